Context: an optimization exercise on an open-source flow, tuned for small area, a short achievable clock period and few clock cycles per item. The choices shown serve that exercise and are no tape-out recipe.
Where RTL was checked, it was by simulation tests only, not by an equivalence proof against the original.
Runs are listed by start time; runs that overlapped did not see each other's results, and the first one shown may already differ from the original design.
The series may have gaps, and a smaller design here may also do less where the tests do not look.
Function not checked in runs 2 to 11, 14, 16, 22 and 23: the RTL went through the layout flow alone.
No activity file was given, so power comes from the tool's default toggle rates.

==> flow/design.v <==
`default_nettype none
package trk_tmr_pkg;
    localparam int unsigned EXP_W     = 5;
    localparam int unsigned CNT_W     = 8;
    localparam int unsigned TICK_W    = 22;
    localparam int unsigned HALF_W    = TICK_W - 1;
    localparam int unsigned RAND_W    = 16;
    localparam int unsigned CFG_IDX_W = 2;
    localparam int unsigned CFG_DAT_W = 8;
    localparam int unsigned MAX_EXP_DEF          = 24;
    localparam int unsigned TICKS_PER_SECOND_DEF = 128;
    localparam int unsigned MS_PER_SEC           = 1000;
    localparam int unsigned RAND_TOP             = (1 << RAND_W) - 1;
    localparam logic [TICK_W-1:0] TICK_MAX  = {TICK_W{1'b1}};
    localparam logic [CNT_W-1:0]  COUNT_MAX = {CNT_W{1'b1}};
    localparam logic [EXP_W-1:0] MIN_EXP_RST    = 5'd12;
    localparam logic [EXP_W-1:0] DOUBLINGS_RST  = 5'd8;
    localparam logic [CNT_W-1:0] REDUNDANCY_RST = 8'd10;
    typedef enum logic [1:0] {
        OP_TICK  = 2'd0,
        OP_HEARD = 2'd1,
        OP_RESET = 2'd2,
        OP_START = 2'd3
    } t_op;
    typedef enum logic [2:0] {
        EV_NONE     = 3'd0,
        EV_TRANSMIT = 3'd1,
        EV_SUPPRESS = 3'd2,
        EV_POSTPONE = 3'd3,
        EV_NEW_INTV = 3'd4
    } t_event;
    typedef enum logic [CFG_IDX_W-1:0] {
        CFG_MIN_EXP    = 2'd0,
        CFG_DOUBLINGS  = 2'd1,
        CFG_REDUNDANCY = 2'd2
    } t_cfg_idx;
    typedef struct packed {
        t_op               op;
        logic [RAND_W-1:0] rand_word;
        logic              addr_ready;
    } t_in_item;
    typedef struct packed {
        t_event            event_res;
        logic [EXP_W-1:0]  interval_exp;
        logic [CNT_W-1:0]  consistent_count;
    } t_out_item;
    typedef logic [(1 << EXP_W)-1:0][TICK_W-1:0] t_tick_tbl;
    function automatic t_tick_tbl ticks_table(input int unsigned tps);
        logic [(1 << EXP_W)*TICK_W-1:0] tbl;
        logic [63:0] t;
        for (int e = 0; e < (1 << EXP_W); e++) begin
            t = ((64'd1 << e) * 64'(tps)) / MS_PER_SEC;
            if (t > 64'(TICK_MAX)) begin
                t = 64'(TICK_MAX);
            end
            tbl[e*TICK_W +: TICK_W] = t[TICK_W-1:0];
        end
        ticks_table = tbl;
    endfunction
endpackage
`default_nettype wire
`default_nettype none
module trickle_interval_timer_unit #(
    parameter int unsigned TICKS_PER_SECOND = trk_tmr_pkg::TICKS_PER_SECOND_DEF,
    parameter int unsigned MAX_EXP          = trk_tmr_pkg::MAX_EXP_DEF
) (
    input  wire                                  i_clk,
    input  wire                                  i_rst_n,
    input  wire                                  i_in_valid,
    output logic                                 o_in_ready,
    input  wire [18:0]                           i_in,
    output logic                                 o_out_valid,
    input  wire                                  i_out_ready,
    output logic [15:0]                          o_out,
    input  wire                                  i_cfg_valid,
    output logic                                 o_cfg_ready,
    input  wire [trk_tmr_pkg::CFG_IDX_W-1:0]     i_cfg_index,
    input  wire [trk_tmr_pkg::CFG_DAT_W-1:0]     i_cfg_data
);
    localparam int unsigned EXP_W  = trk_tmr_pkg::EXP_W;
    localparam int unsigned CNT_W  = trk_tmr_pkg::CNT_W;
    localparam int unsigned TICK_W = trk_tmr_pkg::TICK_W;
    localparam int unsigned HALF_W = trk_tmr_pkg::HALF_W;
    localparam int unsigned RAND_W = trk_tmr_pkg::RAND_W;
    localparam int unsigned PROD_W = HALF_W + RAND_W;
    localparam logic [(1 << EXP_W)*TICK_W-1:0] TICK_TBL =
        trk_tmr_pkg::ticks_table(TICKS_PER_SECOND);
    localparam logic [EXP_W-1:0]  MAX_EXP_V  = EXP_W'(MAX_EXP);
    localparam logic [TICK_W-1:0] POSTPONE_T = TICK_W'(TICKS_PER_SECOND);
    logic [EXP_W-1:0] r_min_exp;
    logic [EXP_W-1:0] r_doublings;
    logic [CNT_W-1:0] r_redundancy;
    logic [EXP_W-1:0]  r_cur_exp,      n_cur_exp;
    logic [CNT_W-1:0]  r_heard,        n_heard;
    logic              r_fire_pending, n_fire_pending;
    logic [TICK_W-1:0] r_ticks_left,   n_ticks_left;
    logic [TICK_W-1:0] r_tail_ticks,   n_tail_ticks;
    logic              r_running,      n_running;
    logic              r_addr_ok,      n_addr_ok;
    logic                   r_out_valid;
    trk_tmr_pkg::t_out_item r_out;
    trk_tmr_pkg::t_event    n_event;
    trk_tmr_pkg::t_in_item in_s;
    logic             in_xfer;
    logic             do_begin;
    logic [EXP_W-1:0] eff_min;
    logic [EXP_W:0]   ceil_sum;
    logic [EXP_W-1:0] exp_ceil;
    logic [TICK_W-1:0] intv_ticks;
    logic [HALF_W-1:0] half;
    logic [PROD_W-1:0] prod;
    logic [TICK_W-1:0] fold1;
    logic [RAND_W:0]   fold2;
    logic [TICK_W-1:0] quot;
    logic [TICK_W-1:0] fire;
    assign in_s        = i_in;
    assign o_cfg_ready = 1'b1;
    assign o_in_ready  = !r_out_valid || i_out_ready;
    assign in_xfer     = i_in_valid && o_in_ready;
    assign o_out_valid = r_out_valid;
    assign o_out       = r_out;
    always_comb begin
        eff_min  = (r_min_exp > MAX_EXP_V) ? MAX_EXP_V : r_min_exp;
        ceil_sum = {1'b0, r_min_exp} + {1'b0, r_doublings};
        exp_ceil = (ceil_sum > {1'b0, MAX_EXP_V}) ? MAX_EXP_V : ceil_sum[EXP_W-1:0];
    end
    always_comb begin
        n_cur_exp      = r_cur_exp;
        n_heard        = r_heard;
        n_fire_pending = r_fire_pending;
        n_ticks_left   = r_ticks_left;
        n_tail_ticks   = r_tail_ticks;
        n_running      = r_running;
        n_addr_ok      = r_addr_ok;
        n_event        = trk_tmr_pkg::EV_NONE;
        do_begin       = 1'b0;
        case (in_s.op)
            trk_tmr_pkg::OP_TICK: begin
                if (r_running) begin
                    if (r_ticks_left > TICK_W'(1)) begin
                        n_ticks_left = r_ticks_left - TICK_W'(1);
                    end else if (!r_addr_ok && !in_s.addr_ready) begin
                        n_ticks_left = POSTPONE_T;
                        n_event      = trk_tmr_pkg::EV_POSTPONE;
                    end else begin
                        n_addr_ok = 1'b1;
                        if (r_fire_pending) begin
                            n_event = (r_heard < r_redundancy) ?
                                      trk_tmr_pkg::EV_TRANSMIT : trk_tmr_pkg::EV_SUPPRESS;
                            n_fire_pending = 1'b0;
                            n_ticks_left   = r_tail_ticks;
                        end else begin
                            if (r_cur_exp < exp_ceil) begin
                                n_cur_exp = r_cur_exp + EXP_W'(1);
                            end
                            do_begin = 1'b1;
                        end
                    end
                end
            end
            trk_tmr_pkg::OP_HEARD: begin
                if (r_heard != trk_tmr_pkg::COUNT_MAX) begin
                    n_heard = r_heard + CNT_W'(1);
                end
            end
            trk_tmr_pkg::OP_RESET: begin
                if (r_cur_exp > eff_min) begin
                    n_cur_exp = eff_min;
                    do_begin  = 1'b1;
                end
            end
            trk_tmr_pkg::OP_START: begin
                n_cur_exp = eff_min;
                do_begin  = 1'b1;
            end
            default: begin
                n_event = trk_tmr_pkg::EV_NONE;
            end
        endcase
        intv_ticks = TICK_TBL[n_cur_exp*TICK_W +: TICK_W];
        half       = intv_ticks[TICK_W-1:1];
        prod       = PROD_W'(half) * PROD_W'(in_s.rand_word);
        fold1      = TICK_W'(prod[PROD_W-1:RAND_W]) + TICK_W'(prod[RAND_W-1:0]);
        fold2      = (RAND_W+1)'(fold1[TICK_W-1:RAND_W]) + (RAND_W+1)'(fold1[RAND_W-1:0]);
        quot       = TICK_W'(prod[PROD_W-1:RAND_W]) + TICK_W'(fold1[TICK_W-1:RAND_W])
                   + TICK_W'(fold2 >= (RAND_W+1)'(trk_tmr_pkg::RAND_TOP));
        fire       = TICK_W'(half) + quot;
        if (do_begin) begin
            n_ticks_left   = fire;
            n_tail_ticks   = intv_ticks - fire;
            n_fire_pending = 1'b1;
            n_heard        = '0;
            n_running      = 1'b1;
            n_event        = trk_tmr_pkg::EV_NEW_INTV;
        end
    end
    always_ff @(posedge i_clk) begin
        if (!i_rst_n) begin
            r_min_exp    <= trk_tmr_pkg::MIN_EXP_RST;
            r_doublings  <= trk_tmr_pkg::DOUBLINGS_RST;
            r_redundancy <= trk_tmr_pkg::REDUNDANCY_RST;
        end else if (i_cfg_valid && o_cfg_ready) begin
            case (i_cfg_index)
                trk_tmr_pkg::CFG_MIN_EXP:    r_min_exp    <= i_cfg_data[EXP_W-1:0];
                trk_tmr_pkg::CFG_DOUBLINGS:  r_doublings  <= i_cfg_data[EXP_W-1:0];
                trk_tmr_pkg::CFG_REDUNDANCY: r_redundancy <= i_cfg_data[CNT_W-1:0];
                default: begin
                end
            endcase
        end
    end
    always_ff @(posedge i_clk) begin
        if (!i_rst_n) begin
            r_cur_exp      <= '0;
            r_heard        <= '0;
            r_fire_pending <= 1'b0;
            r_ticks_left   <= '0;
            r_tail_ticks   <= '0;
            r_running      <= 1'b0;
            r_addr_ok      <= 1'b0;
            r_out_valid    <= 1'b0;
        end else begin
            if (in_xfer) begin
                r_cur_exp      <= n_cur_exp;
                r_heard        <= n_heard;
                r_fire_pending <= n_fire_pending;
                r_ticks_left   <= n_ticks_left;
                r_tail_ticks   <= n_tail_ticks;
                r_running      <= n_running;
                r_addr_ok      <= n_addr_ok;
                r_out_valid    <= 1'b1;
            end else if (i_out_ready) begin
                r_out_valid <= 1'b0;
            end
        end
    end
    always_ff @(posedge i_clk) begin
        if (in_xfer) begin
            r_out.event_res        <= n_event;
            r_out.interval_exp     <= n_cur_exp;
            r_out.consistent_count <= n_heard;
        end
    end
endmodule
`default_nettype wire
==> flow/run.sh <==
#!/bin/bash
# synth_recipe.tcl (not shown) runs the flow's synth.tcl, then flattens the netlist and writes it again
# the make line also repeats each setting of config.mk as NAME=value (left out here)
make -C /OpenROAD-flow-scripts/flow DESIGN_CONFIG=/design/flow/config.mk WORK_HOME=/design/flow/orfs CLKGATE_MAP_FILE= SYNTH_SCRIPT=/design/flow/synth_recipe.tcl finish
==> flow/config.mk <==
export PLATFORM = sky130hd
export DESIGN_NAME = trickle_interval_timer_unit
export DESIGN_NICKNAME = trickle_interval_timer_unit
export VERILOG_FILES = /design/flow/design.v
export SDC_FILE = /design/flow/constraint.sdc
export NUM_CORES = 4
export LEC_CHECK = 0
export CAP_MARGIN = 20
export CORE_MARGIN = 2
export CORE_UTILIZATION = 40
export PLACE_DENSITY = 0.6
export SLEW_MARGIN = 20
==> flow/constraint.sdc <==
create_clock -name core_clock -period 22.0 [get_ports {i_clk}]
set_input_delay 4.4000 -clock core_clock [delete_from_list [all_inputs] [get_ports {i_clk}]]
set_output_delay 4.4000 -clock core_clock [all_outputs]
set_load 0.01 [all_outputs]
==> notes.md, run 1 <==
Setup crit start kind=input port; Die W=229.6 µm; Syn Area/Cell=8.218 µm²; setup TNS=0 ps; Gate Count Post-Synth=2477; gpl congestion=0.9048; clock sinks=95; leading area contributor after synthesis=fa_1; Yosys reg bits=95; Slew Limit Fails=0; Unique masters post-synth=96; initial antenna violation count=1; Post-CTS Hold Fix Bufs=0; Max Root-Sink Buffers=2; Hold Path Class=reg -> reg; pin count of the biggest net entering global routing=46; Clk pin slew, worst setup/hold paths=80 ps; die footprint=52710 µm²; sequential area share after synthesis=0.1013; worst skew pair latency=360 ps; first-pass GRT wire length=91.75 mm; Hold Vio Cnt, Final=0; H-tree depth=3; share of layout cells above drive strength 1=0.06327; final-report setup violation count=0; GRT overflow=0; post-route ant nets=0; flop2flop setup slack=3580 ps; Post-Route WL=55.88 mm; CP Max Fanout=18; Post-synth EDFFs=16; top cells by area, synth=fa_1, ha_1, dfxtp_1, inv_1, nand2_1; Worst Skew=12.64 ps; CTS buffer count=9; Least-Margin Pin Slew=1114 ps; vias in the first global route=17441; Max Cap Violations=0; vias per std cell=5.331; Peak Freq=47.97 MHz; Die Span Y=229.6 µm; Detailed Routing Iterations Pass 1=5; Slowest-stage cell, CP=fa_1; synth warn=1; most common cell after layout, fill and taps aside=inv_1; Critical Path RT=22290 ps; IO Pins=53; RSZ-0062 raised after global routing=no; crit path kind=in -> reg; Setup crit end kind=flip-flop; Synth Net Count=3004; core footprint=50170 µm²; final net count=3035; Rows=82; Critical Path AT=21140 ps; Top FF cell, synth=dfxtp_1; slowest stage delay, CP=580 ps; initial drt markers=916; relative slew slack=0.2548; crit share post-route=0.9476; most frequent CP cell=fa_1; DPL Wire Length=45.07 mm; clock root cell=clkbuf_16; Initial Util=0.4058; IO buf count=51; min Tclk post-route=20850 ps; Total Routing Usage GR=0.2156; synthesized cell area=20360 µm²; CTS tree=done; status=complete, no violations; commonest non-fill, non-tap cells in the layout=inv_1, nand2_1, fa_1, ha_1, and2_1; ys async rst share=0; Area Overhead vs Synth=9.244%; Synth top area share=0.2704; DR WL/cell=17.54 µm; via count=16985; Remaining DRCs=0
per-layer routing:
metal  track usage  vias to the layer above  part of all wire
met5             0                        -                 0
met4       0.05844                        0             0.023
met3       0.02278                       68             0.048
met2        0.3673                      409              0.48
met1        0.2904                     8395              0.45
li1              -                     8113                 -
stage by stage:
stage               hold WS (ps)  std cells  instance area [µm²]  utilization  setup slack [ps]
detailed placement         443.4       3168                21810       0.4348             102.9
finish                     452.8       3186                22240       0.4433              1153
floorplan                  426.7       2477                20360            -              1935
global route               475.2       3186                22240       0.4433             31.34
global placement           435.9       3168                21810       0.4348             312.8
CTS                        454.0       3184                22140       0.4412             419.8
repair_timing:
item,CTS,global route
setup endpoints to repair,0,7
setup buffers,0,1
resized for setup,0,20
endpoints found under the hold margin,0,0
worst max-delay path, delay by kind of cell:
kind,cells,cell delay (ps)
AOI/OAI and AO/OA,23,4510
xor gates and xnor gates,2,510
adders and majority gates,13,5240
buffers and inverters,10,1580
muxes,2,460
and+or+nand+nor,21,4340
path summary, 6_finish.rpt:
kind	startpoint	to	cells past startpoint
setup / recovery	i_in[17]	r_tail_ticks[21]	71
hold reg to reg	r_tail_ticks[7]	r_tail_ticks[7]	2
setup reg to reg	r_min_exp[0]	r_tail_ticks[21]	81
hold / removal	r_tail_ticks[7]	r_tail_ticks[7]	2
cells in the mapped netlist, types with 7 or more instances:
master     number
a21o_1         31
inv_1         368
nor3b_1         8
and2_1        159
o211ai_1       18
nand4_1        13
or2_2           7
nand2_1       306
mux2i_1        26
fa_1          275
xnor2_1        63
xor2_1         36
buf_2          22
and3_1         10
a211oi_1       23
or3_1          25
nand3b_1        9
nor2_1        147
nor2b_1        29
o22ai_1         9
nand3_1        36
o21a_1         14
dfxtp_1        79
ha_1          218
a21oi_1       140
nand2b_1       36
edfxtp_1       16
o2111ai_1       7
nor3_1         25
a21boi_0        8
a31oi_1        22
clkbuf_1       73
o21ai_0        91
layout make-up:
type,count,area (µm²)
clock buffer,11,275.3
clock inverter,5,45.04
inverter,373,1403
multi-input combinational,1903,16530
antenna,1,2.502
sequential,95,2062
tap,672,840.8
fill,4967,27930
timing repair buffer,126,1077
cell families after synthesis:
logic type | share of synthesized area
AOI/OAI and AO/OA | 0.1382
xor gates and xnor gates | 0.04561
adders and majority gates | 0.4044
buffers and inverters | 0.09201
DFF | 0.1013
muxes | 0.01407
other | 0.0001842
and+or+nand+nor | 0.2042
registers in the layout, indices dropped and copies added (netlist names), 5 cells and up:
name	flops
r_out	16
r_doublings	5
r_ticks_left	22
r_heard	8
r_min_exp	5
r_tail_ticks	22
r_redundancy	8
r_cur_exp	5
Testbench counts, summed over its fixed seeds: cycles 32,008, ops 32,000.
Power of run 1 is not shown: default switching activity piles up to over one toggle a cycle in this logic, so the estimate is an artifact.
==> inputs of run 2 (changes only) <==
--- a/flow/design.v
+++ b/flow/design.v
@@ -82,5 +82,2 @@
     localparam int unsigned TICK_W = trk_tmr_pkg::TICK_W;
-    localparam int unsigned HALF_W = trk_tmr_pkg::HALF_W;
-    localparam int unsigned RAND_W = trk_tmr_pkg::RAND_W;
-    localparam int unsigned PROD_W = HALF_W + RAND_W;
     localparam logic [(1 << EXP_W)*TICK_W-1:0] TICK_TBL =
@@ -92,31 +89,32 @@
     logic [CNT_W-1:0] r_redundancy;
-    logic [EXP_W-1:0]  r_cur_exp,      n_cur_exp;
-    logic [CNT_W-1:0]  r_heard,        n_heard;
-    logic              r_fire_pending, n_fire_pending;
-    logic [TICK_W-1:0] r_ticks_left,   n_ticks_left;
-    logic [TICK_W-1:0] r_tail_ticks,   n_tail_ticks;
-    logic              r_running,      n_running;
-    logic              r_addr_ok,      n_addr_ok;
-    logic                   r_out_valid;
-    trk_tmr_pkg::t_out_item r_out;
-    trk_tmr_pkg::t_event    n_event;
-    trk_tmr_pkg::t_in_item in_s;
-    logic             in_xfer;
-    logic             do_begin;
-    logic [EXP_W-1:0] eff_min;
+    logic [EXP_W-1:0]  r_exp;
+    logic [CNT_W-1:0]  r_heard;
+    logic [2:0]        r_event;
+    logic              r_fire_pending;
+    logic              r_running;
+    logic              r_addr_ok;
+    logic              r_fresh;
+    logic [TICK_W-1:0] r_ticks;
+    logic [TICK_W-1:0] r_b;
+    logic              r_busy;
+    logic [4:0]        r_step;
+    logic              r_in_ready;
+    logic              r_out_valid;
+    logic              r_sk_valid;
+    logic [15:0]       r_sk;
+    logic [1:0]  op;
+    logic [15:0] rnd;
+    logic        rdy;
+    assign op  = i_in[18:17];
+    assign rnd = i_in[16:1];
+    assign rdy = i_in[0];
+    logic in_xfer, out_xfer;
+    assign in_xfer  = i_in_valid && r_in_ready;
+    assign out_xfer = r_out_valid && i_out_ready;
+    assign o_cfg_ready = 1'b1;
+    assign o_in_ready  = r_in_ready;
+    assign o_out_valid = r_out_valid;
+    assign o_out       = r_sk_valid ? r_sk : {r_event, r_exp, r_heard};
+    logic [EXP_W-1:0] eff_min, exp_ceil, exp_up;
     logic [EXP_W:0]   ceil_sum;
-    logic [EXP_W-1:0] exp_ceil;
-    logic [TICK_W-1:0] intv_ticks;
-    logic [HALF_W-1:0] half;
-    logic [PROD_W-1:0] prod;
-    logic [TICK_W-1:0] fold1;
-    logic [RAND_W:0]   fold2;
-    logic [TICK_W-1:0] quot;
-    logic [TICK_W-1:0] fire;
-    assign in_s        = i_in;
-    assign o_cfg_ready = 1'b1;
-    assign o_in_ready  = !r_out_valid || i_out_ready;
-    assign in_xfer     = i_in_valid && o_in_ready;
-    assign o_out_valid = r_out_valid;
-    assign o_out       = r_out;
     always_comb begin
@@ -125,21 +123,84 @@
         exp_ceil = (ceil_sum > {1'b0, MAX_EXP_V}) ? MAX_EXP_V : ceil_sum[EXP_W-1:0];
-    end
-    always_comb begin
-        n_cur_exp      = r_cur_exp;
+        exp_up   = (r_exp < exp_ceil) ? r_exp + EXP_W'(1) : r_exp;
+    end
+    logic       r_all1;
+    logic [6:0] fire_s, tail_s, t_small;
+    assign r_all1 = &r_b[15:0];
+    always_comb begin
+        fire_s  = 7'd0;
+        t_small = 7'(TICK_TBL[r_exp*TICK_W +: TICK_W]);
+        case (r_exp)
+            5'd4: fire_s = r_all1 ? 7'd2  : 7'd1;
+            5'd5: fire_s = r_all1 ? 7'd4  : {5'd0, 1'b1, r_b[15]};
+            5'd6: fire_s = r_all1 ? 7'd8  : {4'd0, 1'b1, r_b[15:14]};
+            5'd7: fire_s = r_all1 ? 7'd16 : {3'd0, 1'b1, r_b[15:13]};
+            5'd8: fire_s = r_all1 ? 7'd32 : {2'd0, 1'b1, r_b[15:12]};
+            5'd9: fire_s = r_all1 ? 7'd64 : {1'd0, 1'b1, r_b[15:11]};
+            default: fire_s = 7'd0;
+        endcase
+        tail_s = t_small - fire_s;
+    end
+    logic exp_small;
+    assign exp_small = (r_exp < 5'd10);
+    logic [TICK_W-1:0] h_big, tc_big, t_big;
+    always_comb begin
+        t_big  = TICK_TBL[r_exp*TICK_W +: TICK_W];
+        h_big  = {1'b0, t_big[TICK_W-1:1]};
+        tc_big = t_big - h_big;
+    end
+    logic [TICK_W-1:0] ticks_eff;
+    assign ticks_eff = r_fresh ? {15'd0, fire_s} : r_ticks;
+    logic              fold_c;
+    assign fold_c = (&r_b[15:6]) && (~r_b[5:0] <= r_b[21:16]);
+    logic [TICK_W-1:0] add_x, add_y, add_s;
+    logic              add_ci;
+    always_comb begin
+        add_x  = r_busy ? r_ticks : ticks_eff;
+        add_y  = {TICK_W{1'b1}};
+        add_ci = 1'b0;
+        if (r_busy) begin
+            if (r_step < 5'd16) begin
+                add_y = r_b[0] ? h_big : '0;
+            end else if (r_step == 5'd16) begin
+                add_y = {6'd0, r_b[15:0]};
+            end else if (r_step == 5'd17) begin
+                add_y  = {16'd0, r_b[21:16]};
+                add_ci = fold_c;
+            end else if (r_step == 5'd18) begin
+                add_x  = ~r_ticks;
+                add_y  = tc_big;
+                add_ci = 1'b1;
+            end else begin
+                add_y = h_big;
+            end
+        end
+        add_s = add_x + add_y + TICK_W'(add_ci);
+    end
+    logic [EXP_W-1:0]  n_exp;
+    logic [CNT_W-1:0]  n_heard;
+    logic [2:0]        n_event;
+    logic              n_fire_pending, n_running, n_addr_ok, n_fresh;
+    logic [TICK_W-1:0] n_ticks;
+    logic              do_begin;
+    logic [EXP_W-1:0]  begin_exp;
+    always_comb begin
+        n_exp          = r_exp;
         n_heard        = r_heard;
+        n_event        = trk_tmr_pkg::EV_NONE;
         n_fire_pending = r_fire_pending;
-        n_ticks_left   = r_ticks_left;
-        n_tail_ticks   = r_tail_ticks;
         n_running      = r_running;
         n_addr_ok      = r_addr_ok;
-        n_event        = trk_tmr_pkg::EV_NONE;
+        n_fresh        = r_fresh;
+        n_ticks        = r_ticks;
         do_begin       = 1'b0;
-        case (in_s.op)
+        begin_exp      = eff_min;
+        case (op)
             trk_tmr_pkg::OP_TICK: begin
                 if (r_running) begin
-                    if (r_ticks_left > TICK_W'(1)) begin
-                        n_ticks_left = r_ticks_left - TICK_W'(1);
-                    end else if (!r_addr_ok && !in_s.addr_ready) begin
-                        n_ticks_left = POSTPONE_T;
-                        n_event      = trk_tmr_pkg::EV_POSTPONE;
+                    n_fresh = 1'b0;
+                    if (ticks_eff[TICK_W-1:1] != '0) begin
+                        n_ticks = add_s;
+                    end else if (!r_addr_ok && !rdy) begin
+                        n_ticks = POSTPONE_T;
+                        n_event = trk_tmr_pkg::EV_POSTPONE;
                     end else begin
@@ -150,8 +211,6 @@
                             n_fire_pending = 1'b0;
-                            n_ticks_left   = r_tail_ticks;
+                            n_ticks = exp_small ? {15'd0, tail_s} : r_b;
                         end else begin
-                            if (r_cur_exp < exp_ceil) begin
-                                n_cur_exp = r_cur_exp + EXP_W'(1);
-                            end
-                            do_begin = 1'b1;
+                            begin_exp = exp_up;
+                            do_begin  = 1'b1;
                         end
@@ -166,32 +225,22 @@
             trk_tmr_pkg::OP_RESET: begin
-                if (r_cur_exp > eff_min) begin
-                    n_cur_exp = eff_min;
-                    do_begin  = 1'b1;
-                end
-            end
-            trk_tmr_pkg::OP_START: begin
-                n_cur_exp = eff_min;
-                do_begin  = 1'b1;
+                if (r_exp > eff_min) begin
+                    do_begin = 1'b1;
+                end
             end
             default: begin
-                n_event = trk_tmr_pkg::EV_NONE;
+                do_begin = 1'b1;
             end
         endcase
-        intv_ticks = TICK_TBL[n_cur_exp*TICK_W +: TICK_W];
-        half       = intv_ticks[TICK_W-1:1];
-        prod       = PROD_W'(half) * PROD_W'(in_s.rand_word);
-        fold1      = TICK_W'(prod[PROD_W-1:RAND_W]) + TICK_W'(prod[RAND_W-1:0]);
-        fold2      = (RAND_W+1)'(fold1[TICK_W-1:RAND_W]) + (RAND_W+1)'(fold1[RAND_W-1:0]);
-        quot       = TICK_W'(prod[PROD_W-1:RAND_W]) + TICK_W'(fold1[TICK_W-1:RAND_W])
-                   + TICK_W'(fold2 >= (RAND_W+1)'(trk_tmr_pkg::RAND_TOP));
-        fire       = TICK_W'(half) + quot;
         if (do_begin) begin
-            n_ticks_left   = fire;
-            n_tail_ticks   = intv_ticks - fire;
+            n_exp          = begin_exp;
+            n_heard        = '0;
+            n_event        = trk_tmr_pkg::EV_NEW_INTV;
             n_fire_pending = 1'b1;
-            n_heard        = '0;
             n_running      = 1'b1;
-            n_event        = trk_tmr_pkg::EV_NEW_INTV;
-        end
-    end
+            n_fresh        = (begin_exp < 5'd10);
+            n_ticks        = '0;
+        end
+    end
+    logic begin_slow;
+    assign begin_slow = do_begin && (begin_exp >= 5'd10);
     always_ff @(posedge i_clk) begin
@@ -201,3 +250,3 @@
             r_redundancy <= trk_tmr_pkg::REDUNDANCY_RST;
-        end else if (i_cfg_valid && o_cfg_ready) begin
+        end else if (i_cfg_valid) begin
             case (i_cfg_index)
@@ -213,30 +262,68 @@
         if (!i_rst_n) begin
-            r_cur_exp      <= '0;
+            r_exp          <= '0;
             r_heard        <= '0;
             r_fire_pending <= 1'b0;
-            r_ticks_left   <= '0;
-            r_tail_ticks   <= '0;
             r_running      <= 1'b0;
             r_addr_ok      <= 1'b0;
-            r_out_valid    <= 1'b0;
+            r_fresh        <= 1'b0;
+            r_busy         <= 1'b0;
+        end else if (r_busy) begin
+            if (r_step == 5'd19) begin
+                r_busy <= 1'b0;
+            end
+        end else if (in_xfer) begin
+            r_exp          <= n_exp;
+            r_heard        <= n_heard;
+            r_fire_pending <= n_fire_pending;
+            r_running      <= n_running;
+            r_addr_ok      <= n_addr_ok;
+            r_fresh        <= n_fresh;
+            r_busy         <= begin_slow;
+        end
+    end
+    always_ff @(posedge i_clk) begin
+        if (r_busy) begin
+            r_step <= r_step + 5'd1;
+            if (r_step < 5'd16) begin
+                r_ticks <= {1'b0, add_s[TICK_W-1:1]};
+                r_b     <= {6'd0, add_s[0], r_b[15:1]};
+            end else if (r_step == 5'd16 || r_step == 5'd18) begin
+                r_b     <= add_s;
+            end else begin
+                r_ticks <= add_s;
+            end
+        end else if (in_xfer) begin
+            r_event <= n_event;
+            r_ticks <= n_ticks;
+            r_step  <= '0;
+            if (do_begin) begin
+                r_b <= {6'd0, rnd};
+            end
+        end
+    end
+    logic keep_cur;
+    assign keep_cur = r_out_valid && !(out_xfer && !r_sk_valid);
+    always_ff @(posedge i_clk) begin
+        if (!i_rst_n) begin
+            r_out_valid <= 1'b0;
+            r_sk_valid  <= 1'b0;
+            r_in_ready  <= 1'b1;
         end else begin
             if (in_xfer) begin
-                r_cur_exp      <= n_cur_exp;
-                r_heard        <= n_heard;
-                r_fire_pending <= n_fire_pending;
-                r_ticks_left   <= n_ticks_left;
-                r_tail_ticks   <= n_tail_ticks;
-                r_running      <= n_running;
-                r_addr_ok      <= n_addr_ok;
-                r_out_valid    <= 1'b1;
-            end else if (i_out_ready) begin
-                r_out_valid <= 1'b0;
-            end
-        end
-    end
-    always_ff @(posedge i_clk) begin
-        if (in_xfer) begin
-            r_out.event_res        <= n_event;
-            r_out.interval_exp     <= n_cur_exp;
-            r_out.consistent_count <= n_heard;
+                r_out_valid <= 1'b1;
+                r_sk_valid  <= keep_cur;
+                r_in_ready  <= !keep_cur && !begin_slow;
+            end else begin
+                if (out_xfer) begin
+                    if (r_sk_valid) r_sk_valid <= 1'b0;
+                    else            r_out_valid <= 1'b0;
+                end
+                r_in_ready <= !(r_busy && r_step != 5'd19)
+                              && !(r_sk_valid && !out_xfer);
+            end
+        end
+    end
+    always_ff @(posedge i_clk) begin
+        if (in_xfer && keep_cur) begin
+            r_sk <= {r_event, r_exp, r_heard};
         end
==> run 2 against run 1 <==
Still clean on timing, DRC and antenna. Routed wire length shrank 45%. Setup slack gained 13000 ps. Count of clock-buffer cells in the layout shrank 2. Synthesized cell count shrank 48%. Critical path type is now reg -> reg. Largest cell class unchanged.
==> notes.md, run 2 <==
Die Span Y=163.9 µm; setup TNS=0 ps; initial antenna violation count=0; XOR/XNOR share of the synthesized area=0.04453; final-report setup violation count=0; core footprint=25110 µm²; Area Overhead vs Synth=10.84%; post-synthesis mux area share=0.06887; clock sinks=107; Sequential Power Share=0.349; vias per std cell=5.848; min Tclk post-route=7376 ps; Gate Count Post-Synth=1277; Compound-Gate Fraction of Synth Area=0.2424; Slew Limit Fails=0; DR WL/cell=18.99 µm; RSZ-0062 raised after global routing=no; sequential area share after synthesis=0.2760; Hold Vio Cnt, Final=0; Hold Crit Start=r_event[0]; most frequent cell after synthesis=nand2_1; Setup crit start kind=flip-flop; Finished Layout Cells=1625; setup ws final=14620 ps; Slowest-stage cell, CP=a31oi_1; pin count of the biggest net entering global routing=68; synthesized cell area=10230 µm²; status=complete, no violations; Hold Path Class=reg -> reg; switch share=0.3799; worst skew pair latency=370 ps; Critical Path AT=7500 ps; Max Cap Violations=0; vias in the first global route=8635; pwr dens=63.30 nW/µm²; Gate power share=0.397; Peak Freq=135.6 MHz; share of layout cells above drive strength 1=0.05714; Least-Margin Pin Slew=1104 ps; Remaining DRCs=0; pre-CTS setup slack=14440 ps; top cells by area, synth=edfxtp_1, ha_1, dfxtp_1, nand2_1, a21oi_1; setup bufs post-CTS=0; Max Root-Sink Buffers=2; Post-synth top cells=nand2_1, a21oi_1, nor2_1, o21ai_0, ha_1; Layout fillers=2572; # diodes=0; Die W=163.9 µm; most common cell after layout, fill and taps aside=nand2_1; IO buf count=51; Clock Power Share=0.253; Total Routing Usage GR=0.2317; via count=9503; DPL Wire Length=23.41 mm; clock root cell=clkbuf_16; synth warn=1; CP top delay family=compound AO/OA/AOI/OAI gates; fin util=0.4515; crit path kind=reg -> reg; PostCTS Resize Cnt=0; combinational family with the most area after synthesis=compound AO/OA/AOI/OAI gates; IO Pins=53; simple-gate portion of the synthesized area=0.1972; Yosys reg bits=107; adder-cell share of the synthesized area=0.1174; most frequent CP cell=a21o_1; GRT overflow=0; commonest non-fill, non-tap cells in the layout=nand2_1, a21oi_1, nor2_1, o21ai_0, ha_1; gpl congestion=0.9541; worst vdd ir=42.11 µV; first-pass GRT wire length=48.45 mm; Synth top area share=0.1996; crit share post-route=0.3353; top flop regs=r_b x22, r_ticks x22, r_sk x16; CTS tree=done; Setup crit end kind=flip-flop; initial drt markers=823; Post-synth EDFFs=68; post-route ant nets=0; die footprint=26870 µm²; relative slew slack=0.2616; Worst Skew=12.01 ps; CP Max Fanout=13; Pleak=4.667 nW; ys async rst share=0; Internal=0.4449 mW; start point of the critical path=r_exp[1]; Rows=58; Psw=0.2726 mW; Detailed Routing Iterations Pass 1=5; Syn Area/Cell=8.010 µm²; final net count=1417; Unique masters post-synth=82; H-tree depth=3; worst reg2reg path startpoint=r_exp[1]; Post-Route WL=30.85 mm; Top FF cell, synth=edfxtp_1; leading area contributor after synthesis=edfxtp_1; Clk pin slew, worst setup/hold paths=90 ps; Post-CTS Hold Fix Bufs=0; placed cell count=1609; Critical Path RT=22120 ps; CTS buffer count=9; Initial Util=0.4074; slowest stage delay, CP=650 ps; Synth Net Count=1404; worst path bufs/invs=2
run 2: layout make-up:
cell class,count,area (µm²),share of cell area
clock buffers,9,225.2,0.01987
clock inverters,7,107.6,0.009491
inverters,77,289.0,0.02549
multi-input cells,1032,6874,0.6063
flip-flops and latches,107,2824,0.2491
well taps,330,412.9,0.03642
repair buffers,63,604.3,0.05331
run 2: through the flow:
step	hold WS [ps]	area, µm²	total power [mW]
after floorplan	422.2	10230	0.4567
after global placement	451.6	10990	0.5310
after detailed placement	441.1	11000	0.5324
after CTS	460.5	11330	0.7165
after global routing	474.8	11340	0.7574
final	470.3	11340	0.7176
run 2: worst paths after layout:
| path | end | slack [ps] | depth (start not counted) |
|---|---|---|---|
| hold / removal | r_sk[13] | 470 | 0 |
| hold reg to reg | r_sk[13] | 470 | 0 |
| setup / recovery | r_ticks[21] | 14620 | 28 |
| setup reg to reg | r_ticks[21] | 14620 | 28 |
run 2: kinds of logic (layout without fill, tap and decap cells):
family / after synthesis / count (layout)
flip-flops: 107 / 107
XOR/XNOR: 52 / 52
multiplexers: 67 / 67
AND/OR/NAND/NOR: 426 / 426
other: 1 / 1
AO/OA/AOI/OAI: 393 / 393
adder cells (fa/ha/maj): 93 / 93
buffers and inverters: 138 / 156
run 2: metal layers:
layer / track usage / wire length, µm / up-vias
met5: 0 / 0 / -
met4: 0.05781 / 578 / 0
met3: 0.02778 / 2008 / 30
met2: 0.3485 / 13150 / 318
met1: 0.3503 / 15110 / 4473
li1: - / - / 4682
run 2: power by group through the flow:
stage	Combinational, mW	Clock [mW]	Sequential (mW)
floorplan	0.210	0	0.247
global placement	0.277	0	0.255
detailed placement	0.278	0	0.255
CTS	0.280	0.186	0.250
global route	0.314	0.192	0.252
finish	0.285	0.182	0.251
==> inputs of run 3 (changes only) <==
--- a/flow/design.v
+++ b/flow/design.v
@@ -59,2 +59,24 @@
     endfunction
+    function automatic t_tick_tbl half_table(input int unsigned tps);
+        logic [(1 << EXP_W)*TICK_W-1:0] src;
+        logic [(1 << EXP_W)*TICK_W-1:0] tbl;
+        logic [TICK_W-1:0] t;
+        src = ticks_table(tps);
+        for (int e = 0; e < (1 << EXP_W); e++) begin
+            t = src[e*TICK_W +: TICK_W];
+            tbl[e*TICK_W +: TICK_W] = t >> 1;
+        end
+        half_table = tbl;
+    endfunction
+    function automatic t_tick_tbl ntail_table(input int unsigned tps);
+        logic [(1 << EXP_W)*TICK_W-1:0] src;
+        logic [(1 << EXP_W)*TICK_W-1:0] tbl;
+        logic [TICK_W-1:0] t;
+        src = ticks_table(tps);
+        for (int e = 0; e < (1 << EXP_W); e++) begin
+            t = src[e*TICK_W +: TICK_W];
+            tbl[e*TICK_W +: TICK_W] = ~(t - (t >> 1));
+        end
+        ntail_table = tbl;
+    endfunction
 endpackage
@@ -84,2 +106,6 @@
         trk_tmr_pkg::ticks_table(TICKS_PER_SECOND);
+    localparam logic [(1 << EXP_W)*TICK_W-1:0] HALF_TBL =
+        trk_tmr_pkg::half_table(TICKS_PER_SECOND);
+    localparam logic [(1 << EXP_W)*TICK_W-1:0] NTAIL_TBL =
+        trk_tmr_pkg::ntail_table(TICKS_PER_SECOND);
     localparam logic [EXP_W-1:0]  MAX_EXP_V  = EXP_W'(MAX_EXP);
@@ -89,2 +115,3 @@
     logic [CNT_W-1:0] r_redundancy;
+    logic [EXP_W-1:0] r_ceil;
     logic [EXP_W-1:0]  r_exp;
@@ -95,3 +122,2 @@
     logic              r_addr_ok;
-    logic              r_fresh;
     logic [TICK_W-1:0] r_ticks;
@@ -102,13 +128,6 @@
     logic              r_out_valid;
-    logic              r_sk_valid;
-    logic [15:0]       r_sk;
-    logic [1:0]  op;
-    logic [15:0] rnd;
-    logic        rdy;
-    assign op  = i_in[18:17];
-    assign rnd = i_in[16:1];
-    assign rdy = i_in[0];
-    logic in_xfer, out_xfer;
-    assign in_xfer  = i_in_valid && r_in_ready;
-    assign out_xfer = r_out_valid && i_out_ready;
+    logic              r_m_valid;
+    logic [18:0]       r_m;
+    logic              r_s_valid;
+    logic [18:0]       r_s;
     assign o_cfg_ready = 1'b1;
@@ -116,44 +135,26 @@
     assign o_out_valid = r_out_valid;
-    assign o_out       = r_sk_valid ? r_sk : {r_event, r_exp, r_heard};
-    logic [EXP_W-1:0] eff_min, exp_ceil, exp_up;
-    logic [EXP_W:0]   ceil_sum;
-    always_comb begin
-        eff_min  = (r_min_exp > MAX_EXP_V) ? MAX_EXP_V : r_min_exp;
-        ceil_sum = {1'b0, r_min_exp} + {1'b0, r_doublings};
-        exp_ceil = (ceil_sum > {1'b0, MAX_EXP_V}) ? MAX_EXP_V : ceil_sum[EXP_W-1:0];
-        exp_up   = (r_exp < exp_ceil) ? r_exp + EXP_W'(1) : r_exp;
-    end
-    logic       r_all1;
-    logic [6:0] fire_s, tail_s, t_small;
-    assign r_all1 = &r_b[15:0];
-    always_comb begin
-        fire_s  = 7'd0;
-        t_small = 7'(TICK_TBL[r_exp*TICK_W +: TICK_W]);
-        case (r_exp)
-            5'd4: fire_s = r_all1 ? 7'd2  : 7'd1;
-            5'd5: fire_s = r_all1 ? 7'd4  : {5'd0, 1'b1, r_b[15]};
-            5'd6: fire_s = r_all1 ? 7'd8  : {4'd0, 1'b1, r_b[15:14]};
-            5'd7: fire_s = r_all1 ? 7'd16 : {3'd0, 1'b1, r_b[15:13]};
-            5'd8: fire_s = r_all1 ? 7'd32 : {2'd0, 1'b1, r_b[15:12]};
-            5'd9: fire_s = r_all1 ? 7'd64 : {1'd0, 1'b1, r_b[15:11]};
-            default: fire_s = 7'd0;
-        endcase
-        tail_s = t_small - fire_s;
-    end
-    logic exp_small;
-    assign exp_small = (r_exp < 5'd10);
-    logic [TICK_W-1:0] h_big, tc_big, t_big;
+    assign o_out       = {r_event, r_exp, r_heard};
+    logic in_xfer, proc, m_load;
+    assign in_xfer = i_in_valid && r_in_ready;
+    assign proc    = r_m_valid && !r_busy && (!r_out_valid || i_out_ready);
+    assign m_load  = proc || !r_m_valid;
+    logic [1:0]  op;
+    logic [15:0] rnd;
+    logic        rdy;
+    assign op  = r_m[18:17];
+    assign rnd = r_m[16:1];
+    assign rdy = r_m[0];
+    logic [EXP_W-1:0] eff_min, exp_up;
     always_comb begin
-        t_big  = TICK_TBL[r_exp*TICK_W +: TICK_W];
-        h_big  = {1'b0, t_big[TICK_W-1:1]};
-        tc_big = t_big - h_big;
+        eff_min = (r_min_exp > MAX_EXP_V) ? MAX_EXP_V : r_min_exp;
+        exp_up  = (r_exp < r_ceil) ? r_exp + EXP_W'(1) : r_exp;
     end
-    logic [TICK_W-1:0] ticks_eff;
-    assign ticks_eff = r_fresh ? {15'd0, fire_s} : r_ticks;
-    logic              fold_c;
+    logic [TICK_W-1:0] h_big, ntc_big;
+    assign h_big   = HALF_TBL[r_exp*TICK_W +: TICK_W];
+    assign ntc_big = NTAIL_TBL[r_exp*TICK_W +: TICK_W];
+    logic fold_c;
     assign fold_c = (&r_b[15:6]) && (~r_b[5:0] <= r_b[21:16]);
-    logic [TICK_W-1:0] add_x, add_y, add_s;
+    logic [TICK_W-1:0] add_y, add_s;
     logic              add_ci;
     always_comb begin
-        add_x  = r_busy ? r_ticks : ticks_eff;
         add_y  = {TICK_W{1'b1}};
@@ -169,5 +170,3 @@
             end else if (r_step == 5'd18) begin
-                add_x  = ~r_ticks;
-                add_y  = tc_big;
-                add_ci = 1'b1;
+                add_y = ntc_big;
             end else begin
@@ -176,3 +175,3 @@
         end
-        add_s = add_x + add_y + TICK_W'(add_ci);
+        add_s = r_ticks + add_y + TICK_W'(add_ci);
     end
@@ -181,3 +180,3 @@
     logic [2:0]        n_event;
-    logic              n_fire_pending, n_running, n_addr_ok, n_fresh;
+    logic              n_fire_pending, n_running, n_addr_ok;
     logic [TICK_W-1:0] n_ticks;
@@ -192,3 +191,2 @@
         n_addr_ok      = r_addr_ok;
-        n_fresh        = r_fresh;
         n_ticks        = r_ticks;
@@ -199,4 +197,3 @@
                 if (r_running) begin
-                    n_fresh = 1'b0;
-                    if (ticks_eff[TICK_W-1:1] != '0) begin
+                    if (r_ticks[TICK_W-1:1] != '0) begin
                         n_ticks = add_s;
@@ -211,3 +208,3 @@
                             n_fire_pending = 1'b0;
-                            n_ticks = exp_small ? {15'd0, tail_s} : r_b;
+                            n_ticks = r_b;
                         end else begin
@@ -239,8 +236,22 @@
             n_running      = 1'b1;
-            n_fresh        = (begin_exp < 5'd10);
-            n_ticks        = '0;
         end
     end
+    logic       r_all1;
+    logic [6:0] fire_s, tail_s, t_small;
+    assign r_all1 = &rnd;
+    always_comb begin
+        t_small = 7'(TICK_TBL[begin_exp*TICK_W +: TICK_W]);
+        case (begin_exp)
+            5'd4:    fire_s = r_all1 ? 7'd2  : 7'd1;
+            5'd5:    fire_s = r_all1 ? 7'd4  : {5'd0, 1'b1, rnd[15]};
+            5'd6:    fire_s = r_all1 ? 7'd8  : {4'd0, 1'b1, rnd[15:14]};
+            5'd7:    fire_s = r_all1 ? 7'd16 : {3'd0, 1'b1, rnd[15:13]};
+            5'd8:    fire_s = r_all1 ? 7'd32 : {2'd0, 1'b1, rnd[15:12]};
+            5'd9:    fire_s = r_all1 ? 7'd64 : {1'd0, 1'b1, rnd[15:11]};
+            default: fire_s = 7'd0;
+        endcase
+        tail_s = t_small - fire_s;
+    end
     logic begin_slow;
-    assign begin_slow = do_begin && (begin_exp >= 5'd10);
+    assign begin_slow = (begin_exp >= 5'd10);
     always_ff @(posedge i_clk) begin
@@ -260,2 +271,7 @@
     end
+    logic [EXP_W:0] ceil_sum;
+    assign ceil_sum = {1'b0, r_min_exp} + {1'b0, r_doublings};
+    always_ff @(posedge i_clk) begin
+        r_ceil <= (ceil_sum > {1'b0, MAX_EXP_V}) ? MAX_EXP_V : ceil_sum[EXP_W-1:0];
+    end
     always_ff @(posedge i_clk) begin
@@ -267,3 +283,2 @@
             r_addr_ok      <= 1'b0;
-            r_fresh        <= 1'b0;
             r_busy         <= 1'b0;
@@ -273,3 +288,3 @@
             end
-        end else if (in_xfer) begin
+        end else if (proc) begin
             r_exp          <= n_exp;
@@ -279,4 +294,3 @@
             r_addr_ok      <= n_addr_ok;
-            r_fresh        <= n_fresh;
-            r_busy         <= begin_slow;
+            r_busy         <= do_begin && begin_slow;
         end
@@ -289,4 +303,6 @@
                 r_b     <= {6'd0, add_s[0], r_b[15:1]};
-            end else if (r_step == 5'd16 || r_step == 5'd18) begin
+            end else if (r_step == 5'd16) begin
                 r_b     <= add_s;
+            end else if (r_step == 5'd18) begin
+                r_b     <= ~add_s;
             end else begin
@@ -294,8 +310,15 @@
             end
-        end else if (in_xfer) begin
+        end else if (proc) begin
             r_event <= n_event;
-            r_ticks <= n_ticks;
             r_step  <= '0;
             if (do_begin) begin
-                r_b <= {6'd0, rnd};
+                if (begin_slow) begin
+                    r_ticks <= '0;
+                    r_b     <= {6'd0, rnd};
+                end else begin
+                    r_ticks <= {15'd0, fire_s};
+                    r_b     <= {15'd0, tail_s};
+                end
+            end else begin
+                r_ticks <= n_ticks;
             end
@@ -303,4 +326,2 @@
     end
-    logic keep_cur;
-    assign keep_cur = r_out_valid && !(out_xfer && !r_sk_valid);
     always_ff @(posedge i_clk) begin
@@ -308,16 +329,18 @@
             r_out_valid <= 1'b0;
-            r_sk_valid  <= 1'b0;
+            r_m_valid   <= 1'b0;
+            r_s_valid   <= 1'b0;
             r_in_ready  <= 1'b1;
         end else begin
-            if (in_xfer) begin
+            if (proc) begin
                 r_out_valid <= 1'b1;
-                r_sk_valid  <= keep_cur;
-                r_in_ready  <= !keep_cur && !begin_slow;
-            end else begin
-                if (out_xfer) begin
-                    if (r_sk_valid) r_sk_valid <= 1'b0;
-                    else            r_out_valid <= 1'b0;
-                end
-                r_in_ready <= !(r_busy && r_step != 5'd19)
-                              && !(r_sk_valid && !out_xfer);
+            end else if (i_out_ready) begin
+                r_out_valid <= 1'b0;
+            end
+            if (m_load) begin
+                r_m_valid  <= r_s_valid || in_xfer;
+                r_s_valid  <= 1'b0;
+                r_in_ready <= 1'b1;
+            end else if (in_xfer) begin
+                r_s_valid  <= 1'b1;
+                r_in_ready <= 1'b0;
             end
@@ -326,4 +349,7 @@
     always_ff @(posedge i_clk) begin
-        if (in_xfer && keep_cur) begin
-            r_sk <= {r_event, r_exp, r_heard};
+        if (m_load) begin
+            r_m <= r_s_valid ? r_s : i_in;
+        end
+        if (in_xfer) begin
+            r_s <= i_in;
         end
--- a/flow/config.mk
+++ b/flow/config.mk
@@ -7,2 +7,3 @@
 export LEC_CHECK = 0
+export ABC_CLOCK_PERIOD_IN_PS = 4000
 export CAP_MARGIN = 20
==> run 3 against run 2 <==
Via count is 3.6% lower. Clock power rose by 65%. Still clean. Utilization up 0.55 points. Register-to-register slack improved by 1200 ps. Non-clock buffer count did not move. Highest routed layer unchanged. Largest power group is now registers. Global-route usage shrank 1.8 points. Final cell count decreased by 4.1%. Fmax rose by 13%. Sequential cell count up 27. Synthesized cell count shrank 6.0%. Routed wire length down 3.6%. Critical path type is now in -> reg.
==> notes.md, run 3 <==
status=complete, no violations; final-report setup violation count=0; IO Pins=53; Setup crit start kind=input port; setup TNS=0 ps; ys async rst share=0; Detailed Routing Iterations Pass 1=5; RSZ-0062 raised after global routing=no; leading area contributor after synthesis=edfxtp_1; Clk pin slew, worst setup/hold paths=60 ps; Worst Skew=17.85 ps; top flop regs=r_b x22, r_ticks x22; Slew Limit Fails=0; Synth Net Count=1310; crit share post-route=0.2961; Internal=0.5678 mW; switch share=0.3211; Post-CTS Hold Fix Bufs=0; Top FF cell, synth=edfxtp_1; Area Overhead vs Synth=12.90%; synth warn=1; clock sinks=134; Crit path depth=6; H-tree depth=4; Die W=165.9 µm; Clock Power Share=0.360; Hold Vio Cnt, Final=0; Critical Path AT=6550 ps; Remaining DRCs=0; CTS tree=done; CP Max Fanout=22; worst path bufs/invs=2; worst reg2reg path startpoint=r_exp[1]; GRT overflow=0; Gate power share=0.267; Total Routing Usage GR=0.2142; final net count=1320; Psw=0.2685 mW; clock root cell=clkbuf_16; Setup crit end kind=flip-flop; CTS buffer count=17; vias in the first global route=8629; Post-synth top cells=nand2_1, a21oi_1, edfxtp_1, nor2_1, ha_1; Post-Route WL=29.75 mm; PostCTS Resize Cnt=0; post-route ant nets=0; commonest non-fill, non-tap cells in the layout=nand2_1, a21oi_1, edfxtp_1, nor2_1, ha_1; slowest stage delay, CP=820 ps; # diodes=0; Syn Area/Cell=8.741 µm²; Unique masters post-synth=86; start point of the critical path=i_out_ready; Least-Margin Pin Slew=1043 ps; relative slew slack=0.3031; most frequent cell after synthesis=nand2_1; Hold Path Cell Cnt=1; Finished Layout Cells=1558; Gate Count Post-Synth=1200; Hold Path Class=reg -> reg; share of layout cells above drive strength 1=0.08013; CP endpoint=r_b[13]; IO buf count=51; DPL Wire Length=21.79 mm; Rows=59; critical path cell sequence=clkdlybuf4s50_1 > nand2b_1 > nand3_1 > inv_1 > nand2_1 > nand2_1; Initial Util=0.4048; pin count of the biggest net entering global routing=63; crit path kind=in -> reg; first-pass GRT wire length=47.45 mm; min Tclk post-route=6514 ps; setup bufs post-CTS=0; via count=9157; Peak Freq=153.5 MHz; placed cell count=1526; Max Root-Sink Buffers=2; initial antenna violation count=0; CP top delay family=simple AND/OR/NAND/NOR gates; initial drt markers=920; DR WL/cell=19.09 µm; Max Cap Violations=0; sequential area share after synthesis=0.3416; die footprint=27530 µm²; pwr dens=70.62 nW/µm²; gpl congestion=0.8949; most common cell after layout, fill and taps aside=nand2_1; Post-synth EDFFs=90; flop2flop setup slack=15780 ps; reg-to-reg critical path endpoint=r_ticks[20]; fin util=0.4570; Layout fillers=2531; worst skew pair latency=430 ps; Sequential Power Share=0.373; most frequent CP cell=nand2_1; Slowest-stage cell, CP=nand2_1; Pleak=4.418 nW; Synth top area share=0.2577; vias per std cell=5.877; Yosys reg bits=134; Critical Path RT=22040 ps; R2R depth=21; synthesized cell area=10490 µm²; core footprint=25910 µm²; top cells by area, synth=edfxtp_1, ha_1, dfxtp_1, nand2_1, a21oi_1; worst vdd ir=57.24 µV; Die Span Y=165.9 µm
## run 3: cells by family after synthesis
group                    count (synthesis)  share of synthesized area
AO/OA/AOI/OAI                          371                     0.2397
XOR/XNOR                                57                    0.04891
adder cells (fa/ha/maj)                 76                    0.09352
buffers and inverters                  126                    0.04819
flip-flops                             134                     0.3416
multiplexers                            49                    0.04951
other                                    1                  0.0003575
AND/OR/NAND/NOR                        386                     0.1782
## run 3: metal layers
| layer | vias to the layer above | GRT usage | wire length, µm |
|---|---|---|---|
| li1 | 4464 | - | - |
| met1 | 4324 | 0.3063 | 13680 |
| met2 | 322 | 0.3338 | 13660 |
| met3 | 47 | 0.03170 | 1732 |
| met4 | 0 | 0.06843 | 672 |
| met5 | - | 0 | 0 |
## run 3: stage by stage
stage                     hold WS, ps  total power [mW]  worst slack (ps)  cell area [µm²]
final                           461.5            0.8363             15490            11840
after CTS                       460.4            0.8394             15490            11840
after floorplan                 433.1            0.4769             15770            10490
after global placement          440.3            0.5343             15100            11220
after global routing            470.5            0.8797             15210            11840
after detailed placement        446.2            0.5362             15020            11220
## run 3: power by group through the flow
stage          registers, mW  clock network [mW]  logic [mW]
2_1_floorplan          0.310                   0       0.166
3_3_place_gp           0.317                   0       0.217
3_5_place_dp           0.317                   0       0.219
4_1_cts                0.312               0.307       0.221
5_1_grt                0.314               0.317       0.249
6_report               0.312               0.301       0.223
## run 3: how the worst min path moves through the flow
stage                     slack [ps]       from   endpoint
after CTS                        460  r_running  r_running
final                            460  r_running  r_running
after floorplan                  430  r_running  r_running
after global routing             470  r_running  r_running
after detailed placement         450  r_running  r_running
after global placement           440  r_running  r_running
## run 3: cell type report
cell class                 instances  area, µm²  area share
clock buffer                      17      425.4     0.03593
clock inverter                    15      192.7     0.01627
inverter                          54      202.7     0.01712
multi-input combinational        940       6420      0.5422
sequential                       134       3586      0.3028
tap                              335      419.2     0.03540
timing repair buffer              63      595.6     0.05030
==> inputs of run 4 (changes only) <==
--- a/flow/config.mk
+++ b/flow/config.mk
@@ -7,3 +7,2 @@
 export LEC_CHECK = 0
-export ABC_CLOCK_PERIOD_IN_PS = 4000
 export CAP_MARGIN = 20
==> run 4 against run 3 <==
Count of clock-buffer cells in the layout is the same. Setup slack is the same. Non-clock buffer count is the same. Synthesized cell count is the same. Utilization is the same. Fmax is the same. Clock power is essentially flat. Sequential power is essentially flat. Global-route usage is the same. Via count is the same. Combinational power is essentially flat.
==> notes.md, run 4 <==
Least-Margin Pin Slew=1043 ps; commonest non-fill, non-tap cells in the layout=nand2_1, a21oi_1, edfxtp_1, nor2_1, ha_1; Hold Crit Start=r_running; initial antenna violation count=0; vias per std cell=5.877; clock root cell=clkbuf_16; H-tree depth=4; Syn Area/Cell=8.741 µm²; Post-Route WL=29.75 mm; Hold Vio Cnt, Final=0; Detailed Routing Iterations Pass 1=5; Synth Net Count=1310; post-route ant nets=0; synthesized cell area=10490 µm²; Pleak=4.418 nW; synth warn=1; Critical Path AT=6550 ps; Rows=59; share of layout cells above drive strength 1=0.08013; Post-synth EDFFs=90; pwr dens=70.62 nW/µm²; Remaining DRCs=0; die footprint=27530 µm²; sequential area share after synthesis=0.3416; Unique masters post-synth=86; placed cell count=1526; first-pass GRT wire length=47.45 mm; Initial Util=0.4048; Clk pin slew, worst setup/hold paths=60 ps; PnR Total Power=0.8363 mW; Setup crit end kind=flip-flop; worst vdd ir=57.24 µV; DR WL/cell=19.09 µm; most frequent cell after synthesis=nand2_1; Setup crit start kind=input port; IO buf count=51; final net count=1320; Die Span Y=165.9 µm; Critical Path RT=22040 ps; reg-to-reg critical path endpoint=r_ticks[20]; Top FF cell, synth=edfxtp_1; Max Cap Violations=0; min Tclk post-route=6514 ps; R2R depth=21; Worst Hold End=r_running; final-report setup violation count=0; initial drt markers=920; pin count of the biggest net entering global routing=63; Post-synth top cells=nand2_1, a21oi_1, edfxtp_1, nor2_1, ha_1; Yosys reg bits=134; RSZ-0062 raised after global routing=no; Hold Path Class=reg -> reg; core footprint=25910 µm²; gpl congestion=0.8949; # diodes=0; DPL Wire Length=21.79 mm; crit share post-route=0.2961; clock sinks=134; Gate Count Post-Synth=1200; Slew Limit Fails=0; flop2flop setup slack=15780 ps; via count=9157; GRT overflow=0; CTS buffer count=17; Peak Freq=153.5 MHz; vias in the first global route=8629; crit path kind=in -> reg; setup TNS=0 ps; Area Overhead vs Synth=12.90%; Worst Skew=17.85 ps; Hold Path Cell Cnt=1; Die W=165.9 µm; IO Pins=53; CP Max Fanout=22; PostCTS Resize Cnt=0; relative slew slack=0.3031; worst reg2reg path startpoint=r_exp[1]; top flop regs=r_b x22, r_ticks x22; Finished Layout Cells=1558; CTS tree=done; Post-CTS Hold Fix Bufs=0; Max Root-Sink Buffers=2; ys async rst share=0; setup bufs post-CTS=0; status=complete, no violations; most common cell after layout, fill and taps aside=nand2_1; top cells by area, synth=edfxtp_1, ha_1, dfxtp_1, nand2_1, a21oi_1; Total Routing Usage GR=0.2142; leading area contributor after synthesis=edfxtp_1; worst skew pair latency=430 ps; Synth top area share=0.2577
run 4: stage by stage:
stage               utilization  worst slack [ps]  cell area, µm²  hold slack, ps
floorplan                     -             15770           10490           433.1
global placement         0.4330             15100           11220           440.3
detailed placement       0.4330             15020           11220           446.2
CTS                      0.4569             15490           11840           460.4
global route             0.4570             15210           11840           470.5
finish                   0.4570             15490           11840           461.5
run 4: kinds of logic (layout without fill, tap and decap cells):
family / count (synthesis) / after routing / synth area share
XOR/XNOR: 57 / 57 / 0.04891
other: 1 / 1 / 0.0003575
flip-flops: 134 / 134 / 0.3416
multiplexers: 49 / 49 / 0.04951
buffers and inverters: 126 / 149 / 0.04819
adder cells (fa/ha/maj): 76 / 76 / 0.09352
AO/OA/AOI/OAI: 371 / 371 / 0.2397
AND/OR/NAND/NOR: 386 / 386 / 0.1782
run 4: routing by layer:
| metal | global-route usage | up-vias | share of wire |
|---|---|---|---|
| li1 | - | 4464 | - |
| met5 | 0 | - | 0 |
| met4 | 0.06843 | 0 | 0.023 |
| met2 | 0.3338 | 322 | 0.46 |
| met3 | 0.03170 | 47 | 0.058 |
| met1 | 0.3063 | 4324 | 0.46 |
run 4: how the worst max path moves through the flow:
stage	from	slack (ps)	cells past startpoint	end
2_1_floorplan	i_out_ready	15770	6	r_heard[5]
3_3_place_gp	i_out_ready	15100	6	r_b[17]
3_5_place_dp	i_out_ready	15020	6	r_b[17]
4_1_cts	i_out_ready	15490	6	r_b[16]
5_1_grt	r_exp[1]	15210	22	r_ticks[19]
6_report	i_out_ready	15490	6	r_b[13]
run 4: layout make-up:
type	count	area, µm²
Clock inverter	15	192.7
Inverter	54	202.7
Tap cell	335	419.2
Multi-Input combinational cell	940	6420
Fill cell	2531	14070
Timing Repair Buffer	63	595.6
Clock buffer	17	425.4
Sequential cell	134	3586
run 4: critical path, stage by stage:
cell and delay, ps:
clkdlybuf4s50_1 440, nand2b_1 110, nand3_1 300, inv_1 240, nand2_1 230, nand2_1 820
run 4: power breakdown:
part,internal (mW),leakage [nW],total (mW),switching [mW]
combinational,0.0903,2.89,0.223,0.133
sequential,0.296,1.23,0.312,0.0157
clock,0.181,0.297,0.301,0.120
total,0.568,4.42,0.836,0.268
==> inputs of run 5 (changes only) <==
--- a/flow/config.mk
+++ b/flow/config.mk
@@ -7,2 +7,3 @@
 export LEC_CHECK = 0
+export ABC_AREA = 1
 export CAP_MARGIN = 20
==> run 5 against run 4 <==
Final cell count grew 19%. Sequential power is essentially flat. Clock power shrank 3%. Setup slack gained 290 ps. Area after synthesis grew 0.84%. Combinational power grew 11%. Critical path type is now reg -> out. Count of clock-buffer cells in the layout grew 1. Critical endpoint is now o_out[12]. Global-route usage grew 1.8 points. Clock skew shrank 5.5 ps. Largest power group unchanged. First-iteration DRC count grew 4.7%. Non-clock buffer count shrank 3.
==> notes.md, run 5 <==
Synth Net Count=1581; worst path bufs/invs=1; Yosys reg bits=134; Post-CTS Hold Fix Bufs=0; Sequential Power Share=0.368; Max Root-Sink Buffers=2; initial drt markers=963; commonest non-fill, non-tap cells in the layout=nand2_1, inv_1, nor2_1, a21oi_1, o21ai_0; Clock Power Share=0.342; Unique masters post-synth=61; Remaining DRCs=0; Post-Route WL=32.58 mm; DR WL/cell=17.63 µm; relative slew slack=0.3753; fin util=0.4610; crit path kind=reg -> out; Die W=166.6 µm; Design Area, Final=11980 µm²; most frequent cell after synthesis=nand2_1; via count=10240; Critical Path AT=1830 ps; worst skew pair latency=430 ps; synth warn=1; vias per std cell=5.541; first-pass GRT wire length=51.81 mm; ys async rst share=0; Area Overhead vs Synth=13.26%; clock root cell=clkbuf_16; status=complete, no violations; clock sinks=134; share of layout cells above drive strength 1=0.06015; die footprint=27760 µm²; Setup crit start kind=flip-flop; Max Cap Violations=0; pwr dens=71.14 nW/µm²; CP top delay family=flip-flops; Rows=59; vias in the first global route=9667; Psw=0.3064 mW; CP Max Fanout=17; FF+latch area=3583 µm²; Clk pin slew, worst setup/hold paths=60 ps; most common cell after layout, fill and taps aside=nand2_1; Crit path depth=1; CTS buffer count=17; GRT overflow=0; Pleak=5.167 nW; Slowest-stage cell, CP=dfxtp_1; synthesized cell area=10580 µm²; Total Routing Usage GR=0.2326; top flop regs=r_b x22, r_ticks x22; worst reg2reg path startpoint=r_step[4]; Gate power share=0.290; critical path cell sequence=clkdlybuf4s50_1; Syn Area/Cell=7.190 µm²; R2R depth=16; IO Pins=53; Synth top area share=0.2555; # diodes=0; Die Span Y=166.6 µm; top cells by area, synth=edfxtp_1, nand2_1, ha_1, dfxtp_1, a21oi_1; setup TNS=0 ps; leading area contributor after synthesis=edfxtp_1; CTS tree=done; worst vdd ir=36.53 µV; min Tclk post-route=6229 ps; H-tree depth=4; PostCTS Resize Cnt=0; gpl congestion=0.9476; Internal=0.5458 mW; placed cell areas=11380 µm²; sequential area share after synthesis=0.3388; Layout fillers=2689; slowest stage delay, CP=750 ps; final-report setup violation count=0; final net count=1610; Critical Path RT=17600 ps; initial antenna violation count=0; post-route ant nets=0; Gate Count Post-Synth=1471; DPL Wire Length=24.85 mm; Setup crit end kind=primary output; multi-input logic area=6116 µm²; switch share=0.3596; Top FF cell, synth=edfxtp_1; PnR Total Power=0.8522 mW; Post-synth top cells=nand2_1, inv_1, nor2_1, a21oi_1, o21ai_0; Detailed Routing Iterations Pass 1=5; Slew Limit Fails=0; pin count of the biggest net entering global routing=36; Hold Crit Start=r_addr_ok; Hold Vio Cnt, Final=0; Worst Skew=12.35 ps; IO buf count=51; Hold Path Cell Cnt=2; crit share post-route=0.2831; Peak Freq=160.6 MHz; Least-Margin Pin Slew=934.1 ps; setup bufs post-CTS=0; Initial Util=0.4070; RSZ-0062 raised after global routing=no; start point of the critical path=r_exp[4]; Post-synth EDFFs=90; core footprint=25980 µm²; Hold Path Class=reg -> reg
-- run 5: changes by cell type after synthesis, moves of 13 or more --
cell,before,now
nand2b_1,14,1
mux2i_1,26,0
mux2_2,23,0
a21oi_1,101,130
inv_1,51,171
a21o_1,25,4
nand2_1,141,343
o21ai_0,69,93
nand3_1,37,73
o22ai_1,8,22
xnor2_1,37,10
nor2b_1,28,0
nor2_1,75,156
-- run 5: worst paths after layout --
kind | endpoint | slack [ps]
worst max-delay path | o_out[12] | 15770
worst min register to register | r_addr_ok | 460
worst max register to register | r_b[17] | 16270
worst min-delay path | r_addr_ok | 460
-- run 5: cell type report --
cell class | count | area share
Timing Repair Buffer | 60 | 0.04826
Clock inverter | 14 | 0.01285
Multi-Input combinational cell | 1104 | 0.5105
Sequential cell | 134 | 0.2991
Inverter | 183 | 0.05755
Clock buffer | 18 | 0.03666
Tap cell | 335 | 0.03499
-- run 5: metal layers --
| metal | wire length (µm) | vias to the layer above | GRT usage |
|---|---|---|---|
| met3 | 2050 | 55 | 0.04254 |
| met1 | 14570 | 4727 | 0.3112 |
| met2 | 15030 | 375 | 0.3777 |
| met4 | 925 | 0 | 0.08246 |
| li1 | - | 5083 | - |
| met5 | 0 | - | 0 |
-- run 5: stage by stage --
step           instances  hold WS, ps  setup slack (ps)
6_report            1848        455.6             15770
5_1_grt             1848        505.9             15720
4_1_cts             1848        452.5             15770
3_5_place_dp        1816        441.4             15480
3_3_place_gp        1816        442.6             15490
2_1_floorplan       1471        430.4             14710
-- run 5: cells by family (layout without fill, tap and decap cells) --
kind of cell,Yosys count,in the layout,share of synthesized area
flip-flops,134,134,0.3388
AND/OR/NAND/NOR,649,649,0.2649
adder cells (fa/ha/maj),76,76,0.09275
XOR/XNOR,25,25,0.02070
buffers and inverters,233,275,0.08459
other,1,1,0.0003546
AO/OA/AOI/OAI,353,353,0.1979
-- run 5: power groups by stage --
stage	combinational [mW]	clock (mW)	sequential, mW
2_1_floorplan	0.175	0	0.313
3_3_place_gp	0.240	0	0.318
3_5_place_dp	0.242	0	0.318
4_1_cts	0.243	0.296	0.313
5_1_grt	0.276	0.307	0.315
6_report	0.247	0.292	0.313
==> inputs of run 6 (changes only) <==
==> flow/flow/run.sh (new file) <==
#!/bin/bash
set -euo pipefail
bash standard.sh SETUP_SLACK_MARGIN=16.4 finish > make_finish.log 2>&1
==> flow/standard.sh (new file) <==
#!/bin/bash
# synth_recipe.tcl (not shown) runs the flow's synth.tcl, then flattens the netlist and writes it again
# the make line also repeats each setting of config.mk as NAME=value (left out here)
make -C /OpenROAD-flow-scripts/flow DESIGN_CONFIG=/design/flow/config.mk WORK_HOME=/design/flow/orfs CLKGATE_MAP_FILE= SYNTH_SCRIPT=/design/flow/synth_recipe.tcl "${@:-finish}"
--- a/flow/config.mk
+++ b/flow/config.mk
@@ -7,3 +7,2 @@
 export LEC_CHECK = 0
-export ABC_AREA = 1
 export CAP_MARGIN = 20
removed: flow/run.sh
==> run 6 against run 5 <==
Power grew 1.2%. Fmax grew 12%. Final cell count shrank 15%. Critical path depth grew 5. Clock power grew 7.2%. Still clean. Combinational power shrank 4%. Global-route usage shrank 0.85 points. Sequential power is essentially flat. Routed wire length shrank 4.0%. Utilization grew 1.4 points.
==> notes.md, run 6 <==
setup TNS=0 ps; first-pass GRT wire length=49.04 mm; core footprint=25910 µm²; post-route ant nets=0; most frequent cell after synthesis=nand2_1; synth warn=1; Critical Path RT=22100 ps; Hold Vio Cnt, Final=0; vias per std cell=5.967; clock root cell=clkbuf_16; Design Area, Final=12300 µm²; Setup crit end kind=flip-flop; die footprint=27530 µm²; initial drt markers=892; Syn Area/Cell=8.741 µm²; Die Span Y=165.9 µm; crit share post-route=0.2523; Post-synth top cells=nand2_1, a21oi_1, edfxtp_1, nor2_1, ha_1; Unique masters post-synth=86; Synth Net Count=1310; pwr dens=70.11 nW/µm²; gpl congestion=0.8892; Setup crit start kind=input port; sequential area share after synthesis=0.3416; via count=9416; Rows=59; placed cell areas=11250 µm²; leading area contributor after synthesis=edfxtp_1; flop2flop setup slack=16540 ps; initial antenna violation count=0; min Tclk post-route=5550 ps; Yosys reg bits=134; Least-Margin Pin Slew=1130 ps; CTS buffer count=17; final-report setup violation count=0; Max Cap Violations=0; Post-Route WL=31.27 mm; top cells by area, synth=edfxtp_1, ha_1, dfxtp_1, nand2_1, a21oi_1; Worst Skew=12.03 ps; commonest non-fill, non-tap cells in the layout=nand2_1, a21oi_1, edfxtp_1, nor2_1, ha_1; worst reg2reg path startpoint=r_m[17]; Slew Limit Fails=0; IO Pins=53; share of layout cells above drive strength 1=0.1279; Top FF cell, synth=edfxtp_1; Pleak=4.660 nW; Internal=0.5933 mW; Clk pin slew, worst setup/hold paths=60 ps; Die W=165.9 µm; Remaining DRCs=0; Initial Util=0.4048; Critical Path AT=5650 ps; Post-synth EDFFs=90; Gate Count Post-Synth=1200; Post-CTS Hold Fix Bufs=0; Detailed Routing Iterations Pass 1=6; DPL Wire Length=22.11 mm; relative slew slack=0.2389; Synth top area share=0.2577; final net count=1342; worst vdd ir=59.76 µV; Gate power share=0.275; clock sinks=134; CP Max Fanout=22; ys async rst share=0; Area Overhead vs Synth=17.25%; CTS tree=done; Hold Path Class=reg -> reg; vias in the first global route=8827; Hold Crit Start=r_running; Psw=0.2689 mW; Max Root-Sink Buffers=2; GRT overflow=0; # diodes=0; crit path kind=in -> reg; top flop regs=r_b x22, r_ticks x22; status=complete, no violations; IO buf count=51; Total Routing Usage GR=0.2240; DR WL/cell=19.82 µm; Sequential Power Share=0.362; H-tree depth=4; worst skew pair latency=430 ps; RSZ-0062 raised after global routing=yes; most common cell after layout, fill and taps aside=nand2_1; start point of the critical path=i_out_ready; Peak Freq=180.2 MHz; synthesized cell area=10490 µm²; switch share=0.3119; Clock Power Share=0.363; pin count of the biggest net entering global routing=63
run 6: changes by cell type in the layout (fill, tap and decap cells not counted), sizes merged, moves of 28 or more:
cell / change
nor2: -90
nand2: -208
nor2b: +28
inv: -137
nand3: -39
o21ai: -31
run 6: routing by layer:
layer  global-route usage  wire [µm]  vias up  share of wire
li1                     -          -     4520              -
met3              0.02931       1962       61          0.063
met1               0.3160      13950     4471           0.45
met4              0.08658        902        0          0.029
met5                    0          0        -              0
met2               0.3504      14460      364           0.46
run 6: cells by family (layout without fill, tap and decap cells):
logic type,after synthesis,count (layout),share of synthesized area
simple gates,386,388,0.1782
buf+inv,126,167,0.04819
xor+xnor,57,57,0.04891
compound gates,371,371,0.2397
fa+ha+maj,76,76,0.09352
other cells,1,1,0.0003575
mux,49,49,0.04951
flops,134,134,0.3416
run 6: area by class of cell:
type | count | area (µm²)
clock buffer | 17 | 425.4
clock inverter | 13 | 203.9
fill | 2461 | 13610
inverter | 54 | 206.4
multi-input combinational | 942 | 6613
sequential | 134 | 3608
tap | 335 | 419.2
timing repair buffer | 83 | 822.0
run 6: critical path, cell delays in order:
cell and delay, ps:
clkdlybuf4s15_1 160, nand2b_4 120, nand3_4 110, buf_4 170
a31oi_1 270, o22a_4 390
run 6: final timing paths:
kind                                    end  cells past startpoint
worst min register to register    r_running                      1
worst min-delay path              r_running                      1
worst max register to register       r_b[6]                     19
worst max-delay path            r_ticks[16]                      6
run 6: power groups by stage:
stage / logic (mW) / registers [mW] / clock network [mW]
6_report: 0.237 / 0.312 / 0.313
2_1_floorplan: 0.167 / 0.311 / 0
4_1_cts: 0.228 / 0.312 / 0.316
3_3_place_gp: 0.219 / 0.318 / 0
3_5_place_dp: 0.221 / 0.318 / 0
5_1_grt: 0.262 / 0.314 / 0.327
run 6: stage by stage:
stage | total power, mW | hold slack (ps) | util | instances | setup slack (ps)
after floorplan | 0.4779 | 433.1 | - | 1200 | 16300
after global placement | 0.5363 | 439.8 | 0.4342 | 1525 | 15580
after detailed placement | 0.5389 | 447.1 | 0.4342 | 1525 | 15550
after CTS | 0.8565 | 478.3 | 0.4668 | 1565 | 16240
after global routing | 0.9038 | 492.5 | 0.4746 | 1578 | 16380
final | 0.8622 | 472.3 | 0.4746 | 1578 | 16450
run 6: repair_timing:
item	4_1_cts	5_1_grt
setup buffers	7	11
pin swaps	4	9
resized for setup	58	31
gates cloned	3	2
endpoints found under the setup margin	116	34
==> inputs of run 7 (changes only) <==
--- a/flow/design.v
+++ b/flow/design.v
@@ -59,24 +59,2 @@
     endfunction
-    function automatic t_tick_tbl half_table(input int unsigned tps);
-        logic [(1 << EXP_W)*TICK_W-1:0] src;
-        logic [(1 << EXP_W)*TICK_W-1:0] tbl;
-        logic [TICK_W-1:0] t;
-        src = ticks_table(tps);
-        for (int e = 0; e < (1 << EXP_W); e++) begin
-            t = src[e*TICK_W +: TICK_W];
-            tbl[e*TICK_W +: TICK_W] = t >> 1;
-        end
-        half_table = tbl;
-    endfunction
-    function automatic t_tick_tbl ntail_table(input int unsigned tps);
-        logic [(1 << EXP_W)*TICK_W-1:0] src;
-        logic [(1 << EXP_W)*TICK_W-1:0] tbl;
-        logic [TICK_W-1:0] t;
-        src = ticks_table(tps);
-        for (int e = 0; e < (1 << EXP_W); e++) begin
-            t = src[e*TICK_W +: TICK_W];
-            tbl[e*TICK_W +: TICK_W] = ~(t - (t >> 1));
-        end
-        ntail_table = tbl;
-    endfunction
 endpackage
@@ -106,8 +84,5 @@
         trk_tmr_pkg::ticks_table(TICKS_PER_SECOND);
-    localparam logic [(1 << EXP_W)*TICK_W-1:0] HALF_TBL =
-        trk_tmr_pkg::half_table(TICKS_PER_SECOND);
-    localparam logic [(1 << EXP_W)*TICK_W-1:0] NTAIL_TBL =
-        trk_tmr_pkg::ntail_table(TICKS_PER_SECOND);
     localparam logic [EXP_W-1:0]  MAX_EXP_V  = EXP_W'(MAX_EXP);
     localparam logic [TICK_W-1:0] POSTPONE_T = TICK_W'(TICKS_PER_SECOND);
+    localparam logic [TICK_W-1:0] T_TOP      = TICK_TBL[24*TICK_W +: TICK_W];
     logic [EXP_W-1:0] r_min_exp;
@@ -123,5 +98,7 @@
     logic [TICK_W-1:0] r_ticks;
-    logic [TICK_W-1:0] r_b;
+    logic [15:0]       r_b;
     logic              r_busy;
+    logic              r_tail_pass;
     logic [4:0]        r_step;
+    logic [15:0]       r_rem;
     logic              r_in_ready;
@@ -151,28 +128,4 @@
     end
-    logic [TICK_W-1:0] h_big, ntc_big;
-    assign h_big   = HALF_TBL[r_exp*TICK_W +: TICK_W];
-    assign ntc_big = NTAIL_TBL[r_exp*TICK_W +: TICK_W];
-    logic fold_c;
-    assign fold_c = (&r_b[15:6]) && (~r_b[5:0] <= r_b[21:16]);
-    logic [TICK_W-1:0] add_y, add_s;
-    logic              add_ci;
-    always_comb begin
-        add_y  = {TICK_W{1'b1}};
-        add_ci = 1'b0;
-        if (r_busy) begin
-            if (r_step < 5'd16) begin
-                add_y = r_b[0] ? h_big : '0;
-            end else if (r_step == 5'd16) begin
-                add_y = {6'd0, r_b[15:0]};
-            end else if (r_step == 5'd17) begin
-                add_y  = {16'd0, r_b[21:16]};
-                add_ci = fold_c;
-            end else if (r_step == 5'd18) begin
-                add_y = ntc_big;
-            end else begin
-                add_y = h_big;
-            end
-        end
-        add_s = r_ticks + add_y + TICK_W'(add_ci);
-    end
+    logic exp_long;
+    assign exp_long = (r_exp >= 5'd10);
     logic [EXP_W-1:0]  n_exp;
@@ -181,4 +134,3 @@
     logic              n_fire_pending, n_running, n_addr_ok;
-    logic [TICK_W-1:0] n_ticks;
-    logic              do_begin;
+    logic              do_begin, do_fire, do_count;
     logic [EXP_W-1:0]  begin_exp;
@@ -191,4 +143,5 @@
         n_addr_ok      = r_addr_ok;
-        n_ticks        = r_ticks;
         do_begin       = 1'b0;
+        do_fire        = 1'b0;
+        do_count       = 1'b0;
         begin_exp      = eff_min;
@@ -198,5 +151,4 @@
                     if (r_ticks[TICK_W-1:1] != '0) begin
-                        n_ticks = add_s;
+                        do_count = 1'b1;
                     end else if (!r_addr_ok && !rdy) begin
-                        n_ticks = POSTPONE_T;
                         n_event = trk_tmr_pkg::EV_POSTPONE;
@@ -208,3 +160,3 @@
                             n_fire_pending = 1'b0;
-                            n_ticks = r_b;
+                            do_fire = 1'b1;
                         end else begin
@@ -238,2 +190,4 @@
     end
+    logic begin_long;
+    assign begin_long = (begin_exp >= 5'd10);
     logic       r_all1;
@@ -254,4 +208,33 @@
     end
-    logic begin_slow;
-    assign begin_slow = (begin_exp >= 5'd10);
+    logic [4:0]  n_bits;
+    logic        h_bit, t_lsb, horner, last;
+    logic [15:0] opnd, rot, rem_n;
+    logic [16:0] sum17;
+    logic [1:0]  k;
+    logic        q_inc, q_shift;
+    logic [TICK_W-1:0] q_add, q_n;
+    always_comb begin
+        n_bits = r_exp - 5'd3;
+        h_bit  = T_TOP[5'd21 - r_step];
+        t_lsb  = T_TOP[5'd24 - r_exp];
+        horner = (r_step < n_bits);
+        last   = r_tail_pass ? (r_step == n_bits + 5'd1) : (r_step == n_bits);
+        opnd  = h_bit ? (r_tail_pass ? ~r_b : r_b) : 16'd0;
+        rot   = {r_rem[14:0], r_rem[15]};
+        sum17 = {1'b0, rot} + {1'b0, opnd};
+        rem_n = sum17[15:0] + 16'(sum17[16]);
+        k     = 2'(r_rem[15]) + 2'(sum17[16]) + 2'(h_bit && !r_tail_pass);
+        if (horner) begin
+            q_inc   = k[1];
+            q_shift = 1'b1;
+        end else if (r_step == n_bits) begin
+            q_inc   = r_tail_pass ? (r_rem != 16'd0) : (r_rem == 16'hFFFF);
+            q_shift = 1'b0;
+        end else begin
+            q_inc   = t_lsb;
+            q_shift = 1'b0;
+        end
+        q_add = r_ticks + TICK_W'(q_inc);
+        q_n   = q_shift ? {q_add[TICK_W-2:0], k[0]} : q_add;
+    end
     always_ff @(posedge i_clk) begin
@@ -285,3 +268,3 @@
         end else if (r_busy) begin
-            if (r_step == 5'd19) begin
+            if (last) begin
                 r_busy <= 1'b0;
@@ -294,3 +277,3 @@
             r_addr_ok      <= n_addr_ok;
-            r_busy         <= do_begin && begin_slow;
+            r_busy         <= (do_begin && begin_long) || (do_fire && exp_long);
         end
@@ -299,26 +282,21 @@
         if (r_busy) begin
-            r_step <= r_step + 5'd1;
-            if (r_step < 5'd16) begin
-                r_ticks <= {1'b0, add_s[TICK_W-1:1]};
-                r_b     <= {6'd0, add_s[0], r_b[15:1]};
-            end else if (r_step == 5'd16) begin
-                r_b     <= add_s;
-            end else if (r_step == 5'd18) begin
-                r_b     <= ~add_s;
-            end else begin
-                r_ticks <= add_s;
-            end
+            r_step  <= r_step + 5'd1;
+            r_ticks <= q_n;
+            r_rem   <= rem_n;
         end else if (proc) begin
-            r_event <= n_event;
-            r_step  <= '0;
+            r_event     <= n_event;
+            r_step      <= '0;
+            r_rem       <= '0;
+            r_tail_pass <= do_fire;
             if (do_begin) begin
-                if (begin_slow) begin
-                    r_ticks <= '0;
-                    r_b     <= {6'd0, rnd};
-                end else begin
-                    r_ticks <= {15'd0, fire_s};
-                    r_b     <= {15'd0, tail_s};
-                end
-            end else begin
-                r_ticks <= n_ticks;
+                r_b <= begin_long ? rnd : {9'd0, tail_s};
+            end
+            if (do_count) begin
+                r_ticks <= r_ticks - TICK_W'(1);
+            end else if (n_event == trk_tmr_pkg::EV_POSTPONE) begin
+                r_ticks <= POSTPONE_T;
+            end else if (do_fire) begin
+                r_ticks <= exp_long ? '0 : {6'd0, r_b};
+            end else if (do_begin) begin
+                r_ticks <= begin_long ? '0 : {15'd0, fire_s};
             end
==> flow/flow/run.sh (replaced) <==
#!/bin/bash
# The standard layout (standard.sh: its synthesis, floorplan, placement,
# CTS and routing, with the design's SDC), with two knobs changed:
#  * timing repair keeps a setup margin, so the achieved period is pushed
#    below the design's clock period;
#  * the port buffers are plain buffers instead of the resizer's pick.
# All of make's output goes to make_finish.log in the work folder.
set -euo pipefail
MARGIN=$(awk -v p="$FLOW_PERIOD_NS" 'BEGIN { printf "%.2f", p - 5.3 }')
bash standard.sh "SETUP_SLACK_MARGIN=$MARGIN" \
    "BUFFER_PORTS_ARGS=-buffer_cell sky130_fd_sc_hd__buf_1" finish > make_finish.log 2>&1
--- a/flow/config.mk
+++ b/flow/config.mk
@@ -10,2 +10,3 @@
 export CORE_UTILIZATION = 40
+export CTS_BUF_LIST = sky130_fd_sc_hd__clkbuf_8
 export PLACE_DENSITY = 0.6
==> run 7 against run 6 <==
Still clean. Sequential share of layout area up 0.36 points. Clock skew rose by 22 ps. Combinational power is 8% higher. Highest routed layer unchanged.
==> notes.md, run 7 <==
status=complete, no violations; CTS buffer count=17; Psw=0.2952 mW; Most flops, register=r_ticks; Hold Path Cell Cnt=2; Largest register FFs=22; setup TNS=0 ps; pin count of the biggest net entering global routing=46; Critical Path AT=5650 ps; H-tree depth=4; Setup crit end kind=flip-flop; Post-synth EDFFs=101; GRT overflow=0; Max Cap Violations=0; Slew Limit Fails=0; Worst Hold End=r_doublings[3]; Synth Net Count=1299; worst reg2reg path startpoint=r_step[2]; final-report setup violation count=0; Layout fillers=2367; Hold Crit Start=r_doublings[3]; most common cell after layout, fill and taps aside=edfxtp_1; DPL Wire Length=19.38 mm; Hold Vio Cnt, Final=0; Synth top area share=0.2832; Critical Path RT=22220 ps; Internal=0.5206 mW; Sequential Power Share=0.412; Die Span Y=167.6 µm; IO buf count=51; CP Max Fanout=6; gpl congestion=0.8827; crit share post-route=0.2465; Initial Util=0.4086; Top FF cell, synth=edfxtp_1; Clock Power Share=0.274; initial antenna violation count=0; clock sinks=145; vias in the first global route=8696; # diodes=0; Gate Count Post-Synth=1192; Detailed Routing Iterations Pass 1=6; RSZ-0062 raised after global routing=yes; Post-CTS Hold Fix Bufs=0; Post-Route WL=29.08 mm; Gate power share=0.314; Total Routing Usage GR=0.1973; switch share=0.3618; R2R depth=25; Post-synth top cells=nor2_1, nand2_1, edfxtp_1, a21oi_1, ha_1; CTS tree=done; Area Overhead vs Synth=24.67%; Clk pin slew, worst setup/hold paths=120 ps; Worst Skew=33.63 ps; flop2flop setup slack=16580 ps; synthesized cell area=10710 µm²; Peak Freq=184.4 MHz; Pleak=5.142 nW; Least-Margin Pin Slew=1014 ps; most frequent cell after synthesis=nor2_1; Hold Path Class=reg -> reg; synth warn=1; final net count=1425; share of layout cells above drive strength 1=0.2419; Syn Area/Cell=8.983 µm²; top cells by area, synth=edfxtp_1, dfxtp_1, ha_1, xnor2_1, nor2_1; DR WL/cell=17.45 µm; post-route ant nets=0; worst skew pair latency=480 ps; clock root cell=clkbuf_8; die footprint=28090 µm²; IO Pins=53; crit path kind=reg -> reg; Max Root-Sink Buffers=2; via count=9359; reg-to-reg critical path endpoint=r_ticks[21]; first-pass GRT wire length=44.88 mm; leading area contributor after synthesis=edfxtp_1; core footprint=26210 µm²; initial drt markers=742; vias per std cell=5.618; min Tclk post-route=5423 ps; sequential area share after synthesis=0.3655; relative slew slack=0.3242; worst vdd ir=36.37 µV; Rows=59; ys async rst share=0; Setup crit start kind=flip-flop; top flop regs=r_ticks x22, r_m x19, r_s x19; pwr dens=61.11 nW/µm²; Yosys reg bits=145; Unique masters post-synth=78; Die W=167.6 µm; Remaining DRCs=0; commonest non-fill, non-tap cells in the layout=edfxtp_1, buf_4, nand2_1, nor2_1, a21oi_1; fin util=0.5094
## run 7: cell count changes in the layout (fill, tap and decap cells not counted), moves of 17 or more
cell,previous run,this run
o21ai_0,65,41
clkbuf_8,0,17
a21oi_1,99,63
clkbuf_16,18,1
buf_1,0,32
clkdlybuf4s50_1,31,0
buf_4,25,100
xnor2_1,37,57
xor2_1,19,37
nand2_1,137,97
buf_6,2,29
## run 7: layout make-up
cell class | count | area (µm²) | share of cell area
clock buffer | 17 | 234.0 | 0.01753
clock inverter | 15 | 180.2 | 0.01350
inverter | 54 | 206.4 | 0.01547
multi-input combinational | 927 | 6974 | 0.5224
sequential | 145 | 3965 | 0.2970
tap | 335 | 419.2 | 0.03140
timing repair buffer | 173 | 1370 | 0.1026
## run 7: how the worst max path moves through the flow
stage	end	slack, ps	from
after floorplan	r_heard[6]	16390	i_out_ready
after global placement	r_ticks[19]	15880	r_step[1]
after detailed placement	r_ticks[21]	15710	r_step[1]
after CTS	o_out[15]	16580	r_event[2]
after global routing	r_ticks[21]	16300	r_step[2]
final	r_ticks[21]	16580	r_step[2]
## run 7: worst max-delay path: stages (launching register included)
cell	delay, ps
edfxtp_1	550
ha_4	350
mux4_2	520
a21oi_4	210
buf_6	140
buf_6	110
buf_6	120
nor2_1	80
ha_4	170
or3_1	370
a311o_1	290
o311a_1	130
a21o_1	160
a21o_1	180
fa_2	330
nor2_1	100
a21oi_1	50
ha_2	230
ha_4	180
nand4_1	170
nor2_4	100
nand2b_4	140
nor3_1	60
a211o_1	240
o311ai_1	80
o22ai_1	110
## run 7: what timing repair did
| item | in CTS | in global routing |
|---|---|---|
| setup buffers | 48 | 66 |
| gates cloned | 0 | 2 |
| gates resized for setup | 112 | 72 |
| pin swaps | 27 | 53 |
| setup endpoints to repair | 107 | 53 |
## run 7: logic make-up (layout without fill, tap and decap cells)
logic type / count (synthesis) / count (layout) / synth area share
and+or+nand+nor: 420 / 421 / 0.1984
AOI/OAI and AO/OA: 284 / 284 / 0.1722
DFF: 145 / 145 / 0.3655
buffers and inverters: 121 / 259 / 0.04428
xor gates and xnor gates: 97 / 97 / 0.07934
adders and majority gates: 73 / 73 / 0.08811
muxes: 51 / 51 / 0.05176
other: 1 / 1 / 0.0003502
## run 7: metrics by stage
stage	instance area, µm²	cells	hold WS (ps)	setup slack (ps)	total power, mW
after global placement	11250	1518	450.7	15880	0.5383
after global routing	13350	1666	531.6	16300	0.8577
after CTS	12460	1598	498.0	16580	0.7841
after detailed placement	11250	1518	467.6	15710	0.5398
final	13350	1666	497.1	16580	0.8158
after floorplan	10870	1192	447.0	16390	0.4949
## run 7: layer usage
layer  GRT usage  routed length, µm
met5           0                  0
met4     0.05974                514
met3     0.02576               1329
met2      0.3399              14150
met1      0.2590              13090
## run 7: power by group through the flow
stage | logic [mW] | registers, mW | clock network, mW
after detailed placement | 0.195 | 0.345 | 0
after global placement | 0.193 | 0.345 | 0
after CTS | 0.219 | 0.337 | 0.229
after global routing | 0.282 | 0.338 | 0.238
after floorplan | 0.163 | 0.332 | 0
final | 0.256 | 0.336 | 0.224
==> inputs of run 8 (changes only) <==
==> flow/design.v: back to that of run 3 <==
==> run 8 against run 7 <==
Still clean on timing, DRC and antenna. Area after synthesis down 2.0%. Combinational power shrank 4%. Global-route usage grew 3.0 points. Critical path depth fell by 23. Final cell count fell by 3.0%. Largest power group unchanged.
==> notes.md, run 8 <==
Hold WS=484.0 ps; reg-to-reg critical path endpoint=r_b[5]; met3 Use GR=0.03217; Synth top area share=0.2577; status=complete, no violations; Hold Crit Start=r_busy; multi-input logic area=6748 µm²; worst reg2reg path startpoint=r_m[18]; met2 usage=0.3507; Detailed Routing Iterations Pass 1=6; Die W=165.9 µm; Remaining DRCs=0; Critical Path AT=1030 ps; crit share post-route=0.2469; final-report setup violation count=0; CTS tree=done; synthesized cell area=10490 µm²; R2R depth=20; pin count of the biggest net entering global routing=55; Area Overhead vs Synth=18.39%; flop2flop setup slack=16820 ps; CP Max Fanout=2; share of layout cells above drive strength 1=0.1819; top flop regs=r_b x22, r_ticks x22; IO buf count=51; synth warn=1; # diodes=0; Hold Path Class=reg -> reg; GRT overflow=0; Rows=59; Gate Count Post-Synth=1200; most frequent cell after synthesis=nand2_1; Syn Area/Cell=8.741 µm²; vias per std cell=5.961; top cells by area, synth=edfxtp_1, ha_1, dfxtp_1, nand2_1, a21oi_1; clock sinks=134; Unique masters post-synth=86; Top FF cell, synth=edfxtp_1; most common cell after layout, fill and taps aside=nand2_1; ys async rst share=0; grt peak-use layer=met2; initial drt markers=1014; Pleak=4.667 nW; Setup crit end kind=primary output; vias in the first global route=8963; Least-Margin Pin Slew=1170 ps; setup TNS=0 ps; H-tree depth=4; Layout fillers=2412; Synth Net Count=1310; min Tclk post-route=5431 ps; Slowest-stage cell, CP=dfxtp_4; Critical Path RT=17600 ps; Slew Limit Fails=0; Initial Util=0.4048; DPL Wire Length=22.05 mm; final net count=1378; Total Routing Usage GR=0.2270; leading area contributor after synthesis=edfxtp_1; RSZ-0062 raised after global routing=yes; commonest non-fill, non-tap cells in the layout=nand2_1, a21oi_1, edfxtp_1, nor2_1; pwr dens=60.79 nW/µm²; Max Root-Sink Buffers=2; Post-synth top cells=nand2_1, a21oi_1, edfxtp_1, nor2_1, ha_1; post-route ant nets=0; crit path kind=reg -> out; Worst Skew=12.02 ps; Yosys reg bits=134; worst vdd ir=58.39 µV; Post-Route WL=31.84 mm; critical path cell sequence=buf_12 > buf_6; die footprint=27530 µm²; CTS buffer count=17; Peak Freq=184.1 MHz; Max Cap Violations=0; relative slew slack=0.2115; sequential area share after synthesis=0.3416; Clk pin slew, worst setup/hold paths=80 ps; FF+latch area=3631 µm²; clock root cell=clkbuf_8; first-pass GRT wire length=50.14 mm; core footprint=25910 µm²; slowest stage delay, CP=360 ps; Post-synth EDFFs=90; Worst Hold End=r_busy; GRT met1 Usage=0.3200; IO Pins=53; Post-CTS Hold Fix Bufs=0; worst skew pair latency=450 ps; Hold Path Cell Cnt=2; DR WL/cell=19.70 µm; Setup crit start kind=flip-flop; initial antenna violation count=0; Hold Vio Cnt, Final=0; gpl congestion=0.9286; via count=9633; Die Span Y=165.9 µm
[run 8: cell count changes after synthesis, sizes merged, moves of 8 or more]
cell,previous run,this run
nand4,26,14
nor4,16,8
and2,23,11
a21oi,70,104
o211ai,12,26
nor2,104,75
nor3,30,22
xnor2,58,37
xor2,39,19
nand2,104,143
nand3,31,39
edfxtp,101,90
[run 8: cell families (layout without fill, tap and decap cells)]
group | Yosys count | in the layout | synth area share
AO/OA/AOI/OAI | 371 | 372 | 0.2397
XOR/XNOR | 57 | 57 | 0.04891
adder cells (fa/ha/maj) | 76 | 76 | 0.09352
buffers and inverters | 126 | 205 | 0.04819
flip-flops | 134 | 134 | 0.3416
multiplexers | 49 | 49 | 0.04951
other | 1 | 1 | 0.0003575
AND/OR/NAND/NOR | 386 | 387 | 0.1782
[run 8: worst max path at each step]
stage,from,end,slack (ps),cells past startpoint
global route,i_out_ready,r_heard[5],16510,7
CTS,r_exp[2],o_out[10],16540,2
finish,r_exp[2],o_out[10],16570,2
floorplan,i_out_ready,r_heard[5],16300,6
detailed placement,i_out_ready,r_heard[5],16050,7
global placement,i_out_ready,r_heard[7],16090,7
[run 8: area by class of cell]
| cell class | instances | share of cell area |
|---|---|---|
| well taps | 335 | 0.03375 |
| inverters | 54 | 0.01804 |
| flip-flops and latches | 134 | 0.2924 |
| multi-input cells | 942 | 0.5434 |
| clock inverters | 15 | 0.01108 |
| clock buffers | 17 | 0.01884 |
| repair buffers | 119 | 0.08252 |
[run 8: repair_timing]
item / in CTS / in global routing
pin swaps: 7 / 25
gates resized for setup: 89 / 53
setup buffers: 29 / 22
cloned: 6 / 1
setup endpoints to repair: 90 / 105
[run 8: per-layer routing]
metal / up-vias / wire (µm)
li1: 4583 / -
met1: 4497 / 13770
met2: 480 / 14340
met3: 73 / 2642
met4: 0 / 1081
met5: - / 0
[run 8: worst max-delay path, delay by kind of cell (launching register included)]
family	cells	cell delay (ps)
flops	1	360
buf+inv	2	230
[run 8: where the power goes]
part	total (mW)	leakage [nW]	internal (mW)	switching (mW)
registers	0.313	1.24	0.295	0.0176
logic	0.245	3.24	0.101	0.144
clock network	0.198	0.194	0.0991	0.0984
total	0.755	4.67	0.495	0.260
[run 8: through the flow]
stage	power, mW	cell area [µm²]	setup WS, ps	utilization	std cells
2_1_floorplan	0.4784	10550	16300	-	1200
3_3_place_gp	0.5339	10960	16090	0.4231	1526
3_5_place_dp	0.5350	10960	16050	0.4231	1526
4_1_cts	0.7432	12020	16540	0.4638	1593
5_1_grt	0.7949	12420	16510	0.4793	1616
6_report	0.7548	12420	16570	0.4793	1616
==> inputs of run 9 (changes only) <==
--- a/flow/flow/run.sh
+++ b/flow/flow/run.sh
@@ -8,3 +8,3 @@
 set -euo pipefail
-MARGIN=$(awk -v p="$FLOW_PERIOD_NS" 'BEGIN { printf "%.2f", p - 5.3 }')
+MARGIN=$(awk -v p="$FLOW_PERIOD_NS" 'BEGIN { printf "%.2f", p - 5.9 }')
 bash standard.sh "SETUP_SLACK_MARGIN=$MARGIN" \
==> run 9 against run 8 <==
Still clean. Sequential power about the same. Final cell count decreased by 3.4%. Setup slack got worse by 360 ps. Critical path depth unchanged. Non-clock buffer count decreased by 53. Sequential share of layout area increased by 2.4 points. First-iteration DRC count decreased by 5.3%. Power decreased by 3.3%. Clock power about the same. Largest power group unchanged. Highest routed layer unchanged.
==> notes.md, run 9 <==
Max Root-Sink Buffers=2; Pleak=4.184 nW; synth warn=1; CP Max Fanout=61; clock root cell=clkbuf_8; IO buf count=51; top flop regs=r_b x22, r_ticks x22; initial antenna violation count=0; DPL Wire Length=22.17 mm; Gate power share=0.303; worst vdd ir=44.49 µV; Crit path depth=2; Synth top area share=0.2577; Max Cap Violations=0; commonest non-fill, non-tap cells in the layout=nand2_1, a21oi_1, edfxtp_1, nor2_1, ha_1; switch share=0.3509; Critical Path RT=17600 ps; Post-synth EDFFs=90; final-report setup violation count=0; pwr dens=64.32 nW/µm²; initial drt markers=960; Hold Path Class=reg -> reg; CTS buffer count=17; clock sinks=134; pin count of the biggest net entering global routing=62; RSZ-0062 raised after global routing=yes; DR WL/cell=19.23 µm; # diodes=0; Setup crit start kind=flip-flop; gpl congestion=0.9134; Post-synth top cells=nand2_1, a21oi_1, edfxtp_1, nor2_1, ha_1; min Tclk post-route=5790 ps; most frequent cell after synthesis=nand2_1; CTS tree=done; crit path kind=reg -> out; Die W=165.9 µm; post-route ant nets=0; Yosys reg bits=134; CP top delay family=buffers and inverters; Initial Util=0.4048; Die Span Y=165.9 µm; worst path bufs/invs=2; Critical Path AT=1390 ps; reg-to-reg critical path endpoint=r_b[6]; Syn Area/Cell=8.741 µm²; first-pass GRT wire length=47.38 mm; flop2flop setup slack=16260 ps; crit share post-route=0.2632; IO Pins=53; Least-Margin Pin Slew=977.5 ps; start point of the critical path=r_exp[3]; Peak Freq=172.7 MHz; fin util=0.4380; synthesized cell area=10490 µm²; Clk pin slew, worst setup/hold paths=80 ps; Unique masters post-synth=86; CP endpoint=o_out[11]; Setup crit end kind=primary output; relative slew slack=0.3470; Remaining DRCs=0; PnR Total Power=0.7299 mW; Internal=0.4738 mW; via count=9190; Top FF cell, synth=edfxtp_1; Worst Skew=15.69 ps; Rows=59; Hold Crit Start=r_running; Post-CTS Hold Fix Bufs=0; core footprint=25910 µm²; share of layout cells above drive strength 1=0.08728; setup TNS=0 ps; worst skew pair latency=470 ps; vias in the first global route=8440; GRT overflow=0; Synth Net Count=1310; Area Overhead vs Synth=8.195%; slowest stage delay, CP=360 ps; Post-Route WL=30.02 mm; Psw=0.2561 mW; Clock Power Share=0.268; H-tree depth=4; Gate Count Post-Synth=1200; Slowest-stage cell, CP=buf_6; Sequential Power Share=0.429; Hold Vio Cnt, Final=0; Total Routing Usage GR=0.2153; Detailed Routing Iterations Pass 1=5; ys async rst share=0; vias per std cell=5.887; worst reg2reg path startpoint=r_m[18]; R2R depth=20; status=complete, no violations; Slew Limit Fails=0; die footprint=27530 µm²; critical path cell sequence=buf_6 > buf_1; leading area contributor after synthesis=edfxtp_1; most common cell after layout, fill and taps aside=nand2_1; sequential area share after synthesis=0.3416; final net count=1323; top cells by area, synth=edfxtp_1, ha_1, dfxtp_1, nand2_1, a21oi_1; Hold WS=462.9 ps
## run 9: worst min-delay path by stage
stage / to / slack [ps] / cells past startpoint
floorplan: r_running / 430 / 1
detailed placement: r_running / 450 / 1
global route: r_in_ready / 490 / 1
global placement: r_running / 440 / 1
CTS: r_running / 470 / 1
finish: r_running / 460 / 1
## run 9: layout make-up
class                      count  area [µm²]
multi-input combinational    940        6464
fill                        2582       14560
clock inverter                14       115.1
timing repair buffer          66       311.5
inverter                      54       202.7
sequential                   134        3588
tap                          335       419.2
clock buffer                  18       247.7
## run 9: cells by family after synthesis
group                      count (synthesis)  synth area share
muxes                                     49           0.04951
xor gates and xnor gates                  57           0.04891
AOI/OAI and AO/OA                        371            0.2397
DFF                                      134            0.3416
and+or+nand+nor                          386            0.1782
adders and majority gates                 76           0.09352
other                                      1         0.0003575
buffers and inverters                    126           0.04819
## run 9: power by group through the flow
stage | clock network, mW | registers [mW] | logic [mW]
6_report | 0.196 | 0.313 | 0.221
3_3_place_gp | 0 | 0.318 | 0.212
5_1_grt | 0.209 | 0.315 | 0.245
4_1_cts | 0.199 | 0.313 | 0.217
2_1_floorplan | 0 | 0.310 | 0.167
3_5_place_dp | 0 | 0.319 | 0.215
## run 9: worst reg2reg max path, stage by stage, from the launching register on
cell	delay (ps)
edfxtp_1	490
or3b_4	450
or3_4	410
or4_4	660
a21oi_1	260
a22oi_4	130
inv_1	140
ha_1	540
nand3_1	160
o22a_1	240
a21oi_2	190
a31oi_4	70
fa_1	500
a21o_1	200
a21o_1	200
a21o_1	180
a21oi_1	210
xnor2_1	160
o21ai_0	110
nand3b_1	100
a22oi_2	70
## run 9: through the flow
step           cell area, µm²  instances  setup slack (ps)
6_report                11350       1561             16210
5_1_grt                 11350       1561             16020
4_1_cts                 11300       1559             16130
3_5_place_dp            10930       1527             15550
3_3_place_gp            10930       1527             15650
2_1_floorplan           10510       1200             16100
## run 9: what timing repair did
action / 4_1_cts / 5_1_grt
gates resized for setup: 4 / 10
setup buffers: 0 / 2
endpoints found under the setup margin: 26 / 36
gates cloned: 0 / 0
pin swaps: 0 / 1
hold endpoints to repair: 0 / 0
## run 9: metal layers
| metal | wire, µm | track usage | up-vias | part of all wire |
|---|---|---|---|---|
| li1 | - | - | 4466 | - |
| met1 | 13540 | 0.3024 | 4341 | 0.45 |
| met2 | 13800 | 0.3377 | 329 | 0.46 |
| met3 | 1933 | 0.03551 | 54 | 0.064 |
| met4 | 743 | 0.07259 | 0 | 0.025 |
| met5 | 0 | 0 | - | 0 |
==> inputs of run 10 (changes only) <==
--- a/flow/flow/run.sh
+++ b/flow/flow/run.sh
@@ -8,3 +8,3 @@
 set -euo pipefail
-MARGIN=$(awk -v p="$FLOW_PERIOD_NS" 'BEGIN { printf "%.2f", p - 5.9 }')
+MARGIN=$(awk -v p="$FLOW_PERIOD_NS" 'BEGIN { printf "%.2f", p - 5.6 }')
 bash standard.sh "SETUP_SLACK_MARGIN=$MARGIN" \
==> run 10 against run 9 <==
Still clean on timing, DRC and antenna. Setup slack improved by 230 ps. Register-to-register slack improved by 420 ps. Hold slack better by 14 ps.
==> notes.md, run 10 <==
top cells by area, synth=edfxtp_1, ha_1, dfxtp_1, nand2_1, a21oi_1; Critical Path AT=1160 ps; Hold Path Class=reg -> reg; Hold Path Cell Cnt=1; pre-CTS setup slack=15830 ps; initial antenna violation count=0; met2 usage=0.3433; RSZ-0062 raised after global routing=yes; DR WL/cell=20.03 µm; slowest stage delay, CP=500 ps; setup TNS=0 ps; H-tree depth=4; pwr dens=63.72 nW/µm²; core footprint=25910 µm²; crit path kind=reg -> out; synthesized cell area=10490 µm²; grt peak-use layer=met2; vias in the first global route=8789; Synth Net Count=1310; Hold Vio Cnt, Final=0; relative slew slack=0.2916; Die W=165.9 µm; Hold Crit Start=r_in_ready; CP Max Fanout=18; Die Span Y=165.9 µm; IO Pins=53; start point of the critical path=r_exp[1]; worst reg2reg path startpoint=r_exp[4]; worst vdd ir=40.32 µV; Worst Skew=22.65 ps; Remaining DRCs=0; setup ws final=16440 ps; R2R depth=19; Layout fillers=2505; CTS buffer count=17; Post-synth top cells=nand2_1, a21oi_1, edfxtp_1, nor2_1, ha_1; gpl congestion=0.9184; reg-to-reg critical path endpoint=r_ticks[19]; worst path bufs/invs=1; met3 Use GR=0.03908; Post-CTS Hold Fix Bufs=0; flop2flop setup slack=16680 ps; crit share post-route=0.2528; multi-input logic area=6535 µm²; top flop regs=r_b x22, r_ticks x22; most common cell after layout, fill and taps aside=nand2_1; critical path cell sequence=buf_1; Setup crit end kind=primary output; Synth top area share=0.2577; Max Root-Sink Buffers=2; post-route ant nets=0; vias per std cell=6.023; Clk pin slew, worst setup/hold paths=100 ps; min Tclk post-route=5563 ps; CTS tree=done; GRT overflow=0; synth warn=1; Syn Area/Cell=8.741 µm²; most frequent cell after synthesis=nand2_1; final-report setup violation count=0; DPL Wire Length=22.40 mm; Max Cap Violations=0; FF+latch area=3602 µm²; clock sinks=134; leading area contributor after synthesis=edfxtp_1; Unique masters post-synth=86; Detailed Routing Iterations Pass 1=7; Top FF cell, synth=edfxtp_1; pin count of the biggest net entering global routing=60; Slew Limit Fails=0; via count=9462; initial drt markers=1118; # diodes=0; commonest non-fill, non-tap cells in the layout=nand2_1, a21oi_1, edfxtp_1, nor2_1, ha_1; final net count=1333; Total Routing Usage GR=0.2213; Slowest-stage cell, CP=dfxtp_4; Gate Count Post-Synth=1200; worst skew pair latency=470 ps; sequential area share after synthesis=0.3416; Setup crit start kind=flip-flop; share of layout cells above drive strength 1=0.1092; Least-Margin Pin Slew=1062 ps; Worst Hold End=r_in_ready; IO buf count=51; clock root cell=clkbuf_8; status=complete, no violations; Post-synth EDFFs=90; Pleak=4.294 nW; Area Overhead vs Synth=11.12%; CP top delay family=flip-flops; first-pass GRT wire length=48.67 mm; Initial Util=0.4048; ys async rst share=0; Peak Freq=179.8 MHz; Critical Path RT=17600 ps; Post-Route WL=31.47 mm; Rows=59; GRT met1 Usage=0.3115; die footprint=27530 µm²; Yosys reg bits=134
## run 10: final cells by class
cell class	count	share of cell area
inverters	54	0.01771
clock inverters	15	0.01106
well taps	335	0.03596
repair buffers	76	0.04541
clock buffers	17	0.02008
multi-input cells	940	0.5607
flip-flops and latches	134	0.3091
## run 10: how the worst max path moves through the flow
stage,end,slack (ps),cells after the start
after floorplan,r_heard[5],16300,6
after global placement,r_b[10],15900,6
after detailed placement,r_b[10],15830,6
after CTS,o_out[11],16220,2
after global routing,o_out[9],16390,1
final,o_out[9],16440,1
## run 10: kinds of logic after synthesis
group	after synthesis	share of synthesized area
AO/OA/AOI/OAI	371	0.2397
XOR/XNOR	57	0.04891
adder cells (fa/ha/maj)	76	0.09352
buffers and inverters	126	0.04819
flip-flops	134	0.3416
multiplexers	49	0.04951
other	1	0.0003575
AND/OR/NAND/NOR	386	0.1782
## run 10: what timing repair did
| action | CTS | global route |
|---|---|---|
| setup buffers | 0 | 8 |
| pin swaps | 0 | 4 |
| resized for setup | 18 | 25 |
| setup endpoints to repair | 41 | 30 |
| gates cloned | 3 | 2 |
## run 10: layer usage
metal / vias up / share of wire
met3: 70 / 0.073
met4: 0 / 0.029
met1: 4455 / 0.45
li1: 4487 / -
met5: - / 0
met2: 450 / 0.45
## run 10: power by group
part / switching [mW] / total (mW) / leakage, nW / internal (mW)
sequential: 0.0171 / 0.313 / 1.23 / 0.296
clock: 0.112 / 0.201 / 0.170 / 0.0893
combinational: 0.137 / 0.229 / 2.89 / 0.0914
total: 0.266 / 0.743 / 4.29 / 0.476
## run 10: metrics by stage
stage                     power [mW]  hold WS (ps)  std cells  area [µm²]  utilization
after floorplan               0.4779         433.1       1200       10530            -
after global placement        0.5318         440.7       1526       10940       0.4222
after detailed placement      0.5332         447.1       1526       10940       0.4222
after CTS                     0.7364         468.3       1561       11460       0.4422
after global routing          0.7802         499.2       1571       11650       0.4498
final                         0.7427         476.8       1571       11650       0.4498
==> inputs of run 11 (changes only) <==
--- a/flow/flow/run.sh
+++ b/flow/flow/run.sh
@@ -8,3 +8,3 @@
 set -euo pipefail
-MARGIN=$(awk -v p="$FLOW_PERIOD_NS" 'BEGIN { printf "%.2f", p - 5.6 }')
+MARGIN=$(awk -v p="$FLOW_PERIOD_NS" 'BEGIN { printf "%.2f", p - 6.3 }')
 bash standard.sh "SETUP_SLACK_MARGIN=$MARGIN" \
==> run 11 against run 10 <==
Critical endpoint is now r_ticks[18]. Largest cell class unchanged. Synthesized cell count unchanged. Design area down 2.8%. Still clean. Highest routed layer unchanged. Routed wire length down 6.3%.
==> notes.md, run 11 <==
status=complete, no violations; slowest stage delay, CP=840 ps; multi-input logic area=6431 µm²; Post-synth EDFFs=90; worst skew pair latency=460 ps; critical path cell sequence=buf_1 > nand2b_1 > nand3_1 > a31oi_1 > o22a_1; Rows=59; GRT overflow=0; top flop regs=r_b x22, r_ticks x22; vias per std cell=5.908; initial drt markers=968; flop2flop setup slack=16110 ps; die footprint=27530 µm²; synth warn=1; Die Span Y=165.9 µm; min Tclk post-route=6041 ps; CTS tree=done; Post-CTS Hold Fix Bufs=0; Post-synth top cells=nand2_1, a21oi_1, edfxtp_1, nor2_1, ha_1; Peak Freq=165.5 MHz; commonest non-fill, non-tap cells in the layout=nand2_1, a21oi_1, edfxtp_1, nor2_1, ha_1; worst vdd ir=41.27 µV; most frequent cell after synthesis=nand2_1; Critical Path AT=6120 ps; FF+latch area=3588 µm²; share of layout cells above drive strength 1=0.08177; Pleak=4.186 nW; Area Overhead vs Synth=7.957%; IO Pins=53; sequential area share after synthesis=0.3416; leading area contributor after synthesis=edfxtp_1; Gate Count Post-Synth=1200; synthesized cell area=10490 µm²; Setup crit start kind=input port; Least-Margin Pin Slew=1005 ps; DPL Wire Length=21.53 mm; first-pass GRT wire length=46.75 mm; Clk pin slew, worst setup/hold paths=90 ps; pwr dens=66.14 nW/µm²; crit path kind=in -> reg; Slew Limit Fails=0; Critical Path RT=22080 ps; Layout fillers=2576; setup TNS=0 ps; Max Cap Violations=0; crit share post-route=0.2746; Synth Net Count=1310; Hold Path Class=reg -> reg; clock sinks=134; Yosys reg bits=134; Initial Util=0.4048; placed cell areas=10900 µm²; final-report setup violation count=0; most common cell after layout, fill and taps aside=nand2_1; # diodes=0; CTS buffer count=17; IO buf count=51; Post-Route WL=29.47 mm; RSZ-0062 raised after global routing=no; setup ws final=15960 ps; via count=9204; ys async rst share=0; CP Max Fanout=22; top cells by area, synth=edfxtp_1, ha_1, dfxtp_1, nand2_1, a21oi_1; Max Root-Sink Buffers=2; PnR Total Power=0.7489 mW; post-route ant nets=0; Syn Area/Cell=8.741 µm²; vias in the first global route=8413; worst path bufs/invs=1; H-tree depth=4; Setup crit end kind=flip-flop; Remaining DRCs=0; Design Area, Final=11320 µm²; Die W=165.9 µm; Total Routing Usage GR=0.2115; DR WL/cell=18.92 µm; Synth top area share=0.2577; Top FF cell, synth=edfxtp_1; Slowest-stage cell, CP=o22a_1; pin count of the biggest net entering global routing=57; gpl congestion=0.8810; CP top delay family=compound AO/OA/AOI/OAI gates; final net count=1320; Detailed Routing Iterations Pass 1=6; core footprint=25910 µm²; initial antenna violation count=0; Worst Skew=18.91 ps; Unique masters post-synth=86; relative slew slack=0.3281; pre-CTS setup slack=15340 ps; clock root cell=clkbuf_8; Hold Vio Cnt, Final=0
run 11: cell counts after synthesis:
No cell type changed its count.
run 11: final cells by class:
class / count / area share
Clock inverter: 15 / 0.01470
Tap cell: 335 / 0.03702
Timing Repair Buffer: 63 / 0.02486
Sequential cell: 134 / 0.3169
Multi-Input combinational cell: 940 / 0.5680
Clock buffer: 17 / 0.02066
Inverter: 54 / 0.01790
run 11: power by group:
part / internal, mW / leakage, nW / total [mW] / switching, mW
Sequential: 0.296 / 1.23 / 0.312 / 0.0159
Clock: 0.103 / 0.197 / 0.218 / 0.115
Combinational: 0.0854 / 2.76 / 0.219 / 0.134
run 11: logic make-up after synthesis:
| family | count (synthesis) | share of synthesized area |
|---|---|---|
| mux | 49 | 0.04951 |
| other cells | 1 | 0.0003575 |
| compound gates | 371 | 0.2397 |
| fa+ha+maj | 76 | 0.09352 |
| buf+inv | 126 | 0.04819 |
| xor+xnor | 57 | 0.04891 |
| flops | 134 | 0.3416 |
| simple gates | 386 | 0.1782 |
run 11: repair_timing:
action,CTS,global route
gates resized for setup,0,4
hold endpoints to repair,0,0
setup endpoints to repair,0,31
setup buffers,0,0
run 11: layer usage:
layer	vias to the layer above	wire length [µm]	global-route usage
met3	44	1629	0.03051
li1	4462	-	-
met2	340	13350	0.3300
met5	-	0	0
met1	4358	13940	0.3043
met4	0	553	0.06352
run 11: through the flow:
step,cells,util,hold slack [ps]
floorplan,1200,-,433.1
global placement,1526,0.4207,439.9
detailed placement,1526,0.4207,447.1
CTS,1558,0.4362,474.6
global route,1558,0.4370,499.0
finish,1558,0.4370,470.3
run 11: worst paths after layout:
| path | startpoint | to | depth (start not counted) |
|---|---|---|---|
| worst min register to register | r_running | r_running | 1 |
| worst max-delay path | i_out_ready | r_ticks[18] | 5 |
| worst max register to register | r_step[2] | r_ticks[20] | 20 |
| worst min-delay path | r_running | r_running | 1 |
==> inputs of run 12 (changes only) <==
--- a/flow/design.v
+++ b/flow/design.v
@@ -59,23 +59,81 @@
     endfunction
-    function automatic t_tick_tbl half_table(input int unsigned tps);
-        logic [(1 << EXP_W)*TICK_W-1:0] src;
-        logic [(1 << EXP_W)*TICK_W-1:0] tbl;
-        logic [TICK_W-1:0] t;
-        src = ticks_table(tps);
-        for (int e = 0; e < (1 << EXP_W); e++) begin
-            t = src[e*TICK_W +: TICK_W];
-            tbl[e*TICK_W +: TICK_W] = t >> 1;
-        end
-        half_table = tbl;
-    endfunction
-    function automatic t_tick_tbl ntail_table(input int unsigned tps);
-        logic [(1 << EXP_W)*TICK_W-1:0] src;
-        logic [(1 << EXP_W)*TICK_W-1:0] tbl;
-        logic [TICK_W-1:0] t;
-        src = ticks_table(tps);
-        for (int e = 0; e < (1 << EXP_W); e++) begin
-            t = src[e*TICK_W +: TICK_W];
-            tbl[e*TICK_W +: TICK_W] = ~(t - (t >> 1));
+    function automatic logic [TICK_W-1:0] add22(input logic [TICK_W-1:0] a,
+                                                input logic [TICK_W-1:0] b,
+                                                input logic              ci);
+        logic [TICK_W-1:0] p, g, pp, gg;
+        p  = a ^ b;
+        g  = a & b;
+        pp = p;
+        gg = g;
+        gg[0] = g[0] | (p[0] & ci);
+        for (int i = 1; i <= 5; i++) begin
+            for (int j = (1 << i) - 1; j < TICK_W; j = j + (1 << i)) begin
+                gg[j] = gg[j] | (pp[j] & gg[j - (1 << (i - 1))]);
+                pp[j] = pp[j] & pp[j - (1 << (i - 1))];
+            end
+        end
+        for (int i = 5; i > 0; i--) begin
+            for (int j = (1 << i) + (1 << (i - 1)) - 1; j < TICK_W; j = j + (1 << i)) begin
+                gg[j] = gg[j] | (pp[j] & gg[j - (1 << (i - 1))]);
+                pp[j] = pp[j] & pp[j - (1 << (i - 1))];
+            end
+        end
+        add22 = p ^ {gg[TICK_W-2:0], ci};
+    endfunction
+    function automatic logic [CNT_W-1:0] inc8(input logic [CNT_W-1:0] x);
+        logic c;
+        c = 1'b1;
+        for (int i = 0; i < CNT_W; i++) begin
+            inc8[i] = x[i] ^ c;
+            c       = c & x[i];
+        end
+    endfunction
+    function automatic logic [EXP_W-1:0] inc5(input logic [EXP_W-1:0] x);
+        logic c;
+        c = 1'b1;
+        for (int i = 0; i < EXP_W; i++) begin
+            inc5[i] = x[i] ^ c;
+            c       = c & x[i];
+        end
+    endfunction
+    function automatic logic lt8(input logic [CNT_W-1:0] a, input logic [CNT_W-1:0] b);
+        logic l;
+        l = 1'b0;
+        for (int i = 0; i < CNT_W; i++) begin
+            l = (~a[i] & b[i]) | (~(a[i] ^ b[i]) & l);
+        end
+        lt8 = l;
+    endfunction
+    function automatic logic lt5(input logic [EXP_W-1:0] a, input logic [EXP_W-1:0] b);
+        logic l;
+        l = 1'b0;
+        for (int i = 0; i < EXP_W; i++) begin
+            l = (~a[i] & b[i]) | (~(a[i] ^ b[i]) & l);
+        end
+        lt5 = l;
+    endfunction
+    function automatic logic lt6(input logic [5:0] a, input logic [5:0] b);
+        logic l;
+        l = 1'b0;
+        for (int i = 0; i < 6; i++) begin
+            l = (~a[i] & b[i]) | (~(a[i] ^ b[i]) & l);
         end
-        ntail_table = tbl;
+        lt6 = l;
+    endfunction
+    function automatic logic [6:0] sub7(input logic [6:0] a, input logic [6:0] b);
+        logic w;
+        w = 1'b0;
+        for (int i = 0; i < 7; i++) begin
+            sub7[i] = a[i] ^ b[i] ^ w;
+            w       = (~a[i] & (b[i] | w)) | (b[i] & w);
+        end
+    endfunction
+    function automatic logic [5:0] add5(input logic [4:0] a, input logic [4:0] b);
+        logic c;
+        c = 1'b0;
+        for (int i = 0; i < 5; i++) begin
+            add5[i] = a[i] ^ b[i] ^ c;
+            c       = (a[i] & b[i]) | (c & (a[i] ^ b[i]));
+        end
+        add5[5] = c;
     endfunction
@@ -104,10 +162,7 @@
     localparam int unsigned TICK_W = trk_tmr_pkg::TICK_W;
-    localparam logic [(1 << EXP_W)*TICK_W-1:0] TICK_TBL =
-        trk_tmr_pkg::ticks_table(TICKS_PER_SECOND);
-    localparam logic [(1 << EXP_W)*TICK_W-1:0] HALF_TBL =
-        trk_tmr_pkg::half_table(TICKS_PER_SECOND);
-    localparam logic [(1 << EXP_W)*TICK_W-1:0] NTAIL_TBL =
-        trk_tmr_pkg::ntail_table(TICKS_PER_SECOND);
     localparam logic [EXP_W-1:0]  MAX_EXP_V  = EXP_W'(MAX_EXP);
     localparam logic [TICK_W-1:0] POSTPONE_T = TICK_W'(TICKS_PER_SECOND);
+    localparam logic [(1 << EXP_W)*TICK_W-1:0] TICK_TBL =
+        trk_tmr_pkg::ticks_table(TICKS_PER_SECOND);
+    localparam logic [TICK_W-1:0] T_TOP      = TICK_TBL[24*TICK_W +: TICK_W];
     logic [EXP_W-1:0] r_min_exp;
@@ -148,10 +203,15 @@
     always_comb begin
-        eff_min = (r_min_exp > MAX_EXP_V) ? MAX_EXP_V : r_min_exp;
-        exp_up  = (r_exp < r_ceil) ? r_exp + EXP_W'(1) : r_exp;
+        eff_min = trk_tmr_pkg::lt5(MAX_EXP_V, r_min_exp) ? MAX_EXP_V : r_min_exp;
+        exp_up  = trk_tmr_pkg::lt5(r_exp, r_ceil) ? trk_tmr_pkg::inc5(r_exp) : r_exp;
+    end
+    logic [TICK_W-1:0] h_big;
+    logic              t_lsb;
+    logic [46:0] c_exp;
+    always_comb begin
+        c_exp = {25'd0, T_TOP} << r_exp;
+        h_big = c_exp[46:25];
+        t_lsb = c_exp[24];
     end
-    logic [TICK_W-1:0] h_big, ntc_big;
-    assign h_big   = HALF_TBL[r_exp*TICK_W +: TICK_W];
-    assign ntc_big = NTAIL_TBL[r_exp*TICK_W +: TICK_W];
     logic fold_c;
-    assign fold_c = (&r_b[15:6]) && (~r_b[5:0] <= r_b[21:16]);
+    assign fold_c = (&r_b[15:6]) && !trk_tmr_pkg::lt6(r_b[21:16], ~r_b[5:0]);
     logic [TICK_W-1:0] add_y, add_s;
@@ -162,3 +222,3 @@
         if (r_busy) begin
-            if (r_step < 5'd16) begin
+            if (!r_step[4]) begin
                 add_y = r_b[0] ? h_big : '0;
@@ -170,8 +230,8 @@
             end else if (r_step == 5'd18) begin
-                add_y = ntc_big;
-            end else begin
                 add_y = h_big;
+            end else begin
+                add_y = ~{h_big[TICK_W-2:0], t_lsb};
             end
         end
-        add_s = r_ticks + add_y + TICK_W'(add_ci);
+        add_s = trk_tmr_pkg::add22(r_ticks, add_y, add_ci);
     end
@@ -205,3 +265,3 @@
                         if (r_fire_pending) begin
-                            n_event = (r_heard < r_redundancy) ?
+                            n_event = trk_tmr_pkg::lt8(r_heard, r_redundancy) ?
                                       trk_tmr_pkg::EV_TRANSMIT : trk_tmr_pkg::EV_SUPPRESS;
@@ -218,3 +278,3 @@
                 if (r_heard != trk_tmr_pkg::COUNT_MAX) begin
-                    n_heard = r_heard + CNT_W'(1);
+                    n_heard = trk_tmr_pkg::inc8(r_heard);
                 end
@@ -222,3 +282,3 @@
             trk_tmr_pkg::OP_RESET: begin
-                if (r_exp > eff_min) begin
+                if (trk_tmr_pkg::lt5(eff_min, r_exp)) begin
                     do_begin = 1'b1;
@@ -240,5 +300,7 @@
     logic [6:0] fire_s, tail_s, t_small;
+    logic [46:0] c_begin;
     assign r_all1 = &rnd;
     always_comb begin
-        t_small = 7'(TICK_TBL[begin_exp*TICK_W +: TICK_W]);
+        c_begin = {25'd0, T_TOP} << begin_exp;
+        t_small = c_begin[30:24];
         case (begin_exp)
@@ -252,6 +314,6 @@
         endcase
-        tail_s = t_small - fire_s;
+        tail_s = trk_tmr_pkg::sub7(t_small, fire_s);
     end
     logic begin_slow;
-    assign begin_slow = (begin_exp >= 5'd10);
+    assign begin_slow = begin_exp[4] || (begin_exp[3] && (begin_exp[2] || begin_exp[1]));
     always_ff @(posedge i_clk) begin
@@ -272,5 +334,6 @@
     logic [EXP_W:0] ceil_sum;
-    assign ceil_sum = {1'b0, r_min_exp} + {1'b0, r_doublings};
+    assign ceil_sum = trk_tmr_pkg::add5(r_min_exp, r_doublings);
     always_ff @(posedge i_clk) begin
-        r_ceil <= (ceil_sum > {1'b0, MAX_EXP_V}) ? MAX_EXP_V : ceil_sum[EXP_W-1:0];
+        r_ceil <= trk_tmr_pkg::lt5(MAX_EXP_V, ceil_sum[EXP_W-1:0]) || ceil_sum[EXP_W] ?
+                  MAX_EXP_V : ceil_sum[EXP_W-1:0];
     end
@@ -299,4 +362,4 @@
         if (r_busy) begin
-            r_step <= r_step + 5'd1;
-            if (r_step < 5'd16) begin
+            r_step <= trk_tmr_pkg::inc5(r_step);
+            if (!r_step[4]) begin
                 r_ticks <= {1'b0, add_s[TICK_W-1:1]};
@@ -305,3 +368,3 @@
                 r_b     <= add_s;
-            end else if (r_step == 5'd18) begin
+            end else if (r_step == 5'd19) begin
                 r_b     <= ~add_s;
--- a/flow/flow/run.sh
+++ b/flow/flow/run.sh
@@ -8,3 +8,3 @@
 set -euo pipefail
-MARGIN=$(awk -v p="$FLOW_PERIOD_NS" 'BEGIN { printf "%.2f", p - 6.3 }')
+MARGIN=$(awk -v p="$FLOW_PERIOD_NS" 'BEGIN { printf "%.2f", p - 5.6 }')
 bash standard.sh "SETUP_SLACK_MARGIN=$MARGIN" \
==> run 12 against run 11 <==
Via count down 0.98%. Setup slack improved by 410 ps. Design area up 4.0%. Non-clock buffer count rose by 33. Sequential power hardly changed. Combinational power shrank 4%. Register-to-register slack improved by 470 ps. Still clean on timing, DRC and antenna. Sequential share of layout area shrank 1.1 points. Clock power down 3%. Area after synthesis shrank 3.3%. Clock skew rose by 12 ps. Die area shrank 3.2%.
==> notes.md, run 12 <==
status=complete, no violations; Critical Path RT=17600 ps; vias per std cell=5.976; Pleak=4.388 nW; sequential area share after synthesis=0.3532; DPL Wire Length=20.83 mm; final net count=1301; final-report setup violation count=0; Setup crit start kind=flip-flop; post-route ant nets=0; synth warn=1; top cells by area, synth=edfxtp_1, dfxtp_1, ha_1, nand2_1, fa_1; Finished Layout Cells=1525; Synth top area share=0.2664; min Tclk post-route=5635 ps; initial antenna violation count=0; Remaining DRCs=0; IO buf count=51; Die Span Y=163.3 µm; Max Root-Sink Buffers=2; DR WL/cell=20.20 µm; Worst Skew=31.16 ps; Post-synth top cells=nand2_1, edfxtp_1, nor2_1, o21ai_0, a21oi_1; Clk pin slew, worst setup/hold paths=80 ps; via count=9114; Area Overhead vs Synth=16.12%; Detailed Routing Iterations Pass 1=7; Die W=163.3 µm; relative slew slack=0.3675; clock sinks=134; Unique masters post-synth=77; Setup crit end kind=primary output; RSZ-0062 raised after global routing=yes; Least-Margin Pin Slew=936.5 ps; Sequential Power Share=0.425; Post-Route WL=30.81 mm; Yosys reg bits=134; Initial Util=0.4052; CP Max Fanout=7; Gate Count Post-Synth=1135; IO Pins=53; # diodes=0; Hold Path Class=reg -> reg; pwr dens=62.13 nW/µm²; Hold WS=491.3 ps; Top FF cell, synth=edfxtp_1; Layout fillers=2399; Critical Path AT=1240 ps; leading area contributor after synthesis=edfxtp_1; initial drt markers=808; most common cell after layout, fill and taps aside=nand2_1; commonest non-fill, non-tap cells in the layout=nand2_1, edfxtp_1, nor2_1, o21ai_0, a21oi_1; fin util=0.4705; Post-synth EDFFs=90; Rows=58; switch share=0.3409; Internal=0.4824 mW; CTS buffer count=17; Psw=0.2495 mW; vias in the first global route=8292; Max Cap Violations=0; worst vdd ir=39.54 µV; crit path kind=reg -> out; worst skew pair latency=480 ps; Total Routing Usage GR=0.2249; core footprint=25040 µm²; Peak Freq=177.5 MHz; Gate power share=0.287; Clock Power Share=0.288; top flop regs=r_b x22, r_ticks x22; synthesized cell area=10140 µm²; die footprint=26650 µm²; share of layout cells above drive strength 1=0.1548; most frequent cell after synthesis=nand2_1; Syn Area/Cell=8.938 µm²; GRT overflow=0; Synth Net Count=1254; placed cell count=1459; Slew Limit Fails=0; crit share post-route=0.2561; clock root cell=clkbuf_8; placed cell areas=10580 µm²; setup TNS=0 ps; ys async rst share=0; flop2flop setup slack=16580 ps; first-pass GRT wire length=46.61 mm; CTS tree=done; pin count of the biggest net entering global routing=65; gpl congestion=0.9353; H-tree depth=4; Hold Vio Cnt, Final=0; Design Area, Final=11780 µm²
## run 12: worst paths after layout
check,start,endpoint,cells after the start
max,r_exp[1],o_out[9],2
min,r_m_valid,r_in_ready,1
max reg2reg,r_exp[1],r_b[6],25
min reg2reg,r_m_valid,r_in_ready,1
## run 12: what timing repair did
action | in CTS | in global routing
hold buffers | 0 | 0
cloned | 4 | 4
setup buffers | 3 | 23
setup endpoints to repair | 64 | 66
gates resized for setup | 54 | 53
pin swaps | 2 | 14
## run 12: kinds of logic after synthesis
| logic type | count (synthesis) | synth area share |
|---|---|---|
| flip-flops | 134 | 0.3532 |
| AND/OR/NAND/NOR | 359 | 0.1660 |
| AO/OA/AOI/OAI | 338 | 0.2202 |
| adder cells (fa/ha/maj) | 85 | 0.1204 |
| XOR/XNOR | 34 | 0.02935 |
| multiplexers | 61 | 0.06290 |
| buffers and inverters | 123 | 0.04761 |
| other | 1 | 0.0003697 |
## run 12: power groups by stage
| stage | combinational (mW) | clock (mW) | sequential, mW |
|---|---|---|---|
| 2_1_floorplan | 0.142 | 0 | 0.309 |
| 3_3_place_gp | 0.181 | 0 | 0.315 |
| 3_5_place_dp | 0.183 | 0 | 0.316 |
| 4_1_cts | 0.195 | 0.215 | 0.310 |
| 5_1_grt | 0.231 | 0.227 | 0.313 |
| 6_report | 0.210 | 0.211 | 0.311 |
## run 12: routing by layer
metal,GRT usage,vias up,share of wire
met1,0.3161,4368,0.43
li1,-,4289,-
met5,0,-,0
met4,0.08568,0,0.030
met3,0.03885,62,0.074
met2,0.3452,395,0.46
## run 12: stage by stage
step | setup slack [ps] | total power, mW
6_report | 16360 | 0.7319
5_1_grt | 16300 | 0.7699
4_1_cts | 16420 | 0.7198
3_5_place_dp | 15070 | 0.4992
3_3_place_gp | 15260 | 0.4966
2_1_floorplan | 16450 | 0.4505
## run 12: area by class of cell
class | instances | area [µm²] | share of cell area
Tap cell | 330 | 412.9 | 0.03505
Clock buffer | 17 | 234.0 | 0.01986
Multi-Input combinational cell | 880 | 6462 | 0.5486
Inverter | 53 | 211.5 | 0.01795
Timing Repair Buffer | 96 | 705.7 | 0.05990
Sequential cell | 134 | 3598 | 0.3055
Clock inverter | 15 | 155.1 | 0.01317
## run 12: critical path: stages, from the launching register on
cell and delay (ps):
dfxtp_4 430, buf_4 170, buf_1 180
Testbench counts for the RTL of run 12, summed over its fixed seeds: cycles 32,136, ops 32,000.
==> inputs of run 13 (changes only) <==
--- a/flow/config.mk
+++ b/flow/config.mk
@@ -9,5 +9,7 @@
 export CORE_MARGIN = 2
-export CORE_UTILIZATION = 40
+export CORE_UTILIZATION = 55
 export CTS_BUF_LIST = sky130_fd_sc_hd__clkbuf_8
-export PLACE_DENSITY = 0.6
+export CTS_CLUSTER_DIAMETER = 80
+export CTS_CLUSTER_SIZE = 40
+export PLACE_DENSITY = 0.7
 export SLEW_MARGIN = 20
==> run 13 against run 12 <==
Global-route usage up 6.7 points. Synthesized cell count unchanged. Still clean on timing, DRC and antenna. Clock power about the same. Register-to-register slack better by 30 ps. Hold slack worse by 5.3 ps. Clock skew down 13 ps. Critical path depth up 1. Count of clock-buffer cells in the layout unchanged.
==> notes.md, run 13 <==
status=complete, no violations; IO Pins=53; min Tclk post-route=5654 ps; Slowest-stage cell, CP=dfxtp_4; slowest stage delay, CP=420 ps; clock root cell=clkbuf_8; Setup crit start kind=flip-flop; Synth top area share=0.2664; highest routed layer=met4; synthesized cell area=10140 µm²; CP top delay family=flip-flops; final net count=1310; DPL Wire Length=20.03 mm; Detailed Routing Iterations Pass 1=9; Setup crit end kind=primary output; final-report setup violation count=0; commonest non-fill, non-tap cells in the layout=nand2_1, edfxtp_1, nor2_1, o21ai_0, a21oi_1; Unique masters post-synth=77; initial drt markers=1161; ys async rst share=0; critical path cell sequence=buf_4 > buf_4 > buf_1; most frequent cell after synthesis=nand2_1; worst vdd ir=39.80 µV; Slew Limit Fails=0; most frequent CP cell=buf_4; Hold Path Cell Cnt=1; Top FF cell, synth=edfxtp_1; Critical Path RT=17600 ps; pin count of the biggest net entering global routing=65; CTS tree=done; Remaining DRCs=0; top flop regs=r_b x22, r_ticks x22; Hold WS=485.9 ps; vias in the first global route=8335; Max Cap Violations=0; Critical Path AT=1250 ps; Least-Margin Pin Slew=1040 ps; share of layout cells above drive strength 1=0.1661; Max Root-Sink Buffers=2; GRT overflow=0; die footprint=19550 µm²; crit path kind=reg -> out; via count=9282; clock sinks=134; CP Max Fanout=7; Crit path depth=3; worst skew pair latency=460 ps; WL met2=13.42 mm; Worst Skew=18.46 ps; Pleak=4.438 nW; Post-synth top cells=nand2_1, edfxtp_1, nor2_1, o21ai_0, a21oi_1; Clk pin slew, worst setup/hold paths=80 ps; Yosys reg bits=134; Post-CTS Hold Fix Bufs=0; relative slew slack=0.2977; gpl congestion=0.9757; sequential area share after synthesis=0.3532; DR WL/cell=20.76 µm; Initial Util=0.5628; synth warn=1; Post-synth EDFFs=90; crit share post-route=0.2570; core footprint=18020 µm²; Die Span Y=139.8 µm; Area Overhead vs Synth=15.87%; first-pass GRT wire length=45.31 mm; Synth Net Count=1254; post-route ant nets=0; R2R depth=23; RSZ-0062 raised after global routing=yes; metal3 WL=2.714 mm; Gate Count Post-Synth=1135; Peak Freq=176.9 MHz; setup TNS=0 ps; IO buf count=51; # diodes=0; CTS buffer count=17; H-tree depth=4; Hold Vio Cnt, Final=0; Die W=139.8 µm; top cells by area, synth=edfxtp_1, dfxtp_1, ha_1, nand2_1, fa_1; Total Routing Usage GR=0.2919; Rows=49; Syn Area/Cell=8.938 µm²; met1 wire length=12.80 mm; most common cell after layout, fill and taps aside=nand2_1; leading area contributor after synthesis=edfxtp_1; Hold Path Class=reg -> reg; worst path bufs/invs=3; initial antenna violation count=0; vias per std cell=6.477; Post-Route WL=29.75 mm; pwr dens=62.33 nW/µm²
==> run 13: cell types whose count changed in the layout (fill, tap and decap cells not counted), sizes merged <==
cell / previous run / this run
clkinv: 7 / 2
nand2: 139 / 140
clkinvlp: 5 / 8
buf: 90 / 99
o22a: 2 / 1
inv: 54 / 56
==> run 13: power by group <==
group / switching (mW) / total, mW / internal, mW
logic: 0.123 / 0.213 / 0.0893
registers: 0.0174 / 0.311 / 0.294
clock network: 0.108 / 0.209 / 0.101
total: 0.248 / 0.733 / 0.484
==> run 13: stage by stage <==
| step | util | total power, mW | area (µm²) | worst slack [ps] | instances |
|---|---|---|---|---|---|
| 2_1_floorplan | - | 0.4505 | 10160 | 16450 | 1135 |
| 3_3_place_gp | 0.5796 | 0.4936 | 10450 | 15300 | 1357 |
| 3_5_place_dp | 0.5796 | 0.4965 | 10450 | 15080 | 1357 |
| 4_1_cts | 0.6207 | 0.7135 | 11190 | 16380 | 1396 |
| 5_1_grt | 0.6522 | 0.7656 | 11760 | 16300 | 1433 |
| 6_report | 0.6522 | 0.7327 | 11760 | 16350 | 1433 |
==> run 13: cell type report <==
class | count | area [µm²]
fill | 1537 | 6270
multi-input combinational | 880 | 6495
tap | 229 | 286.5
timing repair buffer | 105 | 767.0
clock buffer | 17 | 234.0
sequential | 134 | 3601
clock inverter | 15 | 155.1
inverter | 53 | 216.5
==> run 13: cells by family after synthesis <==
logic type / after synthesis / synth area share
adder cells (fa/ha/maj): 85 / 0.1204
AO/OA/AOI/OAI: 338 / 0.2202
buffers and inverters: 123 / 0.04761
flip-flops: 134 / 0.3532
XOR/XNOR: 34 / 0.02935
AND/OR/NAND/NOR: 359 / 0.1660
multiplexers: 61 / 0.06290
other: 1 / 0.0003697
==> run 13: metal layers <==
metal	global-route usage	up-vias
met3	0.05162	74
met2	0.4529	556
met4	0.08737	0
li1	-	4302
met5	0	-
met1	0.4195	4350
==> run 13: worst paths after layout <==
path / from / slack, ps / end
setup / recovery: r_exp[1] / 16350 / o_out[9]
hold / removal: r_m_valid / 490 / r_in_ready
setup reg to reg: r_exp[1] / 16610 / r_ticks[21]
hold reg to reg: r_m_valid / 490 / r_in_ready
==> run 13: what timing repair did <==
item,4_1_cts,5_1_grt
gates resized for setup,51,68
pin swaps,2,16
setup endpoints to repair,64,44
setup buffers,3,33
gates cloned,4,4
==> inputs of run 14 (changes only) <==
--- a/flow/design.v
+++ b/flow/design.v
@@ -139,2 +139,54 @@
     endfunction
+    function automatic logic [TICK_W-1:0] dec22(input logic [TICK_W-1:0] x);
+        logic b;
+        b = 1'b1;
+        for (int i = 0; i < TICK_W; i++) begin
+            dec22[i] = x[i] ^ b;
+            b        = b & ~x[i];
+        end
+    endfunction
+    function automatic logic carry22(input logic [TICK_W-1:0] a,
+                                     input logic [TICK_W-1:0] b,
+                                     input logic              ci);
+        logic [TICK_W-1:0] pp, gg;
+        pp = a ^ b;
+        gg = a & b;
+        gg[0] = gg[0] | (pp[0] & ci);
+        for (int i = 1; i <= 5; i++) begin
+            for (int j = (1 << i) - 1; j < TICK_W; j = j + (1 << i)) begin
+                gg[j] = gg[j] | (pp[j] & gg[j - (1 << (i - 1))]);
+                pp[j] = pp[j] & pp[j - (1 << (i - 1))];
+            end
+        end
+        for (int i = 5; i > 0; i--) begin
+            for (int j = (1 << i) + (1 << (i - 1)) - 1; j < TICK_W; j = j + (1 << i)) begin
+                gg[j] = gg[j] | (pp[j] & gg[j - (1 << (i - 1))]);
+                pp[j] = pp[j] & pp[j - (1 << (i - 1))];
+            end
+        end
+        carry22 = gg[TICK_W-1];
+    endfunction
+    function automatic logic [16:0] add16_wrap(input logic [15:0] a, input logic [15:0] b);
+        logic [15:0] p, g, pp, gg;
+        logic        w;
+        p  = a ^ b;
+        g  = a & b;
+        pp = p;
+        gg = g;
+        for (int i = 1; i <= 4; i++) begin
+            for (int j = (1 << i) - 1; j < 16; j = j + (1 << i)) begin
+                gg[j] = gg[j] | (pp[j] & gg[j - (1 << (i - 1))]);
+                pp[j] = pp[j] & pp[j - (1 << (i - 1))];
+            end
+        end
+        for (int i = 4; i > 0; i--) begin
+            for (int j = (1 << i) + (1 << (i - 1)) - 1; j < 16; j = j + (1 << i)) begin
+                gg[j] = gg[j] | (pp[j] & gg[j - (1 << (i - 1))]);
+                pp[j] = pp[j] & pp[j - (1 << (i - 1))];
+            end
+        end
+        w = gg[15] | pp[15];
+        add16_wrap[16]   = w;
+        add16_wrap[15:0] = p ^ ({gg[14:0], 1'b0} | ({pp[14:0], 1'b1} & {16{w}}));
+    endfunction
 endpackage
@@ -177,6 +229,7 @@
     logic              r_addr_ok;
-    logic [TICK_W-1:0] r_ticks;
-    logic [TICK_W-1:0] r_b;
-    logic              r_busy;
-    logic [4:0]        r_step;
+    logic              r_postponed;
+    logic [TICK_W-1:0] r_left;
+    logic [TICK_W-1:0] r_rest;
+    logic [15:0]       r_acc;
+    logic [15:0]       r_rnd;
     logic              r_in_ready;
@@ -193,3 +246,3 @@
     assign in_xfer = i_in_valid && r_in_ready;
-    assign proc    = r_m_valid && !r_busy && (!r_out_valid || i_out_ready);
+    assign proc    = r_m_valid && (!r_out_valid || i_out_ready);
     assign m_load  = proc || !r_m_valid;
@@ -206,33 +259,21 @@
     end
-    logic [TICK_W-1:0] h_big;
+    logic [46:0]       c_exp;
+    logic [TICK_W-1:0] h_cur;
     logic              t_lsb;
-    logic [46:0] c_exp;
     always_comb begin
         c_exp = {25'd0, T_TOP} << r_exp;
-        h_big = c_exp[46:25];
+        h_cur = c_exp[46:25];
         t_lsb = c_exp[24];
     end
-    logic fold_c;
-    assign fold_c = (&r_b[15:6]) && !trk_tmr_pkg::lt6(r_b[21:16], ~r_b[5:0]);
-    logic [TICK_W-1:0] add_y, add_s;
-    logic              add_ci;
-    always_comb begin
-        add_y  = {TICK_W{1'b1}};
-        add_ci = 1'b0;
-        if (r_busy) begin
-            if (!r_step[4]) begin
-                add_y = r_b[0] ? h_big : '0;
-            end else if (r_step == 5'd16) begin
-                add_y = {6'd0, r_b[15:0]};
-            end else if (r_step == 5'd17) begin
-                add_y  = {16'd0, r_b[21:16]};
-                add_ci = fold_c;
-            end else if (r_step == 5'd18) begin
-                add_y = h_big;
-            end else begin
-                add_y = ~{h_big[TICK_W-2:0], t_lsb};
-            end
-        end
-        add_s = trk_tmr_pkg::add22(r_ticks, add_y, add_ci);
-    end
+    logic [TICK_W-1:0] left_dec, rest_dec;
+    assign left_dec = trk_tmr_pkg::dec22(r_left);
+    assign rest_dec = trk_tmr_pkg::dec22(r_rest);
+    logic half_nz, accumulating;
+    assign half_nz      = r_exp[4] || r_exp[3] || r_exp[2];
+    assign accumulating = r_fire_pending && !r_postponed && half_nz
+                          && trk_tmr_pkg::carry22(rest_dec, ~h_cur, !t_lsb);
+    logic [16:0] acc_step;
+    logic        wrap;
+    assign acc_step = trk_tmr_pkg::add16_wrap(r_acc, r_rnd);
+    assign wrap     = accumulating && acc_step[16];
     logic [EXP_W-1:0]  n_exp;
@@ -241,4 +282,3 @@
     logic              n_fire_pending, n_running, n_addr_ok;
-    logic [TICK_W-1:0] n_ticks;
-    logic              do_begin;
+    logic              do_begin, do_count, do_postpone, do_fire;
     logic [EXP_W-1:0]  begin_exp;
@@ -251,4 +291,6 @@
         n_addr_ok      = r_addr_ok;
-        n_ticks        = r_ticks;
         do_begin       = 1'b0;
+        do_count       = 1'b0;
+        do_postpone    = 1'b0;
+        do_fire        = 1'b0;
         begin_exp      = eff_min;
@@ -257,7 +299,7 @@
                 if (r_running) begin
-                    if (r_ticks[TICK_W-1:1] != '0) begin
-                        n_ticks = add_s;
+                    if ((r_left[TICK_W-1:1] != '0) || (r_left[0] && wrap)) begin
+                        do_count = 1'b1;
                     end else if (!r_addr_ok && !rdy) begin
-                        n_ticks = POSTPONE_T;
-                        n_event = trk_tmr_pkg::EV_POSTPONE;
+                        do_postpone = 1'b1;
+                        n_event     = trk_tmr_pkg::EV_POSTPONE;
                     end else begin
@@ -268,3 +310,3 @@
                             n_fire_pending = 1'b0;
-                            n_ticks = r_b;
+                            do_fire        = 1'b1;
                         end else begin
@@ -298,22 +340,9 @@
     end
-    logic       r_all1;
-    logic [6:0] fire_s, tail_s, t_small;
-    logic [46:0] c_begin;
-    assign r_all1 = &rnd;
+    logic [46:0]       c_begin;
+    logic [TICK_W-1:0] h_begin, t_begin;
     always_comb begin
         c_begin = {25'd0, T_TOP} << begin_exp;
-        t_small = c_begin[30:24];
-        case (begin_exp)
-            5'd4:    fire_s = r_all1 ? 7'd2  : 7'd1;
-            5'd5:    fire_s = r_all1 ? 7'd4  : {5'd0, 1'b1, rnd[15]};
-            5'd6:    fire_s = r_all1 ? 7'd8  : {4'd0, 1'b1, rnd[15:14]};
-            5'd7:    fire_s = r_all1 ? 7'd16 : {3'd0, 1'b1, rnd[15:13]};
-            5'd8:    fire_s = r_all1 ? 7'd32 : {2'd0, 1'b1, rnd[15:12]};
-            5'd9:    fire_s = r_all1 ? 7'd64 : {1'd0, 1'b1, rnd[15:11]};
-            default: fire_s = 7'd0;
-        endcase
-        tail_s = trk_tmr_pkg::sub7(t_small, fire_s);
+        h_begin = c_begin[46:25];
+        t_begin = c_begin[45:24];
     end
-    logic begin_slow;
-    assign begin_slow = begin_exp[4] || (begin_exp[3] && (begin_exp[2] || begin_exp[1]));
     always_ff @(posedge i_clk) begin
@@ -346,7 +375,3 @@
             r_addr_ok      <= 1'b0;
-            r_busy         <= 1'b0;
-        end else if (r_busy) begin
-            if (r_step == 5'd19) begin
-                r_busy <= 1'b0;
-            end
+            r_postponed    <= 1'b0;
         end else if (proc) begin
@@ -357,3 +382,7 @@
             r_addr_ok      <= n_addr_ok;
-            r_busy         <= do_begin && begin_slow;
+            if (do_postpone) begin
+                r_postponed <= 1'b1;
+            end else if (do_fire || do_begin) begin
+                r_postponed <= 1'b0;
+            end
         end
@@ -361,27 +390,23 @@
     always_ff @(posedge i_clk) begin
-        if (r_busy) begin
-            r_step <= trk_tmr_pkg::inc5(r_step);
-            if (!r_step[4]) begin
-                r_ticks <= {1'b0, add_s[TICK_W-1:1]};
-                r_b     <= {6'd0, add_s[0], r_b[15:1]};
-            end else if (r_step == 5'd16) begin
-                r_b     <= add_s;
-            end else if (r_step == 5'd19) begin
-                r_b     <= ~add_s;
-            end else begin
-                r_ticks <= add_s;
-            end
-        end else if (proc) begin
+        if (proc) begin
             r_event <= n_event;
-            r_step  <= '0;
             if (do_begin) begin
-                if (begin_slow) begin
-                    r_ticks <= '0;
-                    r_b     <= {6'd0, rnd};
-                end else begin
-                    r_ticks <= {15'd0, fire_s};
-                    r_b     <= {15'd0, tail_s};
+                r_left <= h_begin;
+                r_rest <= t_begin;
+                r_acc  <= '0;
+                r_rnd  <= rnd;
+            end else if (do_count) begin
+                if (!wrap) begin
+                    r_left <= left_dec;
+                end
+                if (r_fire_pending && !r_postponed) begin
+                    r_rest <= rest_dec;
+                end
+                if (accumulating) begin
+                    r_acc <= acc_step[15:0];
                 end
-            end else begin
-                r_ticks <= n_ticks;
+            end else if (do_postpone) begin
+                r_left <= POSTPONE_T;
+            end else if (do_fire) begin
+                r_left <= half_nz ? rest_dec : r_rest;
             end
--- a/flow/config.mk
+++ b/flow/config.mk
@@ -9,7 +9,5 @@
 export CORE_MARGIN = 2
-export CORE_UTILIZATION = 55
+export CORE_UTILIZATION = 40
 export CTS_BUF_LIST = sky130_fd_sc_hd__clkbuf_8
-export CTS_CLUSTER_DIAMETER = 80
-export CTS_CLUSTER_SIZE = 40
-export PLACE_DENSITY = 0.7
+export PLACE_DENSITY = 0.6
 export SLEW_MARGIN = 20
==> run 14 against run 13 <==
Still clean on timing, DRC and antenna. Synthesized cell count decreased by 6.3%. Sequential power increased by about 10%. Area after synthesis increased by 3.2%. Count of clock-buffer cells in the layout unchanged. Power decreased by 9.0%. Routed wire length decreased by 6.9%. Combinational power decreased by 59%. Via count decreased by 10%. Sequential share of layout area increased by 5.2 points. Critical endpoint is now r_rest[12].
==> notes.md, run 14 <==
status=complete, no violations; Die Span Y=165.8 µm; most common cell after layout, fill and taps aside=edfxtp_1; pwr dens=54.10 nW/µm²; CP top delay family=adder cells; synthesized cell area=10470 µm²; core footprint=25910 µm²; H-tree depth=4; Hold Path Class=reg -> reg; ys async rst share=0; Post-Route WL=27.69 mm; most frequent cell after synthesis=edfxtp_1; crit share post-route=0.2517; die footprint=27490 µm²; leading area contributor after synthesis=edfxtp_1; Peak Freq=180.6 MHz; worst skew pair latency=470 ps; Critical Path AT=5720 ps; Layout fillers=2402; Area Overhead vs Synth=17.66%; Rows=59; share of layout cells above drive strength 1=0.1551; crit path kind=reg -> reg; Gate Count Post-Synth=1064; CTS buffer count=17; Synth Net Count=1216; Max Root-Sink Buffers=2; final-report setup violation count=0; Unique masters post-synth=77; Top FF cell, synth=edfxtp_1; initial drt markers=652; CP Max Fanout=6; Die W=165.8 µm; Setup crit end kind=flip-flop; Hold WS=422.6 ps; via count=8345; Total Routing Usage GR=0.1962; IO buf count=51; setup ws final=16460 ps; setup TNS=0 ps; top flop regs=r_left x22, r_rest x22; Setup crit start kind=flip-flop; Post-CTS Hold Fix Bufs=0; Initial Util=0.4041; Yosys reg bits=161; CTS tree=done; clock root cell=clkbuf_8; Max Cap Violations=0; Pleak=4.750 nW; pre-CTS setup slack=15540 ps; worst vdd ir=38.29 µV; Detailed Routing Iterations Pass 1=7; Post-synth EDFFs=117; Remaining DRCs=0; Clk pin slew, worst setup/hold paths=110 ps; most frequent CP cell=ha_4; # diodes=0; vias per std cell=5.627; relative slew slack=0.2989; pin count of the biggest net entering global routing=41; Least-Margin Pin Slew=1049 ps; sequential area share after synthesis=0.4196; Slew Limit Fails=0; Post-synth top cells=edfxtp_1, ha_1, nand2_1, inv_1, a21oi_1; top cells by area, synth=edfxtp_1, ha_1, dfxtp_1, a21oi_1, nand2_1; DR WL/cell=18.67 µm; vias in the first global route=7957; final net count=1287; first-pass GRT wire length=43.06 mm; clock sinks=161; GRT overflow=0; IO Pins=53; Slowest-stage cell, CP=edfxtp_1; min Tclk post-route=5536 ps; synth warn=1; slowest stage delay, CP=390 ps; gpl congestion=0.9321; initial antenna violation count=0; Critical Path RT=22190 ps; worst path bufs/invs=3; commonest non-fill, non-tap cells in the layout=edfxtp_1, nand2_1, ha_1, inv_1, a21oi_1; Synth top area share=0.3355; Worst Skew=20.09 ps; RSZ-0062 raised after global routing=yes; DPL Wire Length=19.05 mm; Syn Area/Cell=9.841 µm²; Hold Vio Cnt, Final=0; post-route ant nets=0
==> run 14: metrics by stage <==
| step | instance area (µm²) | power, mW | instances | util |
|---|---|---|---|---|
| 2_1_floorplan | 10580 | 0.4066 | 1064 | - |
| 3_3_place_gp | 11010 | 0.4271 | 1409 | 0.4249 |
| 3_5_place_dp | 11010 | 0.4286 | 1409 | 0.4249 |
| 4_1_cts | 12040 | 0.6685 | 1470 | 0.4645 |
| 5_1_grt | 12320 | 0.6927 | 1483 | 0.4755 |
| 6_report | 12320 | 0.6665 | 1483 | 0.4755 |
==> run 14: layout make-up <==
class / instances / area [µm²] / share of cell area
repair inverters: 1 / 5.005 / 0.0004062
inverters: 91 / 347.8 / 0.02823
flip-flops and latches: 161 / 4413 / 0.3582
repair buffers: 96 / 747.0 / 0.06063
clock buffers: 17 / 234.0 / 0.01899
multi-input cells: 767 / 5948 / 0.4828
clock inverters: 15 / 206.4 / 0.01676
well taps: 335 / 419.2 / 0.03402
==> run 14: power by group <==
group          switching, mW  internal [mW]  total [mW]
Clock                  0.137         0.0996       0.236
Sequential           0.00563          0.337       0.343
Combinational         0.0532         0.0340      0.0872
Total                  0.196          0.471       0.667
==> run 14: cells by family after synthesis <==
logic type,Yosys count,synth area share
adder cells (fa/ha/maj),119,0.1455
multiplexers,47,0.05007
other,1,0.0003581
XOR/XNOR,31,0.02593
buffers and inverters,139,0.05485
flip-flops,161,0.4196
AND/OR/NAND/NOR,289,0.1293
AO/OA/AOI/OAI,277,0.1743
==> run 14: metal layers <==
metal / global-route usage / share of wire
met1: 0.2724 / 0.45
met2: 0.3139 / 0.46
met3: 0.03241 / 0.056
met4: 0.06352 / 0.027
met5: 0 / 0
==> run 14: path summary, 6_finish.rpt <==
path              slack (ps)  startpoint  cells past startpoint          to
setup / recovery       16460   r_rest[0]                     32  r_rest[12]
hold / removal           420      r_m[5]                      0    r_rnd[4]
setup reg to reg       16460   r_rest[0]                     32  r_rest[12]
hold reg to reg          420      r_m[5]                      0    r_rnd[4]
==> run 14: what timing repair did <==
| item | CTS | global route |
|---|---|---|
| endpoints found under the hold margin | 0 | 0 |
| gates cloned | 7 | 1 |
| pin swaps | 15 | 16 |
| setup buffers | 22 | 12 |
| setup endpoints to repair | 111 | 107 |
| gates resized for setup | 51 | 27 |
==> inputs of run 15 (changes only) <==
==> flow/design.v: back to that of run 12 <==
--- a/flow/config.mk
+++ b/flow/config.mk
@@ -13 +13,2 @@
 export SLEW_MARGIN = 20
+export TNS_END_PERCENT = 5
==> run 15 against run 14 <==
Final cell count up 3.5%. Critical endpoint is now o_out[12]. Sequential share of layout area down 5.2 points. Global-route usage up 2.5 points. Die area fell by 3.0%. Combinational power grew 140%. First-iteration DRC count increased by 38%. Still clean on timing, DRC and antenna. Clock skew shrank 1.5 ps. Non-clock buffer count is 11 higher. Via count grew 9.8%. Critical path depth shrank 30.
==> notes.md, run 15 <==
status=complete, no violations; Detailed Routing Iterations Pass 1=6; critical path cell sequence=buf_8 > buf_1; CP top delay family=buffers and inverters; top flop regs=r_b x22, r_ticks x22; die footprint=26650 µm²; core footprint=25040 µm²; Post-Route WL=30.52 mm; placed cell count=1460; first-pass GRT wire length=46.15 mm; Hold Path Cell Cnt=1; CTS tree=done; Pleak=4.382 nW; RSZ-0062 raised after global routing=yes; H-tree depth=4; Post-synth top cells=nand2_1, edfxtp_1, nor2_1, o21ai_0, a21oi_1; leading area contributor after synthesis=edfxtp_1; Top FF cell, synth=edfxtp_1; worst reg2reg path startpoint=r_exp[3]; Hold Vio Cnt, Final=0; Die Span Y=163.3 µm; Worst Hold End=r_in_ready; min Tclk post-route=5658 ps; clock sinks=134; crit path kind=reg -> out; Slowest-stage cell, CP=dfxtp_1; CTS buffer count=17; IO Pins=53; Post-synth EDFFs=90; Worst Skew=18.56 ps; most common cell after layout, fill and taps aside=nand2_1; # diodes=0; Remaining DRCs=0; DPL Wire Length=20.52 mm; crit share post-route=0.2572; Area Overhead vs Synth=15.61%; Peak Freq=176.7 MHz; Rows=58; Slew Limit Fails=0; sequential area share after synthesis=0.3532; Yosys reg bits=134; Syn Area/Cell=8.938 µm²; Unique masters post-synth=77; Hold Path Class=reg -> reg; Max Cap Violations=0; gpl congestion=0.9131; ys async rst share=0; post-route ant nets=0; flop2flop setup slack=16560 ps; vias in the first global route=8210; Critical Path AT=1260 ps; most frequent cell after synthesis=nand2_1; pin count of the biggest net entering global routing=64; Setup crit end kind=primary output; initial antenna violation count=0; Max Root-Sink Buffers=2; Gate Count Post-Synth=1135; PnR Total Power=0.7178 mW; synthesized cell area=10140 µm²; CP Max Fanout=31; final-report setup violation count=0; IO buf count=51; Least-Margin Pin Slew=1001 ps; Post-CTS Hold Fix Bufs=0; synth warn=1; Critical Path RT=17600 ps; GRT overflow=0; Initial Util=0.4052; Finished Layout Cells=1535; placed cell areas=10580 µm²; relative slew slack=0.3315; setup TNS=0 ps; R2R depth=22; Clk pin slew, worst setup/hold paths=80 ps; Design Area, Final=11730 µm²; worst skew pair latency=460 ps; slowest stage delay, CP=380 ps; Total Routing Usage GR=0.2217; worst path bufs/invs=2; Synth top area share=0.2664; initial drt markers=897; vias per std cell=5.971; final net count=1311; pwr dens=61.20 nW/µm²; reg-to-reg critical path endpoint=r_b[6]; commonest non-fill, non-tap cells in the layout=nand2_1, edfxtp_1, nor2_1, a21oi_1, o21ai_0; top cells by area, synth=edfxtp_1, dfxtp_1, ha_1, nand2_1, fa_1; Synth Net Count=1254; share of layout cells above drive strength 1=0.1535; clock root cell=clkbuf_8; Hold Crit Start=r_m_valid; DR WL/cell=19.88 µm; worst vdd ir=43.15 µV; Setup crit start kind=flip-flop; Die W=163.3 µm; via count=9166
[run 15: cell types whose count changed after synthesis, moves of 20 or more]
cell / before / now
clkbuf_1: 22 / 60
o21ai_0: 54 / 74
inv_1: 88 / 52
ha_1: 113 / 64
edfxtp_1: 117 / 90
nand2_1: 101 / 139
o22ai_1: 1 / 22
[run 15: per-stage QoR]
| stage | hold slack (ps) | worst slack, ps | utilization |
|---|---|---|---|
| 6_report | 483.5 | 16340 | 0.4685 |
| 5_1_grt | 512.3 | 16280 | 0.4685 |
| 4_1_cts | 475.6 | 16270 | 0.4442 |
| 3_5_place_dp | 441.2 | 15040 | 0.4225 |
| 3_3_place_gp | 448.8 | 15180 | 0.4225 |
| 2_1_floorplan | 420.5 | 16350 | - |
[run 15: what timing repair did]
item,4_1_cts,5_1_grt
resized for setup,26,70
setup endpoints to repair,88,104
pin swaps,2,21
cloned,2,3
setup buffers,2,36
[run 15: worst max path at each step]
stage                 from           to  cells after the start
5_1_grt           r_exp[2]    o_out[10]                      2
4_1_cts           r_exp[4]    o_out[12]                      2
2_1_floorplan  i_out_ready   r_heard[7]                      7
3_3_place_gp     r_step[4]  r_ticks[20]                     27
6_report          r_exp[4]    o_out[12]                      2
3_5_place_dp     r_step[4]  r_ticks[20]                     27
[run 15: cell families (layout without fill, tap and decap cells)]
group / after synthesis / count (layout) / synth area share
AND/OR/NAND/NOR: 359 / 360 / 0.1660
flip-flops: 134 / 134 / 0.3532
other: 1 / 1 / 0.0003697
adder cells (fa/ha/maj): 85 / 85 / 0.1204
buffers and inverters: 123 / 192 / 0.04761
multiplexers: 61 / 61 / 0.06290
AO/OA/AOI/OAI: 338 / 338 / 0.2202
XOR/XNOR: 34 / 34 / 0.02935
[run 15: metal layers]
layer | routed length, µm | part of all wire | vias up | GRT usage
met2 | 13920 | 0.46 | 388 | 0.3435
li1 | - | - | 4300 | -
met1 | 13500 | 0.44 | 4407 | 0.3160
met3 | 2236 | 0.073 | 71 | 0.02920
met4 | 859 | 0.028 | 0 | 0.08085
met5 | 0 | 0 | - | 0
[run 15: final cells by class]
class,instances,area (µm²)
inverters,53,212.7
multi-input cells,879,6411
repair buffers,107,733.2
clock inverters,15,131.4
fillers,2403,13310
well taps,330,412.9
flip-flops and latches,134,3593
clock buffers,17,234.0
[run 15: power breakdown]
group / leakage (nW) / switching, mW / internal (mW)
combinational: 2.98 / 0.121 / 0.0877
clock: 0.176 / 0.108 / 0.0894
sequential: 1.22 / 0.0172 / 0.294
Testbench counts for the RTL of run 15, summed over its fixed seeds: cycles 32,136, ops 32,000.
==> inputs of run 16 (changes only) <==
--- a/flow/design.v
+++ b/flow/design.v
@@ -170,3 +170,2 @@
     logic [CNT_W-1:0] r_redundancy;
-    logic [EXP_W-1:0] r_ceil;
     logic [EXP_W-1:0]  r_exp;
@@ -204,3 +203,3 @@
         eff_min = trk_tmr_pkg::lt5(MAX_EXP_V, r_min_exp) ? MAX_EXP_V : r_min_exp;
-        exp_up  = trk_tmr_pkg::lt5(r_exp, r_ceil) ? trk_tmr_pkg::inc5(r_exp) : r_exp;
+        exp_up  = trk_tmr_pkg::lt5(r_exp, exp_ceil) ? trk_tmr_pkg::inc5(r_exp) : r_exp;
     end
@@ -333,8 +332,7 @@
     end
-    logic [EXP_W:0] ceil_sum;
+    logic [EXP_W:0]   ceil_sum;
+    logic [EXP_W-1:0] exp_ceil;
     assign ceil_sum = trk_tmr_pkg::add5(r_min_exp, r_doublings);
-    always_ff @(posedge i_clk) begin
-        r_ceil <= trk_tmr_pkg::lt5(MAX_EXP_V, ceil_sum[EXP_W-1:0]) || ceil_sum[EXP_W] ?
-                  MAX_EXP_V : ceil_sum[EXP_W-1:0];
-    end
+    assign exp_ceil = trk_tmr_pkg::lt5(MAX_EXP_V, ceil_sum[EXP_W-1:0]) || ceil_sum[EXP_W] ?
+                      MAX_EXP_V : ceil_sum[EXP_W-1:0];
     always_ff @(posedge i_clk) begin
@@ -362,3 +360,2 @@
         if (r_busy) begin
-            r_step <= trk_tmr_pkg::inc5(r_step);
             if (!r_step[4]) begin
@@ -375,3 +372,2 @@
             r_event <= n_event;
-            r_step  <= '0;
             if (do_begin) begin
@@ -390,2 +386,8 @@
     always_ff @(posedge i_clk) begin
+        r_step <= r_busy ? trk_tmr_pkg::inc5(r_step) : 5'd0;
+    end
+    logic s_valid_n, busy_n;
+    assign s_valid_n = !m_load && (r_s_valid || in_xfer);
+    assign busy_n    = r_busy ? (r_step != 5'd19) : (proc && do_begin && begin_slow);
+    always_ff @(posedge i_clk) begin
         if (!i_rst_n) begin
@@ -402,9 +404,8 @@
             if (m_load) begin
-                r_m_valid  <= r_s_valid || in_xfer;
-                r_s_valid  <= 1'b0;
-                r_in_ready <= 1'b1;
+                r_m_valid <= r_s_valid || in_xfer;
+                r_s_valid <= 1'b0;
             end else if (in_xfer) begin
-                r_s_valid  <= 1'b1;
-                r_in_ready <= 1'b0;
+                r_s_valid <= 1'b1;
             end
+            r_in_ready <= !s_valid_n && !busy_n;
         end
--- a/flow/config.mk
+++ b/flow/config.mk
@@ -13,2 +13 @@
 export SLEW_MARGIN = 20
-export TNS_END_PERCENT = 5
==> run 16 against run 15 <==
Count of clock-buffer cells in the layout is the same. Highest routed layer unchanged. Largest cell class unchanged. Routed wire length grew 0.39%. Sequential power shrank 3%. Largest power group unchanged. Fmax shrank 17%. Die area shrank 1.4%. Utilization grew 2.3 points. Design area grew 2.3%. Clock power grew 5%. Sequential share of layout area shrank 1.8 points. First-iteration DRC count shrank 7.1%. Register-to-register slack lost 1400 ps.
==> notes.md, run 16 <==
Sequential Power Share=0.418; most frequent cell after synthesis=nand2_1; vias per std cell=5.900; Psw=0.2532 mW; setup ws final=15210 ps; Area Overhead vs Synth=20.03%; H-tree depth=4; die footprint=26270 µm²; Clock Power Share=0.287; Rows=57; most frequent CP cell=fa_2; Post-synth EDFFs=85; clock root cell=clkbuf_8; share of layout cells above drive strength 1=0.2173; ys async rst share=0; final-report setup violation count=0; Unique masters post-synth=76; vias in the first global route=8433; flop2flop setup slack=15210 ps; pre-CTS setup slack=14910 ps; switch share=0.3498; Gate power share=0.296; Setup crit start kind=flip-flop; crit share post-route=0.3088; Remaining DRCs=0; CTS buffer count=17; CP Max Fanout=5; gpl congestion=0.8857; crit path kind=reg -> reg; status=complete, no violations; setup TNS=0 ps; sequential area share after synthesis=0.3435; relative slew slack=0.3486; synth warn=1; Post-Route WL=30.64 mm; Clk pin slew, worst setup/hold paths=90 ps; Die Span Y=162.1 µm; min Tclk post-route=6794 ps; Hold Path Class=reg -> reg; IO buf count=51; initial drt markers=833; pwr dens=60.33 nW/µm²; Worst Skew=16.47 ps; Gate Count Post-Synth=1131; top cells by area, synth=edfxtp_1, dfxtp_1, ha_1, nand2_1, fa_1; Internal=0.4706 mW; leading area contributor after synthesis=edfxtp_1; Setup crit end kind=flip-flop; Initial Util=0.4098; first-pass GRT wire length=47.84 mm; Layout fillers=2329; Total Routing Usage GR=0.2329; slowest stage delay, CP=430 ps; synthesized cell area=9995 µm²; Die W=162.1 µm; # diodes=0; most common cell after layout, fill and taps aside=nand2_1; CTS tree=done; DPL Wire Length=20.73 mm; Yosys reg bits=129; core footprint=24390 µm²; GRT overflow=0; Syn Area/Cell=8.837 µm²; Peak Freq=147.2 MHz; Synth Net Count=1250; Max Cap Violations=0; commonest non-fill, non-tap cells in the layout=nand2_1, edfxtp_1, nor2_1, o21ai_0, buf_4; post-route ant nets=0; Critical Path AT=7140 ps; initial antenna violation count=0; worst vdd ir=37.07 µV; Design Area, Final=12000 µm²; Post-synth top cells=nand2_1, nor2_1, edfxtp_1, o21ai_0, a21oi_1; RSZ-0062 raised after global routing=yes; Slowest-stage cell, CP=fa_1; Post-CTS Hold Fix Bufs=0; Top FF cell, synth=edfxtp_1; multi-input logic area=6680 µm²; clock sinks=129; IO Pins=53; DR WL/cell=19.91 µm; pin count of the biggest net entering global routing=60; Max Root-Sink Buffers=2; via count=9080; top flop regs=r_b x22, r_ticks x22; placed cell areas=10590 µm²; Detailed Routing Iterations Pass 1=5; worst skew pair latency=470 ps; final net count=1321; Synth top area share=0.2554; Slew Limit Fails=0; Least-Margin Pin Slew=973.5 ps; FF+latch area=3455 µm²; Pleak=4.485 nW; Critical Path RT=22340 ps; Hold Vio Cnt, Final=0
-- run 16: cell families after synthesis --
kind of cell,after synthesis,share of synthesized area
buffers and inverters,128,0.05108
and+or+nand+nor,361,0.1680
AOI/OAI and AO/OA,333,0.2220
adders and majority gates,85,0.1222
xor gates and xnor gates,34,0.02980
DFF,129,0.3435
other,1,0.0003752
muxes,60,0.06310
-- run 16: final cells by class --
| cell class | instances | area share |
|---|---|---|
| Multi-Input combinational cell | 876 | 0.5568 |
| Sequential cell | 129 | 0.2880 |
| Clock inverter | 15 | 0.01252 |
| Timing Repair Buffer | 125 | 0.07144 |
| Clock buffer | 17 | 0.01950 |
| Inverter | 53 | 0.01794 |
| Tap cell | 324 | 0.03379 |
-- run 16: through the flow --
step | hold WS [ps] | power [mW] | utilization | cells
after global routing | 500.9 | 0.7598 | 0.4918 | 1539
after CTS | 478.0 | 0.7109 | 0.4730 | 1509
after global placement | 439.9 | 0.4885 | 0.4343 | 1445
after detailed placement | 463.2 | 0.4895 | 0.4343 | 1445
after floorplan | 431.6 | 0.4428 | - | 1131
final | 480.6 | 0.7238 | 0.4918 | 1539
-- run 16: worst max-delay path: cells and delay by family, from the launching register on --
| family | cells | cell delay, ps |
|---|---|---|
| AO/OA/AOI/OAI | 5 | 710 |
| flip-flops | 1 | 340 |
| multiplexers | 1 | 290 |
| adder cells (fa/ha/maj) | 13 | 3850 |
| buffers and inverters | 6 | 390 |
| AND/OR/NAND/NOR | 8 | 1050 |
-- run 16: timing repair --
item,CTS,global route
gates cloned,3,1
pin swaps,25,33
endpoints found under the setup margin,54,30
gates resized for setup,68,48
setup buffers,29,29
-- run 16: worst paths after layout --
| path | from | to | depth (start not counted) |
|---|---|---|---|
| worst min-delay path | r_step[0] | r_step[0] | 1 |
| worst max-delay path | r_min_exp[0] | r_b[5] | 33 |
| worst max register to register | r_min_exp[0] | r_b[5] | 33 |
| worst min register to register | r_step[0] | r_step[0] | 1 |
-- run 16: power by group through the flow --
stage          clock network [mW]  registers, mW  logic, mW
6_report                    0.208          0.302      0.214
5_1_grt                     0.220          0.304      0.236
4_1_cts                     0.211          0.302      0.198
3_5_place_dp                    0          0.307      0.182
3_3_place_gp                    0          0.307      0.181
2_1_floorplan                   0          0.299      0.143
-- run 16: metal layers --
metal / GRT usage / share of wire / vias up
met5: 0 / 0 / -
met4: 0.07965 / 0.027 / 0
met3: 0.04418 / 0.071 / 51
met2: 0.3489 / 0.44 / 379
met1: 0.3367 / 0.46 / 4341
li1: - / - / 4309
==> inputs of run 17 (changes only) <==
--- a/flow/design.v
+++ b/flow/design.v
@@ -170,2 +170,3 @@
     logic [CNT_W-1:0] r_redundancy;
+    logic [EXP_W-1:0] r_ceil;
     logic [EXP_W-1:0]  r_exp;
@@ -203,3 +204,3 @@
         eff_min = trk_tmr_pkg::lt5(MAX_EXP_V, r_min_exp) ? MAX_EXP_V : r_min_exp;
-        exp_up  = trk_tmr_pkg::lt5(r_exp, exp_ceil) ? trk_tmr_pkg::inc5(r_exp) : r_exp;
+        exp_up  = trk_tmr_pkg::lt5(r_exp, r_ceil) ? trk_tmr_pkg::inc5(r_exp) : r_exp;
     end
@@ -332,7 +333,8 @@
     end
-    logic [EXP_W:0]   ceil_sum;
-    logic [EXP_W-1:0] exp_ceil;
+    logic [EXP_W:0] ceil_sum;
     assign ceil_sum = trk_tmr_pkg::add5(r_min_exp, r_doublings);
-    assign exp_ceil = trk_tmr_pkg::lt5(MAX_EXP_V, ceil_sum[EXP_W-1:0]) || ceil_sum[EXP_W] ?
-                      MAX_EXP_V : ceil_sum[EXP_W-1:0];
+    always_ff @(posedge i_clk) begin
+        r_ceil <= trk_tmr_pkg::lt5(MAX_EXP_V, ceil_sum[EXP_W-1:0]) || ceil_sum[EXP_W] ?
+                  MAX_EXP_V : ceil_sum[EXP_W-1:0];
+    end
     always_ff @(posedge i_clk) begin
==> run 17 against run 16 <==
Critical path depth fell by 31. Sequential share of layout area rose by 1.8 points. First-iteration DRC count rose by 8.4%. Largest cell class unchanged. Largest power group unchanged. Utilization fell by 2.7 points. Routed wire length fell by 9.6%. Non-clock buffer count fell by 44.
==> notes.md, run 17 <==
Least-Margin Pin Slew=1025 ps; Setup crit start kind=flip-flop; Pleak=4.290 nW; gpl congestion=0.9169; PnR Total Power=0.7361 mW; initial antenna violation count=0; FF+latch area=3550 µm²; Post-synth EDFFs=85; die footprint=26500 µm²; CTS buffer count=17; Sequential Power Share=0.424; Initial Util=0.4040; pre-CTS setup slack=15670 ps; CTS tree=done; H-tree depth=4; Unique masters post-synth=76; slowest stage delay, CP=400 ps; initial drt markers=903; Internal=0.5090 mW; Rows=58; Total Routing Usage GR=0.2074; fin util=0.4644; Post-CTS Hold Fix Bufs=0; final-report setup violation count=0; top cells by area, synth=edfxtp_1, dfxtp_1, ha_1, nand2_1, o21ai_0; share of layout cells above drive strength 1=0.1562; relative slew slack=0.3150; Detailed Routing Iterations Pass 1=6; switch share=0.3085; setup TNS=0 ps; DPL Wire Length=19.85 mm; synth warn=1; Peak Freq=179.6 MHz; Slowest-stage cell, CP=dfxtp_2; # diodes=0; Post-synth top cells=nand2_1, o21ai_0, edfxtp_1, ha_1, clkbuf_1; worst path bufs/invs=2; Synth Net Count=1241; clock sinks=134; Syn Area/Cell=8.988 µm²; commonest non-fill, non-tap cells in the layout=nand2_1, edfxtp_1, o21ai_0, ha_1, nor2_1; crit path kind=reg -> out; setup ws final=16430 ps; ys async rst share=0; sequential area share after synthesis=0.3504; IO Pins=53; Critical Path RT=17600 ps; Clock Power Share=0.325; final net count=1265; vias in the first global route=7961; Hold Path Class=reg -> reg; synthesized cell area=10080 µm²; Critical Path AT=1170 ps; Top FF cell, synth=edfxtp_1; via count=8606; Layout fillers=2405; multi-input logic area=6435 µm²; Die W=162.8 µm; leading area contributor after synthesis=edfxtp_1; CP Max Fanout=17; Gate power share=0.250; most common cell after layout, fill and taps aside=nand2_1; pin count of the biggest net entering global routing=77; min Tclk post-route=5568 ps; placed cell count=1435; flop2flop setup slack=16570 ps; crit share post-route=0.2531; Area Overhead vs Synth=14.96%; Worst Skew=18.14 ps; Yosys reg bits=134; Hold Vio Cnt, Final=0; Psw=0.2271 mW; clock root cell=clkbuf_8; vias per std cell=5.780; Post-Route WL=27.69 mm; worst vdd ir=44.36 µV; first-pass GRT wire length=43.24 mm; Max Cap Violations=0; post-route ant nets=0; GRT overflow=0; DR WL/cell=18.59 µm; Die Span Y=162.8 µm; Finished Layout Cells=1489; Remaining DRCs=0; Synth top area share=0.2531; critical path cell sequence=buf_12 > buf_2; Setup crit end kind=primary output; worst skew pair latency=450 ps; Clk pin slew, worst setup/hold paths=80 ps; RSZ-0062 raised after global routing=yes; status=complete, no violations; pwr dens=63.49 nW/µm²; most frequent cell after synthesis=nand2_1; Slew Limit Fails=0; core footprint=24960 µm²; CP top delay family=flip-flops; top flop regs=r_b x22, r_ticks x22; Gate Count Post-Synth=1122; IO buf count=51; Max Root-Sink Buffers=2
[run 17: cell count changes after synthesis, moves of 12 or more]
cell	before	now
nand2_1	127	151
a21oi_1	71	58
o31ai_1	15	2
o21ai_0	77	89
nor2_1	87	57
[run 17: power by group through the flow]
stage                     Clock, mW  Combinational (mW)  Sequential, mW
after CTS                     0.245               0.172           0.312
after detailed placement          0               0.166           0.317
after floorplan                   0               0.130           0.309
after global routing          0.252               0.205           0.315
after global placement            0               0.165           0.316
final                         0.239               0.184           0.312
[run 17: final timing paths]
check                endpoint  depth (start not counted)       from
setup / recovery    o_out[11]                          2   r_exp[3]
hold / removal      r_running                          1  r_running
setup reg to reg  r_ticks[20]                         21  r_step[4]
hold reg to reg     r_running                          1  r_running
[run 17: kinds of logic (layout without fill, tap and decap cells)]
group,count (synthesis),count (layout),share of synthesized area
xor+xnor,34,34,0.02953
simple gates,354,354,0.1694
flops,134,134,0.3504
compound gates,326,326,0.2123
fa+ha+maj,85,85,0.1211
other cells,1,1,0.0003719
mux,66,66,0.06948
buf+inv,122,159,0.04752
[run 17: repair_timing]
action | CTS | global route
setup buffers | 1 | 18
cloned | 3 | 0
endpoints found under the setup margin | 44 | 22
pin swaps | 3 | 17
gates resized for setup | 42 | 66
[run 17: final cells by class]
type,count,area share
Tap cell,330,0.03561
Timing Repair Buffer,81,0.04749
Multi-Input combinational cell,866,0.5550
Clock inverter,14,0.01770
Sequential cell,134,0.3062
Inverter,46,0.01662
Clock buffer,18,0.02137
[run 17: layer usage]
layer  share of wire  global-route usage  up-vias  wire length, µm
met5               0                   0        -                0
met4           0.025             0.06557        0              688
met3           0.063             0.03565       50             1747
met2            0.45              0.3161      316            12430
met1            0.46              0.2993     4095            12820
li1                -                   -     4145                -
[run 17: worst reg2reg max path, delay by kind of cell, from the launching register on]
| kind | cells | cell delay [ps] |
|---|---|---|
| adders and majority gates | 2 | 750 |
| DFF | 1 | 350 |
| xor gates and xnor gates | 2 | 460 |
| AOI/OAI and AO/OA | 12 | 2370 |
| and+or+nand+nor | 2 | 430 |
| buffers and inverters | 3 | 870 |
[run 17: through the flow]
| step | hold slack (ps) | instance area (µm²) |
|---|---|---|
| after detailed placement | 452.8 | 10480 |
| final | 472.1 | 11590 |
| after global placement | 439.5 | 10480 |
| after CTS | 471.0 | 11180 |
| after global routing | 497.6 | 11590 |
| after floorplan | 430.7 | 10120 |
Testbench counts for the RTL of run 17, summed over its fixed seeds: cycles 32,136, ops 32,000.
==> inputs of run 18 (changes only) <==
--- a/flow/flow/run.sh
+++ b/flow/flow/run.sh
@@ -8,3 +8,3 @@
 set -euo pipefail
-MARGIN=$(awk -v p="$FLOW_PERIOD_NS" 'BEGIN { printf "%.2f", p - 5.6 }')
+MARGIN=$(awk -v p="$FLOW_PERIOD_NS" 'BEGIN { printf "%.2f", p - 5.45 }')
 bash standard.sh "SETUP_SLACK_MARGIN=$MARGIN" \
==> run 18 against run 17 <==
Critical path depth did not move. Via count is 5.8% higher. Final cell count up 2.9%. Design area rose by 5.3%. Routed wire length is 11% higher. Fmax rose by 1.2%. Combinational power up 11%. Non-clock buffer count increased by 43. Count of clock-buffer cells in the layout fell by 1. Area after synthesis is the same. Global-route usage rose by 2.0 points. Sequential cell count unchanged. Critical path type unchanged.
==> notes.md, run 18 <==
status=complete, no violations; Area Overhead vs Synth=21.09%; Synth Net Count=1241; pwr dens=60.15 nW/µm²; core footprint=24960 µm²; final net count=1308; GRT met1 Usage=0.3275; worst skew pair latency=480 ps; Post-Route WL=30.76 mm; placed cell count=1439; initial drt markers=850; clock sinks=134; Clk pin slew, worst setup/hold paths=100 ps; CP top delay family=flip-flops; Post-CTS Hold Fix Bufs=0; Setup crit start kind=flip-flop; Hold Crit Start=r_running; Gate Count Post-Synth=1122; Hold Path Class=reg -> reg; Layout fillers=2347; DPL Wire Length=20.26 mm; flop2flop setup slack=16710 ps; Hold Path Cell Cnt=1; setup TNS=0 ps; most frequent cell after synthesis=nand2_1; final-report setup violation count=0; Post-synth top cells=nand2_1, o21ai_0, edfxtp_1, ha_1, clkbuf_1; Post-synth EDFFs=85; Critical Path AT=1100 ps; met3 Use GR=0.04074; commonest non-fill, non-tap cells in the layout=nand2_1, edfxtp_1, o21ai_0, buf_4, nor2_1; crit share post-route=0.2502; sequential area share after synthesis=0.3504; Top FF cell, synth=edfxtp_1; critical path cell sequence=buf_6 > buf_6; RSZ-0062 raised after global routing=yes; first-pass GRT wire length=47.42 mm; met2 usage=0.3457; share of layout cells above drive strength 1=0.2263; Hold Vio Cnt, Final=0; vias per std cell=5.943; reg-to-reg critical path endpoint=r_b[5]; pin count of the biggest net entering global routing=95; relative slew slack=0.3688; Die Span Y=162.8 µm; H-tree depth=4; die footprint=26500 µm²; min Tclk post-route=5504 ps; post-route ant nets=0; top cells by area, synth=edfxtp_1, dfxtp_1, ha_1, nand2_1, o21ai_0; Syn Area/Cell=8.988 µm²; Max Cap Violations=0; PnR Total Power=0.7345 mW; vias in the first global route=8465; Yosys reg bits=134; Total Routing Usage GR=0.2278; gpl congestion=0.8975; leading area contributor after synthesis=edfxtp_1; fin util=0.4892; slowest stage delay, CP=420 ps; Detailed Routing Iterations Pass 1=6; Slowest-stage cell, CP=dfxtp_4; GRT overflow=0; Slew Limit Fails=0; DR WL/cell=20.08 µm; Least-Margin Pin Slew=946.8 ps; synthesized cell area=10080 µm²; worst reg2reg path startpoint=r_ticks[15]; CTS tree=done; Die W=162.8 µm; grt peak-use layer=met2; most common cell after layout, fill and taps aside=nand2_1; Unique masters post-synth=76; Max Root-Sink Buffers=2; Remaining DRCs=0; Pleak=4.585 nW; Critical Path RT=17600 ps; clock root cell=clkbuf_8; top flop regs=r_b x22, r_ticks x22; worst path bufs/invs=2; synth warn=1; Peak Freq=181.7 MHz; Setup crit end kind=primary output; IO buf count=51; crit path kind=reg -> out; R2R depth=21; IO Pins=53; worst vdd ir=40.14 µV; Hold WS=477.2 ps; via count=9105; # diodes=0; Worst Skew=23.59 ps; Worst Hold End=r_running; CTS buffer count=17; Synth top area share=0.2531; Rows=58; ys async rst share=0; most frequent CP cell=buf_6; Initial Util=0.4040; Finished Layout Cells=1532; initial antenna violation count=0; CP Max Fanout=4
[run 18: final cells by class]
type	count	area [µm²]	share of cell area
repair buffers	124	979.7	0.08023
flip-flops and latches	134	3578	0.2930
well taps	330	412.9	0.03381
multi-input cells	866	6644	0.5441
clock inverters	15	170.2	0.01393
inverters	46	192.7	0.01578
clock buffers	17	234.0	0.01916
[run 18: logic make-up after synthesis]
logic type                 synth area share
adders and majority gates            0.1211
AOI/OAI and AO/OA                    0.2123
muxes                               0.06948
other                             0.0003719
DFF                                  0.3504
and+or+nand+nor                      0.1694
buffers and inverters               0.04752
xor gates and xnor gates            0.02953
[run 18: repair_timing]
item | in CTS | in global routing
pin swaps | 7 | 28
gates resized for setup | 89 | 94
setup endpoints to repair | 52 | 26
setup buffers | 21 | 34
cloned | 5 | 1
[run 18: routing by layer]
| layer | part of all wire | routed length, µm | vias to the layer above |
|---|---|---|---|
| met3 | 0.071 | 2183 | 52 |
| met1 | 0.45 | 13840 | 4410 |
| met2 | 0.45 | 13940 | 410 |
| met4 | 0.026 | 797 | 0 |
| met5 | 0 | 0 | - |
| li1 | - | - | 4233 |
[run 18: report_power, final]
part / leakage (nW) / internal [mW] / total [mW] / switching [mW]
sequential: 1.23 / 0.293 / 0.311 / 0.0183
combinational: 3.15 / 0.0886 / 0.205 / 0.116
clock: 0.204 / 0.0873 / 0.219 / 0.131
[run 18: worst max-delay path by stage]
stage           startpoint          end  slack (ps)  cells after the start
2_1_floorplan  i_out_ready       r_busy       16540                      7
3_3_place_gp     r_step[4]  r_ticks[20]       15760                     23
3_5_place_dp     r_step[4]  r_ticks[20]       15630                     23
4_1_cts           r_exp[2]    o_out[10]       16510                      2
5_1_grt           r_exp[1]  r_ticks[20]       16380                     25
6_report          r_exp[0]     o_out[8]       16500                      2
[run 18: through the flow]
stage | area [µm²] | setup WS (ps)
after CTS | 11540 | 16510
final | 12210 | 16500
after global placement | 10530 | 15760
after global routing | 12210 | 16380
after floorplan | 10150 | 16540
after detailed placement | 10530 | 15630
==> inputs of run 19 (changes only) <==
--- a/flow/flow/run.sh
+++ b/flow/flow/run.sh
@@ -8,3 +8,3 @@
 set -euo pipefail
-MARGIN=$(awk -v p="$FLOW_PERIOD_NS" 'BEGIN { printf "%.2f", p - 5.45 }')
+MARGIN=$(awk -v p="$FLOW_PERIOD_NS" 'BEGIN { printf "%.2f", p - 5.6 }')
 bash standard.sh "SETUP_SLACK_MARGIN=$MARGIN" \
--- a/flow/config.mk
+++ b/flow/config.mk
@@ -10,3 +10,2 @@
 export CORE_UTILIZATION = 40
-export CTS_BUF_LIST = sky130_fd_sc_hd__clkbuf_8
 export PLACE_DENSITY = 0.6
==> run 19 against run 18 <==
Hold slack lost 7.7 ps. Combinational power shrank 9.8%. Synthesized cell count is the same. Sequential power is essentially flat. Via count shrank 4.0%. Area after synthesis is the same. Largest power group unchanged. Still clean on timing, DRC and antenna.
==> notes.md, run 19 <==
Unique masters post-synth=76; synthesized cell area=10080 µm²; most frequent cell after synthesis=nand2_1; Hold Path Class=reg -> reg; CTS buffer count=17; Slew Limit Fails=0; PnR Total Power=0.7977 mW; H-tree depth=4; Synth Net Count=1241; clock sinks=134; Critical Path AT=1210 ps; Post-synth EDFFs=85; Critical Path RT=17600 ps; Remaining DRCs=0; # diodes=0; relative slew slack=0.3130; worst path bufs/invs=3; first-pass GRT wire length=43.08 mm; pin count of the biggest net entering global routing=77; slowest stage delay, CP=380 ps; Least-Margin Pin Slew=1028 ps; Setup crit end kind=primary output; Setup crit start kind=flip-flop; commonest non-fill, non-tap cells in the layout=nand2_1, edfxtp_1, o21ai_0, nor2_1, ha_1; critical path cell sequence=buf_4 > buf_4 > buf_1; crit share post-route=0.2548; worst vdd ir=49.47 µV; most common cell after layout, fill and taps aside=nand2_1; sequential area share after synthesis=0.3504; Pleak=4.365 nW; Gate Count Post-Synth=1122; via count=8740; IO Pins=53; pwr dens=67.57 nW/µm²; Max Root-Sink Buffers=2; Post-Route WL=28.04 mm; synth warn=1; die footprint=26500 µm²; post-route ant nets=0; initial antenna violation count=0; gpl congestion=0.9169; Yosys reg bits=134; Clk pin slew, worst setup/hold paths=60 ps; core footprint=24960 µm²; Slowest-stage cell, CP=dfxtp_4; vias per std cell=5.866; Detailed Routing Iterations Pass 1=5; DPL Wire Length=19.85 mm; ys async rst share=0; Total Routing Usage GR=0.2064; Max Cap Violations=0; GRT overflow=0; setup TNS=0 ps; Synth top area share=0.2531; CP Max Fanout=5; initial drt markers=832; Worst Skew=12.64 ps; status=complete, no violations; Hold Vio Cnt, Final=0; final net count=1266; Area Overhead vs Synth=17.07%; crit path kind=reg -> out; Layout fillers=2356; share of layout cells above drive strength 1=0.1603; final-report setup violation count=0; leading area contributor after synthesis=edfxtp_1; Peak Freq=178.4 MHz; most frequent CP cell=buf_4; Rows=58; Post-synth top cells=nand2_1, o21ai_0, edfxtp_1, ha_1, clkbuf_1; clock root cell=clkbuf_16; IO buf count=51; CP top delay family=buffers and inverters; Die Span Y=162.8 µm; worst skew pair latency=430 ps; CTS tree=done; min Tclk post-route=5606 ps; Initial Util=0.4040; vias in the first global route=7981; top cells by area, synth=edfxtp_1, dfxtp_1, ha_1, nand2_1, o21ai_0; top flop regs=r_b x22, r_ticks x22; Die W=162.8 µm; Top FF cell, synth=edfxtp_1; RSZ-0062 raised after global routing=yes; DR WL/cell=18.82 µm; Syn Area/Cell=8.988 µm²
## run 19: cell counts after synthesis
Identical to the previous run, type by type.
## run 19: per-layer routing
layer  share of wire  track usage  vias up
met2            0.46       0.3168      329
met5               0            0        -
met3           0.059      0.03412       46
met4           0.022      0.06476        0
met1            0.46       0.2970     4214
li1                -            -     4151
## run 19: kinds of logic after synthesis
logic type | count (synthesis) | share of synthesized area
adders and majority gates | 85 | 0.1211
muxes | 66 | 0.06948
and+or+nand+nor | 354 | 0.1694
buffers and inverters | 122 | 0.04752
xor gates and xnor gates | 34 | 0.02953
other | 1 | 0.0003719
AOI/OAI and AO/OA | 326 | 0.2123
DFF | 134 | 0.3504
## run 19: layout make-up
cell class                      count  area [µm²]  share of cell area
Sequential cell                   134        3550              0.3007
Inverter                           46       192.7             0.01632
Timing Repair Buffer               82       545.5             0.04621
Clock inverter                      8       77.57            0.006571
Tap cell                          330       412.9             0.03497
Multi-Input combinational cell    866        6481              0.5490
Clock buffer                       24       546.8             0.04631
## run 19: stage by stage
step                      std cells  hold WS (ps)    util  area, µm²  setup WS, ps
final                          1490         469.5  0.4729      11810         16390
after global routing           1490         492.7  0.4729      11810         16210
after CTS                      1469         466.4  0.4515      11270         16330
after detailed placement       1435         452.8  0.4196      10480         15670
after global placement         1435         439.5  0.4196      10480         15750
after floorplan                1122         430.7       -      10120         16360
## run 19: path summary, 6_finish.rpt
path | from | endpoint | slack (ps) | cells past startpoint
max | r_exp[1] | o_out[9] | 16390 | 3
min | r_running | r_running | 470 | 1
max reg2reg | r_exp[0] | r_ticks[20] | 16510 | 23
min reg2reg | r_running | r_running | 470 | 1
## run 19: timing repair
item	in CTS	in global routing
cloned	1	2
hold buffers	0	0
pin swaps	3	18
setup endpoints to repair	45	22
gates resized for setup	39	78
setup buffers	1	19
## run 19: report_power, final
part	internal, mW	switching, mW
registers	0.294	0.0190
logic	0.0772	0.108
clock network	0.186	0.113
==> inputs of run 20 (changes only) <==
--- a/flow/config.mk
+++ b/flow/config.mk
@@ -9,4 +9,5 @@
 export CORE_MARGIN = 2
-export CORE_UTILIZATION = 40
-export PLACE_DENSITY = 0.6
+export CORE_UTILIZATION = 50
+export CTS_BUF_LIST = sky130_fd_sc_hd__clkbuf_4 sky130_fd_sc_hd__clkbuf_8
+export PLACE_DENSITY = 0.65
 export SLEW_MARGIN = 20
==> run 20 against run 19 <==
Largest cell class unchanged. Clock skew is 6.4 ps higher. Critical path type unchanged. Via count hardly changed. Clock power is 32% lower.
==> notes.md, run 20 <==
crit path kind=reg -> out; via count=8733; placed cell count=1372; worst vdd ir=45.50 µV; switch share=0.3349; Total Routing Usage GR=0.2522; Top FF cell, synth=edfxtp_1; Synth Net Count=1241; Least-Margin Pin Slew=1025 ps; sequential area share after synthesis=0.3504; # diodes=0; final-report setup violation count=0; clock root cell=clkbuf_8; Rows=51; Setup crit end kind=primary output; Hold Vio Cnt, Final=0; DPL Wire Length=19.40 mm; commonest non-fill, non-tap cells in the layout=nand2_1, edfxtp_1, o21ai_0, nor2_1, ha_1; worst skew pair latency=460 ps; H-tree depth=4; top cells by area, synth=edfxtp_1, dfxtp_1, ha_1, nand2_1, o21ai_0; CTS tree=done; metal3 WL=1.786 mm; flop2flop setup slack=16520 ps; vias in the first global route=7837; Internal=0.4669 mW; min Tclk post-route=5580 ps; Crit path depth=2; core footprint=19650 µm²; FF+latch area=3552 µm²; Pleak=4.268 nW; crit share post-route=0.2536; initial drt markers=853; Remaining DRCs=0; pre-CTS setup slack=15120 ps; CP top delay family=flip-flops; Post-synth EDFFs=85; die footprint=21320 µm²; status=complete, no violations; Die Span Y=146.0 µm; most frequent cell after synthesis=nand2_1; Yosys reg bits=134; worst reg2reg path startpoint=r_exp[0]; met1 wire length=12.79 mm; RSZ-0062 raised after global routing=yes; Setup crit start kind=flip-flop; Slew Limit Fails=0; gpl congestion=0.9257; R2R depth=23; reg-to-reg critical path endpoint=r_ticks[20]; Clk pin slew, worst setup/hold paths=80 ps; Peak Freq=179.2 MHz; pin count of the biggest net entering global routing=95; relative slew slack=0.3150; top flop regs=r_b x22, r_ticks x22; Area Overhead vs Synth=13.61%; Unique masters post-synth=76; post-route ant nets=0; GRT overflow=0; initial antenna violation count=0; clock sinks=134; pwr dens=61.27 nW/µm²; leading area contributor after synthesis=edfxtp_1; PnR Total Power=0.7019 mW; CTS buffer count=17; ys async rst share=0; highest routed layer=met4; Clock Power Share=0.289; share of layout cells above drive strength 1=0.1574; IO Pins=53; setup ws final=16420 ps; Die W=146.0 µm; WL met2=12.58 mm; Gate power share=0.267; fin util=0.5830; Max Root-Sink Buffers=2; start point of the critical path=r_exp[3]; Post-Route WL=27.65 mm; critical path cell sequence=buf_12 > buf_1; Syn Area/Cell=8.988 µm²; IO buf count=51; Slowest-stage cell, CP=dfxtp_2; Max Cap Violations=0; Critical Path AT=1180 ps; final net count=1269; Psw=0.2351 mW; worst path bufs/invs=2; slowest stage delay, CP=390 ps; vias per std cell=6.116; synth warn=1; CP Max Fanout=18; synthesized cell area=10080 µm²; Post-synth top cells=nand2_1, o21ai_0, edfxtp_1, ha_1, clkbuf_1; DR WL/cell=19.36 µm; Finished Layout Cells=1428; Synth top area share=0.2531; first-pass GRT wire length=43.16 mm; Post-CTS Hold Fix Bufs=0; most common cell after layout, fill and taps aside=nand2_1; Sequential Power Share=0.444; Layout fillers=1788; Hold Path Class=reg -> reg; Worst Skew=19.06 ps; Detailed Routing Iterations Pass 1=6; multi-input logic area=6467 µm²; Gate Count Post-Synth=1122; CP endpoint=o_out[11]; Critical Path RT=17600 ps; setup TNS=0 ps; Initial Util=0.5131
==> run 20: cell count changes in the layout (fill, tap and decap cells not counted), sizes merged <==
| cell | previous run | this run |
|---|---|---|
| buf | 78 | 82 |
| clkbuf | 27 | 20 |
| inv | 46 | 49 |
| bufbuf | 1 | 2 |
| clkinv | 4 | 6 |
==> run 20: layer usage <==
layer  vias up  global-route usage
met5         -                   0
met4         0             0.06893
met3        48             0.04063
met2       313              0.3903
met1      4206              0.3679
li1       4166                   -
==> run 20: power groups by stage <==
stage	combinational (mW)	sequential, mW	clock, mW
2_1_floorplan	0.130	0.309	0
3_3_place_gp	0.165	0.316	0
3_5_place_dp	0.168	0.316	0
4_1_cts	0.174	0.311	0.205
5_1_grt	0.208	0.313	0.216
6_report	0.187	0.311	0.203
==> run 20: kinds of logic (layout without fill, tap and decap cells) <==
| kind of cell | after synthesis | in the layout | synth area share |
|---|---|---|---|
| simple gates | 354 | 354 | 0.1694 |
| compound gates | 326 | 326 | 0.2123 |
| flops | 134 | 134 | 0.3504 |
| buf+inv | 122 | 163 | 0.04752 |
| fa+ha+maj | 85 | 85 | 0.1211 |
| mux | 66 | 66 | 0.06948 |
| xor+xnor | 34 | 34 | 0.02953 |
| other cells | 1 | 1 | 0.0003719 |
==> run 20: layout make-up <==
type                            instances  share of cell area
Clock buffer                           19             0.02228
Clock inverter                         13             0.01037
Inverter                               46             0.01649
Multi-Input combinational cell        866              0.5645
Sequential cell                       134              0.3100
Tap cell                              265             0.02894
Timing Repair Buffer                   85             0.04740
==> run 20: worst reg2reg max path, stage by stage, from the launching register on <==
cell      delay [ps]
dfxtp_4          420
inv_1            140
ha_2             290
mux2_2           320
a21oi_1          180
o21a_2           210
nor2_1            50
a211o_1          270
a21oi_1          190
o221ai_2         160
ha_1             340
o21ai_0          180
a31o_2           150
a21o_1           180
a31oi_4          120
a211oi_2         290
o21bai_2         120
a21o_1           210
a211o_1          280
fa_1             400
xor2_1           190
xnor2_2          240
o21ai_0          110
a21o_1           180
==> run 20: worst min-delay path by stage <==
| stage | startpoint | to | slack (ps) | depth (start not counted) |
|---|---|---|---|---|
| 2_1_floorplan | r_running | r_running | 430 | 1 |
| 3_3_place_gp | r_running | r_running | 440 | 1 |
| 3_5_place_dp | r_running | r_running | 450 | 1 |
| 4_1_cts | r_running | r_running | 470 | 1 |
| 5_1_grt | r_step[0] | r_step[0] | 500 | 1 |
| 6_report | r_running | r_running | 470 | 1 |
==> run 20: timing repair <==
item                                    4_1_cts  5_1_grt
gates cloned                                  2        0
setup buffers                                 4       18
pin swaps                                     2       19
resized for setup                            45       64
endpoints found under the hold margin         0        0
endpoints found under the setup margin       51       14
==> run 20: per-stage QoR <==
stage	cell area, µm²	hold WS, ps
5_1_grt	11460	499.2
4_1_cts	11030	466.4
3_5_place_dp	10410	447.6
2_1_floorplan	10120	430.7
3_3_place_gp	10410	443.4
6_report	11460	467.3
==> inputs of run 21 (changes only) <==
--- a/flow/config.mk
+++ b/flow/config.mk
@@ -10,3 +10,4 @@
 export CORE_UTILIZATION = 50
-export CTS_BUF_LIST = sky130_fd_sc_hd__clkbuf_4 sky130_fd_sc_hd__clkbuf_8
+export CTS_BUF_LIST = sky130_fd_sc_hd__clkbuf_8
+export GPL_TIMING_DRIVEN = 1
 export PLACE_DENSITY = 0.65
==> run 21 against run 20 <==
Count of clock-buffer cells in the layout down 1. Final cell count is the same. Power shrank 0.23%. Largest power group unchanged. Still clean on timing, DRC and antenna.
==> notes.md, run 21 <==
first-pass GRT wire length=43.16 mm; ys async rst share=0; Pleak=4.269 nW; via count=8739; CP Max Fanout=18; Hold Vio Cnt, Final=0; Total Routing Usage GR=0.2522; FF+latch area=3552 µm²; pre-CTS setup slack=15120 ps; Post-synth EDFFs=85; relative slew slack=0.3147; Setup crit end kind=primary output; synthesized cell area=10080 µm²; WL met2=12.60 mm; Worst Skew=18.68 ps; Gate power share=0.268; final net count=1269; leading area contributor after synthesis=edfxtp_1; H-tree depth=4; Post-Route WL=27.65 mm; initial drt markers=853; setup ws final=16420 ps; crit share post-route=0.2536; Critical Path RT=17600 ps; Rows=51; Max Root-Sink Buffers=2; Max Cap Violations=0; vias in the first global route=7837; clock sinks=134; GRT overflow=0; Unique masters post-synth=76; top cells by area, synth=edfxtp_1, dfxtp_1, ha_1, nand2_1, o21ai_0; top flop regs=r_b x22, r_ticks x22; synth warn=1; setup TNS=0 ps; min Tclk post-route=5579 ps; worst vdd ir=45.49 µV; worst skew pair latency=460 ps; switch share=0.3357; # diodes=0; initial antenna violation count=0; Top FF cell, synth=edfxtp_1; Synth top area share=0.2531; multi-input logic area=6467 µm²; DR WL/cell=19.36 µm; share of layout cells above drive strength 1=0.1565; Area Overhead vs Synth=13.57%; crit path kind=reg -> out; Clk pin slew, worst setup/hold paths=80 ps; status=complete, no violations; DPL Wire Length=19.40 mm; clock root cell=clkbuf_8; Yosys reg bits=134; final-report setup violation count=0; CTS buffer count=17; pwr dens=61.14 nW/µm²; IO buf count=51; gpl congestion=0.9257; Slew Limit Fails=0; Critical Path AT=1180 ps; Layout fillers=1787; Clock Power Share=0.288; Die Span Y=146.0 µm; Remaining DRCs=0; core footprint=19650 µm²; commonest non-fill, non-tap cells in the layout=nand2_1, edfxtp_1, o21ai_0, nor2_1, ha_1; pin count of the biggest net entering global routing=95; most common cell after layout, fill and taps aside=nand2_1; metal3 WL=1.801 mm; placed cell areas=10410 µm²; most frequent cell after synthesis=nand2_1; Setup crit start kind=flip-flop; IO Pins=53; Gate Count Post-Synth=1122; Syn Area/Cell=8.988 µm²; sequential area share after synthesis=0.3504; vias per std cell=6.120; CTS tree=done; Die W=146.0 µm; Design Area, Final=11450 µm²; Internal=0.4652 mW; Hold Path Class=reg -> reg; RSZ-0062 raised after global routing=yes; highest routed layer=met4; Post-CTS Hold Fix Bufs=0; Sequential Power Share=0.445; met1 wire length=12.78 mm; Least-Margin Pin Slew=1026 ps; post-route ant nets=0; Detailed Routing Iterations Pass 1=6; Peak Freq=179.2 MHz; Psw=0.2351 mW; Synth Net Count=1241; Post-synth top cells=nand2_1, o21ai_0, edfxtp_1, ha_1, clkbuf_1; Initial Util=0.5131; die footprint=21320 µm²
run 21: changes by cell type in the layout (fill, tap and decap cells not counted):
cell      before  now
clkbuf_4       1    0
inv_1         38   39
run 21: cell families (layout without fill, tap and decap cells):
| group | count (synthesis) | after routing | synth area share |
|---|---|---|---|
| AND/OR/NAND/NOR | 354 | 354 | 0.1694 |
| AO/OA/AOI/OAI | 326 | 326 | 0.2123 |
| flip-flops | 134 | 134 | 0.3504 |
| buffers and inverters | 122 | 163 | 0.04752 |
| adder cells (fa/ha/maj) | 85 | 85 | 0.1211 |
| multiplexers | 66 | 66 | 0.06948 |
| XOR/XNOR | 34 | 34 | 0.02953 |
| other | 1 | 1 | 0.0003719 |
run 21: repair_timing:
item                       in CTS  in global routing
setup endpoints to repair      51                 14
pin swaps                       2                 19
cloned                          2                  0
gates resized for setup        45                 64
setup buffers                   4                 18
run 21: routing by layer:
layer,GRT usage,vias up
met3,0.04063,50
met2,0.3903,318
met1,0.3679,4206
met5,0,-
li1,-,4165
met4,0.06893,0
run 21: critical path, cell delays in order (launching register included):
cell and delay (ps):
dfxtp_2 390, buf_12 170, buf_1 160
run 21: metrics by stage:
stage	instances	hold slack, ps	util	total power, mW
6_report	1428	467.4	0.5828	0.7003
5_1_grt	1428	499.2	0.5828	0.7351
4_1_cts	1410	466.4	0.5611	0.6884
3_5_place_dp	1372	447.6	0.5296	0.4838
3_3_place_gp	1372	443.4	0.5296	0.4812
2_1_floorplan	1122	430.7	-	0.4391
run 21: final timing paths:
kind,start,end,slack [ps],depth (start not counted)
min reg2reg,r_running,r_running,470,1
max,r_exp[3],o_out[11],16420,2
min,r_running,r_running,470,1
max reg2reg,r_exp[0],r_ticks[20],16520,23
run 21: power groups by stage:
stage                     registers [mW]  logic (mW)  clock network [mW]
after floorplan                    0.309       0.130                   0
after global placement             0.316       0.165                   0
after detailed placement           0.316       0.168                   0
after CTS                          0.311       0.174               0.204
after global routing               0.313       0.208               0.214
final                              0.311       0.187               0.201
run 21: area by class of cell:
class / count / area share
timing repair buffer: 85 / 0.04741
sequential: 134 / 0.3101
inverter: 46 / 0.01650
clock inverter: 14 / 0.01071
clock buffer: 18 / 0.02163
multi-input combinational: 866 / 0.5647
tap: 265 / 0.02895
==> inputs of run 22 (changes only) <==
--- a/flow/design.v
+++ b/flow/design.v
@@ -214,2 +214,18 @@
     end
+    logic       exp_long, b_all1;
+    logic [6:0] fire_f, tail_f;
+    assign exp_long = r_exp[4] || (r_exp[3] && (r_exp[2] || r_exp[1]));
+    assign b_all1   = &r_b[15:0];
+    always_comb begin
+        case (r_exp)
+            5'd4:    fire_f = b_all1 ? 7'd2  : 7'd1;
+            5'd5:    fire_f = b_all1 ? 7'd4  : {5'd0, 1'b1, r_b[15]};
+            5'd6:    fire_f = b_all1 ? 7'd8  : {4'd0, 1'b1, r_b[15:14]};
+            5'd7:    fire_f = b_all1 ? 7'd16 : {3'd0, 1'b1, r_b[15:13]};
+            5'd8:    fire_f = b_all1 ? 7'd32 : {2'd0, 1'b1, r_b[15:12]};
+            5'd9:    fire_f = b_all1 ? 7'd64 : {1'd0, 1'b1, r_b[15:11]};
+            default: fire_f = 7'd0;
+        endcase
+        tail_f = trk_tmr_pkg::sub7(c_exp[30:24], fire_f);
+    end
     logic fold_c;
@@ -268,3 +284,3 @@
                             n_fire_pending = 1'b0;
-                            n_ticks = r_b;
+                            n_ticks = exp_long ? r_b : {15'd0, tail_f};
                         end else begin
@@ -299,8 +315,5 @@
     logic       r_all1;
-    logic [6:0] fire_s, tail_s, t_small;
-    logic [46:0] c_begin;
+    logic [6:0] fire_s;
     assign r_all1 = &rnd;
     always_comb begin
-        c_begin = {25'd0, T_TOP} << begin_exp;
-        t_small = c_begin[30:24];
         case (begin_exp)
@@ -314,3 +327,2 @@
         endcase
-        tail_s = trk_tmr_pkg::sub7(t_small, fire_s);
     end
@@ -375,9 +387,4 @@
             if (do_begin) begin
-                if (begin_slow) begin
-                    r_ticks <= '0;
-                    r_b     <= {6'd0, rnd};
-                end else begin
-                    r_ticks <= {15'd0, fire_s};
-                    r_b     <= {15'd0, tail_s};
-                end
+                r_b     <= {6'd0, rnd};
+                r_ticks <= begin_slow ? '0 : {15'd0, fire_s};
             end else begin
--- a/flow/config.mk
+++ b/flow/config.mk
@@ -9,6 +9,5 @@
 export CORE_MARGIN = 2
-export CORE_UTILIZATION = 50
+export CORE_UTILIZATION = 40
 export CTS_BUF_LIST = sky130_fd_sc_hd__clkbuf_8
-export GPL_TIMING_DRIVEN = 1
-export PLACE_DENSITY = 0.65
+export PLACE_DENSITY = 0.6
 export SLEW_MARGIN = 20
==> run 22 against run 21 <==
Setup slack got worse by 90 ps. Critical endpoint is now o_out[8]. Largest power group unchanged. Sequential share of layout area fell by 0.20 points. Hold slack barely moved. Die area rose by 22%. Utilization fell by 11 points. Synthesized cell count fell by 4.5%. Clock power rose by 6%.
==> notes.md, run 22 <==
initial antenna violation count=0; most frequent CP cell=buf_4; Setup crit start kind=flip-flop; Rows=57; worst path bufs/invs=3; GRT overflow=0; pin count of the biggest net entering global routing=69; RSZ-0062 raised after global routing=yes; Clk pin slew, worst setup/hold paths=100 ps; Sequential Power Share=0.436; initial drt markers=827; Detailed Routing Iterations Pass 1=6; setup ws final=16330 ps; CP Max Fanout=4; most frequent cell after synthesis=nand2_1; switch share=0.3303; synthesized cell area=9887 µm²; Internal=0.4789 mW; Post-Route WL=29.40 mm; min Tclk post-route=5670 ps; IO buf count=51; Unique masters post-synth=81; slowest stage delay, CP=370 ps; Worst Skew=22.41 ps; Post-CTS Hold Fix Bufs=0; status=complete, no violations; Hold Vio Cnt, Final=0; crit share post-route=0.2577; # diodes=0; final net count=1242; crit path kind=reg -> out; vias in the first global route=7894; Pleak=4.365 nW; post-route ant nets=0; Slowest-stage cell, CP=dfxtp_4; CTS tree=done; vias per std cell=5.919; pwr dens=62.03 nW/µm²; top flop regs=r_b x22, r_ticks x22; relative slew slack=0.2548; sequential area share after synthesis=0.3574; gpl congestion=0.9470; worst vdd ir=49.98 µV; CP top delay family=buffers and inverters; clock sinks=134; Max Root-Sink Buffers=2; DPL Wire Length=20.46 mm; Critical Path AT=1270 ps; via count=8659; Critical Path RT=17600 ps; Post-synth top cells=nand2_1, edfxtp_1, nor2_1, a21oi_1, o21ai_0; commonest non-fill, non-tap cells in the layout=nand2_1, edfxtp_1, nor2_1, a21oi_1, ha_1; final-report setup violation count=0; Total Routing Usage GR=0.2233; Max Cap Violations=0; share of layout cells above drive strength 1=0.1572; Gate power share=0.264; Die Span Y=161.2 µm; Area Overhead vs Synth=16.60%; Top FF cell, synth=edfxtp_1; pre-CTS setup slack=15390 ps; Psw=0.2362 mW; Syn Area/Cell=9.223 µm²; Remaining DRCs=0; worst skew pair latency=470 ps; most common cell after layout, fill and taps aside=nand2_1; Synth top area share=0.2582; Yosys reg bits=134; H-tree depth=4; DR WL/cell=20.10 µm; setup TNS=0 ps; Synth Net Count=1188; first-pass GRT wire length=45.32 mm; CTS buffer count=17; Least-Margin Pin Slew=1114 ps; Slew Limit Fails=0; synth warn=1; IO Pins=53; Peak Freq=176.4 MHz; Initial Util=0.4065; ys async rst share=0; Setup crit end kind=primary output; top cells by area, synth=edfxtp_1, dfxtp_1, ha_1, fa_1, nand2_1; critical path cell sequence=buf_4 > buf_4 > clkbuf_2; Hold Path Class=reg -> reg; Gate Count Post-Synth=1072; core footprint=24320 µm²; leading area contributor after synthesis=edfxtp_1; Die W=161.2 µm; Post-synth EDFFs=85; clock root cell=clkbuf_8; Clock Power Share=0.300; die footprint=25990 µm²
[run 22: changes by cell type after synthesis, sizes merged, moves of 6 or more]
cell    before  now
nand2      154  108
nand3       34   25
buf         14   21
clkbuf      62   48
o21ai       93   64
o221ai      23   14
a21oi       58   73
o22ai        8   16
a22oi       14   22
and3        10    2
o211ai      27   21
nor2        57   85
[run 22: worst paths after layout]
kind | start | end | slack [ps] | cells after the start
worst max-delay path | r_exp[0] | o_out[8] | 16330 | 3
worst min register to register | r_running | r_running | 470 | 1
worst max register to register | r_exp[1] | r_ticks[20] | 16340 | 24
worst min-delay path | r_running | r_running | 470 | 1
[run 22: layout make-up]
type	count	area (µm²)
Fill cell	2321	12790
Multi-Input combinational cell	822	6212
Sequential cell	134	3552
Timing Repair Buffer	103	765.7
Tap cell	324	405.4
Clock buffer	17	234.0
Inverter	48	190.2
Clock inverter	15	168.9
[run 22: power by group through the flow]
stage | combinational (mW) | clock [mW] | sequential, mW
after global placement | 0.161 | 0 | 0.317
final | 0.189 | 0.214 | 0.312
after global routing | 0.206 | 0.229 | 0.314
after floorplan | 0.126 | 0 | 0.308
after CTS | 0.174 | 0.219 | 0.311
after detailed placement | 0.162 | 0 | 0.317
[run 22: per-stage QoR]
stage          power [mW]    util  cell area, µm²  hold WS, ps  cells
2_1_floorplan      0.4333       -            9995        417.8   1072
3_3_place_gp       0.4779  0.4267           10380        440.8   1391
3_5_place_dp       0.4791  0.4267           10380        447.3   1391
4_1_cts            0.7043  0.4642           11290        468.0   1447
5_1_grt            0.7483  0.4740           11530        501.6   1463
6_report           0.7152  0.4740           11530        467.6   1463
[run 22: what timing repair did]
action / 4_1_cts / 5_1_grt
pin swaps: 10 / 30
cloned: 6 / 0
setup endpoints to repair: 54 / 25
setup buffers: 18 / 16
gates resized for setup: 48 / 26
[run 22: per-layer routing]
layer	track usage	wire (µm)	vias to the layer above
li1	-	-	4082
met1	0.3206	12970	4141
met2	0.3549	13620	387
met3	0.03236	2194	49
met4	0.05722	621	0
met5	0	0	-
[run 22: kinds of logic (layout without fill, tap and decap cells)]
| logic type | Yosys count | after routing | synth area share |
|---|---|---|---|
| xor+xnor | 29 | 29 | 0.02569 |
| compound gates | 325 | 326 | 0.2240 |
| buf+inv | 117 | 183 | 0.04771 |
| mux | 63 | 63 | 0.06720 |
| flops | 134 | 134 | 0.3574 |
| fa+ha+maj | 82 | 82 | 0.1197 |
| simple gates | 321 | 321 | 0.1579 |
| other cells | 1 | 1 | 0.0003793 |
==> inputs of run 23 (changes only) <==
--- a/flow/config.mk
+++ b/flow/config.mk
@@ -9,5 +9,5 @@
 export CORE_MARGIN = 2
-export CORE_UTILIZATION = 40
+export CORE_UTILIZATION = 50
 export CTS_BUF_LIST = sky130_fd_sc_hd__clkbuf_8
-export PLACE_DENSITY = 0.6
+export PLACE_DENSITY = 0.65
 export SLEW_MARGIN = 20
==> run 23 against run 22 <==
Clock skew up 4.1 ps. Fmax up 0.68%. Non-clock buffer count down 1. Critical path type is now reg -> reg. Critical endpoint is now r_ticks[20]. Largest cell class unchanged.
==> notes.md, run 23 <==
worst path bufs/invs=1; most common cell after layout, fill and taps aside=nand2_1; sequential area share after synthesis=0.3574; Area Overhead vs Synth=16.44%; CTS tree=done; gpl congestion=0.9293; # diodes=0; Worst Skew=26.54 ps; initial drt markers=798; Synth top area share=0.2582; slowest stage delay, CP=510 ps; Remaining DRCs=0; clock sinks=134; GRT overflow=0; top cells by area, synth=edfxtp_1, dfxtp_1, ha_1, fa_1, nand2_1; vias in the first global route=8067; CTS buffer count=17; share of layout cells above drive strength 1=0.1582; IO Pins=53; min Tclk post-route=5632 ps; PnR Total Power=0.7234 mW; DR WL/cell=20.56 µm; Rows=51; vias per std cell=6.100; RSZ-0062 raised after global routing=yes; leading area contributor after synthesis=edfxtp_1; top flop regs=r_b x22, r_ticks x22; clock root cell=clkbuf_8; Hold WS=457.8 ps; Hold Path Cell Cnt=1; crit share post-route=0.2560; initial antenna violation count=0; die footprint=20910 µm²; worst vdd ir=51.55 µV; Top FF cell, synth=edfxtp_1; Max Root-Sink Buffers=2; Least-Margin Pin Slew=1087 ps; Syn Area/Cell=9.223 µm²; Synth Net Count=1188; pwr dens=62.84 nW/µm²; fin util=0.5915; Total Routing Usage GR=0.2837; setup TNS=0 ps; Slew Limit Fails=0; Die W=144.6 µm; Yosys reg bits=134; final net count=1241; first-pass GRT wire length=44.93 mm; crit path kind=reg -> reg; Clk pin slew, worst setup/hold paths=90 ps; H-tree depth=4; CP Max Fanout=30; post-route ant nets=0; Unique masters post-synth=81; Critical Path AT=5830 ps; placed cell areas=10290 µm²; core footprint=19460 µm²; Post-Route WL=28.85 mm; Slowest-stage cell, CP=a2111oi_4; synthesized cell area=9887 µm²; final-report setup violation count=0; worst skew pair latency=460 ps; synth warn=1; most frequent cell after synthesis=nand2_1; Max Cap Violations=0; Post-synth top cells=nand2_1, edfxtp_1, nor2_1, a21oi_1, o21ai_0; commonest non-fill, non-tap cells in the layout=nand2_1, edfxtp_1, nor2_1, a21oi_1, ha_1; IO buf count=51; Setup crit end kind=flip-flop; start point of the critical path=r_step[4]; CP top delay family=compound AO/OA/AOI/OAI gates; relative slew slack=0.2726; Hold Crit Start=r_running; Detailed Routing Iterations Pass 1=7; reg-to-reg critical path endpoint=r_ticks[20]; critical path cell sequence=buf_12 > nor3b_4 > and2_1 > mux2_2 > a211oi_1 > a21oi_1 > o221ai_1 > ha_1 > a2111oi_4 > o31ai_4 > a2111oi_4 > o311ai_4 > a21o_1 > a21o_1 > fa_2 > xor2_2 > xnor2_2 > o21ai_1 > o2bb2ai_1; Worst Hold End=r_running; Pleak=4.385 nW; via count=8559; Post-CTS Hold Fix Bufs=0; R2R depth=19; Hold Vio Cnt, Final=0; Design Area, Final=11510 µm²; Peak Freq=177.6 MHz; ys async rst share=0; worst reg2reg path startpoint=r_step[4]; status=complete, no violations; Post-synth EDFFs=85; Gate Count Post-Synth=1072; flop2flop setup slack=16370 ps; Critical Path RT=22200 ps; Hold Path Class=reg -> reg; Crit path depth=19; Initial Util=0.5080; DPL Wire Length=19.99 mm; Setup crit start kind=flip-flop; Die Span Y=144.6 µm; pin count of the biggest net entering global routing=70
run 23: how the worst max path moves through the flow:
stage / endpoint / slack [ps]
2_1_floorplan: r_ticks[0] / 16280
4_1_cts: o_out[8] / 16360
3_3_place_gp: r_ticks[20] / 15480
6_report: r_ticks[20] / 16370
3_5_place_dp: r_ticks[20] / 15400
5_1_grt: r_ticks[20] / 16130
run 23: power by group:
group	leakage [nW]	internal, mW	switching [mW]
Combinational	2.94	0.0823	0.108
Clock	0.223	0.122	0.0998
Sequential	1.22	0.293	0.0184
Total	4.39	0.497	0.226
run 23: worst register-to-register path: stages (launching register included):
cell	delay [ps]
dfxtp_2	410
buf_12	220
nor3b_4	360
and2_1	480
mux2_2	390
a211oi_1	220
a21oi_1	60
o221ai_1	330
ha_1	350
a2111oi_4	510
o31ai_4	140
a2111oi_4	470
o311ai_4	130
a21o_1	180
a21o_1	170
fa_2	380
xor2_2	170
xnor2_2	200
o21ai_1	100
o2bb2ai_1	120
run 23: cell type report:
class                   instances  area (µm²)
flip-flops and latches        134        3555
clock inverters                15       187.7
fillers                      1681        7950
clock buffers                  17       234.0
repair buffers                102       777.0
multi-input cells             822        6232
well taps                     265       331.6
inverters                      48       195.2
run 23: stage by stage:
step	setup slack, ps	std cells
finish	16370	1403
global route	16130	1403
CTS	16360	1387
detailed placement	15400	1330
global placement	15480	1330
floorplan	16280	1072
run 23: kinds of logic (layout without fill, tap and decap cells):
group / Yosys count / in the layout / synth area share
AOI/OAI and AO/OA: 325 / 326 / 0.2240
xor gates and xnor gates: 29 / 29 / 0.02569
adders and majority gates: 82 / 82 / 0.1197
buffers and inverters: 117 / 182 / 0.04771
DFF: 134 / 134 / 0.3574
muxes: 63 / 63 / 0.06720
other: 1 / 1 / 0.0003793
and+or+nand+nor: 321 / 321 / 0.1579
run 23: timing repair:
action	4_1_cts	5_1_grt
endpoints found under the setup margin	54	27
pin swaps	22	17
resized for setup	56	30
setup buffers	20	15
gates cloned	5	1
run 23: metal layers:
| metal | wire length, µm | GRT usage | vias up |
|---|---|---|---|
| met4 | 929 | 0.1007 | 0 |
| met1 | 12750 | 0.4085 | 3977 |
| met2 | 12820 | 0.4310 | 434 |
| met3 | 2341 | 0.04801 | 75 |
| li1 | - | - | 4073 |
| met5 | 0 | 0 | - |
==> inputs of run 24 (changes only) <==
--- a/flow/design.v
+++ b/flow/design.v
@@ -214,18 +214,2 @@
     end
-    logic       exp_long, b_all1;
-    logic [6:0] fire_f, tail_f;
-    assign exp_long = r_exp[4] || (r_exp[3] && (r_exp[2] || r_exp[1]));
-    assign b_all1   = &r_b[15:0];
-    always_comb begin
-        case (r_exp)
-            5'd4:    fire_f = b_all1 ? 7'd2  : 7'd1;
-            5'd5:    fire_f = b_all1 ? 7'd4  : {5'd0, 1'b1, r_b[15]};
-            5'd6:    fire_f = b_all1 ? 7'd8  : {4'd0, 1'b1, r_b[15:14]};
-            5'd7:    fire_f = b_all1 ? 7'd16 : {3'd0, 1'b1, r_b[15:13]};
-            5'd8:    fire_f = b_all1 ? 7'd32 : {2'd0, 1'b1, r_b[15:12]};
-            5'd9:    fire_f = b_all1 ? 7'd64 : {1'd0, 1'b1, r_b[15:11]};
-            default: fire_f = 7'd0;
-        endcase
-        tail_f = trk_tmr_pkg::sub7(c_exp[30:24], fire_f);
-    end
     logic fold_c;
@@ -284,3 +268,3 @@
                             n_fire_pending = 1'b0;
-                            n_ticks = exp_long ? r_b : {15'd0, tail_f};
+                            n_ticks = r_b;
                         end else begin
@@ -315,5 +299,8 @@
     logic       r_all1;
-    logic [6:0] fire_s;
+    logic [6:0] fire_s, tail_s, t_small;
+    logic [46:0] c_begin;
     assign r_all1 = &rnd;
     always_comb begin
+        c_begin = {25'd0, T_TOP} << begin_exp;
+        t_small = c_begin[30:24];
         case (begin_exp)
@@ -327,2 +314,3 @@
         endcase
+        tail_s = trk_tmr_pkg::sub7(t_small, fire_s);
     end
@@ -387,4 +375,9 @@
             if (do_begin) begin
-                r_b     <= {6'd0, rnd};
-                r_ticks <= begin_slow ? '0 : {15'd0, fire_s};
+                if (begin_slow) begin
+                    r_ticks <= '0;
+                    r_b     <= {6'd0, rnd};
+                end else begin
+                    r_ticks <= {15'd0, fire_s};
+                    r_b     <= {15'd0, tail_s};
+                end
             end else begin
==> run 24 against run 23 <==
Power shrank 3.2%. Via count grew 2.1%. Critical path type is now reg -> out. Sequential cell count is the same. Sequential power is essentially flat.
==> notes.md, run 24 <==
share of layout cells above drive strength 1=0.1565; clock root cell=clkbuf_8; Design Area, Final=11450 µm²; IO buf count=51; Max Cap Violations=0; Die Span Y=146.0 µm; placed cell areas=10410 µm²; DR WL/cell=19.36 µm; Least-Margin Pin Slew=1026 ps; Remaining DRCs=0; DPL Wire Length=19.40 mm; fin util=0.5828; Total Routing Usage GR=0.2522; vias in the first global route=7837; slowest stage delay, CP=390 ps; gpl congestion=0.9257; commonest non-fill, non-tap cells in the layout=nand2_1, edfxtp_1, o21ai_0, nor2_1, ha_1; Unique masters post-synth=76; GRT overflow=0; Setup crit end kind=primary output; IO Pins=53; worst skew pair latency=460 ps; Yosys reg bits=134; Post-synth top cells=nand2_1, o21ai_0, edfxtp_1, ha_1, clkbuf_1; Slew Limit Fails=0; RSZ-0062 raised after global routing=yes; # diodes=0; Hold WS=467.4 ps; Gate Count Post-Synth=1122; ys async rst share=0; first-pass GRT wire length=43.16 mm; pin count of the biggest net entering global routing=95; Detailed Routing Iterations Pass 1=6; Internal=0.4652 mW; Synth top area share=0.2531; Worst Skew=18.68 ps; CP Max Fanout=18; final-report setup violation count=0; synth warn=1; Rows=51; setup TNS=0 ps; CTS tree=done; most frequent cell after synthesis=nand2_1; Layout fillers=1787; Syn Area/Cell=8.988 µm²; Post-Route WL=27.65 mm; relative slew slack=0.3147; Gate power share=0.268; Top FF cell, synth=edfxtp_1; Synth Net Count=1241; post-route ant nets=0; Clk pin slew, worst setup/hold paths=80 ps; via count=8739; Hold Vio Cnt, Final=0; vias per std cell=6.120; pwr dens=61.14 nW/µm²; Peak Freq=179.2 MHz; top flop regs=r_b x22, r_ticks x22; core footprint=19650 µm²; Slowest-stage cell, CP=dfxtp_2; Pleak=4.269 nW; Area Overhead vs Synth=13.57%; Critical Path AT=1180 ps; initial drt markers=853; top cells by area, synth=edfxtp_1, dfxtp_1, ha_1, nand2_1, o21ai_0; critical path cell sequence=buf_12 > buf_1; CTS buffer count=17; min Tclk post-route=5579 ps; status=complete, no violations; synthesized cell area=10080 µm²; Setup crit start kind=flip-flop; Critical Path RT=17600 ps; clock sinks=134; Psw=0.2351 mW; Post-synth EDFFs=85; placed cell count=1372; Initial Util=0.5131; crit path kind=reg -> out; Clock Power Share=0.288; worst vdd ir=45.49 µV; Post-CTS Hold Fix Bufs=0; sequential area share after synthesis=0.3504; initial antenna violation count=0; die footprint=21320 µm²; H-tree depth=4; leading area contributor after synthesis=edfxtp_1; switch share=0.3357; Die W=146.0 µm; most common cell after layout, fill and taps aside=nand2_1; Hold Path Class=reg -> reg; Sequential Power Share=0.445; Max Root-Sink Buffers=2; Finished Layout Cells=1428; final net count=1269; crit share post-route=0.2536
==> run 24: changes by cell type after synthesis, moves of 7 or more <==
| cell | delta |
|---|---|
| nand2_1 | +43 |
| o221ai_1 | +9 |
| a22oi_1 | -8 |
| nor2_1 | -27 |
| clkbuf_1 | +14 |
| a21oi_1 | -14 |
| nand3_1 | +9 |
| o21ai_0 | +27 |
| o22ai_1 | -8 |
| and3_1 | +8 |
| o211ai_1 | +7 |
==> run 24: final cells by class <==
cell class	count	area [µm²]	share of cell area
Multi-Input combinational cell	866	6467	0.5647
Sequential cell	134	3552	0.3101
Timing Repair Buffer	85	543.0	0.04741
Tap cell	265	331.6	0.02895
Clock buffer	18	247.7	0.02163
Inverter	46	188.9	0.01650
Clock inverter	14	122.6	0.01071
==> run 24: timing repair <==
| item | CTS | global route |
|---|---|---|
| endpoints found under the setup margin | 51 | 14 |
| pin swaps | 2 | 19 |
| gates resized for setup | 45 | 64 |
| cloned | 2 | 0 |
| setup buffers | 4 | 18 |
==> run 24: kinds of logic after synthesis <==
logic type / synth area share
AOI/OAI and AO/OA: 0.2123
muxes: 0.06948
DFF: 0.3504
and+or+nand+nor: 0.1694
buffers and inverters: 0.04752
other: 0.0003719
adders and majority gates: 0.1211
xor gates and xnor gates: 0.02953
==> run 24: path summary, 6_finish.rpt <==
path	start	to	slack (ps)	depth (start not counted)
setup / recovery	r_exp[3]	o_out[11]	16420	2
hold / removal	r_running	r_running	470	1
setup reg to reg	r_exp[0]	r_ticks[20]	16520	23
hold reg to reg	r_running	r_running	470	1
==> run 24: per-stage QoR <==
step / power, mW / setup slack (ps)
2_1_floorplan: 0.4391 / 16360
5_1_grt: 0.7351 / 16270
4_1_cts: 0.6884 / 16330
3_5_place_dp: 0.4838 / 15120
3_3_place_gp: 0.4812 / 15340
6_report: 0.7003 / 16420
==> run 24: layer usage <==
metal,share of wire,track usage
met1,0.46,0.3679
met2,0.46,0.3903
met3,0.065,0.04063
met4,0.017,0.06893
met5,0,0
==> run 24: power groups by stage <==
stage | Clock (mW) | Sequential (mW) | Combinational [mW]
after floorplan | 0 | 0.309 | 0.130
after global placement | 0 | 0.316 | 0.165
after CTS | 0.204 | 0.311 | 0.174
after global routing | 0.214 | 0.313 | 0.208
after detailed placement | 0 | 0.316 | 0.168
final | 0.201 | 0.311 | 0.187
==> run 24: worst max-delay path: cells and delay by family, from the launching register on <==
family / cells / cell delay [ps]
flops: 1 / 390
buf+inv: 2 / 330
Testbench counts for the RTL of run 24, summed over its fixed seeds: cycles 32,136, ops 32,000.
==> inputs of run 25 (changes only) <==
--- a/flow/flow/run.sh
+++ b/flow/flow/run.sh
@@ -8,3 +8,3 @@
 set -euo pipefail
-MARGIN=$(awk -v p="$FLOW_PERIOD_NS" 'BEGIN { printf "%.2f", p - 5.6 }')
+MARGIN=$(awk -v p="$FLOW_PERIOD_NS" 'BEGIN { printf "%.2f", p - 5.55 }')
 bash standard.sh "SETUP_SLACK_MARGIN=$MARGIN" \
==> run 25 against run 24 <==
Utilization is 1.6 points higher. Setup slack gained 83 ps. First-iteration DRC count increased by 9.4%. Critical endpoint is now o_out[10]. Routed wire length up 2.2%. Sequential power is essentially flat. Critical path depth stayed put. Still clean. Final cell count rose by 1.6%. Synthesized cell count unchanged. Design area is 2.8% higher. Sequential cell count unchanged. Combinational power is 4% higher.
==> notes.md, run 25 <==
DPL Wire Length=19.26 mm; most common cell after layout, fill and taps aside=nand2_1; reg-to-reg critical path endpoint=r_b[5]; status=complete, no violations; CTS buffer count=17; H-tree depth=4; post-route ant nets=0; final net count=1292; initial antenna violation count=0; commonest non-fill, non-tap cells in the layout=nand2_1, edfxtp_1, o21ai_0, nor2_1, ha_1; setup TNS=0 ps; Max Root-Sink Buffers=2; Die W=146.0 µm; Setup crit start kind=flip-flop; share of layout cells above drive strength 1=0.1804; Die Span Y=146.0 µm; min Tclk post-route=5496 ps; XOR/XNOR share of the synthesized area=0.02953; relative slew slack=0.3147; placed cell areas=10410 µm²; IO Pins=53; crit share post-route=0.2498; Finished Layout Cells=1451; post-synthesis mux area share=0.06948; pre-CTS setup slack=15000 ps; setup ws final=16500 ps; switch share=0.3223; Post-synth top cells=nand2_1, o21ai_0, edfxtp_1, ha_1, clkbuf_1; combinational family with the most area after synthesis=compound AO/OA/AOI/OAI gates; Total Routing Usage GR=0.2565; Syn Area/Cell=8.988 µm²; sequential area share after synthesis=0.3504; Unique masters post-synth=76; most frequent cell after synthesis=nand2_1; crit path kind=reg -> out; CP Max Fanout=11; Critical Path RT=17600 ps; Clock Power Share=0.316; CP endpoint=o_out[10]; CTS tree=done; GRT overflow=0; pin count of the biggest net entering global routing=95; vias in the first global route=7994; Top FF cell, synth=edfxtp_1; Synth top area share=0.2531; Post-Route WL=28.27 mm; R2R depth=24; top flop regs=r_b x22, r_ticks x22; simple-gate portion of the synthesized area=0.1694; clock sinks=134; DR WL/cell=19.48 µm; Internal=0.5013 mW; Gate power share=0.262; ys async rst share=0; Compound-Gate Fraction of Synth Area=0.2123; synthesized cell area=10080 µm²; Critical Path AT=1100 ps; Worst Skew=15.35 ps; PnR Total Power=0.7397 mW; via count=8809; Pleak=4.428 nW; Slew Limit Fails=0; Area Overhead vs Synth=16.71%; Hold WS=467.1 ps; Design Area, Final=11770 µm²; worst vdd ir=58.65 µV; Post-synth EDFFs=85; pwr dens=62.84 nW/µm²; synth warn=1; Hold Vio Cnt, Final=0; Max Cap Violations=0; Peak Freq=181.9 MHz; leading area contributor after synthesis=edfxtp_1; Clk pin slew, worst setup/hold paths=90 ps; Gate Count Post-Synth=1122; Detailed Routing Iterations Pass 1=6; IO buf count=51; placed cell count=1370; first-pass GRT wire length=43.82 mm; Initial Util=0.5131; gpl congestion=0.9409; core footprint=19650 µm²; top cells by area, synth=edfxtp_1, dfxtp_1, ha_1, nand2_1, o21ai_0; RSZ-0062 raised after global routing=yes; clock root cell=clkbuf_8; worst skew pair latency=470 ps; flop2flop setup slack=16530 ps; adder-cell share of the synthesized area=0.1211; final-report setup violation count=0; # diodes=0; Remaining DRCs=0; Yosys reg bits=134; Setup crit end kind=primary output; Synth Net Count=1241; initial drt markers=933; worst reg2reg path startpoint=r_exp[1]; Psw=0.2384 mW; Post-CTS Hold Fix Bufs=0; vias per std cell=6.071; fin util=0.5989; die footprint=21320 µm²; Sequential Power Share=0.422; start point of the critical path=r_exp[2]; Least-Margin Pin Slew=1026 ps; Hold Path Class=reg -> reg; Rows=51
[run 25: cell counts after synthesis]
Identical to the previous run, type by type.
[run 25: kinds of logic (layout without fill, tap and decap cells)]
family / count (synthesis) / in the layout
simple gates: 354 / 354
fa+ha+maj: 85 / 85
buf+inv: 122 / 186
flops: 134 / 134
compound gates: 326 / 326
other cells: 1 / 1
mux: 66 / 66
xor+xnor: 34 / 34
[run 25: critical path, cell delays in order (launching register included)]
cell and delay (ps):
dfxtp_4 360, buf_12 140, buf_2 140
[run 25: metal layers]
metal	part of all wire	vias up	GRT usage
li1	-	4204	-
met1	0.45	4186	0.3670
met2	0.46	364	0.4026
met4	0.023	0	0.06893
met3	0.068	55	0.04563
met5	0	-	0
[run 25: area by class of cell]
class	count	area, µm²
Timing Repair Buffer	108	778.2
Fill cell	1748	7884
Inverter	46	188.9
Sequential cell	134	3556
Clock buffer	17	234.0
Tap cell	265	331.6
Multi-Input combinational cell	866	6480
Clock inverter	15	201.4
[run 25: worst min path at each step]
| stage | startpoint | end | slack [ps] | cells past startpoint |
|---|---|---|---|---|
| after detailed placement | r_running | r_running | 450 | 1 |
| after CTS | r_running | r_running | 470 | 1 |
| after global routing | r_running | r_running | 510 | 1 |
| after floorplan | r_running | r_running | 430 | 1 |
| final | r_running | r_running | 470 | 1 |
| after global placement | r_running | r_running | 440 | 1 |
[run 25: what timing repair did]
action,in CTS,in global routing
setup buffers,17,28
gates cloned,4,0
resized for setup,68,55
endpoints found under the setup margin,44,44
pin swaps,8,24
[run 25: power groups by stage]
stage	logic [mW]	registers [mW]	clock network, mW
floorplan	0.131	0.309	0
global placement	0.165	0.315	0
detailed placement	0.168	0.316	0
CTS	0.179	0.311	0.238
global route	0.214	0.314	0.247
finish	0.194	0.312	0.234
==> inputs of run 26 (changes only) <==
==> flow/run.sh (new file) <==
#!/bin/bash
# synth_recipe.tcl (not shown) runs the flow's synth.tcl, then flattens the netlist and writes it again
# the make line also repeats each setting of config.mk as NAME=value (left out here)
make -C /OpenROAD-flow-scripts/flow DESIGN_CONFIG=/design/flow/config.mk WORK_HOME=/design/flow/orfs CLKGATE_MAP_FILE= SYNTH_SCRIPT=/design/flow/synth_recipe.tcl finish
--- a/flow/config.mk
+++ b/flow/config.mk
@@ -12,2 +12,3 @@
 export PLACE_DENSITY = 0.65
+export SETUP_SLACK_MARGIN = 5
 export SLEW_MARGIN = 20
removed: flow/flow/run.sh
removed: flow/standard.sh
==> run 26 against run 25 <==
Global-route usage is 1.3 points lower. Setup slack got worse by 1000 ps. First-iteration DRC count is 7.1% lower. Power fell by 9.5%. Via count down 3.3%. Register-to-register slack got worse by 1100 ps. Utilization fell by 3.7 points. Sequential cell count unchanged. Still clean on timing, DRC and antenna. Count of clock-buffer cells in the layout stayed put. Routed wire length is 7.1% lower.
==> notes.md, run 26 <==
status=complete, no violations; first-pass GRT wire length=41.67 mm; pin count of the biggest net entering global routing=64; final net count=1245; crit share post-route=0.2968; Area Overhead vs Synth=9.504%; Peak Freq=153.2 MHz; CTS buffer count=17; PostCTS Resize Cnt=0; GRT overflow=0; Unique masters post-synth=76; Synth top area share=0.2531; Syn Area/Cell=8.988 µm²; Initial Util=0.5131; Post-synth EDFFs=85; Critical Path RT=22300 ps; crit path kind=reg -> reg; leading area contributor after synthesis=edfxtp_1; placed cell count=1372; Hold Vio Cnt, Final=0; synthesized cell area=10080 µm²; met2 usage=0.3778; Post-synth top cells=nand2_1, o21ai_0, edfxtp_1, ha_1, clkbuf_1; final-report setup violation count=0; post-route ant nets=0; Critical Path AT=6830 ps; Least-Margin Pin Slew=1041 ps; clock root cell=clkbuf_8; top flop regs=r_b x22, r_ticks x22; Detailed Routing Iterations Pass 1=6; fin util=0.5619; DPL Wire Length=19.28 mm; initial drt markers=867; top cells by area, synth=edfxtp_1, dfxtp_1, ha_1, nand2_1, o21ai_0; initial antenna violation count=0; Die W=146.0 µm; grt peak-use layer=met2; share of layout cells above drive strength 1=0.07821; CP Max Fanout=42; pwr dens=60.63 nW/µm²; Max Cap Violations=0; Max Root-Sink Buffers=2; Top FF cell, synth=edfxtp_1; CTS tree=done; Hold Path Cell Cnt=1; Die Span Y=146.0 µm; sequential area share after synthesis=0.3504; Rows=51; RSZ-0062 raised after global routing=no; Remaining DRCs=0; vias in the first global route=7737; commonest non-fill, non-tap cells in the layout=nand2_1, o21ai_0, edfxtp_1, ha_1, nor2_1; Post-CTS Hold Fix Bufs=0; Setup crit start kind=flip-flop; pre-CTS setup slack=15080 ps; # diodes=0; met3 Use GR=0.04281; Slew Limit Fails=0; IO buf count=51; via count=8522; most common cell after layout, fill and taps aside=nand2_1; Post-Route WL=26.26 mm; setup ws final=15470 ps; min Tclk post-route=6529 ps; gpl congestion=0.9195; setup TNS=0 ps; Pleak=4.155 nW; synth warn=1; Clk pin slew, worst setup/hold paths=80 ps; most frequent cell after synthesis=nand2_1; Total Routing Usage GR=0.2439; Hold WS=464.7 ps; Hold Path Class=reg -> reg; Setup crit end kind=flip-flop; worst vdd ir=61.18 µV; H-tree depth=4; Yosys reg bits=134; clock sinks=134; R2R depth=25; DR WL/cell=18.72 µm; die footprint=21320 µm²; Synth Net Count=1241; Finished Layout Cells=1403; Gate Count Post-Synth=1122; vias per std cell=6.074; setup bufs post-CTS=0; relative slew slack=0.3042; IO Pins=53; GRT met1 Usage=0.3569; Worst Skew=16.72 ps; worst skew pair latency=460 ps; ys async rst share=0; core footprint=19650 µm²
## run 26: power breakdown
group | internal (mW) | total [mW] | switching [mW]
Clock | 0.0783 | 0.185 | 0.107
Sequential | 0.294 | 0.312 | 0.0179
Combinational | 0.0730 | 0.172 | 0.0995
Total | 0.445 | 0.670 | 0.224
## run 26: worst paths after layout
| path | startpoint | end | slack, ps |
|---|---|---|---|
| min reg2reg | r_running | r_running | 460 |
| min | r_running | r_running | 460 |
| max | r_exp[2] | r_b[5] | 15470 |
| max reg2reg | r_exp[2] | r_b[5] | 15470 |
## run 26: per-stage QoR
step	area, µm²	total power, mW
2_1_floorplan	10080	0.4381
3_3_place_gp	10700	0.4848
3_5_place_dp	10700	0.4873
4_1_cts	11040	0.6711
5_1_grt	11040	0.7070
6_report	11040	0.6696
## run 26: final cells by class
cell class              count  area (µm²)
multi-input cells         866        6080
inverters                  46       172.7
clock buffers              17       234.0
repair buffers             61       585.6
fillers                  1836        8611
clock inverters            14       103.9
flip-flops and latches    134        3536
well taps                 265       331.6
## run 26: logic make-up (layout without fill, tap and decap cells)
group	after synthesis	count (layout)	synth area share
flops	134	134	0.3504
xor+xnor	34	34	0.02953
fa+ha+maj	85	85	0.1211
simple gates	354	354	0.1694
buf+inv	122	138	0.04752
compound gates	326	326	0.2123
mux	66	66	0.06948
other cells	1	1	0.0003719
## run 26: worst max-delay path, stage by stage (launching register included)
cell,delay [ps]
dfxtp_1,310
buf_4,350
inv_1,250
ha_1,360
nand4b_1,170
a21oi_1,330
nor2_1,100
xnor2_1,150
nor2_1,50
a31oi_1,580
inv_1,240
ha_1,410
mux2i_1,250
o22ai_1,110
o21ai_0,220
ha_1,180
inv_1,50
fa_1,370
fa_1,390
fa_1,400
fa_1,360
inv_1,70
fa_1,400
inv_1,60
mux2i_1,60
o21ai_0,150
## run 26: per-layer routing
metal  vias to the layer above  routed length, µm  part of all wire
met5                         -                  0                 0
met4                         0                378             0.014
met3                        35               1943             0.074
met2                       328              11900              0.45
met1                      4050              12040              0.46
li1                       4109                  -                 -
==> inputs of run 27 (changes only) <==
==> flow/flow/run.sh (new file) <==
#!/bin/bash
# The standard layout (standard.sh: its synthesis, floorplan, placement,
# CTS and routing, with the design's SDC), with two knobs changed:
#  * timing repair keeps a setup margin, so the achieved period is pushed
#    below the design's clock period;
#  * the port buffers are plain buffers instead of the resizer's pick.
# All of make's output goes to make_finish.log in the work folder.
set -euo pipefail
MARGIN=$(awk -v p="$FLOW_PERIOD_NS" 'BEGIN { printf "%.2f", p - 5.8 }')
bash standard.sh "SETUP_SLACK_MARGIN=$MARGIN" \
    "BUFFER_PORTS_ARGS=-buffer_cell sky130_fd_sc_hd__buf_1" finish > make_finish.log 2>&1
==> flow/standard.sh (new file) <==
#!/bin/bash
# synth_recipe.tcl (not shown) runs the flow's synth.tcl, then flattens the netlist and writes it again
# the make line also repeats each setting of config.mk as NAME=value (left out here)
make -C /OpenROAD-flow-scripts/flow DESIGN_CONFIG=/design/flow/config.mk WORK_HOME=/design/flow/orfs CLKGATE_MAP_FILE= SYNTH_SCRIPT=/design/flow/synth_recipe.tcl "${@:-finish}"
--- a/flow/config.mk
+++ b/flow/config.mk
@@ -12,3 +12,2 @@
 export PLACE_DENSITY = 0.65
-export SETUP_SLACK_MARGIN = 5
 export SLEW_MARGIN = 20
removed: flow/run.sh
==> run 27 against run 26 <==
Combinational power hardly changed. Critical path type is now reg -> out. Critical path depth shrank 23. Design area up 1.1%. First-iteration DRC count fell by 0.46%. Largest power group unchanged. Via count grew 0.74%. Utilization rose by 0.61 points. Final cell count rose by 1.1%.
==> notes.md, run 27 <==
status=complete, no violations; Initial Util=0.5131; post-route ant nets=0; placed cell areas=10390 µm²; top flop regs=r_b x22, r_ticks x22; CTS buffer count=17; Unique masters post-synth=76; Peak Freq=175.8 MHz; pwr dens=63.35 nW/µm²; Yosys reg bits=134; pin count of the biggest net entering global routing=63; Setup crit end kind=primary output; commonest non-fill, non-tap cells in the layout=nand2_1, o21ai_0, edfxtp_1, ha_1, nor2_1; first-pass GRT wire length=42.88 mm; H-tree depth=4; Gate Count Post-Synth=1122; Area Overhead vs Synth=10.69%; crit path kind=reg -> out; worst skew pair latency=470 ps; top cells by area, synth=edfxtp_1, dfxtp_1, ha_1, nand2_1, o21ai_0; Top FF cell, synth=edfxtp_1; Setup crit start kind=flip-flop; vias in the first global route=7781; multi-input logic area=6272 µm²; Detailed Routing Iterations Pass 1=5; setup ws final=16310 ps; DPL Wire Length=19.66 mm; synth warn=1; leading area contributor after synthesis=edfxtp_1; Hold Path Class=reg -> reg; setup TNS=0 ps; via count=8585; clock root cell=clkbuf_8; Rows=51; die footprint=21320 µm²; final net count=1260; clock sinks=134; Worst Skew=17.71 ps; Design Area, Final=11160 µm²; Synth top area share=0.2531; Die W=146.0 µm; Critical Path AT=1290 ps; CP Max Fanout=41; Max Root-Sink Buffers=2; Hold Vio Cnt, Final=0; Post-synth top cells=nand2_1, o21ai_0, edfxtp_1, ha_1, clkbuf_1; share of layout cells above drive strength 1=0.1265; PnR Total Power=0.7072 mW; initial drt markers=863; Least-Margin Pin Slew=1078 ps; initial antenna violation count=0; worst vdd ir=48.95 µV; sequential area share after synthesis=0.3504; flop2flop setup slack=16470 ps; relative slew slack=0.2800; vias per std cell=6.050; CTS tree=done; core footprint=19650 µm²; GRT overflow=0; Post-CTS Hold Fix Bufs=0; Die Span Y=146.0 µm; synthesized cell area=10080 µm²; most common cell after layout, fill and taps aside=nand2_1; Syn Area/Cell=8.988 µm²; IO Pins=53; RSZ-0062 raised after global routing=yes; min Tclk post-route=5689 ps; Max Cap Violations=0; FF+latch area=3547 µm²; Layout fillers=1794; Post-synth EDFFs=85; final-report setup violation count=0; Slew Limit Fails=0; DR WL/cell=19.21 µm; Critical Path RT=17600 ps; Clk pin slew, worst setup/hold paths=80 ps; ys async rst share=0; Post-Route WL=27.27 mm; # diodes=0; Pleak=4.185 nW; Total Routing Usage GR=0.2528; crit share post-route=0.2586; pre-CTS setup slack=15210 ps; most frequent cell after synthesis=nand2_1; IO buf count=51; gpl congestion=0.9001; Synth Net Count=1241; Remaining DRCs=0
==> run 27: changes by cell type in the layout (fill, tap and decap cells not counted), sizes merged <==
cell           before  now
buf                10   76
clkdlybuf4s50      51    0
inv                51   47
bufinv              0    3
clkbuf             17   18
clkinv              6    7
==> run 27: layout make-up <==
type / count / area share
clock buffers: 18 / 0.02219
repair buffers: 76 / 0.03721
flip-flops and latches: 134 / 0.3178
well taps: 265 / 0.02970
clock inverters: 14 / 0.01457
inverters: 46 / 0.01670
multi-input cells: 866 / 0.5619
==> run 27: metal layers <==
layer | track usage | share of wire | vias to the layer above
li1 | - | - | 4135
met1 | 0.3727 | 0.47 | 4094
met2 | 0.3868 | 0.45 | 314
met3 | 0.04250 | 0.062 | 42
met4 | 0.06553 | 0.021 | 0
met5 | 0 | 0 | -
==> run 27: critical path: stages, from the launching register on <==
cell and delay, ps:
dfxtp_1 350, buf_6 280, buf_1 190
==> run 27: where the power goes <==
group / switching (mW) / leakage, nW / internal, mW
registers: 0.0190 / 1.22 / 0.294
clock network: 0.105 / 0.217 / 0.115
logic: 0.103 / 2.75 / 0.0721
total: 0.227 / 4.19 / 0.480
==> run 27: kinds of logic after synthesis <==
kind of cell	count (synthesis)	share of synthesized area
other cells	1	0.0003719
flops	134	0.3504
simple gates	354	0.1694
xor+xnor	34	0.02953
compound gates	326	0.2123
fa+ha+maj	85	0.1211
mux	66	0.06948
buf+inv	122	0.04752
==> run 27: final timing paths <==
| path | from | endpoint | cells after the start |
|---|---|---|---|
| worst min register to register | r_running | r_running | 1 |
| worst max-delay path | r_exp[2] | o_out[10] | 2 |
| worst min-delay path | r_running | r_running | 1 |
| worst max register to register | r_ticks[16] | r_b[5] | 19 |
==> run 27: stage by stage <==
step	util	hold WS (ps)	instances
final	0.5680	468.8	1419
after global routing	0.5680	476.7	1419
after CTS	0.5535	465.3	1406
after detailed placement	0.5288	447.6	1372
after global placement	0.5288	436.8	1372
after floorplan	-	430.7	1122
==> run 27: timing repair <==
item | CTS | global route
pin swaps | 1 | 4
gates resized for setup | 20 | 44
endpoints found under the setup margin | 19 | 20
setup buffers | 2 | 13
==> inputs of run 28 (changes only) <==
--- a/flow/flow/run.sh
+++ b/flow/flow/run.sh
@@ -8,3 +8,3 @@
 set -euo pipefail
-MARGIN=$(awk -v p="$FLOW_PERIOD_NS" 'BEGIN { printf "%.2f", p - 5.8 }')
+MARGIN=$(awk -v p="$FLOW_PERIOD_NS" 'BEGIN { printf "%.2f", p - 5.7 }')
 bash standard.sh "SETUP_SLACK_MARGIN=$MARGIN" \
==> run 28 against run 27 <==
Count of clock-buffer cells in the layout grew 1. Register-to-register slack worse by 70 ps. First-iteration DRC count up 8.1%. Via count is 0.97% lower. Die area did not move. Still clean on timing, DRC and antenna. Setup slack improved by 56 ps. Clock power shrank 5%. Clock skew decreased by 1.1 ps. Area after synthesis unchanged. Global-route usage decreased by 0.61 points. Routed wire length shrank 2.4%. Sequential power barely moved.
==> notes.md, run 28 <==
status=complete, no violations; adder-cell share of the synthesized area=0.1211; Setup crit end kind=primary output; Post-synth EDFFs=85; pre-CTS setup slack=15170 ps; clock root cell=clkbuf_8; via count=8502; Die Span Y=146.0 µm; crit path kind=reg -> out; ys async rst share=0; synth warn=1; Worst Skew=16.60 ps; Initial Util=0.5131; IO buf count=51; Critical Path AT=1230 ps; H-tree depth=4; Peak Freq=177.6 MHz; Compound-Gate Fraction of Synth Area=0.2123; Slew Limit Fails=0; IO Pins=53; Syn Area/Cell=8.988 µm²; CTS buffer count=17; Top FF cell, synth=edfxtp_1; GRT overflow=0; top cells by area, synth=edfxtp_1, dfxtp_1, ha_1, nand2_1, o21ai_0; first-pass GRT wire length=42.30 mm; post-route ant nets=0; Post-Route WL=26.61 mm; vias in the first global route=7617; Area Overhead vs Synth=10.45%; # diodes=0; worst skew pair latency=450 ps; top flop regs=r_b x22, r_ticks x22; crit share post-route=0.2560; pwr dens=62.58 nW/µm²; Hold Vio Cnt, Final=0; initial drt markers=933; combinational family with the most area after synthesis=compound AO/OA/AOI/OAI gates; synthesized cell area=10080 µm²; Least-Margin Pin Slew=1032 ps; Hold WS=464.3 ps; DPL Wire Length=19.33 mm; Post-synth top cells=nand2_1, o21ai_0, edfxtp_1, ha_1, clkbuf_1; Detailed Routing Iterations Pass 1=6; pin count of the biggest net entering global routing=95; Post-CTS Hold Fix Bufs=0; Yosys reg bits=134; Total Routing Usage GR=0.2467; most common cell after layout, fill and taps aside=nand2_1; sequential area share after synthesis=0.3504; flop2flop setup slack=16400 ps; Clk pin slew, worst setup/hold paths=80 ps; clock sinks=134; commonest non-fill, non-tap cells in the layout=nand2_1, o21ai_0, edfxtp_1, nor2_1, ha_1; Synth top area share=0.2531; setup TNS=0 ps; Hold Path Class=reg -> reg; leading area contributor after synthesis=edfxtp_1; final net count=1258; most frequent cell after synthesis=nand2_1; gpl congestion=0.9018; Max Cap Violations=0; Critical Path RT=17600 ps; initial antenna violation count=0; min Tclk post-route=5632 ps; vias per std cell=6.000; Gate Count Post-Synth=1122; worst vdd ir=57.81 µV; Setup crit start kind=flip-flop; Max Root-Sink Buffers=2; XOR/XNOR share of the synthesized area=0.02953; core footprint=19650 µm²; Die W=146.0 µm; relative slew slack=0.3107; DR WL/cell=18.78 µm; Unique masters post-synth=76; Synth Net Count=1241; post-synthesis mux area share=0.06948; setup ws final=16370 ps; Remaining DRCs=0; Pleak=4.138 nW; RSZ-0062 raised after global routing=yes; simple-gate portion of the synthesized area=0.1694; die footprint=21320 µm²; share of layout cells above drive strength 1=0.1259; CP Max Fanout=15; CTS tree=done; final-report setup violation count=0; Rows=51
## run 28: cell count changes in the layout (fill, tap and decap cells not counted), sizes merged
cell    change
buf         -3
clkinv      -2
clkbuf      +2
bufinv      -2
inv         +3
## run 28: repair_timing
item / CTS / global route
setup buffers: 3 / 11
gates cloned: 0 / 1
setup endpoints to repair: 40 / 16
resized for setup: 21 / 39
pin swaps: 2 / 6
## run 28: worst paths after layout
check              startpoint   endpoint  depth (start not counted)
hold reg to reg     r_running  r_running                          1
hold / removal      r_running  r_running                          1
setup / recovery     r_exp[4]  o_out[12]                          2
setup reg to reg  r_ticks[20]     r_b[5]                         21
## run 28: through the flow
step           utilization  power (mW)  std cells  area, µm²
2_1_floorplan            -      0.4387       1122      10100
3_3_place_gp        0.5284      0.4805       1370      10390
3_5_place_dp        0.5284      0.4823       1370      10390
4_1_cts             0.5535      0.6937       1405      10880
5_1_grt             0.5667      0.7340       1417      11140
6_report            0.5667      0.6970       1417      11140
## run 28: report_power, final
group / leakage, nW / total [mW] / internal (mW) / switching [mW]
Combinational: 2.71 / 0.177 / 0.0728 / 0.104
Sequential: 1.22 / 0.311 / 0.294 / 0.0175
Clock: 0.202 / 0.209 / 0.0992 / 0.110
Total: 4.14 / 0.697 / 0.466 / 0.231
## run 28: routing by layer
metal	up-vias	global-route usage	part of all wire	routed length [µm]
met5	-	0	0	0
met3	21	0.03594	0.055	1466
met1	4082	0.3730	0.48	12770
met4	0	0.04903	0.0096	256
li1	4136	-	-	-
met2	263	0.3783	0.46	12120
## run 28: logic make-up after synthesis
logic type	after synthesis
AOI/OAI and AO/OA	326
other	1
xor gates and xnor gates	34
DFF	134
and+or+nand+nor	354
buffers and inverters	122
adders and majority gates	85
muxes	66
## run 28: critical path, cell delays in order, from the launching register on
cell     delay [ps]
dfxtp_4         380
buf_4           230
buf_1           180
## run 28: cell type report
cell class / instances / area [µm²]
fill: 1803 / 8516
multi-input combinational: 866 / 6274
timing repair buffer: 74 / 406.6
tap: 265 / 331.6
sequential: 134 / 3548
clock inverter: 13 / 135.1
clock buffer: 19 / 261.5
inverter: 46 / 181.4
==> inputs of run 29 (changes only) <==
--- a/flow/flow/run.sh
+++ b/flow/flow/run.sh
@@ -5,3 +5,4 @@
 #    below the design's clock period;
-#  * the port buffers are plain buffers instead of the resizer's pick.
+#  * the port buffers are plain buffers instead of the resizer's pick;
+#  * clock tree synthesis makes fewer, larger sink clusters and no dummy loads.
 # All of make's output goes to make_finish.log in the work folder.
@@ -10,2 +11,4 @@
 bash standard.sh "SETUP_SLACK_MARGIN=$MARGIN" \
-    "BUFFER_PORTS_ARGS=-buffer_cell sky130_fd_sc_hd__buf_1" finish > make_finish.log 2>&1
+    "BUFFER_PORTS_ARGS=-buffer_cell sky130_fd_sc_hd__buf_1" \
+    "CTS_ARGS=-sink_clustering_enable -repair_clock_nets -buf_list sky130_fd_sc_hd__clkbuf_8 -sink_clustering_size 30 -sink_clustering_max_diameter 100 -dont_use_dummy_load" \
+    finish > make_finish.log 2>&1
==> run 29 against run 28 <==
Setup slack worse by 13 ps. Sequential cell count did not move. Power decreased by 8.5%. Critical path type is now reg -> reg. Area after synthesis unchanged.
==> notes.md, run 29 <==
status=complete, no violations; core footprint=19650 µm²; Slew Limit Fails=0; worst skew pair latency=440 ps; leading area contributor after synthesis=edfxtp_1; # diodes=0; Gate power share=0.275; Clock Power Share=0.237; crit path kind=reg -> reg; Clk pin slew, worst setup/hold paths=70 ps; Hold Vio Cnt, Final=0; CP Max Fanout=12; GRT overflow=0; Internal=0.4339 mW; Die Span Y=146.0 µm; clock root cell=clkbuf_8; pin count of the biggest net entering global routing=95; top cells by area, synth=edfxtp_1, dfxtp_1, ha_1, nand2_1, o21ai_0; PnR Total Power=0.6377 mW; Syn Area/Cell=8.988 µm²; Sequential Power Share=0.489; synth warn=1; gpl congestion=0.9018; combinational family with the most area after synthesis=compound AO/OA/AOI/OAI gates; Remaining DRCs=0; vias in the first global route=7575; vias per std cell=6.052; initial drt markers=1015; Psw=0.2038 mW; Critical Path RT=22270 ps; Unique masters post-synth=76; Post-Route WL=26.56 mm; Yosys reg bits=134; initial antenna violation count=0; Hold Path Class=reg -> reg; Synth top area share=0.2531; Compound-Gate Fraction of Synth Area=0.2123; Layout fillers=1834; switch share=0.3196; post-route ant nets=0; CTS buffer count=17; worst reg2reg path startpoint=r_ticks[20]; via count=8473; Max Cap Violations=0; Setup crit start kind=flip-flop; setup TNS=0 ps; DR WL/cell=18.97 µm; Hold Crit Start=r_running; adder-cell share of the synthesized area=0.1211; crit share post-route=0.2566; Post-CTS Hold Fix Bufs=0; Design Area, Final=10940 µm²; Rows=51; share of layout cells above drive strength 1=0.1128; final net count=1256; Pleak=4.054 nW; Gate Count Post-Synth=1122; Synth Net Count=1241; DPL Wire Length=19.33 mm; Total Routing Usage GR=0.2447; Detailed Routing Iterations Pass 1=6; die footprint=21320 µm²; clock sinks=134; Critical Path AT=5910 ps; simple-gate portion of the synthesized area=0.1694; first-pass GRT wire length=41.97 mm; most frequent cell after synthesis=nand2_1; XOR/XNOR share of the synthesized area=0.02953; synthesized cell area=10080 µm²; ys async rst share=0; Setup crit end kind=flip-flop; start point of the critical path=r_ticks[20]; most common cell after layout, fill and taps aside=nand2_1; commonest non-fill, non-tap cells in the layout=nand2_1, o21ai_0, edfxtp_1, nor2_1, ha_1; Post-synth top cells=nand2_1, o21ai_0, edfxtp_1, ha_1, clkbuf_1; IO Pins=53; sequential area share after synthesis=0.3504; final-report setup violation count=0; Max Root-Sink Buffers=2; Initial Util=0.5131; post-synthesis mux area share=0.06948; RSZ-0062 raised after global routing=yes; Post-synth EDFFs=85; IO buf count=51; Area Overhead vs Synth=8.486%; Top FF cell, synth=edfxtp_1; worst vdd ir=54.54 µV; min Tclk post-route=5645 ps; Die W=146.0 µm; placed cell areas=10390 µm²; top flop regs=r_b x22, r_ticks x22; Worst Skew=34.43 ps; Least-Margin Pin Slew=1023 ps; H-tree depth=4; pwr dens=58.29 nW/µm²; CTS tree=done; relative slew slack=0.3162; Peak Freq=177.1 MHz
==> run 29: what timing repair did <==
action	CTS	global route
setup buffers	2	10
gates cloned	0	1
pin swaps	2	5
setup endpoints to repair	40	37
resized for setup	20	38
==> run 29: power groups by stage <==
stage / combinational [mW] / clock [mW] / sequential, mW
after CTS: 0.170 / 0.155 / 0.311
after detailed placement: 0.166 / 0 / 0.316
after global placement: 0.165 / 0 / 0.316
after floorplan: 0.130 / 0 / 0.309
after global routing: 0.195 / 0.164 / 0.314
final: 0.175 / 0.151 / 0.312
==> run 29: worst paths after layout <==
path	to	slack [ps]	cells after the start
setup / recovery	r_b[5]	16350	21
hold / removal	r_running	460	1
setup reg to reg	r_b[5]	16350	21
hold reg to reg	r_running	460	1
==> run 29: metrics by stage <==
step,hold WS (ps),utilization,setup WS (ps),cells
2_1_floorplan,430.7,-,16360,1122
3_3_place_gp,438.8,0.5284,15350,1370
3_5_place_dp,449.8,0.5284,15170,1370
4_1_cts,467.8,0.5444,16220,1389
5_1_grt,495.0,0.5567,16170,1400
6_report,462.5,0.5567,16350,1400
==> run 29: area by class of cell <==
type	count	area (µm²)	area share
Multi-Input combinational cell	866	6257	0.5719
Sequential cell	134	3548	0.3243
Timing Repair Buffer	72	390.4	0.03568
Tap cell	265	331.6	0.03031
Clock buffer	17	234.0	0.02139
Inverter	46	178.9	0.01635
==> run 29: cell families after synthesis <==
logic type               Yosys count
multiplexers                      66
AO/OA/AOI/OAI                    326
AND/OR/NAND/NOR                  354
adder cells (fa/ha/maj)           85
flip-flops                       134
XOR/XNOR                          34
buffers and inverters            122
other                              1
==> run 29: metal layers <==
metal,vias to the layer above,global-route usage,wire length (µm)
met4,0,0.04903,244
met3,20,0.03313,1400
met5,-,0,0
met1,4058,0.3707,12920
met2,280,0.3762,12000
li1,4115,-,-
==> run 29: worst max-delay path, cell delays in order (launching register included) <==
cell and delay, ps:
edfxtp_1 420, nor3_1 410, nand4_1 290, or2_4 380, o31a_2 490, inv_1 210, ha_4 230, a21o_1 140
a221oi_1 50, o22a_1 270, nor2_1 110, ha_1 150, inv_1 50, fa_1 390, fa_1 390, fa_1 390
fa_1 360, inv_1 70, fa_1 410, inv_1 70, mux2i_1 60, o21ai_0 140
==> inputs of run 30 (changes only) <==
--- a/flow/flow/run.sh
+++ b/flow/flow/run.sh
@@ -2,3 +2,3 @@
 # The standard layout (standard.sh: its synthesis, floorplan, placement,
-# CTS and routing, with the design's SDC), with two knobs changed:
+# CTS and routing, with the design's SDC), with three knobs changed:
 #  * timing repair keeps a setup margin, so the achieved period is pushed
@@ -6,3 +6,4 @@
 #  * the port buffers are plain buffers instead of the resizer's pick;
-#  * clock tree synthesis makes fewer, larger sink clusters and no dummy loads.
+#  * clock tree synthesis inserts no dummy loads (same buffers and clustering
+#    limits as the standard run otherwise).
 # All of make's output goes to make_finish.log in the work folder.
==> run 30 against run 29 <==
Area after synthesis unchanged. Critical endpoint unchanged. Clock power about the same. Largest power group unchanged. Die area stayed put. Setup slack unchanged. Count of clock-buffer cells in the layout unchanged. Fmax is the same. Via count did not move. Sequential power about the same.
==> notes.md, run 30 <==
fin util=0.5567; initial antenna violation count=0; Psw=0.2038 mW; Post-synth EDFFs=85; Setup crit end kind=flip-flop; grt peak-use layer=met2; die footprint=21320 µm²; commonest non-fill, non-tap cells in the layout=nand2_1, o21ai_0, edfxtp_1, nor2_1, ha_1; Yosys reg bits=134; Max Cap Violations=0; status=complete, no violations; Unique masters post-synth=76; Worst Skew=34.43 ps; met3 Use GR=0.03313; CP Max Fanout=12; Least-Margin Pin Slew=1023 ps; Max Root-Sink Buffers=2; worst vdd ir=54.54 µV; DPL Wire Length=19.33 mm; CTS tree=done; Critical Path RT=22270 ps; crit path kind=reg -> reg; Pleak=4.054 nW; pin count of the biggest net entering global routing=95; Post-synth top cells=nand2_1, o21ai_0, edfxtp_1, ha_1, clkbuf_1; worst skew pair latency=440 ps; Syn Area/Cell=8.988 µm²; Gate power share=0.275; most frequent CP cell=fa_1; initial drt markers=1015; Hold Path Class=reg -> reg; Rows=51; most frequent cell after synthesis=nand2_1; Top FF cell, synth=edfxtp_1; via count=8473; GRT met1 Usage=0.3707; clock sinks=134; sequential area share after synthesis=0.3504; post-route ant nets=0; Detailed Routing Iterations Pass 1=6; Sequential Power Share=0.489; Post-Route WL=26.56 mm; min Tclk post-route=5645 ps; share of layout cells above drive strength 1=0.1128; RSZ-0062 raised after global routing=yes; first-pass GRT wire length=41.97 mm; IO Pins=53; Die W=146.0 µm; # diodes=0; Remaining DRCs=0; Setup crit start kind=flip-flop; GRT overflow=0; Internal=0.4339 mW; Slowest-stage cell, CP=o31a_2; Synth top area share=0.2531; met2 usage=0.3762; Critical Path AT=5910 ps; top cells by area, synth=edfxtp_1, dfxtp_1, ha_1, nand2_1, o21ai_0; synthesized cell area=10080 µm²; clock root cell=clkbuf_8; pwr dens=58.29 nW/µm²; ys async rst share=0; Slew Limit Fails=0; leading area contributor after synthesis=edfxtp_1; Peak Freq=177.1 MHz; final net count=1256; slowest stage delay, CP=490 ps; vias per std cell=6.052; placed cell areas=10390 µm²; crit share post-route=0.2566; critical path cell sequence=nor3_1 > nand4_1 > or2_4 > o31a_2 > inv_1 > ha_4 > a21o_1 > a221oi_1 > o22a_1 > nor2_1 > ha_1 > inv_1 > fa_1 > fa_1 > fa_1 > fa_1 > inv_1 > fa_1 > inv_1 > mux2i_1 > o21ai_0; Design Area, Final=10940 µm²; Hold Vio Cnt, Final=0; post-synthesis mux area share=0.06948; Clk pin slew, worst setup/hold paths=70 ps; CTS buffer count=17; Die Span Y=146.0 µm; Layout fillers=1834; Clock Power Share=0.237; synth warn=1; combinational family with the most area after synthesis=compound AO/OA/AOI/OAI gates; H-tree depth=4; vias in the first global route=7575; Hold WS=462.5 ps; Gate Count Post-Synth=1122; gpl congestion=0.9018; top flop regs=r_b x22, r_ticks x22; IO buf count=51; XOR/XNOR share of the synthesized area=0.02953; Compound-Gate Fraction of Synth Area=0.2123; final-report setup violation count=0; Initial Util=0.5131; switch share=0.3196; Synth Net Count=1241; simple-gate portion of the synthesized area=0.1694; most common cell after layout, fill and taps aside=nand2_1; relative slew slack=0.3162; setup TNS=0 ps; core footprint=19650 µm²; Total Routing Usage GR=0.2447; adder-cell share of the synthesized area=0.1211; DR WL/cell=18.97 µm; Area Overhead vs Synth=8.486%
-- run 30: worst paths after layout --
kind | start | to | slack, ps | cells after the start
worst max-delay path | r_ticks[20] | r_b[5] | 16350 | 21
worst min-delay path | r_running | r_running | 460 | 1
worst max register to register | r_ticks[20] | r_b[5] | 16350 | 21
worst min register to register | r_running | r_running | 460 | 1
-- run 30: layer usage --
metal,vias to the layer above,part of all wire
met5,-,0
met4,0,0.0092
met3,20,0.053
met2,280,0.45
met1,4058,0.49
li1,4115,-
-- run 30: stage by stage --
stage	total power [mW]	std cells	setup slack, ps
floorplan	0.4387	1122	16360
global placement	0.4805	1370	15350
detailed placement	0.4823	1370	15170
CTS	0.6353	1389	16220
global route	0.6733	1400	16170
finish	0.6377	1400	16350
-- run 30: critical path, delay by kind of cell, from the launching register on --
kind | cells | cell delay [ps]
flip-flops | 1 | 420
AND/OR/NAND/NOR | 4 | 1190
buffers and inverters | 4 | 400
multiplexers | 1 | 60
AO/OA/AOI/OAI | 5 | 1090
adder cells (fa/ha/maj) | 7 | 2320
-- run 30: power by group through the flow --
stage / combinational, mW / sequential [mW] / clock [mW]
2_1_floorplan: 0.130 / 0.309 / 0
3_3_place_gp: 0.165 / 0.316 / 0
3_5_place_dp: 0.166 / 0.316 / 0
4_1_cts: 0.170 / 0.311 / 0.155
5_1_grt: 0.195 / 0.314 / 0.164
6_report: 0.175 / 0.312 / 0.151
-- run 30: logic make-up after synthesis --
group / count (synthesis)
mux: 66
fa+ha+maj: 85
buf+inv: 122
xor+xnor: 34
simple gates: 354
flops: 134
other cells: 1
compound gates: 326
-- run 30: what timing repair did --
item / in CTS / in global routing
hold buffers: 0 / 0
endpoints found under the setup margin: 40 / 37
cloned: 0 / 1
gates resized for setup: 20 / 38
pin swaps: 2 / 5
setup buffers: 2 / 10
-- run 30: final cells by class --
| cell class | instances | area [µm²] | area share |
|---|---|---|---|
| Clock buffer | 17 | 234.0 | 0.02139 |
| Inverter | 46 | 178.9 | 0.01635 |
| Multi-Input combinational cell | 866 | 6257 | 0.5719 |
| Sequential cell | 134 | 3548 | 0.3243 |
| Tap cell | 265 | 331.6 | 0.03031 |
| Timing Repair Buffer | 72 | 390.4 | 0.03568 |
==> inputs of run 31 (changes only) <==
--- a/flow/flow/run.sh
+++ b/flow/flow/run.sh
@@ -10,3 +10,3 @@
 set -euo pipefail
-MARGIN=$(awk -v p="$FLOW_PERIOD_NS" 'BEGIN { printf "%.2f", p - 5.7 }')
+MARGIN=$(awk -v p="$FLOW_PERIOD_NS" 'BEGIN { printf "%.2f", p - 5.6 }')
 bash standard.sh "SETUP_SLACK_MARGIN=$MARGIN" \
==> run 31 against run 30 <==
Still clean. Sequential share of layout area down 0.96 points. Register-to-register slack improved by 220 ps. Critical path depth down 19. Critical endpoint is now o_out[11]. Largest cell class unchanged. Highest routed layer unchanged.
==> notes.md, run 31 <==
status=complete, no violations; top flop regs=r_b x22, r_ticks x22; pin count of the biggest net entering global routing=95; Die W=146.0 µm; Pleak=4.210 nW; Detailed Routing Iterations Pass 1=5; DPL Wire Length=19.40 mm; Post-synth top cells=nand2_1, o21ai_0, edfxtp_1, ha_1, clkbuf_1; worst vdd ir=51.41 µV; Remaining DRCs=0; share of layout cells above drive strength 1=0.1464; leading area contributor after synthesis=edfxtp_1; synthesized cell area=10080 µm²; CTS tree=done; CTS buffer count=17; core footprint=19650 µm²; worst reg2reg path startpoint=r_exp[0]; vias per std cell=6.131; initial antenna violation count=0; Hold Vio Cnt, Final=0; flop2flop setup slack=16570 ps; setup TNS=0 ps; Slew Limit Fails=0; H-tree depth=4; Synth Net Count=1241; final net count=1275; CP endpoint=o_out[11]; min Tclk post-route=5563 ps; top cells by area, synth=edfxtp_1, dfxtp_1, ha_1, nand2_1, o21ai_0; via count=8700; most common cell after layout, fill and taps aside=nand2_1; IO Pins=53; final-report setup violation count=0; DR WL/cell=19.41 µm; GRT overflow=0; Total Routing Usage GR=0.2511; worst skew pair latency=460 ps; Hold WS=463.0 ps; Setup crit end kind=primary output; die footprint=21320 µm²; Top FF cell, synth=edfxtp_1; RSZ-0062 raised after global routing=yes; Peak Freq=179.8 MHz; Finished Layout Cells=1419; crit path kind=reg -> out; gpl congestion=0.9257; Critical Path RT=17600 ps; Gate Count Post-Synth=1122; Hold Path Cell Cnt=1; Clk pin slew, worst setup/hold paths=70 ps; PnR Total Power=0.6523 mW; initial drt markers=769; worst path bufs/invs=2; Least-Margin Pin Slew=1018 ps; Max Root-Sink Buffers=2; clock sinks=134; slowest stage delay, CP=400 ps; # diodes=0; Post-synth EDFFs=85; first-pass GRT wire length=42.68 mm; start point of the critical path=r_exp[3]; Hold Path Class=reg -> reg; ys async rst share=0; vias in the first global route=7796; synth warn=1; R2R depth=23; sequential area share after synthesis=0.3504; Post-Route WL=27.55 mm; Layout fillers=1812; Syn Area/Cell=8.988 µm²; Die Span Y=146.0 µm; relative slew slack=0.3196; pwr dens=57.80 nW/µm²; crit share post-route=0.2529; CP top delay family=flip-flops; Worst Skew=31.72 ps; most frequent cell after synthesis=nand2_1; Unique masters post-synth=76; Crit path depth=2; Yosys reg bits=134; placed cell count=1372; fin util=0.5742; clock root cell=clkbuf_8; Max Cap Violations=0; Synth top area share=0.2531; Slowest-stage cell, CP=dfxtp_2; post-route ant nets=0; Setup crit start kind=flip-flop; reg-to-reg critical path endpoint=r_ticks[20]; Post-CTS Hold Fix Bufs=0; Initial Util=0.5131; Critical Path AT=1160 ps; critical path cell sequence=buf_12 > clkbuf_2; Area Overhead vs Synth=11.90%; commonest non-fill, non-tap cells in the layout=nand2_1, edfxtp_1, o21ai_0, ha_1, nor2_1; IO buf count=51; CP Max Fanout=18; Rows=51
## run 31: cell counts after synthesis
No cell type changed its count.
## run 31: layout make-up
type	count	area, µm²	share of cell area
multi-input cells	866	6397	0.5669
flip-flops and latches	134	3552	0.3148
repair buffers	91	581.8	0.05156
well taps	265	331.6	0.02938
clock buffers	17	234.0	0.02073
inverters	46	187.7	0.01663
## run 31: worst min path at each step
stage | start | end | slack (ps)
2_1_floorplan | r_running | r_running | 430
3_3_place_gp | r_running | r_running | 440
3_5_place_dp | r_running | r_running | 450
4_1_cts | r_running | r_running | 460
5_1_grt | r_step[0] | r_step[0] | 500
6_report | r_running | r_running | 460
## run 31: routing by layer
layer	vias to the layer above	routed length, µm	global-route usage
met5	-	0	0
met4	0	608	0.07476
met3	51	1849	0.04563
met2	335	12420	0.3866
met1	4162	12670	0.3624
li1	4152	-	-
## run 31: per-stage QoR
| step | instance area, µm² | worst slack, ps |
|---|---|---|
| after floorplan | 10120 | 16360 |
| final | 11280 | 16440 |
| after global placement | 10410 | 15340 |
| after global routing | 11280 | 16350 |
| after CTS | 10860 | 16340 |
| after detailed placement | 10410 | 15120 |
## run 31: report_power, final
group          total [mW]  switching (mW)  internal [mW]
sequential          0.312          0.0179          0.294
combinational       0.185           0.108         0.0773
clock               0.156          0.0878         0.0680
total               0.652           0.213          0.439
## run 31: logic make-up after synthesis
group	share of synthesized area
AO/OA/AOI/OAI	0.2123
XOR/XNOR	0.02953
adder cells (fa/ha/maj)	0.1211
AND/OR/NAND/NOR	0.1694
buffers and inverters	0.04752
flip-flops	0.3504
other	0.0003719
multiplexers	0.06948
## run 31: timing repair
action                     CTS  global route
setup buffers                4            24
resized for setup           44            53
gates cloned                 1             1
pin swaps                    2            19
setup endpoints to repair   51            15
==> inputs of run 32 (changes only) <==
--- a/flow/design.v
+++ b/flow/design.v
@@ -214,2 +214,27 @@
     end
+    logic       exp_long, b_all1;
+    logic [4:0] s_top;
+    logic [3:0] s_inc;
+    logic [6:0] tail_f;
+    assign exp_long = r_exp[4] || (r_exp[3] && (r_exp[2] || r_exp[1]));
+    assign b_all1   = &r_b[15:0];
+    always_comb begin
+        s_top = r_b[15:11];
+        s_inc = ~s_top[4:1];
+        case (r_exp)
+            5'd3, 5'd4: tail_f = {6'd0, !(b_all1 && r_exp[2])};
+            5'd5: tail_f = b_all1 ? 7'd0 : {5'd0, r_b[15] == 1'b0, r_b[15]};
+            5'd6: tail_f = b_all1 ? 7'd0 :
+                           {4'd0, r_b[15:14] == 2'd0, r_b[15] ^ r_b[14], r_b[14]};
+            5'd7: tail_f = b_all1 ? 7'd0 :
+                           {3'd0, r_b[15:13] == 3'd0, r_b[15] ^ (|r_b[14:13]),
+                            r_b[14] ^ r_b[13], r_b[13]};
+            5'd8: tail_f = b_all1 ? 7'd0 :
+                           {2'd0, r_b[15:12] == 4'd0, r_b[15] ^ (|r_b[14:12]),
+                            r_b[14] ^ (|r_b[13:12]), r_b[13] ^ r_b[12], r_b[12]};
+            5'd9: tail_f = b_all1 ? 7'd1 :
+                           {1'b0, trk_tmr_pkg::inc5({1'b0, s_inc}), ~s_top[0]};
+            default: tail_f = 7'd0;
+        endcase
+    end
     logic fold_c;
@@ -268,3 +293,3 @@
                             n_fire_pending = 1'b0;
-                            n_ticks = r_b;
+                            n_ticks = exp_long ? r_b : {15'd0, tail_f};
                         end else begin
@@ -299,8 +324,5 @@
     logic       r_all1;
-    logic [6:0] fire_s, tail_s, t_small;
-    logic [46:0] c_begin;
+    logic [6:0] fire_s;
     assign r_all1 = &rnd;
     always_comb begin
-        c_begin = {25'd0, T_TOP} << begin_exp;
-        t_small = c_begin[30:24];
         case (begin_exp)
@@ -314,3 +336,2 @@
         endcase
-        tail_s = trk_tmr_pkg::sub7(t_small, fire_s);
     end
@@ -375,9 +396,4 @@
             if (do_begin) begin
-                if (begin_slow) begin
-                    r_ticks <= '0;
-                    r_b     <= {6'd0, rnd};
-                end else begin
-                    r_ticks <= {15'd0, fire_s};
-                    r_b     <= {15'd0, tail_s};
-                end
+                r_b     <= {6'd0, rnd};
+                r_ticks <= begin_slow ? '0 : {15'd0, fire_s};
             end else begin
--- a/flow/flow/run.sh
+++ b/flow/flow/run.sh
@@ -10,3 +10,3 @@
 set -euo pipefail
-MARGIN=$(awk -v p="$FLOW_PERIOD_NS" 'BEGIN { printf "%.2f", p - 5.6 }')
+MARGIN=$(awk -v p="$FLOW_PERIOD_NS" 'BEGIN { printf "%.2f", p - 5.7 }')
 bash standard.sh "SETUP_SLACK_MARGIN=$MARGIN" \
==> run 32 against run 31 <==
Final cell count decreased by 3.7%. Global-route usage grew 3.0 points. Utilization down 2.2 points. Largest power group unchanged. Combinational power barely moved. Hold slack gained 0.83 ps. Highest routed layer unchanged. Sequential power about the same. Power down 0.62%. Sequential cell count stayed put. Fmax down 2.1%. Sequential share of layout area up 1.7 points. Design area decreased by 5.4%.
==> notes.md, run 32 <==
PnR Total Power=0.6482 mW; synth warn=1; Clock Power Share=0.234; via count=8644; met2 usage=0.4128; Sequential Power Share=0.484; Compound-Gate Fraction of Synth Area=0.2243; Post-synth EDFFs=85; H-tree depth=4; simple-gate portion of the synthesized area=0.1694; combinational family with the most area after synthesis=compound AO/OA/AOI/OAI gates; fin util=0.5519; vias in the first global route=7815; worst skew pair latency=460 ps; top flop regs=r_b x22, r_ticks x22; post-synthesis mux area share=0.06015; initial antenna violation count=0; initial drt markers=1033; Post-CTS Hold Fix Bufs=0; IO Pins=53; share of layout cells above drive strength 1=0.1071; Max Cap Violations=0; GRT overflow=0; top cells by area, synth=edfxtp_1, dfxtp_1, ha_1, a21oi_1, nand2_1; switch share=0.3275; status=complete, no violations; Synth top area share=0.2616; Psw=0.2123 mW; Clk pin slew, worst setup/hold paths=70 ps; pin count of the biggest net entering global routing=64; Hold Path Class=reg -> reg; most frequent cell after synthesis=nand2_1; relative slew slack=0.2267; synthesized cell area=9756 µm²; clock sinks=134; RSZ-0062 raised after global routing=yes; Die Span Y=143.7 µm; Post-synth top cells=nand2_1, nor2_1, edfxtp_1, a21oi_1, o21ai_0; Critical Path RT=22050 ps; Design Area, Final=10670 µm²; sequential area share after synthesis=0.3622; Finished Layout Cells=1367; CTS buffer count=17; Area Overhead vs Synth=9.375%; Yosys reg bits=134; gpl congestion=0.9548; Setup crit end kind=flip-flop; crit share post-route=0.2582; adder-cell share of the synthesized area=0.1175; worst vdd ir=48.27 µV; XOR/XNOR share of the synthesized area=0.02065; DR WL/cell=21.03 µm; Gate power share=0.281; CP Max Fanout=22; vias per std cell=6.323; Remaining DRCs=0; Post-Route WL=28.75 mm; Internal=0.4359 mW; Initial Util=0.5046; Synth Net Count=1194; first-pass GRT wire length=44.26 mm; placed cell areas=10130 µm²; crit path kind=in -> reg; Rows=51; clock root cell=clkbuf_8; Slew Limit Fails=0; Die W=143.7 µm; # diodes=0; leading area contributor after synthesis=edfxtp_1; IO buf count=51; ys async rst share=0; met3 Use GR=0.04332; Gate Count Post-Synth=1078; Pleak=3.938 nW; Max Root-Sink Buffers=2; post-route ant nets=0; final-report setup violation count=0; pwr dens=60.75 nW/µm²; Syn Area/Cell=9.050 µm²; Worst Skew=49.54 ps; DPL Wire Length=21.05 mm; Least-Margin Pin Slew=1160 ps; min Tclk post-route=5680 ps; commonest non-fill, non-tap cells in the layout=nand2_1, nor2_1, edfxtp_1, a21oi_1, ha_1; CTS tree=done; core footprint=19330 µm²; die footprint=20640 µm²; Detailed Routing Iterations Pass 1=8; grt peak-use layer=met1; GRT met1 Usage=0.4233; final net count=1220; Setup crit start kind=input port; Peak Freq=176.1 MHz; Unique masters post-synth=82; placed cell count=1340; Top FF cell, synth=edfxtp_1; Critical Path AT=5730 ps; setup TNS=0 ps; Total Routing Usage GR=0.2810; Hold Vio Cnt, Final=0
run 32: cell types whose count changed in the layout (fill, tap and decap cells not counted), moves of 7 or more:
cell,before,now
ha_1,55,63
o21ai_0,82,61
nand2_1,146,95
a21o_1,18,11
a21boi_0,12,2
o31ai_1,1,12
o21a_1,13,6
a21oi_1,53,81
xnor2_1,29,17
nor2b_1,20,7
nor2_1,54,95
nand3_1,34,26
buf_4,31,17
run 32: logic make-up (layout without fill, tap and decap cells):
family,count (synthesis),count (layout)
compound gates,330,330
xor+xnor,23,23
fa+ha+maj,82,82
buf+inv,115,139
flops,134,134
mux,54,54
other cells,1,1
simple gates,339,339
run 32: path summary, 6_finish.rpt:
check / start / end / slack, ps / depth (start not counted)
worst max register to register: r_exp[1] / r_ticks[21] / 16500 / 24
worst max-delay path: i_out_ready / r_b[18] / 16320 / 6
worst min register to register: r_running / r_running / 460 / 2
worst min-delay path: r_running / r_running / 460 / 2
run 32: power groups by stage:
stage	clock network [mW]	registers, mW	logic [mW]
after floorplan	0	0.310	0.126
after global placement	0	0.318	0.166
after detailed placement	0	0.319	0.167
after CTS	0.154	0.313	0.172
after global routing	0.164	0.315	0.201
final	0.152	0.314	0.182
run 32: area by class of cell:
| type | count | area [µm²] |
|---|---|---|
| inverter | 48 | 195.2 |
| fill | 1803 | 8665 |
| timing repair buffer | 74 | 405.4 |
| multi-input combinational | 829 | 5962 |
| clock buffer | 17 | 234.0 |
| tap | 265 | 331.6 |
| sequential | 134 | 3542 |
run 32: what timing repair did:
item                                    in CTS  in global routing
pin swaps                                    1                 17
setup buffers                                1                  9
endpoints found under the setup margin      52                 53
cloned                                       0                  0
resized for setup                           17                 44
run 32: worst max-delay path: stages:
cell and delay [ps]:
buf_1 60, nand2b_1 130, nand3_1 260, inv_2 190
nand2_2 270, o21ai_4 410
run 32: per-stage QoR:
step / hold WS (ps) / setup slack (ps)
floorplan: 430.7 / 16300
global route: 500.0 / 16190
CTS: 467.5 / 16290
finish: 463.8 / 16320
detailed placement: 450.4 / 15580
global placement: 440.5 / 15770
run 32: metal layers:
metal  vias to the layer above  wire [µm]
met1                      4084      13130
met3                        61       2317
met2                       417      12500
met5                         -          0
li1                       4082          -
met4                         0        807
Testbench counts for the RTL of run 32, summed over its fixed seeds: cycles 32,136, ops 32,000.
==> inputs of run 33 (changes only) <==
--- a/flow/flow/run.sh
+++ b/flow/flow/run.sh
@@ -10,3 +10,3 @@
 set -euo pipefail
-MARGIN=$(awk -v p="$FLOW_PERIOD_NS" 'BEGIN { printf "%.2f", p - 5.7 }')
+MARGIN=$(awk -v p="$FLOW_PERIOD_NS" 'BEGIN { printf "%.2f", p - 5.6 }')
 bash standard.sh "SETUP_SLACK_MARGIN=$MARGIN" \
==> run 33 against run 32 <==
Hold slack gained 15 ps. Synthesized cell count is the same. Sequential cell count is the same. Still clean. Critical path type unchanged. Largest power group unchanged.
==> notes.md, run 33 <==
status=complete, no violations; most common cell after layout, fill and taps aside=nand2_1; Hold Path Class=reg -> reg; first-pass GRT wire length=43.90 mm; Unique masters post-synth=82; pin count of the biggest net entering global routing=59; final net count=1233; gpl congestion=0.9447; Remaining DRCs=0; Post-Route WL=28.85 mm; Crit path depth=6; critical path cell sequence=buf_1 > nand2b_1 > nand3_2 > inv_2 > nand2_2 > o21ai_4; Syn Area/Cell=9.050 µm²; min Tclk post-route=5567 ps; Critical Path AT=5620 ps; pre-CTS setup slack=15590 ps; fin util=0.5619; Detailed Routing Iterations Pass 1=5; worst vdd ir=47.81 µV; Die Span Y=143.7 µm; Clk pin slew, worst setup/hold paths=60 ps; Pleak=4.031 nW; relative slew slack=0.3157; share of layout cells above drive strength 1=0.1229; vias per std cell=6.300; pwr dens=59.86 nW/µm²; Hold Vio Cnt, Final=0; setup TNS=0 ps; ys async rst share=0; CTS buffer count=17; CP Max Fanout=22; slowest stage delay, CP=410 ps; Critical Path RT=22050 ps; RSZ-0062 raised after global routing=yes; CP top delay family=simple AND/OR/NAND/NOR gates; clock sinks=134; Least-Margin Pin Slew=1013 ps; Layout fillers=1742; Top FF cell, synth=edfxtp_1; GRT overflow=0; post-route ant nets=0; Die W=143.7 µm; CTS tree=done; Slowest-stage cell, CP=o21ai_4; Peak Freq=179.6 MHz; Max Root-Sink Buffers=2; Setup crit start kind=input port; Area Overhead vs Synth=11.36%; Yosys reg bits=134; Post-synth EDFFs=85; DR WL/cell=20.90 µm; worst path bufs/invs=2; Worst Skew=32.69 ps; Rows=51; core footprint=19330 µm²; top flop regs=r_b x22, r_ticks x22; setup ws final=16430 ps; die footprint=20640 µm²; Total Routing Usage GR=0.2781; commonest non-fill, non-tap cells in the layout=nand2_1, nor2_1, edfxtp_1, a21oi_1, ha_1; initial drt markers=1086; via count=8694; Synth Net Count=1194; vias in the first global route=7822; leading area contributor after synthesis=edfxtp_1; synthesized cell area=9756 µm²; Slew Limit Fails=0; Setup crit end kind=flip-flop; final-report setup violation count=0; Synth top area share=0.2616; top cells by area, synth=edfxtp_1, dfxtp_1, ha_1, a21oi_1, nand2_1; R2R depth=25; IO buf count=51; H-tree depth=4; DPL Wire Length=20.15 mm; Max Cap Violations=0; Post-synth top cells=nand2_1, nor2_1, edfxtp_1, a21oi_1, o21ai_0; Initial Util=0.5046; crit path kind=in -> reg; Gate Count Post-Synth=1078; PnR Total Power=0.6503 mW; initial antenna violation count=0; sequential area share after synthesis=0.3622; most frequent cell after synthesis=nand2_1; Hold Path Cell Cnt=1; clock root cell=clkbuf_8; worst skew pair latency=450 ps; # diodes=0; synth warn=1; crit share post-route=0.2530; IO Pins=53
run 33: cell types whose count changed in the layout (fill, tap and decap cells not counted), sizes merged:
| cell | change |
|---|---|
| clkinv | +1 |
| clkinvlp | +4 |
| inv | -4 |
| bufbuf | +3 |
| buf | +9 |
run 33: worst register-to-register path: cells and delay by family (launching register included):
kind,cells,cell delay (ps)
compound gates,11,1810
fa+ha+maj,3,810
mux,2,760
simple gates,4,620
buf+inv,3,430
flops,1,380
xor+xnor,2,370
run 33: cell families (layout without fill, tap and decap cells):
kind of cell / count (synthesis) / in the layout / synth area share
other: 1 / 1 / 0.0003844
buffers and inverters: 115 / 152 / 0.04540
xor gates and xnor gates: 23 / 23 / 0.02065
and+or+nand+nor: 339 / 339 / 0.1694
AOI/OAI and AO/OA: 330 / 330 / 0.2243
muxes: 54 / 54 / 0.06015
adders and majority gates: 82 / 82 / 0.1175
DFF: 134 / 134 / 0.3622
run 33: worst paths after layout:
check	startpoint	to	slack, ps
worst max-delay path	i_out_ready	r_b[21]	16430
worst min-delay path	r_step[0]	r_step[0]	480
worst max register to register	r_exp[0]	r_ticks[20]	16580
worst min register to register	r_step[0]	r_step[0]	480
run 33: through the flow:
stage | area (µm²) | instances | hold WS [ps]
6_report | 10860 | 1380 | 479.1
5_1_grt | 10860 | 1380 | 524.7
4_1_cts | 10650 | 1365 | 485.1
3_5_place_dp | 10120 | 1338 | 471.2
3_3_place_gp | 10120 | 1338 | 443.6
2_1_floorplan | 9786 | 1078 | 430.7
run 33: area by class of cell:
| type | instances | area (µm²) | share of cell area |
|---|---|---|---|
| Timing Repair inverter | 1 | 5.005 | 0.0004607 |
| Inverter | 48 | 192.7 | 0.01774 |
| Multi-Input combinational cell | 829 | 5981 | 0.5505 |
| Tap cell | 265 | 331.6 | 0.03052 |
| Sequential cell | 134 | 3551 | 0.3268 |
| Clock buffer | 17 | 234.0 | 0.02154 |
| Timing Repair Buffer | 86 | 569.3 | 0.05240 |
run 33: timing repair:
item / CTS / global route
gates resized for setup: 37 / 23
hold buffers: 0 / 0
setup buffers: 7 / 14
setup endpoints to repair: 32 / 45
gates cloned: 3 / 1
pin swaps: 6 / 21
run 33: layer usage:
layer	up-vias	GRT usage	part of all wire
met5	-	0	0
met4	0	0.08153	0.018
met3	56	0.04665	0.085
met2	439	0.4201	0.45
met1	4103	0.4099	0.45
li1	4096	-	-
run 33: report_power, final:
part	internal, mW	switching [mW]
Combinational	0.0766	0.109
Sequential	0.294	0.0193
Clock	0.0679	0.0829
Total	0.439	0.211
==> inputs of run 34 (changes only) <==
--- a/flow/config.mk
+++ b/flow/config.mk
@@ -9,5 +9,5 @@
 export CORE_MARGIN = 2
-export CORE_UTILIZATION = 50
+export CORE_UTILIZATION = 45
 export CTS_BUF_LIST = sky130_fd_sc_hd__clkbuf_8
-export PLACE_DENSITY = 0.65
+export PLACE_DENSITY = 0.62
 export SLEW_MARGIN = 20
==> run 34 against run 33 <==
Still clean on timing, DRC and antenna. Sequential power is essentially flat. Via count is essentially flat. Synthesized cell count is the same.
==> notes.md, run 34 <==
status=complete, no violations; synth warn=1; share of layout cells above drive strength 1=0.1223; synthesized cell area=9756 µm²; final-report setup violation count=0; Clk pin slew, worst setup/hold paths=80 ps; Internal=0.4404 mW; Synth top area share=0.2616; commonest non-fill, non-tap cells in the layout=nand2_1, nor2_1, edfxtp_1, a21oi_1, o21ai_0; Psw=0.2151 mW; Hold Vio Cnt, Final=0; Top FF cell, synth=edfxtp_1; ys async rst share=0; pin count of the biggest net entering global routing=48; Post-Route WL=29.71 mm; Synth Net Count=1194; worst reg2reg path startpoint=r_exp[0]; setup ws final=16440 ps; post-synthesis mux area share=0.06015; Syn Area/Cell=9.050 µm²; Clock Power Share=0.236; Total Routing Usage GR=0.2598; core footprint=21150 µm²; min Tclk post-route=5560 ps; die footprint=22870 µm²; Die Span Y=151.2 µm; RSZ-0062 raised after global routing=yes; Max Cap Violations=0; Detailed Routing Iterations Pass 1=7; Critical Path RT=17600 ps; Post-synth top cells=nand2_1, nor2_1, edfxtp_1, a21oi_1, o21ai_0; IO Pins=53; start point of the critical path=r_exp[4]; GRT overflow=0; top cells by area, synth=edfxtp_1, dfxtp_1, ha_1, a21oi_1, nand2_1; Remaining DRCs=0; CP Max Fanout=18; most frequent cell after synthesis=nand2_1; vias per std cell=6.264; simple-gate portion of the synthesized area=0.1694; Post-synth EDFFs=85; CTS tree=done; fin util=0.5131; initial antenna violation count=0; gpl congestion=0.9258; Least-Margin Pin Slew=1029 ps; Max Root-Sink Buffers=2; CTS buffer count=17; DR WL/cell=21.42 µm; H-tree depth=4; DPL Wire Length=20.86 mm; Die W=151.2 µm; post-route ant nets=0; adder-cell share of the synthesized area=0.1175; Peak Freq=179.8 MHz; via count=8688; crit path kind=reg -> out; initial drt markers=791; first-pass GRT wire length=45.34 mm; Unique masters post-synth=82; final net count=1230; worst skew pair latency=460 ps; clock sinks=134; Post-CTS Hold Fix Bufs=0; Rows=53; Critical Path AT=1160 ps; Setup crit start kind=flip-flop; R2R depth=23; Sequential Power Share=0.481; vias in the first global route=7989; worst vdd ir=43.45 µV; flop2flop setup slack=16630 ps; Setup crit end kind=primary output; IO buf count=51; Slew Limit Fails=0; critical path cell sequence=buf_12 > buf_2; CP endpoint=o_out[12]; reg-to-reg critical path endpoint=r_ticks[20]; Gate Count Post-Synth=1078; switch share=0.3281; Yosys reg bits=134; Hold Path Class=reg -> reg; sequential area share after synthesis=0.3622; Initial Util=0.4612; clock root cell=clkbuf_8; Worst Skew=44.83 ps; crit share post-route=0.2527; pwr dens=60.39 nW/µm²; pre-CTS setup slack=15600 ps; setup TNS=0 ps; relative slew slack=0.3052; top flop regs=r_b x22, r_ticks x22; leading area contributor after synthesis=edfxtp_1; Slowest-stage cell, CP=dfxtp_2; combinational family with the most area after synthesis=compound AO/OA/AOI/OAI gates; Gate power share=0.284; Pleak=4.022 nW; Area Overhead vs Synth=11.26%; Layout fillers=1957; XOR/XNOR share of the synthesized area=0.02065; slowest stage delay, CP=400 ps; # diodes=0; most common cell after layout, fill and taps aside=nand2_1; Compound-Gate Fraction of Synth Area=0.2243
run 34: changes by cell type in the layout (fill, tap and decap cells not counted), sizes merged:
cell and change:
buf -3, clkbuf -1, clkinvlp -1, inv +1, o21ai +1
run 34: routing by layer:
layer | share of wire | track usage | up-vias
met4 | 0.029 | 0.09673 | 0
met3 | 0.070 | 0.04608 | 61
met1 | 0.45 | 0.3723 | 4177
met5 | 0 | 0 | -
li1 | - | - | 4087
met2 | 0.45 | 0.3912 | 363
run 34: how the worst min path moves through the flow:
stage          startpoint         to  depth (start not counted)
6_report        r_running  r_running                          2
5_1_grt         r_step[0]  r_step[0]                          1
3_3_place_gp    r_running  r_running                          2
4_1_cts         r_running  r_running                          2
2_1_floorplan   r_running  r_running                          2
3_5_place_dp    r_running  r_running                          2
run 34: stage by stage:
stage	cells	power, mW	area, µm²	hold slack [ps]
2_1_floorplan	1078	0.4364	9786	430.7
3_3_place_gp	1350	0.4830	10150	443.0
3_5_place_dp	1350	0.4850	10150	455.4
4_1_cts	1376	0.6464	10640	469.9
5_1_grt	1387	0.6865	10850	512.3
6_report	1387	0.6554	10850	464.7
run 34: final cells by class:
cell class / instances / area (µm²) / area share
timing repair inverter: 1 / 7.507 / 0.0006916
timing repair buffer: 82 / 551.8 / 0.05084
sequential: 134 / 3546 / 0.3267
clock buffer: 17 / 234.0 / 0.02156
inverter: 48 / 188.9 / 0.01741
tap: 275 / 344.1 / 0.03170
multi-input combinational: 830 / 5982 / 0.5511
run 34: power by group through the flow:
stage / Sequential [mW] / Clock, mW / Combinational (mW)
finish: 0.315 / 0.155 / 0.186
global route: 0.317 / 0.165 / 0.205
CTS: 0.314 / 0.159 / 0.174
detailed placement: 0.320 / 0 / 0.165
global placement: 0.319 / 0 / 0.164
floorplan: 0.310 / 0 / 0.127
run 34: what timing repair did:
item                                    in CTS  in global routing
gates cloned                                 3                  2
setup buffers                                6                  9
endpoints found under the setup margin      32                 76
pin swaps                                    4                 17
gates resized for setup                     37                 21
run 34: worst max-delay path: cells and delay by family, from the launching register on:
| family | cells | cell delay (ps) |
|---|---|---|
| flip-flops | 1 | 400 |
| buffers and inverters | 2 | 320 |
run 34: logic make-up after synthesis:
logic type	Yosys count
muxes	54
AOI/OAI and AO/OA	330
DFF	134
and+or+nand+nor	339
adders and majority gates	82
buffers and inverters	115
xor gates and xnor gates	23
other	1
==> inputs of run 35 (changes only) <==
--- a/flow/flow/run.sh
+++ b/flow/flow/run.sh
@@ -10,3 +10,3 @@
 set -euo pipefail
-MARGIN=$(awk -v p="$FLOW_PERIOD_NS" 'BEGIN { printf "%.2f", p - 5.6 }')
+MARGIN=$(awk -v p="$FLOW_PERIOD_NS" 'BEGIN { printf "%.2f", p - 5.5 }')
 bash standard.sh "SETUP_SLACK_MARGIN=$MARGIN" \
==> run 35 against run 34 <==
Die area unchanged. Still clean. Sequential cell count unchanged. Largest cell class unchanged. Sequential share of layout area decreased by 0.50 points. Hold slack improved by 16 ps. Critical path depth increased by 2.
==> notes.md, run 35 <==
status=complete, no violations; # diodes=0; vias per std cell=6.223; CP Max Fanout=16; Slowest-stage cell, CP=clkinvlp_4; Max Root-Sink Buffers=2; Synth top area share=0.2616; worst skew pair latency=470 ps; CP top delay family=buffers and inverters; top cells by area, synth=edfxtp_1, dfxtp_1, ha_1, a21oi_1, nand2_1; slowest stage delay, CP=540 ps; Least-Margin Pin Slew=1026 ps; DR WL/cell=21.06 µm; RSZ-0062 raised after global routing=yes; XOR/XNOR share of the synthesized area=0.02065; crit share post-route=0.2485; initial drt markers=912; Synth Net Count=1194; core footprint=21150 µm²; Die W=151.2 µm; adder-cell share of the synthesized area=0.1175; vias in the first global route=7990; Initial Util=0.4612; setup TNS=0 ps; IO Pins=53; switch share=0.3263; Setup crit end kind=flip-flop; Clk pin slew, worst setup/hold paths=100 ps; simple-gate portion of the synthesized area=0.1694; Worst Skew=50.40 ps; pwr dens=59.27 nW/µm²; R2R depth=24; Internal=0.4420 mW; Post-Route WL=29.45 mm; crit path kind=in -> reg; Hold Crit Start=r_step[0]; gpl congestion=0.9718; Unique masters post-synth=82; Top FF cell, synth=edfxtp_1; Critical Path RT=22340 ps; Max Cap Violations=0; start point of the critical path=i_rst_n; DPL Wire Length=20.73 mm; final-report setup violation count=0; Post-synth EDFFs=85; CTS buffer count=17; worst vdd ir=44.84 µV; share of layout cells above drive strength 1=0.1469; Gate power share=0.287; die footprint=22870 µm²; commonest non-fill, non-tap cells in the layout=nand2_1, nor2_1, edfxtp_1, a21oi_1, ha_1; most frequent cell after synthesis=nand2_1; post-route ant nets=0; leading area contributor after synthesis=edfxtp_1; Finished Layout Cells=1398; reg-to-reg critical path endpoint=r_ticks[20]; Slew Limit Fails=0; Yosys reg bits=134; initial antenna violation count=0; Layout fillers=1935; most common cell after layout, fill and taps aside=nand2_1; via count=8700; worst reg2reg path startpoint=r_exp[0]; final net count=1241; IO buf count=51; Area Overhead vs Synth=13.48%; Sequential Power Share=0.479; CTS tree=done; Peak Freq=182.9 MHz; Gate Count Post-Synth=1078; combinational family with the most area after synthesis=compound AO/OA/AOI/OAI gates; placed cell count=1351; Total Routing Usage GR=0.2632; worst path bufs/invs=2; Die Span Y=151.2 µm; Rows=53; clock sinks=134; Critical Path AT=5810 ps; sequential area share after synthesis=0.3622; Hold Vio Cnt, Final=0; flop2flop setup slack=16730 ps; top flop regs=r_b x22, r_ticks x22; ys async rst share=0; fin util=0.5233; Hold Path Cell Cnt=1; H-tree depth=4; synthesized cell area=9756 µm²; clock root cell=clkbuf_8; Pleak=4.145 nW; Hold Path Class=reg -> reg; Worst Hold End=r_step[0]; Syn Area/Cell=9.050 µm²; Detailed Routing Iterations Pass 1=6; post-synthesis mux area share=0.06015; Crit path depth=4; Remaining DRCs=0; synth warn=1; relative slew slack=0.3142; first-pass GRT wire length=45.85 mm; critical path cell sequence=buf_1 > clkinvlp_4 > nor3_1 > a21oi_1; min Tclk post-route=5467 ps; Compound-Gate Fraction of Synth Area=0.2243; GRT overflow=0; Psw=0.2141 mW; Post-synth top cells=nand2_1, nor2_1, edfxtp_1, a21oi_1, o21ai_0; Hold WS=480.5 ps; Setup crit start kind=input port; Clock Power Share=0.234; pin count of the biggest net entering global routing=63
-- run 35: cell types whose count changed in the layout (fill, tap and decap cells not counted), moves of 4 or more --
| cell | delta |
|---|---|
| buf_4 | +9 |
| dfxtp_1 | -6 |
| buf_6 | +4 |
| buf_1 | -4 |
| o21ai_0 | -4 |
-- run 35: what timing repair did --
| item | CTS | global route |
|---|---|---|
| setup endpoints to repair | 36 | 63 |
| setup buffers | 9 | 15 |
| gates cloned | 5 | 1 |
| pin swaps | 6 | 23 |
| hold buffers | 0 | 0 |
| gates resized for setup | 52 | 35 |
-- run 35: layer usage --
layer  global-route usage  wire [µm]  share of wire  vias to the layer above
li1                     -          -              -                     4111
met1               0.3782      13410           0.46                     4118
met2               0.3905      12890           0.44                      407
met3              0.06446       2389          0.081                       64
met4              0.08084        746          0.025                        0
met5                    0          0              0                        -
-- run 35: cell type report --
cell class	instances	area, µm²	share of cell area
clock buffer	17	234.0	0.02113
inverter	48	191.4	0.01729
multi-input combinational	829	6028	0.5445
sequential	134	3561	0.3217
tap	275	344.1	0.03108
timing repair buffer	94	704.4	0.06363
timing repair inverter	1	7.507	0.0006781
-- run 35: kinds of logic after synthesis --
logic type | Yosys count
AO/OA/AOI/OAI | 330
XOR/XNOR | 23
adder cells (fa/ha/maj) | 82
buffers and inverters | 115
flip-flops | 134
multiplexers | 54
other | 1
AND/OR/NAND/NOR | 339
-- run 35: per-stage QoR --
| stage | setup WS, ps | instance area [µm²] | total power [mW] |
|---|---|---|---|
| final | 16530 | 11070 | 0.6561 |
| after CTS | 16480 | 10820 | 0.6491 |
| after floorplan | 16480 | 9816 | 0.4377 |
| after detailed placement | 15750 | 10180 | 0.4856 |
| after global routing | 16400 | 11070 | 0.6933 |
| after global placement | 15870 | 10180 | 0.4839 |
-- run 35: power groups by stage --
stage	Sequential [mW]	Clock, mW	Combinational, mW
floorplan	0.310	0	0.128
global placement	0.319	0	0.165
detailed placement	0.319	0	0.166
CTS	0.314	0.158	0.177
global route	0.316	0.169	0.209
finish	0.314	0.153	0.188
-- run 35: worst max-delay path by stage --
| stage | end |
|---|---|
| 5_1_grt | r_in_ready |
| 2_1_floorplan | r_b[0] |
| 3_5_place_dp | r_ticks[20] |
| 6_report | r_in_ready |
| 4_1_cts | r_ticks[20] |
| 3_3_place_gp | r_ticks[20] |
-- run 35: worst reg2reg max path: stages, from the launching register on --
cell and delay, ps:
dfxtp_4 380, clkinvlp_4 140, ha_4 280, nand2_4 70, o21ai_1 50, mux4_2 490
buf_4 160, mux2_2 270, a211oi_2 210, a21oi_1 80, o221ai_2 200, fa_2 260
a21o_1 160, a41oi_2 100, o21ai_2 110, nor3_2 70, or3_4 410, a31oi_4 220
nor4_4 60, o41ai_2 410, fa_2 290, xor2_2 170, xnor2_2 170, o21ai_1 110
o2bb2ai_1 130

afterwards: timing with drivers on the ports:
The flow's constraints put no driver on any port. The routed layouts listed below were extracted and timed again, unchanged, in two steps. Step 1, drivers: a clkbuf_16 drives i_clk and a buf_2 each remaining input, both assumed. Step 2 adds t to the input delays and takes it off the output delays; t is the mean of the earliest and latest rising clock arrival at the registers after step 1. Input paths then give back, and output paths get back, about the clock's delay inside the block. Three values: ideal, step 1, step 2; two values: the first two.
run	shift t [ns]	slack for setup (ns)	worst setup path after step 2	pins driven straight from the clock port
run 1	0.396	1.153 / 1.168 / 0.773	input to register	1
run 2	0.410	14.624 / 14.624 / 14.400	input to register	1
run 3	0.469	15.486 / 15.510 / 15.042	input to register	1
run 4	0.469	15.486 / 15.510 / 15.042	input to register	1
run 5	0.464	15.771 / 15.727 / 15.452	input to register	1
run 6	0.475	16.450 / 16.405 / 15.999	input to register	1
run 7	0.508	16.577 / 16.556 / 16.128	input to register	1
run 8	0.479	16.569 / 16.529 / 16.157	input to register	1
run 9	0.506	16.210 / 16.169 / 15.730	input to register	1
run 10	0.501	16.437 / 16.392 / 16.004	input to register	1
run 11	0.496	15.959 / 15.939 / 15.489	input to register	1
run 12	0.504	16.365 / 16.323 / 15.964	input to register	1
run 13	0.490	16.346 / 16.306 / 15.986	input to register	1
run 14	0.498	16.464 / 16.429 / 16.012	input to register	1
run 15	0.496	16.342 / 16.299 / 16.003	input to register	1
run 16	0.495	15.206 / 15.206 / 15.206	register to register	1
run 17	0.483	16.432 / 16.388 / 16.012	input to register	1
run 18	0.509	16.496 / 16.451 / 16.207	input to register	1
run 19	0.469	16.394 / 16.346 / 16.136	input to register	1
run 20	0.495	16.420 / 16.379 / 16.002	input to register	1
run 21	0.494	16.420 / 16.379 / 16.003	input to register	1
run 22	0.499	16.330 / 16.285 / 16.065	input to register	1
run 23	0.481	16.368 / 16.368 / 16.096	input to register	1
run 24	0.494	16.420 / 16.379 / 16.003	input to register	1
run 25	0.499	16.504 / 16.462 / 16.148	input to register	1
run 26	0.488	15.471 / 15.471 / 15.067	input to register	1
run 27	0.508	16.311 / 16.269 / 15.967	input to register	1
run 28	0.487	16.368 / 16.325 / 15.918	input to register	1
run 29	0.467	16.355 / 16.348 / 15.908	input to register	1
run 30	0.467	16.355 / 16.348 / 15.908	input to register	1
run 31	0.490	16.437 / 16.395 / 15.999	input to register	1
run 32	0.478	16.320 / 16.330 / 15.861	input to register	1
run 33	0.479	16.433 / 16.426 / 15.972	input to register	1
run 34	0.480	16.440 / 16.398 / 16.022	input to register	1
run 35	0.488	16.533 / 16.497 / 16.063	input to register	1
After both steps every run listed still meets setup and hold. The setup slack of run 9, which loses most, moves by -0.041 ns with the drivers and by -0.480 ns with both steps.
